Source: an optimization exercise on an open RTL-to-GDS flow (aim: small area, a short achievable clock period and few clock cycles per item). Production flows keep margins and buffers that such runs may drop.
RTL that was checked went through simulation tests only; none was proved equivalent to the original.
The runs stand in the order in which they began. Some may have run side by side, so a run need not build on the results above it, and the first need not be the original design.
Not every run is shown, and edits may drop behaviour that the tests do not exercise.
Function not checked in runs 2 to 5, 8 to 11, 14 and 16: the RTL went through the layout flow alone.

<file path="constraint.sdc">
create_clock -name core_clock -period 9.0 [get_ports {clk_i}]
set_input_delay 1.8000 -clock core_clock [delete_from_list [all_inputs] [get_ports {clk_i}]]
set_output_delay 1.8000 -clock core_clock [all_outputs]
set_load 0.01 [all_outputs]
</file>
<file path="design.v">
module disk_chs_lba_translate (
  input  logic        clk_i,
  input  logic        rst_ni,
  input  logic        in_valid_i,
  output logic        in_ready_o,
  input  logic        in_func_i,        
  input  logic [15:0] in_cylinder_i,
  input  logic [7:0]  in_head_i,
  input  logic [7:0]  in_sector_i,
  input  logic [31:0] in_block_i,
  input  logic        in_wide_i,
  output logic        out_valid_o,
  input  logic        out_ready_i,
  output logic [31:0] out_block_o,
  output logic [15:0] out_cylinder_o,
  output logic [7:0]  out_head_o,
  output logic [7:0]  out_sector_o,
  output logic        out_addr_valid_o,
  input  logic        cfg_valid_i,
  output logic        cfg_ready_o,
  input  logic [7:0]  cfg_index_i,
  input  logic [15:0] cfg_value_i
);
  localparam int unsigned CYL_W         = 16;
  localparam int unsigned HEAD_W        = 8;
  localparam int unsigned SEC_W         = 8;
  localparam int unsigned BLOCK_W       = 32;
  localparam int unsigned CYL_CNT_W     = 12;
  localparam int unsigned DIV_STEP_BITS = 4;
  localparam int unsigned DIV_STAGES    = BLOCK_W / DIV_STEP_BITS;
  localparam int unsigned LAST_PIPE = 2 * DIV_STAGES;
  localparam int unsigned OUT_STAGE = LAST_PIPE + 1;
  function automatic logic [BLOCK_W+SEC_W-1:0] div_step(input logic [BLOCK_W-1:0] quo_in,
                                                       input logic [SEC_W-1:0]   rem_in,
                                                       input logic [SEC_W-1:0]   dvsr);
    logic [BLOCK_W-1:0] q;
    logic [SEC_W-1:0]   r;
    logic [SEC_W:0]     trial;
    q = quo_in;
    r = rem_in;
    for (int i = 0; i < DIV_STEP_BITS; i++) begin
      trial = {r, q[BLOCK_W-1]};
      q     = {q[BLOCK_W-2:0], 1'b0};
      if (trial >= {1'b0, dvsr}) begin
        trial = trial - {1'b0, dvsr};
        q[0]  = 1'b1;
      end
      r = trial[SEC_W-1:0];
    end
    div_step = {q, r};
  endfunction
  logic [CYL_CNT_W-1:0] cyl_cnt_q;
  logic [HEAD_W-1:0]    head_cnt_q;
  logic [SEC_W-1:0]     sec_narrow_q;
  logic [SEC_W-1:0]     sec_wide_q;
  assign cfg_ready_o = 1'b1;
  always_ff @(posedge clk_i or negedge rst_ni) begin
    if (!rst_ni) begin
      cyl_cnt_q    <= CYL_CNT_W'(815);
      head_cnt_q   <= HEAD_W'(19);
      sec_narrow_q <= SEC_W'(22);
      sec_wide_q   <= SEC_W'(20);
    end else if (cfg_valid_i) begin
      case (cfg_index_i)
        8'd0: cyl_cnt_q    <= cfg_value_i[CYL_CNT_W-1:0];
        8'd1: head_cnt_q   <= cfg_value_i[HEAD_W-1:0];
        8'd2: sec_narrow_q <= cfg_value_i[SEC_W-1:0];
        8'd3: sec_wide_q   <= cfg_value_i[SEC_W-1:0];
        default: ;
      endcase
    end
  end
  logic [OUT_STAGE:0] valid_q;
  logic [OUT_STAGE:0] adv;
  always_comb begin
    adv[OUT_STAGE] = ~valid_q[OUT_STAGE] | out_ready_i;
    for (int k = OUT_STAGE - 1; k >= 0; k--) begin
      adv[k] = ~valid_q[k] | adv[k+1];
    end
  end
  assign in_ready_o = adv[0];
  always_ff @(posedge clk_i or negedge rst_ni) begin
    if (!rst_ni) begin
      valid_q <= '0;
    end else begin
      if (adv[0]) begin
        valid_q[0] <= in_valid_i;
      end
      for (int k = 1; k <= OUT_STAGE; k++) begin
        if (adv[k]) begin
          valid_q[k] <= valid_q[k-1];
        end
      end
    end
  end
  logic [LAST_PIPE:0]              func_d,   func_q;
  logic [LAST_PIPE:0]              fwd_ok_d, fwd_ok_q;
  logic [LAST_PIPE:0][CYL_W-1:0]   cyl_d,    cyl_q;
  logic [LAST_PIPE:0][HEAD_W-1:0]  head_d,   head_q;
  logic [LAST_PIPE:0][SEC_W-1:0]   sec_d,    sec_q;
  logic [LAST_PIPE:0][SEC_W-1:0]   spt_d,    spt_q;
  logic [LAST_PIPE:0][BLOCK_W-1:0] quo_d,    quo_q;
  logic [LAST_PIPE:0][SEC_W-1:0]   rem_d,    rem_q;
  logic [LAST_PIPE:0][BLOCK_W-1:0] prod_d,   prod_q;
  logic [LAST_PIPE:0][BLOCK_W+SEC_W-1:0] dv;
  logic [CYL_W+HEAD_W-1:0] cyl_x_head;
  logic [BLOCK_W:0]        trk_x_sec;
  logic [SEC_W-1:0]        spt_sel;
  assign spt_sel    = in_wide_i ? sec_wide_q : sec_narrow_q;
  assign cyl_x_head = cyl_q[0] * head_cnt_q;
  assign trk_x_sec  = ({1'b0, prod_q[1]} + (BLOCK_W+1)'(head_q[1]))
                    * (BLOCK_W+1)'(spt_q[1]);
  always_comb begin
    dv[0]       = '0;
    func_d[0]   = in_func_i;
    cyl_d[0]    = in_cylinder_i;
    head_d[0]   = in_head_i;
    sec_d[0]    = in_sector_i;
    spt_d[0]    = spt_sel;
    fwd_ok_d[0] = (in_cylinder_i < {{(CYL_W-CYL_CNT_W){1'b0}}, cyl_cnt_q})
                && (in_head_i < head_cnt_q)
                && (in_sector_i < spt_sel);
    quo_d[0]    = in_block_i;
    rem_d[0]    = '0;
    prod_d[0]   = '0;
    for (int k = 1; k <= LAST_PIPE; k++) begin
      if (k <= DIV_STAGES)
        dv[k] = div_step(quo_q[k-1], rem_q[k-1], spt_q[k-1]);
      else if (k == DIV_STAGES + 1)
        dv[k] = div_step(quo_q[k-1], '0, head_cnt_q);
      else
        dv[k] = div_step(quo_q[k-1], rem_q[k-1], head_cnt_q);
      func_d[k]   = func_q[k-1];
      fwd_ok_d[k] = fwd_ok_q[k-1];
      cyl_d[k]    = cyl_q[k-1];
      head_d[k]   = head_q[k-1];
      spt_d[k]    = spt_q[k-1];
      prod_d[k]   = prod_q[k-1];
      quo_d[k]    = dv[k][SEC_W +: BLOCK_W];
      rem_d[k]    = dv[k][SEC_W-1:0];
      sec_d[k]    = (k == DIV_STAGES + 1) ? rem_q[k-1] : sec_q[k-1];
      if (k == 1)
        prod_d[k] = {{(BLOCK_W-CYL_W-HEAD_W){1'b0}}, cyl_x_head};
      else if (k == 2)
        prod_d[k] = trk_x_sec[BLOCK_W-1:0];
      else if (k == 3)
        prod_d[k] = prod_q[k-1] + BLOCK_W'(sec_q[k-1]);
    end
  end
  always_ff @(posedge clk_i) begin
    for (int k = 0; k <= LAST_PIPE; k++) begin
      if (adv[k]) begin
        func_q[k]   <= func_d[k];
        fwd_ok_q[k] <= fwd_ok_d[k];
        cyl_q[k]    <= cyl_d[k];
        head_q[k]   <= head_d[k];
        sec_q[k]    <= sec_d[k];
        spt_q[k]    <= spt_d[k];
        quo_q[k]    <= quo_d[k];
        rem_q[k]    <= rem_d[k];
        prod_q[k]   <= prod_d[k];
      end
    end
  end
  logic        rev_ok;
  logic [31:0] blk_d;
  logic [15:0] cyl_o_d;
  logic [7:0]  head_o_d;
  logic [7:0]  sec_o_d;
  logic        ok_d;
  assign rev_ok = (spt_q[LAST_PIPE] != '0) && (head_cnt_q != '0)
               && (quo_q[LAST_PIPE] < {{(BLOCK_W-CYL_CNT_W){1'b0}}, cyl_cnt_q});
  always_comb begin
    blk_d    = '0;
    cyl_o_d  = '0;
    head_o_d = '0;
    sec_o_d  = '0;
    if (func_q[LAST_PIPE] == 1'b0) begin
      blk_d = fwd_ok_q[LAST_PIPE] ? prod_q[LAST_PIPE] : '1;
      ok_d  = fwd_ok_q[LAST_PIPE];
    end else begin
      cyl_o_d  = rev_ok ? quo_q[LAST_PIPE][CYL_W-1:0] : '1;
      head_o_d = rev_ok ? rem_q[LAST_PIPE] : '1;
      sec_o_d  = rev_ok ? sec_q[LAST_PIPE] : '1;
      ok_d     = rev_ok;
    end
  end
  always_ff @(posedge clk_i) begin
    if (adv[OUT_STAGE]) begin
      out_block_o      <= blk_d;
      out_cylinder_o   <= cyl_o_d;
      out_head_o       <= head_o_d;
      out_sector_o     <= sec_o_d;
      out_addr_valid_o <= ok_d;
    end
  end
  assign out_valid_o = valid_q[OUT_STAGE];
endmodule
</file>
<file path="run.sh">
#!/bin/bash
# synth_recipe.tcl (not shown) runs the flow's synth.tcl, then flattens the netlist and writes it again
# the make line also repeats each setting of config.mk as NAME=value (left out here)
make -C /OpenROAD-flow-scripts/flow DESIGN_CONFIG=/design/flow/config.mk WORK_HOME=/design/flow/orfs CLKGATE_MAP_FILE= SYNTH_SCRIPT=/design/flow/synth_recipe.tcl finish
</file>
<file path="config.mk">
export PLATFORM = sky130hd
export DESIGN_NAME = disk_chs_lba_translate
export DESIGN_NICKNAME = disk_chs_lba_translate
export VERILOG_FILES = /design/flow/design.v
export SDC_FILE = /design/flow/constraint.sdc
export NUM_CORES = 4
export LEC_CHECK = 0
export CAP_MARGIN = 20
export CORE_MARGIN = 2
export CORE_UTILIZATION = 40
export SLEW_MARGIN = 20
</file>
==> results of run 1 <==
==> path summary, 6_finish.rpt <==
path                       slack (ns)          start               to
min                              0.38     head_d[10]       head_d[18]
min reg2reg                      0.38     head_d[10]       head_d[18]
max reg2reg                      0.48  head_cnt_q[4]       rem_q[135]
max in group asynchronous        7.20         rst_ni       valid_q[1]
min in group asynchronous        1.18         rst_ni  sec_narrow_q[0]
max                              0.48  head_cnt_q[4]       rem_q[135]
==> Yosys cell counts, types with 24 or more instances <==
cell	number
fa_1	285
or2_2	33
o31ai_1	39
o21a_1	72
nand2b_1	92
o21ai_0	290
a21boi_0	24
edfxtp_1	1531
a21oi_1	381
dfrtp_1	39
nand4_1	75
a21o_1	98
nand2_1	515
nor4_1	25
nor2_1	313
o21bai_1	43
mux2_2	216
and2_1	166
xnor2_1	249
inv_1	638
xor2_1	144
mux2i_1	88
nor2b_1	125
ha_1	647
nor3_1	107
and3_1	28
nand3_1	100
or3_1	29
clkbuf_1	88
==> layout make-up <==
class,count,area (sq um)
antenna,1,2.50
multi-input combinational,4435,36900
clock inverter,85,1080
timing repair buffer,404,3540
tap,2838,3550
sequential,1585,47300
clock buffer,217,4480
fill,18852,115000
inverter,642,2440
==> per-stage QoR <==
step                hold slack [ns]  instance area (sq um)  utilization
global route                  0.374                  99400        0.464
CTS                           0.371                  98700        0.461
global placement              0.401                  93200        0.435
finish                        0.377                  99400        0.464
floorplan                     0.400                  86900            -
detailed placement            0.405                  93200        0.435
==> critical path, delay by kind of cell (launching register included) <==
kind                       cells  cell delay (ns)
AOI/OAI and AO/OA             19             3.68
adders and majority gates      4             1.21
buffers and inverters          5             0.77
DFF                            1             0.53
muxes                          2             0.68
and+or+nand+nor                9             1.40
==> state kept, by name (all words and copies together), names as in the netlist <==
name and count:
cyl_cnt_q 12, cyl_q 16, func_q 17, fwd_ok_q 17, head_cnt_q 8, head_d 16, out_addr_valid_o 1, out_block_o 32
out_cylinder_o 16, out_head_o 8, out_sector_o 8, prod_q 504, quo_q 544, rem_q 128, sec_narrow_q 8, sec_q 88
sec_wide_q 8, spt_q 136, valid_q 18
==> cells by family (layout without fill, tap and decap cells) <==
family | after synthesis | in the layout
compound gates | 1142 | 1143
xor+xnor | 393 | 393
fa+ha+maj | 932 | 932
buf+inv | 740 | 1348
flops | 1585 | 1585
mux | 308 | 308
other cells | 1 | 2
simple gates | 1658 | 1658
==> placed cells by master (no fill, tap or decap), types with 168 or more instances in the layout <==
cell type	count
inv_1	618
mux2_2	203
edfxtp_1	1531
nand2_1	502
buf_4	235
fa_1	285
clkbuf_16	168
o21ai_0	245
xnor2_1	249
a21oi_1	350
ha_1	631
nor2_1	309
==> metal layers <==
layer	routed length [um]	share of wire	track usage	vias up
met1	85100	0.46	0.229	25690
met5	46	0.00025	0	-
met3	6910	0.037	0.0247	284
li1	-	-	-	25360
met2	89000	0.48	0.285	934
met4	4620	0.025	0.0485	8
==> what timing repair did <==
item                       CTS  global route
setup endpoints to repair    0           140
gates resized for setup      0            79
setup buffers                0            38
==> reports/metrics.cfg, run 1 <==
[detailed_routing]
via_per_inst = 5.12
wl_per_cell_um = 18.2
vias = 52276
drt_pass1_iterations = 5
wl_mm = 186
antenna_left = 0
drtIter0Drc = 3247
post-route-drc-count = 0

[synthesis]
ys_types = 92
muxShareOfSynthArea = 0.0390
yosys.area_share.simple = 0.0947
synth_comb_area_leader = adder cells
synth_compound_area_frac = 0.0829
synth_xor_area_frac = 0.0400
synthesis.instances = 6759
synth_area_leader_cell = edfxtp_1
synth_nets = 7786
synth_adder_area_share = 0.160
synth_top_area_frac = 0.534
ys.flop_type = edfxtp_1
async_flop_share = 0.0341
synth-seq-cells = 1585
synth_area_per_cell_sq_um = 12.7
synth_warnings = 1
synthTopCellsByArea = edfxtp_1, ha_1, fa_1
syn_area_sq_um = 86000
ys_seq_area_frac = 0.550
synth_edf_count = 1531

[global_route]
grt_start_max_net_pins = 82
antenna_found_initial = 9
grt_overflow_total = 0
grt_pass1_wl_mm = 294
grt_pass1_vias = 53320
grt.total_usage = 0.170

[die]
chipWidth_um = 468
initial_core_util = 0.402
die_area_sq_um = 219000
dieHeight_um = 468
io_pins = 163
core-area_sq_um = 214000
std_cell_rows = 170

[clock_tree]
clk_latency_ns = 0.82
cts-root-buf = clkbuf_16
cts.sink_count = 1585
htreeDepth = 4
clkTransAtPathRegs_ns = 0.06
cts_tree = done
numCtsBuffers = 166
cts_buffer_depth = 3
ctsHoldBuffers = 0

[cells_and_area]
drive_gt1_frac = 0.128
area_delta_synth_final_pct = 15.5
nNetsFinal = 8261
final_cells = 10207

[setup_path]
rr_worst_depth = 39
worst_setup_path_start_kind = flop
cp_max_fo = 12
end_kind = flop
timing_worst_setup_path_type = flop to flop
worstPathArrival_ns = 9.08
crit_top_cell = o21ai_1
cp_slowest_cell = dfstp_2
crit_path_max_incr_delay_ns = 0.53
timing.critical_path.required_ns = 9.56

[sta]
period_needed_ns = 8.52
clock.fmax_mhz = 117
finClkSkew_ns = 0.0596
maxSlewViolCount = 0
finalHoldViolCount = 0
max-slew-margin-rel = 0.300
worstMarginPinSlew_ns = 1.05
setup_tns_ns = 0
worst_slack_ns = 0.481
setup_violations = 0
finalCritPeriodShare = 0.947

[placement]
pre_cts_ws_ns = 0.165
routabilityCongestion = 0.880
dp_hpwl_mm = 139
io_buffer_count = 157
place_inst = 9865

[min_path]
whs_path_depth = 0
worstHoldPathType = flop to flop

[outcome]
status = complete, no violations

[job]
maxCapViolations = 0

Testbench counts, summed over its fixed seeds: cycles 12,144, items 12,000.
Power of run 1 is left out: the tool's default activity adds up to more than one toggle a clock period on the data nets, which glitch-free logic cannot reach.
==> run 2: changes to the inputs <==
==> design.v (replaced) <==
module disk_chs_lba_translate (
  input  logic        clk_i,
  input  logic        rst_ni,
  input  logic        in_valid_i,
  output logic        in_ready_o,
  input  logic        in_func_i,
  input  logic [15:0] in_cylinder_i,
  input  logic [7:0]  in_head_i,
  input  logic [7:0]  in_sector_i,
  input  logic [31:0] in_block_i,
  input  logic        in_wide_i,
  output logic        out_valid_o,
  input  logic        out_ready_i,
  output logic [31:0] out_block_o,
  output logic [15:0] out_cylinder_o,
  output logic [7:0]  out_head_o,
  output logic [7:0]  out_sector_o,
  output logic        out_addr_valid_o,
  input  logic        cfg_valid_i,
  output logic        cfg_ready_o,
  input  logic [7:0]  cfg_index_i,
  input  logic [15:0] cfg_value_i
);
  logic [11:0] cyl_cnt_q;
  logic [7:0]  head_cnt_q;
  logic [7:0]  sec_narrow_q;
  logic [7:0]  sec_wide_q;
  logic [15:0] sh_narrow_q;    
  logic [15:0] sh_wide_q;      
  logic        sh_busy_q;
  logic [2:0]  sh_bit_q;
  assign cfg_ready_o = 1'b1;
  always_ff @(posedge clk_i or negedge rst_ni) begin
    if (!rst_ni) begin
      cyl_cnt_q    <= 12'd815;
      head_cnt_q   <= 8'd19;
      sec_narrow_q <= 8'd22;
      sec_wide_q   <= 8'd20;
    end else if (cfg_valid_i) begin
      case (cfg_index_i)
        8'd0: cyl_cnt_q    <= cfg_value_i[11:0];
        8'd1: head_cnt_q   <= cfg_value_i[7:0];
        8'd2: sec_narrow_q <= cfg_value_i[7:0];
        8'd3: sec_wide_q   <= cfg_value_i[7:0];
        default: ;
      endcase
    end
  end
  logic sh_start;
  assign sh_start = cfg_valid_i && (cfg_index_i[7:2] == 6'd0) && (cfg_index_i[1:0] != 2'd0);
  always_ff @(posedge clk_i or negedge rst_ni) begin
    if (!rst_ni) begin
      sh_narrow_q <= 16'd418;
      sh_wide_q   <= 16'd380;
      sh_busy_q   <= 1'b0;
      sh_bit_q    <= 3'd7;
    end else if (sh_start) begin
      sh_narrow_q <= '0;
      sh_wide_q   <= '0;
      sh_busy_q   <= 1'b1;
      sh_bit_q    <= 3'd7;
    end else if (sh_busy_q) begin
      sh_narrow_q <= {sh_narrow_q[14:0], 1'b0}
                   + (head_cnt_q[sh_bit_q] ? {8'd0, sec_narrow_q} : 16'd0);
      sh_wide_q   <= {sh_wide_q[14:0], 1'b0}
                   + (head_cnt_q[sh_bit_q] ? {8'd0, sec_wide_q} : 16'd0);
      sh_bit_q    <= sh_bit_q - 3'd1;
      sh_busy_q   <= sh_bit_q != 3'd0;
    end
  end
  function automatic logic [16:0] div_row16(input logic [15:0] r, input logic b,
                                            input logic [15:0] d);
    logic [16:0] t;
    logic [17:0] diff;
    t    = {r, b};
    diff = {1'b0, t} - {2'b0, d};
    div_row16 = diff[17] ? {1'b0, t[15:0]} : {1'b1, diff[15:0]};
  endfunction
  function automatic logic [8:0] div_row8(input logic [7:0] r, input logic b,
                                          input logic [7:0] d);
    logic [8:0] t;
    logic [9:0] diff;
    t    = {r, b};
    diff = {1'b0, t} - {2'b0, d};
    div_row8 = diff[9] ? {1'b0, t[7:0]} : {1'b1, diff[7:0]};
  endfunction
  logic [5:0] vld_q;
  logic       en;
  assign en          = ~vld_q[5] | out_ready_i;
  assign in_ready_o  = en & ~sh_busy_q;
  assign out_valid_o = vld_q[5];
  always_ff @(posedge clk_i or negedge rst_ni) begin
    if (!rst_ni) begin
      vld_q <= '0;
    end else if (en) begin
      vld_q <= {vld_q[4:0], in_valid_i & ~sh_busy_q};
    end
  end
  logic        func_in, wide_in, bad_in;
  logic [27:0] w_in;
  logic [7:0]  s_in;
  logic [15:0] sh_in;
  assign s_in  = in_wide_i ? sec_wide_q : sec_narrow_q;
  assign sh_in = in_wide_i ? sh_wide_q : sh_narrow_q;
  always_comb begin
    func_in = in_func_i;
    wide_in = in_wide_i;
    if (in_func_i) begin
      bad_in = in_block_i[31:12] >= {4'd0, sh_in};
      w_in   = in_block_i[27:0];
    end else begin
      bad_in = !((in_cylinder_i < {4'd0, cyl_cnt_q}) && (in_head_i < head_cnt_q)
                 && (in_sector_i < s_in));
      w_in   = {in_cylinder_i[11:0], in_head_i, in_sector_i};
    end
  end
  logic        func_c0, wide_c0, bad_c0;
  logic [27:0] w_c0;
  always_comb begin
    logic [7:0]  s_k;
    logic [15:0] sh_k;
    logic [27:0] v;
    logic [16:0] d16;
    logic [8:0]  d8;
    func_c0 = func_in;
    wide_c0 = wide_in;
    bad_c0  = bad_in;
    s_k  = wide_in ? sec_wide_q : sec_narrow_q;
    sh_k = wide_in ? sh_wide_q : sh_narrow_q;
    v    = w_in;
    d16  = 17'd0;
    d8   = 9'd0;
    if (func_in) begin
      d16 = div_row16(v[27:12], v[11], sh_k);
      v   = {d16[15:0], v[10:0], d16[16]};
      d16 = div_row16(v[27:12], v[11], sh_k);
      v   = {d16[15:0], v[10:0], d16[16]};
    end else begin
      v = {v[27:16], 16'(v[15:8] * s_k) + 16'(v[7:0])};
    end
    w_c0 = v;
  end
  logic        func_q0, wide_q0, bad_q0;
  logic [27:0] w_q0;
  always_ff @(posedge clk_i) begin
    if (en) begin
      func_q0 <= func_c0;
      wide_q0 <= wide_c0;
      bad_q0  <= bad_c0;
      w_q0    <= w_c0;
    end
  end
  logic        func_c1, wide_c1, bad_c1;
  logic [27:0] w_c1;
  always_comb begin
    logic [7:0]  s_k;
    logic [15:0] sh_k;
    logic [27:0] v;
    logic [16:0] d16;
    logic [8:0]  d8;
    func_c1 = func_q0;
    wide_c1 = wide_q0;
    bad_c1  = bad_q0;
    s_k  = wide_q0 ? sec_wide_q : sec_narrow_q;
    sh_k = wide_q0 ? sh_wide_q : sh_narrow_q;
    v    = w_q0;
    d16  = 17'd0;
    d8   = 9'd0;
    if (func_q0) begin
      d16 = div_row16(v[27:12], v[11], sh_k);
      v   = {d16[15:0], v[10:0], d16[16]};
      d16 = div_row16(v[27:12], v[11], sh_k);
      v   = {d16[15:0], v[10:0], d16[16]};
      d16 = div_row16(v[27:12], v[11], sh_k);
      v   = {d16[15:0], v[10:0], d16[16]};
    end else begin
      v = {v[27:22], 22'(v[21:16] * sh_k) + 22'(v[15:0])};
    end
    w_c1 = v;
  end
  logic        func_q1, wide_q1, bad_q1;
  logic [27:0] w_q1;
  always_ff @(posedge clk_i) begin
    if (en) begin
      func_q1 <= func_c1;
      wide_q1 <= wide_c1;
      bad_q1  <= bad_c1;
      w_q1    <= w_c1;
    end
  end
  logic        func_c2, wide_c2, bad_c2;
  logic [27:0] w_c2;
  always_comb begin
    logic [7:0]  s_k;
    logic [15:0] sh_k;
    logic [27:0] v;
    logic [16:0] d16;
    logic [8:0]  d8;
    func_c2 = func_q1;
    wide_c2 = wide_q1;
    bad_c2  = bad_q1;
    s_k  = wide_q1 ? sec_wide_q : sec_narrow_q;
    sh_k = wide_q1 ? sh_wide_q : sh_narrow_q;
    v    = w_q1;
    d16  = 17'd0;
    d8   = 9'd0;
    if (func_q1) begin
      d16 = div_row16(v[27:12], v[11], sh_k);
      v   = {d16[15:0], v[10:0], d16[16]};
      d16 = div_row16(v[27:12], v[11], sh_k);
      v   = {d16[15:0], v[10:0], d16[16]};
      d16 = div_row16(v[27:12], v[11], sh_k);
      v   = {d16[15:0], v[10:0], d16[16]};
    end else begin
      v = 28'({v[27:22], 6'd0} * sh_k) + 28'(v[21:0]);
    end
    w_c2 = v;
  end
  logic        func_q2, wide_q2, bad_q2;
  logic [27:0] w_q2;
  always_ff @(posedge clk_i) begin
    if (en) begin
      func_q2 <= func_c2;
      wide_q2 <= wide_c2;
      bad_q2  <= bad_c2;
      w_q2    <= w_c2;
    end
  end
  logic        func_c3, wide_c3, bad_c3;
  logic [27:0] w_c3;
  always_comb begin
    logic [7:0]  s_k;
    logic [15:0] sh_k;
    logic [27:0] v;
    logic [16:0] d16;
    logic [8:0]  d8;
    func_c3 = func_q2;
    wide_c3 = wide_q2;
    bad_c3  = bad_q2;
    s_k  = wide_q2 ? sec_wide_q : sec_narrow_q;
    sh_k = wide_q2 ? sh_wide_q : sh_narrow_q;
    v    = w_q2;
    d16  = 17'd0;
    d8   = 9'd0;
    if (func_q2) begin
      d16 = div_row16(v[27:12], v[11], sh_k);
      v   = {d16[15:0], v[10:0], d16[16]};
      d16 = div_row16(v[27:12], v[11], sh_k);
      v   = {d16[15:0], v[10:0], d16[16]};
      d16 = div_row16(v[27:12], v[11], sh_k);
      v   = {d16[15:0], v[10:0], d16[16]};
    end else begin
    end
    w_c3 = v;
  end
  logic        func_q3, wide_q3, bad_q3;
  logic [27:0] w_q3;
  always_ff @(posedge clk_i) begin
    if (en) begin
      func_q3 <= func_c3;
      wide_q3 <= wide_c3;
      bad_q3  <= bad_c3;
      w_q3    <= w_c3;
    end
  end
  logic        func_c4, wide_c4, bad_c4;
  logic [27:0] w_c4;
  always_comb begin
    logic [7:0]  s_k;
    logic [15:0] sh_k;
    logic [27:0] v;
    logic [16:0] d16;
    logic [8:0]  d8;
    func_c4 = func_q3;
    wide_c4 = wide_q3;
    bad_c4  = bad_q3;
    s_k  = wide_q3 ? sec_wide_q : sec_narrow_q;
    sh_k = wide_q3 ? sh_wide_q : sh_narrow_q;
    v    = w_q3;
    d16  = 17'd0;
    d8   = 9'd0;
    if (func_q3) begin
      d16 = div_row16(v[27:12], v[11], sh_k);
      v   = {d16[15:0], v[10:0], d16[16]};
      v   = {v[11:0], v[27:12]};
      d8  = div_row8(v[15:8], v[7], s_k);
      v   = {v[27:16], d8[7:0], v[6:0], d8[8]};
      d8  = div_row8(v[15:8], v[7], s_k);
      v   = {v[27:16], d8[7:0], v[6:0], d8[8]};
    end else begin
    end
    w_c4 = v;
  end
  logic        func_q4, wide_q4, bad_q4;
  logic [27:0] w_q4;
  always_ff @(posedge clk_i) begin
    if (en) begin
      func_q4 <= func_c4;
      wide_q4 <= wide_c4;
      bad_q4  <= bad_c4;
      w_q4    <= w_c4;
    end
  end
  logic        func_c5, wide_c5, bad_c5;
  logic [27:0] w_c5;
  always_comb begin
    logic [7:0]  s_k;
    logic [15:0] sh_k;
    logic [27:0] v;
    logic [16:0] d16;
    logic [8:0]  d8;
    func_c5 = func_q4;
    wide_c5 = wide_q4;
    bad_c5  = bad_q4;
    s_k  = wide_q4 ? sec_wide_q : sec_narrow_q;
    sh_k = wide_q4 ? sh_wide_q : sh_narrow_q;
    v    = w_q4;
    d16  = 17'd0;
    d8   = 9'd0;
    if (func_q4) begin
      d8  = div_row8(v[15:8], v[7], s_k);
      v   = {v[27:16], d8[7:0], v[6:0], d8[8]};
      d8  = div_row8(v[15:8], v[7], s_k);
      v   = {v[27:16], d8[7:0], v[6:0], d8[8]};
      d8  = div_row8(v[15:8], v[7], s_k);
      v   = {v[27:16], d8[7:0], v[6:0], d8[8]};
    end else begin
    end
    w_c5 = v;
  end
  logic        func_q5, wide_q5, bad_q5;
  logic [27:0] w_q5;
  always_ff @(posedge clk_i) begin
    if (en) begin
      func_q5 <= func_c5;
      wide_q5 <= wide_c5;
      bad_q5  <= bad_c5;
      w_q5    <= w_c5;
    end
  end
  logic        func_e, wide_e, bad_e;
  logic [27:0] w_e;
  always_comb begin
    logic [7:0]  s_k;
    logic [15:0] sh_k;
    logic [27:0] v;
    logic [16:0] d16;
    logic [8:0]  d8;
    func_e = func_q5;
    wide_e = wide_q5;
    bad_e  = bad_q5;
    s_k  = wide_q5 ? sec_wide_q : sec_narrow_q;
    sh_k = wide_q5 ? sh_wide_q : sh_narrow_q;
    v    = w_q5;
    d16  = 17'd0;
    d8   = 9'd0;
    if (func_q5) begin
      d8  = div_row8(v[15:8], v[7], s_k);
      v   = {v[27:16], d8[7:0], v[6:0], d8[8]};
      d8  = div_row8(v[15:8], v[7], s_k);
      v   = {v[27:16], d8[7:0], v[6:0], d8[8]};
      d8  = div_row8(v[15:8], v[7], s_k);
      v   = {v[27:16], d8[7:0], v[6:0], d8[8]};
    end else begin
    end
    w_e = v;
  end
  logic ok_e;
  assign ok_e = !bad_e && (!func_e || (w_e[27:16] < cyl_cnt_q));
  always_comb begin
    out_block_o    = '0;
    out_cylinder_o = '0;
    out_head_o     = '0;
    out_sector_o   = '0;
    if (!func_e) begin
      out_block_o = ok_e ? {4'd0, w_e} : '1;
    end else if (ok_e) begin
      out_cylinder_o = {4'd0, w_e[27:16]};
      out_head_o     = w_e[7:0];
      out_sector_o   = w_e[15:8];
    end else begin
      out_cylinder_o = '1;
      out_head_o     = '1;
      out_sector_o   = '1;
    end
  end
  assign out_addr_valid_o = ok_e;
endmodule
==> reports/metrics.cfg, run 2 <==
[die]
chipWidth_um = 309
std_cell_rows = 111
dieHeight_um = 309
core-area_sq_um = 91900
io_pins = 163
die_area_sq_um = 95600
initial_core_util = 0.405

[detailed_routing]
vias = 31087
drt_pass1_iterations = 5
wl_per_cell_um = 19.2
wl_mm = 109
drtIter0Drc = 1993
post-route-drc-count = 0
antenna_left = 0
via_per_inst = 5.50

[synthesis]
synth_comb_area_leader = adder cells
synthesis.instances = 4203
synthTopCellsByArea = ha_1, edfxtp_1, fa_1
synth_top_area_frac = 0.155
yosysMostFrequentCell = ha_1
ys_top_cells_by_count = ha_1, nand2_1, inv_1
async_flop_share = 0.295
synth_xor_area_frac = 0.0562
synth_edf_count = 186
ys.flop_type = edfxtp_1
ys_seq_area_frac = 0.203
synth_warnings = 1
muxShareOfSynthArea = 0.113
synth_compound_area_frac = 0.168
syn_area_sq_um = 37300
synth_area_leader_cell = ha_1
yosys.area_share.simple = 0.148
synth_adder_area_share = 0.259
ys_types = 112
synth_nets = 4952
synth_area_per_cell_sq_um = 8.86
synth-seq-cells = 264

[placement]
place_inst = 5573
routabilityCongestion = 0.921
placed_area_sq_um = 40700
io_buffer_count = 157
pre_cts_ws_ns = 0.176
dp_hpwl_mm = 87.9

[global_route]
grt_pass1_wl_mm = 172
grt_start_max_net_pins = 72
grt_pass1_vias = 30166
grt_overflow_total = 0
grt.total_usage = 0.227
antenna_found_initial = 3

[cells_and_area]
drive_gt1_frac = 0.116
fillerInstances = 9091
area_delta_synth_final_pct = 12.9
n_antenna_cell = 0
mostFrequentLayoutCell = ha_1
final_cells = 5650
nNetsFinal = 5130
design_area_sq_um = 42100
final_cell_mix = ha_1, nand2_1, inv_1

[min_path]
worstHoldPathType = flop to flop

[sta]
setup_violations = 0
worst_slack_ns = 0.337
maxSlewViolCount = 0
max-slew-margin-rel = 0.292
finClkSkew_ns = 0.0188
finalHoldViolCount = 0
finalCritPeriodShare = 0.963
worstMarginPinSlew_ns = 1.06
rsz0062_at_grt = yes
clock.fmax_mhz = 115
hold_ws_ns = 0.417
period_needed_ns = 8.66

[setup_path]
crit_start = wide_q5
timing.critical_path.required_ns = 7.20
timing_worst_setup_path_type = flop to output port
worstReg2RegStart = wide_q1
cp-endpoint = out_sector_o[7]
worstPathArrival_ns = 6.86
cp_max_fo = 8
rrSetupSlack_ns = 0.59
rr_worst_depth = 35
worst_setup_path_start_kind = flop
end_kind = output port
reg2reg_to = w_q2[12]

[clock_tree]
cts_buffer_depth = 3
cts-root-buf = clkbuf_16
clk_latency_ns = 0.56
clkTransAtPathRegs_ns = 0.07
cts_tree = done
htreeDepth = 2
ctsHoldBuffers = 0
cts.sink_count = 264
numCtsBuffers = 34

[job]
maxCapViolations = 0

[outcome]
status = complete, no violations

[run 2: through the flow]
step | utilization | setup TNS (ns)
global route | 0.458 | -0.000634
detailed placement | 0.442 | 0
global placement | 0.442 | 0
floorplan | - | 0
CTS | 0.456 | 0
finish | 0.458 | 0
[run 2: kinds of logic (layout without fill, tap and decap cells)]
kind of cell               count (synthesis)  in the layout
DFF                                      264            264
muxes                                    386            386
and+or+nand+nor                         1207           1207
other                                      1              1
adders and majority gates                654            654
xor gates and xnor gates                 239            239
AOI/OAI and AO/OA                        947            948
buffers and inverters                    505            708
[run 2: area by class of cell]
| cell class | instances | area [sq um] | area share |
|---|---|---|---|
| multi-input combinational | 3435 | 27900 | 0.663 |
| sequential | 264 | 7570 | 0.180 |
| timing repair buffer | 281 | 2530 | 0.0601 |
| tap | 1243 | 1560 | 0.0370 |
| inverter | 365 | 1370 | 0.0326 |
| clock buffer | 41 | 897 | 0.0213 |
| clock inverter | 21 | 263 | 0.00625 |
[run 2: layer usage]
layer,share of wire,global-route usage,vias up
li1,-,-,15221
met5,0.00047,0,-
met4,0.025,0.0576,6
met2,0.46,0.376,729
met1,0.46,0.317,14999
met3,0.050,0.0233,132
[run 2: how the worst min path moves through the flow]
stage / from / end / cells after the start
floorplan: bad_q0 / bad_q1 / 0
global placement: bad_q0 / bad_q1 / 0
detailed placement: w_q4[16] / w_q5[16] / 0
CTS: w_q4[16] / w_q5[16] / 0
global route: bad_q0 / bad_q1 / 0
finish: w_q4[16] / w_q5[16] / 0
[run 2: worst max-delay path, cell delays in order (launching register included)]
cell and delay, ns:
edfxtp_1 0.49, buf_4 0.20, mux2i_1 0.17, buf_4 0.19
ha_1 0.31, nor2_1 0.07, o21a_1 0.20, a31oi_4 0.23
buf_6 0.17, mux2_2 0.34, ha_1 0.33, o21a_1 0.20
o31ai_2 0.08, a21oi_1 0.11, nor2_1 0.16, o21ai_2 0.12
buf_4 0.18, mux2_2 0.28, ha_1 0.31, a21boi_0 0.15
o21ai_1 0.23, a21boi_2 0.10, o21ai_2 0.18, a21boi_2 0.10
a2111o_1 0.45, mux2_2 0.30, o21a_1 0.17, clkdlybuf4s50_1 0.48
[run 2: what timing repair did]
item,4_1_cts,5_1_grt
pin swaps,2,7
setup buffers,2,12
resized for setup,9,25
setup endpoints to repair,9,54
gates cloned,1,0
Power of run 2 is left out for the same reason.
==> run 3: changes to the inputs <==
--- a/design.v
+++ b/design.v
@@ -86,7 +86,7 @@
   endfunction
-  logic [5:0] vld_q;
+  logic [10:0] vld_q;
   logic       en;
-  assign en          = ~vld_q[5] | out_ready_i;
+  assign en          = ~vld_q[10] | out_ready_i;
   assign in_ready_o  = en & ~sh_busy_q;
-  assign out_valid_o = vld_q[5];
+  assign out_valid_o = vld_q[10];
   always_ff @(posedge clk_i or negedge rst_ni) begin
@@ -95,3 +95,3 @@
     end else if (en) begin
-      vld_q <= {vld_q[4:0], in_valid_i & ~sh_busy_q};
+      vld_q <= {vld_q[9:0], in_valid_i & ~sh_busy_q};
     end
@@ -133,8 +133,3 @@
     if (func_in) begin
-      d16 = div_row16(v[27:12], v[11], sh_k);
-      v   = {d16[15:0], v[10:0], d16[16]};
-      d16 = div_row16(v[27:12], v[11], sh_k);
-      v   = {d16[15:0], v[10:0], d16[16]};
     end else begin
-      v = {v[27:16], 16'(v[15:8] * s_k) + 16'(v[7:0])};
     end
@@ -173,6 +168,4 @@
       v   = {d16[15:0], v[10:0], d16[16]};
-      d16 = div_row16(v[27:12], v[11], sh_k);
-      v   = {d16[15:0], v[10:0], d16[16]};
     end else begin
-      v = {v[27:22], 22'(v[21:16] * sh_k) + 22'(v[15:0])};
+      v = {v[27:12], 12'(v[8+:4] * s_k) * 12'(1) + 12'(v[7:0])};
     end
@@ -211,6 +204,4 @@
       v   = {d16[15:0], v[10:0], d16[16]};
-      d16 = div_row16(v[27:12], v[11], sh_k);
-      v   = {d16[15:0], v[10:0], d16[16]};
     end else begin
-      v = 28'({v[27:22], 6'd0} * sh_k) + 28'(v[21:0]);
+      v = {v[27:16], 16'(v[12+:4] * s_k) * 16'(16) + 16'(v[11:0])};
     end
@@ -249,5 +240,4 @@
       v   = {d16[15:0], v[10:0], d16[16]};
-      d16 = div_row16(v[27:12], v[11], sh_k);
-      v   = {d16[15:0], v[10:0], d16[16]};
     end else begin
+      v = {v[27:19], 19'(v[16+:3] * sh_k) * 19'(1) + 19'(v[15:0])};
     end
@@ -284,8 +274,6 @@
       v   = {d16[15:0], v[10:0], d16[16]};
-      v   = {v[11:0], v[27:12]};
-      d8  = div_row8(v[15:8], v[7], s_k);
-      v   = {v[27:16], d8[7:0], v[6:0], d8[8]};
-      d8  = div_row8(v[15:8], v[7], s_k);
-      v   = {v[27:16], d8[7:0], v[6:0], d8[8]};
+      d16 = div_row16(v[27:12], v[11], sh_k);
+      v   = {d16[15:0], v[10:0], d16[16]};
     end else begin
+      v = {v[27:22], 22'(v[19+:3] * sh_k) * 22'(8) + 22'(v[18:0])};
     end
@@ -320,9 +308,8 @@
     if (func_q4) begin
-      d8  = div_row8(v[15:8], v[7], s_k);
-      v   = {v[27:16], d8[7:0], v[6:0], d8[8]};
-      d8  = div_row8(v[15:8], v[7], s_k);
-      v   = {v[27:16], d8[7:0], v[6:0], d8[8]};
-      d8  = div_row8(v[15:8], v[7], s_k);
-      v   = {v[27:16], d8[7:0], v[6:0], d8[8]};
+      d16 = div_row16(v[27:12], v[11], sh_k);
+      v   = {d16[15:0], v[10:0], d16[16]};
+      d16 = div_row16(v[27:12], v[11], sh_k);
+      v   = {d16[15:0], v[10:0], d16[16]};
     end else begin
+      v = {v[27:25], 25'(v[22+:3] * sh_k) * 25'(64) + 25'(v[21:0])};
     end
@@ -340,4 +327,4 @@
   end
-  logic        func_e, wide_e, bad_e;
-  logic [27:0] w_e;
+  logic        func_c6, wide_c6, bad_c6;
+  logic [27:0] w_c6;
   always_comb begin
@@ -348,5 +335,5 @@
     logic [8:0]  d8;
-    func_e = func_q5;
-    wide_e = wide_q5;
-    bad_e  = bad_q5;
+    func_c6 = func_q5;
+    wide_c6 = wide_q5;
+    bad_c6  = bad_q5;
     s_k  = wide_q5 ? sec_wide_q : sec_narrow_q;
@@ -357,2 +344,39 @@
     if (func_q5) begin
+      d16 = div_row16(v[27:12], v[11], sh_k);
+      v   = {d16[15:0], v[10:0], d16[16]};
+      d16 = div_row16(v[27:12], v[11], sh_k);
+      v   = {d16[15:0], v[10:0], d16[16]};
+    end else begin
+      v = {28'(v[25+:3] * sh_k) * 28'(512) + 28'(v[24:0])};
+    end
+    w_c6 = v;
+  end
+  logic        func_q6, wide_q6, bad_q6;
+  logic [27:0] w_q6;
+  always_ff @(posedge clk_i) begin
+    if (en) begin
+      func_q6 <= func_c6;
+      wide_q6 <= wide_c6;
+      bad_q6  <= bad_c6;
+      w_q6    <= w_c6;
+    end
+  end
+  logic        func_c7, wide_c7, bad_c7;
+  logic [27:0] w_c7;
+  always_comb begin
+    logic [7:0]  s_k;
+    logic [15:0] sh_k;
+    logic [27:0] v;
+    logic [16:0] d16;
+    logic [8:0]  d8;
+    func_c7 = func_q6;
+    wide_c7 = wide_q6;
+    bad_c7  = bad_q6;
+    s_k  = wide_q6 ? sec_wide_q : sec_narrow_q;
+    sh_k = wide_q6 ? sh_wide_q : sh_narrow_q;
+    v    = w_q6;
+    d16  = 17'd0;
+    d8   = 9'd0;
+    if (func_q6) begin
+      v   = {v[11:0], v[27:12]};
       d8  = div_row8(v[15:8], v[7], s_k);
@@ -361,4 +385,138 @@
       v   = {v[27:16], d8[7:0], v[6:0], d8[8]};
+    end else begin
+    end
+    w_c7 = v;
+  end
+  logic        func_q7, wide_q7, bad_q7;
+  logic [27:0] w_q7;
+  always_ff @(posedge clk_i) begin
+    if (en) begin
+      func_q7 <= func_c7;
+      wide_q7 <= wide_c7;
+      bad_q7  <= bad_c7;
+      w_q7    <= w_c7;
+    end
+  end
+  logic        func_c8, wide_c8, bad_c8;
+  logic [27:0] w_c8;
+  always_comb begin
+    logic [7:0]  s_k;
+    logic [15:0] sh_k;
+    logic [27:0] v;
+    logic [16:0] d16;
+    logic [8:0]  d8;
+    func_c8 = func_q7;
+    wide_c8 = wide_q7;
+    bad_c8  = bad_q7;
+    s_k  = wide_q7 ? sec_wide_q : sec_narrow_q;
+    sh_k = wide_q7 ? sh_wide_q : sh_narrow_q;
+    v    = w_q7;
+    d16  = 17'd0;
+    d8   = 9'd0;
+    if (func_q7) begin
+      d8  = div_row8(v[15:8], v[7], s_k);
+      v   = {v[27:16], d8[7:0], v[6:0], d8[8]};
+      d8  = div_row8(v[15:8], v[7], s_k);
+      v   = {v[27:16], d8[7:0], v[6:0], d8[8]};
+    end else begin
+    end
+    w_c8 = v;
+  end
+  logic        func_q8, wide_q8, bad_q8;
+  logic [27:0] w_q8;
+  always_ff @(posedge clk_i) begin
+    if (en) begin
+      func_q8 <= func_c8;
+      wide_q8 <= wide_c8;
+      bad_q8  <= bad_c8;
+      w_q8    <= w_c8;
+    end
+  end
+  logic        func_c9, wide_c9, bad_c9;
+  logic [27:0] w_c9;
+  always_comb begin
+    logic [7:0]  s_k;
+    logic [15:0] sh_k;
+    logic [27:0] v;
+    logic [16:0] d16;
+    logic [8:0]  d8;
+    func_c9 = func_q8;
+    wide_c9 = wide_q8;
+    bad_c9  = bad_q8;
+    s_k  = wide_q8 ? sec_wide_q : sec_narrow_q;
+    sh_k = wide_q8 ? sh_wide_q : sh_narrow_q;
+    v    = w_q8;
+    d16  = 17'd0;
+    d8   = 9'd0;
+    if (func_q8) begin
+      d8  = div_row8(v[15:8], v[7], s_k);
+      v   = {v[27:16], d8[7:0], v[6:0], d8[8]};
+      d8  = div_row8(v[15:8], v[7], s_k);
+      v   = {v[27:16], d8[7:0], v[6:0], d8[8]};
+    end else begin
+    end
+    w_c9 = v;
+  end
+  logic        func_q9, wide_q9, bad_q9;
+  logic [27:0] w_q9;
+  always_ff @(posedge clk_i) begin
+    if (en) begin
+      func_q9 <= func_c9;
+      wide_q9 <= wide_c9;
+      bad_q9  <= bad_c9;
+      w_q9    <= w_c9;
+    end
+  end
+  logic        func_c10, wide_c10, bad_c10;
+  logic [27:0] w_c10;
+  always_comb begin
+    logic [7:0]  s_k;
+    logic [15:0] sh_k;
+    logic [27:0] v;
+    logic [16:0] d16;
+    logic [8:0]  d8;
+    func_c10 = func_q9;
+    wide_c10 = wide_q9;
+    bad_c10  = bad_q9;
+    s_k  = wide_q9 ? sec_wide_q : sec_narrow_q;
+    sh_k = wide_q9 ? sh_wide_q : sh_narrow_q;
+    v    = w_q9;
+    d16  = 17'd0;
+    d8   = 9'd0;
+    if (func_q9) begin
       d8  = div_row8(v[15:8], v[7], s_k);
       v   = {v[27:16], d8[7:0], v[6:0], d8[8]};
+      d8  = div_row8(v[15:8], v[7], s_k);
+      v   = {v[27:16], d8[7:0], v[6:0], d8[8]};
+    end else begin
+    end
+    w_c10 = v;
+  end
+  logic        func_q10, wide_q10, bad_q10;
+  logic [27:0] w_q10;
+  always_ff @(posedge clk_i) begin
+    if (en) begin
+      func_q10 <= func_c10;
+      wide_q10 <= wide_c10;
+      bad_q10  <= bad_c10;
+      w_q10    <= w_c10;
+    end
+  end
+  logic        func_e, wide_e, bad_e;
+  logic [27:0] w_e;
+  always_comb begin
+    logic [7:0]  s_k;
+    logic [15:0] sh_k;
+    logic [27:0] v;
+    logic [16:0] d16;
+    logic [8:0]  d8;
+    func_e = func_q10;
+    wide_e = wide_q10;
+    bad_e  = bad_q10;
+    s_k  = wide_q10 ? sec_wide_q : sec_narrow_q;
+    sh_k = wide_q10 ? sh_wide_q : sh_narrow_q;
+    v    = w_q10;
+    d16  = 17'd0;
+    d8   = 9'd0;
+    if (func_q10) begin
     end else begin
==> reports/metrics.cfg, run 3 <==
[placement]
dp_hpwl_mm = 93.6
io_buffer_count = 157
routabilityCongestion = 0.898
place_inst = 6219

[detailed_routing]
wl_per_cell_um = 19.3
drtIter0Drc = 2091
antenna_left = 0
via_per_inst = 5.49
post-route-drc-count = 0
wl_mm = 122
drt_pass1_iterations = 5
vias = 34724

[synthesis]
synth_comb_area_leader = adder cells
synthTopCellsByArea = edfxtp_1, ha_1, mux2_2
synth_xor_area_frac = 0.0579
synth_warnings = 1
yosys.area_share.simple = 0.133
synthesis.instances = 4771
ys_types = 86
synth_area_leader_cell = edfxtp_1
synth_top_area_frac = 0.232
synth_compound_area_frac = 0.153
syn_area_sq_um = 44100
ys_top_cells_by_count = ha_1, nand2_1, inv_1
synth_edf_count = 340
muxShareOfSynthArea = 0.124
synth_adder_area_share = 0.204
synth-seq-cells = 423
ys_seq_area_frac = 0.280
synth_area_per_cell_sq_um = 9.23
yosysMostFrequentCell = ha_1
ys.flop_type = edfxtp_1
async_flop_share = 0.196
synth_nets = 5505

[global_route]
grt_pass1_wl_mm = 190
grt_overflow_total = 0
grt_pass1_vias = 33423
grt_start_max_net_pins = 71
antenna_found_initial = 1
grt.total_usage = 0.215

[sta]
max-slew-margin-rel = 0.289
period_needed_ns = 7.42
clock.fmax_mhz = 135
setup_tns_ns = 0
worstMarginPinSlew_ns = 1.07
finClkSkew_ns = 0.0173
finalHoldViolCount = 0
finalCritPeriodShare = 0.825
rsz0062_at_grt = no
maxSlewViolCount = 0
setup_violations = 0

[setup_path]
worstPathArrival_ns = 7.79
worst_setup_path_start_kind = flop
end_kind = flop
timing_worst_setup_path_type = flop to flop
timing.critical_path.required_ns = 9.37
cp_max_fo = 12
rrSetupSlack_ns = 1.58

[clock_tree]
numCtsBuffers = 53
cts_buffer_depth = 3
htreeDepth = 2
ctsHoldBuffers = 0
clkTransAtPathRegs_ns = 0.06
cts.sink_count = 423
cts_tree = done
post-cts-setup-buffers = 0
cts-root-buf = clkbuf_16
cts_resized = 0
clk_latency_ns = 0.66

[cells_and_area]
regArea_sq_um = 12300
final_cell_mix = ha_1, nand2_1, inv_1
multi_input_area_sq_um = 29600
final_cells = 6320
fillerInstances = 10413
n_antenna_cell = 0
area_delta_synth_final_pct = 11.2
mostFrequentLayoutCell = ha_1
nNetsFinal = 5596
drive_gt1_frac = 0.105

[outcome]
status = complete, no violations

[die]
initial_core_util = 0.404
std_cell_rows = 121
die_area_sq_um = 113000
core-area_sq_um = 109000
dieHeight_um = 336
chipWidth_um = 336
io_pins = 163

[job]
maxCapViolations = 0

[min_path]
worstHoldPathType = flop to flop

-- run 3: changes by cell type after synthesis, sizes merged, moves of 41 or more --
cell	before	now
mux2i	154	213
ha	460	508
mux2	230	290
edfxtp	186	340
fa	194	131
a21oi	244	352
o21ai	207	248
o21a	105	54
-- run 3: final timing paths --
path	start	to	depth (start not counted)
worst min-delay path	w_q8[27]	w_q9[27]	0
worst max-delay path	sh_wide_q[1]	w_q2[18]	22
max in group asynchronous	rst_ni	sh_wide_q[4]	2
worst max register to register	sh_wide_q[1]	w_q2[18]	22
min in group asynchronous	rst_ni	vld_q[10]	1
worst min register to register	w_q8[27]	w_q9[27]	0
-- run 3: final cells by class --
type | instances | share of cell area
Multi-Input combinational cell | 3787 | 0.605
Sequential cell | 423 | 0.252
Timing Repair Buffer | 209 | 0.0400
Tap cell | 1414 | 0.0361
Inverter | 388 | 0.0297
Clock buffer | 60 | 0.0289
Clock inverter | 39 | 0.00894
-- run 3: kinds of logic after synthesis --
group                      count (synthesis)
other                                      1
xor gates and xnor gates                 291
AOI/OAI and AO/OA                       1068
adders and majority gates                639
DFF                                      423
and+or+nand+nor                         1283
buffers and inverters                    561
muxes                                    505
-- run 3: metrics by stage --
stage	cell area, sq um	util	hold slack, ns	setup slack [ns]
final	49000	0.449	0.410	1.58
after global placement	47100	0.432	0.403	1.59
after floorplan	44100	-	0.400	0.336
after CTS	48900	0.449	0.409	1.50
after global routing	49000	0.449	0.425	1.06
after detailed placement	47100	0.432	0.405	1.53
-- run 3: critical path, stage by stage (launching register included) --
cell and delay (ns):
dfrtp_1 0.84, mux2i_1 0.40, ha_1 0.37, nor2b_1 0.13
o21ai_1 0.17, o22ai_1 0.16, o211a_1 0.29, o21ba_2 0.22
o21ai_1 0.24, and2_0 0.37, mux2i_1 0.39, ha_1 0.29
nor2b_1 0.12, o21a_1 0.17, o21ai_1 0.21, a21oi_1 0.14
o41ai_1 0.55, nand3_1 0.24, a41o_1 0.33, a211oi_2 0.83
buf_4 0.36, mux2i_1 0.20, a21oi_1 0.12
-- run 3: metal layers --
layer	routed length, um	part of all wire	global-route usage	vias up
li1	-	-	-	17167
met1	57100	0.47	0.298	16543
met2	53500	0.44	0.340	835
met3	7260	0.059	0.0349	179
met4	4250	0.035	0.0716	0
met5	0	0	0	-
Power of run 3 is left out for the same reason.
==> run 4: changes to the inputs <==
--- a/design.v
+++ b/design.v
@@ -71,16 +71,153 @@
   function automatic logic [16:0] div_row16(input logic [15:0] r, input logic b,
-                                            input logic [15:0] d);
-    logic [16:0] t;
-    logic [17:0] diff;
-    t    = {r, b};
-    diff = {1'b0, t} - {2'b0, d};
-    div_row16 = diff[17] ? {1'b0, t[15:0]} : {1'b1, diff[15:0]};
+                                           input logic [15:0] d);
+    logic [16:0] t, dd, g, p, bo, df;
+    logic g0_1, p0_1, g0_3, p0_3, g0_5, p0_5, g0_7, p0_7;
+    logic g0_9, p0_9, g0_11, p0_11, g0_13, p0_13, g0_15, p0_15;
+    logic g1_2, p1_2, g1_3, p1_3, g1_6, p1_6, g1_7, p1_7;
+    logic g1_10, p1_10, g1_11, p1_11, g1_14, p1_14, g1_15, p1_15;
+    logic g2_4, p2_4, g2_5, p2_5, g2_6, p2_6, g2_7, p2_7;
+    logic g2_12, p2_12, g2_13, p2_13, g2_14, p2_14, g2_15, p2_15;
+    logic g3_8, p3_8, g3_9, p3_9, g3_10, p3_10, g3_11, p3_11;
+    logic g3_12, p3_12, g3_13, p3_13, g3_14, p3_14, g3_15, p3_15;
+    logic g4_16, p4_16;
+    t  = {r, b};
+    dd = {1'b0, d};
+    g  = ~t & dd;        
+    p  = ~(t ^ dd);      
+    g0_1 = g[1] | (p[1] & g[0]);
+    p0_1 = p[1] & p[0];
+    g0_3 = g[3] | (p[3] & g[2]);
+    p0_3 = p[3] & p[2];
+    g0_5 = g[5] | (p[5] & g[4]);
+    p0_5 = p[5] & p[4];
+    g0_7 = g[7] | (p[7] & g[6]);
+    p0_7 = p[7] & p[6];
+    g0_9 = g[9] | (p[9] & g[8]);
+    p0_9 = p[9] & p[8];
+    g0_11 = g[11] | (p[11] & g[10]);
+    p0_11 = p[11] & p[10];
+    g0_13 = g[13] | (p[13] & g[12]);
+    p0_13 = p[13] & p[12];
+    g0_15 = g[15] | (p[15] & g[14]);
+    p0_15 = p[15] & p[14];
+    g1_2 = g[2] | (p[2] & g0_1);
+    p1_2 = p[2] & p0_1;
+    g1_3 = g0_3 | (p0_3 & g0_1);
+    p1_3 = p0_3 & p0_1;
+    g1_6 = g[6] | (p[6] & g0_5);
+    p1_6 = p[6] & p0_5;
+    g1_7 = g0_7 | (p0_7 & g0_5);
+    p1_7 = p0_7 & p0_5;
+    g1_10 = g[10] | (p[10] & g0_9);
+    p1_10 = p[10] & p0_9;
+    g1_11 = g0_11 | (p0_11 & g0_9);
+    p1_11 = p0_11 & p0_9;
+    g1_14 = g[14] | (p[14] & g0_13);
+    p1_14 = p[14] & p0_13;
+    g1_15 = g0_15 | (p0_15 & g0_13);
+    p1_15 = p0_15 & p0_13;
+    g2_4 = g[4] | (p[4] & g1_3);
+    p2_4 = p[4] & p1_3;
+    g2_5 = g0_5 | (p0_5 & g1_3);
+    p2_5 = p0_5 & p1_3;
+    g2_6 = g1_6 | (p1_6 & g1_3);
+    p2_6 = p1_6 & p1_3;
+    g2_7 = g1_7 | (p1_7 & g1_3);
+    p2_7 = p1_7 & p1_3;
+    g2_12 = g[12] | (p[12] & g1_11);
+    p2_12 = p[12] & p1_11;
+    g2_13 = g0_13 | (p0_13 & g1_11);
+    p2_13 = p0_13 & p1_11;
+    g2_14 = g1_14 | (p1_14 & g1_11);
+    p2_14 = p1_14 & p1_11;
+    g2_15 = g1_15 | (p1_15 & g1_11);
+    p2_15 = p1_15 & p1_11;
+    g3_8 = g[8] | (p[8] & g2_7);
+    p3_8 = p[8] & p2_7;
+    g3_9 = g0_9 | (p0_9 & g2_7);
+    p3_9 = p0_9 & p2_7;
+    g3_10 = g1_10 | (p1_10 & g2_7);
+    p3_10 = p1_10 & p2_7;
+    g3_11 = g1_11 | (p1_11 & g2_7);
+    p3_11 = p1_11 & p2_7;
+    g3_12 = g2_12 | (p2_12 & g2_7);
+    p3_12 = p2_12 & p2_7;
+    g3_13 = g2_13 | (p2_13 & g2_7);
+    p3_13 = p2_13 & p2_7;
+    g3_14 = g2_14 | (p2_14 & g2_7);
+    p3_14 = p2_14 & p2_7;
+    g3_15 = g2_15 | (p2_15 & g2_7);
+    p3_15 = p2_15 & p2_7;
+    g4_16 = g[16] | (p[16] & g3_15);
+    p4_16 = p[16] & p3_15;
+    bo[0] = g[0];
+    bo[1] = g0_1;
+    bo[2] = g1_2;
+    bo[3] = g1_3;
+    bo[4] = g2_4;
+    bo[5] = g2_5;
+    bo[6] = g2_6;
+    bo[7] = g2_7;
+    bo[8] = g3_8;
+    bo[9] = g3_9;
+    bo[10] = g3_10;
+    bo[11] = g3_11;
+    bo[12] = g3_12;
+    bo[13] = g3_13;
+    bo[14] = g3_14;
+    bo[15] = g3_15;
+    bo[16] = g4_16;
+    df[0] = t[0] ^ dd[0];
+    for (int i = 1; i <= 16; i++) df[i] = t[i] ^ dd[i] ^ bo[i-1];
+    div_row16 = bo[16] ? {1'b0, t[15:0]} : {1'b1, df[15:0]};
   endfunction
   function automatic logic [8:0] div_row8(input logic [7:0] r, input logic b,
-                                          input logic [7:0] d);
-    logic [8:0] t;
-    logic [9:0] diff;
-    t    = {r, b};
-    diff = {1'b0, t} - {2'b0, d};
-    div_row8 = diff[9] ? {1'b0, t[7:0]} : {1'b1, diff[7:0]};
+                                           input logic [7:0] d);
+    logic [8:0] t, dd, g, p, bo, df;
+    logic g0_1, p0_1, g0_3, p0_3, g0_5, p0_5, g0_7, p0_7;
+    logic g1_2, p1_2, g1_3, p1_3, g1_6, p1_6, g1_7, p1_7;
+    logic g2_4, p2_4, g2_5, p2_5, g2_6, p2_6, g2_7, p2_7;
+    logic g3_8, p3_8;
+    t  = {r, b};
+    dd = {1'b0, d};
+    g  = ~t & dd;        
+    p  = ~(t ^ dd);      
+    g0_1 = g[1] | (p[1] & g[0]);
+    p0_1 = p[1] & p[0];
+    g0_3 = g[3] | (p[3] & g[2]);
+    p0_3 = p[3] & p[2];
+    g0_5 = g[5] | (p[5] & g[4]);
+    p0_5 = p[5] & p[4];
+    g0_7 = g[7] | (p[7] & g[6]);
+    p0_7 = p[7] & p[6];
+    g1_2 = g[2] | (p[2] & g0_1);
+    p1_2 = p[2] & p0_1;
+    g1_3 = g0_3 | (p0_3 & g0_1);
+    p1_3 = p0_3 & p0_1;
+    g1_6 = g[6] | (p[6] & g0_5);
+    p1_6 = p[6] & p0_5;
+    g1_7 = g0_7 | (p0_7 & g0_5);
+    p1_7 = p0_7 & p0_5;
+    g2_4 = g[4] | (p[4] & g1_3);
+    p2_4 = p[4] & p1_3;
+    g2_5 = g0_5 | (p0_5 & g1_3);
+    p2_5 = p0_5 & p1_3;
+    g2_6 = g1_6 | (p1_6 & g1_3);
+    p2_6 = p1_6 & p1_3;
+    g2_7 = g1_7 | (p1_7 & g1_3);
+    p2_7 = p1_7 & p1_3;
+    g3_8 = g[8] | (p[8] & g2_7);
+    p3_8 = p[8] & p2_7;
+    bo[0] = g[0];
+    bo[1] = g0_1;
+    bo[2] = g1_2;
+    bo[3] = g1_3;
+    bo[4] = g2_4;
+    bo[5] = g2_5;
+    bo[6] = g2_6;
+    bo[7] = g2_7;
+    bo[8] = g3_8;
+    df[0] = t[0] ^ dd[0];
+    for (int i = 1; i <= 8; i++) df[i] = t[i] ^ dd[i] ^ bo[i-1];
+    div_row8 = bo[8] ? {1'b0, t[7:0]} : {1'b1, df[7:0]};
   endfunction
@@ -121,3 +258,3 @@
     logic [15:0] sh_k;
-    logic [27:0] v;
+    logic [27:0] v, f;
     logic [16:0] d16;
@@ -130,7 +267,5 @@
     v    = w_in;
-    d16  = 17'd0;
-    d8   = 9'd0;
-    if (func_in) begin
-    end else begin
-    end
+    f    = '0;
+    d16  = '0;
+    d8   = '0;
     w_c0 = v;
@@ -152,3 +287,3 @@
     logic [15:0] sh_k;
-    logic [27:0] v;
+    logic [27:0] v, f;
     logic [16:0] d16;
@@ -161,11 +296,13 @@
     v    = w_q0;
-    d16  = 17'd0;
-    d8   = 9'd0;
-    if (func_q0) begin
-      d16 = div_row16(v[27:12], v[11], sh_k);
-      v   = {d16[15:0], v[10:0], d16[16]};
-      d16 = div_row16(v[27:12], v[11], sh_k);
-      v   = {d16[15:0], v[10:0], d16[16]};
-    end else begin
-      v = {v[27:12], 12'(v[8+:4] * s_k) * 12'(1) + 12'(v[7:0])};
+    f    = '0;
+    d16  = '0;
+    d8   = '0;
+    d16 = div_row16(v[27:12], v[11], sh_k);
+    v   = {(d16[16] && func_q0) ? d16[15:0] : v[26:11], v[10:0], func_q0 ? d16[16] : v[27]};
+    d16 = div_row16(v[27:12], v[11], sh_k);
+    v   = {(d16[16] && func_q0) ? d16[15:0] : v[26:11], v[10:0], func_q0 ? d16[16] : v[27]};
+    if (!func_q0) begin
+      f = {w_q0[27], w_q0[26], w_q0[25], w_q0[24], w_q0[23], w_q0[22], w_q0[21], w_q0[20], w_q0[19], w_q0[18], w_q0[17], w_q0[16], w_q0[15], w_q0[14], w_q0[13], w_q0[12], w_q0[11], w_q0[10], w_q0[9], w_q0[8], w_q0[7], w_q0[6], w_q0[5], w_q0[4], w_q0[3], w_q0[2], w_q0[1], w_q0[0]};
+      f = {f[27:16], 16'(f[15:8] * s_k) + 16'(f[7:0])};
+      v = {f[25], f[24], f[23], f[22], f[21], f[20], f[19], f[18], f[17], f[16], f[15], f[14], f[13], f[12], f[11], f[10], f[9], f[8], f[7], f[6], f[5], f[4], f[3], f[2], f[1], f[0], f[27], f[26]};
     end
@@ -188,3 +325,3 @@
     logic [15:0] sh_k;
-    logic [27:0] v;
+    logic [27:0] v, f;
     logic [16:0] d16;
@@ -197,12 +334,9 @@
     v    = w_q1;
-    d16  = 17'd0;
-    d8   = 9'd0;
-    if (func_q1) begin
-      d16 = div_row16(v[27:12], v[11], sh_k);
-      v   = {d16[15:0], v[10:0], d16[16]};
-      d16 = div_row16(v[27:12], v[11], sh_k);
-      v   = {d16[15:0], v[10:0], d16[16]};
-    end else begin
-      v = {v[27:16], 16'(v[12+:4] * s_k) * 16'(16) + 16'(v[11:0])};
-    end
+    f    = '0;
+    d16  = '0;
+    d8   = '0;
+    d16 = div_row16(v[27:12], v[11], sh_k);
+    v   = {(d16[16] && func_q1) ? d16[15:0] : v[26:11], v[10:0], func_q1 ? d16[16] : v[27]};
+    d16 = div_row16(v[27:12], v[11], sh_k);
+    v   = {(d16[16] && func_q1) ? d16[15:0] : v[26:11], v[10:0], func_q1 ? d16[16] : v[27]};
     w_c2 = v;
@@ -224,3 +358,3 @@
     logic [15:0] sh_k;
-    logic [27:0] v;
+    logic [27:0] v, f;
     logic [16:0] d16;
@@ -233,11 +367,13 @@
     v    = w_q2;
-    d16  = 17'd0;
-    d8   = 9'd0;
-    if (func_q2) begin
-      d16 = div_row16(v[27:12], v[11], sh_k);
-      v   = {d16[15:0], v[10:0], d16[16]};
-      d16 = div_row16(v[27:12], v[11], sh_k);
-      v   = {d16[15:0], v[10:0], d16[16]};
-    end else begin
-      v = {v[27:19], 19'(v[16+:3] * sh_k) * 19'(1) + 19'(v[15:0])};
+    f    = '0;
+    d16  = '0;
+    d8   = '0;
+    d16 = div_row16(v[27:12], v[11], sh_k);
+    v   = {(d16[16] && func_q2) ? d16[15:0] : v[26:11], v[10:0], func_q2 ? d16[16] : v[27]};
+    d16 = div_row16(v[27:12], v[11], sh_k);
+    v   = {(d16[16] && func_q2) ? d16[15:0] : v[26:11], v[10:0], func_q2 ? d16[16] : v[27]};
+    if (!func_q2) begin
+      f = {w_q2[3], w_q2[2], w_q2[1], w_q2[0], w_q2[27], w_q2[26], w_q2[25], w_q2[24], w_q2[23], w_q2[22], w_q2[21], w_q2[20], w_q2[19], w_q2[18], w_q2[17], w_q2[16], w_q2[15], w_q2[14], w_q2[13], w_q2[12], w_q2[11], w_q2[10], w_q2[9], w_q2[8], w_q2[7], w_q2[6], w_q2[5], w_q2[4]};
+      f = {f[27:22], 22'(f[21:16] * sh_k) + 22'(f[15:0])};
+      v = {f[21], f[20], f[19], f[18], f[17], f[16], f[15], f[14], f[13], f[12], f[11], f[10], f[9], f[8], f[7], f[6], f[5], f[4], f[3], f[2], f[1], f[0], f[27], f[26], f[25], f[24], f[23], f[22]};
     end
@@ -260,3 +396,3 @@
     logic [15:0] sh_k;
-    logic [27:0] v;
+    logic [27:0] v, f;
     logic [16:0] d16;
@@ -269,12 +405,9 @@
     v    = w_q3;
-    d16  = 17'd0;
-    d8   = 9'd0;
-    if (func_q3) begin
-      d16 = div_row16(v[27:12], v[11], sh_k);
-      v   = {d16[15:0], v[10:0], d16[16]};
-      d16 = div_row16(v[27:12], v[11], sh_k);
-      v   = {d16[15:0], v[10:0], d16[16]};
-    end else begin
-      v = {v[27:22], 22'(v[19+:3] * sh_k) * 22'(8) + 22'(v[18:0])};
-    end
+    f    = '0;
+    d16  = '0;
+    d8   = '0;
+    d16 = div_row16(v[27:12], v[11], sh_k);
+    v   = {(d16[16] && func_q3) ? d16[15:0] : v[26:11], v[10:0], func_q3 ? d16[16] : v[27]};
+    d16 = div_row16(v[27:12], v[11], sh_k);
+    v   = {(d16[16] && func_q3) ? d16[15:0] : v[26:11], v[10:0], func_q3 ? d16[16] : v[27]};
     w_c4 = v;
@@ -296,3 +429,3 @@
     logic [15:0] sh_k;
-    logic [27:0] v;
+    logic [27:0] v, f;
     logic [16:0] d16;
@@ -305,11 +438,13 @@
     v    = w_q4;
-    d16  = 17'd0;
-    d8   = 9'd0;
-    if (func_q4) begin
-      d16 = div_row16(v[27:12], v[11], sh_k);
-      v   = {d16[15:0], v[10:0], d16[16]};
-      d16 = div_row16(v[27:12], v[11], sh_k);
-      v   = {d16[15:0], v[10:0], d16[16]};
-    end else begin
-      v = {v[27:25], 25'(v[22+:3] * sh_k) * 25'(64) + 25'(v[21:0])};
+    f    = '0;
+    d16  = '0;
+    d8   = '0;
+    d16 = div_row16(v[27:12], v[11], sh_k);
+    v   = {(d16[16] && func_q4) ? d16[15:0] : v[26:11], v[10:0], func_q4 ? d16[16] : v[27]};
+    d16 = div_row16(v[27:12], v[11], sh_k);
+    v   = {(d16[16] && func_q4) ? d16[15:0] : v[26:11], v[10:0], func_q4 ? d16[16] : v[27]};
+    if (!func_q4) begin
+      f = {w_q4[7], w_q4[6], w_q4[5], w_q4[4], w_q4[3], w_q4[2], w_q4[1], w_q4[0], w_q4[27], w_q4[26], w_q4[25], w_q4[24], w_q4[23], w_q4[22], w_q4[21], w_q4[20], w_q4[19], w_q4[18], w_q4[17], w_q4[16], w_q4[15], w_q4[14], w_q4[13], w_q4[12], w_q4[11], w_q4[10], w_q4[9], w_q4[8]};
+      f = 28'({f[27:22], 6'd0} * sh_k) + 28'(f[21:0]);
+      v = {f[17], f[16], f[15], f[14], f[13], f[12], f[11], f[10], f[9], f[8], f[7], f[6], f[5], f[4], f[3], f[2], f[1], f[0], f[27], f[26], f[25], f[24], f[23], f[22], f[21], f[20], f[19], f[18]};
     end
@@ -332,3 +467,3 @@
     logic [15:0] sh_k;
-    logic [27:0] v;
+    logic [27:0] v, f;
     logic [16:0] d16;
@@ -341,12 +476,9 @@
     v    = w_q5;
-    d16  = 17'd0;
-    d8   = 9'd0;
-    if (func_q5) begin
-      d16 = div_row16(v[27:12], v[11], sh_k);
-      v   = {d16[15:0], v[10:0], d16[16]};
-      d16 = div_row16(v[27:12], v[11], sh_k);
-      v   = {d16[15:0], v[10:0], d16[16]};
-    end else begin
-      v = {28'(v[25+:3] * sh_k) * 28'(512) + 28'(v[24:0])};
-    end
+    f    = '0;
+    d16  = '0;
+    d8   = '0;
+    d16 = div_row16(v[27:12], v[11], sh_k);
+    v   = {(d16[16] && func_q5) ? d16[15:0] : v[26:11], v[10:0], func_q5 ? d16[16] : v[27]};
+    d16 = div_row16(v[27:12], v[11], sh_k);
+    v   = {(d16[16] && func_q5) ? d16[15:0] : v[26:11], v[10:0], func_q5 ? d16[16] : v[27]};
     w_c6 = v;
@@ -368,3 +500,3 @@
     logic [15:0] sh_k;
-    logic [27:0] v;
+    logic [27:0] v, f;
     logic [16:0] d16;
@@ -377,12 +509,10 @@
     v    = w_q6;
-    d16  = 17'd0;
-    d8   = 9'd0;
-    if (func_q6) begin
-      v   = {v[11:0], v[27:12]};
-      d8  = div_row8(v[15:8], v[7], s_k);
-      v   = {v[27:16], d8[7:0], v[6:0], d8[8]};
-      d8  = div_row8(v[15:8], v[7], s_k);
-      v   = {v[27:16], d8[7:0], v[6:0], d8[8]};
-    end else begin
-    end
+    f    = '0;
+    d16  = '0;
+    d8   = '0;
+    v   = {v[11:0], v[27:12]};
+    d8  = div_row8(v[15:8], v[7], s_k);
+    v   = {v[27:16], (d8[8] && func_q6) ? d8[7:0] : v[14:7], v[6:0], func_q6 ? d8[8] : v[15]};
+    d8  = div_row8(v[15:8], v[7], s_k);
+    v   = {v[27:16], (d8[8] && func_q6) ? d8[7:0] : v[14:7], v[6:0], func_q6 ? d8[8] : v[15]};
     w_c7 = v;
@@ -404,3 +534,3 @@
     logic [15:0] sh_k;
-    logic [27:0] v;
+    logic [27:0] v, f;
     logic [16:0] d16;
@@ -413,11 +543,9 @@
     v    = w_q7;
-    d16  = 17'd0;
-    d8   = 9'd0;
-    if (func_q7) begin
-      d8  = div_row8(v[15:8], v[7], s_k);
-      v   = {v[27:16], d8[7:0], v[6:0], d8[8]};
-      d8  = div_row8(v[15:8], v[7], s_k);
-      v   = {v[27:16], d8[7:0], v[6:0], d8[8]};
-    end else begin
-    end
+    f    = '0;
+    d16  = '0;
+    d8   = '0;
+    d8  = div_row8(v[15:8], v[7], s_k);
+    v   = {v[27:16], (d8[8] && func_q7) ? d8[7:0] : v[14:7], v[6:0], func_q7 ? d8[8] : v[15]};
+    d8  = div_row8(v[15:8], v[7], s_k);
+    v   = {v[27:16], (d8[8] && func_q7) ? d8[7:0] : v[14:7], v[6:0], func_q7 ? d8[8] : v[15]};
     w_c8 = v;
@@ -439,3 +567,3 @@
     logic [15:0] sh_k;
-    logic [27:0] v;
+    logic [27:0] v, f;
     logic [16:0] d16;
@@ -448,11 +576,9 @@
     v    = w_q8;
-    d16  = 17'd0;
-    d8   = 9'd0;
-    if (func_q8) begin
-      d8  = div_row8(v[15:8], v[7], s_k);
-      v   = {v[27:16], d8[7:0], v[6:0], d8[8]};
-      d8  = div_row8(v[15:8], v[7], s_k);
-      v   = {v[27:16], d8[7:0], v[6:0], d8[8]};
-    end else begin
-    end
+    f    = '0;
+    d16  = '0;
+    d8   = '0;
+    d8  = div_row8(v[15:8], v[7], s_k);
+    v   = {v[27:16], (d8[8] && func_q8) ? d8[7:0] : v[14:7], v[6:0], func_q8 ? d8[8] : v[15]};
+    d8  = div_row8(v[15:8], v[7], s_k);
+    v   = {v[27:16], (d8[8] && func_q8) ? d8[7:0] : v[14:7], v[6:0], func_q8 ? d8[8] : v[15]};
     w_c9 = v;
@@ -474,3 +600,3 @@
     logic [15:0] sh_k;
-    logic [27:0] v;
+    logic [27:0] v, f;
     logic [16:0] d16;
@@ -483,11 +609,9 @@
     v    = w_q9;
-    d16  = 17'd0;
-    d8   = 9'd0;
-    if (func_q9) begin
-      d8  = div_row8(v[15:8], v[7], s_k);
-      v   = {v[27:16], d8[7:0], v[6:0], d8[8]};
-      d8  = div_row8(v[15:8], v[7], s_k);
-      v   = {v[27:16], d8[7:0], v[6:0], d8[8]};
-    end else begin
-    end
+    f    = '0;
+    d16  = '0;
+    d8   = '0;
+    d8  = div_row8(v[15:8], v[7], s_k);
+    v   = {v[27:16], (d8[8] && func_q9) ? d8[7:0] : v[14:7], v[6:0], func_q9 ? d8[8] : v[15]};
+    d8  = div_row8(v[15:8], v[7], s_k);
+    v   = {v[27:16], (d8[8] && func_q9) ? d8[7:0] : v[14:7], v[6:0], func_q9 ? d8[8] : v[15]};
     w_c10 = v;
@@ -509,3 +633,3 @@
     logic [15:0] sh_k;
-    logic [27:0] v;
+    logic [27:0] v, f;
     logic [16:0] d16;
@@ -518,11 +642,11 @@
     v    = w_q10;
-    d16  = 17'd0;
-    d8   = 9'd0;
-    if (func_q10) begin
-    end else begin
-    end
+    f    = '0;
+    d16  = '0;
+    d8   = '0;
     w_e = v;
   end
-  logic ok_e;
-  assign ok_e = !bad_e && (!func_e || (w_e[27:16] < cyl_cnt_q));
+  logic        ok_e;
+  logic [27:0] blk_e;
+  assign ok_e  = !bad_e && (!func_e || (w_e[27:16] < cyl_cnt_q));
+  assign blk_e = {w_e[27], w_e[26], w_e[25], w_e[24], w_e[23], w_e[22], w_e[21], w_e[20], w_e[19], w_e[18], w_e[17], w_e[16], w_e[7], w_e[6], w_e[5], w_e[4], w_e[3], w_e[2], w_e[1], w_e[0], w_e[15], w_e[14], w_e[13], w_e[12], w_e[11], w_e[10], w_e[9], w_e[8]};
   always_comb begin
@@ -533,3 +657,3 @@
     if (!func_e) begin
-      out_block_o = ok_e ? {4'd0, w_e} : '1;
+      out_block_o = ok_e ? {4'd0, blk_e} : '1;
     end else if (ok_e) begin
--- a/config.mk
+++ b/config.mk
@@ -10,2 +10,3 @@
 export CORE_UTILIZATION = 40
+export SETUP_SLACK_MARGIN = 3
 export SLEW_MARGIN = 20
==> reports/metrics.cfg, run 4 <==
[outcome]
status = complete, no violations

[global_route]
grt_pass1_vias = 29571
grt_start_max_net_pins = 160
grt.total_usage = 0.216
grt_overflow_total = 0
antenna_found_initial = 0
grt_pass1_wl_mm = 173

[synthesis]
synth_warnings = 1
synth-seq-cells = 423
synth_edf_count = 340
syn_area_sq_um = 40600
ys_top_cells_by_count = inv_1, ha_1, edfxtp_1
ys.flop_type = edfxtp_1
synthTopCellsByArea = edfxtp_1, ha_1, fa_1
yosysMostFrequentCell = inv_1
synth_nets = 4728
synthesis.instances = 3955
synth_area_per_cell_sq_um = 10.3
ys_types = 87
async_flop_share = 0.196
synth_top_area_frac = 0.251
synth_area_leader_cell = edfxtp_1
ys_seq_area_frac = 0.304

[sta]
period_needed_ns = 6.08
finalCritPeriodShare = 0.676
finalHoldViolCount = 0
clock.fmax_mhz = 164
maxSlewViolCount = 0
setup_tns_ns = 0
finClkSkew_ns = 0.0330
worstMarginPinSlew_ns = 1.05
setup_violations = 0
worst_slack_ns = 2.92
max-slew-margin-rel = 0.298
rsz0062_at_grt = yes

[detailed_routing]
wl_met3_mm = 5.82
antenna_left = 0
met2WireLength_mm = 52.9
top_layer = met4
wl_per_cell_um = 20.0
drt_pass1_iterations = 5
wl_mm = 113
wl_met1_mm = 50.7
via_per_inst = 5.27
drtIter0Drc = 1782
vias = 29916
post-route-drc-count = 0

[min_path]
worstHoldPathType = flop to flop

[cells_and_area]
fillerInstances = 9120
final_cell_mix = inv_1, ha_1, edfxtp_1
mostFrequentLayoutCell = inv_1
area_delta_synth_final_pct = 20.4
nNetsFinal = 5048
postLayoutCoreUtil = 0.487
drive_gt1_frac = 0.201
final_cells = 5675

[setup_path]
timing_worst_setup_path_type = flop to flop
end_kind = flop
critPathBufInv = 8
cp_max_fo = 7
cpLargestDelayFamily = compound AO/OA/AOI/OAI gates
cp_slowest_cell = edfxtp_1
timing.critical_path.required_ns = 9.43
crit_path_max_incr_delay_ns = 0.43
crit_top_cell = buf_6
worst_setup_path_start_kind = flop
worstPathArrival_ns = 6.51

[job]
maxCapViolations = 0

[placement]
place_inst = 5390
io_buffer_count = 157
routabilityCongestion = 0.884
dp_hpwl_mm = 81.3
pre_cts_ws_ns = 1.54

[clock_tree]
cts-root-buf = clkbuf_16
clkTransAtPathRegs_ns = 0.06
cts_buffer_depth = 3
clk_latency_ns = 0.62
cts.sink_count = 423
numCtsBuffers = 49
htreeDepth = 2
ctsHoldBuffers = 0
cts_tree = done

[die]
std_cell_rows = 116
core-area_sq_um = 100000
io_pins = 163
chipWidth_um = 323
dieHeight_um = 323
die_area_sq_um = 104000
initial_core_util = 0.405

run 4: logic make-up after synthesis:
kind of cell             Yosys count  share of synthesized area
adder cells (fa/ha/maj)          678                      0.254
buffers and inverters            633                     0.0608
flip-flops                       423                      0.304
AO/OA/AOI/OAI                    682                      0.113
XOR/XNOR                         225                     0.0485
other                              1                  0.0000924
multiplexers                     452                      0.120
AND/OR/NAND/NOR                  861                     0.0998
run 4: worst paths after layout:
kind	start	end	slack, ns	depth (start not counted)
worst max-delay path	wide_q2	w_q3[15]	2.92	26
worst min-delay path	w_q2[3]	w_q3[5]	0.40	0
min in group asynchronous	rst_ni	cyl_cnt_q[11]	1.09	1
worst min register to register	w_q2[3]	w_q3[5]	0.40	0
max in group asynchronous	rst_ni	sh_wide_q[7]	6.68	2
worst max register to register	wide_q2	w_q3[15]	2.92	26
run 4: repair_timing:
item | CTS | global route
gates cloned | 7 | 2
gates resized for setup | 178 | 216
setup buffers | 102 | 80
setup endpoints to repair | 111 | 119
pin swaps | 65 | 105
run 4: layout make-up:
type | instances | area (sq um) | share of cell area
flip-flops and latches | 423 | 12400 | 0.253
inverters | 502 | 1890 | 0.0388
clock buffers | 64 | 1390 | 0.0284
multi-input cells | 2904 | 27500 | 0.563
repair buffers | 395 | 3730 | 0.0764
diodes | 3 | 7.51 | 0.000154
well taps | 1357 | 1700 | 0.0347
clock inverters | 27 | 274 | 0.00561
run 4: layer usage:
metal  track usage  vias up
li1              -    14302
met1         0.296    14788
met2         0.359      685
met3        0.0237      141
met4        0.0678        0
met5             0        -
run 4: per-stage QoR:
stage | hold slack [ns] | instance area (sq um)
after global routing | 0.408 | 48900
after global placement | 0.401 | 43800
after floorplan | 0.400 | 40700
after detailed placement | 0.405 | 43800
final | 0.403 | 48900
after CTS | 0.410 | 47200
Power of run 4 is left out for the same reason.
==> run 5: changes to the inputs <==
--- a/config.mk
+++ b/config.mk
@@ -10,3 +10,3 @@
 export CORE_UTILIZATION = 40
-export SETUP_SLACK_MARGIN = 3
+export SETUP_SLACK_MARGIN = 4.5
 export SLEW_MARGIN = 20
==> reports/metrics.cfg, run 5 <==
[outcome]
status = complete, no violations

[synthesis]
ys.flop_type = edfxtp_1
synthesis.instances = 3955
synth_warnings = 1
synth_area_per_cell_sq_um = 10.3
synth_area_leader_cell = edfxtp_1
synth_nets = 4728
syn_area_sq_um = 40600
yosysMostFrequentCell = inv_1
ys_types = 87
synthTopCellsByArea = edfxtp_1, ha_1, fa_1
synth_edf_count = 340
ys_top_cells_by_count = inv_1, ha_1, edfxtp_1
synth_top_area_frac = 0.251
ys_seq_area_frac = 0.304
synth-seq-cells = 423
async_flop_share = 0.196

[setup_path]
cp_slowest_cell = fa_2
worstReg2RegStart = wide_q4
timing_worst_setup_path_type = flop to flop
timing.critical_path.required_ns = 9.39
cp_max_fo = 7
cp-endpoint = w_q5[2]
worstPathArrival_ns = 6.40
worst_setup_path_start_kind = flop
cp.depth = 24
crit_chain = buf_6 > buf_16 > mux2i_4 > inv_4 > and2_4 > fa_1 > fa_1 > inv_1 > fa_2 > inv_2 > ha_4 > and3_4 > a221o_1 > or2_4 > xor2_1 > ha_2 > nand3_2 > nand2_1 > a41oi_1 > a211o_1 > o21bai_1 > a21oi_1 > xor2_1 > o21ai_1
reg2reg_to = w_q5[2]
critPathBufInv = 5
rrSetupSlack_ns = 2.99
crit_path_max_incr_delay_ns = 0.55
rr_worst_depth = 24
cpLargestDelayFamily = adder cells
end_kind = flop
crit_start = wide_q4

[job]
maxCapViolations = 0

[sta]
finClkSkew_ns = 0.0278
maxSlewViolCount = 0
worstMarginPinSlew_ns = 1.01
finalHoldViolCount = 0
max-slew-margin-rel = 0.322
setup_tns_ns = 0
period_needed_ns = 6.01
rsz0062_at_grt = yes
clock.fmax_mhz = 166
setup_violations = 0
finalCritPeriodShare = 0.668
hold_ws_ns = 0.408

[clock_tree]
cts.sink_count = 423
htreeDepth = 2
cts_buffer_depth = 3
cts_tree = done
cts-root-buf = clkbuf_16
clkTransAtPathRegs_ns = 0.06
clk_latency_ns = 0.63
numCtsBuffers = 49
ctsHoldBuffers = 0

[detailed_routing]
drtIter0Drc = 1789
drt_pass1_iterations = 5
antenna_left = 0
wl_met3_mm = 6.78
vias = 30766
wl_mm = 119
met2WireLength_mm = 54.7
post-route-drc-count = 0
via_per_inst = 5.28
top_layer = met5
wl_met1_mm = 51.3
wl_per_cell_um = 20.4

[global_route]
grt_pass1_vias = 31060
antenna_found_initial = 4
grt_start_max_net_pins = 159
grt_pass1_wl_mm = 181
grt_overflow_total = 0
grt.total_usage = 0.228

[min_path]
worstHoldPathType = flop to flop
whs_path_depth = 0

[cells_and_area]
nNetsFinal = 5199
mostFrequentLayoutCell = inv_1
final_cell_mix = inv_1, ha_1, edfxtp_1
area_delta_synth_final_pct = 26.1
postLayoutCoreUtil = 0.511
drive_gt1_frac = 0.265

[die]
std_cell_rows = 116
io_pins = 163
chipWidth_um = 323
dieHeight_um = 323
core-area_sq_um = 100000
initial_core_util = 0.405
die_area_sq_um = 104000

[placement]
routabilityCongestion = 0.882
io_buffer_count = 157
dp_hpwl_mm = 82.6

[run 5: worst min path at each step]
| stage | startpoint | end | slack, ns |
|---|---|---|---|
| 6_report | w_q3[6] | w_q4[8] | 0.41 |
| 3_5_place_dp | bad_q3 | bad_q4 | 0.40 |
| 5_1_grt | w_q6[13] | w_q7[3] | 0.42 |
| 4_1_cts | w_q3[6] | w_q4[8] | 0.40 |
| 3_3_place_gp | bad_q1 | bad_q2 | 0.40 |
| 2_1_floorplan | bad_q0 | bad_q1 | 0.40 |
[run 5: cell type report]
class,instances,area (sq um)
fill,8840,49100
multi-input combinational,2905,28500
sequential,423,12400
timing repair buffer,545,5200
inverter,502,1900
tap,1357,1700
clock buffer,60,1330
clock inverter,30,241
antenna,3,7.51
[run 5: kinds of logic (layout without fill, tap and decap cells)]
logic type | Yosys count | count (layout) | share of synthesized area
DFF | 423 | 423 | 0.304
AOI/OAI and AO/OA | 682 | 688 | 0.113
and+or+nand+nor | 861 | 861 | 0.0998
other | 1 | 4 | 0.0000924
adders and majority gates | 678 | 678 | 0.254
muxes | 452 | 452 | 0.120
xor gates and xnor gates | 225 | 225 | 0.0485
buffers and inverters | 633 | 1137 | 0.0608
[run 5: routing by layer]
metal,vias to the layer above,global-route usage
met3,207,0.0357
li1,14614,-
met4,2,0.105
met2,769,0.371
met1,15174,0.298
met5,-,0
[run 5: per-stage QoR]
step | instance area (sq um) | std cells | setup WS (ns)
2_1_floorplan | 41500 | 3955 | 3.27
3_3_place_gp | 44400 | 5393 | 1.66
3_5_place_dp | 44400 | 5393 | 1.66
4_1_cts | 49800 | 5746 | 3.06
5_1_grt | 51200 | 5822 | 2.80
6_report | 51200 | 5825 | 2.99
[run 5: repair_timing]
action	CTS	global route
gates resized for setup	570	165
endpoints found under the setup margin	190	187
setup buffers	247	75
pin swaps	169	131
gates cloned	16	1
Power of run 5 is left out for the same reason.
==> run 6: changes to the inputs <==
--- a/design.v
+++ b/design.v
@@ -223,7 +223,7 @@
   endfunction
-  logic [10:0] vld_q;
+  logic [9:0] vld_q;
   logic       en;
-  assign en          = ~vld_q[10] | out_ready_i;
+  assign en          = ~vld_q[9] | out_ready_i;
   assign in_ready_o  = en & ~sh_busy_q;
-  assign out_valid_o = vld_q[10];
+  assign out_valid_o = vld_q[9];
   always_ff @(posedge clk_i or negedge rst_ni) begin
@@ -232,3 +232,3 @@
     end else if (en) begin
-      vld_q <= {vld_q[9:0], in_valid_i & ~sh_busy_q};
+      vld_q <= {vld_q[8:0], in_valid_i & ~sh_busy_q};
     end
@@ -270,2 +270,4 @@
     d8   = '0;
+    d16 = div_row16(v[27:12], v[11], sh_k);
+    v   = {(d16[16] && func_in) ? d16[15:0] : v[26:11], v[10:0], func_in ? d16[16] : v[27]};
     w_c0 = v;
@@ -304,5 +306,5 @@
     if (!func_q0) begin
-      f = {w_q0[27], w_q0[26], w_q0[25], w_q0[24], w_q0[23], w_q0[22], w_q0[21], w_q0[20], w_q0[19], w_q0[18], w_q0[17], w_q0[16], w_q0[15], w_q0[14], w_q0[13], w_q0[12], w_q0[11], w_q0[10], w_q0[9], w_q0[8], w_q0[7], w_q0[6], w_q0[5], w_q0[4], w_q0[3], w_q0[2], w_q0[1], w_q0[0]};
+      f = {w_q0[0], w_q0[27], w_q0[26], w_q0[25], w_q0[24], w_q0[23], w_q0[22], w_q0[21], w_q0[20], w_q0[19], w_q0[18], w_q0[17], w_q0[16], w_q0[15], w_q0[14], w_q0[13], w_q0[12], w_q0[11], w_q0[10], w_q0[9], w_q0[8], w_q0[7], w_q0[6], w_q0[5], w_q0[4], w_q0[3], w_q0[2], w_q0[1]};
       f = {f[27:16], 16'(f[15:8] * s_k) + 16'(f[7:0])};
-      v = {f[25], f[24], f[23], f[22], f[21], f[20], f[19], f[18], f[17], f[16], f[15], f[14], f[13], f[12], f[11], f[10], f[9], f[8], f[7], f[6], f[5], f[4], f[3], f[2], f[1], f[0], f[27], f[26]};
+      v = {f[24], f[23], f[22], f[21], f[20], f[19], f[18], f[17], f[16], f[15], f[14], f[13], f[12], f[11], f[10], f[9], f[8], f[7], f[6], f[5], f[4], f[3], f[2], f[1], f[0], f[27], f[26], f[25]};
     end
@@ -375,5 +377,5 @@
     if (!func_q2) begin
-      f = {w_q2[3], w_q2[2], w_q2[1], w_q2[0], w_q2[27], w_q2[26], w_q2[25], w_q2[24], w_q2[23], w_q2[22], w_q2[21], w_q2[20], w_q2[19], w_q2[18], w_q2[17], w_q2[16], w_q2[15], w_q2[14], w_q2[13], w_q2[12], w_q2[11], w_q2[10], w_q2[9], w_q2[8], w_q2[7], w_q2[6], w_q2[5], w_q2[4]};
+      f = {w_q2[4], w_q2[3], w_q2[2], w_q2[1], w_q2[0], w_q2[27], w_q2[26], w_q2[25], w_q2[24], w_q2[23], w_q2[22], w_q2[21], w_q2[20], w_q2[19], w_q2[18], w_q2[17], w_q2[16], w_q2[15], w_q2[14], w_q2[13], w_q2[12], w_q2[11], w_q2[10], w_q2[9], w_q2[8], w_q2[7], w_q2[6], w_q2[5]};
       f = {f[27:22], 22'(f[21:16] * sh_k) + 22'(f[15:0])};
-      v = {f[21], f[20], f[19], f[18], f[17], f[16], f[15], f[14], f[13], f[12], f[11], f[10], f[9], f[8], f[7], f[6], f[5], f[4], f[3], f[2], f[1], f[0], f[27], f[26], f[25], f[24], f[23], f[22]};
+      v = {f[20], f[19], f[18], f[17], f[16], f[15], f[14], f[13], f[12], f[11], f[10], f[9], f[8], f[7], f[6], f[5], f[4], f[3], f[2], f[1], f[0], f[27], f[26], f[25], f[24], f[23], f[22], f[21]};
     end
@@ -446,5 +448,5 @@
     if (!func_q4) begin
-      f = {w_q4[7], w_q4[6], w_q4[5], w_q4[4], w_q4[3], w_q4[2], w_q4[1], w_q4[0], w_q4[27], w_q4[26], w_q4[25], w_q4[24], w_q4[23], w_q4[22], w_q4[21], w_q4[20], w_q4[19], w_q4[18], w_q4[17], w_q4[16], w_q4[15], w_q4[14], w_q4[13], w_q4[12], w_q4[11], w_q4[10], w_q4[9], w_q4[8]};
+      f = {w_q4[8], w_q4[7], w_q4[6], w_q4[5], w_q4[4], w_q4[3], w_q4[2], w_q4[1], w_q4[0], w_q4[27], w_q4[26], w_q4[25], w_q4[24], w_q4[23], w_q4[22], w_q4[21], w_q4[20], w_q4[19], w_q4[18], w_q4[17], w_q4[16], w_q4[15], w_q4[14], w_q4[13], w_q4[12], w_q4[11], w_q4[10], w_q4[9]};
       f = 28'({f[27:22], 6'd0} * sh_k) + 28'(f[21:0]);
-      v = {f[17], f[16], f[15], f[14], f[13], f[12], f[11], f[10], f[9], f[8], f[7], f[6], f[5], f[4], f[3], f[2], f[1], f[0], f[27], f[26], f[25], f[24], f[23], f[22], f[21], f[20], f[19], f[18]};
+      v = {f[16], f[15], f[14], f[13], f[12], f[11], f[10], f[9], f[8], f[7], f[6], f[5], f[4], f[3], f[2], f[1], f[0], f[27], f[26], f[25], f[24], f[23], f[22], f[21], f[20], f[19], f[18], f[17]};
     end
@@ -481,4 +483,6 @@
     v   = {(d16[16] && func_q5) ? d16[15:0] : v[26:11], v[10:0], func_q5 ? d16[16] : v[27]};
-    d16 = div_row16(v[27:12], v[11], sh_k);
-    v   = {(d16[16] && func_q5) ? d16[15:0] : v[26:11], v[10:0], func_q5 ? d16[16] : v[27]};
+    bad_c6 = bad_q5 | (func_q5 && !(v[11:0] < cyl_cnt_q));
+    v   = {v[11:0], v[27:12]};
+    d8  = div_row8(v[15:8], v[7], s_k);
+    v   = {v[27:16], (d8[8] && func_q5) ? d8[7:0] : v[14:7], v[6:0], func_q5 ? d8[8] : v[15]};
     w_c6 = v;
@@ -512,3 +516,2 @@
     d8   = '0;
-    v   = {v[11:0], v[27:12]};
     d8  = div_row8(v[15:8], v[7], s_k);
@@ -595,4 +598,4 @@
   end
-  logic        func_c10, wide_c10, bad_c10;
-  logic [27:0] w_c10;
+  logic        func_e, wide_e, bad_e;
+  logic [27:0] w_e;
   always_comb begin
@@ -603,5 +606,5 @@
     logic [8:0]  d8;
-    func_c10 = func_q9;
-    wide_c10 = wide_q9;
-    bad_c10  = bad_q9;
+    func_e = func_q9;
+    wide_e = wide_q9;
+    bad_e  = bad_q9;
     s_k  = wide_q9 ? sec_wide_q : sec_narrow_q;
@@ -614,33 +617,2 @@
     v   = {v[27:16], (d8[8] && func_q9) ? d8[7:0] : v[14:7], v[6:0], func_q9 ? d8[8] : v[15]};
-    d8  = div_row8(v[15:8], v[7], s_k);
-    v   = {v[27:16], (d8[8] && func_q9) ? d8[7:0] : v[14:7], v[6:0], func_q9 ? d8[8] : v[15]};
-    w_c10 = v;
-  end
-  logic        func_q10, wide_q10, bad_q10;
-  logic [27:0] w_q10;
-  always_ff @(posedge clk_i) begin
-    if (en) begin
-      func_q10 <= func_c10;
-      wide_q10 <= wide_c10;
-      bad_q10  <= bad_c10;
-      w_q10    <= w_c10;
-    end
-  end
-  logic        func_e, wide_e, bad_e;
-  logic [27:0] w_e;
-  always_comb begin
-    logic [7:0]  s_k;
-    logic [15:0] sh_k;
-    logic [27:0] v, f;
-    logic [16:0] d16;
-    logic [8:0]  d8;
-    func_e = func_q10;
-    wide_e = wide_q10;
-    bad_e  = bad_q10;
-    s_k  = wide_q10 ? sec_wide_q : sec_narrow_q;
-    sh_k = wide_q10 ? sh_wide_q : sh_narrow_q;
-    v    = w_q10;
-    f    = '0;
-    d16  = '0;
-    d8   = '0;
     w_e = v;
@@ -649,3 +621,3 @@
   logic [27:0] blk_e;
-  assign ok_e  = !bad_e && (!func_e || (w_e[27:16] < cyl_cnt_q));
+  assign ok_e  = !bad_e;
   assign blk_e = {w_e[27], w_e[26], w_e[25], w_e[24], w_e[23], w_e[22], w_e[21], w_e[20], w_e[19], w_e[18], w_e[17], w_e[16], w_e[7], w_e[6], w_e[5], w_e[4], w_e[3], w_e[2], w_e[1], w_e[0], w_e[15], w_e[14], w_e[13], w_e[12], w_e[11], w_e[10], w_e[9], w_e[8]};
--- a/config.mk
+++ b/config.mk
@@ -10,3 +10,3 @@
 export CORE_UTILIZATION = 40
-export SETUP_SLACK_MARGIN = 4.5
+export SETUP_SLACK_MARGIN = 2
 export SLEW_MARGIN = 20
==> reports/metrics.cfg, run 6 <==
[synthesis]
synth_area_leader_cell = edfxtp_1
synth-seq-cells = 392
synth_nets = 4756
ys_types = 95
synth_comb_area_leader = adder cells
synth_area_per_cell_sq_um = 10.0
synth_edf_count = 310
ys_top_cells_by_count = inv_1, ha_1, edfxtp_1
synthTopCellsByArea = edfxtp_1, ha_1, fa_1
yosysMostFrequentCell = inv_1
ys.flop_type = edfxtp_1
synth_top_area_frac = 0.233
syn_area_sq_um = 39900
muxShareOfSynthArea = 0.112
synth_adder_area_share = 0.259
synth_compound_area_frac = 0.123
ys_seq_area_frac = 0.286
yosys.area_share.simple = 0.109
synth_warnings = 1
synth_xor_area_frac = 0.0475
synthesis.instances = 3983
async_flop_share = 0.209

[detailed_routing]
antenna_left = 0
post-route-drc-count = 0
wl_per_cell_um = 19.4
via_per_inst = 5.35
vias = 29099
drtIter0Drc = 1864
drt_pass1_iterations = 5
wl_mm = 106

[min_path]
worstHoldPathType = flop to flop

[setup_path]
reg2reg_to = w_q5[24]
cp_max_fo = 15
timing_worst_setup_path_type = flop to flop
worstPathArrival_ns = 7.01
timing.critical_path.required_ns = 9.31
worst_setup_path_start_kind = flop
worstReg2RegStart = sh_narrow_q[3]
end_kind = flop
rrSetupSlack_ns = 2.31
rr_worst_depth = 22
crit_start = sh_narrow_q[3]
cp-endpoint = w_q5[24]

[sta]
maxSlewViolCount = 0
finalCritPeriodShare = 0.744
clock.fmax_mhz = 149
period_needed_ns = 6.69
rsz0062_at_grt = yes
setup_tns_ns = 0
finalHoldViolCount = 0
setup_violations = 0
finClkSkew_ns = 0.0368
worstMarginPinSlew_ns = 1.03
max-slew-margin-rel = 0.313

[clock_tree]
numCtsBuffers = 45
htreeDepth = 2
clkTransAtPathRegs_ns = 0.06
clk_latency_ns = 0.60
ctsHoldBuffers = 0
cts_tree = done
cts_buffer_depth = 3
cts.sink_count = 392
cts-root-buf = clkbuf_16

[die]
initial_core_util = 0.404
std_cell_rows = 115
chipWidth_um = 320
io_pins = 163
die_area_sq_um = 102000
dieHeight_um = 320
core-area_sq_um = 98600

[cells_and_area]
mostFrequentLayoutCell = inv_1
fillerInstances = 9286
nNetsFinal = 4889
n_antenna_cell = 0
final_cell_mix = inv_1, ha_1, edfxtp_1
drive_gt1_frac = 0.116
area_delta_synth_final_pct = 12.1

[placement]
io_buffer_count = 157
dp_hpwl_mm = 79.6
routabilityCongestion = 0.882

[global_route]
grt_pass1_wl_mm = 164
grt_start_max_net_pins = 175
grt_pass1_vias = 28515
grt.total_usage = 0.206
antenna_found_initial = 3
grt_overflow_total = 0

[job]
maxCapViolations = 0

[outcome]
status = complete, no violations

## run 6: final cells by class
type	count	area, sq um	area share
sequential	392	11400	0.255
multi-input combinational	2939	26000	0.583
clock inverter	28	270	0.00605
clock buffer	56	1280	0.0287
tap	1287	1610	0.0360
inverter	512	1920	0.0430
timing repair buffer	226	2150	0.0481
## run 6: worst max-delay path, cell delays in order, from the launching register on
cell      delay (ns)
dfrtp_1         0.63
mux2i_1         0.66
inv_1           0.15
ha_1            0.34
o21a_1          0.19
o31a_1          0.14
o41ai_4         0.45
inv_1           0.11
a21o_1          0.21
fa_1            0.40
xor2_1          0.17
nor2_1          0.06
a21oi_1         0.26
ha_1            0.32
and3_1          0.19
a221oi_1        0.27
o21ai_0         0.25
o31ai_1         0.44
o21ai_0         0.20
nor2_1          0.23
or4_4           0.35
nor2_1          0.07
a311o_1         0.30
## run 6: logic make-up after synthesis
family                   after synthesis
AO/OA/AOI/OAI                        729
XOR/XNOR                             216
flip-flops                           392
buffers and inverters                654
adder cells (fa/ha/maj)              678
other                                  1
AND/OR/NAND/NOR                      896
multiplexers                         417
## run 6: what timing repair did
item / 4_1_cts / 5_1_grt
cloned: 1 / 1
pin swaps: 2 / 3
setup buffers: 13 / 13
resized for setup: 4 / 16
endpoints found under the setup margin: 51 / 70
## run 6: layer usage
layer	GRT usage	routed length, um	vias up
li1	-	-	14096
met1	0.287	48400	14078
met2	0.329	47600	755
met3	0.0279	5960	170
met4	0.0701	3540	0
met5	0	0	-
## run 6: stage by stage
step                area [sq um]  setup slack, ns  hold slack [ns]   util  instances
global route               44700             1.94            0.401  0.453       5440
CTS                        44500             2.01            0.397  0.451       5425
global placement           42800             1.53            0.400  0.434       5327
floorplan                  39900             2.52            0.400      -       3983
finish                     44700             2.31            0.391  0.453       5440
detailed placement         42800             1.45            0.405  0.434       5327
## run 6: worst min-delay path by stage
stage / from / end / slack [ns] / depth (start not counted)
after global placement: w_q7[26] / w_q8[26] / 0.40 / 0
after global routing: w_q7[3] / w_q8[5] / 0.40 / 0
after CTS: w_q7[3] / w_q8[5] / 0.40 / 0
after floorplan: bad_q0 / bad_q1 / 0.40 / 0
after detailed placement: w_q7[18] / w_q8[18] / 0.40 / 0
final: w_q7[3] / w_q8[5] / 0.39 / 0
Testbench counts for the RTL of run 6, summed over its fixed seeds: cycles 12,126, items 12,000.
Power of run 6 is left out for the same reason.
==> run 7: changes to the inputs <==
--- a/config.mk
+++ b/config.mk
@@ -10,3 +10,3 @@
 export CORE_UTILIZATION = 40
-export SETUP_SLACK_MARGIN = 2
+export SETUP_SLACK_MARGIN = 3
 export SLEW_MARGIN = 20
==> reports/metrics.cfg, run 7 <==
[die]
die_area_sq_um = 102000
chipWidth_um = 320
initial_core_util = 0.404
std_cell_rows = 115
dieHeight_um = 320
core-area_sq_um = 98600
io_pins = 163

[detailed_routing]
post-route-drc-count = 0
wl_mm = 108
drt_pass1_iterations = 7
vias = 29737
wl_per_cell_um = 19.5
drtIter0Drc = 1900
via_per_inst = 5.35
antenna_left = 0

[sta]
finalHoldViolCount = 0
worstMarginPinSlew_ns = 1.15
setup_tns_ns = 0
rsz0062_at_grt = yes
maxSlewViolCount = 0
finClkSkew_ns = 0.0272
finalCritPeriodShare = 0.659
clock.fmax_mhz = 169
setup_violations = 0
period_needed_ns = 5.93
max-slew-margin-rel = 0.228

[clock_tree]
clk_latency_ns = 0.61
ctsHoldBuffers = 0
cts_buffer_depth = 3
htreeDepth = 2
cts_tree = done
cts.sink_count = 392
numCtsBuffers = 46
clkTransAtPathRegs_ns = 0.07
cts-root-buf = clkbuf_16

[synthesis]
ys_top_cells_by_count = inv_1, ha_1, edfxtp_1
async_flop_share = 0.209
synth_compound_area_frac = 0.123
synthTopCellsByArea = edfxtp_1, ha_1, fa_1
synth_edf_count = 310
ys.flop_type = edfxtp_1
muxShareOfSynthArea = 0.112
synth_xor_area_frac = 0.0475
synth_adder_area_share = 0.259
synth_area_per_cell_sq_um = 10.0
yosysMostFrequentCell = inv_1
yosys.area_share.simple = 0.109
synth_nets = 4756
synth_comb_area_leader = adder cells
ys_types = 95
syn_area_sq_um = 39900
synth-seq-cells = 392
synthesis.instances = 3983
ys_seq_area_frac = 0.286
synth_top_area_frac = 0.233
synth_area_leader_cell = edfxtp_1
synth_warnings = 1

[cells_and_area]
multi_input_area_sq_um = 26900
nNetsFinal = 5010
drive_gt1_frac = 0.169
fillerInstances = 9191
mostFrequentLayoutCell = inv_1
n_antenna_cell = 0
area_delta_synth_final_pct = 16.7
regArea_sq_um = 11400
final_cell_mix = inv_1, ha_1, edfxtp_1

[placement]
dp_hpwl_mm = 80.0
routabilityCongestion = 0.873
io_buffer_count = 157

[setup_path]
worst_setup_path_start_kind = flop
end_kind = flop
timing_worst_setup_path_type = flop to flop
rrSetupSlack_ns = 3.07
worstReg2RegStart = sh_wide_q[6]
reg2reg_to = w_q3[25]
cp_max_fo = 9
worstPathArrival_ns = 6.34
timing.critical_path.required_ns = 9.42
rr_worst_depth = 20

[global_route]
grt_start_max_net_pins = 83
grt_pass1_vias = 29416
grt_pass1_wl_mm = 168
antenna_found_initial = 2
grt.total_usage = 0.210
grt_overflow_total = 0

[min_path]
worstHoldPathType = flop to flop
hold_path_end = w_q4[2]
whs_path_depth = 0
hp-start = w_q3[0]

[outcome]
status = complete, no violations

[job]
maxCapViolations = 0

run 7: cell count changes in the layout (fill, tap and decap cells not counted), sizes merged, moves of 2 or more:
cell and delta:
a221oi +2, clkinvlp +3, clkbuf +8, buf +116, clkinv -6, inv -4
run 7: per-layer routing:
metal | GRT usage | vias to the layer above | share of wire
met2 | 0.342 | 700 | 0.46
met1 | 0.292 | 14519 | 0.46
met4 | 0.0636 | 2 | 0.031
li1 | - | 14340 | -
met5 | 0 | - | 0.00010
met3 | 0.0239 | 176 | 0.048
run 7: cells by family after synthesis:
logic type / Yosys count
and+or+nand+nor: 896
AOI/OAI and AO/OA: 729
adders and majority gates: 678
buffers and inverters: 654
muxes: 417
DFF: 392
xor gates and xnor gates: 216
other: 1
run 7: worst max path at each step:
stage | start | to | slack [ns]
global route | wide_q4 | w_q5[24] | 2.83
finish | sh_wide_q[6] | w_q3[25] | 3.07
detailed placement | wide_q2 | w_q3[20] | 1.53
global placement | wide_q4 | w_q5[24] | 1.59
CTS | wide_q4 | w_q5[9] | 3.01
floorplan | wide_q1 | w_q2[16] | 3.01
run 7: final cells by class:
type                       count  share of cell area
clock buffer                  63              0.0268
clock inverter                21             0.00508
inverter                     512              0.0414
multi-input combinational   2941               0.578
sequential                   392               0.246
tap                         1287              0.0346
timing repair buffer         344              0.0681
run 7: through the flow:
stage / util / instance area (sq um) / setup WS [ns] / std cells / hold WS, ns
2_1_floorplan: - / 39900 / 3.01 / 3983 / 0.400
3_3_place_gp: 0.434 / 42800 / 1.59 / 5332 / 0.400
3_5_place_dp: 0.434 / 42800 / 1.53 / 5332 / 0.405
4_1_cts: 0.459 / 45300 / 3.01 / 5474 / 0.405
5_1_grt: 0.472 / 46500 / 2.83 / 5560 / 0.419
6_report: 0.472 / 46500 / 3.07 / 5560 / 0.400
run 7: what timing repair did:
action | in CTS | in global routing
endpoints found under the hold margin | 0 | 0
gates cloned | 4 | 2
pin swaps | 24 | 74
setup buffers | 54 | 84
endpoints found under the setup margin | 113 | 123
gates resized for setup | 107 | 144
run 7: critical path, cell delays in order, from the launching register on:
cell	delay [ns]
dfstp_4	0.76
mux2_4	0.29
ha_1	0.29
o21a_1	0.22
o31ai_2	0.28
nand4b_1	0.22
o221ai_4	0.14
o21ai_4	0.18
a21oi_4	0.10
mux2_4	0.33
fa_2	0.36
a211oi_2	0.25
o21bai_2	0.11
a2111oi_4	0.43
o221ai_2	0.18
o31a_1	0.34
a41o_4	0.25
o211ai_4	0.31
buf_6	0.17
mux2_2	0.32
a21oi_1	0.19
Power of run 7 is left out for the same reason.
==> run 8: changes to the inputs <==
--- a/design.v
+++ b/design.v
@@ -223,7 +223,7 @@
   endfunction
-  logic [9:0] vld_q;
+  logic [20:0] vld_q;
   logic       en;
-  assign en          = ~vld_q[9] | out_ready_i;
+  assign en          = ~vld_q[20] | out_ready_i;
   assign in_ready_o  = en & ~sh_busy_q;
-  assign out_valid_o = vld_q[9];
+  assign out_valid_o = vld_q[20];
   always_ff @(posedge clk_i or negedge rst_ni) begin
@@ -232,3 +232,3 @@
     end else if (en) begin
-      vld_q <= {vld_q[8:0], in_valid_i & ~sh_busy_q};
+      vld_q <= {vld_q[19:0], in_valid_i & ~sh_busy_q};
     end
@@ -270,4 +270,2 @@
     d8   = '0;
-    d16 = div_row16(v[27:12], v[11], sh_k);
-    v   = {(d16[16] && func_in) ? d16[15:0] : v[26:11], v[10:0], func_in ? d16[16] : v[27]};
     w_c0 = v;
@@ -303,9 +301,2 @@
     v   = {(d16[16] && func_q0) ? d16[15:0] : v[26:11], v[10:0], func_q0 ? d16[16] : v[27]};
-    d16 = div_row16(v[27:12], v[11], sh_k);
-    v   = {(d16[16] && func_q0) ? d16[15:0] : v[26:11], v[10:0], func_q0 ? d16[16] : v[27]};
-    if (!func_q0) begin
-      f = {w_q0[0], w_q0[27], w_q0[26], w_q0[25], w_q0[24], w_q0[23], w_q0[22], w_q0[21], w_q0[20], w_q0[19], w_q0[18], w_q0[17], w_q0[16], w_q0[15], w_q0[14], w_q0[13], w_q0[12], w_q0[11], w_q0[10], w_q0[9], w_q0[8], w_q0[7], w_q0[6], w_q0[5], w_q0[4], w_q0[3], w_q0[2], w_q0[1]};
-      f = {f[27:16], 16'(f[15:8] * s_k) + 16'(f[7:0])};
-      v = {f[24], f[23], f[22], f[21], f[20], f[19], f[18], f[17], f[16], f[15], f[14], f[13], f[12], f[11], f[10], f[9], f[8], f[7], f[6], f[5], f[4], f[3], f[2], f[1], f[0], f[27], f[26], f[25]};
-    end
     w_c1 = v;
@@ -341,4 +332,7 @@
     v   = {(d16[16] && func_q1) ? d16[15:0] : v[26:11], v[10:0], func_q1 ? d16[16] : v[27]};
-    d16 = div_row16(v[27:12], v[11], sh_k);
-    v   = {(d16[16] && func_q1) ? d16[15:0] : v[26:11], v[10:0], func_q1 ? d16[16] : v[27]};
+    if (!func_q1) begin
+      f = {w_q1[0], w_q1[27], w_q1[26], w_q1[25], w_q1[24], w_q1[23], w_q1[22], w_q1[21], w_q1[20], w_q1[19], w_q1[18], w_q1[17], w_q1[16], w_q1[15], w_q1[14], w_q1[13], w_q1[12], w_q1[11], w_q1[10], w_q1[9], w_q1[8], w_q1[7], w_q1[6], w_q1[5], w_q1[4], w_q1[3], w_q1[2], w_q1[1]};
+      f = {f[27:12], 12'(f[8+:4] * s_k) + 12'(f[7:0])};
+      v = {f[25], f[24], f[23], f[22], f[21], f[20], f[19], f[18], f[17], f[16], f[15], f[14], f[13], f[12], f[11], f[10], f[9], f[8], f[7], f[6], f[5], f[4], f[3], f[2], f[1], f[0], f[27], f[26]};
+    end
     w_c2 = v;
@@ -374,9 +368,2 @@
     v   = {(d16[16] && func_q2) ? d16[15:0] : v[26:11], v[10:0], func_q2 ? d16[16] : v[27]};
-    d16 = div_row16(v[27:12], v[11], sh_k);
-    v   = {(d16[16] && func_q2) ? d16[15:0] : v[26:11], v[10:0], func_q2 ? d16[16] : v[27]};
-    if (!func_q2) begin
-      f = {w_q2[4], w_q2[3], w_q2[2], w_q2[1], w_q2[0], w_q2[27], w_q2[26], w_q2[25], w_q2[24], w_q2[23], w_q2[22], w_q2[21], w_q2[20], w_q2[19], w_q2[18], w_q2[17], w_q2[16], w_q2[15], w_q2[14], w_q2[13], w_q2[12], w_q2[11], w_q2[10], w_q2[9], w_q2[8], w_q2[7], w_q2[6], w_q2[5]};
-      f = {f[27:22], 22'(f[21:16] * sh_k) + 22'(f[15:0])};
-      v = {f[20], f[19], f[18], f[17], f[16], f[15], f[14], f[13], f[12], f[11], f[10], f[9], f[8], f[7], f[6], f[5], f[4], f[3], f[2], f[1], f[0], f[27], f[26], f[25], f[24], f[23], f[22], f[21]};
-    end
     w_c3 = v;
@@ -412,4 +399,7 @@
     v   = {(d16[16] && func_q3) ? d16[15:0] : v[26:11], v[10:0], func_q3 ? d16[16] : v[27]};
-    d16 = div_row16(v[27:12], v[11], sh_k);
-    v   = {(d16[16] && func_q3) ? d16[15:0] : v[26:11], v[10:0], func_q3 ? d16[16] : v[27]};
+    if (!func_q3) begin
+      f = {w_q3[2], w_q3[1], w_q3[0], w_q3[27], w_q3[26], w_q3[25], w_q3[24], w_q3[23], w_q3[22], w_q3[21], w_q3[20], w_q3[19], w_q3[18], w_q3[17], w_q3[16], w_q3[15], w_q3[14], w_q3[13], w_q3[12], w_q3[11], w_q3[10], w_q3[9], w_q3[8], w_q3[7], w_q3[6], w_q3[5], w_q3[4], w_q3[3]};
+      f = {f[27:16], 12'(f[12+:4] * s_k) + 12'(f[11:4]), f[3:0]};
+      v = {f[23], f[22], f[21], f[20], f[19], f[18], f[17], f[16], f[15], f[14], f[13], f[12], f[11], f[10], f[9], f[8], f[7], f[6], f[5], f[4], f[3], f[2], f[1], f[0], f[27], f[26], f[25], f[24]};
+    end
     w_c4 = v;
@@ -445,9 +435,2 @@
     v   = {(d16[16] && func_q4) ? d16[15:0] : v[26:11], v[10:0], func_q4 ? d16[16] : v[27]};
-    d16 = div_row16(v[27:12], v[11], sh_k);
-    v   = {(d16[16] && func_q4) ? d16[15:0] : v[26:11], v[10:0], func_q4 ? d16[16] : v[27]};
-    if (!func_q4) begin
-      f = {w_q4[8], w_q4[7], w_q4[6], w_q4[5], w_q4[4], w_q4[3], w_q4[2], w_q4[1], w_q4[0], w_q4[27], w_q4[26], w_q4[25], w_q4[24], w_q4[23], w_q4[22], w_q4[21], w_q4[20], w_q4[19], w_q4[18], w_q4[17], w_q4[16], w_q4[15], w_q4[14], w_q4[13], w_q4[12], w_q4[11], w_q4[10], w_q4[9]};
-      f = 28'({f[27:22], 6'd0} * sh_k) + 28'(f[21:0]);
-      v = {f[16], f[15], f[14], f[13], f[12], f[11], f[10], f[9], f[8], f[7], f[6], f[5], f[4], f[3], f[2], f[1], f[0], f[27], f[26], f[25], f[24], f[23], f[22], f[21], f[20], f[19], f[18], f[17]};
-    end
     w_c5 = v;
@@ -483,6 +466,7 @@
     v   = {(d16[16] && func_q5) ? d16[15:0] : v[26:11], v[10:0], func_q5 ? d16[16] : v[27]};
-    bad_c6 = bad_q5 | (func_q5 && !(v[11:0] < cyl_cnt_q));
-    v   = {v[11:0], v[27:12]};
-    d8  = div_row8(v[15:8], v[7], s_k);
-    v   = {v[27:16], (d8[8] && func_q5) ? d8[7:0] : v[14:7], v[6:0], func_q5 ? d8[8] : v[15]};
+    if (!func_q5) begin
+      f = {w_q5[4], w_q5[3], w_q5[2], w_q5[1], w_q5[0], w_q5[27], w_q5[26], w_q5[25], w_q5[24], w_q5[23], w_q5[22], w_q5[21], w_q5[20], w_q5[19], w_q5[18], w_q5[17], w_q5[16], w_q5[15], w_q5[14], w_q5[13], w_q5[12], w_q5[11], w_q5[10], w_q5[9], w_q5[8], w_q5[7], w_q5[6], w_q5[5]};
+      f = {f[27:19], 19'(f[16+:3] * sh_k) + 19'(f[15:0])};
+      v = {f[21], f[20], f[19], f[18], f[17], f[16], f[15], f[14], f[13], f[12], f[11], f[10], f[9], f[8], f[7], f[6], f[5], f[4], f[3], f[2], f[1], f[0], f[27], f[26], f[25], f[24], f[23], f[22]};
+    end
     w_c6 = v;
@@ -516,6 +500,4 @@
     d8   = '0;
-    d8  = div_row8(v[15:8], v[7], s_k);
-    v   = {v[27:16], (d8[8] && func_q6) ? d8[7:0] : v[14:7], v[6:0], func_q6 ? d8[8] : v[15]};
-    d8  = div_row8(v[15:8], v[7], s_k);
-    v   = {v[27:16], (d8[8] && func_q6) ? d8[7:0] : v[14:7], v[6:0], func_q6 ? d8[8] : v[15]};
+    d16 = div_row16(v[27:12], v[11], sh_k);
+    v   = {(d16[16] && func_q6) ? d16[15:0] : v[26:11], v[10:0], func_q6 ? d16[16] : v[27]};
     w_c7 = v;
@@ -549,6 +531,9 @@
     d8   = '0;
-    d8  = div_row8(v[15:8], v[7], s_k);
-    v   = {v[27:16], (d8[8] && func_q7) ? d8[7:0] : v[14:7], v[6:0], func_q7 ? d8[8] : v[15]};
-    d8  = div_row8(v[15:8], v[7], s_k);
-    v   = {v[27:16], (d8[8] && func_q7) ? d8[7:0] : v[14:7], v[6:0], func_q7 ? d8[8] : v[15]};
+    d16 = div_row16(v[27:12], v[11], sh_k);
+    v   = {(d16[16] && func_q7) ? d16[15:0] : v[26:11], v[10:0], func_q7 ? d16[16] : v[27]};
+    if (!func_q7) begin
+      f = {w_q7[6], w_q7[5], w_q7[4], w_q7[3], w_q7[2], w_q7[1], w_q7[0], w_q7[27], w_q7[26], w_q7[25], w_q7[24], w_q7[23], w_q7[22], w_q7[21], w_q7[20], w_q7[19], w_q7[18], w_q7[17], w_q7[16], w_q7[15], w_q7[14], w_q7[13], w_q7[12], w_q7[11], w_q7[10], w_q7[9], w_q7[8], w_q7[7]};
+      f = {f[27:22], 19'(f[19+:3] * sh_k) + 19'(f[18:3]), f[2:0]};
+      v = {f[19], f[18], f[17], f[16], f[15], f[14], f[13], f[12], f[11], f[10], f[9], f[8], f[7], f[6], f[5], f[4], f[3], f[2], f[1], f[0], f[27], f[26], f[25], f[24], f[23], f[22], f[21], f[20]};
+    end
     w_c8 = v;
@@ -582,6 +567,4 @@
     d8   = '0;
-    d8  = div_row8(v[15:8], v[7], s_k);
-    v   = {v[27:16], (d8[8] && func_q8) ? d8[7:0] : v[14:7], v[6:0], func_q8 ? d8[8] : v[15]};
-    d8  = div_row8(v[15:8], v[7], s_k);
-    v   = {v[27:16], (d8[8] && func_q8) ? d8[7:0] : v[14:7], v[6:0], func_q8 ? d8[8] : v[15]};
+    d16 = div_row16(v[27:12], v[11], sh_k);
+    v   = {(d16[16] && func_q8) ? d16[15:0] : v[26:11], v[10:0], func_q8 ? d16[16] : v[27]};
     w_c9 = v;
@@ -598,4 +581,4 @@
   end
-  logic        func_e, wide_e, bad_e;
-  logic [27:0] w_e;
+  logic        func_c10, wide_c10, bad_c10;
+  logic [27:0] w_c10;
   always_comb begin
@@ -606,5 +589,5 @@
     logic [8:0]  d8;
-    func_e = func_q9;
-    wide_e = wide_q9;
-    bad_e  = bad_q9;
+    func_c10 = func_q9;
+    wide_c10 = wide_q9;
+    bad_c10  = bad_q9;
     s_k  = wide_q9 ? sec_wide_q : sec_narrow_q;
@@ -615,4 +598,355 @@
     d8   = '0;
+    d16 = div_row16(v[27:12], v[11], sh_k);
+    v   = {(d16[16] && func_q9) ? d16[15:0] : v[26:11], v[10:0], func_q9 ? d16[16] : v[27]};
+    if (!func_q9) begin
+      f = {w_q9[8], w_q9[7], w_q9[6], w_q9[5], w_q9[4], w_q9[3], w_q9[2], w_q9[1], w_q9[0], w_q9[27], w_q9[26], w_q9[25], w_q9[24], w_q9[23], w_q9[22], w_q9[21], w_q9[20], w_q9[19], w_q9[18], w_q9[17], w_q9[16], w_q9[15], w_q9[14], w_q9[13], w_q9[12], w_q9[11], w_q9[10], w_q9[9]};
+      f = {f[27:25], 19'(f[22+:3] * sh_k) + 19'(f[21:6]), f[5:0]};
+      v = {f[17], f[16], f[15], f[14], f[13], f[12], f[11], f[10], f[9], f[8], f[7], f[6], f[5], f[4], f[3], f[2], f[1], f[0], f[27], f[26], f[25], f[24], f[23], f[22], f[21], f[20], f[19], f[18]};
+    end
+    w_c10 = v;
+  end
+  logic        func_q10, wide_q10, bad_q10;
+  logic [27:0] w_q10;
+  always_ff @(posedge clk_i) begin
+    if (en) begin
+      func_q10 <= func_c10;
+      wide_q10 <= wide_c10;
+      bad_q10  <= bad_c10;
+      w_q10    <= w_c10;
+    end
+  end
+  logic        func_c11, wide_c11, bad_c11;
+  logic [27:0] w_c11;
+  always_comb begin
+    logic [7:0]  s_k;
+    logic [15:0] sh_k;
+    logic [27:0] v, f;
+    logic [16:0] d16;
+    logic [8:0]  d8;
+    func_c11 = func_q10;
+    wide_c11 = wide_q10;
+    bad_c11  = bad_q10;
+    s_k  = wide_q10 ? sec_wide_q : sec_narrow_q;
+    sh_k = wide_q10 ? sh_wide_q : sh_narrow_q;
+    v    = w_q10;
+    f    = '0;
+    d16  = '0;
+    d8   = '0;
+    d16 = div_row16(v[27:12], v[11], sh_k);
+    v   = {(d16[16] && func_q10) ? d16[15:0] : v[26:11], v[10:0], func_q10 ? d16[16] : v[27]};
+    w_c11 = v;
+  end
+  logic        func_q11, wide_q11, bad_q11;
+  logic [27:0] w_q11;
+  always_ff @(posedge clk_i) begin
+    if (en) begin
+      func_q11 <= func_c11;
+      wide_q11 <= wide_c11;
+      bad_q11  <= bad_c11;
+      w_q11    <= w_c11;
+    end
+  end
+  logic        func_c12, wide_c12, bad_c12;
+  logic [27:0] w_c12;
+  always_comb begin
+    logic [7:0]  s_k;
+    logic [15:0] sh_k;
+    logic [27:0] v, f;
+    logic [16:0] d16;
+    logic [8:0]  d8;
+    func_c12 = func_q11;
+    wide_c12 = wide_q11;
+    bad_c12  = bad_q11;
+    s_k  = wide_q11 ? sec_wide_q : sec_narrow_q;
+    sh_k = wide_q11 ? sh_wide_q : sh_narrow_q;
+    v    = w_q11;
+    f    = '0;
+    d16  = '0;
+    d8   = '0;
+    d16 = div_row16(v[27:12], v[11], sh_k);
+    v   = {(d16[16] && func_q11) ? d16[15:0] : v[26:11], v[10:0], func_q11 ? d16[16] : v[27]};
+    if (!func_q11) begin
+      f = {w_q11[10], w_q11[9], w_q11[8], w_q11[7], w_q11[6], w_q11[5], w_q11[4], w_q11[3], w_q11[2], w_q11[1], w_q11[0], w_q11[27], w_q11[26], w_q11[25], w_q11[24], w_q11[23], w_q11[22], w_q11[21], w_q11[20], w_q11[19], w_q11[18], w_q11[17], w_q11[16], w_q11[15], w_q11[14], w_q11[13], w_q11[12], w_q11[11]};
+      f = {19'(f[25+:3] * sh_k) + 19'(f[24:9]), f[8:0]};
+      v = {f[15], f[14], f[13], f[12], f[11], f[10], f[9], f[8], f[7], f[6], f[5], f[4], f[3], f[2], f[1], f[0], f[27], f[26], f[25], f[24], f[23], f[22], f[21], f[20], f[19], f[18], f[17], f[16]};
+    end
+    w_c12 = v;
+  end
+  logic        func_q12, wide_q12, bad_q12;
+  logic [27:0] w_q12;
+  always_ff @(posedge clk_i) begin
+    if (en) begin
+      func_q12 <= func_c12;
+      wide_q12 <= wide_c12;
+      bad_q12  <= bad_c12;
+      w_q12    <= w_c12;
+    end
+  end
+  logic        func_c13, wide_c13, bad_c13;
+  logic [27:0] w_c13;
+  always_comb begin
+    logic [7:0]  s_k;
+    logic [15:0] sh_k;
+    logic [27:0] v, f;
+    logic [16:0] d16;
+    logic [8:0]  d8;
+    func_c13 = func_q12;
+    wide_c13 = wide_q12;
+    bad_c13  = bad_q12;
+    s_k  = wide_q12 ? sec_wide_q : sec_narrow_q;
+    sh_k = wide_q12 ? sh_wide_q : sh_narrow_q;
+    v    = w_q12;
+    f    = '0;
+    d16  = '0;
+    d8   = '0;
+    bad_c13 = bad_q12 | (func_q12 && !(v[11:0] < cyl_cnt_q));
+    v   = {v[11:0], v[27:12]};
+    d8  = div_row8(v[15:8], v[7], s_k);
+    v   = {v[27:16], (d8[8] && func_q12) ? d8[7:0] : v[14:7], v[6:0], func_q12 ? d8[8] : v[15]};
+    w_c13 = v;
+  end
+  logic        func_q13, wide_q13, bad_q13;
+  logic [27:0] w_q13;
+  always_ff @(posedge clk_i) begin
+    if (en) begin
+      func_q13 <= func_c13;
+      wide_q13 <= wide_c13;
+      bad_q13  <= bad_c13;
+      w_q13    <= w_c13;
+    end
+  end
+  logic        func_c14, wide_c14, bad_c14;
+  logic [27:0] w_c14;
+  always_comb begin
+    logic [7:0]  s_k;
+    logic [15:0] sh_k;
+    logic [27:0] v, f;
+    logic [16:0] d16;
+    logic [8:0]  d8;
+    func_c14 = func_q13;
+    wide_c14 = wide_q13;
+    bad_c14  = bad_q13;
+    s_k  = wide_q13 ? sec_wide_q : sec_narrow_q;
+    sh_k = wide_q13 ? sh_wide_q : sh_narrow_q;
+    v    = w_q13;
+    f    = '0;
+    d16  = '0;
+    d8   = '0;
+    d8  = div_row8(v[15:8], v[7], s_k);
+    v   = {v[27:16], (d8[8] && func_q13) ? d8[7:0] : v[14:7], v[6:0], func_q13 ? d8[8] : v[15]};
+    w_c14 = v;
+  end
+  logic        func_q14, wide_q14, bad_q14;
+  logic [27:0] w_q14;
+  always_ff @(posedge clk_i) begin
+    if (en) begin
+      func_q14 <= func_c14;
+      wide_q14 <= wide_c14;
+      bad_q14  <= bad_c14;
+      w_q14    <= w_c14;
+    end
+  end
+  logic        func_c15, wide_c15, bad_c15;
+  logic [27:0] w_c15;
+  always_comb begin
+    logic [7:0]  s_k;
+    logic [15:0] sh_k;
+    logic [27:0] v, f;
+    logic [16:0] d16;
+    logic [8:0]  d8;
+    func_c15 = func_q14;
+    wide_c15 = wide_q14;
+    bad_c15  = bad_q14;
+    s_k  = wide_q14 ? sec_wide_q : sec_narrow_q;
+    sh_k = wide_q14 ? sh_wide_q : sh_narrow_q;
+    v    = w_q14;
+    f    = '0;
+    d16  = '0;
+    d8   = '0;
+    d8  = div_row8(v[15:8], v[7], s_k);
+    v   = {v[27:16], (d8[8] && func_q14) ? d8[7:0] : v[14:7], v[6:0], func_q14 ? d8[8] : v[15]};
+    w_c15 = v;
+  end
+  logic        func_q15, wide_q15, bad_q15;
+  logic [27:0] w_q15;
+  always_ff @(posedge clk_i) begin
+    if (en) begin
+      func_q15 <= func_c15;
+      wide_q15 <= wide_c15;
+      bad_q15  <= bad_c15;
+      w_q15    <= w_c15;
+    end
+  end
+  logic        func_c16, wide_c16, bad_c16;
+  logic [27:0] w_c16;
+  always_comb begin
+    logic [7:0]  s_k;
+    logic [15:0] sh_k;
+    logic [27:0] v, f;
+    logic [16:0] d16;
+    logic [8:0]  d8;
+    func_c16 = func_q15;
+    wide_c16 = wide_q15;
+    bad_c16  = bad_q15;
+    s_k  = wide_q15 ? sec_wide_q : sec_narrow_q;
+    sh_k = wide_q15 ? sh_wide_q : sh_narrow_q;
+    v    = w_q15;
+    f    = '0;
+    d16  = '0;
+    d8   = '0;
+    d8  = div_row8(v[15:8], v[7], s_k);
+    v   = {v[27:16], (d8[8] && func_q15) ? d8[7:0] : v[14:7], v[6:0], func_q15 ? d8[8] : v[15]};
+    w_c16 = v;
+  end
+  logic        func_q16, wide_q16, bad_q16;
+  logic [27:0] w_q16;
+  always_ff @(posedge clk_i) begin
+    if (en) begin
+      func_q16 <= func_c16;
+      wide_q16 <= wide_c16;
+      bad_q16  <= bad_c16;
+      w_q16    <= w_c16;
+    end
+  end
+  logic        func_c17, wide_c17, bad_c17;
+  logic [27:0] w_c17;
+  always_comb begin
+    logic [7:0]  s_k;
+    logic [15:0] sh_k;
+    logic [27:0] v, f;
+    logic [16:0] d16;
+    logic [8:0]  d8;
+    func_c17 = func_q16;
+    wide_c17 = wide_q16;
+    bad_c17  = bad_q16;
+    s_k  = wide_q16 ? sec_wide_q : sec_narrow_q;
+    sh_k = wide_q16 ? sh_wide_q : sh_narrow_q;
+    v    = w_q16;
+    f    = '0;
+    d16  = '0;
+    d8   = '0;
+    d8  = div_row8(v[15:8], v[7], s_k);
+    v   = {v[27:16], (d8[8] && func_q16) ? d8[7:0] : v[14:7], v[6:0], func_q16 ? d8[8] : v[15]};
+    w_c17 = v;
+  end
+  logic        func_q17, wide_q17, bad_q17;
+  logic [27:0] w_q17;
+  always_ff @(posedge clk_i) begin
+    if (en) begin
+      func_q17 <= func_c17;
+      wide_q17 <= wide_c17;
+      bad_q17  <= bad_c17;
+      w_q17    <= w_c17;
+    end
+  end
+  logic        func_c18, wide_c18, bad_c18;
+  logic [27:0] w_c18;
+  always_comb begin
+    logic [7:0]  s_k;
+    logic [15:0] sh_k;
+    logic [27:0] v, f;
+    logic [16:0] d16;
+    logic [8:0]  d8;
+    func_c18 = func_q17;
+    wide_c18 = wide_q17;
+    bad_c18  = bad_q17;
+    s_k  = wide_q17 ? sec_wide_q : sec_narrow_q;
+    sh_k = wide_q17 ? sh_wide_q : sh_narrow_q;
+    v    = w_q17;
+    f    = '0;
+    d16  = '0;
+    d8   = '0;
+    d8  = div_row8(v[15:8], v[7], s_k);
+    v   = {v[27:16], (d8[8] && func_q17) ? d8[7:0] : v[14:7], v[6:0], func_q17 ? d8[8] : v[15]};
+    w_c18 = v;
+  end
+  logic        func_q18, wide_q18, bad_q18;
+  logic [27:0] w_q18;
+  always_ff @(posedge clk_i) begin
+    if (en) begin
+      func_q18 <= func_c18;
+      wide_q18 <= wide_c18;
+      bad_q18  <= bad_c18;
+      w_q18    <= w_c18;
+    end
+  end
+  logic        func_c19, wide_c19, bad_c19;
+  logic [27:0] w_c19;
+  always_comb begin
+    logic [7:0]  s_k;
+    logic [15:0] sh_k;
+    logic [27:0] v, f;
+    logic [16:0] d16;
+    logic [8:0]  d8;
+    func_c19 = func_q18;
+    wide_c19 = wide_q18;
+    bad_c19  = bad_q18;
+    s_k  = wide_q18 ? sec_wide_q : sec_narrow_q;
+    sh_k = wide_q18 ? sh_wide_q : sh_narrow_q;
+    v    = w_q18;
+    f    = '0;
+    d16  = '0;
+    d8   = '0;
+    d8  = div_row8(v[15:8], v[7], s_k);
+    v   = {v[27:16], (d8[8] && func_q18) ? d8[7:0] : v[14:7], v[6:0], func_q18 ? d8[8] : v[15]};
+    w_c19 = v;
+  end
+  logic        func_q19, wide_q19, bad_q19;
+  logic [27:0] w_q19;
+  always_ff @(posedge clk_i) begin
+    if (en) begin
+      func_q19 <= func_c19;
+      wide_q19 <= wide_c19;
+      bad_q19  <= bad_c19;
+      w_q19    <= w_c19;
+    end
+  end
+  logic        func_c20, wide_c20, bad_c20;
+  logic [27:0] w_c20;
+  always_comb begin
+    logic [7:0]  s_k;
+    logic [15:0] sh_k;
+    logic [27:0] v, f;
+    logic [16:0] d16;
+    logic [8:0]  d8;
+    func_c20 = func_q19;
+    wide_c20 = wide_q19;
+    bad_c20  = bad_q19;
+    s_k  = wide_q19 ? sec_wide_q : sec_narrow_q;
+    sh_k = wide_q19 ? sh_wide_q : sh_narrow_q;
+    v    = w_q19;
+    f    = '0;
+    d16  = '0;
+    d8   = '0;
     d8  = div_row8(v[15:8], v[7], s_k);
-    v   = {v[27:16], (d8[8] && func_q9) ? d8[7:0] : v[14:7], v[6:0], func_q9 ? d8[8] : v[15]};
+    v   = {v[27:16], (d8[8] && func_q19) ? d8[7:0] : v[14:7], v[6:0], func_q19 ? d8[8] : v[15]};
+    w_c20 = v;
+  end
+  logic        func_q20, wide_q20, bad_q20;
+  logic [27:0] w_q20;
+  always_ff @(posedge clk_i) begin
+    if (en) begin
+      func_q20 <= func_c20;
+      wide_q20 <= wide_c20;
+      bad_q20  <= bad_c20;
+      w_q20    <= w_c20;
+    end
+  end
+  logic        func_e, wide_e, bad_e;
+  logic [27:0] w_e;
+  always_comb begin
+    logic [7:0]  s_k;
+    logic [15:0] sh_k;
+    logic [27:0] v, f;
+    logic [16:0] d16;
+    logic [8:0]  d8;
+    func_e = func_q20;
+    wide_e = wide_q20;
+    bad_e  = bad_q20;
+    s_k  = wide_q20 ? sec_wide_q : sec_narrow_q;
+    sh_k = wide_q20 ? sh_wide_q : sh_narrow_q;
+    v    = w_q20;
+    f    = '0;
+    d16  = '0;
+    d8   = '0;
     w_e = v;
--- a/config.mk
+++ b/config.mk
@@ -10,3 +10,3 @@
 export CORE_UTILIZATION = 40
-export SETUP_SLACK_MARGIN = 3
+export SETUP_SLACK_MARGIN = 4.5
 export SLEW_MARGIN = 20
==> reports/metrics.cfg, run 8 <==
[outcome]
status = complete, no violations

[setup_path]
critPathBufInv = 2
worst_setup_path_start_kind = input pin
crit_start = out_ready_i
crit_chain = clkdlybuf4s15_2 > nand2b_4 > nor2b_4 > buf_6
worstPathArrival_ns = 2.69
rr_worst_depth = 17
worstReg2RegStart = wide_q5
reg2reg_to = w_q6[23]
rrSetupSlack_ns = 4.52
timing.critical_path.required_ns = 7.20
cp_slowest_cell = nor2b_4
crit_path_max_incr_delay_ns = 0.30
cpLargestDelayFamily = simple AND/OR/NAND/NOR gates
cp_max_fo = 2
timing_worst_setup_path_type = input pin to output port
end_kind = output port

[global_route]
grtUsageMet1 = 0.262
grt_pass1_vias = 35368
top_usage_layer = met2
grtUsageMet3 = 0.0297
grt_start_max_net_pins = 199
grt.total_usage = 0.198
antenna_found_initial = 9
use_met2 = 0.330
grt_pass1_wl_mm = 206
grt_overflow_total = 0

[die]
initial_core_util = 0.403
std_cell_rows = 133
die_area_sq_um = 135000
io_pins = 163
chipWidth_um = 368
dieHeight_um = 368
core-area_sq_um = 131000

[clock_tree]
clkTransAtPathRegs_ns = 0.06
cts-root-buf = clkbuf_16
cts_buffer_depth = 3
numCtsBuffers = 83
cts.sink_count = 743
htreeDepth = 3
clk_latency_ns = 0.72
ctsHoldBuffers = 0
cts_tree = done

[detailed_routing]
vias = 35904
post-route-drc-count = 0
wl_mm = 135
antenna_left = 0
wl_per_cell_um = 19.5
via_per_inst = 5.18
drtIter0Drc = 2371
drt_pass1_iterations = 5

[sta]
finalHoldViolCount = 0
maxSlewViolCount = 0
setup_violations = 0
period_needed_ns = 4.49
finalCritPeriodShare = 0.499
setup_tns_ns = 0
rsz0062_at_grt = yes
hold_ws_ns = 0.374
clock.fmax_mhz = 223
worstMarginPinSlew_ns = 1.06
finClkSkew_ns = 0.0513
max-slew-margin-rel = 0.297

[min_path]
worstHoldPathType = flop to flop
whs_path_depth = 0
hold_path_end = w_q7[5]
hp-start = w_q6[4]

[synthesis]
synth_top_area_frac = 0.369
synth_area_leader_cell = edfxtp_1
ys_seq_area_frac = 0.414
syn_area_sq_um = 52900
synthTopCellsByArea = edfxtp_1, ha_1, fa_1
synth-seq-cells = 743
synth_edf_count = 650
synthesis.instances = 4880
synth_warnings = 1
async_flop_share = 0.125
ys_top_cells_by_count = inv_1, edfxtp_1, ha_1
synth_nets = 5643
synth_area_per_cell_sq_um = 10.8
ys.flop_type = edfxtp_1
ys_types = 80
yosysMostFrequentCell = inv_1

[cells_and_area]
design_area_sq_um = 61300
fillerInstances = 12031
nNetsFinal = 5862
area_delta_synth_final_pct = 16.0
drive_gt1_frac = 0.157
mostFrequentLayoutCell = inv_1
final_cell_mix = inv_1, edfxtp_1, ha_1

[placement]
dp_hpwl_mm = 96.3
placed_area_sq_um = 56400
routabilityCongestion = 0.867
io_buffer_count = 157

[job]
maxCapViolations = 0

-- run 8: cell families (layout without fill, tap and decap cells) --
group                      count (synthesis)  in the layout  synth area share
adders and majority gates                668            668             0.190
and+or+nand+nor                         1007           1008            0.0912
muxes                                    516            516             0.105
AOI/OAI and AO/OA                        814            814            0.0956
buffers and inverters                    899           1188            0.0651
DFF                                      743            743             0.414
other                                      1              2         0.0000709
xor gates and xnor gates                 232            232            0.0384
-- run 8: repair_timing --
item	4_1_cts	5_1_grt
setup endpoints to repair	103	78
pin swaps	6	43
setup buffers	43	63
cloned	1	3
resized for setup	127	102
hold endpoints to repair	0	0
-- run 8: layout make-up --
class / instances / area (sq um) / area share
multi-input combinational: 3239 / 28400 / 0.464
sequential: 743 / 21900 / 0.358
timing repair buffer: 326 / 3120 / 0.0508
inverter: 706 / 2670 / 0.0435
clock buffer: 108 / 2260 / 0.0369
tap: 1755 / 2200 / 0.0358
clock inverter: 48 / 692 / 0.0113
antenna: 1 / 2.50 / 0.0000408
-- run 8: how the worst max path moves through the flow --
stage / to / depth (start not counted)
global placement: in_ready_o / 4
CTS: in_ready_o / 4
detailed placement: in_ready_o / 4
floorplan: in_ready_o / 4
finish: in_ready_o / 4
global route: w_q8[1] / 16
-- run 8: per-layer routing --
| metal | vias up | part of all wire |
|---|---|---|
| met5 | - | 0 |
| met1 | 17614 | 0.44 |
| met4 | 0 | 0.035 |
| met2 | 861 | 0.47 |
| li1 | 17196 | - |
| met3 | 233 | 0.052 |
-- run 8: metrics by stage --
stage                     std cells  utilization  setup WS, ns
after CTS                      6859        0.459          4.37
after floorplan                4880            -          3.09
after global routing           6925        0.467          4.31
after global placement         6659        0.429          3.41
final                          6926        0.467          4.51
after detailed placement       6659        0.429          3.41
-- run 8: worst reg2reg max path, stage by stage, from the launching register on --
cell	delay, ns
edfxtp_1	0.38
buf_12	0.18
mux2i_4	0.27
nor2_2	0.07
fa_1	0.53
inv_1	0.05
fa_1	0.50
inv_2	0.05
ha_4	0.22
nor2b_1	0.13
o21a_1	0.19
o21a_1	0.21
o41a_1	0.38
a311o_2	0.38
a211o_1	0.30
a21oi_2	0.15
xor2_1	0.15
o21ai_1	0.07
Power of run 8 is left out for the same reason.
==> run 9: changes to the inputs <==
--- a/design.v
+++ b/design.v
@@ -70,2 +70,368 @@
   end
+  function automatic logic [15:0] madd_f1(input logic [7:0] acc, input logic [7:0] m,
+                                         input logic [7:0] d);
+    logic [15:0] sm, cy, g, p, acc_x, pp0, pp1, pp2;
+    logic [15:0] pp3, pp4, pp5, pp6, pp7, cs0, cc0, cs1;
+    logic [15:0] cc1, cs2, cc2, cs3, cc3, cs4, cc4, cs5;
+    logic [15:0] cc5, cs6, cc6, g0, g1, g2, g3, p0;
+    logic [15:0] p1, p2, p3;
+    acc_x = 16'(acc);
+    pp0 = m[0] ? (16'(d) << 0) : '0;
+    pp1 = m[1] ? (16'(d) << 1) : '0;
+    pp2 = m[2] ? (16'(d) << 2) : '0;
+    pp3 = m[3] ? (16'(d) << 3) : '0;
+    pp4 = m[4] ? (16'(d) << 4) : '0;
+    pp5 = m[5] ? (16'(d) << 5) : '0;
+    pp6 = m[6] ? (16'(d) << 6) : '0;
+    pp7 = m[7] ? (16'(d) << 7) : '0;
+    cs0 = acc_x ^ pp0 ^ pp1;
+    cc0 = ((acc_x & pp0) | (acc_x & pp1) | (pp0 & pp1)) << 1;
+    cs1 = pp2 ^ pp3 ^ pp4;
+    cc1 = ((pp2 & pp3) | (pp2 & pp4) | (pp3 & pp4)) << 1;
+    cs2 = pp5 ^ pp6 ^ pp7;
+    cc2 = ((pp5 & pp6) | (pp5 & pp7) | (pp6 & pp7)) << 1;
+    cs3 = cs0 ^ cc0 ^ cs1;
+    cc3 = ((cs0 & cc0) | (cs0 & cs1) | (cc0 & cs1)) << 1;
+    cs4 = cc1 ^ cs2 ^ cc2;
+    cc4 = ((cc1 & cs2) | (cc1 & cc2) | (cs2 & cc2)) << 1;
+    cs5 = cs3 ^ cc3 ^ cs4;
+    cc5 = ((cs3 & cc3) | (cs3 & cs4) | (cc3 & cs4)) << 1;
+    cs6 = cs5 ^ cc5 ^ cc4;
+    cc6 = ((cs5 & cc5) | (cs5 & cc4) | (cc5 & cc4)) << 1;
+    sm = cs6;
+    cy = cc6;
+    g = sm & cy;
+    p = sm ^ cy;
+    g0 = g;
+    p0 = p;
+    g0[1] = g[1] | (p[1] & g[0]);
+    p0[1] = p[1] & p[0];
+    g0[3] = g[3] | (p[3] & g[2]);
+    p0[3] = p[3] & p[2];
+    g0[5] = g[5] | (p[5] & g[4]);
+    p0[5] = p[5] & p[4];
+    g0[7] = g[7] | (p[7] & g[6]);
+    p0[7] = p[7] & p[6];
+    g0[9] = g[9] | (p[9] & g[8]);
+    p0[9] = p[9] & p[8];
+    g0[11] = g[11] | (p[11] & g[10]);
+    p0[11] = p[11] & p[10];
+    g0[13] = g[13] | (p[13] & g[12]);
+    p0[13] = p[13] & p[12];
+    g0[15] = g[15] | (p[15] & g[14]);
+    p0[15] = p[15] & p[14];
+    g1 = g0;
+    p1 = p0;
+    g1[2] = g0[2] | (p0[2] & g0[1]);
+    p1[2] = p0[2] & p0[1];
+    g1[3] = g0[3] | (p0[3] & g0[1]);
+    p1[3] = p0[3] & p0[1];
+    g1[6] = g0[6] | (p0[6] & g0[5]);
+    p1[6] = p0[6] & p0[5];
+    g1[7] = g0[7] | (p0[7] & g0[5]);
+    p1[7] = p0[7] & p0[5];
+    g1[10] = g0[10] | (p0[10] & g0[9]);
+    p1[10] = p0[10] & p0[9];
+    g1[11] = g0[11] | (p0[11] & g0[9]);
+    p1[11] = p0[11] & p0[9];
+    g1[14] = g0[14] | (p0[14] & g0[13]);
+    p1[14] = p0[14] & p0[13];
+    g1[15] = g0[15] | (p0[15] & g0[13]);
+    p1[15] = p0[15] & p0[13];
+    g2 = g1;
+    p2 = p1;
+    g2[4] = g1[4] | (p1[4] & g1[3]);
+    p2[4] = p1[4] & p1[3];
+    g2[5] = g1[5] | (p1[5] & g1[3]);
+    p2[5] = p1[5] & p1[3];
+    g2[6] = g1[6] | (p1[6] & g1[3]);
+    p2[6] = p1[6] & p1[3];
+    g2[7] = g1[7] | (p1[7] & g1[3]);
+    p2[7] = p1[7] & p1[3];
+    g2[12] = g1[12] | (p1[12] & g1[11]);
+    p2[12] = p1[12] & p1[11];
+    g2[13] = g1[13] | (p1[13] & g1[11]);
+    p2[13] = p1[13] & p1[11];
+    g2[14] = g1[14] | (p1[14] & g1[11]);
+    p2[14] = p1[14] & p1[11];
+    g2[15] = g1[15] | (p1[15] & g1[11]);
+    p2[15] = p1[15] & p1[11];
+    g3 = g2;
+    p3 = p2;
+    g3[8] = g2[8] | (p2[8] & g2[7]);
+    p3[8] = p2[8] & p2[7];
+    g3[9] = g2[9] | (p2[9] & g2[7]);
+    p3[9] = p2[9] & p2[7];
+    g3[10] = g2[10] | (p2[10] & g2[7]);
+    p3[10] = p2[10] & p2[7];
+    g3[11] = g2[11] | (p2[11] & g2[7]);
+    p3[11] = p2[11] & p2[7];
+    g3[12] = g2[12] | (p2[12] & g2[7]);
+    p3[12] = p2[12] & p2[7];
+    g3[13] = g2[13] | (p2[13] & g2[7]);
+    p3[13] = p2[13] & p2[7];
+    g3[14] = g2[14] | (p2[14] & g2[7]);
+    p3[14] = p2[14] & p2[7];
+    g3[15] = g2[15] | (p2[15] & g2[7]);
+    p3[15] = p2[15] & p2[7];
+    madd_f1 = p ^ {g3[14:0], 1'b0};
+  endfunction
+  function automatic logic [21:0] madd_f2(input logic [15:0] acc, input logic [5:0] m,
+                                         input logic [15:0] d);
+    logic [21:0] sm, cy, g, p, acc_x, pp0, pp1, pp2;
+    logic [21:0] pp3, pp4, pp5, cs0, cc0, cs1, cc1, cs2;
+    logic [21:0] cc2, cs3, cc3, cs4, cc4, g0, g1, g2;
+    logic [21:0] g3, g4, p0, p1, p2, p3, p4;
+    acc_x = 22'(acc);
+    pp0 = m[0] ? (22'(d) << 0) : '0;
+    pp1 = m[1] ? (22'(d) << 1) : '0;
+    pp2 = m[2] ? (22'(d) << 2) : '0;
+    pp3 = m[3] ? (22'(d) << 3) : '0;
+    pp4 = m[4] ? (22'(d) << 4) : '0;
+    pp5 = m[5] ? (22'(d) << 5) : '0;
+    cs0 = acc_x ^ pp0 ^ pp1;
+    cc0 = ((acc_x & pp0) | (acc_x & pp1) | (pp0 & pp1)) << 1;
+    cs1 = pp2 ^ pp3 ^ pp4;
+    cc1 = ((pp2 & pp3) | (pp2 & pp4) | (pp3 & pp4)) << 1;
+    cs2 = cs0 ^ cc0 ^ cs1;
+    cc2 = ((cs0 & cc0) | (cs0 & cs1) | (cc0 & cs1)) << 1;
+    cs3 = cs2 ^ cc2 ^ cc1;
+    cc3 = ((cs2 & cc2) | (cs2 & cc1) | (cc2 & cc1)) << 1;
+    cs4 = cs3 ^ cc3 ^ pp5;
+    cc4 = ((cs3 & cc3) | (cs3 & pp5) | (cc3 & pp5)) << 1;
+    sm = cs4;
+    cy = cc4;
+    g = sm & cy;
+    p = sm ^ cy;
+    g0 = g;
+    p0 = p;
+    g0[1] = g[1] | (p[1] & g[0]);
+    p0[1] = p[1] & p[0];
+    g0[3] = g[3] | (p[3] & g[2]);
+    p0[3] = p[3] & p[2];
+    g0[5] = g[5] | (p[5] & g[4]);
+    p0[5] = p[5] & p[4];
+    g0[7] = g[7] | (p[7] & g[6]);
+    p0[7] = p[7] & p[6];
+    g0[9] = g[9] | (p[9] & g[8]);
+    p0[9] = p[9] & p[8];
+    g0[11] = g[11] | (p[11] & g[10]);
+    p0[11] = p[11] & p[10];
+    g0[13] = g[13] | (p[13] & g[12]);
+    p0[13] = p[13] & p[12];
+    g0[15] = g[15] | (p[15] & g[14]);
+    p0[15] = p[15] & p[14];
+    g0[17] = g[17] | (p[17] & g[16]);
+    p0[17] = p[17] & p[16];
+    g0[19] = g[19] | (p[19] & g[18]);
+    p0[19] = p[19] & p[18];
+    g0[21] = g[21] | (p[21] & g[20]);
+    p0[21] = p[21] & p[20];
+    g1 = g0;
+    p1 = p0;
+    g1[2] = g0[2] | (p0[2] & g0[1]);
+    p1[2] = p0[2] & p0[1];
+    g1[3] = g0[3] | (p0[3] & g0[1]);
+    p1[3] = p0[3] & p0[1];
+    g1[6] = g0[6] | (p0[6] & g0[5]);
+    p1[6] = p0[6] & p0[5];
+    g1[7] = g0[7] | (p0[7] & g0[5]);
+    p1[7] = p0[7] & p0[5];
+    g1[10] = g0[10] | (p0[10] & g0[9]);
+    p1[10] = p0[10] & p0[9];
+    g1[11] = g0[11] | (p0[11] & g0[9]);
+    p1[11] = p0[11] & p0[9];
+    g1[14] = g0[14] | (p0[14] & g0[13]);
+    p1[14] = p0[14] & p0[13];
+    g1[15] = g0[15] | (p0[15] & g0[13]);
+    p1[15] = p0[15] & p0[13];
+    g1[18] = g0[18] | (p0[18] & g0[17]);
+    p1[18] = p0[18] & p0[17];
+    g1[19] = g0[19] | (p0[19] & g0[17]);
+    p1[19] = p0[19] & p0[17];
+    g2 = g1;
+    p2 = p1;
+    g2[4] = g1[4] | (p1[4] & g1[3]);
+    p2[4] = p1[4] & p1[3];
+    g2[5] = g1[5] | (p1[5] & g1[3]);
+    p2[5] = p1[5] & p1[3];
+    g2[6] = g1[6] | (p1[6] & g1[3]);
+    p2[6] = p1[6] & p1[3];
+    g2[7] = g1[7] | (p1[7] & g1[3]);
+    p2[7] = p1[7] & p1[3];
+    g2[12] = g1[12] | (p1[12] & g1[11]);
+    p2[12] = p1[12] & p1[11];
+    g2[13] = g1[13] | (p1[13] & g1[11]);
+    p2[13] = p1[13] & p1[11];
+    g2[14] = g1[14] | (p1[14] & g1[11]);
+    p2[14] = p1[14] & p1[11];
+    g2[15] = g1[15] | (p1[15] & g1[11]);
+    p2[15] = p1[15] & p1[11];
+    g2[20] = g1[20] | (p1[20] & g1[19]);
+    p2[20] = p1[20] & p1[19];
+    g2[21] = g1[21] | (p1[21] & g1[19]);
+    p2[21] = p1[21] & p1[19];
+    g3 = g2;
+    p3 = p2;
+    g3[8] = g2[8] | (p2[8] & g2[7]);
+    p3[8] = p2[8] & p2[7];
+    g3[9] = g2[9] | (p2[9] & g2[7]);
+    p3[9] = p2[9] & p2[7];
+    g3[10] = g2[10] | (p2[10] & g2[7]);
+    p3[10] = p2[10] & p2[7];
+    g3[11] = g2[11] | (p2[11] & g2[7]);
+    p3[11] = p2[11] & p2[7];
+    g3[12] = g2[12] | (p2[12] & g2[7]);
+    p3[12] = p2[12] & p2[7];
+    g3[13] = g2[13] | (p2[13] & g2[7]);
+    p3[13] = p2[13] & p2[7];
+    g3[14] = g2[14] | (p2[14] & g2[7]);
+    p3[14] = p2[14] & p2[7];
+    g3[15] = g2[15] | (p2[15] & g2[7]);
+    p3[15] = p2[15] & p2[7];
+    g4 = g3;
+    p4 = p3;
+    g4[16] = g3[16] | (p3[16] & g3[15]);
+    p4[16] = p3[16] & p3[15];
+    g4[17] = g3[17] | (p3[17] & g3[15]);
+    p4[17] = p3[17] & p3[15];
+    g4[18] = g3[18] | (p3[18] & g3[15]);
+    p4[18] = p3[18] & p3[15];
+    g4[19] = g3[19] | (p3[19] & g3[15]);
+    p4[19] = p3[19] & p3[15];
+    g4[20] = g3[20] | (p3[20] & g3[15]);
+    p4[20] = p3[20] & p3[15];
+    g4[21] = g3[21] | (p3[21] & g3[15]);
+    p4[21] = p3[21] & p3[15];
+    madd_f2 = p ^ {g4[20:0], 1'b0};
+  endfunction
+  function automatic logic [21:0] madd_f3(input logic [15:0] acc, input logic [5:0] m,
+                                         input logic [15:0] d);
+    logic [21:0] sm, cy, g, p, acc_x, pp0, pp1, pp2;
+    logic [21:0] pp3, pp4, pp5, cs0, cc0, cs1, cc1, cs2;
+    logic [21:0] cc2, cs3, cc3, cs4, cc4, g0, g1, g2;
+    logic [21:0] g3, g4, p0, p1, p2, p3, p4;
+    acc_x = 22'(acc);
+    pp0 = m[0] ? (22'(d) << 0) : '0;
+    pp1 = m[1] ? (22'(d) << 1) : '0;
+    pp2 = m[2] ? (22'(d) << 2) : '0;
+    pp3 = m[3] ? (22'(d) << 3) : '0;
+    pp4 = m[4] ? (22'(d) << 4) : '0;
+    pp5 = m[5] ? (22'(d) << 5) : '0;
+    cs0 = acc_x ^ pp0 ^ pp1;
+    cc0 = ((acc_x & pp0) | (acc_x & pp1) | (pp0 & pp1)) << 1;
+    cs1 = pp2 ^ pp3 ^ pp4;
+    cc1 = ((pp2 & pp3) | (pp2 & pp4) | (pp3 & pp4)) << 1;
+    cs2 = cs0 ^ cc0 ^ cs1;
+    cc2 = ((cs0 & cc0) | (cs0 & cs1) | (cc0 & cs1)) << 1;
+    cs3 = cs2 ^ cc2 ^ cc1;
+    cc3 = ((cs2 & cc2) | (cs2 & cc1) | (cc2 & cc1)) << 1;
+    cs4 = cs3 ^ cc3 ^ pp5;
+    cc4 = ((cs3 & cc3) | (cs3 & pp5) | (cc3 & pp5)) << 1;
+    sm = cs4;
+    cy = cc4;
+    g = sm & cy;
+    p = sm ^ cy;
+    g0 = g;
+    p0 = p;
+    g0[1] = g[1] | (p[1] & g[0]);
+    p0[1] = p[1] & p[0];
+    g0[3] = g[3] | (p[3] & g[2]);
+    p0[3] = p[3] & p[2];
+    g0[5] = g[5] | (p[5] & g[4]);
+    p0[5] = p[5] & p[4];
+    g0[7] = g[7] | (p[7] & g[6]);
+    p0[7] = p[7] & p[6];
+    g0[9] = g[9] | (p[9] & g[8]);
+    p0[9] = p[9] & p[8];
+    g0[11] = g[11] | (p[11] & g[10]);
+    p0[11] = p[11] & p[10];
+    g0[13] = g[13] | (p[13] & g[12]);
+    p0[13] = p[13] & p[12];
+    g0[15] = g[15] | (p[15] & g[14]);
+    p0[15] = p[15] & p[14];
+    g0[17] = g[17] | (p[17] & g[16]);
+    p0[17] = p[17] & p[16];
+    g0[19] = g[19] | (p[19] & g[18]);
+    p0[19] = p[19] & p[18];
+    g0[21] = g[21] | (p[21] & g[20]);
+    p0[21] = p[21] & p[20];
+    g1 = g0;
+    p1 = p0;
+    g1[2] = g0[2] | (p0[2] & g0[1]);
+    p1[2] = p0[2] & p0[1];
+    g1[3] = g0[3] | (p0[3] & g0[1]);
+    p1[3] = p0[3] & p0[1];
+    g1[6] = g0[6] | (p0[6] & g0[5]);
+    p1[6] = p0[6] & p0[5];
+    g1[7] = g0[7] | (p0[7] & g0[5]);
+    p1[7] = p0[7] & p0[5];
+    g1[10] = g0[10] | (p0[10] & g0[9]);
+    p1[10] = p0[10] & p0[9];
+    g1[11] = g0[11] | (p0[11] & g0[9]);
+    p1[11] = p0[11] & p0[9];
+    g1[14] = g0[14] | (p0[14] & g0[13]);
+    p1[14] = p0[14] & p0[13];
+    g1[15] = g0[15] | (p0[15] & g0[13]);
+    p1[15] = p0[15] & p0[13];
+    g1[18] = g0[18] | (p0[18] & g0[17]);
+    p1[18] = p0[18] & p0[17];
+    g1[19] = g0[19] | (p0[19] & g0[17]);
+    p1[19] = p0[19] & p0[17];
+    g2 = g1;
+    p2 = p1;
+    g2[4] = g1[4] | (p1[4] & g1[3]);
+    p2[4] = p1[4] & p1[3];
+    g2[5] = g1[5] | (p1[5] & g1[3]);
+    p2[5] = p1[5] & p1[3];
+    g2[6] = g1[6] | (p1[6] & g1[3]);
+    p2[6] = p1[6] & p1[3];
+    g2[7] = g1[7] | (p1[7] & g1[3]);
+    p2[7] = p1[7] & p1[3];
+    g2[12] = g1[12] | (p1[12] & g1[11]);
+    p2[12] = p1[12] & p1[11];
+    g2[13] = g1[13] | (p1[13] & g1[11]);
+    p2[13] = p1[13] & p1[11];
+    g2[14] = g1[14] | (p1[14] & g1[11]);
+    p2[14] = p1[14] & p1[11];
+    g2[15] = g1[15] | (p1[15] & g1[11]);
+    p2[15] = p1[15] & p1[11];
+    g2[20] = g1[20] | (p1[20] & g1[19]);
+    p2[20] = p1[20] & p1[19];
+    g2[21] = g1[21] | (p1[21] & g1[19]);
+    p2[21] = p1[21] & p1[19];
+    g3 = g2;
+    p3 = p2;
+    g3[8] = g2[8] | (p2[8] & g2[7]);
+    p3[8] = p2[8] & p2[7];
+    g3[9] = g2[9] | (p2[9] & g2[7]);
+    p3[9] = p2[9] & p2[7];
+    g3[10] = g2[10] | (p2[10] & g2[7]);
+    p3[10] = p2[10] & p2[7];
+    g3[11] = g2[11] | (p2[11] & g2[7]);
+    p3[11] = p2[11] & p2[7];
+    g3[12] = g2[12] | (p2[12] & g2[7]);
+    p3[12] = p2[12] & p2[7];
+    g3[13] = g2[13] | (p2[13] & g2[7]);
+    p3[13] = p2[13] & p2[7];
+    g3[14] = g2[14] | (p2[14] & g2[7]);
+    p3[14] = p2[14] & p2[7];
+    g3[15] = g2[15] | (p2[15] & g2[7]);
+    p3[15] = p2[15] & p2[7];
+    g4 = g3;
+    p4 = p3;
+    g4[16] = g3[16] | (p3[16] & g3[15]);
+    p4[16] = p3[16] & p3[15];
+    g4[17] = g3[17] | (p3[17] & g3[15]);
+    p4[17] = p3[17] & p3[15];
+    g4[18] = g3[18] | (p3[18] & g3[15]);
+    p4[18] = p3[18] & p3[15];
+    g4[19] = g3[19] | (p3[19] & g3[15]);
+    p4[19] = p3[19] & p3[15];
+    g4[20] = g3[20] | (p3[20] & g3[15]);
+    p4[20] = p3[20] & p3[15];
+    g4[21] = g3[21] | (p3[21] & g3[15]);
+    p4[21] = p3[21] & p3[15];
+    madd_f3 = p ^ {g4[20:0], 1'b0};
+  endfunction
   function automatic logic [16:0] div_row16(input logic [15:0] r, input logic b,
@@ -223,7 +589,7 @@
   endfunction
-  logic [20:0] vld_q;
+  logic [9:0] vld_q;
   logic       en;
-  assign en          = ~vld_q[20] | out_ready_i;
+  assign en          = ~vld_q[9] | out_ready_i;
   assign in_ready_o  = en & ~sh_busy_q;
-  assign out_valid_o = vld_q[20];
+  assign out_valid_o = vld_q[9];
   always_ff @(posedge clk_i or negedge rst_ni) begin
@@ -232,3 +598,3 @@
     end else if (en) begin
-      vld_q <= {vld_q[19:0], in_valid_i & ~sh_busy_q};
+      vld_q <= {vld_q[8:0], in_valid_i & ~sh_busy_q};
     end
@@ -270,2 +636,4 @@
     d8   = '0;
+    d16 = div_row16(v[27:12], v[11], sh_k);
+    v   = {(d16[16] && func_in) ? d16[15:0] : v[26:11], v[10:0], func_in ? d16[16] : v[27]};
     w_c0 = v;
@@ -301,2 +669,9 @@
     v   = {(d16[16] && func_q0) ? d16[15:0] : v[26:11], v[10:0], func_q0 ? d16[16] : v[27]};
+    d16 = div_row16(v[27:12], v[11], sh_k);
+    v   = {(d16[16] && func_q0) ? d16[15:0] : v[26:11], v[10:0], func_q0 ? d16[16] : v[27]};
+    if (!func_q0) begin
+      f = {w_q0[0], w_q0[27], w_q0[26], w_q0[25], w_q0[24], w_q0[23], w_q0[22], w_q0[21], w_q0[20], w_q0[19], w_q0[18], w_q0[17], w_q0[16], w_q0[15], w_q0[14], w_q0[13], w_q0[12], w_q0[11], w_q0[10], w_q0[9], w_q0[8], w_q0[7], w_q0[6], w_q0[5], w_q0[4], w_q0[3], w_q0[2], w_q0[1]};
+      f = {f[27:16], madd_f1(f[7:0], f[15:8], s_k)};
+      v = {f[24], f[23], f[22], f[21], f[20], f[19], f[18], f[17], f[16], f[15], f[14], f[13], f[12], f[11], f[10], f[9], f[8], f[7], f[6], f[5], f[4], f[3], f[2], f[1], f[0], f[27], f[26], f[25]};
+    end
     w_c1 = v;
@@ -332,7 +707,4 @@
     v   = {(d16[16] && func_q1) ? d16[15:0] : v[26:11], v[10:0], func_q1 ? d16[16] : v[27]};
-    if (!func_q1) begin
-      f = {w_q1[0], w_q1[27], w_q1[26], w_q1[25], w_q1[24], w_q1[23], w_q1[22], w_q1[21], w_q1[20], w_q1[19], w_q1[18], w_q1[17], w_q1[16], w_q1[15], w_q1[14], w_q1[13], w_q1[12], w_q1[11], w_q1[10], w_q1[9], w_q1[8], w_q1[7], w_q1[6], w_q1[5], w_q1[4], w_q1[3], w_q1[2], w_q1[1]};
-      f = {f[27:12], 12'(f[8+:4] * s_k) + 12'(f[7:0])};
-      v = {f[25], f[24], f[23], f[22], f[21], f[20], f[19], f[18], f[17], f[16], f[15], f[14], f[13], f[12], f[11], f[10], f[9], f[8], f[7], f[6], f[5], f[4], f[3], f[2], f[1], f[0], f[27], f[26]};
-    end
+    d16 = div_row16(v[27:12], v[11], sh_k);
+    v   = {(d16[16] && func_q1) ? d16[15:0] : v[26:11], v[10:0], func_q1 ? d16[16] : v[27]};
     w_c2 = v;
@@ -368,2 +740,9 @@
     v   = {(d16[16] && func_q2) ? d16[15:0] : v[26:11], v[10:0], func_q2 ? d16[16] : v[27]};
+    d16 = div_row16(v[27:12], v[11], sh_k);
+    v   = {(d16[16] && func_q2) ? d16[15:0] : v[26:11], v[10:0], func_q2 ? d16[16] : v[27]};
+    if (!func_q2) begin
+      f = {w_q2[4], w_q2[3], w_q2[2], w_q2[1], w_q2[0], w_q2[27], w_q2[26], w_q2[25], w_q2[24], w_q2[23], w_q2[22], w_q2[21], w_q2[20], w_q2[19], w_q2[18], w_q2[17], w_q2[16], w_q2[15], w_q2[14], w_q2[13], w_q2[12], w_q2[11], w_q2[10], w_q2[9], w_q2[8], w_q2[7], w_q2[6], w_q2[5]};
+      f = {f[27:22], madd_f2(f[15:0], f[21:16], sh_k)};
+      v = {f[20], f[19], f[18], f[17], f[16], f[15], f[14], f[13], f[12], f[11], f[10], f[9], f[8], f[7], f[6], f[5], f[4], f[3], f[2], f[1], f[0], f[27], f[26], f[25], f[24], f[23], f[22], f[21]};
+    end
     w_c3 = v;
@@ -399,7 +778,4 @@
     v   = {(d16[16] && func_q3) ? d16[15:0] : v[26:11], v[10:0], func_q3 ? d16[16] : v[27]};
-    if (!func_q3) begin
-      f = {w_q3[2], w_q3[1], w_q3[0], w_q3[27], w_q3[26], w_q3[25], w_q3[24], w_q3[23], w_q3[22], w_q3[21], w_q3[20], w_q3[19], w_q3[18], w_q3[17], w_q3[16], w_q3[15], w_q3[14], w_q3[13], w_q3[12], w_q3[11], w_q3[10], w_q3[9], w_q3[8], w_q3[7], w_q3[6], w_q3[5], w_q3[4], w_q3[3]};
-      f = {f[27:16], 12'(f[12+:4] * s_k) + 12'(f[11:4]), f[3:0]};
-      v = {f[23], f[22], f[21], f[20], f[19], f[18], f[17], f[16], f[15], f[14], f[13], f[12], f[11], f[10], f[9], f[8], f[7], f[6], f[5], f[4], f[3], f[2], f[1], f[0], f[27], f[26], f[25], f[24]};
-    end
+    d16 = div_row16(v[27:12], v[11], sh_k);
+    v   = {(d16[16] && func_q3) ? d16[15:0] : v[26:11], v[10:0], func_q3 ? d16[16] : v[27]};
     w_c4 = v;
@@ -435,2 +811,9 @@
     v   = {(d16[16] && func_q4) ? d16[15:0] : v[26:11], v[10:0], func_q4 ? d16[16] : v[27]};
+    d16 = div_row16(v[27:12], v[11], sh_k);
+    v   = {(d16[16] && func_q4) ? d16[15:0] : v[26:11], v[10:0], func_q4 ? d16[16] : v[27]};
+    if (!func_q4) begin
+      f = {w_q4[8], w_q4[7], w_q4[6], w_q4[5], w_q4[4], w_q4[3], w_q4[2], w_q4[1], w_q4[0], w_q4[27], w_q4[26], w_q4[25], w_q4[24], w_q4[23], w_q4[22], w_q4[21], w_q4[20], w_q4[19], w_q4[18], w_q4[17], w_q4[16], w_q4[15], w_q4[14], w_q4[13], w_q4[12], w_q4[11], w_q4[10], w_q4[9]};
+      f = {madd_f3(f[21:6], f[27:22], sh_k), f[5:0]};
+      v = {f[16], f[15], f[14], f[13], f[12], f[11], f[10], f[9], f[8], f[7], f[6], f[5], f[4], f[3], f[2], f[1], f[0], f[27], f[26], f[25], f[24], f[23], f[22], f[21], f[20], f[19], f[18], f[17]};
+    end
     w_c5 = v;
@@ -466,7 +849,6 @@
     v   = {(d16[16] && func_q5) ? d16[15:0] : v[26:11], v[10:0], func_q5 ? d16[16] : v[27]};
-    if (!func_q5) begin
-      f = {w_q5[4], w_q5[3], w_q5[2], w_q5[1], w_q5[0], w_q5[27], w_q5[26], w_q5[25], w_q5[24], w_q5[23], w_q5[22], w_q5[21], w_q5[20], w_q5[19], w_q5[18], w_q5[17], w_q5[16], w_q5[15], w_q5[14], w_q5[13], w_q5[12], w_q5[11], w_q5[10], w_q5[9], w_q5[8], w_q5[7], w_q5[6], w_q5[5]};
-      f = {f[27:19], 19'(f[16+:3] * sh_k) + 19'(f[15:0])};
-      v = {f[21], f[20], f[19], f[18], f[17], f[16], f[15], f[14], f[13], f[12], f[11], f[10], f[9], f[8], f[7], f[6], f[5], f[4], f[3], f[2], f[1], f[0], f[27], f[26], f[25], f[24], f[23], f[22]};
-    end
+    bad_c6 = bad_q5 | (func_q5 && !(v[11:0] < cyl_cnt_q));
+    v   = {v[11:0], v[27:12]};
+    d8  = div_row8(v[15:8], v[7], s_k);
+    v   = {v[27:16], (d8[8] && func_q5) ? d8[7:0] : v[14:7], v[6:0], func_q5 ? d8[8] : v[15]};
     w_c6 = v;
@@ -500,4 +882,6 @@
     d8   = '0;
-    d16 = div_row16(v[27:12], v[11], sh_k);
-    v   = {(d16[16] && func_q6) ? d16[15:0] : v[26:11], v[10:0], func_q6 ? d16[16] : v[27]};
+    d8  = div_row8(v[15:8], v[7], s_k);
+    v   = {v[27:16], (d8[8] && func_q6) ? d8[7:0] : v[14:7], v[6:0], func_q6 ? d8[8] : v[15]};
+    d8  = div_row8(v[15:8], v[7], s_k);
+    v   = {v[27:16], (d8[8] && func_q6) ? d8[7:0] : v[14:7], v[6:0], func_q6 ? d8[8] : v[15]};
     w_c7 = v;
@@ -531,9 +915,6 @@
     d8   = '0;
-    d16 = div_row16(v[27:12], v[11], sh_k);
-    v   = {(d16[16] && func_q7) ? d16[15:0] : v[26:11], v[10:0], func_q7 ? d16[16] : v[27]};
-    if (!func_q7) begin
-      f = {w_q7[6], w_q7[5], w_q7[4], w_q7[3], w_q7[2], w_q7[1], w_q7[0], w_q7[27], w_q7[26], w_q7[25], w_q7[24], w_q7[23], w_q7[22], w_q7[21], w_q7[20], w_q7[19], w_q7[18], w_q7[17], w_q7[16], w_q7[15], w_q7[14], w_q7[13], w_q7[12], w_q7[11], w_q7[10], w_q7[9], w_q7[8], w_q7[7]};
-      f = {f[27:22], 19'(f[19+:3] * sh_k) + 19'(f[18:3]), f[2:0]};
-      v = {f[19], f[18], f[17], f[16], f[15], f[14], f[13], f[12], f[11], f[10], f[9], f[8], f[7], f[6], f[5], f[4], f[3], f[2], f[1], f[0], f[27], f[26], f[25], f[24], f[23], f[22], f[21], f[20]};
-    end
+    d8  = div_row8(v[15:8], v[7], s_k);
+    v   = {v[27:16], (d8[8] && func_q7) ? d8[7:0] : v[14:7], v[6:0], func_q7 ? d8[8] : v[15]};
+    d8  = div_row8(v[15:8], v[7], s_k);
+    v   = {v[27:16], (d8[8] && func_q7) ? d8[7:0] : v[14:7], v[6:0], func_q7 ? d8[8] : v[15]};
     w_c8 = v;
@@ -567,4 +948,6 @@
     d8   = '0;
-    d16 = div_row16(v[27:12], v[11], sh_k);
-    v   = {(d16[16] && func_q8) ? d16[15:0] : v[26:11], v[10:0], func_q8 ? d16[16] : v[27]};
+    d8  = div_row8(v[15:8], v[7], s_k);
+    v   = {v[27:16], (d8[8] && func_q8) ? d8[7:0] : v[14:7], v[6:0], func_q8 ? d8[8] : v[15]};
+    d8  = div_row8(v[15:8], v[7], s_k);
+    v   = {v[27:16], (d8[8] && func_q8) ? d8[7:0] : v[14:7], v[6:0], func_q8 ? d8[8] : v[15]};
     w_c9 = v;
@@ -581,4 +964,4 @@
   end
-  logic        func_c10, wide_c10, bad_c10;
-  logic [27:0] w_c10;
+  logic        func_e, wide_e, bad_e;
+  logic [27:0] w_e;
   always_comb begin
@@ -589,5 +972,5 @@
     logic [8:0]  d8;
-    func_c10 = func_q9;
-    wide_c10 = wide_q9;
-    bad_c10  = bad_q9;
+    func_e = func_q9;
+    wide_e = wide_q9;
+    bad_e  = bad_q9;
     s_k  = wide_q9 ? sec_wide_q : sec_narrow_q;
@@ -598,355 +981,4 @@
     d8   = '0;
-    d16 = div_row16(v[27:12], v[11], sh_k);
-    v   = {(d16[16] && func_q9) ? d16[15:0] : v[26:11], v[10:0], func_q9 ? d16[16] : v[27]};
-    if (!func_q9) begin
-      f = {w_q9[8], w_q9[7], w_q9[6], w_q9[5], w_q9[4], w_q9[3], w_q9[2], w_q9[1], w_q9[0], w_q9[27], w_q9[26], w_q9[25], w_q9[24], w_q9[23], w_q9[22], w_q9[21], w_q9[20], w_q9[19], w_q9[18], w_q9[17], w_q9[16], w_q9[15], w_q9[14], w_q9[13], w_q9[12], w_q9[11], w_q9[10], w_q9[9]};
-      f = {f[27:25], 19'(f[22+:3] * sh_k) + 19'(f[21:6]), f[5:0]};
-      v = {f[17], f[16], f[15], f[14], f[13], f[12], f[11], f[10], f[9], f[8], f[7], f[6], f[5], f[4], f[3], f[2], f[1], f[0], f[27], f[26], f[25], f[24], f[23], f[22], f[21], f[20], f[19], f[18]};
-    end
-    w_c10 = v;
-  end
-  logic        func_q10, wide_q10, bad_q10;
-  logic [27:0] w_q10;
-  always_ff @(posedge clk_i) begin
-    if (en) begin
-      func_q10 <= func_c10;
-      wide_q10 <= wide_c10;
-      bad_q10  <= bad_c10;
-      w_q10    <= w_c10;
-    end
-  end
-  logic        func_c11, wide_c11, bad_c11;
-  logic [27:0] w_c11;
-  always_comb begin
-    logic [7:0]  s_k;
-    logic [15:0] sh_k;
-    logic [27:0] v, f;
-    logic [16:0] d16;
-    logic [8:0]  d8;
-    func_c11 = func_q10;
-    wide_c11 = wide_q10;
-    bad_c11  = bad_q10;
-    s_k  = wide_q10 ? sec_wide_q : sec_narrow_q;
-    sh_k = wide_q10 ? sh_wide_q : sh_narrow_q;
-    v    = w_q10;
-    f    = '0;
-    d16  = '0;
-    d8   = '0;
-    d16 = div_row16(v[27:12], v[11], sh_k);
-    v   = {(d16[16] && func_q10) ? d16[15:0] : v[26:11], v[10:0], func_q10 ? d16[16] : v[27]};
-    w_c11 = v;
-  end
-  logic        func_q11, wide_q11, bad_q11;
-  logic [27:0] w_q11;
-  always_ff @(posedge clk_i) begin
-    if (en) begin
-      func_q11 <= func_c11;
-      wide_q11 <= wide_c11;
-      bad_q11  <= bad_c11;
-      w_q11    <= w_c11;
-    end
-  end
-  logic        func_c12, wide_c12, bad_c12;
-  logic [27:0] w_c12;
-  always_comb begin
-    logic [7:0]  s_k;
-    logic [15:0] sh_k;
-    logic [27:0] v, f;
-    logic [16:0] d16;
-    logic [8:0]  d8;
-    func_c12 = func_q11;
-    wide_c12 = wide_q11;
-    bad_c12  = bad_q11;
-    s_k  = wide_q11 ? sec_wide_q : sec_narrow_q;
-    sh_k = wide_q11 ? sh_wide_q : sh_narrow_q;
-    v    = w_q11;
-    f    = '0;
-    d16  = '0;
-    d8   = '0;
-    d16 = div_row16(v[27:12], v[11], sh_k);
-    v   = {(d16[16] && func_q11) ? d16[15:0] : v[26:11], v[10:0], func_q11 ? d16[16] : v[27]};
-    if (!func_q11) begin
-      f = {w_q11[10], w_q11[9], w_q11[8], w_q11[7], w_q11[6], w_q11[5], w_q11[4], w_q11[3], w_q11[2], w_q11[1], w_q11[0], w_q11[27], w_q11[26], w_q11[25], w_q11[24], w_q11[23], w_q11[22], w_q11[21], w_q11[20], w_q11[19], w_q11[18], w_q11[17], w_q11[16], w_q11[15], w_q11[14], w_q11[13], w_q11[12], w_q11[11]};
-      f = {19'(f[25+:3] * sh_k) + 19'(f[24:9]), f[8:0]};
-      v = {f[15], f[14], f[13], f[12], f[11], f[10], f[9], f[8], f[7], f[6], f[5], f[4], f[3], f[2], f[1], f[0], f[27], f[26], f[25], f[24], f[23], f[22], f[21], f[20], f[19], f[18], f[17], f[16]};
-    end
-    w_c12 = v;
-  end
-  logic        func_q12, wide_q12, bad_q12;
-  logic [27:0] w_q12;
-  always_ff @(posedge clk_i) begin
-    if (en) begin
-      func_q12 <= func_c12;
-      wide_q12 <= wide_c12;
-      bad_q12  <= bad_c12;
-      w_q12    <= w_c12;
-    end
-  end
-  logic        func_c13, wide_c13, bad_c13;
-  logic [27:0] w_c13;
-  always_comb begin
-    logic [7:0]  s_k;
-    logic [15:0] sh_k;
-    logic [27:0] v, f;
-    logic [16:0] d16;
-    logic [8:0]  d8;
-    func_c13 = func_q12;
-    wide_c13 = wide_q12;
-    bad_c13  = bad_q12;
-    s_k  = wide_q12 ? sec_wide_q : sec_narrow_q;
-    sh_k = wide_q12 ? sh_wide_q : sh_narrow_q;
-    v    = w_q12;
-    f    = '0;
-    d16  = '0;
-    d8   = '0;
-    bad_c13 = bad_q12 | (func_q12 && !(v[11:0] < cyl_cnt_q));
-    v   = {v[11:0], v[27:12]};
     d8  = div_row8(v[15:8], v[7], s_k);
-    v   = {v[27:16], (d8[8] && func_q12) ? d8[7:0] : v[14:7], v[6:0], func_q12 ? d8[8] : v[15]};
-    w_c13 = v;
-  end
-  logic        func_q13, wide_q13, bad_q13;
-  logic [27:0] w_q13;
-  always_ff @(posedge clk_i) begin
-    if (en) begin
-      func_q13 <= func_c13;
-      wide_q13 <= wide_c13;
-      bad_q13  <= bad_c13;
-      w_q13    <= w_c13;
-    end
-  end
-  logic        func_c14, wide_c14, bad_c14;
-  logic [27:0] w_c14;
-  always_comb begin
-    logic [7:0]  s_k;
-    logic [15:0] sh_k;
-    logic [27:0] v, f;
-    logic [16:0] d16;
-    logic [8:0]  d8;
-    func_c14 = func_q13;
-    wide_c14 = wide_q13;
-    bad_c14  = bad_q13;
-    s_k  = wide_q13 ? sec_wide_q : sec_narrow_q;
-    sh_k = wide_q13 ? sh_wide_q : sh_narrow_q;
-    v    = w_q13;
-    f    = '0;
-    d16  = '0;
-    d8   = '0;
-    d8  = div_row8(v[15:8], v[7], s_k);
-    v   = {v[27:16], (d8[8] && func_q13) ? d8[7:0] : v[14:7], v[6:0], func_q13 ? d8[8] : v[15]};
-    w_c14 = v;
-  end
-  logic        func_q14, wide_q14, bad_q14;
-  logic [27:0] w_q14;
-  always_ff @(posedge clk_i) begin
-    if (en) begin
-      func_q14 <= func_c14;
-      wide_q14 <= wide_c14;
-      bad_q14  <= bad_c14;
-      w_q14    <= w_c14;
-    end
-  end
-  logic        func_c15, wide_c15, bad_c15;
-  logic [27:0] w_c15;
-  always_comb begin
-    logic [7:0]  s_k;
-    logic [15:0] sh_k;
-    logic [27:0] v, f;
-    logic [16:0] d16;
-    logic [8:0]  d8;
-    func_c15 = func_q14;
-    wide_c15 = wide_q14;
-    bad_c15  = bad_q14;
-    s_k  = wide_q14 ? sec_wide_q : sec_narrow_q;
-    sh_k = wide_q14 ? sh_wide_q : sh_narrow_q;
-    v    = w_q14;
-    f    = '0;
-    d16  = '0;
-    d8   = '0;
-    d8  = div_row8(v[15:8], v[7], s_k);
-    v   = {v[27:16], (d8[8] && func_q14) ? d8[7:0] : v[14:7], v[6:0], func_q14 ? d8[8] : v[15]};
-    w_c15 = v;
-  end
-  logic        func_q15, wide_q15, bad_q15;
-  logic [27:0] w_q15;
-  always_ff @(posedge clk_i) begin
-    if (en) begin
-      func_q15 <= func_c15;
-      wide_q15 <= wide_c15;
-      bad_q15  <= bad_c15;
-      w_q15    <= w_c15;
-    end
-  end
-  logic        func_c16, wide_c16, bad_c16;
-  logic [27:0] w_c16;
-  always_comb begin
-    logic [7:0]  s_k;
-    logic [15:0] sh_k;
-    logic [27:0] v, f;
-    logic [16:0] d16;
-    logic [8:0]  d8;
-    func_c16 = func_q15;
-    wide_c16 = wide_q15;
-    bad_c16  = bad_q15;
-    s_k  = wide_q15 ? sec_wide_q : sec_narrow_q;
-    sh_k = wide_q15 ? sh_wide_q : sh_narrow_q;
-    v    = w_q15;
-    f    = '0;
-    d16  = '0;
-    d8   = '0;
-    d8  = div_row8(v[15:8], v[7], s_k);
-    v   = {v[27:16], (d8[8] && func_q15) ? d8[7:0] : v[14:7], v[6:0], func_q15 ? d8[8] : v[15]};
-    w_c16 = v;
-  end
-  logic        func_q16, wide_q16, bad_q16;
-  logic [27:0] w_q16;
-  always_ff @(posedge clk_i) begin
-    if (en) begin
-      func_q16 <= func_c16;
-      wide_q16 <= wide_c16;
-      bad_q16  <= bad_c16;
-      w_q16    <= w_c16;
-    end
-  end
-  logic        func_c17, wide_c17, bad_c17;
-  logic [27:0] w_c17;
-  always_comb begin
-    logic [7:0]  s_k;
-    logic [15:0] sh_k;
-    logic [27:0] v, f;
-    logic [16:0] d16;
-    logic [8:0]  d8;
-    func_c17 = func_q16;
-    wide_c17 = wide_q16;
-    bad_c17  = bad_q16;
-    s_k  = wide_q16 ? sec_wide_q : sec_narrow_q;
-    sh_k = wide_q16 ? sh_wide_q : sh_narrow_q;
-    v    = w_q16;
-    f    = '0;
-    d16  = '0;
-    d8   = '0;
-    d8  = div_row8(v[15:8], v[7], s_k);
-    v   = {v[27:16], (d8[8] && func_q16) ? d8[7:0] : v[14:7], v[6:0], func_q16 ? d8[8] : v[15]};
-    w_c17 = v;
-  end
-  logic        func_q17, wide_q17, bad_q17;
-  logic [27:0] w_q17;
-  always_ff @(posedge clk_i) begin
-    if (en) begin
-      func_q17 <= func_c17;
-      wide_q17 <= wide_c17;
-      bad_q17  <= bad_c17;
-      w_q17    <= w_c17;
-    end
-  end
-  logic        func_c18, wide_c18, bad_c18;
-  logic [27:0] w_c18;
-  always_comb begin
-    logic [7:0]  s_k;
-    logic [15:0] sh_k;
-    logic [27:0] v, f;
-    logic [16:0] d16;
-    logic [8:0]  d8;
-    func_c18 = func_q17;
-    wide_c18 = wide_q17;
-    bad_c18  = bad_q17;
-    s_k  = wide_q17 ? sec_wide_q : sec_narrow_q;
-    sh_k = wide_q17 ? sh_wide_q : sh_narrow_q;
-    v    = w_q17;
-    f    = '0;
-    d16  = '0;
-    d8   = '0;
-    d8  = div_row8(v[15:8], v[7], s_k);
-    v   = {v[27:16], (d8[8] && func_q17) ? d8[7:0] : v[14:7], v[6:0], func_q17 ? d8[8] : v[15]};
-    w_c18 = v;
-  end
-  logic        func_q18, wide_q18, bad_q18;
-  logic [27:0] w_q18;
-  always_ff @(posedge clk_i) begin
-    if (en) begin
-      func_q18 <= func_c18;
-      wide_q18 <= wide_c18;
-      bad_q18  <= bad_c18;
-      w_q18    <= w_c18;
-    end
-  end
-  logic        func_c19, wide_c19, bad_c19;
-  logic [27:0] w_c19;
-  always_comb begin
-    logic [7:0]  s_k;
-    logic [15:0] sh_k;
-    logic [27:0] v, f;
-    logic [16:0] d16;
-    logic [8:0]  d8;
-    func_c19 = func_q18;
-    wide_c19 = wide_q18;
-    bad_c19  = bad_q18;
-    s_k  = wide_q18 ? sec_wide_q : sec_narrow_q;
-    sh_k = wide_q18 ? sh_wide_q : sh_narrow_q;
-    v    = w_q18;
-    f    = '0;
-    d16  = '0;
-    d8   = '0;
-    d8  = div_row8(v[15:8], v[7], s_k);
-    v   = {v[27:16], (d8[8] && func_q18) ? d8[7:0] : v[14:7], v[6:0], func_q18 ? d8[8] : v[15]};
-    w_c19 = v;
-  end
-  logic        func_q19, wide_q19, bad_q19;
-  logic [27:0] w_q19;
-  always_ff @(posedge clk_i) begin
-    if (en) begin
-      func_q19 <= func_c19;
-      wide_q19 <= wide_c19;
-      bad_q19  <= bad_c19;
-      w_q19    <= w_c19;
-    end
-  end
-  logic        func_c20, wide_c20, bad_c20;
-  logic [27:0] w_c20;
-  always_comb begin
-    logic [7:0]  s_k;
-    logic [15:0] sh_k;
-    logic [27:0] v, f;
-    logic [16:0] d16;
-    logic [8:0]  d8;
-    func_c20 = func_q19;
-    wide_c20 = wide_q19;
-    bad_c20  = bad_q19;
-    s_k  = wide_q19 ? sec_wide_q : sec_narrow_q;
-    sh_k = wide_q19 ? sh_wide_q : sh_narrow_q;
-    v    = w_q19;
-    f    = '0;
-    d16  = '0;
-    d8   = '0;
-    d8  = div_row8(v[15:8], v[7], s_k);
-    v   = {v[27:16], (d8[8] && func_q19) ? d8[7:0] : v[14:7], v[6:0], func_q19 ? d8[8] : v[15]};
-    w_c20 = v;
-  end
-  logic        func_q20, wide_q20, bad_q20;
-  logic [27:0] w_q20;
-  always_ff @(posedge clk_i) begin
-    if (en) begin
-      func_q20 <= func_c20;
-      wide_q20 <= wide_c20;
-      bad_q20  <= bad_c20;
-      w_q20    <= w_c20;
-    end
-  end
-  logic        func_e, wide_e, bad_e;
-  logic [27:0] w_e;
-  always_comb begin
-    logic [7:0]  s_k;
-    logic [15:0] sh_k;
-    logic [27:0] v, f;
-    logic [16:0] d16;
-    logic [8:0]  d8;
-    func_e = func_q20;
-    wide_e = wide_q20;
-    bad_e  = bad_q20;
-    s_k  = wide_q20 ? sec_wide_q : sec_narrow_q;
-    sh_k = wide_q20 ? sh_wide_q : sh_narrow_q;
-    v    = w_q20;
-    f    = '0;
-    d16  = '0;
-    d8   = '0;
+    v   = {v[27:16], (d8[8] && func_q9) ? d8[7:0] : v[14:7], v[6:0], func_q9 ? d8[8] : v[15]};
     w_e = v;
--- a/config.mk
+++ b/config.mk
@@ -10,3 +10,3 @@
 export CORE_UTILIZATION = 40
-export SETUP_SLACK_MARGIN = 4.5
+export SETUP_SLACK_MARGIN = 3
 export SLEW_MARGIN = 20
==> reports/metrics.cfg, run 9 <==
[global_route]
antenna_found_initial = 1
grt_pass1_wl_mm = 166
grt_overflow_total = 0
grt_start_max_net_pins = 78
grt.total_usage = 0.214
grt_pass1_vias = 28717

[synthesis]
synth_edf_count = 310
synthesis.instances = 3871
yosysMostFrequentCell = inv_1
ys_top_cells_by_count = inv_1, ha_1, nor2_1
synth_comb_area_leader = adder cells
yosys.area_share.simple = 0.111
synth_compound_area_frac = 0.105
synth_area_leader_cell = edfxtp_1
synth_area_per_cell_sq_um = 10.0
ys_types = 89
async_flop_share = 0.209
synth_warnings = 1
synth_top_area_frac = 0.240
synthTopCellsByArea = edfxtp_1, fa_1, ha_1
ys.flop_type = edfxtp_1
synth_nets = 4631
muxShareOfSynthArea = 0.112
ys_seq_area_frac = 0.294
synth-seq-cells = 392
syn_area_sq_um = 38800
synth_xor_area_frac = 0.0454
synth_adder_area_share = 0.268

[setup_path]
worst_setup_path_start_kind = flop
cp_max_fo = 7
cp_slowest_cell = edfxtp_1
end_kind = flop
worstPathArrival_ns = 6.45
crit_path_max_incr_delay_ns = 0.48
timing_worst_setup_path_type = flop to flop
timing.critical_path.required_ns = 9.35
crit_top_cell = a21o_1
rr_worst_depth = 28
rrSetupSlack_ns = 2.90

[clock_tree]
cts_tree = done
cts-root-buf = clkbuf_16
cts_buffer_depth = 3
htreeDepth = 2
cts.sink_count = 392
ctsHoldBuffers = 0
clk_latency_ns = 0.61
numCtsBuffers = 46
clkTransAtPathRegs_ns = 0.06

[min_path]
whs_path_depth = 0
worstHoldPathType = flop to flop

[detailed_routing]
drtIter0Drc = 1712
wl_mm = 108
vias = 28961
wl_per_cell_um = 19.6
via_per_inst = 5.27
antenna_left = 0
drt_pass1_iterations = 6
post-route-drc-count = 0

[cells_and_area]
mostFrequentLayoutCell = inv_1
nNetsFinal = 4938
final_cell_mix = inv_1, ha_1, nor2_1
drive_gt1_frac = 0.181
area_delta_synth_final_pct = 19.0

[placement]
routabilityCongestion = 0.876
io_buffer_count = 157
dp_hpwl_mm = 79.7

[sta]
max-slew-margin-rel = 0.317
maxSlewViolCount = 0
period_needed_ns = 6.10
setup_tns_ns = 0
worstMarginPinSlew_ns = 1.02
setup_violations = 0
finalHoldViolCount = 0
clock.fmax_mhz = 164
rsz0062_at_grt = yes
finClkSkew_ns = 0.0330
finalCritPeriodShare = 0.678

[die]
dieHeight_um = 315
io_pins = 163
std_cell_rows = 114
core-area_sq_um = 96400
initial_core_util = 0.402
chipWidth_um = 315
die_area_sq_um = 99500

[job]
maxCapViolations = 0

[outcome]
status = complete, no violations

[run 9: cell types whose count changed in the layout (fill, tap and decap cells not counted), sizes merged, moves of 25 or more]
cell	previous run	this run
clkbuf	111	71
nor2b	175	95
mux2	300	227
and2	33	71
a21o	71	96
ha	440	392
fa	228	273
o21ai	262	108
inv	703	503
edfxtp	650	310
mux2i	214	175
buf	169	233
[run 9: kinds of logic (layout without fill, tap and decap cells)]
logic type                 count (synthesis)  after routing
buffers and inverters                    646            982
xor gates and xnor gates                 201            201
AOI/OAI and AO/OA                        645            648
DFF                                      392            392
muxes                                    404            404
adders and majority gates                668            668
and+or+nand+nor                          914            920
other                                      1              2
[run 9: worst max-delay path, delay by kind of cell (launching register included)]
kind,cells,cell delay (ns)
and+or+nand+nor,4,0.94
muxes,2,0.57
AOI/OAI and AO/OA,15,2.77
buffers and inverters,5,0.58
adders and majority gates,2,0.52
DFF,1,0.48
[run 9: path summary, 6_finish.rpt]
kind	endpoint	from
worst min register to register	w_q4[11]	w_q3[9]
worst min-delay path	w_q4[11]	w_q3[9]
max in group asynchronous	sh_busy_q	rst_ni
worst max register to register	w_q4[25]	wide_q3
worst max-delay path	w_q4[25]	wide_q3
min in group asynchronous	cyl_cnt_q[11]	rst_ni
[run 9: metal layers]
layer	up-vias	GRT usage	routed length [um]
li1	13901	-	-
met3	141	0.0203	5000
met5	-	0	0
met4	0	0.0561	2780
met2	653	0.359	50900
met1	14266	0.296	48800
[run 9: final cells by class]
cell class,count,area (sq um)
clock inverter,15,155
inverter,508,1910
antenna,1,2.50
fill,8989,50300
timing repair buffer,388,3510
multi-input combinational,2842,26100
tap,1276,1600
clock buffer,71,1450
sequential,392,11400
[run 9: timing repair]
item | in CTS | in global routing
resized for setup | 120 | 172
endpoints found under the setup margin | 113 | 141
pin swaps | 32 | 84
cloned | 7 | 6
setup buffers | 78 | 107
endpoints found under the hold margin | 0 | 0
[run 9: per-stage QoR]
step / hold WS (ns) / util / setup WS, ns / std cells / cell area [sq um]
global placement: 0.401 / 0.434 / 1.42 / 5208 / 41800
CTS: 0.409 / 0.463 / 2.94 / 5379 / 44600
global route: 0.406 / 0.479 / 2.67 / 5492 / 46200
detailed placement: 0.405 / 0.434 / 1.37 / 5208 / 41800
finish: 0.410 / 0.479 / 2.90 / 5493 / 46200
floorplan: 0.400 / - / 2.89 / 3871 / 39000
Power of run 9 is left out for the same reason.
==> run 10: changes to the inputs <==
==> design.v (replaced) <==
module disk_chs_lba_translate (
  input  logic        clk_i,
  input  logic        rst_ni,
  input  logic        in_valid_i,
  output logic        in_ready_o,
  input  logic        in_func_i,
  input  logic [15:0] in_cylinder_i,
  input  logic [7:0]  in_head_i,
  input  logic [7:0]  in_sector_i,
  input  logic [31:0] in_block_i,
  input  logic        in_wide_i,
  output logic        out_valid_o,
  input  logic        out_ready_i,
  output logic [31:0] out_block_o,
  output logic [15:0] out_cylinder_o,
  output logic [7:0]  out_head_o,
  output logic [7:0]  out_sector_o,
  output logic        out_addr_valid_o,
  input  logic        cfg_valid_i,
  output logic        cfg_ready_o,
  input  logic [7:0]  cfg_index_i,
  input  logic [15:0] cfg_value_i
);
  logic [11:0] cyl_cnt_q;
  logic [7:0]  head_cnt_q;
  logic [7:0]  sec_narrow_q;
  logic [7:0]  sec_wide_q;
  logic [15:0] sh_narrow_q;    
  logic [15:0] sh_wide_q;      
  logic        sh_busy_q;
  logic [2:0]  sh_bit_q;
  assign cfg_ready_o = 1'b1;
  always_ff @(posedge clk_i or negedge rst_ni) begin
    if (!rst_ni) begin
      cyl_cnt_q    <= 12'd815;
      head_cnt_q   <= 8'd19;
      sec_narrow_q <= 8'd22;
      sec_wide_q   <= 8'd20;
    end else if (cfg_valid_i) begin
      case (cfg_index_i)
        8'd0: cyl_cnt_q    <= cfg_value_i[11:0];
        8'd1: head_cnt_q   <= cfg_value_i[7:0];
        8'd2: sec_narrow_q <= cfg_value_i[7:0];
        8'd3: sec_wide_q   <= cfg_value_i[7:0];
        default: ;
      endcase
    end
  end
  logic sh_start;
  assign sh_start = cfg_valid_i && (cfg_index_i[7:2] == 6'd0) && (cfg_index_i[1:0] != 2'd0);
  always_ff @(posedge clk_i or negedge rst_ni) begin
    if (!rst_ni) begin
      sh_narrow_q <= 16'd418;
      sh_wide_q   <= 16'd380;
      sh_busy_q   <= 1'b0;
      sh_bit_q    <= 3'd7;
    end else if (sh_start) begin
      sh_narrow_q <= '0;
      sh_wide_q   <= '0;
      sh_busy_q   <= 1'b1;
      sh_bit_q    <= 3'd7;
    end else if (sh_busy_q) begin
      sh_narrow_q <= {sh_narrow_q[14:0], 1'b0}
                   + (head_cnt_q[sh_bit_q] ? {8'd0, sec_narrow_q} : 16'd0);
      sh_wide_q   <= {sh_wide_q[14:0], 1'b0}
                   + (head_cnt_q[sh_bit_q] ? {8'd0, sec_wide_q} : 16'd0);
      sh_bit_q    <= sh_bit_q - 3'd1;
      sh_busy_q   <= sh_bit_q != 3'd0;
    end
  end
  function automatic logic [16:0] div_row16(input logic [15:0] r, input logic b,
                                           input logic [15:0] d);
    logic [16:0] t, dd, g, p, bo, df;
    logic g0_1, p0_1, g0_3, p0_3, g0_5, p0_5, g0_7, p0_7;
    logic g0_9, p0_9, g0_11, p0_11, g0_13, p0_13, g0_15, p0_15;
    logic g1_2, p1_2, g1_3, p1_3, g1_6, p1_6, g1_7, p1_7;
    logic g1_10, p1_10, g1_11, p1_11, g1_14, p1_14, g1_15, p1_15;
    logic g2_4, p2_4, g2_5, p2_5, g2_6, p2_6, g2_7, p2_7;
    logic g2_12, p2_12, g2_13, p2_13, g2_14, p2_14, g2_15, p2_15;
    logic g3_8, p3_8, g3_9, p3_9, g3_10, p3_10, g3_11, p3_11;
    logic g3_12, p3_12, g3_13, p3_13, g3_14, p3_14, g3_15, p3_15;
    logic g4_16, p4_16;
    t  = {r, b};
    dd = {1'b0, d};
    g  = ~t & dd;        
    p  = ~(t ^ dd);      
    g0_1 = g[1] | (p[1] & g[0]);
    p0_1 = p[1] & p[0];
    g0_3 = g[3] | (p[3] & g[2]);
    p0_3 = p[3] & p[2];
    g0_5 = g[5] | (p[5] & g[4]);
    p0_5 = p[5] & p[4];
    g0_7 = g[7] | (p[7] & g[6]);
    p0_7 = p[7] & p[6];
    g0_9 = g[9] | (p[9] & g[8]);
    p0_9 = p[9] & p[8];
    g0_11 = g[11] | (p[11] & g[10]);
    p0_11 = p[11] & p[10];
    g0_13 = g[13] | (p[13] & g[12]);
    p0_13 = p[13] & p[12];
    g0_15 = g[15] | (p[15] & g[14]);
    p0_15 = p[15] & p[14];
    g1_2 = g[2] | (p[2] & g0_1);
    p1_2 = p[2] & p0_1;
    g1_3 = g0_3 | (p0_3 & g0_1);
    p1_3 = p0_3 & p0_1;
    g1_6 = g[6] | (p[6] & g0_5);
    p1_6 = p[6] & p0_5;
    g1_7 = g0_7 | (p0_7 & g0_5);
    p1_7 = p0_7 & p0_5;
    g1_10 = g[10] | (p[10] & g0_9);
    p1_10 = p[10] & p0_9;
    g1_11 = g0_11 | (p0_11 & g0_9);
    p1_11 = p0_11 & p0_9;
    g1_14 = g[14] | (p[14] & g0_13);
    p1_14 = p[14] & p0_13;
    g1_15 = g0_15 | (p0_15 & g0_13);
    p1_15 = p0_15 & p0_13;
    g2_4 = g[4] | (p[4] & g1_3);
    p2_4 = p[4] & p1_3;
    g2_5 = g0_5 | (p0_5 & g1_3);
    p2_5 = p0_5 & p1_3;
    g2_6 = g1_6 | (p1_6 & g1_3);
    p2_6 = p1_6 & p1_3;
    g2_7 = g1_7 | (p1_7 & g1_3);
    p2_7 = p1_7 & p1_3;
    g2_12 = g[12] | (p[12] & g1_11);
    p2_12 = p[12] & p1_11;
    g2_13 = g0_13 | (p0_13 & g1_11);
    p2_13 = p0_13 & p1_11;
    g2_14 = g1_14 | (p1_14 & g1_11);
    p2_14 = p1_14 & p1_11;
    g2_15 = g1_15 | (p1_15 & g1_11);
    p2_15 = p1_15 & p1_11;
    g3_8 = g[8] | (p[8] & g2_7);
    p3_8 = p[8] & p2_7;
    g3_9 = g0_9 | (p0_9 & g2_7);
    p3_9 = p0_9 & p2_7;
    g3_10 = g1_10 | (p1_10 & g2_7);
    p3_10 = p1_10 & p2_7;
    g3_11 = g1_11 | (p1_11 & g2_7);
    p3_11 = p1_11 & p2_7;
    g3_12 = g2_12 | (p2_12 & g2_7);
    p3_12 = p2_12 & p2_7;
    g3_13 = g2_13 | (p2_13 & g2_7);
    p3_13 = p2_13 & p2_7;
    g3_14 = g2_14 | (p2_14 & g2_7);
    p3_14 = p2_14 & p2_7;
    g3_15 = g2_15 | (p2_15 & g2_7);
    p3_15 = p2_15 & p2_7;
    g4_16 = g[16] | (p[16] & g3_15);
    p4_16 = p[16] & p3_15;
    bo[0] = g[0];
    bo[1] = g0_1;
    bo[2] = g1_2;
    bo[3] = g1_3;
    bo[4] = g2_4;
    bo[5] = g2_5;
    bo[6] = g2_6;
    bo[7] = g2_7;
    bo[8] = g3_8;
    bo[9] = g3_9;
    bo[10] = g3_10;
    bo[11] = g3_11;
    bo[12] = g3_12;
    bo[13] = g3_13;
    bo[14] = g3_14;
    bo[15] = g3_15;
    bo[16] = g4_16;
    df[0] = t[0] ^ dd[0];
    for (int i = 1; i <= 16; i++) df[i] = t[i] ^ dd[i] ^ bo[i-1];
    div_row16 = bo[16] ? {1'b0, t[15:0]} : {1'b1, df[15:0]};
  endfunction
  function automatic logic [8:0] div_row8(input logic [7:0] r, input logic b,
                                           input logic [7:0] d);
    logic [8:0] t, dd, g, p, bo, df;
    logic g0_1, p0_1, g0_3, p0_3, g0_5, p0_5, g0_7, p0_7;
    logic g1_2, p1_2, g1_3, p1_3, g1_6, p1_6, g1_7, p1_7;
    logic g2_4, p2_4, g2_5, p2_5, g2_6, p2_6, g2_7, p2_7;
    logic g3_8, p3_8;
    t  = {r, b};
    dd = {1'b0, d};
    g  = ~t & dd;        
    p  = ~(t ^ dd);      
    g0_1 = g[1] | (p[1] & g[0]);
    p0_1 = p[1] & p[0];
    g0_3 = g[3] | (p[3] & g[2]);
    p0_3 = p[3] & p[2];
    g0_5 = g[5] | (p[5] & g[4]);
    p0_5 = p[5] & p[4];
    g0_7 = g[7] | (p[7] & g[6]);
    p0_7 = p[7] & p[6];
    g1_2 = g[2] | (p[2] & g0_1);
    p1_2 = p[2] & p0_1;
    g1_3 = g0_3 | (p0_3 & g0_1);
    p1_3 = p0_3 & p0_1;
    g1_6 = g[6] | (p[6] & g0_5);
    p1_6 = p[6] & p0_5;
    g1_7 = g0_7 | (p0_7 & g0_5);
    p1_7 = p0_7 & p0_5;
    g2_4 = g[4] | (p[4] & g1_3);
    p2_4 = p[4] & p1_3;
    g2_5 = g0_5 | (p0_5 & g1_3);
    p2_5 = p0_5 & p1_3;
    g2_6 = g1_6 | (p1_6 & g1_3);
    p2_6 = p1_6 & p1_3;
    g2_7 = g1_7 | (p1_7 & g1_3);
    p2_7 = p1_7 & p1_3;
    g3_8 = g[8] | (p[8] & g2_7);
    p3_8 = p[8] & p2_7;
    bo[0] = g[0];
    bo[1] = g0_1;
    bo[2] = g1_2;
    bo[3] = g1_3;
    bo[4] = g2_4;
    bo[5] = g2_5;
    bo[6] = g2_6;
    bo[7] = g2_7;
    bo[8] = g3_8;
    df[0] = t[0] ^ dd[0];
    for (int i = 1; i <= 8; i++) df[i] = t[i] ^ dd[i] ^ bo[i-1];
    div_row8 = bo[8] ? {1'b0, t[7:0]} : {1'b1, df[7:0]};
  endfunction
  logic [20:0] vld_q;
  logic       en;
  logic       skid_full_q;
  assign en          = ~skid_full_q;
  assign in_ready_o  = en & ~sh_busy_q;
  assign out_valid_o = skid_full_q | vld_q[20];
  always_ff @(posedge clk_i or negedge rst_ni) begin
    if (!rst_ni) begin
      vld_q <= '0;
    end else if (en) begin
      vld_q <= {vld_q[19:0], in_valid_i & ~sh_busy_q};
    end
  end
  logic        func_in, wide_in, bad_in;
  logic [27:0] w_in;
  logic [7:0]  s_in;
  logic [15:0] sh_in;
  assign s_in  = in_wide_i ? sec_wide_q : sec_narrow_q;
  assign sh_in = in_wide_i ? sh_wide_q : sh_narrow_q;
  always_comb begin
    func_in = in_func_i;
    wide_in = in_wide_i;
    if (in_func_i) begin
      bad_in = in_block_i[31:12] >= {4'd0, sh_in};
      w_in   = in_block_i[27:0];
    end else begin
      bad_in = !((in_cylinder_i < {4'd0, cyl_cnt_q}) && (in_head_i < head_cnt_q)
                 && (in_sector_i < s_in));
      w_in   = {in_cylinder_i[11:0], in_head_i, in_sector_i};
    end
  end
  logic        func_c0, wide_c0, bad_c0;
  logic [27:0] w_c0;
  always_comb begin
    logic [7:0]  s_k;
    logic [15:0] sh_k;
    logic [27:0] v, f;
    logic [16:0] d16;
    logic [8:0]  d8;
    func_c0 = func_in;
    wide_c0 = wide_in;
    bad_c0  = bad_in;
    s_k  = wide_in ? sec_wide_q : sec_narrow_q;
    sh_k = wide_in ? sh_wide_q : sh_narrow_q;
    v    = w_in;
    f    = '0;
    d16  = '0;
    d8   = '0;
    w_c0 = v;
  end
  logic        func_q0, wide_q0, bad_q0;
  logic [27:0] w_q0;
  always_ff @(posedge clk_i) begin
    if (en) begin
      func_q0 <= func_c0;
      wide_q0 <= wide_c0;
      bad_q0  <= bad_c0;
      w_q0    <= w_c0;
    end
  end
  logic        func_c1, wide_c1, bad_c1;
  logic [27:0] w_c1;
  always_comb begin
    logic [7:0]  s_k;
    logic [15:0] sh_k;
    logic [27:0] v, f;
    logic [16:0] d16;
    logic [8:0]  d8;
    func_c1 = func_q0;
    wide_c1 = wide_q0;
    bad_c1  = bad_q0;
    s_k  = wide_q0 ? sec_wide_q : sec_narrow_q;
    sh_k = wide_q0 ? sh_wide_q : sh_narrow_q;
    v    = w_q0;
    f    = '0;
    d16  = '0;
    d8   = '0;
    d16 = div_row16(v[27:12], v[11], sh_k);
    v   = {(d16[16] && func_q0) ? d16[15:0] : v[26:11], v[10:0], func_q0 ? d16[16] : v[27]};
    w_c1 = v;
  end
  logic        func_q1, wide_q1, bad_q1;
  logic [27:0] w_q1;
  always_ff @(posedge clk_i) begin
    if (en) begin
      func_q1 <= func_c1;
      wide_q1 <= wide_c1;
      bad_q1  <= bad_c1;
      w_q1    <= w_c1;
    end
  end
  logic        func_c2, wide_c2, bad_c2;
  logic [27:0] w_c2;
  always_comb begin
    logic [7:0]  s_k;
    logic [15:0] sh_k;
    logic [27:0] v, f;
    logic [16:0] d16;
    logic [8:0]  d8;
    func_c2 = func_q1;
    wide_c2 = wide_q1;
    bad_c2  = bad_q1;
    s_k  = wide_q1 ? sec_wide_q : sec_narrow_q;
    sh_k = wide_q1 ? sh_wide_q : sh_narrow_q;
    v    = w_q1;
    f    = '0;
    d16  = '0;
    d8   = '0;
    d16 = div_row16(v[27:12], v[11], sh_k);
    v   = {(d16[16] && func_q1) ? d16[15:0] : v[26:11], v[10:0], func_q1 ? d16[16] : v[27]};
    if (!func_q1) begin
      f = {w_q1[0], w_q1[27], w_q1[26], w_q1[25], w_q1[24], w_q1[23], w_q1[22], w_q1[21], w_q1[20], w_q1[19], w_q1[18], w_q1[17], w_q1[16], w_q1[15], w_q1[14], w_q1[13], w_q1[12], w_q1[11], w_q1[10], w_q1[9], w_q1[8], w_q1[7], w_q1[6], w_q1[5], w_q1[4], w_q1[3], w_q1[2], w_q1[1]};
      f = {f[27:10], 10'(f[8+:2] * s_k) + 10'(f[7:0])};
      v = {f[25], f[24], f[23], f[22], f[21], f[20], f[19], f[18], f[17], f[16], f[15], f[14], f[13], f[12], f[11], f[10], f[9], f[8], f[7], f[6], f[5], f[4], f[3], f[2], f[1], f[0], f[27], f[26]};
    end
    w_c2 = v;
  end
  logic        func_q2, wide_q2, bad_q2;
  logic [27:0] w_q2;
  always_ff @(posedge clk_i) begin
    if (en) begin
      func_q2 <= func_c2;
      wide_q2 <= wide_c2;
      bad_q2  <= bad_c2;
      w_q2    <= w_c2;
    end
  end
  logic        func_c3, wide_c3, bad_c3;
  logic [27:0] w_c3;
  always_comb begin
    logic [7:0]  s_k;
    logic [15:0] sh_k;
    logic [27:0] v, f;
    logic [16:0] d16;
    logic [8:0]  d8;
    func_c3 = func_q2;
    wide_c3 = wide_q2;
    bad_c3  = bad_q2;
    s_k  = wide_q2 ? sec_wide_q : sec_narrow_q;
    sh_k = wide_q2 ? sh_wide_q : sh_narrow_q;
    v    = w_q2;
    f    = '0;
    d16  = '0;
    d8   = '0;
    d16 = div_row16(v[27:12], v[11], sh_k);
    v   = {(d16[16] && func_q2) ? d16[15:0] : v[26:11], v[10:0], func_q2 ? d16[16] : v[27]};
    if (!func_q2) begin
      f = {w_q2[1], w_q2[0], w_q2[27], w_q2[26], w_q2[25], w_q2[24], w_q2[23], w_q2[22], w_q2[21], w_q2[20], w_q2[19], w_q2[18], w_q2[17], w_q2[16], w_q2[15], w_q2[14], w_q2[13], w_q2[12], w_q2[11], w_q2[10], w_q2[9], w_q2[8], w_q2[7], w_q2[6], w_q2[5], w_q2[4], w_q2[3], w_q2[2]};
      f = {f[27:12], 10'(f[10+:2] * s_k) + 10'(f[9:2]), f[1:0]};
      v = {f[24], f[23], f[22], f[21], f[20], f[19], f[18], f[17], f[16], f[15], f[14], f[13], f[12], f[11], f[10], f[9], f[8], f[7], f[6], f[5], f[4], f[3], f[2], f[1], f[0], f[27], f[26], f[25]};
    end
    w_c3 = v;
  end
  logic        func_q3, wide_q3, bad_q3;
  logic [27:0] w_q3;
  always_ff @(posedge clk_i) begin
    if (en) begin
      func_q3 <= func_c3;
      wide_q3 <= wide_c3;
      bad_q3  <= bad_c3;
      w_q3    <= w_c3;
    end
  end
  logic        func_c4, wide_c4, bad_c4;
  logic [27:0] w_c4;
  always_comb begin
    logic [7:0]  s_k;
    logic [15:0] sh_k;
    logic [27:0] v, f;
    logic [16:0] d16;
    logic [8:0]  d8;
    func_c4 = func_q3;
    wide_c4 = wide_q3;
    bad_c4  = bad_q3;
    s_k  = wide_q3 ? sec_wide_q : sec_narrow_q;
    sh_k = wide_q3 ? sh_wide_q : sh_narrow_q;
    v    = w_q3;
    f    = '0;
    d16  = '0;
    d8   = '0;
    d16 = div_row16(v[27:12], v[11], sh_k);
    v   = {(d16[16] && func_q3) ? d16[15:0] : v[26:11], v[10:0], func_q3 ? d16[16] : v[27]};
    if (!func_q3) begin
      f = {w_q3[2], w_q3[1], w_q3[0], w_q3[27], w_q3[26], w_q3[25], w_q3[24], w_q3[23], w_q3[22], w_q3[21], w_q3[20], w_q3[19], w_q3[18], w_q3[17], w_q3[16], w_q3[15], w_q3[14], w_q3[13], w_q3[12], w_q3[11], w_q3[10], w_q3[9], w_q3[8], w_q3[7], w_q3[6], w_q3[5], w_q3[4], w_q3[3]};
      f = {f[27:14], 10'(f[12+:2] * s_k) + 10'(f[11:4]), f[3:0]};
      v = {f[23], f[22], f[21], f[20], f[19], f[18], f[17], f[16], f[15], f[14], f[13], f[12], f[11], f[10], f[9], f[8], f[7], f[6], f[5], f[4], f[3], f[2], f[1], f[0], f[27], f[26], f[25], f[24]};
    end
    w_c4 = v;
  end
  logic        func_q4, wide_q4, bad_q4;
  logic [27:0] w_q4;
  always_ff @(posedge clk_i) begin
    if (en) begin
      func_q4 <= func_c4;
      wide_q4 <= wide_c4;
      bad_q4  <= bad_c4;
      w_q4    <= w_c4;
    end
  end
  logic        func_c5, wide_c5, bad_c5;
  logic [27:0] w_c5;
  always_comb begin
    logic [7:0]  s_k;
    logic [15:0] sh_k;
    logic [27:0] v, f;
    logic [16:0] d16;
    logic [8:0]  d8;
    func_c5 = func_q4;
    wide_c5 = wide_q4;
    bad_c5  = bad_q4;
    s_k  = wide_q4 ? sec_wide_q : sec_narrow_q;
    sh_k = wide_q4 ? sh_wide_q : sh_narrow_q;
    v    = w_q4;
    f    = '0;
    d16  = '0;
    d8   = '0;
    d16 = div_row16(v[27:12], v[11], sh_k);
    v   = {(d16[16] && func_q4) ? d16[15:0] : v[26:11], v[10:0], func_q4 ? d16[16] : v[27]};
    if (!func_q4) begin
      f = {w_q4[3], w_q4[2], w_q4[1], w_q4[0], w_q4[27], w_q4[26], w_q4[25], w_q4[24], w_q4[23], w_q4[22], w_q4[21], w_q4[20], w_q4[19], w_q4[18], w_q4[17], w_q4[16], w_q4[15], w_q4[14], w_q4[13], w_q4[12], w_q4[11], w_q4[10], w_q4[9], w_q4[8], w_q4[7], w_q4[6], w_q4[5], w_q4[4]};
      f = {f[27:16], 10'(f[14+:2] * s_k) + 10'(f[13:6]), f[5:0]};
      v = {f[22], f[21], f[20], f[19], f[18], f[17], f[16], f[15], f[14], f[13], f[12], f[11], f[10], f[9], f[8], f[7], f[6], f[5], f[4], f[3], f[2], f[1], f[0], f[27], f[26], f[25], f[24], f[23]};
    end
    w_c5 = v;
  end
  logic        func_q5, wide_q5, bad_q5;
  logic [27:0] w_q5;
  always_ff @(posedge clk_i) begin
    if (en) begin
      func_q5 <= func_c5;
      wide_q5 <= wide_c5;
      bad_q5  <= bad_c5;
      w_q5    <= w_c5;
    end
  end
  logic        func_c6, wide_c6, bad_c6;
  logic [27:0] w_c6;
  always_comb begin
    logic [7:0]  s_k;
    logic [15:0] sh_k;
    logic [27:0] v, f;
    logic [16:0] d16;
    logic [8:0]  d8;
    func_c6 = func_q5;
    wide_c6 = wide_q5;
    bad_c6  = bad_q5;
    s_k  = wide_q5 ? sec_wide_q : sec_narrow_q;
    sh_k = wide_q5 ? sh_wide_q : sh_narrow_q;
    v    = w_q5;
    f    = '0;
    d16  = '0;
    d8   = '0;
    d16 = div_row16(v[27:12], v[11], sh_k);
    v   = {(d16[16] && func_q5) ? d16[15:0] : v[26:11], v[10:0], func_q5 ? d16[16] : v[27]};
    if (!func_q5) begin
      f = {w_q5[4], w_q5[3], w_q5[2], w_q5[1], w_q5[0], w_q5[27], w_q5[26], w_q5[25], w_q5[24], w_q5[23], w_q5[22], w_q5[21], w_q5[20], w_q5[19], w_q5[18], w_q5[17], w_q5[16], w_q5[15], w_q5[14], w_q5[13], w_q5[12], w_q5[11], w_q5[10], w_q5[9], w_q5[8], w_q5[7], w_q5[6], w_q5[5]};
      f = {f[27:18], 18'(f[16+:2] * sh_k) + 18'(f[15:0])};
      v = {f[21], f[20], f[19], f[18], f[17], f[16], f[15], f[14], f[13], f[12], f[11], f[10], f[9], f[8], f[7], f[6], f[5], f[4], f[3], f[2], f[1], f[0], f[27], f[26], f[25], f[24], f[23], f[22]};
    end
    w_c6 = v;
  end
  logic        func_q6, wide_q6, bad_q6;
  logic [27:0] w_q6;
  always_ff @(posedge clk_i) begin
    if (en) begin
      func_q6 <= func_c6;
      wide_q6 <= wide_c6;
      bad_q6  <= bad_c6;
      w_q6    <= w_c6;
    end
  end
  logic        func_c7, wide_c7, bad_c7;
  logic [27:0] w_c7;
  always_comb begin
    logic [7:0]  s_k;
    logic [15:0] sh_k;
    logic [27:0] v, f;
    logic [16:0] d16;
    logic [8:0]  d8;
    func_c7 = func_q6;
    wide_c7 = wide_q6;
    bad_c7  = bad_q6;
    s_k  = wide_q6 ? sec_wide_q : sec_narrow_q;
    sh_k = wide_q6 ? sh_wide_q : sh_narrow_q;
    v    = w_q6;
    f    = '0;
    d16  = '0;
    d8   = '0;
    d16 = div_row16(v[27:12], v[11], sh_k);
    v   = {(d16[16] && func_q6) ? d16[15:0] : v[26:11], v[10:0], func_q6 ? d16[16] : v[27]};
    if (!func_q6) begin
      f = {w_q6[5], w_q6[4], w_q6[3], w_q6[2], w_q6[1], w_q6[0], w_q6[27], w_q6[26], w_q6[25], w_q6[24], w_q6[23], w_q6[22], w_q6[21], w_q6[20], w_q6[19], w_q6[18], w_q6[17], w_q6[16], w_q6[15], w_q6[14], w_q6[13], w_q6[12], w_q6[11], w_q6[10], w_q6[9], w_q6[8], w_q6[7], w_q6[6]};
      f = {f[27:20], 18'(f[18+:2] * sh_k) + 18'(f[17:2]), f[1:0]};
      v = {f[20], f[19], f[18], f[17], f[16], f[15], f[14], f[13], f[12], f[11], f[10], f[9], f[8], f[7], f[6], f[5], f[4], f[3], f[2], f[1], f[0], f[27], f[26], f[25], f[24], f[23], f[22], f[21]};
    end
    w_c7 = v;
  end
  logic        func_q7, wide_q7, bad_q7;
  logic [27:0] w_q7;
  always_ff @(posedge clk_i) begin
    if (en) begin
      func_q7 <= func_c7;
      wide_q7 <= wide_c7;
      bad_q7  <= bad_c7;
      w_q7    <= w_c7;
    end
  end
  logic        func_c8, wide_c8, bad_c8;
  logic [27:0] w_c8;
  always_comb begin
    logic [7:0]  s_k;
    logic [15:0] sh_k;
    logic [27:0] v, f;
    logic [16:0] d16;
    logic [8:0]  d8;
    func_c8 = func_q7;
    wide_c8 = wide_q7;
    bad_c8  = bad_q7;
    s_k  = wide_q7 ? sec_wide_q : sec_narrow_q;
    sh_k = wide_q7 ? sh_wide_q : sh_narrow_q;
    v    = w_q7;
    f    = '0;
    d16  = '0;
    d8   = '0;
    d16 = div_row16(v[27:12], v[11], sh_k);
    v   = {(d16[16] && func_q7) ? d16[15:0] : v[26:11], v[10:0], func_q7 ? d16[16] : v[27]};
    if (!func_q7) begin
      f = {w_q7[6], w_q7[5], w_q7[4], w_q7[3], w_q7[2], w_q7[1], w_q7[0], w_q7[27], w_q7[26], w_q7[25], w_q7[24], w_q7[23], w_q7[22], w_q7[21], w_q7[20], w_q7[19], w_q7[18], w_q7[17], w_q7[16], w_q7[15], w_q7[14], w_q7[13], w_q7[12], w_q7[11], w_q7[10], w_q7[9], w_q7[8], w_q7[7]};
      f = {f[27:22], 18'(f[20+:2] * sh_k) + 18'(f[19:4]), f[3:0]};
      v = {f[19], f[18], f[17], f[16], f[15], f[14], f[13], f[12], f[11], f[10], f[9], f[8], f[7], f[6], f[5], f[4], f[3], f[2], f[1], f[0], f[27], f[26], f[25], f[24], f[23], f[22], f[21], f[20]};
    end
    w_c8 = v;
  end
  logic        func_q8, wide_q8, bad_q8;
  logic [27:0] w_q8;
  always_ff @(posedge clk_i) begin
    if (en) begin
      func_q8 <= func_c8;
      wide_q8 <= wide_c8;
      bad_q8  <= bad_c8;
      w_q8    <= w_c8;
    end
  end
  logic        func_c9, wide_c9, bad_c9;
  logic [27:0] w_c9;
  always_comb begin
    logic [7:0]  s_k;
    logic [15:0] sh_k;
    logic [27:0] v, f;
    logic [16:0] d16;
    logic [8:0]  d8;
    func_c9 = func_q8;
    wide_c9 = wide_q8;
    bad_c9  = bad_q8;
    s_k  = wide_q8 ? sec_wide_q : sec_narrow_q;
    sh_k = wide_q8 ? sh_wide_q : sh_narrow_q;
    v    = w_q8;
    f    = '0;
    d16  = '0;
    d8   = '0;
    d16 = div_row16(v[27:12], v[11], sh_k);
    v   = {(d16[16] && func_q8) ? d16[15:0] : v[26:11], v[10:0], func_q8 ? d16[16] : v[27]};
    if (!func_q8) begin
      f = {w_q8[7], w_q8[6], w_q8[5], w_q8[4], w_q8[3], w_q8[2], w_q8[1], w_q8[0], w_q8[27], w_q8[26], w_q8[25], w_q8[24], w_q8[23], w_q8[22], w_q8[21], w_q8[20], w_q8[19], w_q8[18], w_q8[17], w_q8[16], w_q8[15], w_q8[14], w_q8[13], w_q8[12], w_q8[11], w_q8[10], w_q8[9], w_q8[8]};
      f = {f[27:24], 18'(f[22+:2] * sh_k) + 18'(f[21:6]), f[5:0]};
      v = {f[18], f[17], f[16], f[15], f[14], f[13], f[12], f[11], f[10], f[9], f[8], f[7], f[6], f[5], f[4], f[3], f[2], f[1], f[0], f[27], f[26], f[25], f[24], f[23], f[22], f[21], f[20], f[19]};
    end
    w_c9 = v;
  end
  logic        func_q9, wide_q9, bad_q9;
  logic [27:0] w_q9;
  always_ff @(posedge clk_i) begin
    if (en) begin
      func_q9 <= func_c9;
      wide_q9 <= wide_c9;
      bad_q9  <= bad_c9;
      w_q9    <= w_c9;
    end
  end
  logic        func_c10, wide_c10, bad_c10;
  logic [27:0] w_c10;
  always_comb begin
    logic [7:0]  s_k;
    logic [15:0] sh_k;
    logic [27:0] v, f;
    logic [16:0] d16;
    logic [8:0]  d8;
    func_c10 = func_q9;
    wide_c10 = wide_q9;
    bad_c10  = bad_q9;
    s_k  = wide_q9 ? sec_wide_q : sec_narrow_q;
    sh_k = wide_q9 ? sh_wide_q : sh_narrow_q;
    v    = w_q9;
    f    = '0;
    d16  = '0;
    d8   = '0;
    d16 = div_row16(v[27:12], v[11], sh_k);
    v   = {(d16[16] && func_q9) ? d16[15:0] : v[26:11], v[10:0], func_q9 ? d16[16] : v[27]};
    if (!func_q9) begin
      f = {w_q9[8], w_q9[7], w_q9[6], w_q9[5], w_q9[4], w_q9[3], w_q9[2], w_q9[1], w_q9[0], w_q9[27], w_q9[26], w_q9[25], w_q9[24], w_q9[23], w_q9[22], w_q9[21], w_q9[20], w_q9[19], w_q9[18], w_q9[17], w_q9[16], w_q9[15], w_q9[14], w_q9[13], w_q9[12], w_q9[11], w_q9[10], w_q9[9]};
      f = {f[27:26], 18'(f[24+:2] * sh_k) + 18'(f[23:8]), f[7:0]};
      v = {f[17], f[16], f[15], f[14], f[13], f[12], f[11], f[10], f[9], f[8], f[7], f[6], f[5], f[4], f[3], f[2], f[1], f[0], f[27], f[26], f[25], f[24], f[23], f[22], f[21], f[20], f[19], f[18]};
    end
    w_c10 = v;
  end
  logic        func_q10, wide_q10, bad_q10;
  logic [27:0] w_q10;
  always_ff @(posedge clk_i) begin
    if (en) begin
      func_q10 <= func_c10;
      wide_q10 <= wide_c10;
      bad_q10  <= bad_c10;
      w_q10    <= w_c10;
    end
  end
  logic        func_c11, wide_c11, bad_c11;
  logic [27:0] w_c11;
  always_comb begin
    logic [7:0]  s_k;
    logic [15:0] sh_k;
    logic [27:0] v, f;
    logic [16:0] d16;
    logic [8:0]  d8;
    func_c11 = func_q10;
    wide_c11 = wide_q10;
    bad_c11  = bad_q10;
    s_k  = wide_q10 ? sec_wide_q : sec_narrow_q;
    sh_k = wide_q10 ? sh_wide_q : sh_narrow_q;
    v    = w_q10;
    f    = '0;
    d16  = '0;
    d8   = '0;
    d16 = div_row16(v[27:12], v[11], sh_k);
    v   = {(d16[16] && func_q10) ? d16[15:0] : v[26:11], v[10:0], func_q10 ? d16[16] : v[27]};
    if (!func_q10) begin
      f = {w_q10[9], w_q10[8], w_q10[7], w_q10[6], w_q10[5], w_q10[4], w_q10[3], w_q10[2], w_q10[1], w_q10[0], w_q10[27], w_q10[26], w_q10[25], w_q10[24], w_q10[23], w_q10[22], w_q10[21], w_q10[20], w_q10[19], w_q10[18], w_q10[17], w_q10[16], w_q10[15], w_q10[14], w_q10[13], w_q10[12], w_q10[11], w_q10[10]};
      f = {18'(f[26+:2] * sh_k) + 18'(f[25:10]), f[9:0]};
      v = {f[16], f[15], f[14], f[13], f[12], f[11], f[10], f[9], f[8], f[7], f[6], f[5], f[4], f[3], f[2], f[1], f[0], f[27], f[26], f[25], f[24], f[23], f[22], f[21], f[20], f[19], f[18], f[17]};
    end
    w_c11 = v;
  end
  logic        func_q11, wide_q11, bad_q11;
  logic [27:0] w_q11;
  always_ff @(posedge clk_i) begin
    if (en) begin
      func_q11 <= func_c11;
      wide_q11 <= wide_c11;
      bad_q11  <= bad_c11;
      w_q11    <= w_c11;
    end
  end
  logic        func_c12, wide_c12, bad_c12;
  logic [27:0] w_c12;
  always_comb begin
    logic [7:0]  s_k;
    logic [15:0] sh_k;
    logic [27:0] v, f;
    logic [16:0] d16;
    logic [8:0]  d8;
    func_c12 = func_q11;
    wide_c12 = wide_q11;
    bad_c12  = bad_q11;
    s_k  = wide_q11 ? sec_wide_q : sec_narrow_q;
    sh_k = wide_q11 ? sh_wide_q : sh_narrow_q;
    v    = w_q11;
    f    = '0;
    d16  = '0;
    d8   = '0;
    d16 = div_row16(v[27:12], v[11], sh_k);
    v   = {(d16[16] && func_q11) ? d16[15:0] : v[26:11], v[10:0], func_q11 ? d16[16] : v[27]};
    w_c12 = v;
  end
  logic        func_q12, wide_q12, bad_q12;
  logic [27:0] w_q12;
  always_ff @(posedge clk_i) begin
    if (en) begin
      func_q12 <= func_c12;
      wide_q12 <= wide_c12;
      bad_q12  <= bad_c12;
      w_q12    <= w_c12;
    end
  end
  logic        func_c13, wide_c13, bad_c13;
  logic [27:0] w_c13;
  always_comb begin
    logic [7:0]  s_k;
    logic [15:0] sh_k;
    logic [27:0] v, f;
    logic [16:0] d16;
    logic [8:0]  d8;
    func_c13 = func_q12;
    wide_c13 = wide_q12;
    bad_c13  = bad_q12;
    s_k  = wide_q12 ? sec_wide_q : sec_narrow_q;
    sh_k = wide_q12 ? sh_wide_q : sh_narrow_q;
    v    = w_q12;
    f    = '0;
    d16  = '0;
    d8   = '0;
    bad_c13 = bad_q12 | (func_q12 && !(v[11:0] < cyl_cnt_q));
    v   = {v[11:0], v[27:12]};
    d8  = div_row8(v[15:8], v[7], s_k);
    v   = {v[27:16], (d8[8] && func_q12) ? d8[7:0] : v[14:7], v[6:0], func_q12 ? d8[8] : v[15]};
    w_c13 = v;
  end
  logic        func_q13, wide_q13, bad_q13;
  logic [27:0] w_q13;
  always_ff @(posedge clk_i) begin
    if (en) begin
      func_q13 <= func_c13;
      wide_q13 <= wide_c13;
      bad_q13  <= bad_c13;
      w_q13    <= w_c13;
    end
  end
  logic        func_c14, wide_c14, bad_c14;
  logic [27:0] w_c14;
  always_comb begin
    logic [7:0]  s_k;
    logic [15:0] sh_k;
    logic [27:0] v, f;
    logic [16:0] d16;
    logic [8:0]  d8;
    func_c14 = func_q13;
    wide_c14 = wide_q13;
    bad_c14  = bad_q13;
    s_k  = wide_q13 ? sec_wide_q : sec_narrow_q;
    sh_k = wide_q13 ? sh_wide_q : sh_narrow_q;
    v    = w_q13;
    f    = '0;
    d16  = '0;
    d8   = '0;
    d8  = div_row8(v[15:8], v[7], s_k);
    v   = {v[27:16], (d8[8] && func_q13) ? d8[7:0] : v[14:7], v[6:0], func_q13 ? d8[8] : v[15]};
    w_c14 = v;
  end
  logic        func_q14, wide_q14, bad_q14;
  logic [27:0] w_q14;
  always_ff @(posedge clk_i) begin
    if (en) begin
      func_q14 <= func_c14;
      wide_q14 <= wide_c14;
      bad_q14  <= bad_c14;
      w_q14    <= w_c14;
    end
  end
  logic        func_c15, wide_c15, bad_c15;
  logic [27:0] w_c15;
  always_comb begin
    logic [7:0]  s_k;
    logic [15:0] sh_k;
    logic [27:0] v, f;
    logic [16:0] d16;
    logic [8:0]  d8;
    func_c15 = func_q14;
    wide_c15 = wide_q14;
    bad_c15  = bad_q14;
    s_k  = wide_q14 ? sec_wide_q : sec_narrow_q;
    sh_k = wide_q14 ? sh_wide_q : sh_narrow_q;
    v    = w_q14;
    f    = '0;
    d16  = '0;
    d8   = '0;
    d8  = div_row8(v[15:8], v[7], s_k);
    v   = {v[27:16], (d8[8] && func_q14) ? d8[7:0] : v[14:7], v[6:0], func_q14 ? d8[8] : v[15]};
    w_c15 = v;
  end
  logic        func_q15, wide_q15, bad_q15;
  logic [27:0] w_q15;
  always_ff @(posedge clk_i) begin
    if (en) begin
      func_q15 <= func_c15;
      wide_q15 <= wide_c15;
      bad_q15  <= bad_c15;
      w_q15    <= w_c15;
    end
  end
  logic        func_c16, wide_c16, bad_c16;
  logic [27:0] w_c16;
  always_comb begin
    logic [7:0]  s_k;
    logic [15:0] sh_k;
    logic [27:0] v, f;
    logic [16:0] d16;
    logic [8:0]  d8;
    func_c16 = func_q15;
    wide_c16 = wide_q15;
    bad_c16  = bad_q15;
    s_k  = wide_q15 ? sec_wide_q : sec_narrow_q;
    sh_k = wide_q15 ? sh_wide_q : sh_narrow_q;
    v    = w_q15;
    f    = '0;
    d16  = '0;
    d8   = '0;
    d8  = div_row8(v[15:8], v[7], s_k);
    v   = {v[27:16], (d8[8] && func_q15) ? d8[7:0] : v[14:7], v[6:0], func_q15 ? d8[8] : v[15]};
    w_c16 = v;
  end
  logic        func_q16, wide_q16, bad_q16;
  logic [27:0] w_q16;
  always_ff @(posedge clk_i) begin
    if (en) begin
      func_q16 <= func_c16;
      wide_q16 <= wide_c16;
      bad_q16  <= bad_c16;
      w_q16    <= w_c16;
    end
  end
  logic        func_c17, wide_c17, bad_c17;
  logic [27:0] w_c17;
  always_comb begin
    logic [7:0]  s_k;
    logic [15:0] sh_k;
    logic [27:0] v, f;
    logic [16:0] d16;
    logic [8:0]  d8;
    func_c17 = func_q16;
    wide_c17 = wide_q16;
    bad_c17  = bad_q16;
    s_k  = wide_q16 ? sec_wide_q : sec_narrow_q;
    sh_k = wide_q16 ? sh_wide_q : sh_narrow_q;
    v    = w_q16;
    f    = '0;
    d16  = '0;
    d8   = '0;
    d8  = div_row8(v[15:8], v[7], s_k);
    v   = {v[27:16], (d8[8] && func_q16) ? d8[7:0] : v[14:7], v[6:0], func_q16 ? d8[8] : v[15]};
    w_c17 = v;
  end
  logic        func_q17, wide_q17, bad_q17;
  logic [27:0] w_q17;
  always_ff @(posedge clk_i) begin
    if (en) begin
      func_q17 <= func_c17;
      wide_q17 <= wide_c17;
      bad_q17  <= bad_c17;
      w_q17    <= w_c17;
    end
  end
  logic        func_c18, wide_c18, bad_c18;
  logic [27:0] w_c18;
  always_comb begin
    logic [7:0]  s_k;
    logic [15:0] sh_k;
    logic [27:0] v, f;
    logic [16:0] d16;
    logic [8:0]  d8;
    func_c18 = func_q17;
    wide_c18 = wide_q17;
    bad_c18  = bad_q17;
    s_k  = wide_q17 ? sec_wide_q : sec_narrow_q;
    sh_k = wide_q17 ? sh_wide_q : sh_narrow_q;
    v    = w_q17;
    f    = '0;
    d16  = '0;
    d8   = '0;
    d8  = div_row8(v[15:8], v[7], s_k);
    v   = {v[27:16], (d8[8] && func_q17) ? d8[7:0] : v[14:7], v[6:0], func_q17 ? d8[8] : v[15]};
    w_c18 = v;
  end
  logic        func_q18, wide_q18, bad_q18;
  logic [27:0] w_q18;
  always_ff @(posedge clk_i) begin
    if (en) begin
      func_q18 <= func_c18;
      wide_q18 <= wide_c18;
      bad_q18  <= bad_c18;
      w_q18    <= w_c18;
    end
  end
  logic        func_c19, wide_c19, bad_c19;
  logic [27:0] w_c19;
  always_comb begin
    logic [7:0]  s_k;
    logic [15:0] sh_k;
    logic [27:0] v, f;
    logic [16:0] d16;
    logic [8:0]  d8;
    func_c19 = func_q18;
    wide_c19 = wide_q18;
    bad_c19  = bad_q18;
    s_k  = wide_q18 ? sec_wide_q : sec_narrow_q;
    sh_k = wide_q18 ? sh_wide_q : sh_narrow_q;
    v    = w_q18;
    f    = '0;
    d16  = '0;
    d8   = '0;
    d8  = div_row8(v[15:8], v[7], s_k);
    v   = {v[27:16], (d8[8] && func_q18) ? d8[7:0] : v[14:7], v[6:0], func_q18 ? d8[8] : v[15]};
    w_c19 = v;
  end
  logic        func_q19, wide_q19, bad_q19;
  logic [27:0] w_q19;
  always_ff @(posedge clk_i) begin
    if (en) begin
      func_q19 <= func_c19;
      wide_q19 <= wide_c19;
      bad_q19  <= bad_c19;
      w_q19    <= w_c19;
    end
  end
  logic        func_c20, wide_c20, bad_c20;
  logic [27:0] w_c20;
  always_comb begin
    logic [7:0]  s_k;
    logic [15:0] sh_k;
    logic [27:0] v, f;
    logic [16:0] d16;
    logic [8:0]  d8;
    func_c20 = func_q19;
    wide_c20 = wide_q19;
    bad_c20  = bad_q19;
    s_k  = wide_q19 ? sec_wide_q : sec_narrow_q;
    sh_k = wide_q19 ? sh_wide_q : sh_narrow_q;
    v    = w_q19;
    f    = '0;
    d16  = '0;
    d8   = '0;
    d8  = div_row8(v[15:8], v[7], s_k);
    v   = {v[27:16], (d8[8] && func_q19) ? d8[7:0] : v[14:7], v[6:0], func_q19 ? d8[8] : v[15]};
    w_c20 = v;
  end
  logic        func_q20, wide_q20, bad_q20;
  logic [27:0] w_q20;
  always_ff @(posedge clk_i) begin
    if (en) begin
      func_q20 <= func_c20;
      wide_q20 <= wide_c20;
      bad_q20  <= bad_c20;
      w_q20    <= w_c20;
    end
  end
  logic        func_e, wide_e, bad_e;
  logic [27:0] w_e;
  always_comb begin
    logic [7:0]  s_k;
    logic [15:0] sh_k;
    logic [27:0] v, f;
    logic [16:0] d16;
    logic [8:0]  d8;
    func_e = func_q20;
    wide_e = wide_q20;
    bad_e  = bad_q20;
    s_k  = wide_q20 ? sec_wide_q : sec_narrow_q;
    sh_k = wide_q20 ? sh_wide_q : sh_narrow_q;
    v    = w_q20;
    f    = '0;
    d16  = '0;
    d8   = '0;
    w_e = v;
  end
  logic        ok_e;
  logic [27:0] blk_e;
  logic        skid_func_q, skid_bad_q;
  logic [27:0] skid_w_q;
  logic        func_o, bad_o;
  logic [27:0] w_o;
  always_ff @(posedge clk_i or negedge rst_ni) begin
    if (!rst_ni) begin
      skid_full_q <= 1'b0;
    end else if (skid_full_q) begin
      skid_full_q <= ~out_ready_i;
    end else begin
      skid_full_q <= vld_q[20] & ~out_ready_i;
    end
  end
  always_ff @(posedge clk_i) begin
    if (!skid_full_q) begin
      skid_func_q <= func_e;
      skid_bad_q  <= bad_e;
      skid_w_q    <= w_e;
    end
  end
  assign func_o = skid_full_q ? skid_func_q : func_e;
  assign bad_o  = skid_full_q ? skid_bad_q : bad_e;
  assign w_o    = skid_full_q ? skid_w_q : w_e;
  assign ok_e  = !bad_o;
  assign blk_e = {w_o[27], w_o[26], w_o[25], w_o[24], w_o[23], w_o[22], w_o[21], w_o[20], w_o[19], w_o[18], w_o[17], w_o[16], w_o[7], w_o[6], w_o[5], w_o[4], w_o[3], w_o[2], w_o[1], w_o[0], w_o[15], w_o[14], w_o[13], w_o[12], w_o[11], w_o[10], w_o[9], w_o[8]};
  always_comb begin
    out_block_o    = '0;
    out_cylinder_o = '0;
    out_head_o     = '0;
    out_sector_o   = '0;
    if (!func_o) begin
      out_block_o = ok_e ? {4'd0, blk_e} : '1;
    end else if (ok_e) begin
      out_cylinder_o = {4'd0, w_o[27:16]};
      out_head_o     = w_o[7:0];
      out_sector_o   = w_o[15:8];
    end else begin
      out_cylinder_o = '1;
      out_head_o     = '1;
      out_sector_o   = '1;
    end
  end
  assign out_addr_valid_o = ok_e;
endmodule
--- a/config.mk
+++ b/config.mk
@@ -10,3 +10,3 @@
 export CORE_UTILIZATION = 40
-export SETUP_SLACK_MARGIN = 3
+export SETUP_SLACK_MARGIN = 5
 export SLEW_MARGIN = 20
==> reports/metrics.cfg, run 10 <==
[outcome]
status = complete, no violations

[min_path]
whs_path_depth = 0
hp-start = bad_q18
hold_path_end = bad_q19
worstHoldPathType = flop to flop

[global_route]
antenna_found_initial = 3
grt_pass1_wl_mm = 219
grt_start_max_net_pins = 179
grt_pass1_vias = 37995
grt_overflow_total = 0
grt.total_usage = 0.199

[sta]
maxSlewViolCount = 0
max-slew-margin-rel = 0.204
worstMarginPinSlew_ns = 1.19
rsz0062_at_grt = yes
setup_violations = 0
finClkSkew_ns = 0.0391
finalHoldViolCount = 0
hold_ws_ns = 0.406
finalCritPeriodShare = 0.470
setup_tns_ns = 0
period_needed_ns = 4.23
clock.fmax_mhz = 236

[detailed_routing]
post-route-drc-count = 0
wl_per_cell_um = 19.8
via_per_inst = 5.34
antenna_left = 0
vias = 38989
drt_pass1_iterations = 6
wl_mm = 144
drtIter0Drc = 2590

[setup_path]
cp_max_fo = 5
rr_worst_depth = 14
reg2reg_to = w_q5[25]
worstPathArrival_ns = 2.43
timing.critical_path.required_ns = 7.20
worst_setup_path_start_kind = flop
rrSetupSlack_ns = 4.87
end_kind = output port
worstReg2RegStart = sh_narrow_q[0]
timing_worst_setup_path_type = flop to output port

[cells_and_area]
fillerInstances = 12183
regArea_sq_um = 22600
mostFrequentLayoutCell = edfxtp_1
final_cell_mix = edfxtp_1, inv_1, ha_1
nNetsFinal = 6183
multi_input_area_sq_um = 30300
drive_gt1_frac = 0.202
postLayoutCoreUtil = 0.475
design_area_sq_um = 64400
area_delta_synth_final_pct = 17.6

[die]
core-area_sq_um = 136000
chipWidth_um = 374
std_cell_rows = 135
die_area_sq_um = 140000
initial_core_util = 0.404
dieHeight_um = 374
io_pins = 163

[clock_tree]
cts.sink_count = 774
clkTransAtPathRegs_ns = 0.06
htreeDepth = 3
numCtsBuffers = 87
cts_buffer_depth = 3
cts-root-buf = clkbuf_16
ctsHoldBuffers = 0
clk_latency_ns = 0.70
cts_tree = done

[synthesis]
synthTopCellsByArea = edfxtp_1, ha_1, mux2_2
synth_edf_count = 650
synth_area_leader_cell = edfxtp_1
synth_warnings = 1
ys.flop_type = edfxtp_1
synth_area_per_cell_sq_um = 10.6
ys_types = 88
ys_seq_area_frac = 0.411
synthesis.instances = 5187
synth-seq-cells = 774
synth_top_area_frac = 0.356
yosysMostFrequentCell = edfxtp_1
syn_area_sq_um = 54800
synth_nets = 5930
async_flop_share = 0.121
ys_top_cells_by_count = edfxtp_1, inv_1, ha_1

[placement]
io_buffer_count = 157
dp_hpwl_mm = 98.8
placed_area_sq_um = 58200
routabilityCongestion = 0.861

[job]
maxCapViolations = 0

[run 10: repair_timing]
action                                  CTS  global route
gates cloned                              6             5
resized for setup                       427           294
endpoints found under the setup margin  257           210
setup buffers                            81            77
pin swaps                                66           103
[run 10: worst max path at each step]
stage / from / slack, ns / cells past startpoint / endpoint
5_1_grt: skid_full_q / 4.70 / 8 / out_sector_o[5]
3_3_place_gp: in_wide_i / 4.10 / 11 / bad_q0
4_1_cts: skid_full_q / 4.75 / 9 / out_block_o[16]
3_5_place_dp: in_wide_i / 4.10 / 11 / bad_q0
2_1_floorplan: skid_full_q / -1.92 / 4 / bad_q0
6_report: skid_full_q / 4.77 / 8 / out_sector_o[5]
[run 10: layout make-up]
class / count / area share
flip-flops and latches: 774 / 0.350
clock buffers: 117 / 0.0368
clock inverters: 47 / 0.0112
repair buffers: 385 / 0.0597
multi-input cells: 3561 / 0.470
repair inverters: 2 / 0.000233
inverters: 629 / 0.0368
diodes: 2 / 0.0000777
well taps: 1781 / 0.0346
[run 10: per-layer routing]
metal	vias up	GRT usage	routed length, um
met2	957	0.315	65900
met5	-	0	0
met1	19087	0.280	66500
li1	18696	-	-
met3	249	0.0240	6550
met4	0	0.0722	5200
[run 10: stage by stage]
stage          setup WS, ns  instances
2_1_floorplan         -1.92       5187
3_3_place_gp           4.10       6963
3_5_place_dp           4.10       6963
4_1_cts                4.75       7214
5_1_grt                4.70       7296
6_report               4.77       7298
[run 10: kinds of logic after synthesis]
logic type      count (synthesis)  share of synthesized area
simple gates                 1153                     0.0949
compound gates                995                      0.115
buf+inv                       853                     0.0595
flops                         774                      0.411
fa+ha+maj                     648                      0.176
mux                           516                      0.104
xor+xnor                      247                     0.0395
other cells                     1                  0.0000685
[run 10: worst max-delay path: stages, from the launching register on]
cell,delay (ns)
dfrtp_4,0.50
mux2i_4,0.29
buf_6,0.13
clkinvlp_4,0.17
buf_12,0.21
buf_12,0.13
nor2_4,0.11
nor2_1,0.07
buf_2,0.14
Power of run 10 is not shown: the default activity estimate is doubtful for this run.
==> run 11: changes to the inputs <==
--- a/design.v
+++ b/design.v
@@ -29,2 +29,4 @@
   logic [15:0] sh_wide_q;      
+  logic [9:0]  s3_narrow_q;    
+  logic [9:0]  s3_wide_q;      
   logic        sh_busy_q;
@@ -38,2 +40,4 @@
       sec_wide_q   <= 8'd20;
+      s3_narrow_q  <= 10'd66;
+      s3_wide_q    <= 10'd60;
     end else if (cfg_valid_i) begin
@@ -42,4 +46,10 @@
         8'd1: head_cnt_q   <= cfg_value_i[7:0];
-        8'd2: sec_narrow_q <= cfg_value_i[7:0];
-        8'd3: sec_wide_q   <= cfg_value_i[7:0];
+        8'd2: begin
+          sec_narrow_q <= cfg_value_i[7:0];
+          s3_narrow_q  <= {2'd0, cfg_value_i[7:0]} + {1'b0, cfg_value_i[7:0], 1'b0};
+        end
+        8'd3: begin
+          sec_wide_q   <= cfg_value_i[7:0];
+          s3_wide_q    <= {2'd0, cfg_value_i[7:0]} + {1'b0, cfg_value_i[7:0], 1'b0};
+        end
         default: ;
@@ -173,13 +183,10 @@
   endfunction
-  function automatic logic [8:0] div_row8(input logic [7:0] r, input logic b,
-                                           input logic [7:0] d);
-    logic [8:0] t, dd, g, p, bo, df;
+  function automatic logic [8:0] cmpsub10(input logic [9:0] t, input logic [9:0] d);
+    logic [9:0] g, p, bo, df;
     logic g0_1, p0_1, g0_3, p0_3, g0_5, p0_5, g0_7, p0_7;
-    logic g1_2, p1_2, g1_3, p1_3, g1_6, p1_6, g1_7, p1_7;
-    logic g2_4, p2_4, g2_5, p2_5, g2_6, p2_6, g2_7, p2_7;
-    logic g3_8, p3_8;
-    t  = {r, b};
-    dd = {1'b0, d};
-    g  = ~t & dd;        
-    p  = ~(t ^ dd);      
+    logic g0_9, p0_9, g1_2, p1_2, g1_3, p1_3, g1_6, p1_6;
+    logic g1_7, p1_7, g2_4, p2_4, g2_5, p2_5, g2_6, p2_6;
+    logic g2_7, p2_7, g3_8, p3_8, g3_9, p3_9;
+    g = ~t & d;
+    p = ~(t ^ d);
     g0_1 = g[1] | (p[1] & g[0]);
@@ -192,2 +199,4 @@
     p0_7 = p[7] & p[6];
+    g0_9 = g[9] | (p[9] & g[8]);
+    p0_9 = p[9] & p[8];
     g1_2 = g[2] | (p[2] & g0_1);
@@ -210,2 +219,4 @@
     p3_8 = p[8] & p2_7;
+    g3_9 = g0_9 | (p0_9 & g2_7);
+    p3_9 = p0_9 & p2_7;
     bo[0] = g[0];
@@ -219,17 +230,46 @@
     bo[8] = g3_8;
-    df[0] = t[0] ^ dd[0];
-    for (int i = 1; i <= 8; i++) df[i] = t[i] ^ dd[i] ^ bo[i-1];
-    div_row8 = bo[8] ? {1'b0, t[7:0]} : {1'b1, df[7:0]};
+    bo[9] = g3_9;
+    df[0] = t[0] ^ d[0];
+    for (int i = 1; i < 10; i++) df[i] = t[i] ^ d[i] ^ bo[i-1];
+    cmpsub10 = {~bo[9], df[7:0]};
   endfunction
-  logic [20:0] vld_q;
+  function automatic logic [9:0] div_row8r4(input logic [7:0] r, input logic [1:0] b,
+                                            input logic [7:0] d, input logic [9:0] d3);
+    logic [9:0] t;
+    logic [8:0] c1, c2, c3;
+    t  = {r, b};
+    c1 = cmpsub10(t, {2'd0, d});
+    c2 = cmpsub10(t, {1'b0, d, 1'b0});
+    c3 = cmpsub10(t, d3);
+    if (c3[8])      div_row8r4 = {2'd3, c3[7:0]};
+    else if (c2[8]) div_row8r4 = {2'd2, c2[7:0]};
+    else if (c1[8]) div_row8r4 = {2'd1, c1[7:0]};
+    else            div_row8r4 = {2'd0, t[7:0]};
+  endfunction
+  logic [15:0] vld_q;
   logic       en;
   logic       skid_full_q;
+  logic       out_vld_q;
+  logic       en_out;
   assign en          = ~skid_full_q;
+  assign en_out      = ~out_vld_q | out_ready_i;
   assign in_ready_o  = en & ~sh_busy_q;
-  assign out_valid_o = skid_full_q | vld_q[20];
+  assign out_valid_o = out_vld_q;
   always_ff @(posedge clk_i or negedge rst_ni) begin
     if (!rst_ni) begin
-      vld_q <= '0;
-    end else if (en) begin
-      vld_q <= {vld_q[19:0], in_valid_i & ~sh_busy_q};
+      vld_q       <= '0;
+      skid_full_q <= 1'b0;
+      out_vld_q   <= 1'b0;
+    end else begin
+      if (en) begin
+        vld_q <= {vld_q[14:0], in_valid_i & ~sh_busy_q};
+      end
+      if (skid_full_q) begin
+        skid_full_q <= ~en_out;
+      end else begin
+        skid_full_q <= vld_q[15] & ~en_out;
+      end
+      if (en_out) begin
+        out_vld_q <= skid_full_q | vld_q[15];
+      end
     end
@@ -261,3 +301,4 @@
     logic [16:0] d16;
-    logic [8:0]  d8;
+    logic [9:0]  d8;
+    logic [9:0]  s3_k;
     func_c0 = func_in;
@@ -267,2 +308,3 @@
     sh_k = wide_in ? sh_wide_q : sh_narrow_q;
+    s3_k = wide_in ? s3_wide_q : s3_narrow_q;
     v    = w_in;
@@ -290,3 +332,4 @@
     logic [16:0] d16;
-    logic [8:0]  d8;
+    logic [9:0]  d8;
+    logic [9:0]  s3_k;
     func_c1 = func_q0;
@@ -296,2 +339,3 @@
     sh_k = wide_q0 ? sh_wide_q : sh_narrow_q;
+    s3_k = wide_q0 ? s3_wide_q : s3_narrow_q;
     v    = w_q0;
@@ -321,3 +365,4 @@
     logic [16:0] d16;
-    logic [8:0]  d8;
+    logic [9:0]  d8;
+    logic [9:0]  s3_k;
     func_c2 = func_q1;
@@ -327,2 +372,3 @@
     sh_k = wide_q1 ? sh_wide_q : sh_narrow_q;
+    s3_k = wide_q1 ? s3_wide_q : s3_narrow_q;
     v    = w_q1;
@@ -357,3 +403,4 @@
     logic [16:0] d16;
-    logic [8:0]  d8;
+    logic [9:0]  d8;
+    logic [9:0]  s3_k;
     func_c3 = func_q2;
@@ -363,2 +410,3 @@
     sh_k = wide_q2 ? sh_wide_q : sh_narrow_q;
+    s3_k = wide_q2 ? s3_wide_q : s3_narrow_q;
     v    = w_q2;
@@ -393,3 +441,4 @@
     logic [16:0] d16;
-    logic [8:0]  d8;
+    logic [9:0]  d8;
+    logic [9:0]  s3_k;
     func_c4 = func_q3;
@@ -399,2 +448,3 @@
     sh_k = wide_q3 ? sh_wide_q : sh_narrow_q;
+    s3_k = wide_q3 ? s3_wide_q : s3_narrow_q;
     v    = w_q3;
@@ -429,3 +479,4 @@
     logic [16:0] d16;
-    logic [8:0]  d8;
+    logic [9:0]  d8;
+    logic [9:0]  s3_k;
     func_c5 = func_q4;
@@ -435,2 +486,3 @@
     sh_k = wide_q4 ? sh_wide_q : sh_narrow_q;
+    s3_k = wide_q4 ? s3_wide_q : s3_narrow_q;
     v    = w_q4;
@@ -465,3 +517,4 @@
     logic [16:0] d16;
-    logic [8:0]  d8;
+    logic [9:0]  d8;
+    logic [9:0]  s3_k;
     func_c6 = func_q5;
@@ -471,2 +524,3 @@
     sh_k = wide_q5 ? sh_wide_q : sh_narrow_q;
+    s3_k = wide_q5 ? s3_wide_q : s3_narrow_q;
     v    = w_q5;
@@ -501,3 +555,4 @@
     logic [16:0] d16;
-    logic [8:0]  d8;
+    logic [9:0]  d8;
+    logic [9:0]  s3_k;
     func_c7 = func_q6;
@@ -507,2 +562,3 @@
     sh_k = wide_q6 ? sh_wide_q : sh_narrow_q;
+    s3_k = wide_q6 ? s3_wide_q : s3_narrow_q;
     v    = w_q6;
@@ -537,3 +593,4 @@
     logic [16:0] d16;
-    logic [8:0]  d8;
+    logic [9:0]  d8;
+    logic [9:0]  s3_k;
     func_c8 = func_q7;
@@ -543,2 +600,3 @@
     sh_k = wide_q7 ? sh_wide_q : sh_narrow_q;
+    s3_k = wide_q7 ? s3_wide_q : s3_narrow_q;
     v    = w_q7;
@@ -573,3 +631,4 @@
     logic [16:0] d16;
-    logic [8:0]  d8;
+    logic [9:0]  d8;
+    logic [9:0]  s3_k;
     func_c9 = func_q8;
@@ -579,2 +638,3 @@
     sh_k = wide_q8 ? sh_wide_q : sh_narrow_q;
+    s3_k = wide_q8 ? s3_wide_q : s3_narrow_q;
     v    = w_q8;
@@ -609,3 +669,4 @@
     logic [16:0] d16;
-    logic [8:0]  d8;
+    logic [9:0]  d8;
+    logic [9:0]  s3_k;
     func_c10 = func_q9;
@@ -615,2 +676,3 @@
     sh_k = wide_q9 ? sh_wide_q : sh_narrow_q;
+    s3_k = wide_q9 ? s3_wide_q : s3_narrow_q;
     v    = w_q9;
@@ -645,3 +707,4 @@
     logic [16:0] d16;
-    logic [8:0]  d8;
+    logic [9:0]  d8;
+    logic [9:0]  s3_k;
     func_c11 = func_q10;
@@ -651,2 +714,3 @@
     sh_k = wide_q10 ? sh_wide_q : sh_narrow_q;
+    s3_k = wide_q10 ? s3_wide_q : s3_narrow_q;
     v    = w_q10;
@@ -681,3 +745,4 @@
     logic [16:0] d16;
-    logic [8:0]  d8;
+    logic [9:0]  d8;
+    logic [9:0]  s3_k;
     func_c12 = func_q11;
@@ -687,2 +752,3 @@
     sh_k = wide_q11 ? sh_wide_q : sh_narrow_q;
+    s3_k = wide_q11 ? s3_wide_q : s3_narrow_q;
     v    = w_q11;
@@ -712,3 +778,4 @@
     logic [16:0] d16;
-    logic [8:0]  d8;
+    logic [9:0]  d8;
+    logic [9:0]  s3_k;
     func_c13 = func_q12;
@@ -718,2 +785,3 @@
     sh_k = wide_q12 ? sh_wide_q : sh_narrow_q;
+    s3_k = wide_q12 ? s3_wide_q : s3_narrow_q;
     v    = w_q12;
@@ -724,4 +792,4 @@
     v   = {v[11:0], v[27:12]};
-    d8  = div_row8(v[15:8], v[7], s_k);
-    v   = {v[27:16], (d8[8] && func_q12) ? d8[7:0] : v[14:7], v[6:0], func_q12 ? d8[8] : v[15]};
+    d8  = div_row8r4(v[15:8], v[7:6], s_k, s3_k);
+    v   = {v[27:16], (d8[9:8] != 2'd0 && func_q12) ? d8[7:0] : v[13:6], v[5:0], func_q12 ? d8[9:8] : v[15:14]};
     w_c13 = v;
@@ -745,3 +813,4 @@
     logic [16:0] d16;
-    logic [8:0]  d8;
+    logic [9:0]  d8;
+    logic [9:0]  s3_k;
     func_c14 = func_q13;
@@ -751,2 +820,3 @@
     sh_k = wide_q13 ? sh_wide_q : sh_narrow_q;
+    s3_k = wide_q13 ? s3_wide_q : s3_narrow_q;
     v    = w_q13;
@@ -755,4 +825,4 @@
     d8   = '0;
-    d8  = div_row8(v[15:8], v[7], s_k);
-    v   = {v[27:16], (d8[8] && func_q13) ? d8[7:0] : v[14:7], v[6:0], func_q13 ? d8[8] : v[15]};
+    d8  = div_row8r4(v[15:8], v[7:6], s_k, s3_k);
+    v   = {v[27:16], (d8[9:8] != 2'd0 && func_q13) ? d8[7:0] : v[13:6], v[5:0], func_q13 ? d8[9:8] : v[15:14]};
     w_c14 = v;
@@ -776,3 +846,4 @@
     logic [16:0] d16;
-    logic [8:0]  d8;
+    logic [9:0]  d8;
+    logic [9:0]  s3_k;
     func_c15 = func_q14;
@@ -782,2 +853,3 @@
     sh_k = wide_q14 ? sh_wide_q : sh_narrow_q;
+    s3_k = wide_q14 ? s3_wide_q : s3_narrow_q;
     v    = w_q14;
@@ -786,4 +858,4 @@
     d8   = '0;
-    d8  = div_row8(v[15:8], v[7], s_k);
-    v   = {v[27:16], (d8[8] && func_q14) ? d8[7:0] : v[14:7], v[6:0], func_q14 ? d8[8] : v[15]};
+    d8  = div_row8r4(v[15:8], v[7:6], s_k, s3_k);
+    v   = {v[27:16], (d8[9:8] != 2'd0 && func_q14) ? d8[7:0] : v[13:6], v[5:0], func_q14 ? d8[9:8] : v[15:14]};
     w_c15 = v;
@@ -800,4 +872,4 @@
   end
-  logic        func_c16, wide_c16, bad_c16;
-  logic [27:0] w_c16;
+  logic        func_e, wide_e, bad_e;
+  logic [27:0] w_e;
   always_comb begin
@@ -807,8 +879,10 @@
     logic [16:0] d16;
-    logic [8:0]  d8;
-    func_c16 = func_q15;
-    wide_c16 = wide_q15;
-    bad_c16  = bad_q15;
+    logic [9:0]  d8;
+    logic [9:0]  s3_k;
+    func_e = func_q15;
+    wide_e = wide_q15;
+    bad_e  = bad_q15;
     s_k  = wide_q15 ? sec_wide_q : sec_narrow_q;
     sh_k = wide_q15 ? sh_wide_q : sh_narrow_q;
+    s3_k = wide_q15 ? s3_wide_q : s3_narrow_q;
     v    = w_q15;
@@ -817,174 +891,11 @@
     d8   = '0;
-    d8  = div_row8(v[15:8], v[7], s_k);
-    v   = {v[27:16], (d8[8] && func_q15) ? d8[7:0] : v[14:7], v[6:0], func_q15 ? d8[8] : v[15]};
-    w_c16 = v;
-  end
-  logic        func_q16, wide_q16, bad_q16;
-  logic [27:0] w_q16;
-  always_ff @(posedge clk_i) begin
-    if (en) begin
-      func_q16 <= func_c16;
-      wide_q16 <= wide_c16;
-      bad_q16  <= bad_c16;
-      w_q16    <= w_c16;
-    end
-  end
-  logic        func_c17, wide_c17, bad_c17;
-  logic [27:0] w_c17;
-  always_comb begin
-    logic [7:0]  s_k;
-    logic [15:0] sh_k;
-    logic [27:0] v, f;
-    logic [16:0] d16;
-    logic [8:0]  d8;
-    func_c17 = func_q16;
-    wide_c17 = wide_q16;
-    bad_c17  = bad_q16;
-    s_k  = wide_q16 ? sec_wide_q : sec_narrow_q;
-    sh_k = wide_q16 ? sh_wide_q : sh_narrow_q;
-    v    = w_q16;
-    f    = '0;
-    d16  = '0;
-    d8   = '0;
-    d8  = div_row8(v[15:8], v[7], s_k);
-    v   = {v[27:16], (d8[8] && func_q16) ? d8[7:0] : v[14:7], v[6:0], func_q16 ? d8[8] : v[15]};
-    w_c17 = v;
-  end
-  logic        func_q17, wide_q17, bad_q17;
-  logic [27:0] w_q17;
-  always_ff @(posedge clk_i) begin
-    if (en) begin
-      func_q17 <= func_c17;
-      wide_q17 <= wide_c17;
-      bad_q17  <= bad_c17;
-      w_q17    <= w_c17;
-    end
-  end
-  logic        func_c18, wide_c18, bad_c18;
-  logic [27:0] w_c18;
-  always_comb begin
-    logic [7:0]  s_k;
-    logic [15:0] sh_k;
-    logic [27:0] v, f;
-    logic [16:0] d16;
-    logic [8:0]  d8;
-    func_c18 = func_q17;
-    wide_c18 = wide_q17;
-    bad_c18  = bad_q17;
-    s_k  = wide_q17 ? sec_wide_q : sec_narrow_q;
-    sh_k = wide_q17 ? sh_wide_q : sh_narrow_q;
-    v    = w_q17;
-    f    = '0;
-    d16  = '0;
-    d8   = '0;
-    d8  = div_row8(v[15:8], v[7], s_k);
-    v   = {v[27:16], (d8[8] && func_q17) ? d8[7:0] : v[14:7], v[6:0], func_q17 ? d8[8] : v[15]};
-    w_c18 = v;
-  end
-  logic        func_q18, wide_q18, bad_q18;
-  logic [27:0] w_q18;
-  always_ff @(posedge clk_i) begin
-    if (en) begin
-      func_q18 <= func_c18;
-      wide_q18 <= wide_c18;
-      bad_q18  <= bad_c18;
-      w_q18    <= w_c18;
-    end
-  end
-  logic        func_c19, wide_c19, bad_c19;
-  logic [27:0] w_c19;
-  always_comb begin
-    logic [7:0]  s_k;
-    logic [15:0] sh_k;
-    logic [27:0] v, f;
-    logic [16:0] d16;
-    logic [8:0]  d8;
-    func_c19 = func_q18;
-    wide_c19 = wide_q18;
-    bad_c19  = bad_q18;
-    s_k  = wide_q18 ? sec_wide_q : sec_narrow_q;
-    sh_k = wide_q18 ? sh_wide_q : sh_narrow_q;
-    v    = w_q18;
-    f    = '0;
-    d16  = '0;
-    d8   = '0;
-    d8  = div_row8(v[15:8], v[7], s_k);
-    v   = {v[27:16], (d8[8] && func_q18) ? d8[7:0] : v[14:7], v[6:0], func_q18 ? d8[8] : v[15]};
-    w_c19 = v;
-  end
-  logic        func_q19, wide_q19, bad_q19;
-  logic [27:0] w_q19;
-  always_ff @(posedge clk_i) begin
-    if (en) begin
-      func_q19 <= func_c19;
-      wide_q19 <= wide_c19;
-      bad_q19  <= bad_c19;
-      w_q19    <= w_c19;
-    end
-  end
-  logic        func_c20, wide_c20, bad_c20;
-  logic [27:0] w_c20;
-  always_comb begin
-    logic [7:0]  s_k;
-    logic [15:0] sh_k;
-    logic [27:0] v, f;
-    logic [16:0] d16;
-    logic [8:0]  d8;
-    func_c20 = func_q19;
-    wide_c20 = wide_q19;
-    bad_c20  = bad_q19;
-    s_k  = wide_q19 ? sec_wide_q : sec_narrow_q;
-    sh_k = wide_q19 ? sh_wide_q : sh_narrow_q;
-    v    = w_q19;
-    f    = '0;
-    d16  = '0;
-    d8   = '0;
-    d8  = div_row8(v[15:8], v[7], s_k);
-    v   = {v[27:16], (d8[8] && func_q19) ? d8[7:0] : v[14:7], v[6:0], func_q19 ? d8[8] : v[15]};
-    w_c20 = v;
-  end
-  logic        func_q20, wide_q20, bad_q20;
-  logic [27:0] w_q20;
-  always_ff @(posedge clk_i) begin
-    if (en) begin
-      func_q20 <= func_c20;
-      wide_q20 <= wide_c20;
-      bad_q20  <= bad_c20;
-      w_q20    <= w_c20;
-    end
-  end
-  logic        func_e, wide_e, bad_e;
-  logic [27:0] w_e;
-  always_comb begin
-    logic [7:0]  s_k;
-    logic [15:0] sh_k;
-    logic [27:0] v, f;
-    logic [16:0] d16;
-    logic [8:0]  d8;
-    func_e = func_q20;
-    wide_e = wide_q20;
-    bad_e  = bad_q20;
-    s_k  = wide_q20 ? sec_wide_q : sec_narrow_q;
-    sh_k = wide_q20 ? sh_wide_q : sh_narrow_q;
-    v    = w_q20;
-    f    = '0;
-    d16  = '0;
-    d8   = '0;
+    d8  = div_row8r4(v[15:8], v[7:6], s_k, s3_k);
+    v   = {v[27:16], (d8[9:8] != 2'd0 && func_q15) ? d8[7:0] : v[13:6], v[5:0], func_q15 ? d8[9:8] : v[15:14]};
     w_e = v;
   end
-  logic        ok_e;
-  logic [27:0] blk_e;
   logic        skid_func_q, skid_bad_q;
   logic [27:0] skid_w_q;
-  logic        func_o, bad_o;
+  logic        func_o, ok_o;
   logic [27:0] w_o;
-  always_ff @(posedge clk_i or negedge rst_ni) begin
-    if (!rst_ni) begin
-      skid_full_q <= 1'b0;
-    end else if (skid_full_q) begin
-      skid_full_q <= ~out_ready_i;
-    end else begin
-      skid_full_q <= vld_q[20] & ~out_ready_i;
-    end
-  end
+  logic [27:0] blk_o;
   always_ff @(posedge clk_i) begin
@@ -997,24 +908,25 @@
   assign func_o = skid_full_q ? skid_func_q : func_e;
-  assign bad_o  = skid_full_q ? skid_bad_q : bad_e;
+  assign ok_o   = !(skid_full_q ? skid_bad_q : bad_e);
   assign w_o    = skid_full_q ? skid_w_q : w_e;
-  assign ok_e  = !bad_o;
-  assign blk_e = {w_o[27], w_o[26], w_o[25], w_o[24], w_o[23], w_o[22], w_o[21], w_o[20], w_o[19], w_o[18], w_o[17], w_o[16], w_o[7], w_o[6], w_o[5], w_o[4], w_o[3], w_o[2], w_o[1], w_o[0], w_o[15], w_o[14], w_o[13], w_o[12], w_o[11], w_o[10], w_o[9], w_o[8]};
-  always_comb begin
-    out_block_o    = '0;
-    out_cylinder_o = '0;
-    out_head_o     = '0;
-    out_sector_o   = '0;
-    if (!func_o) begin
-      out_block_o = ok_e ? {4'd0, blk_e} : '1;
-    end else if (ok_e) begin
-      out_cylinder_o = {4'd0, w_o[27:16]};
-      out_head_o     = w_o[7:0];
-      out_sector_o   = w_o[15:8];
-    end else begin
-      out_cylinder_o = '1;
-      out_head_o     = '1;
-      out_sector_o   = '1;
+  assign blk_o  = {w_o[27], w_o[26], w_o[25], w_o[24], w_o[23], w_o[22], w_o[21], w_o[20], w_o[19], w_o[18], w_o[17], w_o[16], w_o[7], w_o[6], w_o[5], w_o[4], w_o[3], w_o[2], w_o[1], w_o[0], w_o[15], w_o[14], w_o[13], w_o[12], w_o[11], w_o[10], w_o[9], w_o[8]};
+  always_ff @(posedge clk_i) begin
+    if (en_out) begin
+      out_block_o      <= '0;
+      out_cylinder_o   <= '0;
+      out_head_o       <= '0;
+      out_sector_o     <= '0;
+      out_addr_valid_o <= ok_o;
+      if (!func_o) begin
+        out_block_o <= ok_o ? {4'd0, blk_o} : '1;
+      end else if (ok_o) begin
+        out_cylinder_o <= {4'd0, w_o[27:16]};
+        out_head_o     <= w_o[7:0];
+        out_sector_o   <= w_o[15:8];
+      end else begin
+        out_cylinder_o <= '1;
+        out_head_o     <= '1;
+        out_sector_o   <= '1;
+      end
     end
   end
-  assign out_addr_valid_o = ok_e;
 endmodule
==> reports/metrics.cfg, run 11 <==
[outcome]
status = complete, no violations

[global_route]
grt_pass1_wl_mm = 226
grt_start_max_net_pins = 98
antenna_found_initial = 4
grt_overflow_total = 0
grt_pass1_vias = 38940
grt.total_usage = 0.207

[die]
initial_core_util = 0.403
die_area_sq_um = 139000
chipWidth_um = 373
core-area_sq_um = 135000
std_cell_rows = 135
io_pins = 163
dieHeight_um = 373

[placement]
pre_cts_ws_ns = 3.87
io_buffer_count = 157
routabilityCongestion = 0.890
dp_hpwl_mm = 104
placed_area_sq_um = 57900

[synthesis]
synth_adder_area_share = 0.190
muxShareOfSynthArea = 0.119
ys_top_cells_by_count = inv_1, edfxtp_1, ha_1
synth-seq-cells = 693
ys_types = 98
synth_area_per_cell_sq_um = 10.3
ys.flop_type = edfxtp_1
yosysMostFrequentCell = inv_1
synth_xor_area_frac = 0.0434
synthesis.instances = 5289
synth_comb_area_leader = adder cells
ys_seq_area_frac = 0.367
synth_nets = 6087
synthTopCellsByArea = edfxtp_1, ha_1, mux2_2
synth_compound_area_frac = 0.124
syn_area_sq_um = 54500
async_flop_share = 0.156
synth_area_leader_cell = edfxtp_1
synth_edf_count = 555
synth_top_area_frac = 0.306
synth_warnings = 1
yosys.area_share.simple = 0.0956

[detailed_routing]
wl_per_cell_um = 20.0
wl_mm = 148
via_per_inst = 5.39
drt_pass1_iterations = 5
drtIter0Drc = 2788
post-route-drc-count = 0
vias = 39787
antenna_left = 0

[setup_path]
worstReg2RegStart = sh_wide_q[0]
crit_path_max_incr_delay_ns = 0.74
reg2reg_to = w_q6[16]
cpLargestDelayFamily = simple AND/OR/NAND/NOR gates
timing_worst_setup_path_type = input pin to flop
cp_slowest_cell = nand2_1
critPathBufInv = 1
worstPathArrival_ns = 4.65
cp_max_fo = 15
timing.critical_path.required_ns = 9.56
crit_chain = clkdlybuf4s50_1 > or4b_2 > nor4_2 > nand2_1 > mux2_2
rrSetupSlack_ns = 4.98
rr_worst_depth = 17
worst_setup_path_start_kind = input pin
end_kind = flop

[sta]
finalCritPeriodShare = 0.454
maxSlewViolCount = 0
max-slew-margin-rel = 0.316
finalHoldViolCount = 0
clock.fmax_mhz = 245
setup_violations = 0
period_needed_ns = 4.09
finClkSkew_ns = 0.0336
worstMarginPinSlew_ns = 1.03
setup_tns_ns = 0
rsz0062_at_grt = yes
worst_slack_ns = 4.91

[cells_and_area]
nNetsFinal = 6331
area_delta_synth_final_pct = 16.1
drive_gt1_frac = 0.178
largest_register_ffs = 29
design_area_sq_um = 63300
largest_register = out_block_o
final_cell_mix = inv_1, edfxtp_1, ha_1
mostFrequentLayoutCell = inv_1

[clock_tree]
cts.sink_count = 693
clkTransAtPathRegs_ns = 0.06
cts-root-buf = clkbuf_16
ctsHoldBuffers = 0
htreeDepth = 3
clk_latency_ns = 0.68
numCtsBuffers = 80
cts_tree = done
cts_buffer_depth = 3

[min_path]
hp-start = w_q3[1]
whs_path_depth = 0
worstHoldPathType = flop to flop
hold_path_end = w_q4[2]

[job]
maxCapViolations = 0

[run 11: cell types whose count changed after synthesis, sizes merged, moves of 22 or more]
cell	previous run	this run
nor2	346	286
ha	446	492
xnor2	126	164
a21oi	277	241
o21a	23	51
mux2i	110	195
edfxtp	650	555
o21ai	289	265
a211oi	32	55
nand2	418	457
nor3	63	85
[run 11: worst max-delay path by stage]
stage | from | endpoint | slack [ns] | cells past startpoint
2_1_floorplan | wide_q7 | w_q8[0] | 5.00 | 15
3_3_place_gp | wide_q2 | w_q3[19] | 3.83 | 10
3_5_place_dp | wide_q2 | w_q3[19] | 3.87 | 10
4_1_cts | sh_wide_q[0] | w_q8[24] | 4.86 | 13
5_1_grt | cfg_index_i[4] | cyl_cnt_q[10] | 4.81 | 5
6_report | cfg_index_i[4] | cyl_cnt_q[10] | 4.91 | 5
[run 11: what timing repair did]
| action | CTS | global route |
|---|---|---|
| setup buffers | 98 | 62 |
| endpoints found under the hold margin | 0 | 0 |
| pin swaps | 41 | 87 |
| resized for setup | 139 | 151 |
| gates cloned | 1 | 3 |
| setup endpoints to repair | 269 | 200 |
[run 11: cells by family (layout without fill, tap and decap cells)]
family                   count (synthesis)  after routing
buffers and inverters                  859           1167
multiplexers                           594            594
AO/OA/AOI/OAI                         1026           1029
AND/OR/NAND/NOR                       1143           1144
XOR/XNOR                               270            270
other                                    1              2
adder cells (fa/ha/maj)                703            703
flip-flops                             693            693
[run 11: layout make-up]
cell class | instances | area [sq um]
sequential | 693 | 20100
timing repair buffer | 378 | 3510
clock inverter | 56 | 683
multi-input combinational | 3741 | 32300
clock buffer | 94 | 2060
tap | 1781 | 2230
inverter | 639 | 2410
antenna | 1 | 2.50
fill | 12418 | 72000
[run 11: metal layers]
| layer | up-vias | global-route usage | part of all wire |
|---|---|---|---|
| met5 | - | 0 | 0.00022 |
| met3 | 231 | 0.0280 | 0.050 |
| met1 | 19440 | 0.287 | 0.46 |
| met2 | 978 | 0.333 | 0.45 |
| li1 | 19134 | - | - |
| met4 | 4 | 0.0660 | 0.033 |
[run 11: through the flow]
stage,hold WS (ns),std cells,utilization
detailed placement,0.405,7068,0.428
CTS,0.395,7317,0.459
global placement,0.401,7068,0.428
global route,0.409,7383,0.468
floorplan,0.400,5289,-
finish,0.391,7383,0.468
Power of run 11 is not shown: the default activity estimate is doubtful for this run.
==> run 12: changes to the inputs <==
--- a/design.v
+++ b/design.v
@@ -278,6 +278,2 @@
   logic [27:0] w_in;
-  logic [7:0]  s_in;
-  logic [15:0] sh_in;
-  assign s_in  = in_wide_i ? sec_wide_q : sec_narrow_q;
-  assign sh_in = in_wide_i ? sh_wide_q : sh_narrow_q;
   always_comb begin
@@ -286,3 +282,4 @@
     if (in_func_i) begin
-      bad_in = in_block_i[31:12] >= {4'd0, sh_in};
+      bad_in = in_wide_i ? (in_block_i[31:12] >= {4'd0, sh_wide_q})
+                         : (in_block_i[31:12] >= {4'd0, sh_narrow_q});
       w_in   = in_block_i[27:0];
@@ -290,3 +287,3 @@
       bad_in = !((in_cylinder_i < {4'd0, cyl_cnt_q}) && (in_head_i < head_cnt_q)
-                 && (in_sector_i < s_in));
+                 && (in_wide_i ? (in_sector_i < sec_wide_q) : (in_sector_i < sec_narrow_q)));
       w_in   = {in_cylinder_i[11:0], in_head_i, in_sector_i};
--- a/config.mk
+++ b/config.mk
@@ -10,3 +10,3 @@
 export CORE_UTILIZATION = 40
-export SETUP_SLACK_MARGIN = 5
+export SETUP_SLACK_MARGIN = 4.5
 export SLEW_MARGIN = 20
==> reports/metrics.cfg, run 12 <==
[sta]
worst_slack_ns = 4.58
finalCritPeriodShare = 0.491
finClkSkew_ns = 0.0517
setup_tns_ns = 0
setup_violations = 0
period_needed_ns = 4.42
hold_ws_ns = 0.395
max-slew-margin-rel = 0.283
worstMarginPinSlew_ns = 1.07
rsz0062_at_grt = yes
maxSlewViolCount = 0
clock.fmax_mhz = 226
finalHoldViolCount = 0

[clock_tree]
clkTransAtPathRegs_ns = 0.06
cts-root-buf = clkbuf_16
cts_buffer_depth = 3
clk_latency_ns = 0.70
cts.sink_count = 693
cts_tree = done
numCtsBuffers = 82
htreeDepth = 3

[die]
dieHeight_um = 371
initial_core_util = 0.403
core-area_sq_um = 133000
std_cell_rows = 134
die_area_sq_um = 138000
io_pins = 163
chipWidth_um = 371

[cells_and_area]
nNetsFinal = 6562
final_cell_mix = inv_1, nand2_1, edfxtp_1
final_cells = 7579
mostFrequentLayoutCell = inv_1
drive_gt1_frac = 0.0943
largest_register_ffs = 29
area_delta_synth_final_pct = 12.8
largest_register = out_block_o
n_antenna_cell = 0

[synthesis]
synth_comb_area_leader = adder cells
synth_nets = 6436
syn_area_sq_um = 53800
ys_seq_area_frac = 0.372
ys_types = 98
synth_top_area_frac = 0.310
synth-seq-cells = 693
yosys.area_share.simple = 0.110
synth_adder_area_share = 0.198
muxShareOfSynthArea = 0.0521
yosysMostFrequentCell = inv_1
synth_area_leader_cell = edfxtp_1
ys.flop_type = edfxtp_1
async_flop_share = 0.156
synth_edf_count = 555
synthTopCellsByArea = edfxtp_1, ha_1, fa_1
synth_area_per_cell_sq_um = 9.59
ys_top_cells_by_count = inv_1, nand2_1, edfxtp_1
synthesis.instances = 5615
synth_warnings = 1
synth_compound_area_frac = 0.156
synth_xor_area_frac = 0.0449

[detailed_routing]
antenna_left = 0
wl_per_cell_um = 19.2
drtIter0Drc = 2911
vias = 40647
wl_mm = 145
post-route-drc-count = 0
via_per_inst = 5.36
drt_pass1_iterations = 8

[global_route]
antenna_found_initial = 2
grt_pass1_wl_mm = 224
grt_pass1_vias = 39087
grt.total_usage = 0.210
grt_overflow_total = 0
grt_start_max_net_pins = 184

[placement]
routabilityCongestion = 0.901
place_inst = 7369
io_buffer_count = 157
dp_hpwl_mm = 106
pre_cts_ws_ns = 3.48

[setup_path]
crit_chain = inv_1 > buf_4 > o21ai_0 > nand2_1 > fa_1 > inv_1 > ha_1 > and3_1 > a21oi_1 > o31ai_1 > o41a_1 > a31oi_1 > o21bai_1 > a21oi_1 > xnor2_1 > o21ai_0
worst_setup_path_start_kind = flop
cp_max_fo = 16
timing.critical_path.required_ns = 9.40
end_kind = flop
timing_worst_setup_path_type = flop to flop
cp_slowest_cell = o21ai_0
crit_path_max_incr_delay_ns = 0.56
worstPathArrival_ns = 4.82

[min_path]
worstHoldPathType = flop to flop

[outcome]
status = complete, no violations

[job]
maxCapViolations = 0

-- run 12: changes by cell type after synthesis, moves of 31 or more --
cell,previous run,this run
mux2_2,397,167
nand2_1,455,697
mux2i_1,195,81
o21ai_0,255,507
inv_1,636,701
a21oi_1,241,292
o21ai_1,8,39
-- run 12: path summary, 6_finish.rpt --
path / start / to / slack [ns] / cells after the start
setup / recovery: sh_narrow_q[8] / w_q7[25] / 4.58 / 16
hold / removal: w_q6[0] / w_q7[1] / 0.39 / 0
setup reg to reg: sh_narrow_q[8] / w_q7[25] / 4.58 / 16
hold reg to reg: w_q6[0] / w_q7[1] / 0.39 / 0
max in group asynchronous: rst_ni / sh_busy_q / 6.54 / 2
min in group asynchronous: rst_ni / s3_narrow_q[4] / 1.12 / 1
-- run 12: metal layers --
| layer | wire (um) | track usage | vias to the layer above |
|---|---|---|---|
| li1 | - | - | 19666 |
| met3 | 8780 | 0.0314 | 268 |
| met4 | 5100 | 0.0692 | 2 |
| met5 | 11 | 0 | - |
| met2 | 65300 | 0.337 | 1114 |
| met1 | 66200 | 0.290 | 19597 |
-- run 12: area by class of cell --
cell class,count,area [sq um]
fill,12634,72700
timing repair buffer,281,2570
clock inverter,53,599
multi-input combinational,3973,30400
clock buffer,101,2260
sequential,693,20000
inverter,710,2700
tap,1768,2210
-- run 12: what timing repair did --
action,in CTS,in global routing
endpoints found under the setup margin,123,158
setup buffers,17,39
hold buffers,0,0
gates resized for setup,32,37
pin swaps,3,10
-- run 12: kinds of logic (layout without fill, tap and decap cells) --
family	Yosys count	count (layout)
adder cells (fa/ha/maj)	726	726
buffers and inverters	949	1145
flip-flops	693	693
AO/OA/AOI/OAI	1355	1355
multiplexers	256	256
other	1	1
XOR/XNOR	276	276
AND/OR/NAND/NOR	1359	1359
-- run 12: worst max-delay path: cells and delay by family, from the launching register on --
family                   cells  cell delay (ns)
flip-flops                   1             0.55
buffers and inverters        3             0.31
XOR/XNOR                     1             0.13
AO/OA/AOI/OAI                8             1.85
AND/OR/NAND/NOR              2             0.37
adder cells (fa/ha/maj)      2             0.88
-- run 12: per-stage QoR --
step | utilization | area, sq um
floorplan | - | 53900
global placement | 0.429 | 57200
detailed placement | 0.429 | 57200
CTS | 0.452 | 60300
global route | 0.455 | 60800
finish | 0.455 | 60800
Testbench counts for the RTL of run 12, summed over its fixed seeds: cycles 12,182, items 12,000.
Power of run 12 is not shown: the default activity estimate is doubtful for this run.
==> run 13: changes to the inputs <==
--- a/config.mk
+++ b/config.mk
@@ -10,3 +10,3 @@
 export CORE_UTILIZATION = 40
-export SETUP_SLACK_MARGIN = 4.5
+export SETUP_SLACK_MARGIN = 5
 export SLEW_MARGIN = 20
==> reports/metrics.cfg, run 13 <==
[outcome]
status = complete, no violations

[job]
maxCapViolations = 0

[detailed_routing]
drt_pass1_iterations = 6
drtIter0Drc = 3572
antenna_left = 0
post-route-drc-count = 0
wl_mm = 150
via_per_inst = 5.40
vias = 41424
wl_per_cell_um = 19.6

[setup_path]
end_kind = flop
cp_max_fo = 9
worstReg2RegStart = wide_q6
cpLargestDelayFamily = compound AO/OA/AOI/OAI gates
crit_path_max_incr_delay_ns = 0.51
timing.critical_path.required_ns = 9.39
cp_slowest_cell = fa_1
critPathBufInv = 4
rrSetupSlack_ns = 5.00
crit_chain = buf_4 > buf_12 > buf_4 > o21ai_4 > nand2_1 > fa_1 > inv_1 > ha_2 > and3_1 > a21oi_2 > o31ai_4 > o41a_1 > a31oi_2 > o21bai_1 > a21oi_1 > xnor2_1 > o21ai_1
reg2reg_to = w_q7[25]
cp.depth = 17
worst_setup_path_start_kind = flop
timing_worst_setup_path_type = flop to flop
crit_top_cell = buf_4
rr_worst_depth = 17
worstPathArrival_ns = 4.39

[synthesis]
synth_warnings = 1
synth_edf_count = 555
async_flop_share = 0.156
ys_top_cells_by_count = inv_1, nand2_1, edfxtp_1
ys.flop_type = edfxtp_1
synth_adder_area_share = 0.198
synth_compound_area_frac = 0.156
yosysMostFrequentCell = inv_1
yosys.area_share.simple = 0.110
syn_area_sq_um = 53800
synthTopCellsByArea = edfxtp_1, ha_1, fa_1
synth_area_per_cell_sq_um = 9.59
synth_area_leader_cell = edfxtp_1
synth_comb_area_leader = adder cells
ys_seq_area_frac = 0.372
synthesis.instances = 5615
muxShareOfSynthArea = 0.0521
synth_nets = 6436
synth_top_area_frac = 0.310
ys_types = 98
synth-seq-cells = 693
synth_xor_area_frac = 0.0449

[clock_tree]
clk_latency_ns = 0.69
clkTransAtPathRegs_ns = 0.06
cts_tree = done
cts.sink_count = 693
htreeDepth = 3
numCtsBuffers = 79
cts-root-buf = clkbuf_16
cts_buffer_depth = 3

[global_route]
grt_start_max_net_pins = 175
grt_pass1_vias = 39978
grt.total_usage = 0.215
grt_pass1_wl_mm = 229
grt_overflow_total = 0
antenna_found_initial = 6

[sta]
setup_violations = 0
rsz0062_at_grt = yes
finalCritPeriodShare = 0.444
period_needed_ns = 4.00
worst_slack_ns = 5.00
finalHoldViolCount = 0
hold_ws_ns = 0.386
finClkSkew_ns = 0.0483
max-slew-margin-rel = 0.343
clock.fmax_mhz = 250
worstMarginPinSlew_ns = 0.984
maxSlewViolCount = 0
setup_tns_ns = 0

[cells_and_area]
drive_gt1_frac = 0.134
mostFrequentLayoutCell = inv_1
largest_register = out_block_o
final_cells = 7677
largest_register_ffs = 29
nNetsFinal = 6664
fillerInstances = 12481
final_cell_mix = inv_1, nand2_1, edfxtp_1
area_delta_synth_final_pct = 16.4
multi_input_area_sq_um = 31400
regArea_sq_um = 20000

[placement]
place_inst = 7371
io_buffer_count = 157
dp_hpwl_mm = 107
routabilityCongestion = 0.921
pre_cts_ws_ns = 3.65

[die]
core-area_sq_um = 133000
initial_core_util = 0.403
std_cell_rows = 134
chipWidth_um = 371
io_pins = 163
dieHeight_um = 371
die_area_sq_um = 138000

[min_path]
worstHoldPathType = flop to flop
hp-start = w_q6[3]
hold_path_end = w_q7[4]
whs_path_depth = 0

==> run 13: cell type report <==
class                           count  area share
Inverter                          710      0.0432
Tap cell                         1768      0.0353
Timing Repair Buffer              381      0.0575
Multi-Input combinational cell   3978       0.501
Clock inverter                     43     0.00805
Antenna cell                        2   0.0000799
Sequential cell                   693       0.320
Clock buffer                      102      0.0354
==> run 13: routing by layer <==
layer  part of all wire  up-vias  GRT usage
li1                   -    19910          -
met1               0.45    20067      0.297
met2               0.45     1196      0.349
met3              0.061      249     0.0291
met4              0.032        2     0.0631
met5           0.000053        -          0
==> run 13: worst max-delay path by stage <==
stage                   startpoint  slack (ns)        end
floorplan           sh_narrow_q[1]        5.04  w_q11[10]
global placement          wide_q10        3.65  w_q11[20]
detailed placement        wide_q10        3.65  w_q11[20]
CTS                       wide_q10        4.93  w_q11[20]
global route               wide_q6        4.90   w_q7[25]
finish                     wide_q6        5.00   w_q7[25]
==> run 13: worst reg2reg max path, cell delays in order, from the launching register on <==
cell and delay, ns:
edfxtp_1 0.47, buf_4 0.20, buf_12 0.14, buf_4 0.15, o21ai_4 0.20, nand2_1 0.10, fa_1 0.51, inv_1 0.04
ha_2 0.30, and3_1 0.18, a21oi_2 0.17, o31ai_4 0.11, o41a_1 0.42, a31oi_2 0.25, o21bai_1 0.11, a21oi_1 0.17
xnor2_1 0.14, o21ai_1 0.07
==> run 13: cells by family (layout without fill, tap and decap cells) <==
logic type / after synthesis / in the layout
compound gates: 1355 / 1359
xor+xnor: 276 / 276
fa+ha+maj: 726 / 726
buf+inv: 949 / 1236
flops: 693 / 693
mux: 256 / 256
other cells: 1 / 3
simple gates: 1359 / 1360
==> run 13: repair_timing <==
action,4_1_cts,5_1_grt
pin swaps,42,76
setup buffers,84,68
endpoints found under the setup margin,276,220
cloned,1,6
gates resized for setup,198,178
hold buffers,0,0
==> run 13: stage by stage <==
stage               utilization  cell area (sq um)
floorplan                     -              53900
global placement          0.429              57200
detailed placement        0.429              57200
CTS                       0.460              61400
global route              0.470              62700
finish                    0.470              62700
Power of run 13 is not shown: the default activity estimate is doubtful for this run.
==> run 14: changes to the inputs <==
--- a/design.v
+++ b/design.v
@@ -379,3 +379,12 @@
       f = {f[27:10], 10'(f[8+:2] * s_k) + 10'(f[7:0])};
-      v = {f[25], f[24], f[23], f[22], f[21], f[20], f[19], f[18], f[17], f[16], f[15], f[14], f[13], f[12], f[11], f[10], f[9], f[8], f[7], f[6], f[5], f[4], f[3], f[2], f[1], f[0], f[27], f[26]};
+      v[11] = f[9];
+      v[10] = f[8];
+      v[9] = f[7];
+      v[8] = f[6];
+      v[7] = f[5];
+      v[6] = f[4];
+      v[5] = f[3];
+      v[4] = f[2];
+      v[3] = f[1];
+      v[2] = f[0];
     end
@@ -417,3 +426,12 @@
       f = {f[27:12], 10'(f[10+:2] * s_k) + 10'(f[9:2]), f[1:0]};
-      v = {f[24], f[23], f[22], f[21], f[20], f[19], f[18], f[17], f[16], f[15], f[14], f[13], f[12], f[11], f[10], f[9], f[8], f[7], f[6], f[5], f[4], f[3], f[2], f[1], f[0], f[27], f[26], f[25]};
+      v[14] = f[11];
+      v[13] = f[10];
+      v[12] = f[9];
+      v[11] = f[8];
+      v[10] = f[7];
+      v[9] = f[6];
+      v[8] = f[5];
+      v[7] = f[4];
+      v[6] = f[3];
+      v[5] = f[2];
     end
@@ -455,3 +473,12 @@
       f = {f[27:14], 10'(f[12+:2] * s_k) + 10'(f[11:4]), f[3:0]};
-      v = {f[23], f[22], f[21], f[20], f[19], f[18], f[17], f[16], f[15], f[14], f[13], f[12], f[11], f[10], f[9], f[8], f[7], f[6], f[5], f[4], f[3], f[2], f[1], f[0], f[27], f[26], f[25], f[24]};
+      v[17] = f[13];
+      v[16] = f[12];
+      v[15] = f[11];
+      v[14] = f[10];
+      v[13] = f[9];
+      v[12] = f[8];
+      v[11] = f[7];
+      v[10] = f[6];
+      v[9] = f[5];
+      v[8] = f[4];
     end
@@ -493,3 +520,12 @@
       f = {f[27:16], 10'(f[14+:2] * s_k) + 10'(f[13:6]), f[5:0]};
-      v = {f[22], f[21], f[20], f[19], f[18], f[17], f[16], f[15], f[14], f[13], f[12], f[11], f[10], f[9], f[8], f[7], f[6], f[5], f[4], f[3], f[2], f[1], f[0], f[27], f[26], f[25], f[24], f[23]};
+      v[20] = f[15];
+      v[19] = f[14];
+      v[18] = f[13];
+      v[17] = f[12];
+      v[16] = f[11];
+      v[15] = f[10];
+      v[14] = f[9];
+      v[13] = f[8];
+      v[12] = f[7];
+      v[11] = f[6];
     end
@@ -531,3 +567,20 @@
       f = {f[27:18], 18'(f[16+:2] * sh_k) + 18'(f[15:0])};
-      v = {f[21], f[20], f[19], f[18], f[17], f[16], f[15], f[14], f[13], f[12], f[11], f[10], f[9], f[8], f[7], f[6], f[5], f[4], f[3], f[2], f[1], f[0], f[27], f[26], f[25], f[24], f[23], f[22]};
+      v[23] = f[17];
+      v[22] = f[16];
+      v[21] = f[15];
+      v[20] = f[14];
+      v[19] = f[13];
+      v[18] = f[12];
+      v[17] = f[11];
+      v[16] = f[10];
+      v[15] = f[9];
+      v[14] = f[8];
+      v[13] = f[7];
+      v[12] = f[6];
+      v[11] = f[5];
+      v[10] = f[4];
+      v[9] = f[3];
+      v[8] = f[2];
+      v[7] = f[1];
+      v[6] = f[0];
     end
@@ -569,3 +622,20 @@
       f = {f[27:20], 18'(f[18+:2] * sh_k) + 18'(f[17:2]), f[1:0]};
-      v = {f[20], f[19], f[18], f[17], f[16], f[15], f[14], f[13], f[12], f[11], f[10], f[9], f[8], f[7], f[6], f[5], f[4], f[3], f[2], f[1], f[0], f[27], f[26], f[25], f[24], f[23], f[22], f[21]};
+      v[26] = f[19];
+      v[25] = f[18];
+      v[24] = f[17];
+      v[23] = f[16];
+      v[22] = f[15];
+      v[21] = f[14];
+      v[20] = f[13];
+      v[19] = f[12];
+      v[18] = f[11];
+      v[17] = f[10];
+      v[16] = f[9];
+      v[15] = f[8];
+      v[14] = f[7];
+      v[13] = f[6];
+      v[12] = f[5];
+      v[11] = f[4];
+      v[10] = f[3];
+      v[9] = f[2];
     end
@@ -607,3 +677,20 @@
       f = {f[27:22], 18'(f[20+:2] * sh_k) + 18'(f[19:4]), f[3:0]};
-      v = {f[19], f[18], f[17], f[16], f[15], f[14], f[13], f[12], f[11], f[10], f[9], f[8], f[7], f[6], f[5], f[4], f[3], f[2], f[1], f[0], f[27], f[26], f[25], f[24], f[23], f[22], f[21], f[20]};
+      v[27] = f[19];
+      v[26] = f[18];
+      v[25] = f[17];
+      v[24] = f[16];
+      v[23] = f[15];
+      v[22] = f[14];
+      v[21] = f[13];
+      v[20] = f[12];
+      v[19] = f[11];
+      v[18] = f[10];
+      v[17] = f[9];
+      v[16] = f[8];
+      v[15] = f[7];
+      v[14] = f[6];
+      v[13] = f[5];
+      v[12] = f[4];
+      v[1] = f[21];
+      v[0] = f[20];
     end
@@ -645,3 +732,20 @@
       f = {f[27:24], 18'(f[22+:2] * sh_k) + 18'(f[21:6]), f[5:0]};
-      v = {f[18], f[17], f[16], f[15], f[14], f[13], f[12], f[11], f[10], f[9], f[8], f[7], f[6], f[5], f[4], f[3], f[2], f[1], f[0], f[27], f[26], f[25], f[24], f[23], f[22], f[21], f[20], f[19]};
+      v[27] = f[18];
+      v[26] = f[17];
+      v[25] = f[16];
+      v[24] = f[15];
+      v[23] = f[14];
+      v[22] = f[13];
+      v[21] = f[12];
+      v[20] = f[11];
+      v[19] = f[10];
+      v[18] = f[9];
+      v[17] = f[8];
+      v[16] = f[7];
+      v[15] = f[6];
+      v[4] = f[23];
+      v[3] = f[22];
+      v[2] = f[21];
+      v[1] = f[20];
+      v[0] = f[19];
     end
@@ -683,3 +787,20 @@
       f = {f[27:26], 18'(f[24+:2] * sh_k) + 18'(f[23:8]), f[7:0]};
-      v = {f[17], f[16], f[15], f[14], f[13], f[12], f[11], f[10], f[9], f[8], f[7], f[6], f[5], f[4], f[3], f[2], f[1], f[0], f[27], f[26], f[25], f[24], f[23], f[22], f[21], f[20], f[19], f[18]};
+      v[27] = f[17];
+      v[26] = f[16];
+      v[25] = f[15];
+      v[24] = f[14];
+      v[23] = f[13];
+      v[22] = f[12];
+      v[21] = f[11];
+      v[20] = f[10];
+      v[19] = f[9];
+      v[18] = f[8];
+      v[7] = f[25];
+      v[6] = f[24];
+      v[5] = f[23];
+      v[4] = f[22];
+      v[3] = f[21];
+      v[2] = f[20];
+      v[1] = f[19];
+      v[0] = f[18];
     end
@@ -721,3 +842,20 @@
       f = {18'(f[26+:2] * sh_k) + 18'(f[25:10]), f[9:0]};
-      v = {f[16], f[15], f[14], f[13], f[12], f[11], f[10], f[9], f[8], f[7], f[6], f[5], f[4], f[3], f[2], f[1], f[0], f[27], f[26], f[25], f[24], f[23], f[22], f[21], f[20], f[19], f[18], f[17]};
+      v[27] = f[16];
+      v[26] = f[15];
+      v[25] = f[14];
+      v[24] = f[13];
+      v[23] = f[12];
+      v[22] = f[11];
+      v[21] = f[10];
+      v[10] = f[27];
+      v[9] = f[26];
+      v[8] = f[25];
+      v[7] = f[24];
+      v[6] = f[23];
+      v[5] = f[22];
+      v[4] = f[21];
+      v[3] = f[20];
+      v[2] = f[19];
+      v[1] = f[18];
+      v[0] = f[17];
     end
==> reports/metrics.cfg, run 14 <==
[cells_and_area]
mostFrequentLayoutCell = nand2_1
final_cells = 7625
nNetsFinal = 6608
largest_register = out_block_o
largest_register_ffs = 29
final_cell_mix = nand2_1, inv_1, edfxtp_1
drive_gt1_frac = 0.146
area_delta_synth_final_pct = 17.0

[die]
die_area_sq_um = 138000
io_pins = 163
chipWidth_um = 371
core-area_sq_um = 134000
dieHeight_um = 371
std_cell_rows = 134
initial_core_util = 0.403

[setup_path]
crit_chain = clkinvlp_4 > buf_12 > o21ai_4 > nand2_2 > fa_1 > inv_2 > ha_4 > fa_2 > a21o_1 > a21o_1 > a21oi_2 > o21ai_2 > a41o_1 > o41ai_4 > o21ai_2 > buf_4 > xnor2_2 > o21ai_1
cp_max_fo = 5
crit_path_max_incr_delay_ns = 0.56
critPathBufInv = 4
cpLargestDelayFamily = compound AO/OA/AOI/OAI gates
worst_setup_path_start_kind = flop
cp_slowest_cell = dfstp_2
end_kind = flop
timing.critical_path.required_ns = 9.43
timing_worst_setup_path_type = flop to flop
worstPathArrival_ns = 4.53

[synthesis]
synthTopCellsByArea = edfxtp_1, ha_1, fa_1
syn_area_sq_um = 53900
synth_area_per_cell_sq_um = 9.71
synth_edf_count = 555
synth-seq-cells = 693
synth_area_leader_cell = edfxtp_1
synth_nets = 6370
async_flop_share = 0.156
ys.flop_type = edfxtp_1
ys_seq_area_frac = 0.371
yosysMostFrequentCell = nand2_1
synthesis.instances = 5549
ys_types = 102
synth_top_area_frac = 0.309
ys_top_cells_by_count = nand2_1, inv_1, edfxtp_1
synth_warnings = 1

[global_route]
top_usage_layer = met2
grt_pass1_vias = 40121
grt_pass1_wl_mm = 239
use_met2 = 0.355
grtUsageMet3 = 0.0397
grtUsageMet1 = 0.319
grt.total_usage = 0.227
grt_overflow_total = 0
grt_start_max_net_pins = 149
antenna_found_initial = 11

[sta]
max-slew-margin-rel = 0.347
period_needed_ns = 4.10
finClkSkew_ns = 0.0487
hold_ws_ns = 0.410
worstMarginPinSlew_ns = 0.979
finalCritPeriodShare = 0.455
finalHoldViolCount = 0
setup_tns_ns = 0
maxSlewViolCount = 0
clock.fmax_mhz = 244
rsz0062_at_grt = yes
setup_violations = 0

[clock_tree]
cts_buffer_depth = 3
cts-root-buf = clkbuf_16
numCtsBuffers = 82
cts.sink_count = 693
htreeDepth = 3
clk_latency_ns = 0.71
clkTransAtPathRegs_ns = 0.06
cts_tree = done

[detailed_routing]
via_per_inst = 5.44
vias = 41494
drt_pass1_iterations = 6
drtIter0Drc = 3528
antenna_left = 0
wl_mm = 159
post-route-drc-count = 0
wl_per_cell_um = 20.8

[placement]
place_inst = 7290
io_buffer_count = 157
dp_hpwl_mm = 112
routabilityCongestion = 0.906

[outcome]
status = complete, no violations

[min_path]
worstHoldPathType = flop to flop

[job]
maxCapViolations = 0

==> run 14: cell type report <==
type / instances / area [sq um]
inverters: 637 / 2460
diodes: 1 / 2.50
repair buffers: 385 / 3720
clock buffers: 111 / 2220
fillers: 12347 / 70600
well taps: 1768 / 2210
flip-flops and latches: 693 / 20000
multi-input cells: 3988 / 31900
clock inverters: 42 / 473
==> run 14: what timing repair did <==
item / in CTS / in global routing
setup endpoints to repair: 294 / 256
setup buffers: 105 / 66
hold buffers: 0 / 0
pin swaps: 56 / 112
gates resized for setup: 225 / 200
cloned: 3 / 5
==> run 14: through the flow <==
stage	utilization	area, sq um	worst slack [ns]
global placement	0.428	57200	4.01
finish	0.472	63100	4.90
floorplan	-	54000	5.01
global route	0.472	63100	4.77
detailed placement	0.428	57200	3.94
CTS	0.461	61600	4.84
==> run 14: kinds of logic (layout without fill, tap and decap cells) <==
| logic type | after synthesis | count (layout) | synth area share |
|---|---|---|---|
| XOR/XNOR | 281 | 281 | 0.0457 |
| AND/OR/NAND/NOR | 1392 | 1392 | 0.115 |
| buffers and inverters | 873 | 1175 | 0.0626 |
| flip-flops | 693 | 693 | 0.371 |
| other | 1 | 2 | 0.0000696 |
| AO/OA/AOI/OAI | 1301 | 1306 | 0.151 |
| multiplexers | 282 | 282 | 0.0567 |
| adder cells (fa/ha/maj) | 726 | 726 | 0.198 |
==> run 14: layer usage <==
metal  wire [um]  vias to the layer above
met5          61                        -
met4        5170                       10
met3       12300                      278
met2       70100                     1295
met1       71200                    20153
li1            -                    19758
==> run 14: path summary, 6_finish.rpt <==
path | startpoint | end | slack, ns | depth (start not counted)
max | sh_narrow_q[1] | w_q10[5] | 4.90 | 18
min | w_q12[15] | w_q13[5] | 0.41 | 0
max reg2reg | sh_narrow_q[1] | w_q10[5] | 4.90 | 18
min reg2reg | w_q12[15] | w_q13[5] | 0.41 | 0
max in group asynchronous | rst_ni | cyl_cnt_q[8] | 6.69 | 3
min in group asynchronous | rst_ni | sh_wide_q[15] | 1.10 | 1
==> run 14: worst register-to-register path, stage by stage, from the launching register on <==
cell        delay [ns]
dfstp_2           0.56
clkinvlp_4        0.10
buf_12            0.15
o21ai_4           0.18
nand2_2           0.08
fa_1              0.55
inv_2             0.05
ha_4              0.16
fa_2              0.34
a21o_1            0.16
a21o_1            0.18
a21oi_2           0.17
o21ai_2           0.09
a41o_1            0.22
o41ai_4           0.35
o21ai_2           0.14
buf_4             0.16
xnor2_2           0.13
o21ai_1           0.08
Power of run 14 is not shown: the default activity estimate is doubtful for this run.
==> run 15: changes to the inputs <==
==> design.v: back to that of run 12 <==
--- a/config.mk
+++ b/config.mk
@@ -9,3 +9,3 @@
 export CORE_MARGIN = 2
-export CORE_UTILIZATION = 40
+export CORE_UTILIZATION = 60
 export SETUP_SLACK_MARGIN = 5
==> reports/metrics.cfg, run 15 <==
[outcome]
status = complete, no violations

[global_route]
grt_overflow_total = 0
grt_start_max_net_pins = 161
grt.total_usage = 0.321
grt_pass1_vias = 39612
grt_pass1_wl_mm = 226
antenna_found_initial = 12

[sta]
rsz0062_at_grt = yes
clock.fmax_mhz = 253
period_needed_ns = 3.95
setup_violations = 0
finalHoldViolCount = 0
finalCritPeriodShare = 0.439
worstMarginPinSlew_ns = 1.07
maxSlewViolCount = 0
hold_ws_ns = 0.386
max-slew-margin-rel = 0.289
finClkSkew_ns = 0.0606
setup_tns_ns = 0

[synthesis]
synth_area_per_cell_sq_um = 9.59
ys_top_cells_by_count = inv_1, nand2_1, edfxtp_1
synth_top_area_frac = 0.310
yosysMostFrequentCell = inv_1
synth_area_leader_cell = edfxtp_1
synth_edf_count = 555
async_flop_share = 0.156
synth_warnings = 1
synth_nets = 6436
synthTopCellsByArea = edfxtp_1, ha_1, fa_1
ys_types = 98
synth-seq-cells = 693
syn_area_sq_um = 53800
ys_seq_area_frac = 0.372
synthesis.instances = 5615
ys.flop_type = edfxtp_1

[clock_tree]
cts.sink_count = 693
clkTransAtPathRegs_ns = 0.06
cts_tree = done
htreeDepth = 3
numCtsBuffers = 80
cts_buffer_depth = 3
clk_latency_ns = 0.70
cts-root-buf = clkbuf_16

[cells_and_area]
postLayoutCoreUtil = 0.699
drive_gt1_frac = 0.133
largest_register = out_block_o
nNetsFinal = 6640
largest_register_ffs = 29
mostFrequentLayoutCell = inv_1
area_delta_synth_final_pct = 15.1
final_cells = 7055
final_cell_mix = inv_1, nand2_1, edfxtp_1

[detailed_routing]
wl_mm = 149
via_per_inst = 5.91
post-route-drc-count = 0
vias = 41680
drt_pass1_iterations = 6
wl_per_cell_um = 21.1
antenna_left = 0
drtIter0Drc = 3196

[die]
core-area_sq_um = 88600
chipWidth_um = 304
initial_core_util = 0.607
dieHeight_um = 304
die_area_sq_um = 92200
std_cell_rows = 109
io_pins = 163

[setup_path]
worstReg2RegStart = sh_narrow_q[1]
worst_setup_path_start_kind = flop
worstPathArrival_ns = 4.39
timing_worst_setup_path_type = flop to flop
end_kind = flop
timing.critical_path.required_ns = 9.44
crit_start = sh_narrow_q[1]
cp_max_fo = 7

[placement]
io_buffer_count = 157
routabilityCongestion = 0.919
place_inst = 6769
dp_hpwl_mm = 104

[job]
maxCapViolations = 0

[min_path]
hp-start = w_q0[8]
worstHoldPathType = flop to flop

==> run 15: through the flow <==
| stage | worst slack, ns | cell area (sq um) |
|---|---|---|
| 5_1_grt | 4.88 | 62000 |
| 2_1_floorplan | 5.04 | 53900 |
| 3_3_place_gp | 3.66 | 56500 |
| 3_5_place_dp | 3.66 | 56500 |
| 6_report | 5.05 | 62000 |
| 4_1_cts | 4.95 | 60600 |
==> run 15: area by class of cell <==
cell class / count / area, sq um
Clock buffer: 95 / 2090
Antenna cell: 4 / 10.0
Clock inverter: 54 / 762
Sequential cell: 693 / 20000
Multi-Input combinational cell: 3978 / 31500
Inverter: 710 / 2710
Tap cell: 1165 / 1460
Timing Repair Buffer: 356 / 3430
Fill cell: 6900 / 26700
==> run 15: logic make-up (layout without fill, tap and decap cells) <==
kind of cell               count (synthesis)  after routing  synth area share
DFF                                      693            693             0.372
and+or+nand+nor                         1359           1360             0.110
buffers and inverters                    949           1215            0.0676
adders and majority gates                726            726             0.198
AOI/OAI and AO/OA                       1355           1359             0.156
other                                      1              5         0.0000696
muxes                                    256            256            0.0521
xor gates and xnor gates                 276            276            0.0449
==> run 15: final timing paths <==
path	end	slack [ns]	cells after the start
max	w_q11[10]	5.05	16
min	w_q1[9]	0.39	0
max reg2reg	w_q11[10]	5.05	16
min reg2reg	w_q1[9]	0.39	0
max in group asynchronous	sh_wide_q[9]	6.85	2
min in group asynchronous	sh_narrow_q[15]	1.04	1
==> run 15: worst max-delay path: stages (launching register included) <==
cell and delay, ns:
dfstp_2 0.56, clkinvlp_4 0.09, buf_12 0.16, o21ai_4 0.20
and2_4 0.17, fa_1 0.45, ha_4 0.19, fa_2 0.36
a21o_1 0.19, a21oi_2 0.16, o2111a_1 0.21, o21ai_2 0.07
o21ai_2 0.17, a21oi_2 0.07, a21o_1 0.21, a2111oi_4 0.35
nor2_1 0.07
==> run 15: routing by layer <==
| layer | GRT usage | up-vias | wire (um) |
|---|---|---|---|
| li1 | - | 19877 | - |
| met1 | 0.436 | 20087 | 63600 |
| met2 | 0.514 | 1399 | 68000 |
| met3 | 0.0590 | 301 | 11200 |
| met4 | 0.118 | 16 | 6020 |
| met5 | 0 | - | 103 |
==> run 15: repair_timing <==
| item | CTS | global route |
|---|---|---|
| setup endpoints to repair | 281 | 224 |
| setup buffers | 72 | 51 |
| gates cloned | 2 | 8 |
| gates resized for setup | 194 | 190 |
| pin swaps | 41 | 88 |
| hold buffers | 0 | 0 |
Testbench counts for the RTL of run 15, summed over its fixed seeds: cycles 12,182, items 12,000.
Power of run 15 is not shown: the default activity estimate is doubtful for this run.
==> run 16: changes to the inputs <==
==> design.v: back to that of run 14 <==
--- a/config.mk
+++ b/config.mk
@@ -7,5 +7,6 @@
 export LEC_CHECK = 0
+export ABC_AREA = 1
 export CAP_MARGIN = 20
 export CORE_MARGIN = 2
-export CORE_UTILIZATION = 60
+export CORE_UTILIZATION = 40
 export SETUP_SLACK_MARGIN = 5
==> reports/metrics.cfg, run 16 <==
[setup_path]
worstReg2RegStart = sh_narrow_q[12]
cpLargestDelayFamily = compound AO/OA/AOI/OAI gates
crit_chain = inv_1 > o21ai_0 > nand2_1 > fa_1 > inv_1 > ha_1 > a21oi_1 > o21ai_0 > a21oi_1 > nand2_1 > nand2_1 > nand2_1 > nand2_1 > nand2_1 > nand2_1 > nand2_1 > nand2_1 > nand3_1
timing.critical_path.required_ns = 9.41
worst_setup_path_start_kind = flop
cp_slowest_cell = o21ai_0
cp_max_fo = 12
worstPathArrival_ns = 4.33
critPathBufInv = 2
end_kind = flop
crit_path_max_incr_delay_ns = 0.68
timing_worst_setup_path_type = flop to flop
rr_worst_depth = 18
reg2reg_to = w_q6[23]
crit_start = sh_narrow_q[12]
rrSetupSlack_ns = 5.08
crit_top_cell = nand2_1

[global_route]
grt_pass1_wl_mm = 256
grt_start_max_net_pins = 179
grt_pass1_vias = 43789
grt.total_usage = 0.234
grt_overflow_total = 0
antenna_found_initial = 3

[cells_and_area]
regArea_sq_um = 20100
fillerInstances = 13523
final_cell_mix = nand2_1, inv_1, edfxtp_1
drive_gt1_frac = 0.0720
n_antenna_cell = 0
area_delta_synth_final_pct = 12.4
multi_input_area_sq_um = 30600
nNetsFinal = 7812
largest_register = out_block_o
largest_register_ffs = 29
design_area_sq_um = 62200
mostFrequentLayoutCell = nand2_1

[synthesis]
synth_nets = 7663
async_flop_share = 0.156
synth_top_area_frac = 0.301
synthTopCellsByArea = edfxtp_1, nand2_1, ha_1
ys_top_cells_by_count = nand2_1, inv_1, o21ai_0
synth_warnings = 1
synthesis.instances = 6842
ys_seq_area_frac = 0.362
syn_area_sq_um = 55400
ys_types = 70
synth_edf_count = 555
synth-seq-cells = 693
synth_area_leader_cell = edfxtp_1
ys.flop_type = edfxtp_1
yosysMostFrequentCell = nand2_1
synth_area_per_cell_sq_um = 8.09

[detailed_routing]
drt_pass1_iterations = 6
post-route-drc-count = 0
wl_per_cell_um = 18.9
wl_mm = 168
antenna_left = 0
via_per_inst = 5.24
drtIter0Drc = 4288
vias = 46378

[clock_tree]
cts-root-buf = clkbuf_16
numCtsBuffers = 81
htreeDepth = 3
cts_buffer_depth = 3
cts_tree = done
clk_latency_ns = 0.70
ctsHoldBuffers = 0
cts.sink_count = 693
clkTransAtPathRegs_ns = 0.06

[min_path]
hold_path_end = w_q1[5]
worstHoldPathType = flop to flop
hp-start = w_q0[4]
whs_path_depth = 0

[outcome]
status = complete, no violations

[sta]
finClkSkew_ns = 0.0422
worstMarginPinSlew_ns = 1.12
setup_violations = 0
finalCritPeriodShare = 0.435
maxSlewViolCount = 0
setup_tns_ns = 0
worst_slack_ns = 5.08
clock.fmax_mhz = 255
hold_ws_ns = 0.404
finalHoldViolCount = 0
max-slew-margin-rel = 0.254
rsz0062_at_grt = yes
period_needed_ns = 3.92

[placement]
routabilityCongestion = 0.924
pre_cts_ws_ns = 4.11
io_buffer_count = 157
placed_area_sq_um = 58500
dp_hpwl_mm = 125

[die]
io_pins = 163
std_cell_rows = 136
initial_core_util = 0.403
die_area_sq_um = 141000
chipWidth_um = 376
core-area_sq_um = 137000
dieHeight_um = 376

[job]
maxCapViolations = 0

[run 16: cell types whose count changed after synthesis, sizes merged, moves of 124 or more]
cell and delta:
inv +323, nand2 +1136, nand3 +295, nor2 +137, o21ai +124, mux2 -169
[run 16: timing repair]
item                       4_1_cts  5_1_grt
setup endpoints to repair       99      174
resized for setup               53       83
pin swaps                        0        2
setup buffers                   19       59
[run 16: layer usage]
layer | vias to the layer above | routed length [um] | GRT usage
met4 | 2 | 5940 | 0.0747
met2 | 1500 | 76200 | 0.383
li1 | 22780 | - | -
met3 | 304 | 11400 | 0.0331
met5 | - | 8 | 0
met1 | 21792 | 74200 | 0.320
[run 16: worst reg2reg max path: cells and delay by family (launching register included)]
family | cells | cell delay, ns
and+or+nand+nor | 10 | 0.79
adders and majority gates | 2 | 0.86
AOI/OAI and AO/OA | 4 | 1.03
DFF | 1 | 0.51
buffers and inverters | 2 | 0.47
[run 16: worst max-delay path by stage]
stage	to	slack, ns	cells after the start
floorplan	w_q10[1]	5.37	18
global placement	w_q10[1]	4.12	18
detailed placement	w_q10[1]	4.11	18
CTS	w_q10[1]	4.91	17
global route	w_q6[23]	4.91	21
finish	w_q6[23]	5.08	18
[run 16: layout make-up]
type                            instances  area share
Clock buffer                           95      0.0341
Multi-Input combinational cell       4910       0.492
Sequential cell                       693       0.322
Inverter                             1043      0.0647
Tap cell                             1794      0.0361
Timing Repair Buffer                  262      0.0398
Clock inverter                         57      0.0109
[run 16: logic make-up (layout without fill, tap and decap cells)]
family,Yosys count,after routing,share of synthesized area
multiplexers,4,4,0.000814
buffers and inverters,1239,1457,0.0873
flip-flops,693,693,0.362
adder cells (fa/ha/maj),726,726,0.193
AO/OA/AOI/OAI,1275,1275,0.127
AND/OR/NAND/NOR,2742,2742,0.205
XOR/XNOR,162,162,0.0256
other,1,1,0.0000677
[run 16: stage by stage]
step | util | cells
after global placement | 0.425 | 8623
after CTS | 0.448 | 8795
after global routing | 0.453 | 8854
after floorplan | - | 6842
final | 0.453 | 8854
after detailed placement | 0.425 | 8624
Power of run 16 is not shown: the default activity estimate is doubtful for this run.
==> run 17: changes to the inputs <==
==> design.v: back to that of run 12 <==
--- a/config.mk
+++ b/config.mk
@@ -10,3 +10,3 @@
 export CORE_MARGIN = 2
-export CORE_UTILIZATION = 40
+export CORE_UTILIZATION = 60
 export SETUP_SLACK_MARGIN = 5
==> reports/metrics.cfg, run 17 <==
[setup_path]
worst_setup_path_start_kind = flop
crit_start = sh_narrow_q[14]
timing.critical_path.required_ns = 9.40
rrSetupSlack_ns = 5.11
worstReg2RegStart = sh_narrow_q[14]
cp-endpoint = w_q6[22]
reg2reg_to = w_q6[22]
cp_max_fo = 15
timing_worst_setup_path_type = flop to flop
rr_worst_depth = 13
worstPathArrival_ns = 4.29
end_kind = flop

[synthesis]
synthesis.instances = 6910
async_flop_share = 0.156
ys_seq_area_frac = 0.361
synth_area_per_cell_sq_um = 8.03
syn_area_sq_um = 55500
ys_types = 67
ys.flop_type = edfxtp_1
synthTopCellsByArea = edfxtp_1, nand2_1, ha_1
synth_warnings = 1
yosysMostFrequentCell = nand2_1
synth-seq-cells = 693
synth_area_leader_cell = edfxtp_1
ys_top_cells_by_count = nand2_1, inv_1, o21ai_0
synth_top_area_frac = 0.300
synth_nets = 7731
synth_edf_count = 555

[clock_tree]
cts_buffer_depth = 3
htreeDepth = 3
cts-root-buf = clkbuf_16
clkTransAtPathRegs_ns = 0.07
ctsHoldBuffers = 0
cts.sink_count = 693
numCtsBuffers = 79
clk_latency_ns = 0.70
cts_tree = done

[global_route]
antenna_found_initial = 2
grt_overflow_total = 0
grt_pass1_wl_mm = 252
grt_pass1_vias = 44164
grt_start_max_net_pins = 120
grt.total_usage = 0.349

[cells_and_area]
largest_register_ffs = 29
nNetsFinal = 7878
fillerInstances = 7797
mostFrequentLayoutCell = nand2_1
area_delta_synth_final_pct = 11.2
drive_gt1_frac = 0.0672
largest_register = out_block_o
final_cell_mix = nand2_1, inv_1, o21ai_0

[sta]
finalCritPeriodShare = 0.432
rsz0062_at_grt = yes
max-slew-margin-rel = 0.199
period_needed_ns = 3.89
setup_violations = 0
clock.fmax_mhz = 257
maxSlewViolCount = 0
finalHoldViolCount = 0
finClkSkew_ns = 0.0569
worstMarginPinSlew_ns = 1.20
setup_tns_ns = 0

[die]
chipWidth_um = 308
initial_core_util = 0.606
io_pins = 163
std_cell_rows = 111
core-area_sq_um = 91700
dieHeight_um = 308
die_area_sq_um = 95000

[outcome]
status = complete, no violations

[min_path]
worstHoldPathType = flop to flop
hp-start = w_q11[4]

[detailed_routing]
wl_per_cell_um = 20.0
drt_pass1_iterations = 8
vias = 47554
drtIter0Drc = 4381
antenna_left = 0
via_per_inst = 5.72
wl_mm = 167
post-route-drc-count = 0

[placement]
dp_hpwl_mm = 124
routabilityCongestion = 0.982
io_buffer_count = 157

[job]
maxCapViolations = 0

run 17: changes by cell type after synthesis, moves of 10 or more:
cell	change
nand2_1	+52
nor3_1	+10
inv_1	+38
nor2_1	-28
o21ai_1	-22
o21ai_0	+28
o21ai_2	+10
nand3_1	+18
clkbuf_1	+19
clkinv_1	-10
run 17: routing by layer:
metal,up-vias,part of all wire,global-route usage
met5,-,0.000072,0
met4,2,0.053,0.169
met3,422,0.082,0.0519
met2,1943,0.46,0.570
met1,22267,0.40,0.457
li1,22920,-,-
run 17: logic make-up after synthesis:
| kind of cell | after synthesis | share of synthesized area |
|---|---|---|
| simple gates | 2779 | 0.206 |
| fa+ha+maj | 726 | 0.192 |
| xor+xnor | 161 | 0.0254 |
| compound gates | 1273 | 0.127 |
| other cells | 1 | 0.0000676 |
| flops | 693 | 0.361 |
| buf+inv | 1277 | 0.0892 |
run 17: stage by stage:
stage | util | setup WS (ns) | hold WS [ns] | instances | instance area [sq um]
after floorplan | - | 5.34 | 0.400 | 6910 | 55500
after global placement | 0.632 | 4.26 | 0.400 | 8087 | 57900
after detailed placement | 0.632 | 4.22 | 0.405 | 8087 | 57900
after CTS | 0.666 | 4.93 | 0.413 | 8253 | 61100
after global routing | 0.673 | 4.97 | 0.419 | 8309 | 61700
final | 0.673 | 5.11 | 0.408 | 8310 | 61700
run 17: worst min-delay path by stage:
stage                    end  slack [ns]  cells after the start
finish              w_q12[5]        0.41                      0
global route        w_q15[5]        0.42                      0
CTS                 w_q12[3]        0.41                      0
detailed placement   bad_q10        0.40                      0
global placement     w_q6[2]        0.40                      0
floorplan             bad_q1        0.40                      0
run 17: what timing repair did:
action / in CTS / in global routing
resized for setup: 47 / 71
setup buffers: 19 / 56
endpoints found under the setup margin: 94 / 142
hold endpoints to repair: 0 / 0
run 17: cell type report:
cell class / instances / area, sq um / share of cell area
multi-input cells: 4940 / 30700 / 0.497
flip-flops and latches: 693 / 20000 / 0.325
inverters: 1068 / 4080 / 0.0660
repair buffers: 275 / 2570 / 0.0417
clock buffers: 94 / 2070 / 0.0336
well taps: 1186 / 1480 / 0.0240
clock inverters: 53 / 783 / 0.0127
diodes: 1 / 2.50 / 0.0000406
run 17: critical path, cell delays in order (launching register included):
cell	delay, ns
dfrtp_1	0.40
inv_1	0.88
o21ai_0	0.40
nand2_1	0.18
fa_1	0.43
inv_1	0.08
ha_1	0.28
a21oi_1	0.16
o21ai_0	0.10
a21oi_1	0.11
nand2_1	0.10
or2_2	0.28
nand3_1	0.07
o21ai_0	0.12
Testbench counts for the RTL of run 17, summed over its fixed seeds: cycles 12,182, items 12,000.
Power of run 17 is not shown: default switching activity piles up to over one toggle a cycle in this logic, so the estimate is an artifact.
==> run 18: changes to the inputs <==
--- a/config.mk
+++ b/config.mk
@@ -10,3 +10,3 @@
 export CORE_MARGIN = 2
-export CORE_UTILIZATION = 60
+export CORE_UTILIZATION = 40
 export SETUP_SLACK_MARGIN = 5
==> reports/metrics.cfg, run 18 <==
[sta]
maxSlewViolCount = 0
period_needed_ns = 3.90
clock.fmax_mhz = 256
setup_tns_ns = 0
rsz0062_at_grt = no
finalCritPeriodShare = 0.433
finClkSkew_ns = 0.0580
finalHoldViolCount = 0
max-slew-margin-rel = 0.363
setup_violations = 0
worstMarginPinSlew_ns = 0.954

[clock_tree]
ctsHoldBuffers = 0
numCtsBuffers = 81
cts.sink_count = 693
cts_buffer_depth = 3
htreeDepth = 3
clk_latency_ns = 0.73
cts_tree = done
cts-root-buf = clkbuf_16
clkTransAtPathRegs_ns = 0.06

[min_path]
hp-start = w_q6[1]
worstHoldPathType = flop to flop
whs_path_depth = 0
hold_path_end = w_q7[2]

[setup_path]
rrSetupSlack_ns = 5.22
timing.critical_path.required_ns = 7.20
rr_worst_depth = 17
worstPathArrival_ns = 2.10
end_kind = output port
worstReg2RegStart = sh_wide_q[2]
cp_max_fo = 49
worst_setup_path_start_kind = flop
timing_worst_setup_path_type = flop to output port
reg2reg_to = w_q6[22]

[die]
core-area_sq_um = 138000
dieHeight_um = 377
io_pins = 163
std_cell_rows = 136
initial_core_util = 0.403
die_area_sq_um = 142000
chipWidth_um = 377

[global_route]
grt_pass1_vias = 43664
grt_start_max_net_pins = 107
grt_overflow_total = 0
grt_pass1_wl_mm = 253
antenna_found_initial = 3
grt.total_usage = 0.232

[synthesis]
synth_warnings = 1
ys_top_cells_by_count = nand2_1, inv_1, o21ai_0
async_flop_share = 0.156
synth_top_area_frac = 0.300
synth_area_leader_cell = edfxtp_1
synth_area_per_cell_sq_um = 8.03
syn_area_sq_um = 55500
synth_nets = 7731
yosysMostFrequentCell = nand2_1
synth-seq-cells = 693
synthesis.instances = 6910
ys_seq_area_frac = 0.361
ys_types = 67
synth_edf_count = 555
synthTopCellsByArea = edfxtp_1, nand2_1, ha_1
ys.flop_type = edfxtp_1

[cells_and_area]
mostFrequentLayoutCell = nand2_1
area_delta_synth_final_pct = 12.4
largest_register = out_block_o
drive_gt1_frac = 0.0658
nNetsFinal = 7884
fillerInstances = 13450
largest_register_ffs = 29
final_cell_mix = nand2_1, inv_1, o21ai_0

[detailed_routing]
vias = 46852
drt_pass1_iterations = 8
post-route-drc-count = 0
drtIter0Drc = 4067
wl_per_cell_um = 18.7
antenna_left = 0
via_per_inst = 5.25
wl_mm = 167

[placement]
routabilityCongestion = 0.944
io_buffer_count = 157
dp_hpwl_mm = 125

[outcome]
status = complete, no violations

[job]
maxCapViolations = 0

[run 18: worst max path at each step]
stage	slack (ns)	end	cells past startpoint	startpoint
2_1_floorplan	5.34	bad_q0	3	skid_full_q
3_3_place_gp	4.09	sh_wide_q[12]	9	cfg_index_i[5]
3_5_place_dp	4.05	sh_wide_q[12]	9	cfg_index_i[5]
4_1_cts	4.93	w_q11[4]	16	sh_wide_q[0]
5_1_grt	4.99	w_q15[9]	14	wide_q14
6_report	5.10	in_ready_o	3	skid_full_q
[run 18: repair_timing]
action,in CTS,in global routing
pin swaps,0,2
setup buffers,17,51
cloned,1,0
resized for setup,39,62
setup endpoints to repair,129,170
[run 18: cells by family (layout without fill, tap and decap cells)]
group / after synthesis / count (layout) / synth area share
xor gates and xnor gates: 161 / 161 / 0.0254
other: 1 / 2 / 0.0000676
buffers and inverters: 1277 / 1498 / 0.0892
DFF: 693 / 693 / 0.361
adders and majority gates: 726 / 726 / 0.192
and+or+nand+nor: 2779 / 2779 / 0.206
AOI/OAI and AO/OA: 1273 / 1273 / 0.127
[run 18: metal layers]
layer	vias up	GRT usage	wire (um)
met5	-	0	18
met4	2	0.0702	5180
met3	262	0.0356	12100
met2	1552	0.371	74600
met1	22099	0.322	75100
li1	22937	-	-
[run 18: critical path, cell delays in order, from the launching register on]
cell and delay (ns):
dfrtp_1 0.37, buf_6 0.23, nor2_2 0.20, clkdlybuf4s50_1 0.56
[run 18: stage by stage]
stage / cells / hold slack [ns] / cell area (sq um) / setup WS (ns) / utilization
after floorplan: 6910 / 0.400 / 55500 / 5.34 / -
after global placement: 8704 / 0.401 / 58800 / 4.09 / 0.427
after detailed placement: 8705 / 0.405 / 58800 / 4.05 / 0.427
after CTS: 8874 / 0.404 / 61900 / 4.93 / 0.450
after global routing: 8925 / 0.417 / 62400 / 4.99 / 0.453
final: 8926 / 0.398 / 62400 / 5.10 / 0.453
[run 18: cell type report]
| cell class | count | area (sq um) | area share |
|---|---|---|---|
| diodes | 1 | 2.50 | 0.0000401 |
| clock buffers | 106 | 2240 | 0.0360 |
| clock inverters | 45 | 663 | 0.0106 |
| inverters | 1068 | 4070 | 0.0652 |
| multi-input cells | 4940 | 30600 | 0.491 |
| flip-flops and latches | 693 | 20000 | 0.321 |
| well taps | 1794 | 2240 | 0.0360 |
| repair buffers | 278 | 2520 | 0.0404 |
| repair inverters | 1 | 7.51 | 0.000120 |
Power of run 18 is left out for the same reason.
==> run 19: changes to the inputs <==
--- a/config.mk
+++ b/config.mk
@@ -8,3 +8,3 @@
 export ABC_AREA = 1
-export CAP_MARGIN = 20
+export CAP_MARGIN = 10
 export CORE_MARGIN = 2
@@ -12,2 +12,2 @@
 export SETUP_SLACK_MARGIN = 5
-export SLEW_MARGIN = 20
+export SLEW_MARGIN = 10
==> reports/metrics.cfg, run 19 <==
[cells_and_area]
largest_register = out_block_o
design_area_sq_um = 62400
nNetsFinal = 7882
mostFrequentLayoutCell = nand2_1
final_cell_mix = nand2_1, inv_1, o21ai_0
drive_gt1_frac = 0.0651
area_delta_synth_final_pct = 12.4
fillerInstances = 13479
largest_register_ffs = 29

[sta]
setup_tns_ns = 0
rsz0062_at_grt = yes
finClkSkew_ns = 0.0502
finalHoldViolCount = 0
setup_violations = 0
worst_slack_ns = 5.11
period_needed_ns = 3.89
finalCritPeriodShare = 0.432
maxSlewViolCount = 0
worstMarginPinSlew_ns = 1.10
clock.fmax_mhz = 257
max-slew-margin-rel = 0.256

[die]
chipWidth_um = 377
initial_core_util = 0.403
dieHeight_um = 377
io_pins = 163
die_area_sq_um = 142000
std_cell_rows = 136
core-area_sq_um = 138000

[global_route]
grt.total_usage = 0.232
grt_pass1_wl_mm = 253
grt_start_max_net_pins = 107
antenna_found_initial = 3
grt_pass1_vias = 43600
grt_overflow_total = 0

[placement]
io_buffer_count = 157
dp_hpwl_mm = 125
placed_area_sq_um = 58800
routabilityCongestion = 0.944
pre_cts_ws_ns = 4.11

[detailed_routing]
drtIter0Drc = 3877
via_per_inst = 5.24
vias = 46738
post-route-drc-count = 0
wl_per_cell_um = 18.6
drt_pass1_iterations = 8
wl_mm = 166
antenna_left = 0

[synthesis]
ys_top_cells_by_count = nand2_1, inv_1, o21ai_0
ys_seq_area_frac = 0.361
yosysMostFrequentCell = nand2_1
synth_area_leader_cell = edfxtp_1
synth_edf_count = 555
synth_top_area_frac = 0.300
synthTopCellsByArea = edfxtp_1, nand2_1, ha_1
synth_area_per_cell_sq_um = 8.03
async_flop_share = 0.156
synth-seq-cells = 693
syn_area_sq_um = 55500
synth_warnings = 1
ys.flop_type = edfxtp_1
synth_nets = 7731
ys_types = 67
synthesis.instances = 6910

[setup_path]
crit_start = skid_full_q
cp_max_fo = 49
end_kind = output port
worstReg2RegStart = wide_q6
worst_setup_path_start_kind = flop
timing.critical_path.required_ns = 7.20
worstPathArrival_ns = 2.09
timing_worst_setup_path_type = flop to output port

[min_path]
hp-start = w_q0[6]
worstHoldPathType = flop to flop

[clock_tree]
cts_tree = done
cts.sink_count = 693
htreeDepth = 3
cts_buffer_depth = 3
clk_latency_ns = 0.71
clkTransAtPathRegs_ns = 0.06
ctsHoldBuffers = 0
cts-root-buf = clkbuf_16
numCtsBuffers = 81

[outcome]
status = complete, no violations

[job]
maxCapViolations = 0

run 19: cell types whose count changed in the layout (fill, tap and decap cells not counted), moves of 2 or more:
| cell | delta |
|---|---|
| o21ai_1 | -3 |
| clkinv_2 | -2 |
| clkbuf_1 | -2 |
| clkbuf_8 | +5 |
| a21boi_1 | -2 |
| clkinvlp_4 | -7 |
| buf_6 | -2 |
| o21ai_2 | +3 |
| bufinv_16 | -2 |
| clkinv_1 | +9 |
run 19: layout make-up:
cell class / count / area [sq um] / share of cell area
inverter: 1068 / 4060 / 0.0651
multi-input combinational: 4940 / 30700 / 0.491
timing repair inverter: 1 / 7.51 / 0.000120
clock inverter: 43 / 569 / 0.00913
clock buffer: 109 / 2310 / 0.0370
sequential: 693 / 20000 / 0.321
timing repair buffer: 276 / 2500 / 0.0400
tap: 1794 / 2240 / 0.0360
antenna: 1 / 2.50 / 0.0000401
run 19: metal layers:
| layer | wire (um) | global-route usage |
|---|---|---|
| met4 | 5330 | 0.0697 |
| met1 | 75100 | 0.324 |
| met3 | 11900 | 0.0364 |
| met5 | 18 | 0 |
| met2 | 74000 | 0.368 |
run 19: cells by family (layout without fill, tap and decap cells):
logic type      count (synthesis)  after routing  share of synthesized area
flops                         693            693                      0.361
xor+xnor                      161            161                     0.0254
compound gates               1273           1273                      0.127
other cells                     1              2                  0.0000676
simple gates                 2779           2779                      0.206
buf+inv                      1277           1497                     0.0892
fa+ha+maj                     726            726                      0.192
run 19: path summary, 6_finish.rpt:
path / cells past startpoint / slack, ns / endpoint
max reg2reg: 14 / 5.16 / w_q7[23]
min: 0 / 0.40 / w_q1[7]
max: 3 / 5.11 / in_ready_o
min reg2reg: 0 / 0.40 / w_q1[7]
max in group asynchronous: 2 / 6.49 / sh_wide_q[9]
min in group asynchronous: 1 / 1.19 / s3_wide_q[7]
run 19: critical path, stage by stage, from the launching register on:
cell             delay (ns)
dfrtp_1                0.37
buf_6                  0.23
nor2_2                 0.21
clkdlybuf4s50_1        0.56
run 19: through the flow:
step	hold slack, ns	utilization	instances
floorplan	0.400	-	6910
global placement	0.401	0.427	8704
detailed placement	0.405	0.427	8704
CTS	0.391	0.449	8873
global route	0.410	0.453	8924
finish	0.397	0.453	8925
run 19: timing repair:
action,CTS,global route
resized for setup,36,69
setup buffers,16,51
gates cloned,1,0
endpoints found under the setup margin,125,169
Power of run 19 is left out for the same reason.
==> run 20: changes to the inputs <==
--- a/config.mk
+++ b/config.mk
@@ -8,6 +8,7 @@
 export ABC_AREA = 1
-export CAP_MARGIN = 10
+export CAP_MARGIN = 20
 export CORE_MARGIN = 2
 export CORE_UTILIZATION = 40
+export PLACE_DENSITY = 0.75
 export SETUP_SLACK_MARGIN = 5
-export SLEW_MARGIN = 10
+export SLEW_MARGIN = 20
==> reports/metrics.cfg, run 20 <==
[setup_path]
rrSetupSlack_ns = 5.12
timing_worst_setup_path_type = flop to output port
crit_path_max_incr_delay_ns = 0.57
cp_slowest_cell = clkdlybuf4s50_1
worst_setup_path_start_kind = flop
cpLargestDelayFamily = buffers and inverters
timing.critical_path.required_ns = 7.20
cp_max_fo = 49
crit_chain = buf_6 > nor2_2 > clkdlybuf4s50_1
end_kind = output port
worstPathArrival_ns = 2.09
critPathBufInv = 2

[sta]
setup_violations = 0
clock.fmax_mhz = 257
maxSlewViolCount = 0
rsz0062_at_grt = yes
period_needed_ns = 3.89
finClkSkew_ns = 0.0331
setup_tns_ns = 0
finalHoldViolCount = 0
max-slew-margin-rel = 0.335
worstMarginPinSlew_ns = 0.996
finalCritPeriodShare = 0.432

[synthesis]
yosysMostFrequentCell = nand2_1
ys.flop_type = edfxtp_1
syn_area_sq_um = 55500
synth_top_area_frac = 0.300
synth_warnings = 1
synth-seq-cells = 693
ys_seq_area_frac = 0.361
synth_area_leader_cell = edfxtp_1
synth_edf_count = 555
ys_top_cells_by_count = nand2_1, inv_1, o21ai_0
synth_nets = 7731
synthesis.instances = 6910
synthTopCellsByArea = edfxtp_1, nand2_1, ha_1
async_flop_share = 0.156
synth_area_per_cell_sq_um = 8.03
ys_types = 67

[cells_and_area]
largest_register = out_block_o
largest_register_ffs = 29
nNetsFinal = 7872
postLayoutCoreUtil = 0.453
drive_gt1_frac = 0.0656
mostFrequentLayoutCell = nand2_1
area_delta_synth_final_pct = 12.3
final_cell_mix = nand2_1, inv_1, o21ai_0
final_cells = 8914

[clock_tree]
cts_buffer_depth = 3
clkTransAtPathRegs_ns = 0.07
cts_tree = done
clk_latency_ns = 0.69
cts-root-buf = clkbuf_16
htreeDepth = 3
cts.sink_count = 693
numCtsBuffers = 78

[global_route]
grt_pass1_vias = 45614
grt.total_usage = 0.228
grt_overflow_total = 0
antenna_found_initial = 20
grt_start_max_net_pins = 153
grt_pass1_wl_mm = 253

[die]
die_area_sq_um = 142000
core-area_sq_um = 138000
chipWidth_um = 377
dieHeight_um = 377
initial_core_util = 0.403
io_pins = 163
std_cell_rows = 136

[detailed_routing]
wl_per_cell_um = 18.5
drtIter0Drc = 5217
wl_mm = 165
post-route-drc-count = 0
drt_pass1_iterations = 8
via_per_inst = 5.40
antenna_left = 0
vias = 48164

[placement]
routabilityCongestion = 0.959
dp_hpwl_mm = 122
io_buffer_count = 157
place_inst = 8695

[min_path]
worstHoldPathType = flop to flop

[job]
maxCapViolations = 0

[outcome]
status = complete, no violations

-- run 20: cell counts after synthesis --
Identical to the previous run, type by type.
-- run 20: layout make-up --
| type | instances | area [sq um] |
|---|---|---|
| Fill cell | 13011 | 75300 |
| Tap cell | 1794 | 2240 |
| Timing Repair Buffer | 270 | 2510 |
| Clock buffer | 99 | 2180 |
| Clock inverter | 45 | 631 |
| Inverter | 1068 | 4070 |
| Antenna cell | 5 | 12.5 |
| Multi-Input combinational cell | 4940 | 30700 |
| Sequential cell | 693 | 20000 |
-- run 20: kinds of logic (layout without fill, tap and decap cells) --
kind of cell / Yosys count / in the layout / synth area share
fa+ha+maj: 726 / 726 / 0.192
flops: 693 / 693 / 0.361
buf+inv: 1277 / 1482 / 0.0892
compound gates: 1273 / 1273 / 0.127
other cells: 1 / 6 / 0.0000676
simple gates: 2779 / 2779 / 0.206
xor+xnor: 161 / 161 / 0.0254
-- run 20: repair_timing --
action | CTS | global route
setup buffers | 16 | 54
pin swaps | 0 | 6
resized for setup | 37 | 78
setup endpoints to repair | 86 | 118
gates cloned | 0 | 0
hold buffers | 0 | 0
hold endpoints to repair | 0 | 0
-- run 20: stage by stage --
| stage | setup slack, ns | hold slack [ns] | cell area (sq um) |
|---|---|---|---|
| floorplan | 5.34 | 0.400 | 55500 |
| global placement | 4.30 | 0.400 | 58700 |
| detailed placement | 4.18 | 0.405 | 58700 |
| CTS | 4.98 | 0.411 | 61800 |
| global route | 4.88 | 0.421 | 62300 |
| finish | 5.11 | 0.411 | 62300 |
-- run 20: metal layers --
metal	vias up	routed length [um]	track usage
met1	22638	67200	0.307
li1	22910	-	-
met4	24	6770	0.0869
met3	405	17000	0.0418
met5	-	186	0
met2	2187	73500	0.365
-- run 20: path summary, 6_finish.rpt --
kind	start	end	cells past startpoint
hold reg to reg	w_q5[1]	w_q6[2]	0
max in group asynchronous	rst_ni	sh_wide_q[0]	2
setup reg to reg	sh_wide_q[3]	w_q6[22]	17
hold / removal	w_q5[1]	w_q6[2]	0
setup / recovery	skid_full_q	in_ready_o	3
min in group asynchronous	rst_ni	s3_wide_q[1]	1
Power of run 20 is left out for the same reason.
==> run 21: changes to the inputs <==
--- a/config.mk
+++ b/config.mk
@@ -11,3 +11,3 @@
 export CORE_UTILIZATION = 40
-export PLACE_DENSITY = 0.75
+export GPL_ROUTABILITY_DRIVEN = 0
 export SETUP_SLACK_MARGIN = 5
==> reports/metrics.cfg, run 21 <==
[outcome]
status = complete, no violations

[sta]
setup_tns_ns = 0
period_needed_ns = 3.87
finalCritPeriodShare = 0.430
setup_violations = 0
rsz0062_at_grt = yes
finClkSkew_ns = 0.0507
clock.fmax_mhz = 258
maxSlewViolCount = 0
max-slew-margin-rel = 0.280
worstMarginPinSlew_ns = 1.07
finalHoldViolCount = 0

[die]
core-area_sq_um = 138000
dieHeight_um = 377
initial_core_util = 0.403
std_cell_rows = 136
io_pins = 163
die_area_sq_um = 142000
chipWidth_um = 377

[min_path]
worstHoldPathType = flop to flop

[synthesis]
synth_area_per_cell_sq_um = 8.03
synth_top_area_frac = 0.300
synthesis.instances = 6910
synth_edf_count = 555
yosysMostFrequentCell = nand2_1
synth-seq-cells = 693
ys_types = 67
syn_area_sq_um = 55500
ys.flop_type = edfxtp_1
ys_seq_area_frac = 0.361
synthTopCellsByArea = edfxtp_1, nand2_1, ha_1
synth_warnings = 1
async_flop_share = 0.156
ys_top_cells_by_count = nand2_1, inv_1, o21ai_0
synth_area_leader_cell = edfxtp_1
synth_nets = 7731

[detailed_routing]
wl_per_cell_um = 18.7
drt_pass1_iterations = 6
wl_mm = 167
post-route-drc-count = 0
antenna_left = 0
drtIter0Drc = 3955
via_per_inst = 5.26
vias = 46897

[setup_path]
timing_worst_setup_path_type = flop to flop
end_kind = flop
critPathBufInv = 3
crit_chain = clkinvlp_4 > buf_12 > o21ai_2 > nand2_1 > fa_1 > inv_1 > ha_1 > a21o_1 > a21oi_2 > o21ai_0 > nand3_1 > nand2_1 > or2_2 > nand3_1 > o21ai_0
cpLargestDelayFamily = compound AO/OA/AOI/OAI gates
cp_max_fo = 5
worstPathArrival_ns = 4.29
crit_path_max_incr_delay_ns = 0.63
timing.critical_path.required_ns = 9.42
worst_setup_path_start_kind = flop
cp_slowest_cell = dfstp_2

[cells_and_area]
final_cell_mix = nand2_1, inv_1, o21ai_0
nNetsFinal = 7875
mostFrequentLayoutCell = nand2_1
area_delta_synth_final_pct = 12.7
drive_gt1_frac = 0.0691
design_area_sq_um = 62500
largest_register_ffs = 29
largest_register = out_block_o

[placement]
dp_hpwl_mm = 124
placed_area_sq_um = 58700
io_buffer_count = 157

[clock_tree]
cts_tree = done
cts.sink_count = 693
cts-root-buf = clkbuf_16
clkTransAtPathRegs_ns = 0.06
htreeDepth = 3
cts_buffer_depth = 3
ctsHoldBuffers = 0
numCtsBuffers = 81
clk_latency_ns = 0.72

[global_route]
grt_start_max_net_pins = 171
grt_pass1_vias = 43898
grt_pass1_wl_mm = 254
grt.total_usage = 0.232
antenna_found_initial = 4
grt_overflow_total = 0

[job]
maxCapViolations = 0

## run 21: final cells by class
class                           instances  area [sq um]
Timing Repair Buffer                  269          2530
Antenna cell                            4          10.0
Multi-Input combinational cell       4940         30700
Clock inverter                         40           533
Fill cell                           13417         75100
Tap cell                             1794          2240
Sequential cell                       693         20100
Inverter                             1068          4080
Timing Repair inverter                  1          7.51
Clock buffer                          112          2420
## run 21: final timing paths
kind | from | to | slack, ns | cells after the start
setup reg to reg | sh_narrow_q[5] | w_q6[22] | 5.13 | 15
min in group asynchronous | rst_ni | head_cnt_q[3] | 1.04 | 1
max in group asynchronous | rst_ni | sh_wide_q[8] | 6.72 | 3
hold / removal | w_q13[3] | w_q14[5] | 0.38 | 0
hold reg to reg | w_q13[3] | w_q14[5] | 0.38 | 0
setup / recovery | sh_narrow_q[5] | w_q6[22] | 5.13 | 15
## run 21: kinds of logic (layout without fill, tap and decap cells)
group | after synthesis | in the layout | synth area share
AO/OA/AOI/OAI | 1273 | 1273 | 0.127
XOR/XNOR | 161 | 161 | 0.0254
adder cells (fa/ha/maj) | 726 | 726 | 0.192
buffers and inverters | 1277 | 1490 | 0.0892
flip-flops | 693 | 693 | 0.361
other | 1 | 5 | 0.0000676
AND/OR/NAND/NOR | 2779 | 2779 | 0.206
## run 21: per-stage QoR
step	setup WS (ns)	utilization	cells	hold WS, ns
floorplan	5.34	-	6910	0.400
global placement	4.09	0.427	8696	0.401
detailed placement	4.02	0.427	8696	0.405
CTS	4.92	0.450	8869	0.378
global route	4.86	0.454	8918	0.396
finish	5.13	0.454	8921	0.381
## run 21: per-layer routing
layer	part of all wire	track usage	vias to the layer above
met3	0.080	0.0397	284
met5	0.000036	0	-
met2	0.44	0.369	1641
li1	-	-	22920
met1	0.44	0.321	22050
met4	0.035	0.0771	2
## run 21: what timing repair did
item | CTS | global route
resized for setup | 44 | 86
cloned | 1 | 0
setup endpoints to repair | 128 | 170
setup buffers | 20 | 47
endpoints found under the hold margin | 0 | 0
Power of run 21 is left out for the same reason.
==> run 22: changes to the inputs <==
--- a/config.mk
+++ b/config.mk
@@ -11,3 +11,4 @@
 export CORE_UTILIZATION = 40
-export GPL_ROUTABILITY_DRIVEN = 0
+export CTS_CLUSTER_DIAMETER = 60
+export CTS_CLUSTER_SIZE = 30
 export SETUP_SLACK_MARGIN = 5
==> reports/metrics.cfg, run 22 <==
[outcome]
status = complete, no violations

[setup_path]
crit_path_max_incr_delay_ns = 0.87
worstReg2RegStart = sec_narrow_q[2]
cp_slowest_cell = o21ai_0
rr_worst_depth = 18
end_kind = flop
cp_max_fo = 8
rrSetupSlack_ns = 5.11
worst_setup_path_start_kind = flop
timing.critical_path.required_ns = 9.47
timing_worst_setup_path_type = flop to flop
reg2reg_to = out_block_o[5]
worstPathArrival_ns = 4.36
crit_chain = inv_1 > buf_4 > o21ai_0 > ha_1 > or2_1 > nand2_1 > inv_1 > fa_1 > xor2_1 > nand3_1 > nand2_1 > inv_1 > nand2_1 > nand3_1 > nand3_1 > nand3_1 > nand2_1 > inv_1

[synthesis]
synth_area_leader_cell = edfxtp_1
synthTopCellsByArea = edfxtp_1, nand2_1, ha_1
synth_edf_count = 555
async_flop_share = 0.156
synth_nets = 7731
ys_seq_area_frac = 0.361
syn_area_sq_um = 55500
synth-seq-cells = 693
synthesis.instances = 6910
ys_top_cells_by_count = nand2_1, inv_1, o21ai_0
ys_types = 67
yosysMostFrequentCell = nand2_1
synth_top_area_frac = 0.300
synth_area_per_cell_sq_um = 8.03
ys.flop_type = edfxtp_1
synth_warnings = 1

[die]
chipWidth_um = 377
dieHeight_um = 377
std_cell_rows = 136
io_pins = 163
initial_core_util = 0.403
core-area_sq_um = 138000
die_area_sq_um = 142000

[global_route]
antenna_found_initial = 4
grt_start_max_net_pins = 107
grt_pass1_vias = 43682
grt_pass1_wl_mm = 253
grt_overflow_total = 0
grt.total_usage = 0.232

[cells_and_area]
drive_gt1_frac = 0.0653
n_antenna_cell = 0
largest_register_ffs = 29
nNetsFinal = 7872
mostFrequentLayoutCell = nand2_1
largest_register = out_block_o
area_delta_synth_final_pct = 11.9
final_cell_mix = nand2_1, inv_1, o21ai_0
final_cells = 8905
fillerInstances = 13468

[placement]
dp_hpwl_mm = 125
io_buffer_count = 157
place_inst = 8705
routabilityCongestion = 0.944

[detailed_routing]
antenna_left = 0
wl_mm = 167
drt_pass1_iterations = 9
drtIter0Drc = 4092
wl_per_cell_um = 18.7
via_per_inst = 5.24
post-route-drc-count = 0
vias = 46658

[min_path]
hp-start = w_q6[2]
whs_path_depth = 0
hold_path_end = w_q7[3]
worstHoldPathType = flop to flop

[sta]
finalHoldViolCount = 0
clock.fmax_mhz = 257
maxSlewViolCount = 0
setup_tns_ns = 0
period_needed_ns = 3.89
worstMarginPinSlew_ns = 1.11
finClkSkew_ns = 0.0493
finalCritPeriodShare = 0.433
rsz0062_at_grt = no
max-slew-margin-rel = 0.255
setup_violations = 0

[clock_tree]
ctsHoldBuffers = 0
clkTransAtPathRegs_ns = 0.09
clk_latency_ns = 0.70
cts.sink_count = 693
cts_buffer_depth = 3
numCtsBuffers = 72
htreeDepth = 3
cts-root-buf = clkbuf_16
cts_tree = done

[job]
maxCapViolations = 0

-- run 22: changes by cell type in the layout (fill, tap and decap cells not counted), moves of 9 or more --
cell	before	now
clkinv_8	0	11
clkbuf_16	87	73
clkinv_2	16	2
buf_4	97	107
o21ai_0	567	578
o21ai_2	41	28
clkbuf_8	15	4
inv_6	2	11
-- run 22: layout make-up --
class / count / area, sq um / area share
repair buffers: 275 / 2510 / 0.0404
inverters: 1068 / 4070 / 0.0655
flip-flops and latches: 693 / 20000 / 0.323
clock inverters: 52 / 704 / 0.0113
clock buffers: 82 / 1900 / 0.0306
multi-input cells: 4940 / 30600 / 0.493
repair inverters: 1 / 7.51 / 0.000121
well taps: 1794 / 2240 / 0.0361
-- run 22: routing by layer --
metal | global-route usage | part of all wire | vias up
met4 | 0.0789 | 0.038 | 4
met3 | 0.0405 | 0.080 | 296
li1 | - | - | 22912
met2 | 0.367 | 0.44 | 1556
met5 | 0 | 0.00014 | -
met1 | 0.319 | 0.44 | 21890
-- run 22: kinds of logic after synthesis --
family                     count (synthesis)  synth area share
other                                      1         0.0000676
adders and majority gates                726             0.192
xor gates and xnor gates                 161            0.0254
buffers and inverters                   1277            0.0892
DFF                                      693             0.361
and+or+nand+nor                         2779             0.206
AOI/OAI and AO/OA                       1273             0.127
-- run 22: worst max-delay path by stage --
stage	endpoint	cells after the start	from
2_1_floorplan	bad_q0	3	skid_full_q
3_3_place_gp	sh_wide_q[12]	9	cfg_index_i[5]
3_5_place_dp	sh_wide_q[12]	9	cfg_index_i[5]
4_1_cts	w_q10[1]	15	wide_q9
5_1_grt	w_q6[21]	16	sh_narrow_q[10]
6_report	out_block_o[5]	18	sec_narrow_q[2]
-- run 22: repair_timing --
| action | in CTS | in global routing |
|---|---|---|
| setup buffers | 18 | 47 |
| pin swaps | 0 | 2 |
| resized for setup | 36 | 62 |
| setup endpoints to repair | 124 | 180 |
| gates cloned | 1 | 0 |
-- run 22: metrics by stage --
step,hold WS [ns],util,worst slack [ns],cell area (sq um)
after floorplan,0.400,-,5.34,55500
after global placement,0.401,0.427,4.09,58800
after detailed placement,0.405,0.427,4.05,58800
after CTS,0.399,0.448,4.89,61600
after global routing,0.410,0.451,5.00,62100
final,0.406,0.451,5.11,62100
-- run 22: critical path: cells and delay by family (launching register included) --
kind | cells | cell delay, ns
simple gates | 9 | 0.93
compound gates | 1 | 0.87
xor+xnor | 1 | 0.15
fa+ha+maj | 2 | 0.78
flops | 1 | 0.51
buf+inv | 5 | 0.43
Power of run 22 is left out for the same reason.

## afterwards: timing with drivers on the ports
The flow's constraints put no driver on any port. The routed layouts listed below were extracted and timed again, unchanged, in two steps.
Step 1 (the two cells are an assumption about what drives the block):
set clk [get_ports {clk_i}]
set_driving_cell -lib_cell sky130_fd_sc_hd__clkbuf_16 $clk
set_driving_cell -lib_cell sky130_fd_sc_hd__buf_2 [delete_from_list [all_inputs] $clk]
Step 2 times the ports against the registers' clock, not the clock port: input delays grow and output delays shrink by t, the midpoint of the rising clock arrivals with the driver on.
Three values: ideal ports, drivers, drivers and shift; two values: the first two.
run | t, ns | setup WS [ns] | worst setup path at the end | cell pins on the clock port's net
run 1 | 0.871 | 0.481 / 0.481 / 0.481 | register to register | 1
run 2 | 0.615 | 0.337 / 0.268 / 0.173 | input to register | 1
run 3 | 0.721 | 1.576 / 1.576 / 1.576 | register to register | 1
run 4 | 0.677 | 2.920 / 2.920 / 2.920 | register to register | 1
run 5 | 0.681 | 2.987 / 2.987 / 2.987 | register to register | 1
run 6 | 0.649 | 2.306 / 2.306 / 2.135 | input to register | 1
run 7 | 0.659 | 3.072 / 3.067 / 2.620 | input to register | 1
run 8 | 0.766 | 4.513 / 4.484 / 4.056 | input to register | 1
run 9 | 0.658 | 2.900 / 2.900 / 2.702 | input to register | 1
run 10 | 0.752 | 4.768 / 4.692 / 4.435 | input to register | 1
run 11 | 0.742 | 4.914 / 4.960 / 4.217 | input to register | 1
run 12 | 0.752 | 4.580 / 4.580 / 3.948 | input to register | 1
run 13 | 0.750 | 5.004 / 5.004 / 4.432 | input to register | 1
run 14 | 0.765 | 4.905 / 4.905 / 4.459 | input to register | 1
run 15 | 0.734 | 5.051 / 5.037 / 4.393 | input to register | 1
run 16 | 0.756 | 5.084 / 5.084 / 4.393 | input to register | 1
run 17 | 0.744 | 5.111 / 5.111 / 4.593 | input to register | 1
run 18 | 0.774 | 5.101 / 5.024 / 4.488 | input to register | 1
run 19 | 0.762 | 5.108 / 5.033 / 4.492 | input to register | 1
run 20 | 0.749 | 5.114 / 5.037 / 4.470 | input to register | 1
run 21 | 0.770 | 5.129 / 5.062 / 4.440 | input to register | 1
run 22 | 0.751 | 5.105 / 5.031 / 4.432 | input to register | 1
After both steps setup and hold are still met in every run listed. The setup slack of run 11, which loses most, moves by +0.046 ns with the drivers and by -0.697 ns with both steps.
